Context: an optimization exercise on an open-source flow, tuned for small area and a short achievable clock period. The choices shown serve that exercise and are no tape-out recipe.
At most, simulation tests tie the RTL to the original design; equivalence was not proved.
Order is by start time. A run may have started before the one above it ended, and the first run may already hold edits.
The series may have gaps, and a smaller design here may also do less where the tests do not look.
Only the layout flow was run in runs 2 to 6, 8 and 38; the RTL was not checked for function there.
Power and IR drop assume default switching activity.

--- design.v ---
package gemv_pkg;
  localparam int unsigned SZ_DEF     = 3;
  localparam int unsigned DW_DEF     = 16;
  localparam int unsigned N_ROWS_DEF = 3;
  typedef enum logic [1:0] {
    IDLE  = 2'd0,
    RUN   = 2'd1,
    DRAIN = 2'd2,
    DONE  = 2'd3
  } state_t;
  function automatic integer gemv_aw(input integer sz, input integer dw);
    gemv_aw = 2 * dw + $clog2(sz) + 1;
  endfunction
  function automatic logic signed [63:0] sat_to_dw(input logic signed [63:0] v,
                                                   input integer              dw);
    logic signed [63:0] hi;
    logic signed [63:0] lo;
    hi = (64'sd1 <<< (dw - 1)) - 64'sd1;
    lo = -(64'sd1 <<< (dw - 1));
    if (v > hi) begin
      sat_to_dw = hi;
    end else if (v < lo) begin
      sat_to_dw = lo;
    end else begin
      sat_to_dw = v;
    end
  endfunction
endpackage
module gemv_dot_pipe
#(
  parameter int unsigned SZ = gemv_pkg::SZ_DEF,
  parameter int unsigned DW = gemv_pkg::DW_DEF,
  parameter int unsigned AW = gemv_pkg::gemv_aw(gemv_pkg::SZ_DEF, gemv_pkg::DW_DEF),
  parameter int unsigned IW = 2
) (
  input  logic             clk,
  input  logic             rst_n,
  input  logic             adv_i,
  input  logic             in_valid_i,
  input  logic [SZ*DW-1:0] w_i,
  input  logic [SZ*DW-1:0] row_i,
  input  logic [IW-1:0]    idx_i,
  input  logic [AW-1:0]    acc_add_i,
  output logic             s1_valid_o,
  output logic [IW-1:0]    s1_idx_o,
  output logic [AW-1:0]    s2_next_c,
  output logic             s2_valid_o,
  output logic [IW-1:0]    s2_idx_o,
  output logic [AW-1:0]    s2_sum_o
);
  localparam int unsigned PW = 2 * DW;
  logic signed [PW-1:0] prod_c [SZ];
  logic signed [PW-1:0] prod_d [SZ];
  logic signed [PW-1:0] prod_q [SZ];
  logic signed [AW-1:0] sum_c;
  logic          s1_valid_d, s1_valid_q;
  logic [IW-1:0] s1_idx_d,   s1_idx_q;
  logic          s2_valid_d, s2_valid_q;
  logic [IW-1:0] s2_idx_d,   s2_idx_q;
  logic [AW-1:0] s2_sum_d,   s2_sum_q;
  always_comb begin
    for (int i = 0; i < int'(SZ); i++) begin
      prod_c[i] = PW'($signed(w_i[i*DW +: DW])) * PW'($signed(row_i[i*DW +: DW]));
    end
  end
  always_comb begin
    sum_c = $signed(acc_add_i);
    for (int i = 0; i < int'(SZ); i++) begin
      sum_c = sum_c + AW'(prod_q[i]);
    end
  end
  always_comb begin
    for (int i = 0; i < int'(SZ); i++) begin
      prod_d[i] = prod_q[i];
    end
    s1_valid_d = s1_valid_q;
    s1_idx_d   = s1_idx_q;
    s2_valid_d = s2_valid_q;
    s2_idx_d   = s2_idx_q;
    s2_sum_d   = s2_sum_q;
    if (adv_i) begin
      s1_valid_d = in_valid_i;
      if (in_valid_i) begin
        for (int i = 0; i < int'(SZ); i++) begin
          prod_d[i] = prod_c[i];
        end
        s1_idx_d = idx_i;
      end
      s2_valid_d = s1_valid_q;
      if (s1_valid_q) begin
        s2_idx_d = s1_idx_q;
        s2_sum_d = AW'(sum_c);
      end
    end
  end
  always_ff @(posedge clk or negedge rst_n) begin
    if (!rst_n) begin
      for (int i = 0; i < int'(SZ); i++) begin
        prod_q[i] <= '0;
      end
      s1_valid_q <= 1'b0;
      s1_idx_q   <= '0;
      s2_valid_q <= 1'b0;
      s2_idx_q   <= '0;
      s2_sum_q   <= '0;
    end else begin
      for (int i = 0; i < int'(SZ); i++) begin
        prod_q[i] <= prod_d[i];
      end
      s1_valid_q <= s1_valid_d;
      s1_idx_q   <= s1_idx_d;
      s2_valid_q <= s2_valid_d;
      s2_idx_q   <= s2_idx_d;
      s2_sum_q   <= s2_sum_d;
    end
  end
  assign s1_valid_o = s1_valid_q;
  assign s1_idx_o   = s1_idx_q;
  assign s2_next_c  = AW'(sum_c);
  assign s2_valid_o = s2_valid_q;
  assign s2_idx_o   = s2_idx_q;
  assign s2_sum_o   = s2_sum_q;
endmodule
module gemv_stream_engine
#(
  parameter int unsigned SZ     = gemv_pkg::SZ_DEF,
  parameter int unsigned DW     = gemv_pkg::DW_DEF,
  parameter int unsigned N_ROWS = gemv_pkg::N_ROWS_DEF,
  parameter int unsigned AW     = gemv_pkg::gemv_aw(SZ, DW),
  localparam int unsigned IW    = (N_ROWS > 1) ? $clog2(N_ROWS) : 1
) (
  input  logic             clk,
  input  logic             rst_n,
  input  logic             start_i,
  input  logic             accum_i,
  input  logic [SZ*DW-1:0] w_i,
  input  logic             a_valid_i,
  output logic             a_ready_o,
  input  logic [SZ*DW-1:0] a_row_i,
  output logic             o_valid_o,
  input  logic             o_ready_i,
  output logic [DW-1:0]    o_data_o,
  output logic [IW-1:0]    o_idx_o,
  output logic             busy_o,
  output logic             done_o,
  output logic             ovf_o
);
  localparam int unsigned CW = $clog2(N_ROWS) + 1;
  gemv_pkg::state_t state_d, state_q;
  logic [SZ*DW-1:0] w_d,         w_q;
  logic             accum_d,     accum_q;
  logic [CW-1:0]    in_cnt_d,    in_cnt_q;
  logic [CW-1:0]    out_cnt_d,   out_cnt_q;
  logic             ovf_d,       ovf_q;
  logic             out_valid_d, out_valid_q;
  logic [DW-1:0]    out_data_d,  out_data_q;
  logic [IW-1:0]    out_idx_d,   out_idx_q;
  logic [AW-1:0]    acc_mem_d [N_ROWS];
  logic [AW-1:0]    acc_mem_q [N_ROWS];
  logic             adv_c;
  logic             accept_c;
  logic             out_hs_c;
  logic             start_ok_c;
  logic             last_in_c;
  logic             last_out_c;
  logic [AW-1:0]    acc_add_c;
  logic signed [63:0] s2_wide_c;
  logic signed [63:0] sat_c;
  logic             clamp_c;
  logic             s1_valid;
  logic [IW-1:0]    s1_idx;
  logic [AW-1:0]    s2_next;
  logic             s2_valid;
  logic [IW-1:0]    s2_idx;
  logic [AW-1:0]    s2_sum;
  assign adv_c      = !out_valid_q || o_ready_i;
  assign accept_c   = a_valid_i && a_ready_o;
  assign out_hs_c   = out_valid_q && o_ready_i;
  assign start_ok_c = (state_q == gemv_pkg::IDLE) && start_i;
  assign last_in_c  = accept_c && (in_cnt_q == CW'(N_ROWS - 1));
  assign last_out_c = out_hs_c && (out_cnt_q == CW'(N_ROWS - 1));
  assign acc_add_c = accum_q ? acc_mem_q[s1_idx] : '0;
  assign s2_wide_c = 64'($signed(s2_sum));
  assign sat_c     = gemv_pkg::sat_to_dw(s2_wide_c, DW);
  assign clamp_c   = (sat_c != s2_wide_c);
  gemv_dot_pipe #(
    .SZ (SZ),
    .DW (DW),
    .AW (AW),
    .IW (IW)
  ) u_dot_pipe (
    .clk        (clk),
    .rst_n      (rst_n),
    .adv_i      (adv_c),
    .in_valid_i (accept_c),
    .w_i        (w_q),
    .row_i      (a_row_i),
    .idx_i      (IW'(in_cnt_q)),
    .acc_add_i  (acc_add_c),
    .s1_valid_o (s1_valid),
    .s1_idx_o   (s1_idx),
    .s2_next_c  (s2_next),
    .s2_valid_o (s2_valid),
    .s2_idx_o   (s2_idx),
    .s2_sum_o   (s2_sum)
  );
  always_ff @(posedge clk or negedge rst_n) begin
    if (!rst_n) begin
      state_q <= gemv_pkg::IDLE;
    end else begin
      state_q <= state_d;
    end
  end
  always_comb begin
    state_d = state_q;
    case (state_q)
      gemv_pkg::IDLE:    if (start_i)    state_d = gemv_pkg::RUN;
      gemv_pkg::RUN:     if (last_in_c)  state_d = gemv_pkg::DRAIN;
      gemv_pkg::DRAIN:   if (last_out_c) state_d = gemv_pkg::DONE;
      gemv_pkg::DONE:                    state_d = gemv_pkg::IDLE;
      default:                 state_d = gemv_pkg::IDLE;
    endcase
  end
  always_comb begin
    busy_o    = 1'b0;
    done_o    = 1'b0;
    a_ready_o = 1'b0;
    case (state_q)
      gemv_pkg::RUN: begin
        busy_o    = 1'b1;
        a_ready_o = adv_c;
      end
      gemv_pkg::DRAIN:   busy_o = 1'b1;
      gemv_pkg::DONE: begin
        busy_o = 1'b1;
        done_o = 1'b1;
      end
      default: ;
    endcase
  end
  always_comb begin
    w_d         = w_q;
    accum_d     = accum_q;
    in_cnt_d    = in_cnt_q;
    out_cnt_d   = out_cnt_q;
    ovf_d       = ovf_q;
    out_valid_d = out_valid_q;
    out_data_d  = out_data_q;
    out_idx_d   = out_idx_q;
    for (int r = 0; r < int'(N_ROWS); r++) begin
      acc_mem_d[r] = acc_mem_q[r];
    end
    if (accept_c) begin
      in_cnt_d = in_cnt_q + CW'(1);
    end
    if (out_hs_c) begin
      out_cnt_d = out_cnt_q + CW'(1);
    end
    if (adv_c) begin
      out_valid_d = s2_valid;
      if (s2_valid) begin
        out_data_d = DW'(sat_c);
        out_idx_d  = s2_idx;
        if (clamp_c) begin
          ovf_d = 1'b1;
        end
      end
      if (s1_valid) begin
        acc_mem_d[s1_idx] = s2_next;
      end
    end
    if (start_ok_c) begin
      w_d       = w_i;
      accum_d   = accum_i;
      in_cnt_d  = '0;
      out_cnt_d = '0;
      ovf_d     = 1'b0;
    end
  end
  always_ff @(posedge clk or negedge rst_n) begin
    if (!rst_n) begin
      w_q         <= '0;
      accum_q     <= 1'b0;
      in_cnt_q    <= '0;
      out_cnt_q   <= '0;
      ovf_q       <= 1'b0;
      out_valid_q <= 1'b0;
      out_data_q  <= '0;
      out_idx_q   <= '0;
      for (int r = 0; r < int'(N_ROWS); r++) begin
        acc_mem_q[r] <= '0;
      end
    end else begin
      w_q         <= w_d;
      accum_q     <= accum_d;
      in_cnt_q    <= in_cnt_d;
      out_cnt_q   <= out_cnt_d;
      ovf_q       <= ovf_d;
      out_valid_q <= out_valid_d;
      out_data_q  <= out_data_d;
      out_idx_q   <= out_idx_d;
      for (int r = 0; r < int'(N_ROWS); r++) begin
        acc_mem_q[r] <= acc_mem_d[r];
      end
    end
  end
  assign o_valid_o = out_valid_q;
  assign o_data_o  = out_data_q;
  assign o_idx_o   = out_idx_q;
  assign ovf_o     = ovf_q;
endmodule
--- run.sh ---
#!/bin/bash
# synth_recipe.tcl (not shown) runs the flow's synth.tcl, then flattens the netlist and writes it again
# the make line also repeats each setting of config.mk as NAME=value (left out here)
make -C /OpenROAD-flow-scripts/flow DESIGN_CONFIG=/design/flow/config.mk WORK_HOME=/design/flow/orfs CLKGATE_MAP_FILE= SYNTH_SCRIPT=/design/flow/synth_recipe.tcl finish
--- config.mk ---
export PLATFORM = sky130hd
export DESIGN_NAME = gemv_stream_engine
export DESIGN_NICKNAME = gemv_stream_engine
export VERILOG_FILES = /design/flow/design.v
export SDC_FILE = /design/flow/constraint.sdc
export NUM_CORES = 4
export LEC_CHECK = 0
export CAP_MARGIN = 20
export CORE_MARGIN = 2
export CORE_UTILIZATION = 40
export SLEW_MARGIN = 20
--- constraint.sdc ---
create_clock -name core_clock -period 9.0 [get_ports {clk}]
set_input_delay 1.8000 -clock core_clock [delete_from_list [all_inputs] [get_ports {clk}]]
set_output_delay 1.8000 -clock core_clock [all_outputs]
set_load 0.01 [all_outputs]
==> summary.md, run 1 <==
| Metric | Value |
|---|---|
| Port Buf Inserts | 124 |
| Fin Setup TNS | 0 ns |
| Syn_area_per_cell | 9.430 µm² |
| Top FF cell, synth | dfrtp_1 |
| Clk sinks | 319 |
| Hold Path End | out_valid_q |
| Reg-to-reg slack, setup | 2.08 ns |
| Pins Over Slew Limit | 0 |
| Arr. time, crit path | 8.48 ns |
| Clock-pin slew on the worst setup and hold paths | 0.06 ns |
| Final Net Count | 6135 |
| Clock tree buffer depth | 3 |
| Post-CTS Setup Bufs | 0 |
| Yosys warns | 7 |
| Layout cell share with drive strength beyond 1 | 4.756% |
| Wire length per cell | 17.70 µm |
| Hold_sp | u_dot_pipe.s2_valid_q |
| Final setup fails | 0 |
| DRC Markers | 0 |
| Crit. End Element | flip-flop |
| CP Max Fanout | 16 |
| Slew headroom | 33.40% |
| Crit Reg-Reg Startpoint | w_q[31] |
| Cell variety after synth | 74 |
| Cell area after synthesis | 45890 µm² |
| # fillers | 11.14k |
| Post-DRT Antenna Nets | 0 |
| Multi-input gate area | 33830 µm² |
| First-pass GRT wire length | 188300 µm |
| CTS resizes | 0 |
| Htree depth | 2 |
| Worst path required time | 9.49 ns |
| Area share of the largest cell type after synthesis | 37.16% |
| Site Rows | 124 |
| Floorplan die width | 342.7 µm |
| Hold buffers post-CTS | 0 |
| Post-synth ARST share | 100.0% |
| Routed wire length | 113800 µm |
| IO Pins | 125 |
| EDFF count, synth | 0 |
| Final Critical Period | 7.999 ns |
| DR vias | 32.94k |
| Area of the die | 117500 µm² |
| Reg-to-Reg End | u_dot_pipe.prod_q[1][30] |
| Root Buffer | clkbuf_16 |
| Hold depth | 2 |
| Worst Max-Slew Pin Slew | 0.9860 ns |
| F_max | 125.0 MHz |
| Worst reg2reg path depth | 17 |
| Most frequent cell after synthesis | inv_1 |
| Total grt overflow | 0 |
| Drt first-iter violations | 1955 |
| Cells after Synth | 4867 |
| Startpoint types | input port |
| Outcome | finished clean |
| Layout Skew | 0.04267 ns |
| Worst-skew pair later-pin latency | 0.64 ns |
| Die height | 342.7 µm |
| Commonest cells post-synth | inv_1, fa_1, nand2_1 |
| Final Cycle Share | 88.87% |
| Synth area leaders | fa_1, dfrtp_1, ha_1, inv_1, nand2_1 |
| CP Class | input port to flip-flop |
| P&R area growth vs syn | 9.182% |
| Mapped Nets | 6115 |
| Worst min path class | flip-flop to flip-flop |
| CTS tree | built |
| Pin count of the biggest net entering global routing | 119 |
| Vias per cell | 5.120 |
| Initial core utilization | 40.25% |
| Num CTS Buffers | 43 |
| First drt pass iteration count | 5 |
| #FFs+latches synth | 319 |
| RePlAce Congestion | 0.8523 |
| Core Footprint | 114000 µm² |
| RSZ-0062 raised after global routing | no |
| Fin util | 43.94% |
| Initial antenna violation count | 1 |
| Storage cell area | 7983 µm² |
| Sequential share of the synthesized area | 17.39% |
| # diodes | 0 |
| Number of max-cap violations | 0 |
| Number of global-route vias before repair | 34.62k |
| Hold Violations, Final | 0 |
| Area leader, netlist | fa_1 |
| Overall routing resource usage | 20.19% |
| DP Wirelength | 90040 µm |
worst max-delay path: stages:
cell	delay (ns)
clkdlybuf4s50_1	0.79
nand2_1	0.29
inv_1	0.11
fa_1	0.64
fa_1	0.88
fa_1	0.52
fa_1	0.51
fa_1	0.49
inv_1	0.05
fa_1	0.47
inv_1	0.04
ha_1	0.32
nand2_1	0.10
nor2_1	0.17
a21boi_0	0.50
o21ai_0	0.25
a31oi_1	0.21
mux2i_1	0.20
o311ai_0	0.13
metrics by stage:
step                      setup WS [ns]  instances  hold WS, ns  area, µm²
after global placement           0.4633       6354       0.4564      48680
after CTS                         1.037       6432       0.4779      50110
after floorplan                   1.422       4867       0.4281      45890
after global routing             0.5428       6432       0.4972      50110
after detailed placement         0.3406       6354       0.4635      48680
final                             1.001       6432       0.4684      50110
placed cells by master (no fill, tap or decap), types with 11 or more instances in the layout:
master	n
xnor2_1	85
clkbuf_16	43
a31oi_1	13
a211oi_1	65
mux2_2	87
ha_1	293
nand2b_1	26
buf_4	46
o22a_1	16
fa_1	852
nand3_1	45
nor2_1	147
a22oi_1	35
o31ai_1	20
and2_1	383
o21ai_0	183
o21bai_1	11
o21a_1	16
nor4_1	13
nand4_1	12
a21oi_1	103
clkdlybuf4s50_1	123
nor2b_1	32
o211ai_1	22
a21o_1	39
inv_1	896
xor2_1	28
nor3_1	23
nand2_1	754
dfrtp_1	319
and3_1	18
kinds of logic after synthesis:
| kind of cell | count (synthesis) | synth area share (%) |
|---|---|---|
| simple gates | 1503 | 15.49 |
| fa+ha+maj | 1146 | 45.18 |
| buf+inv | 1093 | 8.945 |
| compound gates | 596 | 8.479 |
| flops | 319 | 17.39 |
| xor+xnor | 113 | 2.156 |
| mux | 97 | 2.353 |
registers in the layout (all words and copies together) (netlist names), 3 cells and up:
signal               flops
in_cnt_q                 3
out_data_q              16
acc_mem_q              105
u_dot_pipe.s2_sum_q     35
u_dot_pipe.prod_q       96
w_q                     48
out_cnt_q                3
area by class of cell:
class	instances	share of cell area [%]
well taps	1512	3.775
repair buffers	171	3.216
multi-input cells	3455	67.51
clock buffers	56	2.405
inverters	897	6.719
flip-flops and latches	319	15.93
clock inverters	22	0.4445
how the worst max path moves through the flow:
stage | start | to | slack, ns | cells past startpoint
2_1_floorplan | a_row_i[17] | u_dot_pipe.prod_q[1][30] | 1.42 | 18
3_3_place_gp | a_row_i[1] | u_dot_pipe.prod_q[0][30] | 0.46 | 19
3_5_place_dp | a_row_i[1] | u_dot_pipe.prod_q[0][30] | 0.34 | 19
4_1_cts | a_row_i[1] | u_dot_pipe.prod_q[0][30] | 1.04 | 19
5_1_grt | a_row_i[1] | u_dot_pipe.prod_q[0][30] | 0.54 | 22
6_report | a_row_i[1] | u_dot_pipe.prod_q[0][30] | 1.00 | 19
per-layer routing:
layer	part of all wire (%)	up-vias	wire length (µm)	GRT usage, %
li1	-	15150	-	-
met1	45	16980	51400	28.41
met2	48	662	54570	33.43
met3	4.3	145	4865	1.978
met4	2.6	0	2973	5.327
met5	0	-	0	0
Power of run 1 is not shown: default switching activity piles up to over one toggle a cycle in this logic, so the estimate is an artifact.
==> run 2: too many edits to list; what changed since run 1 <==
design.v: 311 -> 2791 lines; modules unchanged: 0
  gemv_dot_pipe: edited, 95 -> 2646 lines, shown in part
  gemv_stream_engine: edited, 188 -> 140 lines
  code outside the modules changed too, not shown
==> module gemv_dot_pipe, changes in run 2, first 54 of 2740 lines <==
@@ -1,95 +1,2646 @@
-module gemv_dot_pipe
-#(
-  parameter int unsigned SZ = gemv_pkg::SZ_DEF,
-  parameter int unsigned DW = gemv_pkg::DW_DEF,
-  parameter int unsigned AW = gemv_pkg::gemv_aw(gemv_pkg::SZ_DEF, gemv_pkg::DW_DEF),
-  parameter int unsigned IW = 2
-) (
-  input  logic             clk,
-  input  logic             rst_n,
-  input  logic             adv_i,
-  input  logic             in_valid_i,
-  input  logic [SZ*DW-1:0] w_i,
-  input  logic [SZ*DW-1:0] row_i,
-  input  logic [IW-1:0]    idx_i,
-  input  logic [AW-1:0]    acc_add_i,
-  output logic             s1_valid_o,
-  output logic [IW-1:0]    s1_idx_o,
-  output logic [AW-1:0]    s2_next_c,
-  output logic             s2_valid_o,
-  output logic [IW-1:0]    s2_idx_o,
-  output logic [AW-1:0]    s2_sum_o
+module gemv_dot_pipe (
+  input  logic [47:0] w_i,
+  input  logic [47:0] row_i,
+  input  logic [34:0] acc_i,
+  output logic [34:0] sa_o,
+  output logic [34:0] sb_o
 );
-  localparam int unsigned PW = 2 * DW;
-  logic signed [PW-1:0] prod_c [SZ];
-  logic signed [PW-1:0] prod_d [SZ];
-  logic signed [PW-1:0] prod_q [SZ];
-  logic signed [AW-1:0] sum_c;
-  logic          s1_valid_d, s1_valid_q;
-  logic [IW-1:0] s1_idx_d,   s1_idx_q;
-  logic          s2_valid_d, s2_valid_q;
-  logic [IW-1:0] s2_idx_d,   s2_idx_q;
-  logic [AW-1:0] s2_sum_d,   s2_sum_q;
-  always_comb begin
-    for (int i = 0; i < int'(SZ); i++) begin
-      prod_c[i] = PW'($signed(w_i[i*DW +: DW])) * PW'($signed(row_i[i*DW +: DW]));
-    end
-  end
-  always_comb begin
-    sum_c = $signed(acc_add_i);
-    for (int i = 0; i < int'(SZ); i++) begin
-      sum_c = sum_c + AW'(prod_q[i]);
-    end
-  end
-  always_comb begin
-    for (int i = 0; i < int'(SZ); i++) begin
-      prod_d[i] = prod_q[i];
-    end
==> module gemv_stream_engine as of run 2 <==
module gemv_stream_engine (
  input  logic        clk,
  input  logic        rst_n,
  input  logic        start_i,
  input  logic        accum_i,
  input  logic [47:0] w_i,
  input  logic        a_valid_i,
  output logic        a_ready_o,
  input  logic [47:0] a_row_i,
  output logic        o_valid_o,
  input  logic        o_ready_i,
  output logic [15:0] o_data_o,
  output logic [1:0]  o_idx_o,
  output logic        busy_o,
  output logic        done_o,
  output logic        ovf_o
);
  logic [1:0]  state_q;
  logic [47:0] w_q;
  logic        accum_q;
  logic [1:0]  in_cnt_q;
  logic        ovf_q;
  logic        out_valid_q;
  logic [15:0] out_data_q;
  logic [1:0]  out_idx_q;
  logic [47:0] row_q;
  logic        s1_valid_q;
  logic        s2_valid_q;
  logic [1:0]  s2_idx_q;
  logic [34:0] s2a_q, s2b_q;
  logic [34:0] acc0_q, acc1_q, acc2_q;
  logic [2:0]  acc_vld_q;
  logic        st_idle, st_run, st_done;
  logic        adv_c, accept_c, start_ok_c, last_in_c, last_out_c;
  logic [1:0]  s1_idx_c;
  logic [34:0] acc_add_c, sa_c, sb_c, v_c;
  logic [15:0] sat_c;
  logic        clamp_c;
  assign st_idle  = (state_q == 2'd0);
  assign st_run   = (state_q == 2'd1);
  assign st_done  = (state_q == 2'd3);
  assign adv_c      = !out_valid_q || o_ready_i;
  assign a_ready_o  = st_run && adv_c;
  assign accept_c   = a_valid_i && a_ready_o;
  assign start_ok_c = st_idle && start_i;
  assign last_in_c  = accept_c && (in_cnt_q == 2'd2);
  assign last_out_c = out_valid_q && o_ready_i && (out_idx_q == 2'd2);
  assign busy_o = !st_idle;
  assign done_o = st_done;
  assign s1_idx_c = in_cnt_q - 2'd1;
  always_comb begin
    acc_add_c = '0;
    if (accum_q) begin
      case (s1_idx_c)
        2'd0:    if (acc_vld_q[0]) acc_add_c = acc0_q;
        2'd1:    if (acc_vld_q[1]) acc_add_c = acc1_q;
        default: if (acc_vld_q[2]) acc_add_c = acc2_q;
      endcase
    end
  end
  gemv_dot_pipe u_dot (
    .w_i   (w_q),
    .row_i (row_q),
    .acc_i (acc_add_c),
    .sa_o  (sa_c),
    .sb_o  (sb_c)
  );
  assign v_c = s2a_q + s2b_q;
  always_comb begin
    clamp_c = 1'b0;
    sat_c   = v_c[15:0];
    if (!v_c[34] && (v_c[33:15] != '0)) begin
      clamp_c = 1'b1;
      sat_c   = 16'h7fff;
    end else if (v_c[34] && (v_c[33:15] != '1)) begin
      clamp_c = 1'b1;
      sat_c   = 16'h8000;
    end
  end
  always_ff @(posedge clk or negedge rst_n) begin
    if (!rst_n) begin
      state_q     <= 2'd0;
      in_cnt_q    <= '0;
      ovf_q       <= 1'b0;
      out_valid_q <= 1'b0;
      out_data_q  <= '0;
      out_idx_q   <= '0;
      s1_valid_q  <= 1'b0;
      s2_valid_q  <= 1'b0;
      s2_idx_q    <= '0;
      acc_vld_q   <= '0;
    end else begin
      case (state_q)
        2'd0:    if (start_i)    state_q <= 2'd1;
        2'd1:    if (last_in_c)  state_q <= 2'd2;
        2'd2:    if (last_out_c) state_q <= 2'd3;
        default:                 state_q <= 2'd0;
      endcase
      if (accept_c) in_cnt_q <= in_cnt_q + 2'd1;
      if (adv_c) begin
        s1_valid_q  <= accept_c;
        s2_valid_q  <= s1_valid_q;
        out_valid_q <= s2_valid_q;
        if (s1_valid_q) s2_idx_q <= s1_idx_c;
        if (s2_valid_q) begin
          acc_vld_q[s2_idx_q] <= 1'b1;
          out_data_q <= sat_c;
          out_idx_q  <= s2_idx_q;
          if (clamp_c) ovf_q <= 1'b1;
        end
      end
      if (start_ok_c) begin
        in_cnt_q <= '0;
        ovf_q    <= 1'b0;
      end
    end
  end
  always_ff @(posedge clk) begin
    if (start_ok_c) begin
      w_q     <= w_i;
      accum_q <= accum_i;
    end
    if (adv_c) begin
      row_q <= a_row_i;
      s2a_q <= sa_c;
      s2b_q <= sb_c;
      if (s2_valid_q) begin
        case (s2_idx_q)
          2'd0:    acc0_q <= v_c;
          2'd1:    acc1_q <= v_c;
          default: acc2_q <= v_c;
        endcase
      end
    end
  end
  assign o_valid_o = out_valid_q;
  assign o_data_o  = out_data_q;
  assign o_idx_o   = out_idx_q;
  assign ovf_o     = ovf_q;
endmodule
--- a/config.mk
+++ b/config.mk
@@ -6,6 +6,8 @@
 export NUM_CORES = 4
 export LEC_CHECK = 0
+export ABC_CLOCK_PERIOD_IN_PS = 4200
 export CAP_MARGIN = 20
 export CORE_MARGIN = 2
 export CORE_UTILIZATION = 40
+export SETUP_SLACK_MARGIN = 4.6
 export SLEW_MARGIN = 20
==> run 2 against run 1 <==
  * Maximum frequency rose by 56%
  * Still clean on timing, DRC and antenna
  * Non-clock buffer count is 381 higher
  * Register-to-register slack improved by 1.8 ns
  * Worst hold slack gained 0.0082 ns
  * Routed wire length rose by 33%
  * Critical path depth is 4 lower
  * Setup slack improved by 2.9 ns
  * Synthesized cell count decreased by 9.0%
==> summary.md, run 2 <==
| Metric | Value |
|---|---|
| Outcome | finished clean (unchanged) |
| Post-synth ARST share | 10.23% (was 100.0%) |
| Num CTS Buffers | 39 (was 43) |
| Clock tree buffer depth | 3 (unchanged) |
| XOR/XNOR Fraction of Synth Area | 2.771% (was 2.156%) |
| Area share of the largest cell type after synthesis | 21.77% (was 37.16%) |
| Clk sinks | 303 (was 319) |
| Number of global-route vias before repair | 31.89k (was 34.62k) |
| Clock-pin slew on the worst setup and hold paths | 0.06 ns (about the same) |
| Post-synthesis simple-gate area fraction | 13.53% (was 15.49%) |
| Layout cell share with drive strength beyond 1 | 26.79% (was 4.756%) |
| Startpoint types | flip-flop (was input port) |
| Initial core utilization | 40.26% (was 40.25%) |
| Final Net Count | 5112 (was 6135) |
| Core Footprint | 93190 µm² (was 114000 µm²) |
| Final Cycle Share | 57.05% (was 88.87%) |
| Cell variety after synth | 86 (was 74) |
| First-pass GRT wire length | 216300 µm (was 188300 µm) |
| DRC Markers | 0 (unchanged) |
| Yosys warns | 1 (was 7) |
| Die height | 310.3 µm (was 342.7 µm) |
| DP Wirelength | 99470 µm (was 90040 µm) |
| Largest family of logic cells by synthesized area | adder cells (unchanged) |
| Hold depth | 2 (unchanged) |
| Cells after Synth | 4428 (was 4867) |
| Setup ws final | 3.866 ns (was 1.001 ns) |
| Worst min path class | flip-flop to flip-flop (unchanged) |
| Top Registers | row_q x48, w_q x48 (was acc_mem_q x105, u_dot_pipe.prod_q x96, w_q x48) |
| Initial antenna violation count | 0 (was 1) |
| Sequential share of the synthesized area | 23.84% (was 17.39%) |
| Commonest non-fill, non-tap cell in the layout | nand2_1 (was inv_1) |
| DR vias | 35.40k (was 32.94k) |
| Total grt overflow | 0 (unchanged) |
| Port Buf Inserts | 124 (unchanged) |
| Number of max-cap violations | 0 (unchanged) |
| Pwr Density | 171.6 nW/µm² |
| Fin Setup TNS | 0 ns (unchanged) |
| Synth area leaders | edfxtp_1, fa_1, nand2_1, a21oi_1, inv_1 (was fa_1, dfrtp_1, ha_1, inv_1, nand2_1) |
| Arr. time, crit path | 5.52 ns (was 8.48 ns) |
| Mapped Nets | 4987 (was 6115) |
| CP Max Fanout | 26 (was 16) |
| Crit-path cells | buf_4 > buf_4 > nor2_2 > buf_6 > a211oi_1 > o21ai_0 > fa_1 > fa_1 > inv_1 > fa_1 > inv_2 > fa_2 > inv_1 > fa_2 > fa_2 (was clkdlybuf4s50_1 > nand2_1 > inv_1 > fa_1 > fa_1 > fa_1 > fa_1 > fa_1 > inv_1 > fa_1 > inv_1 > ha_1 > nand2_1 > nor2_1 > a21boi_0 > o21ai_0 > a31oi_1 > mux2i_1 > o311ai_0) |
| Floorplan die width | 310.3 µm (was 342.7 µm) |
| Commonest cells post-synth | nand2_1, a21oi_1, inv_1 (was inv_1, fa_1, nand2_1) |
| Htree depth | 2 (unchanged) |
| Syn_area_per_cell | 8.473 µm² (was 9.430 µm²) |
| Hold Violations, Final | 0 (unchanged) |
| Post-DRT Antenna Nets | 0 (unchanged) |
| Worst-skew pair later-pin latency | 0.64 ns (about the same) |
| Worst reg2reg path depth | 15 (was 17) |
| Area leader, netlist | edfxtp_1 (was fa_1) |
| Worst path depth | 15 (was 19) |
| Layout Skew | 0.03680 ns (was 0.04267 ns) |
| Static Leak | 18.12 nW |
| Adder-Cell Fraction of Synth Area | 26.69% (was 45.18%) |
| Top FF cell, synth | edfxtp_1 (was dfrtp_1) |
| Proportion of synthesized area in mux cells | 0.08338% (was 2.353%) |
| Most frequent cell after synthesis | nand2_1 (was inv_1) |
| Root Buffer | clkbuf_16 (unchanged) |
| # diodes | 0 (unchanged) |
| IO Pins | 125 (unchanged) |
| Pins Over Slew Limit | 0 (unchanged) |
| Worst Max-Slew Pin Slew | 1.107 ns (was 0.9860 ns) |
| Delay-heaviest family, CP | adder cells (unchanged) |
| RePlAce Congestion | 0.9881 (was 0.8523) |
| Crit. End Element | flip-flop (unchanged) |
| #FFs+latches synth | 303 (was 319) |
| Buf+Inv Stages, Crit Path | 6 (was 4) |
| CP Class | flip-flop to flip-flop (was input port to flip-flop) |
| First drt pass iteration count | 12 (was 5) |
| Max incr delay on CP | 0.57 ns (was 0.88 ns) |
| F_max | 194.8 MHz (was 125.0 MHz) |
| Final Critical Period | 5.134 ns (was 7.999 ns) |
| Worst vdd ir | 0.1319 mV |
| Cell area after synthesis | 37520 µm² (was 45890 µm²) |
| CTS tree | built (unchanged) |
| Hold buffers post-CTS | 0 (unchanged) |
| P&R area growth vs syn | 27.40% (was 9.182%) |
| Pin count of the biggest net entering global routing | 68 (was 119) |
| RSZ-0062 raised after global routing | yes (was no) |
| Pre-CTS setup slack | 3.093 ns (was 0.3406 ns) |
| Area of the die | 96260 µm² (was 117500 µm²) |
| Overall routing resource usage | 30.38% (was 20.19%) |
| Critical path's slowest cell | o21ai_0 (was fa_1) |
| Drt first-iter violations | 4875 (was 1955) |
| Worst path required time | 9.38 ns (was 9.49 ns) |
| Final setup fails | 0 (unchanged) |
| Vias per cell | 6.065 (was 5.120) |
| Slew headroom | 25.42% (was 33.40%) |
| Wire length per cell | 25.96 µm (was 17.70 µm) |
| Fraction of the mapped netlist area in compound gates | 24.06% (was 8.479%) |
| EDFF count, synth | 272 (was 0) |
| Most frequent cells in the layout | nand2_1, a21oi_1, inv_1, edfxtp_1, buf_4 (was inv_1, fa_1, nand2_1, and2_1, dfrtp_1) |
| Site Rows | 112 (was 124) |
| Routed wire length | 151500 µm (was 113800 µm) |
-- run 2: changes by cell type in the layout (fill, tap and decap cells not counted), sizes merged, moves of 114 or more --
cell,delta
buf,+340
dfrtp,-288
edfxtp,+272
ha,-237
o22ai,+114
a22oi,+125
maj3,+129
a21oi,+322
fa,-452
inv,-503
nand2,-184
and2,-308
-- run 2: through the flow --
stage | power [mW] | instances | hold slack (ns) | area [µm²] | utilization [%]
after floorplan | 4.788 | 4428 | 0.4301 | 38500 | -
after CTS | 7.999 | 5730 | 0.4816 | 45640 | 48.97
after global placement | 5.965 | 5436 | 0.4510 | 39660 | 42.56
final | 8.200 | 5837 | 0.4766 | 47800 | 51.29
after global routing | 8.714 | 5837 | 0.4896 | 47800 | 51.29
after detailed placement | 6.070 | 5436 | 0.4568 | 39660 | 42.56
-- run 2: power breakdown --
part           total [mW]  switching, mW  internal, mW  leakage (nW)
Sequential           2.12         0.0662          2.06          3.07
Combinational        4.40           2.72          1.67          14.4
Clock                1.68          0.697         0.983         0.649
Total                8.20           3.49          4.71          18.1
-- run 2: cell type report --
cell class | instances | area (µm²)
Fill cell | 8513 | 45390
Sequential cell | 303 | 8944
Timing Repair inverter | 1 | 7.507
Timing Repair Buffer | 552 | 6509
Clock buffer | 46 | 1002
Clock inverter | 25 | 335.3
Multi-Input combinational cell | 3236 | 27770
Tap cell | 1254 | 1569
Inverter | 420 | 1664
-- run 2: logic make-up after synthesis --
family,Yosys count
xor gates and xnor gates,117
and+or+nand+nor,1129
muxes,3
AOI/OAI and AO/OA,1397
DFF,303
adders and majority gates,586
buffers and inverters,893
-- run 2: path summary, 6_finish.rpt --
path                                startpoint              to  slack (ns)
max in group asynchronous                rst_n     in_cnt_q[1]        7.12
worst max register to register         w_q[43]       s2b_q[16]        3.87
min in group asynchronous                rst_n   out_data_q[6]        1.57
worst max-delay path                   w_q[43]       s2b_q[16]        3.87
worst min register to register  out_data_q[10]  out_data_q[10]        0.48
worst min-delay path            out_data_q[10]  out_data_q[10]        0.48
-- run 2: worst register-to-register path, cell delays in order (launching register included) --
cell	delay (ns)
edfxtp_1	0.42
buf_4	0.17
buf_4	0.14
nor2_2	0.09
buf_6	0.23
a211oi_1	0.08
o21ai_0	0.57
fa_1	0.54
fa_1	0.54
inv_1	0.05
fa_1	0.49
inv_2	0.04
fa_2	0.51
inv_1	0.05
fa_2	0.54
fa_2	0.43
-- run 2: layer usage --
| metal | vias up | track usage [%] | routed length, µm |
|---|---|---|---|
| met4 | 0 | 15.40 | 10490 |
| met1 | 17160 | 41.06 | 59350 |
| met2 | 2082 | 47.35 | 67190 |
| li1 | 15680 | - | - |
| met3 | 478 | 4.720 | 14520 |
| met5 | - | 0 | 0 |
-- run 2: what timing repair did --
action,4_1_cts,5_1_grt
setup buffers,182,94
cloned,41,13
endpoints found under the setup margin,57,62
gates resized for setup,554,372
pin swaps,141,168
==> run 3: too many edits to list; what changed since run 2 <==
design.v: 2791 -> 2386 lines; modules unchanged: 0
  gemv_dot_pipe: edited, 2646 -> 2228 lines, shown in part
  gemv_stream_engine: edited, 140 -> 153 lines
==> module gemv_dot_pipe, changes in run 3, first 96 of 2752 lines <==
@@ -3,10 +3,16 @@
   input  logic [47:0] row_i,
   input  logic [34:0] acc_i,
-  output logic [34:0] sa_o,
-  output logic [34:0] sb_o
+  output logic [34:0] s0_o,
+  output logic [34:0] s1_o,
+  output logic [34:0] s2_o,
+  output logic [34:0] s3_o
 );
   logic one_0_0;
   logic two_0_0;
   logic neg_0_0;
+  logic p1_0_0;
+  logic n1_0_0;
+  logic p2_0_0;
+  logic n2_0_0;
   logic pp_0_0_0;
   logic pp_0_0_1;
@@ -29,4 +35,8 @@
   logic two_0_1;
   logic neg_0_1;
+  logic p1_0_1;
+  logic n1_0_1;
+  logic p2_0_1;
+  logic n2_0_1;
   logic pp_0_1_0;
   logic pp_0_1_1;
@@ -49,4 +59,8 @@
   logic two_0_2;
   logic neg_0_2;
+  logic p1_0_2;
+  logic n1_0_2;
+  logic p2_0_2;
+  logic n2_0_2;
   logic pp_0_2_0;
   logic pp_0_2_1;
@@ -69,4 +83,8 @@
   logic two_0_3;
   logic neg_0_3;
+  logic p1_0_3;
+  logic n1_0_3;
+  logic p2_0_3;
+  logic n2_0_3;
   logic pp_0_3_0;
   logic pp_0_3_1;
@@ -89,4 +107,8 @@
   logic two_0_4;
   logic neg_0_4;
+  logic p1_0_4;
+  logic n1_0_4;
+  logic p2_0_4;
+  logic n2_0_4;
   logic pp_0_4_0;
   logic pp_0_4_1;
@@ -109,4 +131,8 @@
   logic two_0_5;
   logic neg_0_5;
+  logic p1_0_5;
+  logic n1_0_5;
+  logic p2_0_5;
+  logic n2_0_5;
   logic pp_0_5_0;
   logic pp_0_5_1;
@@ -129,4 +155,8 @@
   logic two_0_6;
   logic neg_0_6;
+  logic p1_0_6;
+  logic n1_0_6;
+  logic p2_0_6;
+  logic n2_0_6;
   logic pp_0_6_0;
   logic pp_0_6_1;
@@ -149,4 +179,8 @@
   logic two_0_7;
   logic neg_0_7;
+  logic p1_0_7;
+  logic n1_0_7;
+  logic p2_0_7;
+  logic n2_0_7;
   logic pp_0_7_0;
   logic pp_0_7_1;
@@ -169,4 +203,8 @@
   logic two_1_0;
   logic neg_1_0;
+  logic p1_1_0;
+  logic n1_1_0;
+  logic p2_1_0;
+  logic n2_1_0;
   logic pp_1_0_0;
   logic pp_1_0_1;
@@ -189,4 +227,8 @@
   logic two_1_1;
   logic neg_1_1;
+  logic p1_1_1;
+  logic n1_1_1;
==> module gemv_stream_engine, changes in run 3 <==
@@ -28,5 +28,5 @@
   logic        s2_valid_q;
   logic [1:0]  s2_idx_q;
-  logic [34:0] s2a_q, s2b_q;
+  logic [34:0] s2a_q, s2b_q, s2c_q, s2d_q;
   logic [34:0] acc0_q, acc1_q, acc2_q;
   logic [2:0]  acc_vld_q;
@@ -34,5 +34,6 @@
   logic        adv_c, accept_c, start_ok_c, last_in_c, last_out_c;
   logic [1:0]  s1_idx_c;
-  logic [34:0] acc_add_c, sa_c, sb_c, v_c;
+  logic [34:0] acc_add_c, sa_c, sb_c, sc_c, sd_c, v_c;
+  logic [34:0] t1s_c, t1c_c, t2s_c, t2c_c;
   logic [15:0] sat_c;
   logic        clamp_c;
@@ -63,8 +64,18 @@
     .row_i (row_q),
     .acc_i (acc_add_c),
-    .sa_o  (sa_c),
-    .sb_o  (sb_c)
+    .s0_o  (sa_c),
+    .s1_o  (sb_c),
+    .s2_o  (sc_c),
+    .s3_o  (sd_c)
   );
-  assign v_c = s2a_q + s2b_q;
+  for (genvar i = 0; i < 35; i++) begin : g_csa
+    assign {t1c_c[i], t1s_c[i]} = {1'b0, s2a_q[i]} + {1'b0, s2b_q[i]} + {1'b0, s2c_q[i]};
+    if (i == 0) begin : g_lsb
+      assign {t2c_c[i], t2s_c[i]} = {1'b0, t1s_c[i]} + {1'b0, s2d_q[i]};
+    end else begin : g_bit
+      assign {t2c_c[i], t2s_c[i]} = {1'b0, t1s_c[i]} + {1'b0, t1c_c[i-1]} + {1'b0, s2d_q[i]};
+    end
+  end
+  assign v_c = t2s_c + {t2c_c[33:0], 1'b0};
   always_comb begin
     clamp_c = 1'b0;
@@ -125,4 +136,6 @@
       s2a_q <= sa_c;
       s2b_q <= sb_c;
+      s2c_q <= sc_c;
+      s2d_q <= sd_c;
       if (s2_valid_q) begin
         case (s2_idx_q)
--- a/config.mk
+++ b/config.mk
@@ -6,8 +6,9 @@
 export NUM_CORES = 4
 export LEC_CHECK = 0
-export ABC_CLOCK_PERIOD_IN_PS = 4200
+export ABC_CLOCK_PERIOD_IN_PS = 4300
 export CAP_MARGIN = 20
 export CORE_MARGIN = 2
 export CORE_UTILIZATION = 40
-export SETUP_SLACK_MARGIN = 4.6
+export SETUP_SLACK_MARGIN = 4.7
 export SLEW_MARGIN = 20
+export TNS_END_PERCENT = 10
==> run 3 against run 2 <==
  * Worst hold slack gained 0.0057 ns
  * Die area shrank 9.2%
  * Area after synthesis shrank 9.3%
  * Routed wire length shrank 25%
  * Sequential share of layout area grew 8.0 points
  * First-iteration DRC count shrank 38%
  * Final cell count shrank 23%
  * Power grew 57%
  * Still clean
  * Critical path type unchanged
  * Clock power grew 7%
  * Global-route usage shrank 4.9 points
  * Synthesized cell count shrank 26%
  * Highest routed layer unchanged
  * Clock-buffer cell count grew 5
==> summary.md, run 3 <==
| Metric | Value |
|---|---|
| Pin count of the biggest net entering global routing | 75 (was 68) |
| F_max | 206.7 MHz (was 194.8 MHz) |
| Synth area leaders | edfxtp_1, fa_1, xnor2_1, a221oi_1, nor2_1 (was edfxtp_1, fa_1, nand2_1, a21oi_1, inv_1) |
| Wire length per cell | 25.58 µm (was 25.96 µm) |
| Number of max-cap violations | 0 (unchanged) |
| Most numerous cell on the critical path | fa_1 |
| Sw Pwr | 6.023 mW (was 3.488 mW) |
| First-pass GRT wire length | 165100 µm (was 216300 µm) |
| Clock-pin slew on the worst setup and hold paths | 0.06 ns (about the same) |
| Area share of the largest cell type after synthesis | 29.20% (was 21.77%) |
| Final Critical Period | 4.839 ns (was 5.134 ns) |
| Final setup fails | 0 (unchanged) |
| Yosys warns | 1 (unchanged) |
| Worst path depth | 14 (was 15) |
| Fin cells | 4472 (was 5837) |
| P&R area growth vs syn | 17.76% (was 27.40%) |
| Post-DRT Antenna Nets | 0 (unchanged) |
| Crit-path cells | fa_1 > fa_1 > ha_1 > a21o_2 > a21oi_2 > a2111o_1 > a311oi_4 > buf_4 > nor3_1 > nor2_2 > or4b_1 > or4_4 > a21o_4 > o22a_2 (was buf_4 > buf_4 > nor2_2 > buf_6 > a211oi_1 > o21ai_0 > fa_1 > fa_1 > inv_1 > fa_1 > inv_2 > fa_2 > inv_1 > fa_2 > fa_2) |
| Initial antenna violation count | 2 (was 0) |
| EDFF count, synth | 331 (was 272) |
| Outcome | finished clean (unchanged) |
| Top FF cell, synth | edfxtp_1 (unchanged) |
| RSZ-0062 raised after global routing | yes (unchanged) |
| Layout Skew | 0.03652 ns (was 0.03680 ns) |
| Startpoint types | flip-flop (unchanged) |
| Initial core utilization | 40.55% (was 40.26%) |
| Overall routing resource usage | 25.44% (was 30.38%) |
| Slew headroom | 26.83% (was 25.42%) |
| First drt pass iteration count | 6 (was 12) |
| Cell variety after synth | 77 (was 86) |
| Reg power frac | 22.7% (was 25.9%) |
| DP Wirelength | 81860 µm (was 99470 µm) |
| Final Net Count | 3889 (was 5112) |
| Post-synth ARST share | 8.564% (was 10.23%) |
| Fin Setup TNS | 0 ns (unchanged) |
| Final Cycle Share | 53.77% (was 57.05%) |
| Post-DP Area | 36060 µm² (was 39660 µm²) |
| Num CTS Buffers | 43 (was 39) |
| Worst Max-Slew Pin Slew | 1.086 ns (was 1.107 ns) |
| Cells after Synth | 3256 (was 4428) |
| Clock power share | 14.0% (was 20.5%) |
| CP Class | flip-flop to flip-flop (unchanged) |
| Total grt overflow | 0 (unchanged) |
| Commonest cells post-synth | fa_1, xnor2_1, nor2_1 (was nand2_1, a21oi_1, inv_1) |
| Sequential share of the synthesized area | 31.48% (was 23.84%) |
| Drt first-iter violations | 3003 (was 4875) |
| CP Max Fanout | 6 (was 26) |
| Number of global-route vias before repair | 24.48k (was 31.89k) |
| Sw Ratio | 46.86% (was 42.53%) |
| Htree depth | 2 (unchanged) |
| Site Rows | 106 (was 112) |
| Pwr Density | 320.6 nW/µm² (was 171.6 nW/µm²) |
| RePlAce Congestion | 0.9440 (was 0.9881) |
| Final cell area excluding filler cells | 40090 µm² (was 47800 µm²) |
| Int Power | 6.830 mW (was 4.713 mW) |
| Buf+Inv Stages, Crit Path | 1 (was 6) |
| Crit. End Element | flip-flop (unchanged) |
| Die height | 295.7 µm (was 310.3 µm) |
| Worst reg2reg path depth | 14 (was 15) |
| Critical path's slowest cell | fa_1 (was o21ai_0) |
| Hold depth | 1 (was 2) |
| Syn_area_per_cell | 10.45 µm² (was 8.473 µm²) |
| Arr. time, crit path | 5.34 ns (was 5.52 ns) |
| # fillers | 7656 (was 8513) |
| DRC Markers | 0 (unchanged) |
| Hold Violations, Final | 0 (unchanged) |
| Commonest non-fill, non-tap cell in the layout | fa_1 (was nand2_1) |
| Delay-heaviest family, CP | compound AO/OA/AOI/OAI gates (was adder cells) |
| Root Buffer | clkbuf_16 (unchanged) |
| Static Leak | 14.66 nW (was 18.12 nW) |
| Hold buffers post-CTS | 0 (unchanged) |
| Area of the die | 87450 µm² (was 96260 µm²) |
| Routed wire length | 114400 µm (was 151500 µm) |
| Layout cell share with drive strength beyond 1 | 16.39% (was 26.79%) |
| CTS tree | built (unchanged) |
| Top Registers | row_q x48, w_q x48 (unchanged) |
| Mapped Nets | 3840 (was 4987) |
| Worst vdd ir | 0.4320 mV (was 0.1319 mV) |
| Placed cell count | 4274 (was 5436) |
| Clk sinks | 362 (was 303) |
| #FFs+latches synth | 362 (was 303) |
| Max incr delay on CP | 0.57 ns (about the same) |
| Most frequent cell after synthesis | fa_1 (was nand2_1) |
| # diodes | 0 (unchanged) |
| IO Pins | 125 (unchanged) |
| Floorplan die width | 295.7 µm (was 310.3 µm) |
| Port Buf Inserts | 124 (unchanged) |
| Vias per cell | 5.865 (was 6.065) |
| Clock tree buffer depth | 3 (unchanged) |
| Worst-skew pair later-pin latency | 0.63 ns (was 0.64 ns) |
| Worst min path class | flip-flop to flip-flop (unchanged) |
| Core Footprint | 83950 µm² (was 93190 µm²) |
| Pins Over Slew Limit | 0 (unchanged) |
| Worst path required time | 9.50 ns (was 9.38 ns) |
| Area leader, netlist | edfxtp_1 (unchanged) |
| Cell area after synthesis | 34040 µm² (was 37520 µm²) |
| Most frequent cells in the layout | fa_1, xnor2_1, nor2_1, edfxtp_1, a221oi_1 (was nand2_1, a21oi_1, inv_1, edfxtp_1, buf_4) |
| DR vias | 26.23k (was 35.40k) |
| Combinational fraction of design power | 63.3% (was 53.6%) |
## run 3: changes by cell type in the layout (fill, tap and decap cells not counted), sizes merged, moves of 74 or more
cell | previous run | this run
inv | 400 | 228
o21ai | 291 | 142
o22ai | 117 | 1
buf | 388 | 183
nor2 | 250 | 348
a22oi | 160 | 86
maj3 | 129 | 0
a221oi | 79 | 281
a21oi | 425 | 97
nand2 | 574 | 222
xnor2 | 35 | 355
## run 3: worst register-to-register path, delay by kind of cell, from the launching register on
family | cells | cell delay, ns
compound gates | 6 | 1.49
fa+ha+maj | 3 | 1.37
flops | 1 | 0.39
buf+inv | 1 | 0.17
simple gates | 4 | 1.32
## run 3: kinds of logic (layout without fill, tap and decap cells)
family                     after synthesis  count (layout)  share of synthesized area [%]
AOI/OAI and AO/OA                      717             718                          15.30
and+or+nand+nor                        735             738                          9.402
buffers and inverters                  544             622                          6.432
muxes                                   39              39                          1.150
adders and majority gates              482             482                          26.54
xor gates and xnor gates               377             377                          9.700
DFF                                    362             362                          31.48
## run 3: worst paths after layout
check | endpoint | start | slack [ns]
min reg2reg | acc_vld_q[0] | acc_vld_q[0] | 0.48
max in group asynchronous | out_data_q[13] | rst_n | 7.10
min | acc_vld_q[0] | acc_vld_q[0] | 0.48
max | out_data_q[3] | s2a_q[4] | 4.16
min in group asynchronous | in_cnt_q[0] | rst_n | 1.60
max reg2reg | out_data_q[3] | s2a_q[4] | 4.16
## run 3: final cells by class
| cell class | count | area (µm²) | share of cell area, % |
|---|---|---|---|
| tap | 1134 | 1419 | 3.539 |
| sequential | 362 | 10720 | 26.73 |
| multi-input combinational | 2354 | 22620 | 56.42 |
| clock inverter | 27 | 332.8 | 0.8302 |
| timing repair buffer | 312 | 2893 | 7.216 |
| inverter | 232 | 1005 | 2.506 |
| clock buffer | 51 | 1106 | 2.759 |
## run 3: metrics by stage
stage	hold slack [ns]	utilization [%]	total power, mW	worst slack, ns
finish	0.4823	47.75	12.85	4.161
floorplan	0.4301	-	8.504	4.479
detailed placement	0.4501	42.95	10.28	3.372
global placement	0.4450	42.95	10.21	3.342
global route	0.4980	47.75	13.71	4.044
CTS	0.4645	45.12	12.70	4.070
## run 3: metal layers
metal | routed length (µm) | share of wire [%] | track usage (%) | vias to the layer above
met2 | 51000 | 45 | 39.70 | 1462
met3 | 11110 | 9.7 | 4.587 | 235
met1 | 48060 | 42 | 36.87 | 13080
met4 | 4213 | 3.7 | 5.757 | 0
met5 | 0 | 0 | 0 | -
li1 | - | - | - | 11460
## run 3: power by group through the flow
| stage | clock, mW | sequential [mW] | combinational (mW) |
|---|---|---|---|
| 2_1_floorplan | 0 | 2.91 | 5.59 |
| 3_3_place_gp | 0 | 2.96 | 7.25 |
| 3_5_place_dp | 0 | 2.97 | 7.31 |
| 4_1_cts | 1.83 | 2.93 | 7.93 |
| 5_1_grt | 1.89 | 2.95 | 8.88 |
| 6_report | 1.80 | 2.92 | 8.13 |
## run 3: repair_timing
item,CTS,global route
pin swaps,20,56
cloned,3,6
setup buffers,19,91
endpoints found under the setup margin,158,89
resized for setup,54,355
==> inputs of run 4 (changes only) <==
--- a/config.mk
+++ b/config.mk
@@ -6,9 +6,8 @@
 export NUM_CORES = 4
 export LEC_CHECK = 0
-export ABC_CLOCK_PERIOD_IN_PS = 4300
 export CAP_MARGIN = 20
 export CORE_MARGIN = 2
 export CORE_UTILIZATION = 40
-export SETUP_SLACK_MARGIN = 4.7
+export SETUP_SLACK_MARGIN = 4.0
 export SLEW_MARGIN = 20
-export TNS_END_PERCENT = 10
+export TNS_END_PERCENT = 5
==> run 4 against run 3 <==
  * Still clean
  * Core utilization fell by 2.7 points
  * Register-to-register slack got worse by 0.095 ns
  * Critical path depth fell by 3
  * Routed wire length fell by 3.9%
  * Clock-buffer cell count rose by 3
  * Global-route usage fell by 0.27 points
  * Largest cell class unchanged
  * Highest routed layer is now met5
==> summary.md, run 4 <==
| Metric | Value |
|---|---|
| Area share of the largest cell type after synthesis | 29.20% (unchanged) |
| Syn_area_per_cell | 10.45 µm² (unchanged) |
| Clock-pin slew on the worst setup and hold paths | 0.06 ns (about the same) |
| Cell area after synthesis | 34040 µm² (unchanged) |
| M3 GR Usage | 4.639% (was 4.587%) |
| RePlAce Congestion | 0.9678 (was 0.9440) |
| Max incr delay on CP | 0.87 ns (was 0.57 ns) |
| Final Cycle Share | 54.82% (was 53.77%) |
| First-pass GRT wire length | 163700 µm (was 165100 µm) |
| Port Buf Inserts | 124 (unchanged) |
| Initial antenna violation count | 4 (was 2) |
| Top FF cell, synth | edfxtp_1 (unchanged) |
| Arr. time, crit path | 5.27 ns (was 5.34 ns) |
| Hold Violations, Final | 0 (unchanged) |
| Total power | 12.48 mW (was 12.85 mW) |
| Sequential share of the synthesized area | 31.48% (unchanged) |
| Layout cell share with drive strength beyond 1 | 7.704% (was 16.39%) |
| Clk sinks | 362 (unchanged) |
| First drt pass iteration count | 9 (was 6) |
| Commonest cells post-synth | fa_1, xnor2_1, nor2_1 (unchanged) |
| #FFs+latches synth | 362 (unchanged) |
| Crit-path cells | ha_1 > nor2b_1 > inv_2 > xnor2_1 > a221oi_1 > fa_1 > fa_1 > fa_1 > inv_1 > ha_1 > ha_1 (was fa_1 > fa_1 > ha_1 > a21o_2 > a21oi_2 > a2111o_1 > a311oi_4 > buf_4 > nor3_1 > nor2_2 > or4b_1 > or4_4 > a21o_4 > o22a_2) |
| Static Leak | 13.70 nW (was 14.66 nW) |
| Core Footprint | 83950 µm² (unchanged) |
| Wire length per cell | 25.16 µm (was 25.58 µm) |
| Met1 Use GR | 35.34% (was 36.87%) |
| Root Buffer | clkbuf_16 (unchanged) |
| Pwr Density | 330.1 nW/µm² (was 320.6 nW/µm²) |
| GRT busiest layer | met2 (unchanged) |
| Slew headroom | 21.23% (was 26.83%) |
| Final Critical Period | 4.934 ns (was 4.839 ns) |
| Outcome | finished clean (unchanged) |
| Pins Over Slew Limit | 0 (unchanged) |
| Reg-to-reg slack, setup | 4.07 ns (was 4.16 ns) |
| Area leader, netlist | edfxtp_1 (unchanged) |
| Number of global-route vias before repair | 24.51k (was 24.48k) |
| Critical path's slowest cell | a221oi_1 (was fa_1) |
| Mapped Nets | 3840 (unchanged) |
| Hold Path End | acc_vld_q[0] (unchanged) |
| IO Pins | 125 (unchanged) |
| Post-DRT Antenna Nets | 0 (unchanged) |
| Worst Max-Slew Pin Slew | 1.182 ns (was 1.086 ns) |
| Top Registers | row_q x48, w_q x48 (unchanged) |
| Initial core utilization | 40.55% (unchanged) |
| Hold depth | 1 (unchanged) |
| Layout Skew | 0.03685 ns (was 0.03652 ns) |
| Routed wire length | 109900 µm (was 114400 µm) |
| Startpoint types | flip-flop (unchanged) |
| Crit. End Element | flip-flop (unchanged) |
| Yosys warns | 1 (unchanged) |
| Worst vdd ir | 0.4204 mV (was 0.4320 mV) |
| Fin util | 45.03% (was 47.75%) |
| Drt first-iter violations | 3001 (was 3003) |
| DP Wirelength | 83710 µm (was 81860 µm) |
| Cells after Synth | 3256 (unchanged) |
| Worst-skew pair later-pin latency | 0.61 ns (was 0.63 ns) |
| Final setup fails | 0 (unchanged) |
| Most frequent cell after synthesis | fa_1 (unchanged) |
| P&R area growth vs syn | 11.07% (was 17.76%) |
| Fin Setup TNS | 0 ns (unchanged) |
| Hold buffers post-CTS | 0 (unchanged) |
| Pre-CTS setup slack | 3.445 ns (was 3.372 ns) |
| DRC Markers | 0 (unchanged) |
| Reg-to-Reg End | s2d_q[11] (was out_data_q[3]) |
| F_max | 202.7 MHz (was 206.7 MHz) |
| Cell variety after synth | 77 (unchanged) |
| Floorplan die width | 295.7 µm (unchanged) |
| Worst path required time | 9.34 ns (was 9.50 ns) |
| RSZ-0062 raised after global routing | yes (unchanged) |
| Site Rows | 106 (unchanged) |
| Total grt overflow | 0 (unchanged) |
| Num CTS Buffers | 44 (was 43) |
| Pin count of the biggest net entering global routing | 54 (was 75) |
| Met2 Use GR | 39.74% (was 39.70%) |
| EDFF count, synth | 331 (unchanged) |
| Die height | 295.7 µm (unchanged) |
| Worst hold slack | 0.4654 ns (was 0.4823 ns) |
| CP Max Fanout | 19 (was 6) |
| CP Class | flip-flop to flip-flop (unchanged) |
| Post-synth ARST share | 8.564% (unchanged) |
| Final Net Count | 3781 (was 3889) |
| Worst min path class | flip-flop to flip-flop (unchanged) |
| Most frequent cells in the layout | fa_1, xnor2_1, nor2_1, edfxtp_1, a221oi_1 (unchanged) |
| CTS tree | built (unchanged) |
| Crit Reg-Reg Startpoint | w_q[23] (was s2a_q[4]) |
| Vias per cell | 5.817 (was 5.865) |
| DR vias | 25.40k (was 26.23k) |
| Number of max-cap violations | 0 (unchanged) |
| Htree depth | 2 (unchanged) |
| Hold_sp | acc_vld_q[0] (unchanged) |
| Setup ws final | 4.066 ns (was 4.161 ns) |
| Commonest non-fill, non-tap cell in the layout | fa_1 (unchanged) |
| Clock tree buffer depth | 3 (unchanged) |
| Overall routing resource usage | 25.17% (was 25.44%) |
| Worst reg2reg path depth | 11 (was 14) |
| Area of the die | 87450 µm² (unchanged) |
| Synth area leaders | edfxtp_1, fa_1, xnor2_1, a221oi_1, nor2_1 (unchanged) |
## run 4: cell types whose count changed in the layout (fill, tap and decap cells not counted), moves of 14 or more
cell,delta
nor2b_1,+19
inv_2,+14
nand2_1,+21
nor2b_4,-20
ha_1,+23
buf_4,-86
fa_2,-42
a221oi_1,+64
nand2_4,-19
a221oi_2,-62
fa_1,+42
## run 4: worst max-delay path by stage
stage                                end  slack [ns]  depth (start not counted)       from
after global routing       out_data_q[4]        3.94                         16   s2c_q[2]
after CTS                 out_data_q[11]        3.84                         15   s2a_q[2]
final                          s2d_q[11]        4.07                         11    w_q[23]
after floorplan                acc0_q[0]        3.99                          4  o_ready_i
after detailed placement   out_data_q[1]        3.44                         14   s2a_q[1]
after global placement         a_ready_o        3.55                          4  o_ready_i
## run 4: metal layers
layer	up-vias	routed length [µm]	share of wire, %
li1	11230	-	-
met1	12840	46750	43
met2	1133	50240	46
met3	197	9222	8.4
met4	4	3630	3.3
met5	-	27	0.025
## run 4: logic make-up after synthesis
logic type,count (synthesis),synth area share [%]
adders and majority gates,482,26.54
DFF,362,31.48
muxes,39,1.150
xor gates and xnor gates,377,9.700
buffers and inverters,544,6.432
AOI/OAI and AO/OA,717,15.30
and+or+nand+nor,735,9.402
## run 4: stage by stage
stage | cells | area (µm²)
3_5_place_dp | 4265 | 35900
4_1_cts | 4353 | 37410
2_1_floorplan | 3256 | 34060
5_1_grt | 4366 | 37810
6_report | 4367 | 37810
3_3_place_gp | 4265 | 35900
## run 4: power by group
part	switching [mW]	internal, mW	total (mW)
Clock	0.768	0.993	1.76
Combinational	4.97	2.82	7.79
Sequential	0.127	2.80	2.93
Total	5.86	6.62	12.5
## run 4: cell type report
type	count	area, µm²
Fill cell	7870	46150
Clock inverter	27	255.2
Multi-Input combinational cell	2353	21470
Inverter	232	883.3
Tap cell	1134	1419
Clock buffer	54	1169
Antenna cell	1	2.502
Timing Repair Buffer	204	1894
Sequential cell	362	10720
## run 4: what timing repair did
item | CTS | global route
setup buffers | 5 | 6
resized for setup | 5 | 73
gates cloned | 2 | 1
setup endpoints to repair | 24 | 41
pin swaps | 2 | 19
## run 4: critical path, delay by kind of cell, from the launching register on
family	cells	cell delay, ns
buf+inv	2	0.38
compound gates	1	0.87
flops	1	0.49
xor+xnor	1	0.22
simple gates	1	0.21
fa+ha+maj	6	2.46
==> inputs of run 5 (changes only) <==
--- a/design.v
+++ b/design.v
@@ -2271,4 +2271,7 @@
   logic [15:0] sat_c;
   logic        clamp_c;
+  logic [15:0] lo_c;
+  logic [19:0] xh_c, yh_c, hx_c, hor_c, hand_c;
+  logic        sum_m1_c, sum_0_c, sum_m2_c;
   assign st_idle  = (state_q == 2'd0);
   assign st_run   = (state_q == 2'd1);
@@ -2311,15 +2314,15 @@
   end
   assign v_c = t2s_c + {t2c_c[33:0], 1'b0};
-  always_comb begin
-    clamp_c = 1'b0;
-    sat_c   = v_c[15:0];
-    if (!v_c[34] && (v_c[33:15] != '0)) begin
-      clamp_c = 1'b1;
-      sat_c   = 16'h7fff;
-    end else if (v_c[34] && (v_c[33:15] != '1)) begin
-      clamp_c = 1'b1;
-      sat_c   = 16'h8000;
-    end
-  end
+  assign lo_c    = {1'b0, t2s_c[14:0]} + {1'b0, t2c_c[13:0], 1'b0};
+  assign xh_c    = t2s_c[34:15];
+  assign yh_c    = t2c_c[33:14];
+  assign hx_c    = xh_c ^ yh_c;
+  assign hor_c   = xh_c | yh_c;
+  assign hand_c  = xh_c & yh_c;
+  assign sum_m1_c = &hx_c;
+  assign sum_0_c  = ~|(hx_c ^ {hor_c[18:0], 1'b0});
+  assign sum_m2_c = ~|(hx_c ^ {19'h7ffff, 1'b0} ^ {hand_c[18:1], hor_c[0], 1'b0});
+  assign clamp_c  = lo_c[15] ? !(sum_m1_c || sum_m2_c) : !(sum_0_c || sum_m1_c);
+  assign sat_c    = clamp_c ? (v_c[34] ? 16'h8000 : 16'h7fff) : v_c[15:0];
   always_ff @(posedge clk or negedge rst_n) begin
     if (!rst_n) begin
--- a/config.mk
+++ b/config.mk
@@ -9,5 +9,5 @@
 export CORE_MARGIN = 2
 export CORE_UTILIZATION = 40
-export SETUP_SLACK_MARGIN = 4.0
+export SETUP_SLACK_MARGIN = 4.7
 export SLEW_MARGIN = 20
 export TNS_END_PERCENT = 5
==> run 5 against run 4 <==
  * Largest cell class unchanged
  * Flip-flop and latch count unchanged
  * Largest power group unchanged
  * Sequential power up 2%
  * Clock power increased by 7%
==> summary.md, run 5 <==
| Metric | Value |
|---|---|
| Outcome | finished clean (unchanged) |
| Most frequent cell after synthesis | fa_1 (unchanged) |
| Fin Setup TNS | 0 ns (unchanged) |
| First drt pass iteration count | 6 (was 9) |
| Number of max-cap violations | 0 (unchanged) |
| Largest family of logic cells by synthesized area | adder cells (unchanged) |
| Area share of the largest cell type after synthesis | 29.04% (was 29.20%) |
| First-pass GRT wire length | 171800 µm (was 163700 µm) |
| Post-synthesis simple-gate area fraction | 8.208% (was 9.402%) |
| Vias per cell | 5.870 (was 5.817) |
| P&R area growth vs syn | 18.36% (was 11.07%) |
| Root Buffer | clkbuf_16 (unchanged) |
| XOR/XNOR Fraction of Synth Area | 10.16% (was 9.700%) |
| Total grt overflow | 0 (unchanged) |
| Area leader, netlist | edfxtp_1 (unchanged) |
| Worst-skew pair later-pin latency | 0.63 ns (was 0.61 ns) |
| Max incr delay on CP | 0.26 ns (was 0.87 ns) |
| Int Power | 6.464 mW (was 6.619 mW) |
| RSZ-0062 raised after global routing | yes (unchanged) |
| Mapped Nets | 3825 (was 3840) |
| Worst path required time | 7.20 ns (was 9.34 ns) |
| Final cell area excluding filler cells | 40510 µm² (was 37810 µm²) |
| Port Buf Inserts | 124 (unchanged) |
| Final Net Count | 3902 (was 3781) |
| DR vias | 26.19k (was 25.40k) |
| #FFs+latches synth | 362 (unchanged) |
| Clock-pin slew on the worst setup and hold paths | 0.06 ns (about the same) |
| Synth area leaders | edfxtp_1, fa_1, xnor2_1, a221oi_1, ha_1 (was edfxtp_1, fa_1, xnor2_1, a221oi_1, nor2_1) |
| Die height | 296.5 µm (was 295.7 µm) |
| Initial core utilization | 40.25% (was 40.55%) |
| # fillers | 7685 (was 7870) |
| Crit. End Element | output port (was flip-flop) |
| CP Max Fanout | 3 (was 19) |
| Crit-path cells | dlygate4sd2_1 > nand2b_4 > and2_4 > clkdlybuf4s15_1 (was ha_1 > nor2b_1 > inv_2 > xnor2_1 > a221oi_1 > fa_1 > fa_1 > fa_1 > inv_1 > ha_1 > ha_1) |
| Reg power frac | 25.5% (was 23.5%) |
| Combinational fraction of design power | 58.4% (was 62.4%) |
| CP Class | input port to output port (was flip-flop to flip-flop) |
| Sw Ratio | 44.59% (was 46.97%) |
| Final Cycle Share | 48.57% (was 54.82%) |
| Hold Violations, Final | 0 (unchanged) |
| Final Critical Period | 4.371 ns (was 4.934 ns) |
| Routed wire length | 118800 µm (was 109900 µm) |
| Buf+Inv Stages, Crit Path | 2 (unchanged) |
| Cell area after synthesis | 34220 µm² (was 34040 µm²) |
| Critical path's slowest cell | dlygate4sd2_1 (was a221oi_1) |
| F_max | 228.8 MHz (was 202.7 MHz) |
| Startpoint types | input port (was flip-flop) |
| Drt first-iter violations | 3552 (was 3001) |
| Most frequent cells in the layout | fa_1, edfxtp_1, nor2_1, xnor2_1, inv_1 (was fa_1, xnor2_1, nor2_1, edfxtp_1, a221oi_1) |
| Static Leak | 15.33 nW (was 13.70 nW) |
| Number of global-route vias before repair | 24.93k (was 24.51k) |
| Initial antenna violation count | 0 (was 4) |
| Post-DRT Antenna Nets | 0 (unchanged) |
| # diodes | 0 (was 1) |
| Overall routing resource usage | 26.71% (was 25.17%) |
| Num CTS Buffers | 47 (was 44) |
| Delay-heaviest family, CP | buffers and inverters (was adder cells) |
| Cells after Synth | 3206 (was 3256) |
| Arr. time, crit path | 2.57 ns (was 5.27 ns) |
| RePlAce Congestion | 0.9561 (was 0.9678) |
| Fraction of the mapped netlist area in compound gates | 14.11% (was 15.30%) |
| Adder-Cell Fraction of Synth Area | 27.90% (was 26.54%) |
| Worst Max-Slew Pin Slew | 1.175 ns (was 1.182 ns) |
| Post-synth ARST share | 8.564% (unchanged) |
| Final setup fails | 0 (unchanged) |
| Clock power share | 16.1% (was 14.1%) |
| Sw Pwr | 5.202 mW (was 5.862 mW) |
| Total power | 11.67 mW (was 12.48 mW) |
| Hold buffers post-CTS | 0 (unchanged) |
| Sequential share of the synthesized area | 31.31% (was 31.48%) |
| Setup ws final | 4.629 ns (was 4.066 ns) |
| Wire length per cell | 26.63 µm (was 25.16 µm) |
| Pin count of the biggest net entering global routing | 71 (was 54) |
| Slew headroom | 21.00% (was 21.23%) |
| Htree depth | 2 (unchanged) |
| Post-DP Area | 36280 µm² (was 35900 µm²) |
| Floorplan die width | 296.5 µm (was 295.7 µm) |
| Worst min path class | flip-flop to flip-flop (unchanged) |
| Syn_area_per_cell | 10.67 µm² (was 10.45 µm²) |
| Worst vdd ir | 0.3058 mV (was 0.4204 mV) |
| Top Registers | row_q x48, w_q x48 (unchanged) |
| DRC Markers | 0 (unchanged) |
| Yosys warns | 1 (unchanged) |
| Pre-CTS setup slack | 3.459 ns (was 3.445 ns) |
| Area of the die | 87910 µm² (was 87450 µm²) |
| EDFF count, synth | 331 (unchanged) |
| Pwr Density | 288.0 nW/µm² (was 330.1 nW/µm²) |
| Layout Skew | 0.04351 ns (was 0.03685 ns) |
| Top FF cell, synth | edfxtp_1 (unchanged) |
| Core Footprint | 85010 µm² (was 83950 µm²) |
| Proportion of synthesized area in mux cells | 1.806% (was 1.150%) |
| IO Pins | 125 (unchanged) |
| CTS tree | built (unchanged) |
| Pins Over Slew Limit | 0 (unchanged) |
| Clk sinks | 362 (unchanged) |
| Clock tree buffer depth | 3 (unchanged) |
| Cell variety after synth | 61 (was 77) |
| DP Wirelength | 85810 µm (was 83710 µm) |
| Site Rows | 107 (was 106) |
| Layout cell share with drive strength beyond 1 | 15.49% (was 7.704%) |
| Commonest non-fill, non-tap cell in the layout | fa_1 (unchanged) |
| Commonest cells post-synth | fa_1, nor2_1, edfxtp_1 (was fa_1, xnor2_1, nor2_1) |
run 5: cell count changes after synthesis, sizes merged, moves of 19 or more:
cell,previous run,this run
ha,82,107
xor2,22,83
a21oi,97,50
inv,232,263
clkbuf,231,250
xnor2,355,312
nand2,222,168
o21ai,142,107
run 5: routing by layer:
metal,track usage [%],share of wire (%)
met1,37.89,42
met2,41.09,44
met3,5.499,9.7
met4,8.376,4.6
met5,0,0
run 5: power by group through the flow:
stage | combinational, mW | sequential (mW) | clock [mW]
3_3_place_gp | 6.51 | 3.01 | 0
5_1_grt | 7.50 | 2.99 | 1.98
3_5_place_dp | 6.60 | 3.02 | 0
2_1_floorplan | 4.65 | 2.94 | 0
4_1_cts | 6.74 | 2.98 | 1.92
6_report | 6.81 | 2.98 | 1.88
run 5: final timing paths:
| kind | endpoint | from | depth (start not counted) | slack, ns |
|---|---|---|---|---|
| max | a_ready_o | o_ready_i | 4 | 4.63 |
| min reg2reg | acc_vld_q[1] | acc_vld_q[1] | 1 | 0.46 |
| min in group asynchronous | out_data_q[8] | rst_n | 2 | 1.58 |
| max reg2reg | s2d_q[19] | w_q[5] | 12 | 4.63 |
| min | acc_vld_q[1] | acc_vld_q[1] | 1 | 0.46 |
| max in group asynchronous | state_q[1] | rst_n | 2 | 7.11 |
run 5: logic make-up (layout without fill, tap and decap cells):
logic type      Yosys count  in the layout
mux                      61             61
fa+ha+maj               517            517
buf+inv                 581            692
simple gates            652            653
compound gates          638            638
xor+xnor                395            395
flops                   362            362
run 5: final cells by class:
cell class / count / area (µm²) / area share [%]
multi-input cells: 2264 / 22440 / 55.39
flip-flops and latches: 362 / 10720 / 26.45
repair buffers: 345 / 3386 / 8.359
well taps: 1144 / 1431 / 3.534
clock buffers: 59 / 1241 / 3.064
inverters: 263 / 1002 / 2.474
clock inverters: 25 / 294.0 / 0.7259
run 5: worst register-to-register path: stages (launching register included):
cell	delay, ns
edfxtp_1	0.42
buf_4	0.18
nor2_1	0.24
nand3_1	0.13
o21ai_1	0.09
buf_4	0.28
a221oi_1	0.17
fa_1	0.65
fa_1	0.47
fa_1	0.44
inv_1	0.09
fa_1	0.46
fa_1	0.49
run 5: stage by stage:
step           hold slack, ns  util, %  std cells
2_1_floorplan          0.4301        -       3206
3_3_place_gp           0.4460    42.68       4233
3_5_place_dp           0.4491    42.68       4233
4_1_cts                0.4642    46.55       4399
5_1_grt                0.5068    47.65       4462
6_report               0.4605    47.65       4462
run 5: repair_timing:
| item | 4_1_cts | 5_1_grt |
|---|---|---|
| gates resized for setup | 232 | 83 |
| gates cloned | 4 | 4 |
| endpoints found under the setup margin | 176 | 131 |
| setup buffers | 78 | 58 |
| pin swaps | 20 | 34 |
==> inputs of run 6 (changes only) <==
--- a/config.mk
+++ b/config.mk
@@ -9,5 +9,5 @@
 export CORE_MARGIN = 2
 export CORE_UTILIZATION = 40
-export SETUP_SLACK_MARGIN = 4.7
+export SETUP_SLACK_MARGIN = 4.4
 export SLEW_MARGIN = 20
 export TNS_END_PERCENT = 5
==> run 6 against run 5 <==
  * Final cell count down 2.7%
  * First-iteration DRC count fell by 20%
  * Maximum frequency is 6.9% lower
  * Area after synthesis stayed put
  * Die area is the same
  * Critical path type is now flip-flop to flip-flop
  * Critical endpoint is now s2d_q[16]
==> summary.md, run 6 <==
| Metric | Value |
|---|---|
| Hold depth | 1 (unchanged) |
| Number of global-route vias before repair | 24.15k (was 24.93k) |
| Most frequent cell after synthesis | fa_1 (unchanged) |
| Combinational fraction of design power | 58.2% (was 58.4%) |
| Worst-skew pair later-pin latency | 0.62 ns (was 0.63 ns) |
| Drt first-iter violations | 2849 (was 3552) |
| Worst reg2reg path depth | 11 (was 12) |
| Mapped Nets | 3825 (unchanged) |
| Floorplan die width | 296.5 µm (unchanged) |
| Initial core utilization | 40.25% (unchanged) |
| Number of max-cap violations | 0 (unchanged) |
| DR vias | 25.30k (was 26.19k) |
| Final Cycle Share | 52.18% (was 48.57%) |
| Delay-heaviest family, CP | adder cells (was buffers and inverters) |
| Total grt overflow | 0 (unchanged) |
| Site Rows | 107 (unchanged) |
| Worst path depth | 11 (was 4) |
| Final setup fails | 0 (unchanged) |
| RSZ-0062 raised after global routing | yes (unchanged) |
| P&R area growth vs syn | 12.57% (was 18.36%) |
| Initial antenna violation count | 1 (was 0) |
| Syn_area_per_cell | 10.67 µm² (unchanged) |
| Cells after Synth | 3206 (unchanged) |
| DP Wirelength | 86510 µm (was 85810 µm) |
| Worst min path class | flip-flop to flip-flop (unchanged) |
| Cell variety after synth | 61 (unchanged) |
| Reg power frac | 25.4% (was 25.5%) |
| Hold buffers post-CTS | 0 (unchanged) |
| Port Buf Inserts | 124 (unchanged) |
| Clock-pin slew on the worst setup and hold paths | 0.06 ns (about the same) |
| Routed wire length | 114900 µm (was 118800 µm) |
| Root Buffer | clkbuf_16 (unchanged) |
| Worst hold slack | 0.4605 ns (about the same) |
| Overall routing resource usage | 26.15% (was 26.71%) |
| F_max | 212.9 MHz (was 228.8 MHz) |
| Buf+Inv Stages, Crit Path | 1 (was 2) |
| Crit Reg-Reg Startpoint | w_q[6] (was w_q[5]) |
| Sequential share of the synthesized area | 31.31% (unchanged) |
| Outcome | finished clean (unchanged) |
| Crit-path cells | ha_1 > nor2b_2 > nand2_4 > nor2_1 > a221oi_2 > fa_1 > fa_1 > fa_1 > inv_1 > fa_1 > fa_1 (was dlygate4sd2_1 > nand2b_4 > and2_4 > clkdlybuf4s15_1) |
| Area leader, netlist | edfxtp_1 (unchanged) |
| Clock tree buffer depth | 3 (unchanged) |
| Top FF cell, synth | edfxtp_1 (unchanged) |
| Yosys warns | 1 (unchanged) |
| CP Class | flip-flop to flip-flop (was input port to output port) |
| Htree depth | 2 (unchanged) |
| Area share of the largest cell type after synthesis | 29.04% (unchanged) |
| Fin Setup TNS | 0 ns (unchanged) |
| Sw Pwr | 5.208 mW (was 5.202 mW) |
| Most frequent cells in the layout | fa_1, nor2_1, edfxtp_1, xnor2_1, a221oi_1 (was fa_1, edfxtp_1, nor2_1, xnor2_1, inv_1) |
| Num CTS Buffers | 45 (was 47) |
| RePlAce Congestion | 0.9474 (was 0.9561) |
| Worst Max-Slew Pin Slew | 1.239 ns (was 1.175 ns) |
| #FFs+latches synth | 362 (unchanged) |
| Reg-to-Reg End | s2d_q[16] (was s2d_q[19]) |
| Final Critical Period | 4.696 ns (was 4.371 ns) |
| Vias per cell | 5.830 (was 5.870) |
| Clock power share | 16.4% (was 16.1%) |
| Core Footprint | 85010 µm² (unchanged) |
| Cell area after synthesis | 34220 µm² (unchanged) |
| First-pass GRT wire length | 168300 µm (was 171800 µm) |
| Final Net Count | 3778 (was 3902) |
| Pwr Density | 303.2 nW/µm² (was 288.0 nW/µm²) |
| Most numerous cell on the critical path | fa_1 |
| DRC Markers | 0 (unchanged) |
| Sw Ratio | 44.59% (about the same) |
| Max incr delay on CP | 0.61 ns (was 0.26 ns) |
| Hold_sp | acc_vld_q[0] (was acc_vld_q[1]) |
| CP Max Fanout | 17 (was 3) |
| Post-DRT Antenna Nets | 0 (unchanged) |
| Placed cell count | 4236 (was 4233) |
| IO Pins | 125 (unchanged) |
| Slew headroom | 16.72% (was 21.00%) |
| Area of the die | 87910 µm² (unchanged) |
| Hold Violations, Final | 0 (unchanged) |
| Top Registers | row_q x48, w_q x48 (unchanged) |
| Pins Over Slew Limit | 0 (unchanged) |
| Layout cell share with drive strength beyond 1 | 8.917% (was 15.49%) |
| Reg-to-reg slack, setup | 4.30 ns (was 4.63 ns) |
| Fin cells | 4340 (was 4462) |
| Wire length per cell | 26.48 µm (was 26.63 µm) |
| Pin count of the biggest net entering global routing | 66 (was 71) |
| Clk sinks | 362 (unchanged) |
| Startpoint types | flip-flop (was input port) |
| Worst vdd ir | 0.3238 mV (was 0.3058 mV) |
| Crit. End Element | flip-flop (was output port) |
| Synth area leaders | edfxtp_1, fa_1, xnor2_1, a221oi_1, ha_1 (unchanged) |
| Static Leak | 14.52 nW (was 15.33 nW) |
| First drt pass iteration count | 6 (unchanged) |
| Arr. time, crit path | 5.05 ns (was 2.57 ns) |
| Post-synth ARST share | 8.564% (unchanged) |
| Critical path's slowest cell | fa_1 (was dlygate4sd2_1) |
| Int Power | 6.472 mW (was 6.464 mW) |
| # diodes | 0 (unchanged) |
| Hold Path End | acc_vld_q[0] (was acc_vld_q[1]) |
| Layout Skew | 0.02871 ns (was 0.04351 ns) |
| CTS tree | built (unchanged) |
| EDFF count, synth | 331 (unchanged) |
| Commonest non-fill, non-tap cell in the layout | fa_1 (unchanged) |
| Commonest cells post-synth | fa_1, nor2_1, edfxtp_1 (unchanged) |
| Die height | 296.5 µm (unchanged) |
| Worst path required time | 9.35 ns (was 7.20 ns) |
==> run 6: logic make-up (layout without fill, tap and decap cells) <==
family	count (synthesis)	in the layout	share of synthesized area [%]
and+or+nand+nor	652	654	8.208
AOI/OAI and AO/OA	638	638	14.11
buffers and inverters	581	569	6.504
adders and majority gates	517	517	27.90
xor gates and xnor gates	395	395	10.16
DFF	362	362	31.31
muxes	61	61	1.806
==> run 6: worst reg2reg max path: stages (launching register included) <==
cell	delay (ns)
edfxtp_1	0.47
ha_1	0.27
nor2b_2	0.44
nand2_4	0.30
nor2_1	0.20
a221oi_2	0.07
fa_1	0.61
fa_1	0.50
fa_1	0.52
inv_1	0.06
fa_1	0.52
fa_1	0.49
==> run 6: cell type report <==
type                    instances  area (µm²)
multi-input cells            2265       21810
well taps                    1144        1431
inverters                     263       991.0
clock inverters                28       366.6
flip-flops and latches        362       10720
clock buffers                  56        1177
fillers                      7886       46490
repair buffers                222        2027
==> run 6: worst max path at each step <==
| stage | slack (ns) | end | startpoint |
|---|---|---|---|
| 6_report | 4.30 | s2d_q[16] | w_q[6] |
| 5_1_grt | 4.25 | s2d_q[16] | w_q[27] |
| 4_1_cts | 4.38 | s2d_q[18] | w_q[3] |
| 3_5_place_dp | 3.17 | s2d_q[18] | w_q[17] |
| 3_3_place_gp | 3.23 | s2d_q[18] | w_q[17] |
| 2_1_floorplan | 4.31 | s2d_q[17] | w_q[25] |
==> run 6: what timing repair did <==
item / in CTS / in global routing
cloned: 2 / 0
gates resized for setup: 108 / 21
setup buffers: 13 / 4
pin swaps: 2 / 2
setup endpoints to repair: 127 / 55
==> run 6: power by group through the flow <==
stage | clock [mW] | combinational, mW | sequential [mW]
4_1_cts | 1.95 | 6.68 | 2.97
5_1_grt | 2.01 | 7.44 | 2.99
3_5_place_dp | 0 | 6.66 | 3.01
2_1_floorplan | 0 | 4.65 | 2.94
6_report | 1.91 | 6.79 | 2.97
3_3_place_gp | 0 | 6.56 | 3.00
==> run 6: per-layer routing <==
metal / vias up / part of all wire [%] / GRT usage (%) / wire [µm]
met1: 12920 / 43 / 37.95 / 49870
met5: - / 0 / 0 / 0
li1: 11020 / - / - / -
met2: 1200 / 45 / 40.28 / 51220
met4: 0 / 3.3 / 7.182 / 3755
met3: 170 / 8.8 / 4.588 / 10080
==> run 6: stage by stage <==
| step | instance area, µm² | util (%) | power, mW | worst slack, ns |
|---|---|---|---|---|
| finish | 38520 | 45.31 | 11.68 | 4.304 |
| global route | 38520 | 45.31 | 12.44 | 4.250 |
| CTS | 38370 | 45.13 | 11.61 | 4.380 |
| detailed placement | 36320 | 42.73 | 9.668 | 3.165 |
| global placement | 36300 | 42.69 | 9.564 | 3.235 |
| floorplan | 34260 | - | 7.590 | 4.306 |
## Run 7: large edit since run 6, in outline
design.v: 2389 -> 2135 lines; modules unchanged: 0
  gemv_booth_enc: new, 77 lines
  gemv_dot_pipe: edited, 2228 -> 1892 lines, shown in part
  gemv_stream_engine: edited, 156 -> 161 lines
==> module gemv_booth_enc as of run 7 <==
module gemv_booth_enc (
  input  logic [47:0] w_i,
  output logic [71:0] sel_o
);
  assign sel_o[0] = w_i[0] ^ 1'b0;
  assign sel_o[1] = (w_i[1] & ~w_i[0] & ~1'b0) | (~w_i[1] & w_i[0] & 1'b0);
  assign sel_o[2] = w_i[1] & ~(w_i[0] & 1'b0);
  assign sel_o[3] = w_i[2] ^ w_i[1];
  assign sel_o[4] = (w_i[3] & ~w_i[2] & ~w_i[1]) | (~w_i[3] & w_i[2] & w_i[1]);
  assign sel_o[5] = w_i[3] & ~(w_i[2] & w_i[1]);
  assign sel_o[6] = w_i[4] ^ w_i[3];
  assign sel_o[7] = (w_i[5] & ~w_i[4] & ~w_i[3]) | (~w_i[5] & w_i[4] & w_i[3]);
  assign sel_o[8] = w_i[5] & ~(w_i[4] & w_i[3]);
  assign sel_o[9] = w_i[6] ^ w_i[5];
  assign sel_o[10] = (w_i[7] & ~w_i[6] & ~w_i[5]) | (~w_i[7] & w_i[6] & w_i[5]);
  assign sel_o[11] = w_i[7] & ~(w_i[6] & w_i[5]);
  assign sel_o[12] = w_i[8] ^ w_i[7];
  assign sel_o[13] = (w_i[9] & ~w_i[8] & ~w_i[7]) | (~w_i[9] & w_i[8] & w_i[7]);
  assign sel_o[14] = w_i[9] & ~(w_i[8] & w_i[7]);
  assign sel_o[15] = w_i[10] ^ w_i[9];
  assign sel_o[16] = (w_i[11] & ~w_i[10] & ~w_i[9]) | (~w_i[11] & w_i[10] & w_i[9]);
  assign sel_o[17] = w_i[11] & ~(w_i[10] & w_i[9]);
  assign sel_o[18] = w_i[12] ^ w_i[11];
  assign sel_o[19] = (w_i[13] & ~w_i[12] & ~w_i[11]) | (~w_i[13] & w_i[12] & w_i[11]);
  assign sel_o[20] = w_i[13] & ~(w_i[12] & w_i[11]);
  assign sel_o[21] = w_i[14] ^ w_i[13];
  assign sel_o[22] = (w_i[15] & ~w_i[14] & ~w_i[13]) | (~w_i[15] & w_i[14] & w_i[13]);
  assign sel_o[23] = w_i[15] & ~(w_i[14] & w_i[13]);
  assign sel_o[24] = w_i[16] ^ 1'b0;
  assign sel_o[25] = (w_i[17] & ~w_i[16] & ~1'b0) | (~w_i[17] & w_i[16] & 1'b0);
  assign sel_o[26] = w_i[17] & ~(w_i[16] & 1'b0);
  assign sel_o[27] = w_i[18] ^ w_i[17];
  assign sel_o[28] = (w_i[19] & ~w_i[18] & ~w_i[17]) | (~w_i[19] & w_i[18] & w_i[17]);
  assign sel_o[29] = w_i[19] & ~(w_i[18] & w_i[17]);
  assign sel_o[30] = w_i[20] ^ w_i[19];
  assign sel_o[31] = (w_i[21] & ~w_i[20] & ~w_i[19]) | (~w_i[21] & w_i[20] & w_i[19]);
  assign sel_o[32] = w_i[21] & ~(w_i[20] & w_i[19]);
  assign sel_o[33] = w_i[22] ^ w_i[21];
  assign sel_o[34] = (w_i[23] & ~w_i[22] & ~w_i[21]) | (~w_i[23] & w_i[22] & w_i[21]);
  assign sel_o[35] = w_i[23] & ~(w_i[22] & w_i[21]);
  assign sel_o[36] = w_i[24] ^ w_i[23];
  assign sel_o[37] = (w_i[25] & ~w_i[24] & ~w_i[23]) | (~w_i[25] & w_i[24] & w_i[23]);
  assign sel_o[38] = w_i[25] & ~(w_i[24] & w_i[23]);
  assign sel_o[39] = w_i[26] ^ w_i[25];
  assign sel_o[40] = (w_i[27] & ~w_i[26] & ~w_i[25]) | (~w_i[27] & w_i[26] & w_i[25]);
  assign sel_o[41] = w_i[27] & ~(w_i[26] & w_i[25]);
  assign sel_o[42] = w_i[28] ^ w_i[27];
  assign sel_o[43] = (w_i[29] & ~w_i[28] & ~w_i[27]) | (~w_i[29] & w_i[28] & w_i[27]);
  assign sel_o[44] = w_i[29] & ~(w_i[28] & w_i[27]);
  assign sel_o[45] = w_i[30] ^ w_i[29];
  assign sel_o[46] = (w_i[31] & ~w_i[30] & ~w_i[29]) | (~w_i[31] & w_i[30] & w_i[29]);
  assign sel_o[47] = w_i[31] & ~(w_i[30] & w_i[29]);
  assign sel_o[48] = w_i[32] ^ 1'b0;
  assign sel_o[49] = (w_i[33] & ~w_i[32] & ~1'b0) | (~w_i[33] & w_i[32] & 1'b0);
  assign sel_o[50] = w_i[33] & ~(w_i[32] & 1'b0);
  assign sel_o[51] = w_i[34] ^ w_i[33];
  assign sel_o[52] = (w_i[35] & ~w_i[34] & ~w_i[33]) | (~w_i[35] & w_i[34] & w_i[33]);
  assign sel_o[53] = w_i[35] & ~(w_i[34] & w_i[33]);
  assign sel_o[54] = w_i[36] ^ w_i[35];
  assign sel_o[55] = (w_i[37] & ~w_i[36] & ~w_i[35]) | (~w_i[37] & w_i[36] & w_i[35]);
  assign sel_o[56] = w_i[37] & ~(w_i[36] & w_i[35]);
  assign sel_o[57] = w_i[38] ^ w_i[37];
  assign sel_o[58] = (w_i[39] & ~w_i[38] & ~w_i[37]) | (~w_i[39] & w_i[38] & w_i[37]);
  assign sel_o[59] = w_i[39] & ~(w_i[38] & w_i[37]);
  assign sel_o[60] = w_i[40] ^ w_i[39];
  assign sel_o[61] = (w_i[41] & ~w_i[40] & ~w_i[39]) | (~w_i[41] & w_i[40] & w_i[39]);
  assign sel_o[62] = w_i[41] & ~(w_i[40] & w_i[39]);
  assign sel_o[63] = w_i[42] ^ w_i[41];
  assign sel_o[64] = (w_i[43] & ~w_i[42] & ~w_i[41]) | (~w_i[43] & w_i[42] & w_i[41]);
  assign sel_o[65] = w_i[43] & ~(w_i[42] & w_i[41]);
  assign sel_o[66] = w_i[44] ^ w_i[43];
  assign sel_o[67] = (w_i[45] & ~w_i[44] & ~w_i[43]) | (~w_i[45] & w_i[44] & w_i[43]);
  assign sel_o[68] = w_i[45] & ~(w_i[44] & w_i[43]);
  assign sel_o[69] = w_i[46] ^ w_i[45];
  assign sel_o[70] = (w_i[47] & ~w_i[46] & ~w_i[45]) | (~w_i[47] & w_i[46] & w_i[45]);
  assign sel_o[71] = w_i[47] & ~(w_i[46] & w_i[45]);
endmodule
==> module gemv_dot_pipe as of run 7, first 94 of 1892 lines <==
module gemv_dot_pipe (
  input  logic [71:0] sel_i,
  input  logic [47:0] row_i,
  input  logic [34:0] acc_i,
  output logic [34:0] s0_o,
  output logic [34:0] s1_o,
  output logic [34:0] s2_o,
  output logic [34:0] s3_o
);
  logic pp_0_0_0;
  logic pp_0_0_1;
  logic pp_0_0_2;
  logic pp_0_0_3;
  logic pp_0_0_4;
  logic pp_0_0_5;
  logic pp_0_0_6;
  logic pp_0_0_7;
  logic pp_0_0_8;
  logic pp_0_0_9;
  logic pp_0_0_10;
  logic pp_0_0_11;
  logic pp_0_0_12;
  logic pp_0_0_13;
  logic pp_0_0_14;
  logic pp_0_0_15;
  logic pp_0_0_16;
  logic pp_0_1_0;
  logic pp_0_1_1;
  logic pp_0_1_2;
  logic pp_0_1_3;
  logic pp_0_1_4;
  logic pp_0_1_5;
  logic pp_0_1_6;
  logic pp_0_1_7;
  logic pp_0_1_8;
  logic pp_0_1_9;
  logic pp_0_1_10;
  logic pp_0_1_11;
  logic pp_0_1_12;
  logic pp_0_1_13;
  logic pp_0_1_14;
  logic pp_0_1_15;
  logic pp_0_1_16;
  logic pp_0_2_0;
  logic pp_0_2_1;
  logic pp_0_2_2;
  logic pp_0_2_3;
  logic pp_0_2_4;
  logic pp_0_2_5;
  logic pp_0_2_6;
  logic pp_0_2_7;
  logic pp_0_2_8;
  logic pp_0_2_9;
  logic pp_0_2_10;
  logic pp_0_2_11;
  logic pp_0_2_12;
  logic pp_0_2_13;
  logic pp_0_2_14;
  logic pp_0_2_15;
  logic pp_0_2_16;
  logic pp_0_3_0;
  logic pp_0_3_1;
  logic pp_0_3_2;
  logic pp_0_3_3;
  logic pp_0_3_4;
  logic pp_0_3_5;
  logic pp_0_3_6;
  logic pp_0_3_7;
  logic pp_0_3_8;
  logic pp_0_3_9;
  logic pp_0_3_10;
  logic pp_0_3_11;
  logic pp_0_3_12;
  logic pp_0_3_13;
  logic pp_0_3_14;
  logic pp_0_3_15;
  logic pp_0_3_16;
  logic pp_0_4_0;
  logic pp_0_4_1;
  logic pp_0_4_2;
  logic pp_0_4_3;
  logic pp_0_4_4;
  logic pp_0_4_5;
  logic pp_0_4_6;
  logic pp_0_4_7;
  logic pp_0_4_8;
  logic pp_0_4_9;
  logic pp_0_4_10;
  logic pp_0_4_11;
  logic pp_0_4_12;
  logic pp_0_4_13;
  logic pp_0_4_14;
  logic pp_0_4_15;
  logic pp_0_4_16;
==> module gemv_stream_engine, changes in run 7 <==
@@ -17,5 +17,6 @@
 );
   logic [1:0]  state_q;
-  logic [47:0] w_q;
+  logic [71:0] sel_q;      
+  logic [71:0] sel_c;
   logic        accum_q;
   logic [1:0]  in_cnt_q;
@@ -63,6 +64,10 @@
     end
   end
+  gemv_booth_enc u_enc (
+    .w_i   (w_i),
+    .sel_o (sel_c)
+  );
   gemv_dot_pipe u_dot (
-    .w_i   (w_q),
+    .sel_i (sel_q),
     .row_i (row_q),
     .acc_i (acc_add_c),
@@ -132,5 +137,5 @@
   always_ff @(posedge clk) begin
     if (start_ok_c) begin
-      w_q     <= w_i;
+      sel_q   <= sel_c;
       accum_q <= accum_i;
     end
--- a/config.mk
+++ b/config.mk
@@ -9,5 +9,5 @@
 export CORE_MARGIN = 2
 export CORE_UTILIZATION = 40
-export SETUP_SLACK_MARGIN = 4.4
+export SETUP_SLACK_MARGIN = 4.7
 export SLEW_MARGIN = 20
 export TNS_END_PERCENT = 5
==> run 7 against run 6 <==
  * Cell area grew 4.4%
  * Maximum frequency grew 8.9%
  * Area after synthesis grew 5.4%
  * Clock skew grew 0.043 ns
  * Final cell count grew 3.5%
==> summary.md, run 7 <==
| Metric | Value |
|---|---|
| DP Wirelength | 87700 µm (was 86510 µm) |
| Total grt overflow | 0 (unchanged) |
| Fraction of the mapped netlist area in compound gates | 23.01% (was 14.11%) |
| First drt pass iteration count | 7 (was 6) |
| Crit. End Element | flip-flop (unchanged) |
| Final Cycle Share | 47.92% (was 52.18%) |
| Commonest non-fill, non-tap cell in the layout | nand2_1 (was fa_1) |
| Met3 wire length | 10680 µm (was 10080 µm) |
| Final Critical Period | 4.313 ns (was 4.696 ns) |
| Vias per cell | 6.362 (was 5.830) |
| Clock tree buffer depth | 3 (unchanged) |
| Yosys warns | 1 (unchanged) |
| Clock-pin slew on the worst setup and hold paths | 0.06 ns (about the same) |
| WL met2 | 56080 µm (was 51220 µm) |
| Core Footprint | 89740 µm² (was 85010 µm²) |
| Hold buffers post-CTS | 0 (unchanged) |
| Most frequent cells in the layout | nand2_1, fa_1, edfxtp_1, inv_1, o221ai_1 (was fa_1, nor2_1, edfxtp_1, xnor2_1, a221oi_1) |
| Cells after Synth | 3367 (was 3206) |
| Worst Max-Slew Pin Slew | 0.9413 ns (was 1.239 ns) |
| Routed wire length | 122000 µm (was 114900 µm) |
| Largest family of logic cells by synthesized area | adder cells (unchanged) |
| Max layer used | met4 (unchanged) |
| Adder-Cell Fraction of Synth Area | 26.66% (was 27.90%) |
| DR vias | 28.59k (was 25.30k) |
| Most frequent cell after synthesis | nand2_1 (was fa_1) |
| CP Class | flip-flop to flip-flop (unchanged) |
| Site Rows | 110 (was 107) |
| Layout cell share with drive strength beyond 1 | 9.436% (was 8.917%) |
| Cell variety after synth | 71 (was 61) |
| Wire length on met1 | 50080 µm (was 49870 µm) |
| Layout Skew | 0.07135 ns (was 0.02871 ns) |
| Fin Setup TNS | 0 ns (unchanged) |
| Area share of the largest cell type after synthesis | 29.57% (was 29.04%) |
| Proportion of synthesized area in mux cells | 0.9647% (was 1.806%) |
| EDFF count, synth | 355 (was 331) |
| Register with the most flip-flops | sel_q |
| RePlAce Congestion | 0.9990 (was 0.9474) |
| Max FFs per register | 72 |
| Wire length per cell | 27.14 µm (was 26.48 µm) |
| Cell area after synthesis | 36050 µm² (was 34220 µm²) |
| Clk sinks | 386 (was 362) |
| First-pass GRT wire length | 180800 µm (was 168300 µm) |
| Startpoint types | flip-flop (unchanged) |
| CTS tree | built (unchanged) |
| Num CTS Buffers | 48 (was 45) |
| Post-DRT Antenna Nets | 0 (unchanged) |
| # diodes | 0 (unchanged) |
| Arr. time, crit path | 4.69 ns (was 5.05 ns) |
| Pins Over Slew Limit | 0 (unchanged) |
| Drt first-iter violations | 4144 (was 2849) |
| Final Net Count | 3900 (was 3778) |
| Final setup fails | 0 (unchanged) |
| Post-synth ARST share | 8.031% (was 8.564%) |
| #FFs+latches synth | 386 (was 362) |
| F_max | 231.9 MHz (was 212.9 MHz) |
| Pin count of the biggest net entering global routing | 128 (was 66) |
| Top Registers | sel_q x72, row_q x48 (was row_q x48, w_q x48) |
| Worst path required time | 9.38 ns (was 9.35 ns) |
| Syn_area_per_cell | 10.71 µm² (was 10.67 µm²) |
| Outcome | finished clean (unchanged) |
| XOR/XNOR Fraction of Synth Area | 2.106% (was 10.16%) |
| Area of the die | 92550 µm² (was 87910 µm²) |
| CP Max Fanout | 17 (unchanged) |
| Overall routing resource usage | 25.90% (was 26.15%) |
| Number of global-route vias before repair | 26.55k (was 24.15k) |
| Area leader, netlist | edfxtp_1 (unchanged) |
| Commonest cells post-synth | nand2_1, fa_1, clkbuf_1 (was fa_1, nor2_1, edfxtp_1) |
| Top FF cell, synth | edfxtp_1 (unchanged) |
| Number of max-cap violations | 0 (unchanged) |
| # fillers | 8435 (was 7886) |
| DRC Markers | 0 (unchanged) |
| Worst min path class | flip-flop to flip-flop (unchanged) |
| Synth area leaders | edfxtp_1, fa_1, a221o_1, o221ai_1, nand2_1 (was edfxtp_1, fa_1, xnor2_1, a221oi_1, ha_1) |
| Die height | 304.2 µm (was 296.5 µm) |
| IO Pins | 125 (unchanged) |
| Mapped Nets | 3987 (was 3825) |
| Initial antenna violation count | 1 (unchanged) |
| Port Buf Inserts | 124 (unchanged) |
| Root Buffer | clkbuf_16 (unchanged) |
| Worst-skew pair later-pin latency | 0.65 ns (was 0.62 ns) |
| Post-synthesis simple-gate area fraction | 7.826% (was 8.208%) |
| RSZ-0062 raised after global routing | yes (unchanged) |
| Initial core utilization | 40.18% (was 40.25%) |
| P&R area growth vs syn | 11.58% (was 12.57%) |
| Htree depth | 2 (unchanged) |
| Floorplan die width | 304.2 µm (was 296.5 µm) |
| Hold Violations, Final | 0 (unchanged) |
| Slew headroom | 37.25% (was 16.72%) |
| Sequential share of the synthesized area | 31.72% (was 31.31%) |
run 7: critical path: stages (launching register included):
cell	delay, ns
edfxtp_1	0.35
buf_4	0.21
inv_1	0.44
o21ai_0	0.18
a21oi_1	0.65
fa_1	0.56
fa_1	0.55
fa_1	0.45
fa_1	0.38
inv_1	0.07
ha_1	0.23
run 7: worst paths after layout:
| kind | from | endpoint | slack [ns] | cells after the start |
|---|---|---|---|---|
| worst max-delay path | sel_q[40] | s2d_q[12] | 4.69 | 10 |
| worst min-delay path | acc_vld_q[0] | acc_vld_q[0] | 0.46 | 1 |
| worst max register to register | sel_q[40] | s2d_q[12] | 4.69 | 10 |
| worst min register to register | acc_vld_q[0] | acc_vld_q[0] | 0.46 | 1 |
| max in group asynchronous | rst_n | out_idx_q[1] | 7.13 | 2 |
| min in group asynchronous | rst_n | out_data_q[13] | 1.57 | 2 |
run 7: area by class of cell:
cell class / count / area (µm²) / share of cell area (%)
Multi-Input combinational cell: 2254 / 21930 / 54.52
Sequential cell: 386 / 11440 / 28.43
Timing Repair Buffer: 275 / 2580 / 6.413
Tap cell: 1176 / 1471 / 3.658
Clock buffer: 63 / 1297 / 3.225
Inverter: 315 / 1197 / 2.976
Clock inverter: 24 / 312.8 / 0.7775
run 7: timing repair:
item,4_1_cts,5_1_grt
cloned,4,1
endpoints found under the hold margin,0,0
setup buffers,59,8
endpoints found under the setup margin,45,54
pin swaps,3,4
resized for setup,26,14
run 7: logic make-up after synthesis:
family	after synthesis
compound gates	970
buf+inv	729
simple gates	645
fa+ha+maj	518
flops	386
xor+xnor	85
mux	34
run 7: through the flow:
stage          instance area, µm²  cells  hold slack [ns]  utilization, %  setup WS [ns]
6_report                    40230   4493           0.4601           44.83          4.687
5_1_grt                     40230   4493           0.4853           44.83          4.612
4_1_cts                     40090   4484           0.4628           44.68          4.676
3_5_place_dp                37830   4334           0.4476           42.15          3.398
3_3_place_gp                37830   4334           0.4438           42.15          3.390
2_1_floorplan               36100   3367           0.4301               -          4.396
run 7: layer usage:
metal / global-route usage (%) / vias up
met5: 0 / -
met4: 9.521 / 0
met3: 4.172 / 217
met2: 40.69 / 1537
met1: 36.20 / 14530
li1: - / 12310
Power of run 7 is left out: the tool's default activity adds up to more than one toggle a clock period on the data nets, which glitch-free logic cannot reach.
==> inputs of run 8 (changes only) <==
==> design.v: back to that of run 5 <==
==> flow/run.sh (new file) <==
#!/bin/bash
# Standard layout, with the port buffers inserted by buffer_ports made of buf_4
# instead of the tool's default pick (a delay buffer), so the ports' buffers are fast.
set -e
echo "export BUFFER_PORTS_ARGS = -buffer_cell sky130_fd_sc_hd__buf_4" >> config.mk
bash standard.sh > standard.log 2>&1
==> standard.sh (new file) <==
#!/bin/bash
# synth_recipe.tcl (not shown) runs the flow's synth.tcl, then flattens the netlist and writes it again
# the make line also repeats each setting of config.mk as NAME=value (left out here)
make -C /OpenROAD-flow-scripts/flow DESIGN_CONFIG=/design/flow/config.mk WORK_HOME=/design/flow/orfs CLKGATE_MAP_FILE= SYNTH_SCRIPT=/design/flow/synth_recipe.tcl "${@:-finish}"
--- a/config.mk
+++ b/config.mk
@@ -12,2 +12,3 @@
 export SLEW_MARGIN = 20
 export TNS_END_PERCENT = 5
+export BUFFER_PORTS_ARGS = -buffer_cell sky130_fd_sc_hd__buf_4
removed: run.sh
==> run 8 against run 7 <==
  * Clock-buffer cell count shrank 6
  * Setup slack got worse by 0.011 ns
  * Die area decreased by 5.0%
  * Sequential share of layout area is 1.6 points lower
  * Global-route usage up 0.58 points
  * Critical path depth decreased by 1
  * Cell area decreased by 0.57%
  * Largest cell class unchanged
==> summary.md, run 8 <==
| Metric | Value |
|---|---|
| Outcome | finished clean (unchanged) |
| Fin util | 47.05% (was 44.83%) |
| Layout cell share with drive strength beyond 1 | 19.44% (was 9.436%) |
| Synth area leaders | edfxtp_1, fa_1, xnor2_1, a221oi_1, ha_1 (was edfxtp_1, fa_1, a221o_1, o221ai_1, nand2_1) |
| Clock tree buffer depth | 3 (unchanged) |
| CP Max Fanout | 18 (was 17) |
| Commonest non-fill, non-tap cell in the layout | fa_1 (was nand2_1) |
| Startpoint types | flip-flop (unchanged) |
| Cell variety after synth | 61 (was 71) |
| First drt pass iteration count | 6 (was 7) |
| CP Class | flip-flop to flip-flop (unchanged) |
| DRC Markers | 0 (unchanged) |
| GRT busiest layer | met2 (unchanged) |
| Pwr Density | 296.1 nW/µm² |
| Fin Setup TNS | 0 ns (unchanged) |
| Hold_sp | acc_vld_q[1] (was acc_vld_q[0]) |
| Most numerous cell on the critical path | fa_1 (unchanged) |
| First-pass GRT wire length | 171200 µm (was 180800 µm) |
| Most frequent cell after synthesis | fa_1 (was nand2_1) |
| Worst Max-Slew Pin Slew | 1.131 ns (was 0.9413 ns) |
| Post-synth ARST share | 8.564% (was 8.031%) |
| Reg-to-reg slack, setup | 4.68 ns (was 4.69 ns) |
| Crit-path cells | ha_2 > o21ai_0 > mux2i_1 > fa_2 > fa_1 > fa_2 > inv_2 > fa_1 > fa_1 (was buf_4 > inv_1 > o21ai_0 > a21oi_1 > fa_1 > fa_1 > fa_1 > fa_1 > inv_1 > ha_1) |
| Layout Skew | 0.02688 ns (was 0.07135 ns) |
| Hold buffers post-CTS | 0 (unchanged) |
| Static Leak | 15.30 nW |
| Crit Reg-Reg Startpoint | w_q[2] (was sel_q[40]) |
| Setup crit end | s2d_q[19] (was s2d_q[12]) |
| CP startpoint | w_q[2] (was sel_q[40]) |
| Reg-to-Reg End | s2d_q[19] (was s2d_q[12]) |
| Top Registers | row_q x48, w_q x48 (was sel_q x72, row_q x48) |
| Sequential share of the synthesized area | 31.31% (was 31.72%) |
| Port Buf Inserts | 124 (unchanged) |
| Number of global-route vias before repair | 24.91k (was 26.55k) |
| Die height | 296.5 µm (was 304.2 µm) |
| Wire length per cell | 26.68 µm (was 27.14 µm) |
| Core Footprint | 85010 µm² (was 89740 µm²) |
| Mapped Nets | 3825 (was 3987) |
| Pin count of the biggest net entering global routing | 59 (was 128) |
| Post-DP Area | 35960 µm² (was 37830 µm²) |
| Worst path depth | 9 (was 10) |
| Root Buffer | clkbuf_16 (unchanged) |
| Buf+Inv Stages, Crit Path | 1 (was 3) |
| Arr. time, crit path | 4.70 ns (was 4.69 ns) |
| Crit. End Element | flip-flop (unchanged) |
| CTS tree | built (unchanged) |
| Max incr delay on CP | 0.64 ns (was 0.65 ns) |
| Num CTS Buffers | 46 (was 48) |
| Clock-pin slew on the worst setup and hold paths | 0.06 ns (about the same) |
| Worst vdd ir | 0.3269 mV |
| #FFs+latches synth | 362 (was 386) |
| Initial core utilization | 40.25% (was 40.18%) |
| F_max | 231.3 MHz (was 231.9 MHz) |
| Worst min path class | flip-flop to flip-flop (unchanged) |
| Cells after Synth | 3206 (was 3367) |
| M3 GR Usage | 4.595% (was 4.172%) |
| Delay-heaviest family, CP | adder cells (unchanged) |
| Placed cell count | 4230 (was 4334) |
| Pins Over Slew Limit | 0 (unchanged) |
| RePlAce Congestion | 0.9561 (was 0.9990) |
| # fillers | 7775 (was 8435) |
| Syn_area_per_cell | 10.67 µm² (was 10.71 µm²) |
| Most frequent cells in the layout | fa_1, edfxtp_1, nor2_1, xnor2_1, buf_4 (was nand2_1, fa_1, edfxtp_1, inv_1, o221ai_1) |
| Site Rows | 107 (was 110) |
| Clk sinks | 362 (was 386) |
| Final setup fails | 0 (unchanged) |
| Worst reg2reg path depth | 9 (was 10) |
| DR vias | 25.92k (was 28.59k) |
| Final Net Count | 3874 (was 3900) |
| Post-DRT Antenna Nets | 0 (unchanged) |
| Worst path required time | 9.37 ns (was 9.38 ns) |
| Htree depth | 2 (unchanged) |
| Met1 Use GR | 37.90% (was 36.20%) |
| Yosys warns | 1 (unchanged) |
| Final Critical Period | 4.324 ns (was 4.313 ns) |
| Number of max-cap violations | 0 (unchanged) |
| Slew headroom | 24.61% (was 37.25%) |
| Fin cells | 4437 (was 4493) |
| EDFF count, synth | 331 (was 355) |
| Routed wire length | 118400 µm (was 122000 µm) |
| DP Wirelength | 86740 µm (was 87700 µm) |
| Area share of the largest cell type after synthesis | 29.04% (was 29.57%) |
| Vias per cell | 5.842 (was 6.362) |
| Cell area after synthesis | 34220 µm² (was 36050 µm²) |
| Hold Violations, Final | 0 (unchanged) |
| Met2 Use GR | 41.02% (was 40.69%) |
| Top FF cell, synth | edfxtp_1 (unchanged) |
| Area leader, netlist | edfxtp_1 (unchanged) |
| Total grt overflow | 0 (unchanged) |
| Area of the die | 87910 µm² (was 92550 µm²) |
| Commonest cells post-synth | fa_1, nor2_1, edfxtp_1 (was nand2_1, fa_1, clkbuf_1) |
| Drt first-iter violations | 3301 (was 4144) |
| Floorplan die width | 296.5 µm (was 304.2 µm) |
| Worst-skew pair later-pin latency | 0.63 ns (was 0.65 ns) |
| P&R area growth vs syn | 16.88% (was 11.58%) |
| Initial antenna violation count | 1 (unchanged) |
| Final cell area excluding filler cells | 40000 µm² (was 40230 µm²) |
| Critical path's slowest cell | ha_2 (was a21oi_1) |
| Final Cycle Share | 48.04% (was 47.92%) |
| RSZ-0062 raised after global routing | yes (unchanged) |
| IO Pins | 125 (unchanged) |
| Overall routing resource usage | 26.48% (was 25.90%) |
[run 8: worst min path at each step]
| stage | endpoint | cells past startpoint |
|---|---|---|
| after global routing | acc_vld_q[1] | 1 |
| after CTS | acc_vld_q[1] | 1 |
| after floorplan | acc_vld_q[0] | 1 |
| after global placement | acc_vld_q[1] | 1 |
| after detailed placement | acc_vld_q[1] | 1 |
| final | acc_vld_q[1] | 1 |
[run 8: timing repair]
action / 4_1_cts / 5_1_grt
gates resized for setup: 190 / 147
pin swaps: 11 / 43
cloned: 0 / 5
setup buffers: 56 / 59
setup endpoints to repair: 111 / 93
[run 8: report_power, final]
part,switching (mW),internal (mW)
registers,0.141,2.83
clock network,0.809,1.05
logic,4.40,2.61
total,5.35,6.49
[run 8: cells by family after synthesis]
| logic type | Yosys count | share of synthesized area [%] |
|---|---|---|
| multiplexers | 61 | 1.806 |
| adder cells (fa/ha/maj) | 517 | 27.90 |
| AND/OR/NAND/NOR | 652 | 8.208 |
| buffers and inverters | 581 | 6.504 |
| XOR/XNOR | 395 | 10.16 |
| AO/OA/AOI/OAI | 638 | 14.11 |
| flip-flops | 362 | 31.31 |
[run 8: final cells by class]
type	instances	area (µm²)	share of cell area [%]
sequential	362	10720	26.79
inverter	263	1002	2.506
clock buffer	57	1202	3.006
tap	1144	1431	3.578
multi-input combinational	2265	22640	56.59
clock inverter	28	302.8	0.7570
timing repair buffer	317	2706	6.766
antenna	1	2.502	0.006256
[run 8: per-stage QoR]
step / hold slack, ns / power (mW) / setup WS (ns)
floorplan: 0.4301 / 7.590 / 4.479
global placement: 0.4442 / 9.540 / 3.421
detailed placement: 0.4462 / 9.670 / 3.310
CTS: 0.4644 / 11.61 / 4.574
global route: 0.5108 / 12.65 / 4.573
finish: 0.4727 / 11.84 / 4.676
[run 8: routing by layer]
layer	share of wire, %	wire length, µm	vias to the layer above
met3	8.5	10060	233
met1	42	50250	13240
met2	45	53300	1240
li1	-	-	11210
met4	4.0	4789	0
met5	0	0	-
--- run 9: outline of the changes from run 8 ---
design.v: 2389 -> 2147 lines; modules unchanged: 0
  gemv_booth_enc: new, 77 lines
  gemv_dot_pipe: edited, 2228 -> 1892 lines, shown in part
  gemv_stream_engine: edited, 156 -> 173 lines
==> module gemv_booth_enc as of run 9 <==
module gemv_booth_enc (
  input  logic [47:0] w_i,
  output logic [71:0] sel_o
);
  assign sel_o[0] = w_i[0] ^ 1'b0;
  assign sel_o[1] = (w_i[1] & ~w_i[0] & ~1'b0) | (~w_i[1] & w_i[0] & 1'b0);
  assign sel_o[2] = w_i[1] & ~(w_i[0] & 1'b0);
  assign sel_o[3] = w_i[2] ^ w_i[1];
  assign sel_o[4] = (w_i[3] & ~w_i[2] & ~w_i[1]) | (~w_i[3] & w_i[2] & w_i[1]);
  assign sel_o[5] = w_i[3] & ~(w_i[2] & w_i[1]);
  assign sel_o[6] = w_i[4] ^ w_i[3];
  assign sel_o[7] = (w_i[5] & ~w_i[4] & ~w_i[3]) | (~w_i[5] & w_i[4] & w_i[3]);
  assign sel_o[8] = w_i[5] & ~(w_i[4] & w_i[3]);
  assign sel_o[9] = w_i[6] ^ w_i[5];
  assign sel_o[10] = (w_i[7] & ~w_i[6] & ~w_i[5]) | (~w_i[7] & w_i[6] & w_i[5]);
  assign sel_o[11] = w_i[7] & ~(w_i[6] & w_i[5]);
  assign sel_o[12] = w_i[8] ^ w_i[7];
  assign sel_o[13] = (w_i[9] & ~w_i[8] & ~w_i[7]) | (~w_i[9] & w_i[8] & w_i[7]);
  assign sel_o[14] = w_i[9] & ~(w_i[8] & w_i[7]);
  assign sel_o[15] = w_i[10] ^ w_i[9];
  assign sel_o[16] = (w_i[11] & ~w_i[10] & ~w_i[9]) | (~w_i[11] & w_i[10] & w_i[9]);
  assign sel_o[17] = w_i[11] & ~(w_i[10] & w_i[9]);
  assign sel_o[18] = w_i[12] ^ w_i[11];
  assign sel_o[19] = (w_i[13] & ~w_i[12] & ~w_i[11]) | (~w_i[13] & w_i[12] & w_i[11]);
  assign sel_o[20] = w_i[13] & ~(w_i[12] & w_i[11]);
  assign sel_o[21] = w_i[14] ^ w_i[13];
  assign sel_o[22] = (w_i[15] & ~w_i[14] & ~w_i[13]) | (~w_i[15] & w_i[14] & w_i[13]);
  assign sel_o[23] = w_i[15] & ~(w_i[14] & w_i[13]);
  assign sel_o[24] = w_i[16] ^ 1'b0;
  assign sel_o[25] = (w_i[17] & ~w_i[16] & ~1'b0) | (~w_i[17] & w_i[16] & 1'b0);
  assign sel_o[26] = w_i[17] & ~(w_i[16] & 1'b0);
  assign sel_o[27] = w_i[18] ^ w_i[17];
  assign sel_o[28] = (w_i[19] & ~w_i[18] & ~w_i[17]) | (~w_i[19] & w_i[18] & w_i[17]);
  assign sel_o[29] = w_i[19] & ~(w_i[18] & w_i[17]);
  assign sel_o[30] = w_i[20] ^ w_i[19];
  assign sel_o[31] = (w_i[21] & ~w_i[20] & ~w_i[19]) | (~w_i[21] & w_i[20] & w_i[19]);
  assign sel_o[32] = w_i[21] & ~(w_i[20] & w_i[19]);
  assign sel_o[33] = w_i[22] ^ w_i[21];
  assign sel_o[34] = (w_i[23] & ~w_i[22] & ~w_i[21]) | (~w_i[23] & w_i[22] & w_i[21]);
  assign sel_o[35] = w_i[23] & ~(w_i[22] & w_i[21]);
  assign sel_o[36] = w_i[24] ^ w_i[23];
  assign sel_o[37] = (w_i[25] & ~w_i[24] & ~w_i[23]) | (~w_i[25] & w_i[24] & w_i[23]);
  assign sel_o[38] = w_i[25] & ~(w_i[24] & w_i[23]);
  assign sel_o[39] = w_i[26] ^ w_i[25];
  assign sel_o[40] = (w_i[27] & ~w_i[26] & ~w_i[25]) | (~w_i[27] & w_i[26] & w_i[25]);
  assign sel_o[41] = w_i[27] & ~(w_i[26] & w_i[25]);
  assign sel_o[42] = w_i[28] ^ w_i[27];
  assign sel_o[43] = (w_i[29] & ~w_i[28] & ~w_i[27]) | (~w_i[29] & w_i[28] & w_i[27]);
  assign sel_o[44] = w_i[29] & ~(w_i[28] & w_i[27]);
  assign sel_o[45] = w_i[30] ^ w_i[29];
  assign sel_o[46] = (w_i[31] & ~w_i[30] & ~w_i[29]) | (~w_i[31] & w_i[30] & w_i[29]);
  assign sel_o[47] = w_i[31] & ~(w_i[30] & w_i[29]);
  assign sel_o[48] = w_i[32] ^ 1'b0;
  assign sel_o[49] = (w_i[33] & ~w_i[32] & ~1'b0) | (~w_i[33] & w_i[32] & 1'b0);
  assign sel_o[50] = w_i[33] & ~(w_i[32] & 1'b0);
  assign sel_o[51] = w_i[34] ^ w_i[33];
  assign sel_o[52] = (w_i[35] & ~w_i[34] & ~w_i[33]) | (~w_i[35] & w_i[34] & w_i[33]);
  assign sel_o[53] = w_i[35] & ~(w_i[34] & w_i[33]);
  assign sel_o[54] = w_i[36] ^ w_i[35];
  assign sel_o[55] = (w_i[37] & ~w_i[36] & ~w_i[35]) | (~w_i[37] & w_i[36] & w_i[35]);
  assign sel_o[56] = w_i[37] & ~(w_i[36] & w_i[35]);
  assign sel_o[57] = w_i[38] ^ w_i[37];
  assign sel_o[58] = (w_i[39] & ~w_i[38] & ~w_i[37]) | (~w_i[39] & w_i[38] & w_i[37]);
  assign sel_o[59] = w_i[39] & ~(w_i[38] & w_i[37]);
  assign sel_o[60] = w_i[40] ^ w_i[39];
  assign sel_o[61] = (w_i[41] & ~w_i[40] & ~w_i[39]) | (~w_i[41] & w_i[40] & w_i[39]);
  assign sel_o[62] = w_i[41] & ~(w_i[40] & w_i[39]);
  assign sel_o[63] = w_i[42] ^ w_i[41];
  assign sel_o[64] = (w_i[43] & ~w_i[42] & ~w_i[41]) | (~w_i[43] & w_i[42] & w_i[41]);
  assign sel_o[65] = w_i[43] & ~(w_i[42] & w_i[41]);
  assign sel_o[66] = w_i[44] ^ w_i[43];
  assign sel_o[67] = (w_i[45] & ~w_i[44] & ~w_i[43]) | (~w_i[45] & w_i[44] & w_i[43]);
  assign sel_o[68] = w_i[45] & ~(w_i[44] & w_i[43]);
  assign sel_o[69] = w_i[46] ^ w_i[45];
  assign sel_o[70] = (w_i[47] & ~w_i[46] & ~w_i[45]) | (~w_i[47] & w_i[46] & w_i[45]);
  assign sel_o[71] = w_i[47] & ~(w_i[46] & w_i[45]);
endmodule
==> module gemv_dot_pipe as of run 9, first 94 of 1892 lines <==
module gemv_dot_pipe (
  input  logic [71:0] sel_i,
  input  logic [47:0] row_i,
  input  logic [34:0] acc_i,
  output logic [34:0] s0_o,
  output logic [34:0] s1_o,
  output logic [34:0] s2_o,
  output logic [34:0] s3_o
);
  logic pp_0_0_0;
  logic pp_0_0_1;
  logic pp_0_0_2;
  logic pp_0_0_3;
  logic pp_0_0_4;
  logic pp_0_0_5;
  logic pp_0_0_6;
  logic pp_0_0_7;
  logic pp_0_0_8;
  logic pp_0_0_9;
  logic pp_0_0_10;
  logic pp_0_0_11;
  logic pp_0_0_12;
  logic pp_0_0_13;
  logic pp_0_0_14;
  logic pp_0_0_15;
  logic pp_0_0_16;
  logic pp_0_1_0;
  logic pp_0_1_1;
  logic pp_0_1_2;
  logic pp_0_1_3;
  logic pp_0_1_4;
  logic pp_0_1_5;
  logic pp_0_1_6;
  logic pp_0_1_7;
  logic pp_0_1_8;
  logic pp_0_1_9;
  logic pp_0_1_10;
  logic pp_0_1_11;
  logic pp_0_1_12;
  logic pp_0_1_13;
  logic pp_0_1_14;
  logic pp_0_1_15;
  logic pp_0_1_16;
  logic pp_0_2_0;
  logic pp_0_2_1;
  logic pp_0_2_2;
  logic pp_0_2_3;
  logic pp_0_2_4;
  logic pp_0_2_5;
  logic pp_0_2_6;
  logic pp_0_2_7;
  logic pp_0_2_8;
  logic pp_0_2_9;
  logic pp_0_2_10;
  logic pp_0_2_11;
  logic pp_0_2_12;
  logic pp_0_2_13;
  logic pp_0_2_14;
  logic pp_0_2_15;
  logic pp_0_2_16;
  logic pp_0_3_0;
  logic pp_0_3_1;
  logic pp_0_3_2;
  logic pp_0_3_3;
  logic pp_0_3_4;
  logic pp_0_3_5;
  logic pp_0_3_6;
  logic pp_0_3_7;
  logic pp_0_3_8;
  logic pp_0_3_9;
  logic pp_0_3_10;
  logic pp_0_3_11;
  logic pp_0_3_12;
  logic pp_0_3_13;
  logic pp_0_3_14;
  logic pp_0_3_15;
  logic pp_0_3_16;
  logic pp_0_4_0;
  logic pp_0_4_1;
  logic pp_0_4_2;
  logic pp_0_4_3;
  logic pp_0_4_4;
  logic pp_0_4_5;
  logic pp_0_4_6;
  logic pp_0_4_7;
  logic pp_0_4_8;
  logic pp_0_4_9;
  logic pp_0_4_10;
  logic pp_0_4_11;
  logic pp_0_4_12;
  logic pp_0_4_13;
  logic pp_0_4_14;
  logic pp_0_4_15;
  logic pp_0_4_16;
==> module gemv_stream_engine, changes in run 9 <==
@@ -17,5 +17,6 @@
 );
   logic [1:0]  state_q;
-  logic [47:0] w_q;
+  logic [71:0] sel_q;      
+  logic [71:0] sel_c;
   logic        accum_q;
   logic [1:0]  in_cnt_q;
@@ -32,4 +33,7 @@
   logic [2:0]  acc_vld_q;
   logic        st_idle, st_run, st_done;
+  logic [1:0]  state_d;
+  logic        out_valid_d;
+  logic        run_q, run_nv_q;
   logic        adv_c, accept_c, start_ok_c, last_in_c, last_out_c;
   logic [1:0]  s1_idx_c;
@@ -45,5 +49,5 @@
   assign st_done  = (state_q == 2'd3);
   assign adv_c      = !out_valid_q || o_ready_i;
-  assign a_ready_o  = st_run && adv_c;
+  assign a_ready_o  = run_nv_q || (run_q && o_ready_i);
   assign accept_c   = a_valid_i && a_ready_o;
   assign start_ok_c = st_idle && start_i;
@@ -63,6 +67,10 @@
     end
   end
+  gemv_booth_enc u_enc (
+    .w_i   (w_i),
+    .sel_o (sel_c)
+  );
   gemv_dot_pipe u_dot (
-    .w_i   (w_q),
+    .sel_i (sel_q),
     .row_i (row_q),
     .acc_i (acc_add_c),
@@ -92,7 +100,19 @@
   assign clamp_c  = lo_c[15] ? !(sum_m1_c || sum_m2_c) : !(sum_0_c || sum_m1_c);
   assign sat_c    = clamp_c ? (v_c[34] ? 16'h8000 : 16'h7fff) : v_c[15:0];
+  always_comb begin
+    state_d = state_q;
+    case (state_q)
+      2'd0:    if (start_i)    state_d = 2'd1;
+      2'd1:    if (last_in_c)  state_d = 2'd2;
+      2'd2:    if (last_out_c) state_d = 2'd3;
+      default:                 state_d = 2'd0;
+    endcase
+  end
+  assign out_valid_d = adv_c ? s2_valid_q : out_valid_q;
   always_ff @(posedge clk or negedge rst_n) begin
     if (!rst_n) begin
       state_q     <= 2'd0;
+      run_q       <= 1'b0;
+      run_nv_q    <= 1'b0;
       in_cnt_q    <= '0;
       ovf_q       <= 1'b0;
@@ -105,15 +125,12 @@
       acc_vld_q   <= '0;
     end else begin
-      case (state_q)
-        2'd0:    if (start_i)    state_q <= 2'd1;
-        2'd1:    if (last_in_c)  state_q <= 2'd2;
-        2'd2:    if (last_out_c) state_q <= 2'd3;
-        default:                 state_q <= 2'd0;
-      endcase
+      state_q     <= state_d;
+      run_q       <= (state_d == 2'd1);
+      run_nv_q    <= (state_d == 2'd1) && !out_valid_d;
+      out_valid_q <= out_valid_d;
       if (accept_c) in_cnt_q <= in_cnt_q + 2'd1;
       if (adv_c) begin
         s1_valid_q  <= accept_c;
         s2_valid_q  <= s1_valid_q;
-        out_valid_q <= s2_valid_q;
         if (s1_valid_q) s2_idx_q <= s1_idx_c;
         if (s2_valid_q) begin
@@ -132,5 +149,5 @@
   always_ff @(posedge clk) begin
     if (start_ok_c) begin
-      w_q     <= w_i;
+      sel_q   <= sel_c;
       accum_q <= accum_i;
     end
--- a/config.mk
+++ b/config.mk
@@ -6,8 +6,9 @@
 export NUM_CORES = 4
 export LEC_CHECK = 0
+export ABC_AREA = 1
 export CAP_MARGIN = 20
 export CORE_MARGIN = 2
-export CORE_UTILIZATION = 40
-export SETUP_SLACK_MARGIN = 4.7
+export CORE_UTILIZATION = 60
+export SETUP_SLACK_MARGIN = 4.75
 export SLEW_MARGIN = 20
 export TNS_END_PERCENT = 5
==> run 9 against run 8 <==
  * Die area decreased by 33%
  * Cell area is 5.6% lower
  * Core utilization rose by 20 points
  * Critical path type unchanged
  * Clock skew increased by 0.018 ns
  * Area after synthesis increased by 0.58%
  * Global-route usage up 11 points
  * Synthesized cell count increased by 7.2%
  * Sequential share of layout area is 3.6 points higher
  * Maximum frequency hardly changed
  * Final cell count down 3.3%
  * Flip-flop and latch count grew 26
  * Still clean
==> summary.md, run 9 <==
| Metric | Value |
|---|---|
| Top FF cell, synth | edfxtp_1 (unchanged) |
| Number of max-cap violations | 0 (unchanged) |
| Hold buffers post-CTS | 0 (unchanged) |
| Port Buf Inserts | 124 (unchanged) |
| CP Max Fanout | 36 (was 18) |
| Worst reg2reg path depth | 11 (was 9) |
| Slew headroom | 35.22% (was 24.61%) |
| Worst min path class | flip-flop to flip-flop (unchanged) |
| Post-synth ARST share | 8.505% (was 8.564%) |
| Most frequent cell after synthesis | inv_1 (was fa_1) |
| Cells after Synth | 3436 (was 3206) |
| Hold Violations, Final | 0 (unchanged) |
| Max incr delay on CP | 0.59 ns (was 0.64 ns) |
| Crit Reg-Reg Startpoint | in_cnt_q[0] (was w_q[2]) |
| First drt pass iteration count | 6 (unchanged) |
| Startpoint types | flip-flop (unchanged) |
| #FFs+latches synth | 388 (was 362) |
| Number of global-route vias before repair | 25.92k (was 24.91k) |
| Vias per cell | 5.962 (was 5.842) |
| Site Rows | 87 (was 107) |
| Pins Over Slew Limit | 0 (unchanged) |
| Area of the die | 59300 µm² (was 87910 µm²) |
| DR vias | 25.58k (was 25.92k) |
| Hold depth | 2 (was 1) |
| Yosys warns | 1 (unchanged) |
| Critical path's slowest cell | fa_1 (was ha_2) |
| Final Net Count | 4115 (was 3874) |
| Final setup fails | 0 (unchanged) |
| Initial core utilization | 60.81% (was 40.25%) |
| Total grt overflow | 0 (unchanged) |
| Die height | 243.5 µm (was 296.5 µm) |
| Root Buffer | clkbuf_16 (unchanged) |
| IO Pins | 125 (unchanged) |
| Commonest non-fill, non-tap cell in the layout | inv_1 (was fa_1) |
| EDFF count, synth | 355 (was 331) |
| Cell area after synthesis | 34420 µm² (was 34220 µm²) |
| Max FFs per register | 72 |
| Mapped Nets | 4051 (was 3825) |
| Final Critical Period | 4.326 ns (was 4.324 ns) |
| DRC Markers | 0 (unchanged) |
| Area leader, netlist | edfxtp_1 (unchanged) |
| Clock-pin slew on the worst setup and hold paths | 0.06 ns (about the same) |
| Wire length per cell | 25.28 µm (was 26.68 µm) |
| # fillers | 4371 (was 7775) |
| Worst Max-Slew Pin Slew | 0.9717 ns (was 1.131 ns) |
| CTS tree | built (unchanged) |
| Fin Setup TNS | 0 ns (unchanged) |
| Crit-path cells | inv_1 > ha_4 > buf_12 > nand3_1 > a311o_1 > fa_1 > fa_1 > fa_1 > fa_1 > inv_1 > fa_1 (was ha_2 > o21ai_0 > mux2i_1 > fa_2 > fa_1 > fa_2 > inv_2 > fa_1 > fa_1) |
| Arr. time, crit path | 4.68 ns (was 4.70 ns) |
| Crit. End Element | flip-flop (unchanged) |
| Most frequent cells in the layout | inv_1, fa_1, xnor2_1, edfxtp_1, o22ai_1 (was fa_1, edfxtp_1, nor2_1, xnor2_1, buf_4) |
| Worst path required time | 9.35 ns (was 9.37 ns) |
| # diodes | 0 (was 1) |
| Routed wire length | 108500 µm (was 118400 µm) |
| Most numerous cell on the critical path | fa_1 (unchanged) |
| Sequential share of the synthesized area | 33.37% (was 31.31%) |
| First-pass GRT wire length | 161300 µm (was 171200 µm) |
| Syn_area_per_cell | 10.02 µm² (was 10.67 µm²) |
| RePlAce Congestion | 1.065 (was 0.9561) |
| Area share of the largest cell type after synthesis | 30.97% (was 29.04%) |
| Clock tree buffer depth | 3 (unchanged) |
| Layout cell share with drive strength beyond 1 | 9.479% (was 19.44%) |
| Reg-to-reg slack, setup | 4.67 ns (was 4.68 ns) |
| Layout Skew | 0.04442 ns (was 0.02688 ns) |
| Pin count of the biggest net entering global routing | 169 (was 59) |
| Clk sinks | 388 (was 362) |
| Num CTS Buffers | 44 (was 46) |
| Post-DRT Antenna Nets | 0 (unchanged) |
| P&R area growth vs syn | 9.706% (was 16.88%) |
| Overall routing resource usage | 37.13% (was 26.48%) |
| Commonest cells post-synth | inv_1, fa_1, xnor2_1 (was fa_1, nor2_1, edfxtp_1) |
| Final Cycle Share | 48.06% (was 48.04%) |
| F_max | 231.2 MHz (was 231.3 MHz) |
| Reg-to-Reg End | s2d_q[15] (was s2d_q[19]) |
| Outcome | finished clean (unchanged) |
| Core Footprint | 56600 µm² (was 85010 µm²) |
| DP Wirelength | 88170 µm (was 86740 µm) |
| RSZ-0062 raised after global routing | yes (unchanged) |
| Initial antenna violation count | 3 (was 1) |
| CP Class | flip-flop to flip-flop (unchanged) |
| Hold_sp | out_data_q[11] (was acc_vld_q[1]) |
| Drt first-iter violations | 2739 (was 3301) |
| Top Registers | sel_q x72, row_q x48 (was row_q x48, w_q x48) |
| Synth area leaders | edfxtp_1, fa_1, xnor2_1, inv_1, o22ai_1 (was edfxtp_1, fa_1, xnor2_1, a221oi_1, ha_1) |
| Cell variety after synth | 46 (was 61) |
| Floorplan die width | 243.5 µm (was 296.5 µm) |
| Htree depth | 2 (unchanged) |
| Register with the most flip-flops | sel_q |
| Hold Path End | out_data_q[11] (was acc_vld_q[1]) |
| Worst-skew pair later-pin latency | 0.62 ns (was 0.63 ns) |
==> run 9: changes by cell type after synthesis, moves of 91 or more <==
| cell | delta |
|---|---|
| o22ai_1 | +342 |
| a22oi_1 | -91 |
| a221oi_1 | -292 |
| nand2_1 | +147 |
| nor2_1 | -218 |
| clkbuf_1 | -139 |
| inv_1 | +484 |
==> run 9: per-layer routing <==
| layer | track usage (%) | wire [µm] | up-vias |
|---|---|---|---|
| met4 | 15.10 | 5480 | 2 |
| li1 | - | - | 11170 |
| met2 | 60.11 | 50820 | 1448 |
| met3 | 6.521 | 10240 | 268 |
| met1 | 50.09 | 41930 | 12690 |
| met5 | 0 | 13 | - |
==> run 9: what timing repair did <==
item	4_1_cts	5_1_grt
resized for setup	12	1
pin swaps	2	0
setup endpoints to repair	43	26
cloned	2	0
setup buffers	41	3
==> run 9: final cells by class <==
type	count	area (µm²)	area share, %
Sequential cell	388	11490	30.42
Multi-Input combinational cell	2110	19390	51.35
Tap cell	756	945.9	2.505
Clock buffer	57	1160	3.072
Timing Repair inverter	1	6.256	0.01657
Timing Repair Buffer	196	1667	4.414
Clock inverter	23	246.5	0.6527
Inverter	759	2861	7.578
==> run 9: worst max-delay path by stage <==
stage / from / endpoint / slack (ns)
finish: in_cnt_q[0] / s2d_q[15] / 4.67
global route: in_cnt_q[0] / s2d_q[15] / 4.60
CTS: in_cnt_q[0] / s2d_q[15] / 4.76
detailed placement: in_cnt_q[0] / s2d_q[17] / 4.43
global placement: in_cnt_q[0] / s2d_q[17] / 4.47
floorplan: o_ready_i / s2_valid_q / 3.93
==> run 9: kinds of logic after synthesis <==
family	share of synthesized area [%]
compound gates	9.895
xor+xnor	10.56
fa+ha+maj	27.74
buf+inv	10.45
flops	33.37
simple gates	7.979
==> run 9: per-stage QoR <==
step	utilization, %	setup slack, ns	cell area, µm²	instances	hold slack (ns)
2_1_floorplan	-	3.929	34440	3436	0.4529
3_3_place_gp	63.22	4.469	35790	4162	0.4690
3_5_place_dp	63.27	4.428	35810	4163	0.4706
4_1_cts	66.58	4.757	37690	4286	0.4873
5_1_grt	66.71	4.599	37760	4290	0.5050
6_report	66.71	4.674	37760	4290	0.4797
==> run 9: critical path, delay by kind of cell (launching register included) <==
kind	cells	cell delay, ns
adder cells (fa/ha/maj)	6	2.68
AND/OR/NAND/NOR	1	0.11
AO/OA/AOI/OAI	1	0.44
flip-flops	1	0.40
buffers and inverters	3	0.43
Power of run 9 is left out: the tool's default activity adds up to more than one toggle a clock period on the data nets, which glitch-free logic cannot reach.
==> inputs of run 10 (changes only) <==
--- a/config.mk
+++ b/config.mk
@@ -9,5 +9,5 @@
 export CAP_MARGIN = 20
 export CORE_MARGIN = 2
-export CORE_UTILIZATION = 60
+export CORE_UTILIZATION = 40
 export SETUP_SLACK_MARGIN = 4.75
 export SLEW_MARGIN = 20
==> run 10 against run 9 <==
  * Die area is 49% higher
  * Maximum frequency up 3.5%
  * Cell area grew 1.8%
  * Clock-buffer cell count fell by 4
  * Synthesized cell count unchanged
  * Global-route usage fell by 13 points
  * Area after synthesis is the same
  * Largest cell class unchanged
==> summary.md, run 10 <==
| Metric | Value |
|---|---|
| Outcome | finished clean (unchanged) |
| Area share of the largest cell type after synthesis | 30.97% (unchanged) |
| Register with the most flip-flops | sel_q (unchanged) |
| Total grt overflow | 0 (unchanged) |
| Post-synthesis simple-gate area fraction | 7.979% (unchanged) |
| Number of global-route vias before repair | 24.46k (was 25.92k) |
| Clock-pin slew on the worst setup and hold paths | 0.06 ns (about the same) |
| Post-synth ARST share | 8.505% (unchanged) |
| Vias per cell | 5.220 (was 5.962) |
| Slew headroom | 30.34% (was 35.22%) |
| EDFF count, synth | 355 (unchanged) |
| Core Footprint | 85280 µm² (was 56600 µm²) |
| Layout cell share with drive strength beyond 1 | 9.910% (was 9.479%) |
| Largest family of logic cells by synthesized area | adder cells (unchanged) |
| Final Net Count | 4120 (was 4115) |
| Hold buffers post-CTS | 0 (unchanged) |
| Worst path required time | 9.35 ns (about the same) |
| DRC Markers | 0 (unchanged) |
| Wire length per cell | 22.58 µm (was 25.28 µm) |
| DR vias | 24.46k (was 25.58k) |
| Floorplan die width | 297.3 µm (was 243.5 µm) |
| Most frequent cell after synthesis | inv_1 (unchanged) |
| Pin count of the biggest net entering global routing | 174 (was 169) |
| Final cell area excluding filler cells | 38430 µm² (was 37760 µm²) |
| CTS tree | built (unchanged) |
| P&R area growth vs syn | 11.65% (was 9.706%) |
| Overall routing resource usage | 23.85% (was 37.13%) |
| Fraction of the mapped netlist area in compound gates | 9.895% (unchanged) |
| Proportion of synthesized area in mux cells | 0% (unchanged) |
| Initial core utilization | 40.36% (was 60.81%) |
| Top FF cell, synth | edfxtp_1 (unchanged) |
| Die height | 297.3 µm (was 243.5 µm) |
| Crit. End Element | flip-flop (unchanged) |
| Syn_area_per_cell | 10.02 µm² (unchanged) |
| Cell variety after synth | 46 (unchanged) |
| Adder-Cell Fraction of Synth Area | 27.74% (unchanged) |
| Post-DP Area | 36300 µm² (was 35810 µm²) |
| Commonest non-fill, non-tap cell in the layout | inv_1 (unchanged) |
| Htree depth | 2 (unchanged) |
| Mapped Nets | 4051 (unchanged) |
| CP Max Fanout | 8 (was 36) |
| Synth area leaders | edfxtp_1, fa_1, xnor2_1, inv_1, o22ai_1 (unchanged) |
| Arr. time, crit path | 4.53 ns (was 4.68 ns) |
| Initial antenna violation count | 1 (was 3) |
| Worst min path class | flip-flop to flip-flop (unchanged) |
| Fin Setup TNS | 0 ns (unchanged) |
| RePlAce Congestion | 0.9679 (was 1.065) |
| Drt first-iter violations | 1940 (was 2739) |
| F_max | 239.3 MHz (was 231.2 MHz) |
| Worst-skew pair later-pin latency | 0.62 ns (about the same) |
| Yosys warns | 1 (unchanged) |
| Worst Max-Slew Pin Slew | 1.045 ns (was 0.9717 ns) |
| Max FFs per register | 72 (unchanged) |
| RSZ-0062 raised after global routing | yes (unchanged) |
| DP Wirelength | 86440 µm (was 88170 µm) |
| Layout Skew | 0.02319 ns (was 0.04442 ns) |
| Final setup fails | 0 (unchanged) |
| First drt pass iteration count | 6 (unchanged) |
| Post-DRT Antenna Nets | 0 (unchanged) |
| Final Critical Period | 4.179 ns (was 4.326 ns) |
| Commonest cells post-synth | inv_1, fa_1, xnor2_1 (unchanged) |
| # diodes | 0 (unchanged) |
| Clk sinks | 388 (unchanged) |
| Cells after Synth | 3436 (unchanged) |
| IO Pins | 125 (unchanged) |
| Site Rows | 107 (was 87) |
| Cell area after synthesis | 34420 µm² (unchanged) |
| Top Registers | sel_q x72, row_q x48 (unchanged) |
| Most frequent cells in the layout | inv_1, fa_1, xnor2_1, edfxtp_1, o22ai_1 (unchanged) |
| Clock tree buffer depth | 3 (unchanged) |
| Number of max-cap violations | 0 (unchanged) |
| Sequential share of the synthesized area | 33.37% (unchanged) |
| First-pass GRT wire length | 157100 µm (was 161300 µm) |
| Pins Over Slew Limit | 0 (unchanged) |
| Routed wire length | 105800 µm (was 108500 µm) |
| #FFs+latches synth | 388 (unchanged) |
| Startpoint types | flip-flop (unchanged) |
| Final Cycle Share | 46.43% (was 48.06%) |
| CP Class | flip-flop to flip-flop (unchanged) |
| Num CTS Buffers | 46 (was 44) |
| Port Buf Inserts | 124 (unchanged) |
| XOR/XNOR Fraction of Synth Area | 10.56% (unchanged) |
| Hold Violations, Final | 0 (unchanged) |
| Area leader, netlist | edfxtp_1 (unchanged) |
| Area of the die | 88410 µm² (was 59300 µm²) |
| Root Buffer | clkbuf_16 (unchanged) |
==> run 10: cell types whose count changed in the layout (fill, tap and decap cells not counted), moves of 3 or more <==
cell       change
fa_2           +7
inv_8          -4
fa_1           -7
inv_6          +4
bufinv_16      +4
clkbuf_1       -5
clkinv_1       +5
clkinv_2       +3
==> run 10: worst max-delay path: stages, from the launching register on <==
cell and delay (ns):
edfxtp_1 0.79, xnor2_1 0.20, o22ai_1 0.14, inv_1 0.11, fa_1 0.56, fa_1 0.52, fa_1 0.56, inv_1 0.05
fa_1 0.50, fa_1 0.47
==> run 10: worst paths after layout <==
path | start | to | slack [ns] | depth (start not counted)
setup / recovery | row_q[47] | s2d_q[16] | 4.82 | 9
hold / removal | out_data_q[14] | out_data_q[14] | 0.49 | 2
setup reg to reg | row_q[47] | s2d_q[16] | 4.82 | 9
hold reg to reg | out_data_q[14] | out_data_q[14] | 0.49 | 2
max in group asynchronous | rst_n | out_data_q[9] | 7.56 | 1
min in group asynchronous | rst_n | state_q[1] | 1.13 | 1
==> run 10: metrics by stage <==
stage	utilization [%]	cells	hold WS, ns	setup slack (ns)
floorplan	-	3436	0.4529	3.929
global route	45.07	4686	0.5049	4.706
detailed placement	42.57	4554	0.4746	4.272
CTS	44.85	4669	0.4916	4.724
finish	45.07	4686	0.4857	4.821
global placement	42.57	4554	0.4652	4.327
==> run 10: metal layers <==
| metal | track usage (%) | vias up | routed length (µm) |
|---|---|---|---|
| met2 | 38.99 | 838 | 49500 |
| met5 | 0 | - | 0 |
| met3 | 2.702 | 145 | 6225 |
| li1 | - | 11210 | - |
| met4 | 6.530 | 0 | 3033 |
| met1 | 33.72 | 12270 | 47050 |
==> run 10: logic make-up after synthesis <==
| kind of cell | after synthesis |
|---|---|
| xor+xnor | 415 |
| simple gates | 629 |
| buf+inv | 938 |
| flops | 388 |
| fa+ha+maj | 513 |
| compound gates | 553 |
==> run 10: final cells by class <==
| cell class | instances | area (µm²) |
|---|---|---|
| inverter | 759 | 2867 |
| clock inverter | 32 | 347.8 |
| multi-input combinational | 2110 | 19410 |
| fill | 8125 | 46850 |
| clock buffer | 53 | 1177 |
| tap | 1144 | 1431 |
| timing repair buffer | 199 | 1702 |
| timing repair inverter | 1 | 8.758 |
| sequential | 388 | 11490 |
==> run 10: repair_timing <==
action | CTS | global route
setup buffers | 28 | 16
endpoints found under the hold margin | 0 | 0
gates resized for setup | 13 | 12
cloned | 2 | 1
pin swaps | 1 | 7
endpoints found under the setup margin | 54 | 21
Power of run 10 is left out for the same reason.
==> inputs of run 11 (changes only) <==
--- a/design.v
+++ b/design.v
@@ -2007,7 +2007,4 @@
   logic [2:0]  acc_vld_q;
   logic        st_idle, st_run, st_done;
-  logic [1:0]  state_d;
-  logic        out_valid_d;
-  logic        run_q, run_nv_q;
   logic        adv_c, accept_c, start_ok_c, last_in_c, last_out_c;
   logic [1:0]  s1_idx_c;
@@ -2023,5 +2020,5 @@
   assign st_done  = (state_q == 2'd3);
   assign adv_c      = !out_valid_q || o_ready_i;
-  assign a_ready_o  = run_nv_q || (run_q && o_ready_i);
+  assign a_ready_o  = st_run && adv_c;
   assign accept_c   = a_valid_i && a_ready_o;
   assign start_ok_c = st_idle && start_i;
@@ -2074,19 +2071,7 @@
   assign clamp_c  = lo_c[15] ? !(sum_m1_c || sum_m2_c) : !(sum_0_c || sum_m1_c);
   assign sat_c    = clamp_c ? (v_c[34] ? 16'h8000 : 16'h7fff) : v_c[15:0];
-  always_comb begin
-    state_d = state_q;
-    case (state_q)
-      2'd0:    if (start_i)    state_d = 2'd1;
-      2'd1:    if (last_in_c)  state_d = 2'd2;
-      2'd2:    if (last_out_c) state_d = 2'd3;
-      default:                 state_d = 2'd0;
-    endcase
-  end
-  assign out_valid_d = adv_c ? s2_valid_q : out_valid_q;
   always_ff @(posedge clk or negedge rst_n) begin
     if (!rst_n) begin
       state_q     <= 2'd0;
-      run_q       <= 1'b0;
-      run_nv_q    <= 1'b0;
       in_cnt_q    <= '0;
       ovf_q       <= 1'b0;
@@ -2099,12 +2084,15 @@
       acc_vld_q   <= '0;
     end else begin
-      state_q     <= state_d;
-      run_q       <= (state_d == 2'd1);
-      run_nv_q    <= (state_d == 2'd1) && !out_valid_d;
-      out_valid_q <= out_valid_d;
+      case (state_q)
+        2'd0:    if (start_i)    state_q <= 2'd1;
+        2'd1:    if (last_in_c)  state_q <= 2'd2;
+        2'd2:    if (last_out_c) state_q <= 2'd3;
+        default:                 state_q <= 2'd0;
+      endcase
       if (accept_c) in_cnt_q <= in_cnt_q + 2'd1;
       if (adv_c) begin
         s1_valid_q  <= accept_c;
         s2_valid_q  <= s1_valid_q;
+        out_valid_q <= s2_valid_q;
         if (s1_valid_q) s2_idx_q <= s1_idx_c;
         if (s2_valid_q) begin
==> run.sh (new file) <==
#!/bin/bash
# synth_recipe.tcl (not shown) runs the flow's synth.tcl, then flattens the netlist and writes it again
# the make line also repeats each setting of config.mk as NAME=value (left out here)
make -C /OpenROAD-flow-scripts/flow DESIGN_CONFIG=/design/flow/config.mk WORK_HOME=/design/flow/orfs CLKGATE_MAP_FILE= SYNTH_SCRIPT=/design/flow/synth_recipe.tcl finish
--- a/config.mk
+++ b/config.mk
@@ -10,6 +10,5 @@
 export CORE_MARGIN = 2
 export CORE_UTILIZATION = 40
-export SETUP_SLACK_MARGIN = 4.75
+export SETUP_SLACK_MARGIN = 4.7
 export SLEW_MARGIN = 20
 export TNS_END_PERCENT = 5
-export BUFFER_PORTS_ARGS = -buffer_cell sky130_fd_sc_hd__buf_4
removed: flow/run.sh
removed: standard.sh
==> run 11 against run 10 <==
  * First-iteration DRC count up 12%
  * Critical path depth shrank 5
  * Still clean
  * Cell area grew 0.98%
  * Worst hold slack got worse by 0.013 ns
  * Synthesized cell count unchanged
  * Non-clock buffer count is 13 higher
  * Sequential share of layout area fell by 0.42 points
  * Core utilization increased by 0.51 points
  * Flip-flop and latch count decreased by 2
  * Maximum frequency decreased by 3.5%
  * Clock skew is 0.010 ns higher
==> summary.md, run 11 <==
| Metric | Value |
|---|---|
| Mapped Nets | 4056 (was 4051) |
| Post-synth ARST share | 8.031% (was 8.505%) |
| Clk sinks | 386 (was 388) |
| Pins Over Slew Limit | 0 (unchanged) |
| Core Footprint | 85150 µm² (was 85280 µm²) |
| # diodes | 0 (unchanged) |
| Outcome | finished clean (unchanged) |
| Overall routing resource usage | 23.09% (was 23.85%) |
| Initial antenna violation count | 0 (was 1) |
| Cell variety after synth | 45 (was 46) |
| Cells after Synth | 3436 (unchanged) |
| Final Critical Period | 4.330 ns (was 4.179 ns) |
| EDFF count, synth | 355 (unchanged) |
| Area of the die | 88190 µm² (was 88410 µm²) |
| CP Class | input port to output port (was flip-flop to flip-flop) |
| Most frequent cells in the layout | inv_1, fa_1, xnor2_1, edfxtp_1, o22ai_1 (unchanged) |
| Cell area after synthesis | 34330 µm² (was 34420 µm²) |
| DR vias | 24.41k (was 24.46k) |
| WL met2 | 48430 µm (was 49500 µm) |
| Top FF cell, synth | edfxtp_1 (unchanged) |
| F_max | 230.9 MHz (was 239.3 MHz) |
| Total grt overflow | 0 (unchanged) |
| Wire length on met1 | 44610 µm (was 47050 µm) |
| Layout Skew | 0.03340 ns (was 0.02319 ns) |
| Wire length per cell | 21.95 µm (was 22.58 µm) |
| Commonest non-fill, non-tap cell in the layout | inv_1 (unchanged) |
| CP Max Fanout | 4 (was 8) |
| Hold Violations, Final | 0 (unchanged) |
| CTS tree | built (unchanged) |
| Floorplan die width | 297.0 µm (was 297.3 µm) |
| Synth area leaders | edfxtp_1, fa_1, xnor2_1, inv_1, o22ai_1 (unchanged) |
| Worst min path class | flip-flop to flip-flop (unchanged) |
| Worst path required time | 7.20 ns (was 9.35 ns) |
| Commonest cells post-synth | inv_1, fa_1, xnor2_1 (unchanged) |
| Final Net Count | 4136 (was 4120) |
| Area share of the largest cell type after synthesis | 31.05% (was 30.97%) |
| Area leader, netlist | edfxtp_1 (unchanged) |
| Startpoint types | input port (was flip-flop) |
| Syn_area_per_cell | 9.992 µm² (was 10.02 µm²) |
| IO Pins | 125 (unchanged) |
| #FFs+latches synth | 386 (was 388) |
| Root Buffer | clkbuf_16 (unchanged) |
| Arr. time, crit path | 2.53 ns (was 4.53 ns) |
| First-pass GRT wire length | 153400 µm (was 157100 µm) |
| Htree depth | 2 (unchanged) |
| Most frequent cell after synthesis | inv_1 (unchanged) |
| Slew headroom | 32.10% (was 30.34%) |
| Sequential share of the synthesized area | 33.31% (was 33.37%) |
| Routed wire length | 103100 µm (was 105800 µm) |
| Final setup fails | 0 (unchanged) |
| Die height | 297.0 µm (was 297.3 µm) |
| Met3 wire length | 7521 µm (was 6225 µm) |
| Crit. End Element | output port (was flip-flop) |
| Num CTS Buffers | 46 (unchanged) |
| RePlAce Congestion | 0.9726 (was 0.9679) |
| Initial core utilization | 40.32% (was 40.36%) |
| Site Rows | 107 (unchanged) |
| Number of global-route vias before repair | 24.87k (was 24.46k) |
| DP Wirelength | 84280 µm (was 86440 µm) |
| Port Buf Inserts | 124 (unchanged) |
| First drt pass iteration count | 6 (unchanged) |
| Fin Setup TNS | 0 ns (unchanged) |
| Number of max-cap violations | 0 (unchanged) |
| Yosys warns | 1 (unchanged) |
| Layout cell share with drive strength beyond 1 | 5.656% (was 9.910%) |
| Max FFs per register | 72 (unchanged) |
| Final Cycle Share | 48.11% (was 46.43%) |
| Worst-skew pair later-pin latency | 0.62 ns (about the same) |
| Register with the most flip-flops | sel_q (unchanged) |
| RSZ-0062 raised after global routing | yes (unchanged) |
| # fillers | 8132 (was 8125) |
| Drt first-iter violations | 2170 (was 1940) |
| Post-DRT Antenna Nets | 0 (unchanged) |
| Top Registers | sel_q x72, row_q x48 (unchanged) |
| P&R area growth vs syn | 13.03% (was 11.65%) |
| DRC Markers | 0 (unchanged) |
| Worst Max-Slew Pin Slew | 1.019 ns (was 1.045 ns) |
| Vias per cell | 5.196 (was 5.220) |
| Max layer used | met4 (unchanged) |
| Clock tree buffer depth | 3 (unchanged) |
| Pin count of the biggest net entering global routing | 76 (was 174) |
| Clock-pin slew on the worst setup and hold paths | 0.06 ns (about the same) |
[run 11: worst max-delay path: stages]
cell and delay, ns:
dlygate4sd2_1 0.26, nor2_4 0.18, nor2_2 0.06, clkdlybuf4s15_2 0.22
[run 11: logic make-up (layout without fill, tap and decap cells)]
group / count (synthesis) / in the layout / share of synthesized area [%]
buf+inv: 933 / 1051 / 10.45
xor+xnor: 415 / 415 / 10.59
flops: 386 / 386 / 33.31
fa+ha+maj: 518 / 518 / 27.99
simple gates: 632 / 632 / 7.806
compound gates: 552 / 552 / 9.858
[run 11: layout make-up]
class                   count  area (µm²)  share of cell area [%]
clock buffers              51        1170                   3.015
clock inverters            35       435.4                   1.122
inverters                 753        2834                   7.303
multi-input cells        2117       19360                   49.89
flip-flops and latches    386       11440                   29.47
well taps                1144        1431                   3.688
repair buffers            212        2141                   5.517
[run 11: path summary, 6_finish.rpt]
kind / from / slack [ns] / to / depth (start not counted)
max in group asynchronous: rst_n / 7.12 / state_q[1] / 2
worst max register to register: in_cnt_q[0] / 4.70 / s2d_q[19] / 12
min in group asynchronous: rst_n / 1.58 / in_cnt_q[0] / 2
worst max-delay path: o_ready_i / 4.67 / a_ready_o / 4
worst min register to register: s2_valid_q / 0.47 / out_valid_q / 2
worst min-delay path: s2_valid_q / 0.47 / out_valid_q / 2
[run 11: layer usage]
metal  up-vias  GRT usage [%]
met5         -              0
met4         0          5.832
met3       153          3.842
met2       855          37.77
met1     12150          32.01
li1      11250              -
[run 11: what timing repair did]
item / 4_1_cts / 5_1_grt
gates resized for setup: 9 / 10
pin swaps: 0 / 2
cloned: 0 / 3
endpoints found under the setup margin: 36 / 45
hold buffers: 0 / 0
setup buffers: 15 / 39
[run 11: stage by stage]
step,setup slack [ns],utilization [%],instances,hold WS [ns],area [µm²]
floorplan,3.940,-,3436,0.4317,34350
global placement,4.097,42.88,4554,0.4443,36510
detailed placement,4.093,42.88,4554,0.4596,36510
CTS,4.604,44.98,4655,0.4758,38300
global route,4.572,45.58,4698,0.4927,38810
finish,4.670,45.58,4698,0.4723,38810
Power of run 11 is left out for the same reason.
==> inputs of run 12 (changes only) <==
--- a/design.v
+++ b/design.v
@@ -2007,4 +2007,7 @@
   logic [2:0]  acc_vld_q;
   logic        st_idle, st_run, st_done;
+  logic [1:0]  state_d;
+  logic        out_valid_d;
+  logic        run_q, run_nv_q;
   logic        adv_c, accept_c, start_ok_c, last_in_c, last_out_c;
   logic [1:0]  s1_idx_c;
@@ -2020,5 +2023,5 @@
   assign st_done  = (state_q == 2'd3);
   assign adv_c      = !out_valid_q || o_ready_i;
-  assign a_ready_o  = st_run && adv_c;
+  assign a_ready_o  = run_nv_q || (run_q && o_ready_i);
   assign accept_c   = a_valid_i && a_ready_o;
   assign start_ok_c = st_idle && start_i;
@@ -2071,7 +2074,19 @@
   assign clamp_c  = lo_c[15] ? !(sum_m1_c || sum_m2_c) : !(sum_0_c || sum_m1_c);
   assign sat_c    = clamp_c ? (v_c[34] ? 16'h8000 : 16'h7fff) : v_c[15:0];
+  always_comb begin
+    state_d = state_q;
+    case (state_q)
+      2'd0:    if (start_i)    state_d = 2'd1;
+      2'd1:    if (last_in_c)  state_d = 2'd2;
+      2'd2:    if (last_out_c) state_d = 2'd3;
+      default:                 state_d = 2'd0;
+    endcase
+  end
+  assign out_valid_d = adv_c ? s2_valid_q : out_valid_q;
   always_ff @(posedge clk or negedge rst_n) begin
     if (!rst_n) begin
       state_q     <= 2'd0;
+      run_q       <= 1'b0;
+      run_nv_q    <= 1'b0;
       in_cnt_q    <= '0;
       ovf_q       <= 1'b0;
@@ -2084,15 +2099,12 @@
       acc_vld_q   <= '0;
     end else begin
-      case (state_q)
-        2'd0:    if (start_i)    state_q <= 2'd1;
-        2'd1:    if (last_in_c)  state_q <= 2'd2;
-        2'd2:    if (last_out_c) state_q <= 2'd3;
-        default:                 state_q <= 2'd0;
-      endcase
+      state_q     <= state_d;
+      run_q       <= (state_d == 2'd1);
+      run_nv_q    <= (state_d == 2'd1) && !out_valid_d;
+      out_valid_q <= out_valid_d;
       if (accept_c) in_cnt_q <= in_cnt_q + 2'd1;
       if (adv_c) begin
         s1_valid_q  <= accept_c;
         s2_valid_q  <= s1_valid_q;
-        out_valid_q <= s2_valid_q;
         if (s1_valid_q) s2_idx_q <= s1_idx_c;
         if (s2_valid_q) begin
==> flow/run.sh (new file) <==
#!/bin/bash
# Standard layout, with the port buffers inserted by buffer_ports made of buf_4
# instead of the tool's default pick (a delay buffer), so the ports' buffers are fast.
set -e
echo "export BUFFER_PORTS_ARGS = -buffer_cell sky130_fd_sc_hd__buf_4" >> config.mk
bash standard.sh > standard.log 2>&1
==> standard.sh (new file) <==
#!/bin/bash
# synth_recipe.tcl (not shown) runs the flow's synth.tcl, then flattens the netlist and writes it again
# the make line also repeats each setting of config.mk as NAME=value (left out here)
make -C /OpenROAD-flow-scripts/flow DESIGN_CONFIG=/design/flow/config.mk WORK_HOME=/design/flow/orfs CLKGATE_MAP_FILE= SYNTH_SCRIPT=/design/flow/synth_recipe.tcl "${@:-finish}"
--- a/config.mk
+++ b/config.mk
@@ -10,5 +10,6 @@
 export CORE_MARGIN = 2
 export CORE_UTILIZATION = 40
-export SETUP_SLACK_MARGIN = 4.7
+export SETUP_SLACK_MARGIN = 5.0
 export SLEW_MARGIN = 20
 export TNS_END_PERCENT = 5
+export BUFFER_PORTS_ARGS = -buffer_cell sky130_fd_sc_hd__buf_4
removed: run.sh
==> run 12 against run 11 <==
  * Area after synthesis is 0.25% higher
  * Via count is 2.3% higher
  * Cell area is 2.2% higher
  * Critical path type is now flip-flop to flip-flop
  * Worst hold slack better by 0.0097 ns
  * Critical endpoint is now s2d_q[18]
  * Synthesized cell count stayed put
==> summary.md, run 12 <==
| Metric | Value |
|---|---|
| # diodes | 0 (unchanged) |
| Reg-to-Reg End | s2d_q[18] (was s2d_q[19]) |
| Post-synthesis simple-gate area fraction | 7.979% (was 7.806%) |
| First drt pass iteration count | 5 (was 6) |
| Final Net Count | 4211 (was 4136) |
| DR vias | 24.97k (was 24.41k) |
| Placed cell count | 4551 (was 4554) |
| Sequential share of the synthesized area | 33.37% (was 33.31%) |
| DP Wirelength | 86750 µm (was 84280 µm) |
| Largest family of logic cells by synthesized area | adder cells (unchanged) |
| Worst reg2reg path depth | 9 (was 12) |
| Hold Violations, Final | 0 (unchanged) |
| Adder-Cell Fraction of Synth Area | 27.74% (was 27.99%) |
| Wire length per cell | 22.55 µm (was 21.95 µm) |
| Root Buffer | clkbuf_16 (unchanged) |
| Worst min path class | flip-flop to flip-flop (unchanged) |
| RePlAce Congestion | 0.9644 (was 0.9726) |
| Vias per cell | 5.226 (was 5.196) |
| Die height | 297.3 µm (was 297.0 µm) |
| Total grt overflow | 0 (unchanged) |
| CP Max Fanout | 8 (was 4) |
| Most frequent cells in the layout | inv_1, fa_1, xnor2_1, edfxtp_1, o22ai_1 (unchanged) |
| Overall routing resource usage | 24.37% (was 23.09%) |
| Worst Max-Slew Pin Slew | 1.012 ns (was 1.019 ns) |
| Hold Path End | out_data_q[11] (was out_valid_q) |
| XOR/XNOR Fraction of Synth Area | 10.56% (was 10.59%) |
| Fin Setup TNS | 0 ns (unchanged) |
| RSZ-0062 raised after global routing | yes (unchanged) |
| Clock-pin slew on the worst setup and hold paths | 0.06 ns (about the same) |
| Drt first-iter violations | 2122 (was 2170) |
| Final Critical Period | 4.073 ns (was 4.330 ns) |
| Commonest non-fill, non-tap cell in the layout | inv_1 (unchanged) |
| CTS tree | built (unchanged) |
| Floorplan die width | 297.3 µm (was 297.0 µm) |
| Hold buffers post-CTS | 0 (unchanged) |
| Clock tree buffer depth | 3 (unchanged) |
| EDFF count, synth | 355 (unchanged) |
| Syn_area_per_cell | 10.02 µm² (was 9.992 µm²) |
| IO Pins | 125 (unchanged) |
| Layout cell share with drive strength beyond 1 | 12.60% (was 5.656%) |
| Outcome | finished clean (unchanged) |
| Worst-skew pair later-pin latency | 0.63 ns (was 0.62 ns) |
| Routed wire length | 107800 µm (was 103100 µm) |
| Worst path required time | 9.36 ns (was 7.20 ns) |
| Top Registers | sel_q x72, row_q x48 (unchanged) |
| Area of the die | 88410 µm² (was 88190 µm²) |
| Max FFs per register | 72 (unchanged) |
| Clk sinks | 388 (was 386) |
| Fraction of the mapped netlist area in compound gates | 9.895% (was 9.858%) |
| Cell area after synthesis | 34420 µm² (was 34330 µm²) |
| F_max | 245.5 MHz (was 230.9 MHz) |
| Post-DRT Antenna Nets | 0 (unchanged) |
| DRC Markers | 0 (unchanged) |
| Layout Skew | 0.02674 ns (was 0.03340 ns) |
| Mapped Nets | 4051 (was 4056) |
| Post-DP Area | 36270 µm² (was 36510 µm²) |
| Fin cells | 4779 (was 4698) |
| Htree depth | 2 (unchanged) |
| Crit. End Element | flip-flop (was output port) |
| Yosys warns | 1 (unchanged) |
| Crit Reg-Reg Startpoint | row_q[37] (was in_cnt_q[0]) |
| Hold_sp | out_data_q[11] (was s2_valid_q) |
| Site Rows | 107 (unchanged) |
| Top FF cell, synth | edfxtp_1 (unchanged) |
| Final cell area excluding filler cells | 39650 µm² (was 38810 µm²) |
| Slew headroom | 32.54% (was 32.10%) |
| Synth area leaders | edfxtp_1, fa_1, xnor2_1, inv_1, o22ai_1 (unchanged) |
| Final Cycle Share | 45.25% (was 48.11%) |
| P&R area growth vs syn | 15.20% (was 13.03%) |
| Number of global-route vias before repair | 25.18k (was 24.87k) |
| Core Footprint | 85280 µm² (was 85150 µm²) |
| #FFs+latches synth | 388 (was 386) |
| Initial core utilization | 40.36% (was 40.32%) |
| Register with the most flip-flops | sel_q (unchanged) |
| Area share of the largest cell type after synthesis | 30.97% (was 31.05%) |
| Startpoint types | flip-flop (was input port) |
| First-pass GRT wire length | 160400 µm (was 153400 µm) |
| Number of max-cap violations | 0 (unchanged) |
| Pins Over Slew Limit | 0 (unchanged) |
| Hold depth | 2 (unchanged) |
| Area leader, netlist | edfxtp_1 (unchanged) |
| Post-synth ARST share | 8.505% (was 8.031%) |
| Port Buf Inserts | 124 (unchanged) |
| Proportion of synthesized area in mux cells | 0% (unchanged) |
| Cell variety after synth | 46 (was 45) |
| Arr. time, crit path | 4.43 ns (was 2.53 ns) |
| Initial antenna violation count | 1 (was 0) |
| Most frequent cell after synthesis | inv_1 (unchanged) |
| Commonest cells post-synth | inv_1, fa_1, xnor2_1 (unchanged) |
| Final setup fails | 0 (unchanged) |
| Num CTS Buffers | 48 (was 46) |
| Reg-to-reg slack, setup | 4.93 ns (was 4.70 ns) |
| CP Class | flip-flop to flip-flop (was input port to output port) |
| Cells after Synth | 3436 (unchanged) |
| Pin count of the biggest net entering global routing | 81 (was 76) |
run 12: cell types whose count changed after synthesis, moves of 5 or more:
| cell | previous run | this run |
|---|---|---|
| nor2_1 | 125 | 118 |
| inv_2 | 2 | 7 |
| clkbuf_1 | 102 | 111 |
| buf_1 | 25 | 31 |
| nand2_2 | 4 | 35 |
| ha_1 | 101 | 96 |
| o21ai_0 | 91 | 85 |
| buf_2 | 50 | 34 |
| nand3_1 | 137 | 120 |
| nand2_1 | 329 | 315 |
run 12: cell families (layout without fill, tap and decap cells):
logic type	count (synthesis)	after routing
AOI/OAI and AO/OA	553	553
and+or+nand+nor	629	629
buffers and inverters	938	1137
adders and majority gates	513	513
DFF	388	388
xor gates and xnor gates	415	415
run 12: worst max path at each step:
stage / start / depth (start not counted) / endpoint / slack (ns)
after floorplan: o_ready_i / 4 / s2_valid_q / 3.95
after global placement: in_cnt_q[0] / 12 / s2d_q[16] / 4.34
after detailed placement: in_cnt_q[0] / 12 / s2d_q[16] / 4.30
after CTS: row_q[20] / 9 / s2d_q[16] / 4.97
after global routing: in_cnt_q[0] / 13 / s2d_q[15] / 4.83
final: row_q[37] / 9 / s2d_q[18] / 4.93
run 12: routing by layer:
layer  vias up  global-route usage, %  wire length [µm]
li1      11400                      -                 -
met1     12510                  33.58             46450
met2       900                  40.47             50810
met3       166                  3.192              7210
met4         0                  6.770              3307
met5         -                      0                 0
run 12: what timing repair did:
item | CTS | global route
gates resized for setup | 27 | 11
endpoints found under the setup margin | 71 | 54
gates cloned | 3 | 0
setup buffers | 120 | 16
pin swaps | 16 | 6
run 12: worst max-delay path, cell delays in order, from the launching register on:
cell and delay [ns]:
edfxtp_1 0.75, xnor2_1 0.20, o22ai_1 0.20, inv_1 0.08
fa_1 0.45, fa_1 0.53, fa_1 0.57, fa_1 0.55
inv_1 0.05, fa_1 0.42
run 12: cell type report:
| class | count | area (µm²) |
|---|---|---|
| clock inverters | 36 | 456.7 |
| fillers | 8007 | 45630 |
| well taps | 1144 | 1431 |
| inverters | 759 | 2878 |
| repair buffers | 289 | 2731 |
| multi-input cells | 2110 | 19420 |
| clock buffers | 53 | 1241 |
| flip-flops and latches | 388 | 11490 |
run 12: metrics by stage:
stage               setup WS, ns  util [%]  hold WS, ns
floorplan                  3.945         -       0.4529
global placement           4.340     42.53       0.4700
detailed placement         4.295     42.53       0.4713
CTS                        4.974     46.30       0.4885
global route               4.831     46.50       0.5141
finish                     4.927     46.50       0.4820
Power of run 12 is left out for the same reason.
==> inputs of run 13 (changes only) <==
--- a/config.mk
+++ b/config.mk
@@ -9,5 +9,5 @@
 export CAP_MARGIN = 20
 export CORE_MARGIN = 2
-export CORE_UTILIZATION = 40
+export CORE_UTILIZATION = 50
 export SETUP_SLACK_MARGIN = 5.0
 export SLEW_MARGIN = 20
==> run 13 against run 12 <==
  * Still clean on timing, DRC and antenna
  * Register-to-register slack gained 0.02 ns
  * Core utilization rose by 12 points
  * Final cell count shrank 3.8%
  * Worst hold slack about the same
  * Routed wire length rose by 3.4%
  * Critical path depth grew 2
  * First-iteration DRC count rose by 13%
  * Maximum frequency up 0.37%
  * Synthesized cell count stayed put
  * Cell area is 0.50% higher
  * Critical path type unchanged
  * Critical endpoint is now s2d_q[16]
==> summary.md, run 13 <==
| Metric | Value |
|---|---|
| Initial antenna violation count | 2 (was 1) |
| Area leader, netlist | edfxtp_1 (unchanged) |
| Num CTS Buffers | 44 (was 48) |
| RePlAce Congestion | 0.9976 (was 0.9644) |
| DP Wirelength | 89450 µm (was 86750 µm) |
| Crit-path cells | inv_2 > ha_4 > inv_6 > bufbuf_16 > a311o_1 > fa_2 > fa_1 > fa_2 > inv_1 > fa_1 > fa_1 (was xnor2_1 > o22ai_1 > inv_1 > fa_1 > fa_1 > fa_1 > fa_1 > inv_1 > fa_1) |
| Cell area after synthesis | 34420 µm² (unchanged) |
| Worst-skew pair later-pin latency | 0.61 ns (was 0.63 ns) |
| DR vias | 25.71k (was 24.97k) |
| Root Buffer | clkbuf_16 (unchanged) |
| Wire length per cell | 24.23 µm (was 22.55 µm) |
| Adder-Cell Fraction of Synth Area | 27.74% (unchanged) |
| Final setup fails | 0 (unchanged) |
| P&R area growth vs syn | 15.78% (was 15.20%) |
| Post-synthesis simple-gate area fraction | 7.979% (unchanged) |
| Most numerous cell on the critical path | fa_1 (unchanged) |
| Clock-pin slew on the worst setup and hold paths | 0.06 ns (about the same) |
| XOR/XNOR Fraction of Synth Area | 10.56% (unchanged) |
| Routed wire length | 111400 µm (was 107800 µm) |
| Core Footprint | 68350 µm² (was 85280 µm²) |
| Port Buf Inserts | 124 (unchanged) |
| Initial core utilization | 50.36% (was 40.36%) |
| CTS tree | built (unchanged) |
| EDFF count, synth | 355 (unchanged) |
| Slew headroom | 33.47% (was 32.54%) |
| Commonest non-fill, non-tap cell in the layout | inv_1 (unchanged) |
| Crit Reg-Reg Startpoint | in_cnt_q[0] (was row_q[37]) |
| Critical path's slowest cell | fa_1 (was edfxtp_1) |
| Startpoint types | flip-flop (unchanged) |
| Clock tree buffer depth | 3 (unchanged) |
| Pins Over Slew Limit | 0 (unchanged) |
| Number of global-route vias before repair | 25.39k (was 25.18k) |
| Setup crit end | s2d_q[16] (was s2d_q[18]) |
| Top FF cell, synth | edfxtp_1 (unchanged) |
| CP Class | flip-flop to flip-flop (unchanged) |
| Htree depth | 2 (unchanged) |
| Proportion of synthesized area in mux cells | 0% (unchanged) |
| Site Rows | 96 (was 107) |
| Final Cycle Share | 45.08% (was 45.25%) |
| Hold_sp | out_data_q[12] (was out_data_q[11]) |
| Layout Skew | 0.03197 ns (was 0.02674 ns) |
| CP Max Fanout | 5 (was 8) |
| Overall routing resource usage | 31.32% (was 24.37%) |
| Fin Setup TNS | 0 ns (unchanged) |
| Crit. End Element | flip-flop (unchanged) |
| Most frequent cell after synthesis | inv_1 (unchanged) |
| Fraction of the mapped netlist area in compound gates | 9.895% (unchanged) |
| Worst reg2reg path depth | 11 (was 9) |
| RSZ-0062 raised after global routing | yes (unchanged) |
| IO Pins | 125 (unchanged) |
| Top Registers | sel_q x72, row_q x48 (unchanged) |
| Commonest cells post-synth | inv_1, fa_1, xnor2_1 (unchanged) |
| Buf+Inv Stages, Crit Path | 4 (was 2) |
| Reg-to-reg slack, setup | 4.94 ns (was 4.93 ns) |
| Number of max-cap violations | 0 (unchanged) |
| # diodes | 0 (unchanged) |
| Clk sinks | 388 (unchanged) |
| Pin count of the biggest net entering global routing | 169 (was 81) |
| Worst path required time | 9.35 ns (was 9.36 ns) |
| Yosys warns | 1 (unchanged) |
| CP startpoint | in_cnt_q[0] (was row_q[37]) |
| Max incr delay on CP | 0.56 ns (was 0.75 ns) |
| Synth area leaders | edfxtp_1, fa_1, xnor2_1, inv_1, o22ai_1 (unchanged) |
| Outcome | finished clean (unchanged) |
| Max FFs per register | 72 (unchanged) |
| Cell variety after synth | 46 (unchanged) |
| Layout cell share with drive strength beyond 1 | 15.24% (was 12.60%) |
| Post-synth ARST share | 8.505% (unchanged) |
| Drt first-iter violations | 2403 (was 2122) |
| Final Critical Period | 4.057 ns (was 4.073 ns) |
| #FFs+latches synth | 388 (unchanged) |
| Worst path depth | 11 (was 9) |
| Syn_area_per_cell | 10.02 µm² (unchanged) |
| Arr. time, crit path | 4.41 ns (was 4.43 ns) |
| F_max | 246.5 MHz (was 245.5 MHz) |
| Area share of the largest cell type after synthesis | 30.97% (unchanged) |
| First drt pass iteration count | 5 (unchanged) |
| Most frequent cells in the layout | inv_1, fa_1, xnor2_1, edfxtp_1, o22ai_1 (unchanged) |
| Worst min path class | flip-flop to flip-flop (unchanged) |
| Vias per cell | 5.592 (was 5.226) |
| Largest family of logic cells by synthesized area | adder cells (unchanged) |
| Reg-to-Reg End | s2d_q[16] (was s2d_q[18]) |
| First-pass GRT wire length | 161800 µm (was 160400 µm) |
| DRC Markers | 0 (unchanged) |
| Sequential share of the synthesized area | 33.37% (unchanged) |
| Final Net Count | 4298 (was 4211) |
| Area of the die | 70960 µm² (was 88410 µm²) |
| Mapped Nets | 4051 (unchanged) |
| Worst Max-Slew Pin Slew | 0.9980 ns (was 1.012 ns) |
| Delay-heaviest family, CP | adder cells (unchanged) |
| Total grt overflow | 0 (unchanged) |
| Register with the most flip-flops | sel_q (unchanged) |
| Die height | 266.4 µm (was 297.3 µm) |
| Cells after Synth | 3436 (unchanged) |
| Floorplan die width | 266.4 µm (was 297.3 µm) |
| Hold buffers post-CTS | 0 (unchanged) |
| Post-DRT Antenna Nets | 0 (unchanged) |
| Hold Violations, Final | 0 (unchanged) |
-- run 13: cell counts after synthesis --
Identical to the previous run, type by type.
-- run 13: per-stage QoR --
stage                     utilization [%]  area (µm²)  instances  hold slack, ns  setup WS (ns)
final                               58.31       39850       4597          0.4823          4.943
after global routing                58.31       39850       4597          0.5144          4.881
after CTS                           55.73       38090       4422          0.4833          4.840
after detailed placement            52.64       35980       4289          0.4668          4.338
after global placement              52.58       35940       4287          0.4732          4.425
after floorplan                         -       34440       3436          0.4529          3.945
-- run 13: layout make-up --
cell class              count  area, µm²
fillers                  5847      28490
multi-input cells        2110      19480
flip-flops and latches    388      11490
repair buffers            379       3522
inverters                 759       2912
clock buffers              52       1131
well taps                 882       1104
clock inverters            26      206.4
repair inverters            1      5.005
-- run 13: metal layers --
layer	vias to the layer above	GRT usage (%)	wire length (µm)
met2	1085	51.08	52270
met5	-	0	0
met4	0	10.36	4517
li1	11560	-	-
met3	236	4.179	7601
met1	12830	43.48	47010
-- run 13: worst register-to-register path: stages, from the launching register on --
cell	delay (ns)
dfrtp_1	0.37
inv_2	0.07
ha_4	0.29
inv_6	0.05
bufbuf_16	0.26
a311o_1	0.34
fa_2	0.38
fa_1	0.47
fa_2	0.55
inv_1	0.06
fa_1	0.56
fa_1	0.42
-- run 13: worst min path at each step --
stage                           endpoint  cells past startpoint  slack, ns
final                     out_data_q[12]                      2       0.48
after global routing       out_data_q[7]                      2       0.51
after CTS                 out_data_q[12]                      2       0.48
after detailed placement  out_data_q[12]                      2       0.47
after global placement     out_data_q[1]                      2       0.47
after floorplan               s1_valid_q                      2       0.45
-- run 13: timing repair --
action | 4_1_cts | 5_1_grt
setup buffers | 51 | 173
pin swaps | 12 | 31
setup endpoints to repair | 76 | 73
cloned | 4 | 2
gates resized for setup | 23 | 54
-- run 13: cells by family (layout without fill, tap and decap cells) --
logic type               Yosys count  in the layout
AND/OR/NAND/NOR                  629            629
XOR/XNOR                         415            415
flip-flops                       388            388
adder cells (fa/ha/maj)          513            513
AO/OA/AOI/OAI                    553            553
buffers and inverters            938           1217
Power of run 13 is left out for the same reason.
==> inputs of run 14 (changes only) <==
--- a/config.mk
+++ b/config.mk
@@ -9,6 +9,7 @@
 export CAP_MARGIN = 20
 export CORE_MARGIN = 2
-export CORE_UTILIZATION = 50
-export SETUP_SLACK_MARGIN = 5.0
+export CORE_UTILIZATION = 40
+export CTS_BUF_LIST = sky130_fd_sc_hd__clkbuf_4 sky130_fd_sc_hd__clkbuf_8
+export SETUP_SLACK_MARGIN = 4.75
 export SLEW_MARGIN = 20
 export TNS_END_PERCENT = 5
==> run 14 against run 13 <==
  * Highest routed layer unchanged
  * Worst hold slack improved by 0.0018 ns
  * Sequential share of layout area increased by 0.89 points
  * Clock skew increased by 0.011 ns
  * Global-route usage decreased by 7.4 points
  * Still clean
==> summary.md, run 14 <==
| Metric | Value |
|---|---|
| Outcome | finished clean (unchanged) |
| Clock-pin slew on the worst setup and hold paths | 0.06 ns (about the same) |
| Site Rows | 107 (was 96) |
| Crit Reg-Reg Startpoint | row_q[8] (was in_cnt_q[0]) |
| Startpoint types | flip-flop (unchanged) |
| Worst reg2reg path depth | 9 (was 11) |
| Mapped Nets | 4051 (unchanged) |
| Slew headroom | 29.57% (was 33.47%) |
| P&R area growth vs syn | 12.30% (was 15.78%) |
| Commonest cells post-synth | inv_1, fa_1, xnor2_1 (unchanged) |
| Max FFs per register | 72 (unchanged) |
| Final Critical Period | 4.162 ns (was 4.057 ns) |
| Reg-to-Reg End | s2d_q[17] (was s2d_q[16]) |
| Drt first-iter violations | 1996 (was 2403) |
| Post-DRT Antenna Nets | 0 (unchanged) |
| Arr. time, crit path | 4.61 ns (was 4.41 ns) |
| Initial core utilization | 40.36% (was 50.36%) |
| Top Registers | sel_q x72, row_q x48 (unchanged) |
| Pins Over Slew Limit | 0 (unchanged) |
| DP Wirelength | 86440 µm (was 89450 µm) |
| Worst min path class | flip-flop to flip-flop (unchanged) |
| Cell area after synthesis | 34420 µm² (unchanged) |
| Htree depth | 3 (was 2) |
| IO Pins | 125 (unchanged) |
| Total grt overflow | 0 (unchanged) |
| Met2 Use GR | 38.76% (was 51.08%) |
| Layout Skew | 0.04328 ns (was 0.03197 ns) |
| Overall routing resource usage | 23.97% (was 31.32%) |
| Wire length per cell | 22.35 µm (was 24.23 µm) |
| CP Max Fanout | 8 (was 5) |
| Worst path required time | 9.45 ns (was 9.35 ns) |
| CTS tree | built (unchanged) |
| Final setup fails | 0 (unchanged) |
| CP startpoint | row_q[8] (was in_cnt_q[0]) |
| Num CTS Buffers | 74 (was 44) |
| Pin count of the biggest net entering global routing | 174 (was 169) |
| Most frequent cell after synthesis | inv_1 (unchanged) |
| Commonest non-fill, non-tap cell in the layout | inv_1 (unchanged) |
| EDFF count, synth | 355 (unchanged) |
| Floorplan die width | 297.3 µm (was 266.4 µm) |
| Routed wire length | 106300 µm (was 111400 µm) |
| Final Cycle Share | 46.25% (was 45.08%) |
| Port Buf Inserts | 124 (unchanged) |
| Cells after Synth | 3436 (unchanged) |
| Top FF cell, synth | edfxtp_1 (unchanged) |
| GRT busiest layer | met2 (unchanged) |
| Crit. End Element | flip-flop (unchanged) |
| Cell variety after synth | 46 (unchanged) |
| Core Footprint | 85280 µm² (was 68350 µm²) |
| Hold buffers post-CTS | 0 (unchanged) |
| Synth area leaders | edfxtp_1, fa_1, xnor2_1, inv_1, o22ai_1 (unchanged) |
| Register with the most flip-flops | sel_q (unchanged) |
| First drt pass iteration count | 8 (was 5) |
| Sequential share of the synthesized area | 33.37% (unchanged) |
| Post-synth ARST share | 8.505% (unchanged) |
| Initial antenna violation count | 2 (unchanged) |
| Clock tree buffer depth | 3 (unchanged) |
| DRC Markers | 0 (unchanged) |
| Clk sinks | 388 (unchanged) |
| CP Class | flip-flop to flip-flop (unchanged) |
| Yosys warns | 1 (unchanged) |
| First-pass GRT wire length | 157200 µm (was 161800 µm) |
| M3 GR Usage | 3.279% (was 4.179%) |
| Die height | 297.3 µm (was 266.4 µm) |
| DR vias | 24.58k (was 25.71k) |
| Root Buffer | clkbuf_8 (was clkbuf_16) |
| Worst Max-Slew Pin Slew | 1.056 ns (was 0.9980 ns) |
| Most frequent cells in the layout | inv_1, fa_1, xnor2_1, edfxtp_1, o22ai_1 (unchanged) |
| Met1 Use GR | 33.52% (was 43.48%) |
| Number of max-cap violations | 0 (unchanged) |
| Area leader, netlist | edfxtp_1 (unchanged) |
| Reg-to-reg slack, setup | 4.84 ns (was 4.94 ns) |
| F_max | 240.3 MHz (was 246.5 MHz) |
| Layout cell share with drive strength beyond 1 | 11.42% (was 15.24%) |
| Vias per cell | 5.169 (was 5.592) |
| RSZ-0062 raised after global routing | yes (unchanged) |
| Worst-skew pair later-pin latency | 0.71 ns (was 0.61 ns) |
| Area of the die | 88410 µm² (was 70960 µm²) |
| Setup crit end | s2d_q[17] (was s2d_q[16]) |
| Area share of the largest cell type after synthesis | 30.97% (unchanged) |
| Syn_area_per_cell | 10.02 µm² (unchanged) |
| #FFs+latches synth | 388 (unchanged) |
| Number of global-route vias before repair | 24.68k (was 25.39k) |
| Fin Setup TNS | 0 ns (unchanged) |
| Hold Violations, Final | 0 (unchanged) |
| Final Net Count | 4165 (was 4298) |
| RePlAce Congestion | 0.9679 (was 0.9976) |
[run 14: cell count changes in the layout (fill, tap and decap cells not counted), moves of 12 or more]
cell and delta:
buf_12 -26, clkbuf_4 +21, clkbuf_16 -44, clkinvlp_4 -12, clkbuf_8 +78, fa_1 +27, buf_4 -128, fa_2 -27
[run 14: layout make-up]
type	instances	area [µm²]
diodes	3	7.507
clock buffers	99	1231
clock inverters	35	320.3
fillers	8144	46630
inverters	759	2867
multi-input cells	2110	19400
flip-flops and latches	388	11490
well taps	1144	1431
repair buffers	216	1904
repair inverters	1	8.758
[run 14: worst max-delay path, cell delays in order (launching register included)]
cell and delay [ns]:
edfxtp_1 0.85, xnor2_1 0.24, o22ai_1 0.16, inv_1 0.09
fa_1 0.46, fa_1 0.51, fa_1 0.54, inv_1 0.06
fa_1 0.51, fa_1 0.47
[run 14: metrics by stage]
step	setup slack [ns]	instances	hold WS, ns	util, %	area, µm²
3_5_place_dp	4.272	4554	0.4746	42.57	36300
5_1_grt	4.728	4753	0.5038	45.32	38650
3_3_place_gp	4.327	4554	0.4652	42.57	36300
2_1_floorplan	3.929	3436	0.4529	-	34440
6_report	4.838	4755	0.4840	45.32	38650
4_1_cts	4.735	4711	0.4907	44.78	38190
[run 14: repair_timing]
| action | in CTS | in global routing |
|---|---|---|
| cloned | 1 | 2 |
| gates resized for setup | 14 | 7 |
| setup buffers | 22 | 39 |
| endpoints found under the hold margin | 0 | 0 |
| pin swaps | 1 | 6 |
| setup endpoints to repair | 51 | 20 |
[run 14: kinds of logic after synthesis]
| family | after synthesis | share of synthesized area, % |
|---|---|---|
| and+or+nand+nor | 629 | 7.979 |
| DFF | 388 | 33.37 |
| AOI/OAI and AO/OA | 553 | 9.895 |
| xor gates and xnor gates | 415 | 10.56 |
| buffers and inverters | 938 | 10.45 |
| adders and majority gates | 513 | 27.74 |
[run 14: worst min path at each step]
stage / startpoint / endpoint / cells past startpoint
floorplan: s1_valid_q / s1_valid_q / 2
global placement: out_data_q[11] / out_data_q[11] / 2
detailed placement: out_data_q[11] / out_data_q[11] / 2
CTS: out_data_q[11] / out_data_q[11] / 2
global route: out_data_q[0] / out_data_q[0] / 2
finish: out_data_q[14] / out_data_q[14] / 2
[run 14: per-layer routing]
layer  wire [µm]  vias up
met5           0        -
met4        3197        0
met3        7356      158
met2       49710      909
met1       46000    12210
li1            -    11300
Power of run 14 is left out for the same reason.
==> inputs of run 15 (changes only) <==
--- a/config.mk
+++ b/config.mk
@@ -10,5 +10,6 @@
 export CORE_MARGIN = 2
 export CORE_UTILIZATION = 40
-export CTS_BUF_LIST = sky130_fd_sc_hd__clkbuf_4 sky130_fd_sc_hd__clkbuf_8
+export CTS_BUF_LIST = sky130_fd_sc_hd__clkbuf_8
+export CTS_CLUSTER_SIZE = 30
 export SETUP_SLACK_MARGIN = 4.75
 export SLEW_MARGIN = 20
==> run 15 against run 14 <==
  * Still clean
  * Die area stayed put
  * Final cell count stayed put
  * Non-clock buffer count stayed put
  * Flip-flop and latch count stayed put
  * Critical path depth stayed put
==> summary.md, run 15 <==
| Metric | Value |
|---|---|
| Arr. time, crit path | 4.61 ns (about the same) |
| Total grt overflow | 0 (unchanged) |
| First-pass GRT wire length | 157100 µm (was 157200 µm) |
| Clock tree buffer depth | 3 (unchanged) |
| Initial antenna violation count | 2 (unchanged) |
| RePlAce Congestion | 0.9679 (unchanged) |
| Cells after Synth | 3436 (unchanged) |
| Sequential share of the synthesized area | 33.37% (unchanged) |
| First drt pass iteration count | 5 (was 8) |
| Multi-input gate area | 19400 µm² (unchanged) |
| Worst-skew pair later-pin latency | 0.71 ns (about the same) |
| P&R area growth vs syn | 12.07% (was 12.30%) |
| CP Max Fanout | 8 (unchanged) |
| Wire length per cell | 22.35 µm (about the same) |
| Core Footprint | 85280 µm² (unchanged) |
| Register with the most flip-flops | sel_q (unchanged) |
| Outcome | finished clean (unchanged) |
| Worst min path class | flip-flop to flip-flop (unchanged) |
| Synth area leaders | edfxtp_1, fa_1, xnor2_1, inv_1, o22ai_1 (unchanged) |
| Top Registers | sel_q x72, row_q x48 (unchanged) |
| DP Wirelength | 86440 µm (unchanged) |
| Final Net Count | 4165 (unchanged) |
| #FFs+latches synth | 388 (unchanged) |
| Area share of the largest cell type after synthesis | 30.97% (unchanged) |
| Storage cell area | 11490 µm² (unchanged) |
| Clock-pin slew on the worst setup and hold paths | 0.06 ns (about the same) |
| Max FFs per register | 72 (unchanged) |
| Hold Violations, Final | 0 (unchanged) |
| Final Cycle Share | 46.17% (was 46.25%) |
| Layout Skew | 0.04469 ns (was 0.04328 ns) |
| # fillers | 8152 (was 8144) |
| Die height | 297.3 µm (unchanged) |
| Cell area after synthesis | 34420 µm² (unchanged) |
| RSZ-0062 raised after global routing | yes (unchanged) |
| Vias per cell | 5.168 (was 5.169) |
| Final setup fails | 0 (unchanged) |
| F_max | 240.6 MHz (was 240.3 MHz) |
| Hold buffers post-CTS | 0 (unchanged) |
| Pin count of the biggest net entering global routing | 174 (unchanged) |
| EDFF count, synth | 355 (unchanged) |
| Final Critical Period | 4.155 ns (was 4.162 ns) |
| Port Buf Inserts | 124 (unchanged) |
| Cell variety after synth | 46 (unchanged) |
| Most frequent cells in the layout | inv_1, fa_1, xnor2_1, edfxtp_1, o22ai_1 (unchanged) |
| Drt first-iter violations | 1930 (was 1996) |
| Commonest cells post-synth | inv_1, fa_1, xnor2_1 (unchanged) |
| DR vias | 24.58k (about the same) |
| Number of max-cap violations | 0 (unchanged) |
| Fin Setup TNS | 0 ns (unchanged) |
| DRC Markers | 0 (unchanged) |
| Slew headroom | 29.01% (was 29.57%) |
| Most frequent cell after synthesis | inv_1 (unchanged) |
| Mapped Nets | 4051 (unchanged) |
| Initial core utilization | 40.36% (unchanged) |
| Crit. End Element | flip-flop (unchanged) |
| Post-DRT Antenna Nets | 0 (unchanged) |
| Commonest non-fill, non-tap cell in the layout | inv_1 (unchanged) |
| CTS tree | built (unchanged) |
| Site Rows | 107 (unchanged) |
| Layout cell share with drive strength beyond 1 | 10.84% (was 11.42%) |
| Htree depth | 3 (unchanged) |
| Worst path required time | 9.45 ns (about the same) |
| Floorplan die width | 297.3 µm (unchanged) |
| Routed wire length | 106300 µm (about the same) |
| Top FF cell, synth | edfxtp_1 (unchanged) |
| Clk sinks | 388 (unchanged) |
| Number of global-route vias before repair | 24.66k (was 24.68k) |
| CP Class | flip-flop to flip-flop (unchanged) |
| Root Buffer | clkbuf_8 (unchanged) |
| Yosys warns | 1 (unchanged) |
| Worst Max-Slew Pin Slew | 1.065 ns (was 1.056 ns) |
| Num CTS Buffers | 74 (unchanged) |
| Startpoint types | flip-flop (unchanged) |
| Overall routing resource usage | 23.95% (was 23.97%) |
| Area of the die | 88410 µm² (unchanged) |
| Post-synth ARST share | 8.505% (unchanged) |
| IO Pins | 125 (unchanged) |
| Pins Over Slew Limit | 0 (unchanged) |
| Area leader, netlist | edfxtp_1 (unchanged) |
| Syn_area_per_cell | 10.02 µm² (unchanged) |
[run 15: cell counts after synthesis]
Identical to the previous run, type by type.
[run 15: area by class of cell]
class / instances / area share [%]
Tap cell: 1144 / 3.711
Timing Repair inverter: 1 / 0.02271
Clock buffer: 78 / 2.783
Sequential cell: 388 / 29.78
Multi-Input combinational cell: 2110 / 50.29
Timing Repair Buffer: 216 / 4.937
Clock inverter: 56 / 1.035
Antenna cell: 3 / 0.01946
Inverter: 759 / 7.431
[run 15: through the flow]
step / hold slack (ns) / setup slack [ns] / cell area (µm²) / util [%] / std cells
4_1_cts: 0.4907 / 4.735 / 38110 / 44.69 / 4711
5_1_grt: 0.5038 / 4.728 / 38570 / 45.23 / 4753
3_5_place_dp: 0.4746 / 4.272 / 36300 / 42.57 / 4554
2_1_floorplan: 0.4529 / 3.929 / 34440 / - / 3436
6_report: 0.4840 / 4.845 / 38570 / 45.23 / 4755
3_3_place_gp: 0.4652 / 4.327 / 36300 / 42.57 / 4554
[run 15: cell families after synthesis]
logic type | Yosys count | synth area share, %
AOI/OAI and AO/OA | 553 | 9.895
xor gates and xnor gates | 415 | 10.56
adders and majority gates | 513 | 27.74
buffers and inverters | 938 | 10.45
DFF | 388 | 33.37
and+or+nand+nor | 629 | 7.979
[run 15: worst paths after layout]
path | slack [ns] | cells past startpoint | start | to
min in group asynchronous | 1.05 | 1 | rst_n | state_q[1]
worst max register to register | 4.84 | 9 | row_q[8] | s2d_q[17]
max in group asynchronous | 7.64 | 1 | rst_n | out_data_q[9]
worst max-delay path | 4.84 | 9 | row_q[8] | s2d_q[17]
worst min register to register | 0.48 | 2 | out_data_q[14] | out_data_q[14]
worst min-delay path | 0.48 | 2 | out_data_q[14] | out_data_q[14]
[run 15: metal layers]
layer  up-vias  global-route usage [%]  share of wire, %
met5         -                       0                 0
met4         0                   7.431               3.1
met3       160                   3.279               6.7
met2       885                   38.77                47
met1     12220                   33.46                44
li1      11310                       -                 -
[run 15: critical path: stages (launching register included)]
cell	delay (ns)
edfxtp_1	0.84
xnor2_1	0.25
o22ai_1	0.16
inv_1	0.09
fa_1	0.47
fa_1	0.51
fa_1	0.54
inv_1	0.06
fa_1	0.51
fa_1	0.47
[run 15: what timing repair did]
action / CTS / global route
setup buffers: 22 / 39
setup endpoints to repair: 51 / 20
cloned: 1 / 2
resized for setup: 14 / 7
pin swaps: 1 / 6
Power of run 15 is left out for the same reason.
==> inputs of run 16 (changes only) <==
==> flow/run.sh (replaced) <==
#!/bin/bash
# Standard layout with two changes:
#  - the port buffers that buffer_ports inserts are buf_4 instead of the tool's default
#    pick (a delay buffer), so the ports' buffers are fast;
#  - after the standard synthesis, flow/polarity.py chooses for each full adder whether it
#    works on true or complemented signals (a full adder is self-dual), which removes most
#    of the inverters that the adder extraction leaves between full adders. Registers and
#    all other cells are unchanged.
set -e
echo "export BUFFER_PORTS_ARGS = -buffer_cell sky130_fd_sc_hd__buf_4" >> config.mk
bash standard.sh synth > synth.log 2>&1
R=orfs/results/sky130hd/gemv_stream_engine/base
python3 flow/polarity.py $R/1_2_yosys.v $R/1_2_yosys_pol.v > polarity.log 2>&1
cp $R/1_2_yosys.v $R/1_2_yosys_std.v
cp $R/1_2_yosys_pol.v $R/1_2_yosys.v
rm -f $R/1_synth.odb $R/1_synth.sdc
bash standard.sh > standard.log 2>&1
==> flow/polarity.py (new file) <==
#!/usr/bin/env python3
"""Full-adder polarity pass on a flat sky130 netlist written by Yosys.

A full adder is self-dual: complementing its three inputs complements both outputs.
Yosys's adder extraction leaves inverters between full adders and between the
logic that feeds them and the full adders. This pass chooses, for every fa cell,
whether it works on true or complemented signals so that as few inverters as
possible are needed, then rebuilds the inverters: every signal that some load
needs complemented gets exactly one inverter.

usage: polarity.py IN.v OUT.v
"""
import re
import sys

src = open(sys.argv[1]).read()

cell_re = re.compile(r'^  (sky130_fd_sc_hd__\w+) (\S+)\s+\((.*?)\n  \);\n', re.S | re.M)
pin_re = re.compile(r'\.(\w+)\(((?:\\\S+ )|[^()]*?)\)')

OUTPINS = {'X', 'Y', 'Q', 'Q_N', 'SUM', 'COUT', 'HI', 'LO'}

cells = []   # [type, name, [(pin, net)]]
spans = []
for m in cell_re.finditer(src):
    pins = [(p, n.strip()) for p, n in pin_re.findall(m.group(3))]
    cells.append([m.group(1), m.group(2), pins])
    spans.append((m.start(), m.end()))

port_names = set()
hdr = re.search(r'module \w+\((.*?)\);', src, re.S)
for p in hdr.group(1).split(','):
    port_names.add(p.strip())

def is_port(net):
    base = net.lstrip('\\').split('[')[0].strip()
    return base in port_names

driver = {}
for ci, (t, name, pins) in enumerate(cells):
    for p, n in pins:
        if p in OUTPINS:
            driver[n] = (ci, p)

TWINS = """
a2111o_1:a2111oi_1:X:Y a2111o_2:a2111oi_2:X:Y a2111o_4:a2111oi_4:X:Y
a2111oi_1:a2111o_1:Y:X a2111oi_2:a2111o_2:Y:X a2111oi_4:a2111o_4:Y:X
a211o_1:a211oi_1:X:Y a211o_2:a211oi_2:X:Y a211o_4:a211oi_4:X:Y a211oi_1:a211o_1:Y:X
a211oi_2:a211o_2:Y:X a211oi_4:a211o_4:Y:X a21bo_1:a21boi_1:X:Y a21bo_2:a21boi_2:X:Y
a21bo_4:a21boi_4:X:Y a21boi_1:a21bo_1:Y:X a21boi_2:a21bo_2:Y:X a21boi_4:a21bo_4:Y:X
a21o_1:a21oi_1:X:Y a21o_2:a21oi_2:X:Y a21o_4:a21oi_4:X:Y a21oi_1:a21o_1:Y:X
a21oi_2:a21o_2:Y:X a21oi_4:a21o_4:Y:X a221o_1:a221oi_1:X:Y a221o_2:a221oi_2:X:Y
a221o_4:a221oi_4:X:Y a221oi_1:a221o_1:Y:X a221oi_2:a221o_2:Y:X a221oi_4:a221o_4:Y:X
a22o_1:a22oi_1:X:Y a22o_2:a22oi_2:X:Y a22o_4:a22oi_4:X:Y a22oi_1:a22o_1:Y:X
a22oi_2:a22o_2:Y:X a22oi_4:a22o_4:Y:X a2bb2o_1:a2bb2oi_1:X:Y a2bb2o_2:a2bb2oi_2:X:Y
a2bb2o_4:a2bb2oi_4:X:Y a2bb2oi_1:a2bb2o_1:Y:X a2bb2oi_2:a2bb2o_2:Y:X
a2bb2oi_4:a2bb2o_4:Y:X a311o_1:a311oi_1:X:Y a311o_2:a311oi_2:X:Y a311o_4:a311oi_4:X:Y
a311oi_1:a311o_1:Y:X a311oi_2:a311o_2:Y:X a311oi_4:a311o_4:Y:X a31o_1:a31oi_1:X:Y
a31o_2:a31oi_2:X:Y a31o_4:a31oi_4:X:Y a31oi_1:a31o_1:Y:X a31oi_2:a31o_2:Y:X
a31oi_4:a31o_4:Y:X a32o_1:a32oi_1:X:Y a32o_2:a32oi_2:X:Y a32o_4:a32oi_4:X:Y
a32oi_1:a32o_1:Y:X a32oi_2:a32o_2:Y:X a32oi_4:a32o_4:Y:X a41o_1:a41oi_1:X:Y
a41o_2:a41oi_2:X:Y a41o_4:a41oi_4:X:Y a41oi_1:a41o_1:Y:X a41oi_2:a41o_2:Y:X
a41oi_4:a41o_4:Y:X and2_1:nand2_1:X:Y and2_2:nand2_2:X:Y and2_4:nand2_4:X:Y
and2b_1:nand2b_1:X:Y and2b_2:nand2b_2:X:Y and2b_4:nand2b_4:X:Y and3_1:nand3_1:X:Y
and3_2:nand3_2:X:Y and3_4:nand3_4:X:Y and3b_1:nand3b_1:X:Y and3b_2:nand3b_2:X:Y
and3b_4:nand3b_4:X:Y and4_1:nand4_1:X:Y and4_2:nand4_2:X:Y and4_4:nand4_4:X:Y
and4b_1:nand4b_1:X:Y and4b_2:nand4b_2:X:Y and4b_4:nand4b_4:X:Y and4bb_1:nand4bb_1:X:Y
and4bb_2:nand4bb_2:X:Y and4bb_4:nand4bb_4:X:Y buf_1:clkinv_1:X:Y buf_2:clkinv_2:X:Y
buf_4:clkinv_4:X:Y clkinv_1:buf_1:Y:X clkinv_2:buf_2:Y:X clkinv_4:buf_4:Y:X
clkinvlp_2:buf_2:Y:X clkinvlp_4:buf_4:Y:X ebufn_1:einvn_1:Z:Z ebufn_2:einvn_2:Z:Z
ebufn_4:einvn_4:Z:Z einvn_1:ebufn_1:Z:Z einvn_2:ebufn_2:Z:Z einvn_4:ebufn_4:Z:Z
inv_1:buf_1:Y:X inv_2:buf_2:Y:X inv_4:buf_4:Y:X mux2_1:mux2i_1:X:Y mux2_2:mux2i_2:X:Y
mux2_4:mux2i_4:X:Y mux2i_1:mux2_1:Y:X mux2i_2:mux2_2:Y:X mux2i_4:mux2_4:Y:X
nand2_1:and2_1:Y:X nand2_2:and2_2:Y:X nand2_4:and2_4:Y:X nand2b_1:and2b_1:Y:X
nand2b_2:and2b_2:Y:X nand2b_4:and2b_4:Y:X nand3_1:and3_1:Y:X nand3_2:and3_2:Y:X
nand3_4:and3_4:Y:X nand3b_1:and3b_1:Y:X nand3b_2:and3b_2:Y:X nand3b_4:and3b_4:Y:X
nand4_1:and4_1:Y:X nand4_2:and4_2:Y:X nand4_4:and4_4:Y:X nand4b_1:and4b_1:Y:X
nand4b_2:and4b_2:Y:X nand4b_4:and4b_4:Y:X nand4bb_1:and4bb_1:Y:X nand4bb_2:and4bb_2:Y:X
nand4bb_4:and4bb_4:Y:X nor2_1:or2_1:Y:X nor2_2:or2_2:Y:X nor2_4:or2_4:Y:X
nor2b_1:or2b_1:Y:X nor2b_2:or2b_2:Y:X nor2b_4:or2b_4:Y:X nor3_1:or3_1:Y:X
nor3_2:or3_2:Y:X nor3_4:or3_4:Y:X nor3b_1:or3b_1:Y:X nor3b_2:or3b_2:Y:X
nor3b_4:or3b_4:Y:X nor4_1:or4_1:Y:X nor4_2:or4_2:Y:X nor4_4:or4_4:Y:X nor4b_1:or4b_1:Y:X
nor4b_2:or4b_2:Y:X nor4b_4:or4b_4:Y:X nor4bb_1:or4bb_1:Y:X nor4bb_2:or4bb_2:Y:X
nor4bb_4:or4bb_4:Y:X o2111a_1:o2111ai_1:X:Y o2111a_2:o2111ai_2:X:Y
o2111a_4:o2111ai_4:X:Y o2111ai_1:o2111a_1:Y:X o2111ai_2:o2111a_2:Y:X
o2111ai_4:o2111a_4:Y:X o211a_1:o211ai_1:X:Y o211a_2:o211ai_2:X:Y o211a_4:o211ai_4:X:Y
o211ai_1:o211a_1:Y:X o211ai_2:o211a_2:Y:X o211ai_4:o211a_4:Y:X o21a_1:o21ai_1:X:Y
o21a_2:o21ai_2:X:Y o21a_4:o21ai_4:X:Y o21ai_1:o21a_1:Y:X o21ai_2:o21a_2:Y:X
o21ai_4:o21a_4:Y:X o21ba_1:o21bai_1:X:Y o21ba_2:o21bai_2:X:Y o21ba_4:o21bai_4:X:Y
o21bai_1:o21ba_1:Y:X o21bai_2:o21ba_2:Y:X o21bai_4:o21ba_4:Y:X o221a_1:o221ai_1:X:Y
o221a_2:o221ai_2:X:Y o221a_4:o221ai_4:X:Y o221ai_1:o221a_1:Y:X o221ai_2:o221a_2:Y:X
o221ai_4:o221a_4:Y:X o22a_1:o22ai_1:X:Y o22a_2:o22ai_2:X:Y o22a_4:o22ai_4:X:Y
o22ai_1:o22a_1:Y:X o22ai_2:o22a_2:Y:X o22ai_4:o22a_4:Y:X o2bb2a_1:o2bb2ai_1:X:Y
o2bb2a_2:o2bb2ai_2:X:Y o2bb2a_4:o2bb2ai_4:X:Y o2bb2ai_1:o2bb2a_1:Y:X
o2bb2ai_2:o2bb2a_2:Y:X o2bb2ai_4:o2bb2a_4:Y:X o311a_1:o311ai_1:X:Y o311a_2:o311ai_2:X:Y
o311a_4:o311ai_4:X:Y o311ai_1:o311a_1:Y:X o311ai_2:o311a_2:Y:X o311ai_4:o311a_4:Y:X
o31a_1:o31ai_1:X:Y o31a_2:o31ai_2:X:Y o31a_4:o31ai_4:X:Y o31ai_1:o31a_1:Y:X
o31ai_2:o31a_2:Y:X o31ai_4:o31a_4:Y:X o32a_1:o32ai_1:X:Y o32a_2:o32ai_2:X:Y
o32a_4:o32ai_4:X:Y o32ai_1:o32a_1:Y:X o32ai_2:o32a_2:Y:X o32ai_4:o32a_4:Y:X
o41a_1:o41ai_1:X:Y o41a_2:o41ai_2:X:Y o41a_4:o41ai_4:X:Y o41ai_1:o41a_1:Y:X
o41ai_2:o41a_2:Y:X o41ai_4:o41a_4:Y:X or2_1:nor2_1:X:Y or2_2:nor2_2:X:Y or2_4:nor2_4:X:Y
or2b_1:nor2b_1:X:Y or2b_2:nor2b_2:X:Y or2b_4:nor2b_4:X:Y or3_1:nor3_1:X:Y
or3_2:nor3_2:X:Y or3_4:nor3_4:X:Y or3b_1:nor3b_1:X:Y or3b_2:nor3b_2:X:Y
or3b_4:nor3b_4:X:Y or4_1:nor4_1:X:Y or4_2:nor4_2:X:Y or4_4:nor4_4:X:Y or4b_1:nor4b_1:X:Y
or4b_2:nor4b_2:X:Y or4b_4:nor4b_4:X:Y or4bb_1:nor4bb_1:X:Y or4bb_2:nor4bb_2:X:Y
or4bb_4:nor4bb_4:X:Y xnor2_1:xor2_1:Y:X xnor2_2:xor2_2:Y:X xnor2_4:xor2_4:Y:X
xnor3_1:xor3_1:X:X xnor3_2:xor3_2:X:X xnor3_4:xor3_4:X:X xor2_1:xnor2_1:X:Y
xor2_2:xnor2_2:X:Y xor2_4:xnor2_4:X:Y xor3_1:xnor3_1:X:X xor3_2:xnor3_2:X:X
xor3_4:xnor3_4:X:X
"""
# cell -> (cell computing the complement with the same inputs, its output pin)
TWIN = {}
for it in TWINS.split():
    a, b, oa, ob = it.split(':')
    TWIN['sky130_fd_sc_hd__' + a] = ('sky130_fd_sc_hd__' + b, oa, ob)

INV = 'sky130_fd_sc_hd__inv_1'
FA = 'sky130_fd_sc_hd__fa_1'

# removable inverters: input not a port, output not a port
inv_cells = set()
for ci, (t, name, pins) in enumerate(cells):
    if t == INV:
        d = dict(pins)
        if not is_port(d['A']) and not is_port(d['Y']) and not d['A'].startswith(("1'", "0'")):
            inv_cells.add(ci)

inv_in = {}
for ci in inv_cells:
    d = dict(cells[ci][2])
    inv_in[d['Y']] = d['A']

def literal(net):
    """(base net, polarity) through chains of removable inverters."""
    pol = 0
    seen = 0
    while net in inv_in and seen < 50:
        net = inv_in[net]
        pol ^= 1
        seen += 1
    return net, pol

# loads: every input pin of a kept cell, as (cell, pin, base, pol)
loads = []
for ci, (t, name, pins) in enumerate(cells):
    if ci in inv_cells:
        continue
    for p, n in pins:
        if p in OUTPINS:
            continue
        b, pol = literal(n)
        loads.append((ci, p, b, pol))

# port nets driven by a removable inverter chain are also loads (keep them driven)
# (excluded above: inverters with port outputs are not removable)

fa_cells = [ci for ci, c in enumerate(cells) if c[0] == FA]
flip = {ci: 0 for ci in fa_cells}

by_base = {}
for L in loads:
    by_base.setdefault(L[2], []).append(L)

def drv_flip(base):
    d = driver.get(base)
    if d and d[0] in flip:
        return flip[d[0]]
    return 0

def needs_inv(base):
    f = drv_flip(base)
    for ci, p, b, pol in by_base.get(base, []):
        if pol ^ flip.get(ci, 0) ^ f:
            return True
    return False

def cost_of(bases):
    return sum(1 for b in bases if needs_inv(b))

def touched(ci):
    bs = set()
    for p, n in cells[ci][2]:
        if p in OUTPINS:
            bs.add(n)
        else:
            bs.add(literal(n)[0])
    return bs

before = cost_of(by_base.keys())
for it in range(20):
    changed = 0
    for ci in fa_cells:
        bs = touched(ci)
        c0 = cost_of(bs)
        flip[ci] ^= 1
        c1 = cost_of(bs)
        if c1 < c0:
            changed += 1
        else:
            flip[ci] ^= 1
    if not changed:
        break
after = cost_of(by_base.keys())
sys.stderr.write(f"inverters: {len(inv_cells)} removable before, {before} needed as is, {after} after {sum(flip.values())} flips\n")

def esc(n):
    return n + ' ' if n.startswith('\\') else n

# rebuild
want = {}
for ci, p, b, pol in loads:
    want[(ci, p)] = pol ^ flip.get(ci, 0) ^ drv_flip(b)
# A signal that every load wants complemented, driven by a cell that has a complementing
# twin, gets the twin instead of an inverter.
swap = {}
for b, ls in by_base.items():
    ws = [want[(ci, p)] for ci, p, _, _ in ls]
    d = driver.get(b)
    if not ws or not all(ws) or d is None or is_port(b):
        continue
    dc = cells[d[0]]
    if d[0] in flip or d[0] in inv_cells or dc[0] not in TWIN:
        continue
    tb, oa, ob = TWIN[dc[0]]
    if d[1] != oa:
        continue
    swap[d[0]] = (tb, oa, ob)
    for ci, p, _, _ in ls:
        want[(ci, p)] = 0
for ci, (tb, oa, ob) in swap.items():
    cells[ci][0] = tb
    cells[ci][2] = [(ob if p == oa else p, n) for p, n in cells[ci][2]]
sys.stderr.write(f"{len(swap)} cells swapped for their complementing twins\n")

conn = {}   # (ci, pin) -> net
need = {}
for ci, p, b, pol in loads:
    if want[(ci, p)]:
        if b not in need:
            nn = f"_pol{len(need)}_"
            need[b] = nn
        conn[(ci, p)] = need[b]
    else:
        conn[(ci, p)] = b
# fa outputs keep their nets; a flipped fa's nets now carry complements, which the
# loads above already account for.

out = []
pos = 0
wires = []
for ci, (t, name, pins) in enumerate(cells):
    s, e = spans[ci]
    out.append(src[pos:s])
    pos = e
    if ci in inv_cells:
        continue
    plist = []
    for p, n in pins:
        if p not in OUTPINS:
            n = conn[(ci, p)]
        plist.append(f"    .{p}({esc(n)})")
    out.append(f"  {t} {esc(name)} (\n" + ",\n".join(plist) + "\n  );\n")
for b, nn in need.items():
    wires.append(f"  wire {nn};\n")
    out.append(f"  {INV} {nn}inv (\n    .A({esc(b)}),\n    .Y({nn})\n  );\n")
out.append(src[pos:])
res = "".join(out)
# declare the new wires after the module header's port list
i = res.index(';', res.index('module ')) + 2
res = res[:i] + "".join(wires) + res[i:]
open(sys.argv[2], 'w').write(res)
==> run 16 against run 15 <==
  * Area after synthesis shrank 5.9%
  * Die area down 5.8%
  * Critical endpoint is now s2d_q[24]
  * Global-route usage grew 1.4 points
  * Critical path depth unchanged
==> summary.md, run 16 <==
| Metric | Value |
|---|---|
| CP startpoint | in_cnt_q[0] (was row_q[8]) |
| DR vias | 23.15k (was 24.58k) |
| Most frequent cells in the layout | fa_1, xnor2_1, edfxtp_1, o22ai_1, nand2_1 (was inv_1, fa_1, xnor2_1, edfxtp_1, o22ai_1) |
| Pin count of the biggest net entering global routing | 64 (was 174) |
| Worst reg2reg path depth | 9 (unchanged) |
| Yosys warns | 1 (unchanged) |
| Worst-skew pair later-pin latency | 0.67 ns (was 0.71 ns) |
| Overall routing resource usage | 25.38% (was 23.95%) |
| Post-DRT Antenna Nets | 0 (unchanged) |
| P&R area growth vs syn | 12.70% (was 12.07%) |
| Final Critical Period | 4.252 ns (was 4.155 ns) |
| Slew headroom | 20.71% (was 29.01%) |
| Drt first-iter violations | 2354 (was 1930) |
| Number of global-route vias before repair | 23.99k (was 24.66k) |
| Core Footprint | 80290 µm² (was 85280 µm²) |
| Floorplan die width | 288.5 µm (was 297.3 µm) |
| Final setup fails | 0 (unchanged) |
| Crit Reg-Reg Startpoint | in_cnt_q[0] (was row_q[8]) |
| Met3 wire length | 7435 µm (was 7100 µm) |
| Total grt overflow | 0 (unchanged) |
| Htree depth | 3 (unchanged) |
| Clock-pin slew on the worst setup and hold paths | 0.06 ns (about the same) |
| Layout cell share with drive strength beyond 1 | 13.22% (was 10.84%) |
| Mapped Nets | 3510 (was 4051) |
| F_max | 235.2 MHz (was 240.6 MHz) |
| CP Class | flip-flop to flip-flop (unchanged) |
| Reg-to-Reg End | s2d_q[24] (was s2d_q[17]) |
| RePlAce Congestion | 1.014 (was 0.9679) |
| Register with the most flip-flops | sel_q (unchanged) |
| Initial antenna violation count | 3 (was 2) |
| RSZ-0062 raised after global routing | yes (unchanged) |
| Final Net Count | 3633 (was 4165) |
| CTS tree | built (unchanged) |
| WL met2 | 48050 µm (was 49560 µm) |
| # fillers | 7374 (was 8152) |
| Port Buf Inserts | 124 (unchanged) |
| CP Max Fanout | 19 (was 8) |
| IO Pins | 125 (unchanged) |
| Final Cycle Share | 47.24% (was 46.17%) |
| Top Registers | sel_q x72, row_q x48 (unchanged) |
| Pre-CTS setup slack | 3.952 ns (was 4.272 ns) |
| Worst Max-Slew Pin Slew | 1.181 ns (was 1.065 ns) |
| Wire length per cell | 25.42 µm (was 22.35 µm) |
| Clock tree buffer depth | 3 (unchanged) |
| Startpoint types | flip-flop (unchanged) |
| Commonest non-fill, non-tap cell in the layout | fa_1 (was inv_1) |
| Fin util | 45.46% (was 45.23%) |
| Pins Over Slew Limit | 0 (unchanged) |
| Num CTS Buffers | 68 (was 74) |
| Die height | 288.5 µm (was 297.3 µm) |
| Worst path required time | 9.39 ns (was 9.45 ns) |
| Routed wire length | 105100 µm (was 106300 µm) |
| Reg-to-reg slack, setup | 4.75 ns (was 4.84 ns) |
| Vias per cell | 5.602 (was 5.168) |
| Number of max-cap violations | 0 (unchanged) |
| Max layer used | met5 (was met4) |
| Outcome | finished clean (unchanged) |
| Area of the die | 83240 µm² (was 88410 µm²) |
| Clk sinks | 388 (unchanged) |
| Root Buffer | clkbuf_8 (unchanged) |
| Arr. time, crit path | 4.64 ns (was 4.61 ns) |
| Hold Violations, Final | 0 (unchanged) |
| Site Rows | 104 (was 107) |
| Cells after Synth | 2895 (was 3436) |
| Crit. End Element | flip-flop (unchanged) |
| Max FFs per register | 72 (unchanged) |
| First drt pass iteration count | 6 (was 5) |
| DP Wirelength | 85090 µm (was 86440 µm) |
| Initial core utilization | 40.33% (was 40.36%) |
| Layout Skew | 0.03058 ns (was 0.04469 ns) |
| First-pass GRT wire length | 153800 µm (was 157100 µm) |
| Setup ws final | 4.748 ns (was 4.845 ns) |
| Cell area after synthesis | 32380 µm² (was 34420 µm²) |
| Setup crit end | s2d_q[24] (was s2d_q[17]) |
| Syn_area_per_cell | 11.19 µm² (was 10.02 µm²) |
| DRC Markers | 0 (unchanged) |
| Wire length on met1 | 44780 µm (was 46330 µm) |
| Worst min path class | flip-flop to flip-flop (unchanged) |
| Fin Setup TNS | 0 ns (unchanged) |
[run 16: changes by cell type in the layout (fill, tap and decap cells not counted), moves of 5 or more]
cell	previous run	this run
clkbuf_8	78	69
a311oi_4	0	5
a21o_1	2	8
a311oi_1	0	17
a311oi_2	0	8
a311o_1	31	1
a21oi_1	72	66
buf_4	195	212
inv_1	760	218
[run 16: stage by stage]
stage	area, µm²	cells	hold WS, ns
3_3_place_gp	34130	3927	0.4683
2_1_floorplan	32400	2895	0.4529
5_1_grt	36490	4132	0.5032
4_1_cts	35830	4073	0.4845
3_5_place_dp	34150	3928	0.4681
6_report	36500	4133	0.4772
[run 16: final cells by class]
type	instances	area [µm²]	area share, %
multi-input cells	2110	19510	53.46
flip-flops and latches	388	11490	31.47
repair buffers	231	1996	5.468
well taps	1060	1326	3.634
clock buffers	69	949.7	2.602
inverters	218	832.0	2.280
clock inverters	53	382.9	1.049
diodes	3	7.507	0.02057
repair inverters	1	3.754	0.01029
[run 16: worst min-delay path by stage]
stage / startpoint / end / slack (ns) / cells after the start
final: out_data_q[3] / out_data_q[3] / 0.48 / 2
after global routing: out_data_q[3] / out_data_q[3] / 0.50 / 2
after global placement: out_data_q[14] / out_data_q[14] / 0.47 / 2
after floorplan: s1_valid_q / s1_valid_q / 0.45 / 2
after detailed placement: out_data_q[13] / out_data_q[13] / 0.47 / 2
after CTS: out_data_q[3] / out_data_q[3] / 0.48 / 2
[run 16: metal layers]
metal / GRT usage, % / vias up
met4: 10.26 / 2
met2: 40.00 / 1009
met3: 4.123 / 236
met5: 0 / -
li1: - / 10250
met1: 35.07 / 11650
[run 16: critical path: stages, from the launching register on]
cell and delay, ns:
dfrtp_1 0.40, inv_2 0.08, ha_4 0.32, inv_8 0.05, bufbuf_16 0.29, a311oi_1 0.96
fa_1 0.40, fa_1 0.46, fa_1 0.52, fa_1 0.48
[run 16: repair_timing]
item / 4_1_cts / 5_1_grt
hold buffers: 0 / 0
endpoints found under the setup margin: 58 / 35
pin swaps: 7 / 5
gates resized for setup: 26 / 11
setup buffers: 21 / 55
gates cloned: 2 / 1
Power of run 16 is left out for the same reason.
==> inputs of run 17 (changes only) <==
--- a/config.mk
+++ b/config.mk
@@ -12,5 +12,5 @@
 export CTS_BUF_LIST = sky130_fd_sc_hd__clkbuf_8
 export CTS_CLUSTER_SIZE = 30
-export SETUP_SLACK_MARGIN = 4.75
+export SETUP_SLACK_MARGIN = 4.9
 export SLEW_MARGIN = 20
 export TNS_END_PERCENT = 5
==> run 17 against run 16 <==
  * Setup slack gained 0.047 ns
  * Worst hold slack gained 0.0013 ns
  * Clock skew grew 0.0031 ns
  * Critical path type unchanged
  * Critical path depth is the same
  * Synthesized cell count is the same
  * Sequential share of layout area shrank 0.22 points
  * Largest cell class unchanged
  * Routed wire length grew 0.73%
  * Maximum frequency grew 1.1%
==> summary.md, run 17 <==
| Metric | Value |
|---|---|
| Outcome | finished clean (unchanged) |
| Clk sinks | 388 (unchanged) |
| RePlAce Congestion | 1.014 (unchanged) |
| Mapped Nets | 3510 (unchanged) |
| Layout cell share with drive strength beyond 1 | 14.02% (was 13.22%) |
| Core Footprint | 80290 µm² (unchanged) |
| Buf+Inv Stages, Crit Path | 3 (unchanged) |
| First drt pass iteration count | 6 (unchanged) |
| Worst min path class | flip-flop to flip-flop (unchanged) |
| Num CTS Buffers | 68 (unchanged) |
| DRC Markers | 0 (unchanged) |
| Initial core utilization | 40.33% (unchanged) |
| Fin Setup TNS | 0 ns (unchanged) |
| Slew headroom | 14.71% (was 20.71%) |
| Htree depth | 3 (unchanged) |
| Final Critical Period | 4.205 ns (was 4.252 ns) |
| Initial antenna violation count | 3 (unchanged) |
| Post-DRT Antenna Nets | 0 (unchanged) |
| Commonest non-fill, non-tap cell in the layout | fa_1 (unchanged) |
| Worst Max-Slew Pin Slew | 1.271 ns (was 1.181 ns) |
| Clock-pin slew on the worst setup and hold paths | 0.06 ns (about the same) |
| Cell area after synthesis | 32380 µm² (unchanged) |
| Total grt overflow | 0 (unchanged) |
| IO Pins | 125 (unchanged) |
| Final setup fails | 0 (unchanged) |
| Hold Violations, Final | 0 (unchanged) |
| Worst-skew pair later-pin latency | 0.68 ns (was 0.67 ns) |
| Cells after Synth | 2895 (unchanged) |
| Port Buf Inserts | 124 (unchanged) |
| Most frequent cells in the layout | fa_1, xnor2_1, edfxtp_1, o22ai_1, nand2_1 (unchanged) |
| F_max | 237.8 MHz (was 235.2 MHz) |
| Register with the most flip-flops | sel_q (unchanged) |
| Layout Skew | 0.03370 ns (was 0.03058 ns) |
| Site Rows | 104 (unchanged) |
| Number of global-route vias before repair | 24.28k (was 23.99k) |
| Arr. time, crit path | 4.60 ns (was 4.64 ns) |
| Yosys warns | 1 (unchanged) |
| Syn_area_per_cell | 11.19 µm² (unchanged) |
| Max FFs per register | 72 (unchanged) |
| Max incr delay on CP | 0.93 ns (was 0.96 ns) |
| Pins Over Slew Limit | 0 (unchanged) |
| Overall routing resource usage | 25.67% (was 25.38%) |
| DR vias | 23.18k (was 23.15k) |
| CP Class | flip-flop to flip-flop (unchanged) |
| Final Net Count | 3644 (was 3633) |
| CTS tree | built (unchanged) |
| Vias per cell | 5.593 (was 5.602) |
| Routed wire length | 105800 µm (was 105100 µm) |
| Pin count of the biggest net entering global routing | 64 (unchanged) |
| Critical path's slowest cell | a311oi_1 (unchanged) |
| Clock tree buffer depth | 3 (unchanged) |
| Number of max-cap violations | 0 (unchanged) |
| DP Wirelength | 85090 µm (unchanged) |
| Final Cycle Share | 46.72% (was 47.24%) |
| Worst path required time | 9.39 ns (about the same) |
| Hold buffers post-CTS | 0 (unchanged) |
| P&R area growth vs syn | 13.48% (was 12.70%) |
| Crit. End Element | flip-flop (unchanged) |
| Die height | 288.5 µm (unchanged) |
| Startpoint types | flip-flop (unchanged) |
| Floorplan die width | 288.5 µm (unchanged) |
| RSZ-0062 raised after global routing | yes (unchanged) |
| CP Max Fanout | 19 (unchanged) |
| Top Registers | sel_q x72, row_q x48 (unchanged) |
| Root Buffer | clkbuf_8 (unchanged) |
| Most numerous cell on the critical path | fa_1 (unchanged) |
| Drt first-iter violations | 2302 (was 2354) |
| Wire length per cell | 25.54 µm (was 25.42 µm) |
| Crit-path cells | inv_2 > ha_4 > inv_8 > bufbuf_16 > a311oi_1 > fa_1 > fa_1 > fa_1 > fa_1 (unchanged) |
| Delay-heaviest family, CP | adder cells (unchanged) |
| First-pass GRT wire length | 155600 µm (was 153800 µm) |
| Area of the die | 83240 µm² (unchanged) |
-- run 17: final timing paths --
| check | depth (start not counted) | endpoint | slack (ns) | startpoint |
|---|---|---|---|---|
| hold reg to reg | 2 | out_data_q[3] | 0.48 | out_data_q[3] |
| max in group asynchronous | 1 | s1_valid_q | 7.63 | rst_n |
| hold / removal | 2 | out_data_q[3] | 0.48 | out_data_q[3] |
| min in group asynchronous | 1 | s2_idx_q[0] | 1.05 | rst_n |
| setup reg to reg | 9 | s2d_q[24] | 4.80 | in_cnt_q[0] |
| setup / recovery | 9 | s2d_q[24] | 4.80 | in_cnt_q[0] |
-- run 17: area by class of cell --
type	instances	area, µm²
fill	7362	43540
clock buffer	69	949.7
multi-input combinational	2110	19590
timing repair buffer	242	2166
inverter	218	832.0
clock inverter	53	382.9
tap	1060	1326
sequential	388	11490
timing repair inverter	1	3.754
antenna	3	7.507
-- run 17: worst register-to-register path: stages, from the launching register on --
cell	delay (ns)
dfrtp_1	0.40
inv_2	0.08
ha_4	0.31
inv_8	0.05
bufbuf_16	0.29
a311oi_1	0.93
fa_1	0.41
fa_1	0.46
fa_1	0.53
fa_1	0.49
-- run 17: per-stage QoR --
stage                     hold WS (ns)  cell area (µm²)  setup slack, ns  util (%)  std cells
after floorplan                 0.4529            32400            3.929         -       2895
after global placement          0.4683            34130            4.062     42.51       3927
after detailed placement        0.4681            34150            3.952     42.54       3928
after CTS                       0.4845            36500            4.873     45.47       4124
after global routing            0.5032            36740            4.785     45.77       4143
final                           0.4784            36750            4.795     45.77       4144
-- run 17: timing repair --
item,in CTS,in global routing
setup buffers,70,15
setup endpoints to repair,67,25
cloned,4,1
pin swaps,13,14
resized for setup,42,12
-- run 17: per-layer routing --
| metal | GRT usage [%] | up-vias | share of wire (%) |
|---|---|---|---|
| met4 | 11.30 | 2 | 4.6 |
| li1 | - | 10270 | - |
| met2 | 40.47 | 968 | 46 |
| met3 | 4.700 | 226 | 7.3 |
| met1 | 34.77 | 11710 | 42 |
| met5 | 0 | - | 0.011 |
Power of run 17 is left out for the same reason.
==> inputs of run 18 (changes only) <==
==> flow/polarity.py (replaced) <==
#!/usr/bin/env python3
"""Full-adder polarity pass on a flat sky130 netlist written by Yosys.

A full adder is self-dual: complementing its three inputs complements both outputs.
Yosys's adder extraction leaves inverters between full adders and between the
logic that feeds them and the full adders. This pass chooses, for every fa cell,
whether it works on true or complemented signals so that as few inverters as
possible are needed, then rebuilds the inverters: every signal that some load
needs complemented gets exactly one inverter.

usage: polarity.py IN.v OUT.v
"""
import re
import sys

src = open(sys.argv[1]).read()

cell_re = re.compile(r'^  (sky130_fd_sc_hd__\w+) (\S+)\s+\((.*?)\n  \);\n', re.S | re.M)
pin_re = re.compile(r'\.(\w+)\(((?:\\\S+ )|[^()]*?)\)')

OUTPINS = {'X', 'Y', 'Q', 'Q_N', 'SUM', 'COUT', 'HI', 'LO'}

cells = []   # [type, name, [(pin, net)]]
spans = []
for m in cell_re.finditer(src):
    pins = [(p, n.strip()) for p, n in pin_re.findall(m.group(3))]
    cells.append([m.group(1), m.group(2), pins])
    spans.append((m.start(), m.end()))

port_names = set()
hdr = re.search(r'module \w+\((.*?)\);', src, re.S)
for p in hdr.group(1).split(','):
    port_names.add(p.strip())

def is_port(net):
    base = net.lstrip('\\').split('[')[0].strip()
    return base in port_names

driver = {}
for ci, (t, name, pins) in enumerate(cells):
    for p, n in pins:
        if p in OUTPINS:
            driver[n] = (ci, p)

INV = 'sky130_fd_sc_hd__inv_1'
FA = 'sky130_fd_sc_hd__fa_1'

# removable inverters: input not a port, output not a port
inv_cells = set()
for ci, (t, name, pins) in enumerate(cells):
    if t == INV:
        d = dict(pins)
        if not is_port(d['A']) and not is_port(d['Y']) and not d['A'].startswith(("1'", "0'")):
            inv_cells.add(ci)

inv_in = {}
for ci in inv_cells:
    d = dict(cells[ci][2])
    inv_in[d['Y']] = d['A']

def literal(net):
    """(base net, polarity) through chains of removable inverters."""
    pol = 0
    seen = 0
    while net in inv_in and seen < 50:
        net = inv_in[net]
        pol ^= 1
        seen += 1
    return net, pol

# loads: every input pin of a kept cell, as (cell, pin, base, pol)
loads = []
for ci, (t, name, pins) in enumerate(cells):
    if ci in inv_cells:
        continue
    for p, n in pins:
        if p in OUTPINS:
            continue
        b, pol = literal(n)
        loads.append((ci, p, b, pol))

# port nets driven by a removable inverter chain are also loads (keep them driven)
# (excluded above: inverters with port outputs are not removable)

fa_cells = [ci for ci, c in enumerate(cells) if c[0] == FA]
flip = {ci: 0 for ci in fa_cells}

by_base = {}
for L in loads:
    by_base.setdefault(L[2], []).append(L)

def drv_flip(base):
    d = driver.get(base)
    if d and d[0] in flip:
        return flip[d[0]]
    return 0

def needs_inv(base):
    f = drv_flip(base)
    for ci, p, b, pol in by_base.get(base, []):
        if pol ^ flip.get(ci, 0) ^ f:
            return True
    return False

def cost_of(bases):
    return sum(1 for b in bases if needs_inv(b))

def touched(ci):
    bs = set()
    for p, n in cells[ci][2]:
        if p in OUTPINS:
            bs.add(n)
        else:
            bs.add(literal(n)[0])
    return bs

before = cost_of(by_base.keys())
for it in range(20):
    changed = 0
    for ci in fa_cells:
        bs = touched(ci)
        c0 = cost_of(bs)
        flip[ci] ^= 1
        c1 = cost_of(bs)
        if c1 < c0:
            changed += 1
        else:
            flip[ci] ^= 1
    if not changed:
        break
after = cost_of(by_base.keys())
sys.stderr.write(f"inverters: {len(inv_cells)} removable before, {before} needed as is, {after} after {sum(flip.values())} flips\n")

def esc(n):
    return n + ' ' if n.startswith('\\') else n

# rebuild
conn = {}   # (ci, pin) -> net
new_cells = []
need = {}
for ci, p, b, pol in loads:
    want = pol ^ flip.get(ci, 0) ^ drv_flip(b)
    if want:
        if b not in need:
            nn = f"_pol{len(need)}_"
            need[b] = nn
        conn[(ci, p)] = need[b]
    else:
        conn[(ci, p)] = b
# fa outputs keep their nets; a flipped fa's nets now carry complements, which the
# loads above already account for.

out = []
pos = 0
wires = []
for ci, (t, name, pins) in enumerate(cells):
    s, e = spans[ci]
    out.append(src[pos:s])
    pos = e
    if ci in inv_cells:
        continue
    plist = []
    for p, n in pins:
        if p not in OUTPINS:
            n = conn[(ci, p)]
        plist.append(f"    .{p}({esc(n)})")
    out.append(f"  {t} {esc(name)} (\n" + ",\n".join(plist) + "\n  );\n")
for b, nn in need.items():
    wires.append(f"  wire {nn};\n")
    out.append(f"  {INV} {nn}inv (\n    .A({esc(b)}),\n    .Y({nn})\n  );\n")
out.append(src[pos:])
res = "".join(out)
# declare the new wires after the module header's port list
i = res.index(';', res.index('module ')) + 2
res = res[:i] + "".join(wires) + res[i:]
open(sys.argv[2], 'w').write(res)
--- a/config.mk
+++ b/config.mk
@@ -12,5 +12,5 @@
 export CTS_BUF_LIST = sky130_fd_sc_hd__clkbuf_8
 export CTS_CLUSTER_SIZE = 30
-export SETUP_SLACK_MARGIN = 4.9
+export SETUP_SLACK_MARGIN = 4.75
 export SLEW_MARGIN = 20
 export TNS_END_PERCENT = 5
==> run 18 against run 17 <==
  * Still clean
  * First-iteration DRC count is 15% lower
  * Global-route usage is 1.6 points lower
  * Maximum frequency is 1.4% higher
  * Synthesized cell count is 1.5% higher
  * Non-clock buffer count is 49 lower
==> summary.md, run 18 <==
| Metric | Value |
|---|---|
| Number of max-cap violations | 0 (unchanged) |
| Worst path required time | 9.40 ns (was 9.39 ns) |
| Yosys warns | 1 (unchanged) |
| RSZ-0062 raised after global routing | yes (unchanged) |
| Initial antenna violation count | 2 (was 3) |
| Pin count of the biggest net entering global routing | 78 (was 64) |
| Floorplan die width | 289.3 µm (was 288.5 µm) |
| Wire length per cell | 24.18 µm (was 25.54 µm) |
| Root Buffer | clkbuf_8 (unchanged) |
| Slew headroom | 31.77% (was 14.71%) |
| Site Rows | 104 (unchanged) |
| Crit. End Element | flip-flop (unchanged) |
| Top Registers | sel_q x72, row_q x48 (unchanged) |
| Final setup fails | 0 (unchanged) |
| Final Cycle Share | 46.06% (was 46.72%) |
| Area of the die | 83690 µm² (was 83240 µm²) |
| Outcome | finished clean (unchanged) |
| Num CTS Buffers | 73 (was 68) |
| First drt pass iteration count | 6 (unchanged) |
| F_max | 241.2 MHz (was 237.8 MHz) |
| Drt first-iter violations | 1961 (was 2302) |
| Worst min path class | flip-flop to flip-flop (unchanged) |
| Hold depth | 2 (unchanged) |
| Pins Over Slew Limit | 0 (unchanged) |
| Startpoint types | flip-flop (unchanged) |
| Vias per cell | 5.564 (was 5.593) |
| Met1 Use GR | 32.30% (was 34.77%) |
| P&R area growth vs syn | 11.33% (was 13.48%) |
| Layout Skew | 0.03312 ns (was 0.03370 ns) |
| Clock-pin slew on the worst setup and hold paths | 0.06 ns (about the same) |
| DRC Markers | 0 (unchanged) |
| Routed wire length | 100300 µm (was 105800 µm) |
| Max FFs per register | 72 (unchanged) |
| Syn_area_per_cell | 11.08 µm² (was 11.19 µm²) |
| Layout cell share with drive strength beyond 1 | 12.05% (was 14.02%) |
| Mapped Nets | 3554 (was 3510) |
| CTS tree | built (unchanged) |
| Register with the most flip-flops | sel_q (unchanged) |
| Die height | 289.3 µm (was 288.5 µm) |
| Worst Max-Slew Pin Slew | 1.023 ns (was 1.271 ns) |
| Worst-skew pair later-pin latency | 0.68 ns (about the same) |
| Commonest non-fill, non-tap cell in the layout | fa_1 (unchanged) |
| Arr. time, crit path | 4.55 ns (was 4.60 ns) |
| RePlAce Congestion | 1.023 (was 1.014) |
| Final Critical Period | 4.145 ns (was 4.205 ns) |
| DP Wirelength | 82260 µm (was 85090 µm) |
| Worst reg2reg path depth | 7 (was 9) |
| Cell area after synthesis | 32550 µm² (was 32380 µm²) |
| Hold Violations, Final | 0 (unchanged) |
| Clock tree buffer depth | 3 (unchanged) |
| Core Footprint | 80550 µm² (was 80290 µm²) |
| Fin Setup TNS | 0 ns (unchanged) |
| GRT busiest layer | met2 (unchanged) |
| CP Class | flip-flop to flip-flop (unchanged) |
| Overall routing resource usage | 24.09% (was 25.67%) |
| IO Pins | 125 (unchanged) |
| Port Buf Inserts | 124 (unchanged) |
| Most frequent cells in the layout | fa_1, xnor2_1, edfxtp_1, o22ai_1, nand2_1 (unchanged) |
| DR vias | 23.09k (was 23.18k) |
| Cells after Synth | 2939 (was 2895) |
| Clk sinks | 388 (unchanged) |
| Number of global-route vias before repair | 23.55k (was 24.28k) |
| Final Net Count | 3643 (was 3644) |
| CP Max Fanout | 8 (was 19) |
| Total grt overflow | 0 (unchanged) |
| Initial core utilization | 40.42% (was 40.33%) |
| Htree depth | 3 (unchanged) |
| Met2 Use GR | 38.50% (was 40.47%) |
| Post-DRT Antenna Nets | 0 (unchanged) |
| First-pass GRT wire length | 147900 µm (was 155600 µm) |
| M3 GR Usage | 4.512% (was 4.700%) |
[run 18: final cells by class]
class	instances	area (µm²)
Sequential cell	388	11490
Multi-Input combinational cell	2110	19370
Clock inverter	61	488.0
Clock buffer	73	1005
Tap cell	1060	1326
Antenna cell	2	5.005
Fill cell	7562	44300
Timing Repair Buffer	193	1560
Inverter	262	994.7
[run 18: per-layer routing]
layer  share of wire [%]  up-vias
met5                   0        -
met4                 4.8        0
met3                 7.8      232
met2                  46     1018
met1                  41    11550
li1                    -    10280
[run 18: through the flow]
step	util [%]	hold slack [ns]	cell area, µm²	instances	worst slack (ns)
floorplan	-	0.4529	32570	2939	3.929
global placement	42.59	0.4656	34310	3971	4.673
detailed placement	42.59	0.4675	34310	3971	4.625
CTS	44.54	0.4837	35870	4112	4.725
global route	45.00	0.5016	36240	4149	4.712
finish	45.00	0.4752	36240	4149	4.855
[run 18: timing repair]
item | CTS | global route
gates resized for setup | 2 | 9
gates cloned | 0 | 1
hold buffers | 0 | 0
setup endpoints to repair | 9 | 19
setup buffers | 7 | 34
[run 18: final timing paths]
check / from / end / slack, ns
min: out_data_q[7] / out_data_q[7] / 0.48
max: row_q[39] / s2d_q[16] / 4.85
min reg2reg: out_data_q[7] / out_data_q[7] / 0.48
max in group asynchronous: rst_n / acc_vld_q[1] / 7.59
min in group asynchronous: rst_n / out_data_q[15] / 1.07
max reg2reg: row_q[39] / s2d_q[16] / 4.85
[run 18: critical path, stage by stage, from the launching register on]
cell,delay (ns)
edfxtp_1,0.69
xnor2_1,0.42
o22ai_1,0.16
fa_1,0.48
fa_1,0.60
fa_1,0.48
fa_1,0.59
fa_1,0.44
Power of run 18 is left out for the same reason.
==> inputs of run 19 (changes only) <==
--- a/flow/run.sh
+++ b/flow/run.sh
@@ -1,5 +1,5 @@
 #!/bin/bash
 # Standard layout with two changes:
-#  - the port buffers that buffer_ports inserts are buf_4 instead of the tool's default
+#  - the port buffers that buffer_ports inserts are buf_2 instead of the tool's default
 #    pick (a delay buffer), so the ports' buffers are fast;
 #  - after the standard synthesis, flow/polarity.py chooses for each full adder whether it
@@ -8,5 +8,5 @@
 #    all other cells are unchanged.
 set -e
-echo "export BUFFER_PORTS_ARGS = -buffer_cell sky130_fd_sc_hd__buf_4" >> config.mk
+echo "export BUFFER_PORTS_ARGS = -buffer_cell sky130_fd_sc_hd__buf_2" >> config.mk
 bash standard.sh synth > synth.log 2>&1
 R=orfs/results/sky130hd/gemv_stream_engine/base
--- a/config.mk
+++ b/config.mk
@@ -15,3 +15,3 @@
 export SLEW_MARGIN = 20
 export TNS_END_PERCENT = 5
-export BUFFER_PORTS_ARGS = -buffer_cell sky130_fd_sc_hd__buf_4
+export BUFFER_PORTS_ARGS = -buffer_cell sky130_fd_sc_hd__buf_2
==> run 19 against run 18 <==
  * Routed wire length up 1.8%
  * Final cell count up 0.31%
  * Register-to-register slack worse by 0.02 ns
  * Cell area down 0.41%
  * First-iteration DRC count up 3.1%
  * Global-route usage up 0.66 points
  * Synthesized cell count unchanged
  * Sequential share of layout area up 0.12 points
  * Clock-buffer cell count up 1
  * Core utilization down 0.18 points
  * Worst hold slack about the same
  * Non-clock buffer count up 23
==> summary.md, run 19 <==
| Metric | Value |
|---|---|
| Outcome | finished clean (unchanged) |
| Final Cycle Share | 46.29% (was 46.06%) |
| Crit Reg-Reg Startpoint | row_q[29] (was row_q[39]) |
| Wire length per cell | 24.52 µm (was 24.18 µm) |
| Arr. time, crit path | 4.56 ns (was 4.55 ns) |
| Storage cell area | 11490 µm² (about the same) |
| RePlAce Congestion | 1.009 (was 1.023) |
| Worst reg2reg path depth | 7 (unchanged) |
| Initial core utilization | 40.42% (unchanged) |
| Htree depth | 3 (unchanged) |
| Most frequent cells in the layout | fa_1, xnor2_1, edfxtp_1, o22ai_1, nand2_1 (unchanged) |
| Floorplan die width | 289.3 µm (unchanged) |
| Core Footprint | 80550 µm² (unchanged) |
| Fin Setup TNS | 0 ns (unchanged) |
| First-pass GRT wire length | 151800 µm (was 147900 µm) |
| Vias per cell | 5.537 (was 5.564) |
| Port Buf Inserts | 124 (unchanged) |
| Multi-input gate area | 19380 µm² (was 19370 µm²) |
| Reg-to-reg slack, setup | 4.83 ns (was 4.85 ns) |
| Total grt overflow | 0 (unchanged) |
| Worst Max-Slew Pin Slew | 0.9973 ns (was 1.023 ns) |
| Final setup fails | 0 (unchanged) |
| Number of max-cap violations | 0 (unchanged) |
| Hold Violations, Final | 0 (unchanged) |
| Initial antenna violation count | 1 (was 2) |
| IO Pins | 125 (unchanged) |
| DR vias | 23.05k (was 23.09k) |
| Worst min path class | flip-flop to flip-flop (unchanged) |
| First drt pass iteration count | 5 (was 6) |
| Crit-path cells | xnor2_1 > o22ai_1 > fa_1 > fa_1 > fa_1 > fa_1 > fa_1 (unchanged) |
| Routed wire length | 102100 µm (was 100300 µm) |
| Reg-to-Reg End | s2d_q[19] (was s2d_q[16]) |
| F_max | 240.0 MHz (was 241.2 MHz) |
| Site Rows | 104 (unchanged) |
| Commonest non-fill, non-tap cell in the layout | fa_1 (unchanged) |
| Num CTS Buffers | 72 (was 73) |
| DRC Markers | 0 (unchanged) |
| Clock-pin slew on the worst setup and hold paths | 0.08 ns (was 0.06 ns) |
| DP Wirelength | 82400 µm (was 82260 µm) |
| CTS tree | built (unchanged) |
| # fillers | 7599 (was 7562) |
| Max FFs per register | 72 (unchanged) |
| Max incr delay on CP | 0.76 ns (was 0.69 ns) |
| Final Critical Period | 4.166 ns (was 4.145 ns) |
| Layout cell share with drive strength beyond 1 | 12.28% (was 12.05%) |
| Startpoint types | flip-flop (unchanged) |
| Crit. End Element | flip-flop (unchanged) |
| Delay-heaviest family, CP | adder cells (unchanged) |
| CP Max Fanout | 8 (unchanged) |
| Worst-skew pair later-pin latency | 0.70 ns (was 0.68 ns) |
| Number of global-route vias before repair | 23.84k (was 23.55k) |
| Post-DRT Antenna Nets | 0 (unchanged) |
| Pin count of the biggest net entering global routing | 173 (was 78) |
| Clock tree buffer depth | 3 (unchanged) |
| CP Class | flip-flop to flip-flop (unchanged) |
| Top Registers | sel_q x72, row_q x48 (unchanged) |
| Pins Over Slew Limit | 0 (unchanged) |
| Worst path required time | 9.39 ns (was 9.40 ns) |
| Final Net Count | 3665 (was 3643) |
| Syn_area_per_cell | 11.08 µm² (unchanged) |
| # diodes | 0 (was 2) |
| Hold depth | 2 (unchanged) |
| Mapped Nets | 3554 (unchanged) |
| Buf+Inv Stages, Crit Path | 0 (unchanged) |
| Root Buffer | clkbuf_8 (unchanged) |
| Cell area after synthesis | 32550 µm² (unchanged) |
| Drt first-iter violations | 2022 (was 1961) |
| Area of the die | 83690 µm² (unchanged) |
| Slew headroom | 33.52% (was 31.77%) |
| Hold_sp | out_data_q[15] (was out_data_q[7]) |
| Layout Skew | 0.05570 ns (was 0.03312 ns) |
| Die height | 289.3 µm (unchanged) |
| Hold Path End | out_data_q[15] (was out_data_q[7]) |
| Critical path's slowest cell | edfxtp_1 (unchanged) |
| Overall routing resource usage | 24.76% (was 24.09%) |
| Register with the most flip-flops | sel_q (unchanged) |
| Cells after Synth | 2939 (unchanged) |
| P&R area growth vs syn | 10.88% (was 11.33%) |
| RSZ-0062 raised after global routing | yes (unchanged) |
| Most numerous cell on the critical path | fa_1 (unchanged) |
| Yosys warns | 1 (unchanged) |
| Clk sinks | 388 (unchanged) |
==> run 19: changes by cell type in the layout (fill, tap and decap cells not counted), sizes merged <==
| cell | before | now |
|---|---|---|
| bufbuf | 0 | 1 |
| clkinvlp | 6 | 4 |
| bufinv | 6 | 3 |
| inv | 272 | 275 |
| diode | 2 | 0 |
| buf | 191 | 214 |
| clkinv | 39 | 32 |
==> run 19: cell type report <==
cell class	count	area share, %
clock inverter	52	0.9532
sequential	388	31.83
inverter	262	2.756
multi-input combinational	2110	53.69
timing repair buffer	216	4.270
tap	1060	3.674
clock buffer	74	2.822
==> run 19: worst min-delay path, delay by kind of cell, from the launching register on <==
family           cells  cell delay (ns)
flip-flops           1             0.34
AND/OR/NAND/NOR      2             0.10
==> run 19: how the worst max path moves through the flow <==
| stage | end | slack, ns | cells after the start | start |
|---|---|---|---|---|
| after global placement | s2d_q[19] | 4.47 | 12 | in_cnt_q[0] |
| after CTS | s2d_q[18] | 4.65 | 7 | sel_q[38] |
| after detailed placement | s2d_q[19] | 4.38 | 12 | in_cnt_q[0] |
| after global routing | s2d_q[14] | 4.74 | 7 | sel_q[42] |
| after floorplan | s2_valid_q | 3.93 | 4 | o_ready_i |
| final | s2d_q[19] | 4.83 | 7 | row_q[29] |
==> run 19: stage by stage <==
step	hold WS (ns)	cells	instance area, µm²	util (%)	setup WS [ns]
finish	0.4753	4162	36100	44.81	4.834
global route	0.5008	4162	36100	44.81	4.739
CTS	0.4724	4107	35520	44.10	4.648
detailed placement	0.4636	3968	33990	42.19	4.378
global placement	0.4565	3968	33990	42.19	4.469
floorplan	0.4529	2939	32570	-	3.929
==> run 19: what timing repair did <==
action                                  4_1_cts  5_1_grt
hold buffers                                  0        0
endpoints found under the setup margin       35       32
gates resized for setup                       3       13
setup buffers                                12       54
cloned                                        1        1
==> run 19: routing by layer <==
layer	track usage, %	routed length (µm)	vias to the layer above
li1	-	-	10300
met1	33.60	43190	11680
met2	39.58	47180	887
met3	4.953	7740	183
met4	8.750	3943	2
met5	0	11	-
Power of run 19 is left out for the same reason.
==> run 20: too many edits to list; what changed since run 19 <==
design.v: 2147 -> 2228 lines; modules unchanged: 2
  gemv_dot_pipe: edited, 1892 -> 1973 lines, shown in part
==> module gemv_dot_pipe, changes in run 20, first 110 of 946 lines <==
@@ -424,10 +424,10 @@
   logic fs_2;
   logic fc_2;
+  logic hs_1;
+  logic hc_1;
   logic fs_3;
   logic fc_3;
   logic fs_4;
   logic fc_4;
-  logic hs_1;
-  logic hc_1;
   logic fs_5;
   logic fc_5;
@@ -448,8 +448,8 @@
   logic fs_12;
   logic fc_12;
-  logic fs_13;
-  logic fc_13;
   logic hs_3;
   logic hc_3;
+  logic fs_13;
+  logic fc_13;
   logic fs_14;
   logic fc_14;
@@ -464,8 +464,8 @@
   logic fs_19;
   logic fc_19;
-  logic hs_4;
-  logic hc_4;
   logic fs_20;
   logic fc_20;
+  logic hs_4;
+  logic hc_4;
   logic fs_21;
   logic fc_21;
@@ -504,10 +504,10 @@
   logic fs_37;
   logic fc_37;
-  logic hs_6;
-  logic hc_6;
   logic fs_38;
   logic fc_38;
   logic fs_39;
   logic fc_39;
+  logic hs_6;
+  logic hc_6;
   logic fs_40;
   logic fc_40;
@@ -530,8 +530,8 @@
   logic fs_49;
   logic fc_49;
-  logic hs_7;
-  logic hc_7;
   logic fs_50;
   logic fc_50;
+  logic hs_7;
+  logic hc_7;
   logic fs_51;
   logic fc_51;
@@ -556,6 +556,4 @@
   logic fs_61;
   logic fc_61;
-  logic hs_8;
-  logic hc_8;
   logic fs_62;
   logic fc_62;
@@ -586,8 +584,8 @@
   logic fs_75;
   logic fc_75;
+  logic hs_8;
+  logic hc_8;
   logic fs_76;
   logic fc_76;
-  logic hs_9;
-  logic hc_9;
   logic fs_77;
   logic fc_77;
@@ -618,8 +616,8 @@
   logic fs_90;
   logic fc_90;
+  logic hs_9;
+  logic hc_9;
   logic fs_91;
   logic fc_91;
-  logic hs_10;
-  logic hc_10;
   logic fs_92;
   logic fc_92;
@@ -658,6 +656,4 @@
   logic fs_109;
   logic fc_109;
-  logic hs_11;
-  logic hc_11;
   logic fs_110;
   logic fc_110;
@@ -692,10 +688,10 @@
   logic fs_125;
   logic fc_125;
+  logic hs_10;
+  logic hc_10;
   logic fs_126;
   logic fc_126;
   logic fs_127;
   logic fc_127;
-  logic hs_12;
-  logic hc_12;
   logic fs_128;
   logic fc_128;
@@ -730,4 +726,6 @@
   logic fs_143;
--- a/flow/run.sh
+++ b/flow/run.sh
@@ -1,5 +1,5 @@
 #!/bin/bash
 # Standard layout with two changes:
-#  - the port buffers that buffer_ports inserts are buf_2 instead of the tool's default
+#  - the port buffers that buffer_ports inserts are buf_4 instead of the tool's default
 #    pick (a delay buffer), so the ports' buffers are fast;
 #  - after the standard synthesis, flow/polarity.py chooses for each full adder whether it
@@ -8,5 +8,5 @@
 #    all other cells are unchanged.
 set -e
-echo "export BUFFER_PORTS_ARGS = -buffer_cell sky130_fd_sc_hd__buf_2" >> config.mk
+echo "export BUFFER_PORTS_ARGS = -buffer_cell sky130_fd_sc_hd__buf_4" >> config.mk
 bash standard.sh synth > synth.log 2>&1
 R=orfs/results/sky130hd/gemv_stream_engine/base
--- a/config.mk
+++ b/config.mk
@@ -10,8 +10,8 @@
 export CORE_MARGIN = 2
 export CORE_UTILIZATION = 40
-export CTS_BUF_LIST = sky130_fd_sc_hd__clkbuf_8
-export CTS_CLUSTER_SIZE = 30
+export CTS_BUF_LIST = sky130_fd_sc_hd__clkbuf_16
+export CTS_CLUSTER_SIZE = 40
 export SETUP_SLACK_MARGIN = 4.75
 export SLEW_MARGIN = 20
 export TNS_END_PERCENT = 5
-export BUFFER_PORTS_ARGS = -buffer_cell sky130_fd_sc_hd__buf_2
+export BUFFER_PORTS_ARGS = -buffer_cell sky130_fd_sc_hd__buf_4
==> run 20 against run 19 <==
  * Sequential share of layout area decreased by 1.7 points
  * Register-to-register slack about the same
  * Setup slack improved by 0.014 ns
  * First-iteration DRC count decreased by 13%
  * Final cell count decreased by 0.91%
  * Die area decreased by 1.2%
  * Critical path depth increased by 4
  * Routed wire length decreased by 4.7%
  * Clock skew decreased by 0.039 ns
  * Non-clock buffer count decreased by 14
  * Largest cell class unchanged
==> summary.md, run 20 <==
| Metric | Value |
|---|---|
| Num CTS Buffers | 44 (was 72) |
| Die height | 287.6 µm (was 289.3 µm) |
| Initial core utilization | 40.58% (was 40.42%) |
| First drt pass iteration count | 5 (unchanged) |
| RePlAce Congestion | 0.9702 (was 1.009) |
| CP startpoint | in_cnt_q[0] (was row_q[29]) |
| DRC Markers | 0 (unchanged) |
| CTS tree | built (unchanged) |
| Final Cycle Share | 46.14% (was 46.29%) |
| Number of global-route vias before repair | 23.47k (was 23.84k) |
| Root Buffer | clkbuf_16 (was clkbuf_8) |
| # diodes | 0 (unchanged) |
| Clock-pin slew on the worst setup and hold paths | 0.06 ns (was 0.08 ns) |
| Slew headroom | 36.39% (was 33.52%) |
| DP Wirelength | 80260 µm (was 82400 µm) |
| Reg-to-reg slack, setup | 4.85 ns (was 4.83 ns) |
| Clk sinks | 367 (was 388) |
| Final setup fails | 0 (unchanged) |
| Mapped Nets | 3614 (was 3554) |
| Worst Max-Slew Pin Slew | 0.9542 ns (was 0.9973 ns) |
| Arr. time, crit path | 4.48 ns (was 4.56 ns) |
| Drt first-iter violations | 1759 (was 2022) |
| Layout Skew | 0.01701 ns (was 0.05570 ns) |
| RSZ-0062 raised after global routing | yes (unchanged) |
| Htree depth | 2 (was 3) |
| Hold Violations, Final | 0 (unchanged) |
| F_max | 240.8 MHz (was 240.0 MHz) |
| Crit. End Element | flip-flop (unchanged) |
| Final Net Count | 3682 (was 3665) |
| Fin Setup TNS | 0 ns (unchanged) |
| Worst reg2reg path depth | 11 (was 7) |
| Clock tree buffer depth | 3 (unchanged) |
| Hold buffers post-CTS | 0 (unchanged) |
| Most frequent cells in the layout | fa_1, xnor2_1, nand2_1, o22ai_1, edfxtp_1 (was fa_1, xnor2_1, edfxtp_1, o22ai_1, nand2_1) |
| IO Pins | 125 (unchanged) |
| Commonest non-fill, non-tap cell in the layout | fa_1 (unchanged) |
| Worst-skew pair later-pin latency | 0.61 ns (was 0.70 ns) |
| Pins Over Slew Limit | 0 (unchanged) |
| Post-DP Area | 33880 µm² (was 33990 µm²) |
| Final cell area excluding filler cells | 35990 µm² (was 36100 µm²) |
| Register with the most flip-flops | sel_q (unchanged) |
| Routed wire length | 97270 µm (was 102100 µm) |
| Cells after Synth | 2975 (was 2939) |
| Wire length per cell | 23.59 µm (was 24.52 µm) |
| Syn_area_per_cell | 10.81 µm² (was 11.08 µm²) |
| Total grt overflow | 0 (unchanged) |
| Pin count of the biggest net entering global routing | 65 (was 173) |
| Fin util | 45.41% (was 44.81%) |
| Worst min path class | flip-flop to flip-flop (unchanged) |
| Port Buf Inserts | 124 (unchanged) |
| Crit Reg-Reg Startpoint | in_cnt_q[0] (was row_q[29]) |
| Max FFs per register | 72 (unchanged) |
| Storage cell area | 10860 µm² (was 11490 µm²) |
| Number of max-cap violations | 0 (unchanged) |
| DR vias | 22.65k (was 23.05k) |
| Layout cell share with drive strength beyond 1 | 10.74% (was 12.28%) |
| Multi-input gate area | 19560 µm² (was 19380 µm²) |
| CP Max Fanout | 37 (was 8) |
| Post-DRT Antenna Nets | 0 (unchanged) |
| CP Class | flip-flop to flip-flop (unchanged) |
| Cell area after synthesis | 32160 µm² (was 32550 µm²) |
| First-pass GRT wire length | 145300 µm (was 151800 µm) |
| Startpoint types | flip-flop (unchanged) |
| Setup crit end | s2d_q[15] (was s2d_q[19]) |
| Initial antenna violation count | 0 (was 1) |
| Overall routing resource usage | 23.65% (was 24.76%) |
| Vias per cell | 5.491 (was 5.537) |
| Final Critical Period | 4.152 ns (was 4.166 ns) |
| Core Footprint | 79260 µm² (was 80550 µm²) |
| Yosys warns | 1 (unchanged) |
| Worst path required time | 9.33 ns (was 9.39 ns) |
| Site Rows | 103 (was 104) |
| P&R area growth vs syn | 11.90% (was 10.88%) |
| # fillers | 7370 (was 7599) |
| Area of the die | 82700 µm² (was 83690 µm²) |
| Reg-to-Reg End | s2d_q[15] (was s2d_q[19]) |
| Floorplan die width | 287.6 µm (was 289.3 µm) |
| Outcome | finished clean (unchanged) |
| Top Registers | sel_q x72, row_q x48 (unchanged) |
## run 20: area by class of cell
cell class | instances | share of cell area (%)
multi-input combinational | 2145 | 54.34
tap | 1050 | 3.650
inverter | 283 | 2.976
clock buffer | 44 | 3.059
sequential | 367 | 30.16
timing repair buffer | 202 | 4.929
clock inverter | 33 | 0.8864
## run 20: what timing repair did
action | in CTS | in global routing
endpoints found under the setup margin | 33 | 26
resized for setup | 5 | 9
cloned | 0 | 0
hold endpoints to repair | 0 | 0
setup buffers | 21 | 31
pin swaps | 0 | 1
## run 20: worst min path at each step
stage                      from           to  slack (ns)  cells past startpoint
floorplan            s1_valid_q   s1_valid_q        0.45                      2
global placement    in_cnt_q[0]  s2_idx_q[0]        0.48                      1
detailed placement        ovf_q        ovf_q        0.49                      1
CTS                       ovf_q        ovf_q        0.51                      1
global route              ovf_q        ovf_q        0.54                      1
finish                    ovf_q        ovf_q        0.50                      1
## run 20: per-stage QoR
step                setup WS, ns  cells  hold WS [ns]
floorplan                  4.769   2975        0.4534
detailed placement         4.349   3993        0.4920
global placement           4.381   3993        0.4798
global route               4.739   4124        0.5373
finish                     4.848   4124        0.5040
CTS                        4.736   4091        0.5060
## run 20: worst max-delay path: stages (launching register included)
cell and delay (ns):
dfrtp_1 0.42, inv_1 0.13, ha_4 0.23, inv_6 0.25
nand3_1 0.12, nand3_1 0.08, inv_1 0.10, fa_1 0.50
fa_1 0.47, fa_1 0.45, fa_1 0.63, fa_1 0.46
## run 20: layer usage
layer  wire [µm]  track usage [%]
met1       40530            31.85
met2       46160            39.03
met3        6946            3.494
met4        3630            8.216
met5           0                0
Power of run 20 is left out for the same reason.
==> inputs of run 21 (changes only) <==
--- a/config.mk
+++ b/config.mk
@@ -10,7 +10,7 @@
 export CORE_MARGIN = 2
 export CORE_UTILIZATION = 40
-export CTS_BUF_LIST = sky130_fd_sc_hd__clkbuf_16
-export CTS_CLUSTER_SIZE = 40
-export SETUP_SLACK_MARGIN = 4.75
+export CTS_BUF_LIST = sky130_fd_sc_hd__clkbuf_8
+export CTS_CLUSTER_SIZE = 30
+export SETUP_SLACK_MARGIN = 4.55
 export SLEW_MARGIN = 20
 export TNS_END_PERCENT = 5
==> run 21 against run 20 <==
  * Final cell count increased by 0.36%
  * Global-route usage increased by 0.27 points
  * Via count increased by 0.17%
  * Still clean on timing, DRC and antenna
  * Maximum frequency decreased by 4.3%
  * Critical path depth decreased by 4
  * Area after synthesis unchanged
==> summary.md, run 21 <==
| Metric | Value |
|---|---|
| Site Rows | 103 (unchanged) |
| Crit. End Element | flip-flop (unchanged) |
| Cells after Synth | 2975 (unchanged) |
| Total grt overflow | 0 (unchanged) |
| Wire length per cell | 23.75 µm (was 23.59 µm) |
| First drt pass iteration count | 5 (unchanged) |
| Cell area after synthesis | 32160 µm² (unchanged) |
| Area of the die | 82700 µm² (unchanged) |
| Max incr delay on CP | 1.04 ns (was 0.63 ns) |
| Mapped Nets | 3614 (unchanged) |
| Overall routing resource usage | 23.92% (was 23.65%) |
| Pin count of the biggest net entering global routing | 94 (was 65) |
| Port Buf Inserts | 124 (unchanged) |
| Final Cycle Share | 48.21% (was 46.14%) |
| Die height | 287.6 µm (unchanged) |
| Final setup fails | 0 (unchanged) |
| First-pass GRT wire length | 146100 µm (was 145300 µm) |
| Register with the most flip-flops | sel_q (unchanged) |
| # fillers | 7505 (was 7370) |
| Fin util | 44.81% (was 45.41%) |
| Final Critical Period | 4.339 ns (was 4.152 ns) |
| Buf+Inv Stages, Crit Path | 0 (was 3) |
| Met2 Use GR | 39.21% (was 39.03%) |
| Hold Violations, Final | 0 (unchanged) |
| Outcome | finished clean (unchanged) |
| Worst-skew pair later-pin latency | 0.67 ns (was 0.61 ns) |
| GRT busiest layer | met2 (unchanged) |
| Initial antenna violation count | 2 (was 0) |
| M3 GR Usage | 3.978% (was 3.494%) |
| Fin Setup TNS | 0 ns (unchanged) |
| Clk sinks | 367 (unchanged) |
| Layout Skew | 0.04050 ns (was 0.01701 ns) |
| F_max | 230.5 MHz (was 240.8 MHz) |
| DRC Markers | 0 (unchanged) |
| Final cell area excluding filler cells | 35510 µm² (was 35990 µm²) |
| Initial core utilization | 40.58% (unchanged) |
| Most numerous cell on the critical path | fa_1 (unchanged) |
| Crit-path cells | xnor2_1 > o22ai_1 > fa_1 > fa_1 > fa_1 > fa_1 > fa_1 (was inv_1 > ha_4 > inv_6 > nand3_1 > nand3_1 > inv_1 > fa_1 > fa_1 > fa_1 > fa_1 > fa_1) |
| RSZ-0062 raised after global routing | yes (unchanged) |
| Post-DP Area | 33880 µm² (about the same) |
| DR vias | 22.69k (was 22.65k) |
| Arr. time, crit path | 4.74 ns (was 4.48 ns) |
| Syn_area_per_cell | 10.81 µm² (unchanged) |
| Final Net Count | 3671 (was 3682) |
| DP Wirelength | 80510 µm (was 80260 µm) |
| Pins Over Slew Limit | 0 (unchanged) |
| Commonest non-fill, non-tap cell in the layout | fa_1 (unchanged) |
| Storage cell area | 10860 µm² (unchanged) |
| Routed wire length | 98310 µm (was 97270 µm) |
| Yosys warns | 1 (unchanged) |
| IO Pins | 125 (unchanged) |
| Worst Max-Slew Pin Slew | 1.130 ns (was 0.9542 ns) |
| Most frequent cells in the layout | fa_1, xnor2_1, nand2_1, o22ai_1, edfxtp_1 (unchanged) |
| Multi-input gate area | 19540 µm² (was 19560 µm²) |
| Met1 Use GR | 32.29% (was 31.85%) |
| RePlAce Congestion | 0.9748 (was 0.9702) |
| Startpoint types | flip-flop (unchanged) |
| Top Registers | sel_q x72, row_q x48 (unchanged) |
| Drt first-iter violations | 1987 (was 1759) |
| P&R area growth vs syn | 10.41% (was 11.90%) |
| Slew headroom | 24.69% (was 36.39%) |
| Vias per cell | 5.481 (was 5.491) |
| Number of global-route vias before repair | 23.19k (was 23.47k) |
| CP Max Fanout | 18 (was 37) |
| Critical path's slowest cell | edfxtp_1 (was fa_1) |
| Num CTS Buffers | 70 (was 44) |
| Floorplan die width | 287.6 µm (unchanged) |
| CP Class | flip-flop to flip-flop (unchanged) |
| Layout cell share with drive strength beyond 1 | 10.33% (was 10.74%) |
| CTS tree | built (unchanged) |
| Number of max-cap violations | 0 (unchanged) |
| Delay-heaviest family, CP | adder cells (unchanged) |
| Core Footprint | 79260 µm² (unchanged) |
| Clock-pin slew on the worst setup and hold paths | 0.06 ns (about the same) |
| Worst path required time | 9.40 ns (was 9.33 ns) |
| Htree depth | 3 (was 2) |
| Post-DRT Antenna Nets | 0 (unchanged) |
| Worst min path class | flip-flop to flip-flop (unchanged) |
| Max FFs per register | 72 (unchanged) |
| Root Buffer | clkbuf_8 (was clkbuf_16) |
| Clock tree buffer depth | 3 (unchanged) |
-- run 21: layout make-up --
type | count | share of cell area (%)
multi-input cells | 2145 | 55.03
flip-flops and latches | 367 | 30.57
well taps | 1050 | 3.700
repair buffers | 165 | 3.650
inverters | 283 | 3.002
clock buffers | 72 | 2.790
clock inverters | 56 | 1.254
diodes | 1 | 0.007047
-- run 21: metal layers --
metal	share of wire (%)	up-vias	wire length (µm)
li1	-	10220	-
met1	42	11430	41650
met4	3.4	0	3317
met3	6.9	167	6827
met2	47	872	46520
met5	0	-	0
-- run 21: worst paths after layout --
path                       cells past startpoint  startpoint  slack, ns             to
min reg2reg                                    2  s1_valid_q       0.49     s1_valid_q
min in group asynchronous                      1       rst_n       1.08   acc_vld_q[0]
max reg2reg                                    7   sel_q[59]       4.66      s2d_q[18]
max in group asynchronous                      1       rst_n       7.59  out_data_q[3]
min                                            2  s1_valid_q       0.49     s1_valid_q
max                                            7   sel_q[59]       4.66      s2d_q[18]
-- run 21: worst min-delay path, delay by kind of cell, from the launching register on --
kind	cells	cell delay, ns
compound gates	1	0.05
flops	1	0.34
simple gates	1	0.05
-- run 21: timing repair --
action	in CTS	in global routing
setup buffers	0	16
setup endpoints to repair	0	25
gates resized for setup	0	3
hold buffers	0	0
-- run 21: stage by stage --
stage | hold slack, ns | setup WS, ns | std cells
after global placement | 0.4831 | 4.464 | 3993
after CTS | 0.4907 | 4.572 | 4121
after global routing | 0.5355 | 4.531 | 4139
after floorplan | 0.4534 | 4.557 | 2975
after detailed placement | 0.4770 | 4.452 | 3993
final | 0.4856 | 4.661 | 4139
Power of run 21 is left out for the same reason.
==> inputs of run 22 (changes only) <==
--- a/config.mk
+++ b/config.mk
@@ -12,5 +12,5 @@
 export CTS_BUF_LIST = sky130_fd_sc_hd__clkbuf_8
 export CTS_CLUSTER_SIZE = 30
-export SETUP_SLACK_MARGIN = 4.55
+export SETUP_SLACK_MARGIN = 5.0
 export SLEW_MARGIN = 20
 export TNS_END_PERCENT = 5
==> run 22 against run 21 <==
  * Via count is 3.4% higher
  * Cell area is 4.9% higher
  * Final cell count is 3.7% higher
  * Setup slack better by 0.34 ns
  * Synthesized cell count stayed put
  * Maximum frequency is 8.4% higher
  * Critical path type unchanged
  * Critical endpoint is now s2d_q[16]
  * Highest routed layer unchanged
==> summary.md, run 22 <==
| Metric | Value |
|---|---|
| Outcome | finished clean (unchanged) |
| Register with the most flip-flops | sel_q (unchanged) |
| Htree depth | 3 (unchanged) |
| Num CTS Buffers | 70 (unchanged) |
| Worst Max-Slew Pin Slew | 1.008 ns (was 1.130 ns) |
| Area of the die | 82700 µm² (unchanged) |
| Crit. End Element | flip-flop (unchanged) |
| Fin Setup TNS | 0 ns (unchanged) |
| Commonest non-fill, non-tap cell in the layout | fa_1 (unchanged) |
| Vias per cell | 5.461 (was 5.481) |
| Pin count of the biggest net entering global routing | 67 (was 94) |
| CTS tree | built (unchanged) |
| Startpoint types | flip-flop (unchanged) |
| Most frequent cells in the layout | fa_1, xnor2_1, nand2_1, o22ai_1, edfxtp_1 (unchanged) |
| Site Rows | 103 (unchanged) |
| Clock-pin slew on the worst setup and hold paths | 0.05 ns (was 0.06 ns) |
| Clk sinks | 367 (unchanged) |
| Hold buffers post-CTS | 0 (unchanged) |
| Max FFs per register | 72 (unchanged) |
| # fillers | 7321 (was 7505) |
| Wire length per cell | 23.51 µm (was 23.75 µm) |
| Cell area after synthesis | 32160 µm² (unchanged) |
| IO Pins | 125 (unchanged) |
| First drt pass iteration count | 5 (unchanged) |
| DP Wirelength | 80040 µm (was 80510 µm) |
| Mapped Nets | 3614 (unchanged) |
| RePlAce Congestion | 0.9670 (was 0.9748) |
| Overall routing resource usage | 24.45% (was 23.92%) |
| Worst path required time | 9.36 ns (was 9.40 ns) |
| Final Net Count | 3827 (was 3671) |
| RSZ-0062 raised after global routing | yes (unchanged) |
| Clock tree buffer depth | 3 (unchanged) |
| Floorplan die width | 287.6 µm (unchanged) |
| Hold Violations, Final | 0 (unchanged) |
| Initial antenna violation count | 1 (was 2) |
| Layout Skew | 0.07915 ns (was 0.04050 ns) |
| CP Max Fanout | 15 (was 18) |
| Root Buffer | clkbuf_8 (unchanged) |
| Pins Over Slew Limit | 0 (unchanged) |
| Cells after Synth | 2975 (unchanged) |
| Post-DRT Antenna Nets | 0 (unchanged) |
| Number of global-route vias before repair | 23.99k (was 23.19k) |
| Die height | 287.6 µm (unchanged) |
| DR vias | 23.45k (was 22.69k) |
| CP Class | flip-flop to flip-flop (unchanged) |
| Final Critical Period | 4.001 ns (was 4.339 ns) |
| First-pass GRT wire length | 149500 µm (was 146100 µm) |
| Final Cycle Share | 44.46% (was 48.21%) |
| Worst hold slack | 0.4922 ns (was 0.4856 ns) |
| Slew headroom | 32.83% (was 24.69%) |
| Yosys warns | 1 (unchanged) |
| P&R area growth vs syn | 15.86% (was 10.41%) |
| Layout cell share with drive strength beyond 1 | 16.25% (was 10.33%) |
| Syn_area_per_cell | 10.81 µm² (unchanged) |
| # diodes | 0 (was 1) |
| Arr. time, crit path | 4.36 ns (was 4.74 ns) |
| Total grt overflow | 0 (unchanged) |
| Number of max-cap violations | 0 (unchanged) |
| Top Registers | sel_q x72, row_q x48 (unchanged) |
| Routed wire length | 100900 µm (was 98310 µm) |
| Core Footprint | 79260 µm² (unchanged) |
| Initial core utilization | 40.58% (unchanged) |
| Worst min path class | flip-flop to flip-flop (unchanged) |
| Drt first-iter violations | 2121 (was 1987) |
| Final setup fails | 0 (unchanged) |
| Worst-skew pair later-pin latency | 0.70 ns (was 0.67 ns) |
| DRC Markers | 0 (unchanged) |
| Port Buf Inserts | 124 (unchanged) |
| F_max | 249.9 MHz (was 230.5 MHz) |
==> run 22: final timing paths <==
| kind | start | endpoint | slack, ns | cells past startpoint |
|---|---|---|---|---|
| min in group asynchronous | rst_n | state_q[0] | 1.07 | 1 |
| worst min-delay path | ovf_q | ovf_q | 0.49 | 1 |
| worst max-delay path | sel_q[51] | s2d_q[16] | 5.00 | 7 |
| max in group asynchronous | rst_n | out_data_q[14] | 7.59 | 1 |
| worst max register to register | sel_q[51] | s2d_q[16] | 5.00 | 7 |
| worst min register to register | ovf_q | ovf_q | 0.49 | 1 |
==> run 22: stage by stage <==
stage / util (%) / worst slack [ns] / area, µm² / instances
6_report: 47.02 / 4.999 / 37260 / 4293
5_1_grt: 47.02 / 4.935 / 37260 / 4293
4_1_cts: 46.54 / 4.996 / 36890 / 4271
3_5_place_dp: 42.75 / 4.339 / 33880 / 3993
3_3_place_gp: 42.75 / 4.352 / 33880 / 3993
2_1_floorplan: - / 4.792 / 32220 / 2975
==> run 22: what timing repair did <==
action / CTS / global route
resized for setup: 36 / 44
setup buffers: 147 / 19
pin swaps: 2 / 3
endpoints found under the setup margin: 68 / 35
gates cloned: 4 / 1
==> run 22: final cells by class <==
class	count	area, µm²	share of cell area [%]
inverters	283	1182	3.173
clock inverters	57	435.4	1.168
multi-input cells	2145	19640	52.71
repair inverters	2	10.01	0.02686
flip-flops and latches	367	10860	29.13
clock buffers	70	963.4	2.585
repair buffers	319	2861	7.679
well taps	1050	1314	3.526
==> run 22: critical path, stage by stage, from the launching register on <==
cell and delay [ns]:
edfxtp_1 0.50, clkinvlp_4 0.36, o22ai_1 0.32, fa_1 0.49
fa_1 0.48, fa_1 0.54, fa_1 0.52, fa_1 0.47
==> run 22: layer usage <==
layer / up-vias / wire (µm) / part of all wire (%) / global-route usage, %
li1: 10520 / - / - / -
met1: 11700 / 41590 / 41 / 32.33
met2: 1004 / 47670 / 47 / 40.46
met3: 217 / 7364 / 7.3 / 3.930
met4: 0 / 4284 / 4.2 / 9.180
met5: - / 0 / 0 / 0
Power of run 22 is left out for the same reason.
==> inputs of run 23 (changes only) <==
--- a/config.mk
+++ b/config.mk
@@ -12,5 +12,5 @@
 export CTS_BUF_LIST = sky130_fd_sc_hd__clkbuf_8
 export CTS_CLUSTER_SIZE = 30
-export SETUP_SLACK_MARGIN = 5.0
+export SETUP_SLACK_MARGIN = 4.75
 export SLEW_MARGIN = 20
 export TNS_END_PERCENT = 5
==> run 23 against run 22 <==
  * Global-route usage decreased by 0.61 points
  * Maximum frequency is 4.0% lower
  * Clock skew is 0.034 ns lower
  * Cell area fell by 3.9%
  * Synthesized cell count stayed put
  * Core utilization decreased by 1.8 points
  * Final cell count decreased by 2.8%
==> summary.md, run 23 <==
| Metric | Value |
|---|---|
| Crit Reg-Reg Startpoint | row_q[30] (was sel_q[51]) |
| Port Buf Inserts | 124 (unchanged) |
| Drt first-iter violations | 1756 (was 2121) |
| CP startpoint | row_q[30] (was sel_q[51]) |
| Slew headroom | 35.35% (was 32.83%) |
| Pins Over Slew Limit | 0 (unchanged) |
| DR vias | 22.92k (was 23.45k) |
| Number of global-route vias before repair | 23.58k (was 23.99k) |
| Yosys warns | 1 (unchanged) |
| First drt pass iteration count | 5 (unchanged) |
| F_max | 239.8 MHz (was 249.9 MHz) |
| Post-DP Area | 33880 µm² (about the same) |
| Cells after Synth | 2975 (unchanged) |
| Placed cell count | 3993 (unchanged) |
| Hold Violations, Final | 0 (unchanged) |
| P&R area growth vs syn | 11.34% (was 15.86%) |
| WL met2 | 46490 µm (was 47670 µm) |
| Mapped Nets | 3614 (unchanged) |
| Final Cycle Share | 46.34% (was 44.46%) |
| Wire length per cell | 23.43 µm (was 23.51 µm) |
| DP Wirelength | 80260 µm (was 80040 µm) |
| Syn_area_per_cell | 10.81 µm² (unchanged) |
| Final Net Count | 3709 (was 3827) |
| Outcome | finished clean (unchanged) |
| RSZ-0062 raised after global routing | yes (unchanged) |
| Area of the die | 82700 µm² (unchanged) |
| Fin Setup TNS | 0 ns (unchanged) |
| Post-DRT Antenna Nets | 0 (unchanged) |
| Overall routing resource usage | 23.84% (was 24.45%) |
| Root Buffer | clkbuf_8 (unchanged) |
| Met3 wire length | 7717 µm (was 7364 µm) |
| Clock-pin slew on the worst setup and hold paths | 0.05 ns (about the same) |
| Crit. End Element | flip-flop (unchanged) |
| Num CTS Buffers | 68 (was 70) |
| Final cell area excluding filler cells | 35810 µm² (was 37260 µm²) |
| DRC Markers | 0 (unchanged) |
| Most frequent cells in the layout | fa_1, xnor2_1, nand2_1, o22ai_1, edfxtp_1 (unchanged) |
| Layout Skew | 0.04497 ns (was 0.07915 ns) |
| Max layer used | met4 (unchanged) |
| CTS tree | built (unchanged) |
| Initial core utilization | 40.58% (unchanged) |
| RePlAce Congestion | 0.9702 (was 0.9670) |
| Fin util | 45.18% (was 47.02%) |
| CP Max Fanout | 8 (was 15) |
| Hold_sp | ovf_q (unchanged) |
| # fillers | 7442 (was 7321) |
| Layout cell share with drive strength beyond 1 | 11.08% (was 16.25%) |
| Routed wire length | 97760 µm (was 100900 µm) |
| Worst path required time | 9.38 ns (was 9.36 ns) |
| Worst-skew pair later-pin latency | 0.69 ns (was 0.70 ns) |
| Commonest non-fill, non-tap cell in the layout | fa_1 (unchanged) |
| Cell area after synthesis | 32160 µm² (unchanged) |
| Fin cells | 4173 (was 4293) |
| Worst min path class | flip-flop to flip-flop (unchanged) |
| Startpoint types | flip-flop (unchanged) |
| Max FFs per register | 72 (unchanged) |
| Htree depth | 3 (unchanged) |
| Clk sinks | 367 (unchanged) |
| Vias per cell | 5.492 (was 5.461) |
| Number of max-cap violations | 0 (unchanged) |
| Final setup fails | 0 (unchanged) |
| IO Pins | 125 (unchanged) |
| Clock tree buffer depth | 3 (unchanged) |
| Floorplan die width | 287.6 µm (unchanged) |
| CP Class | flip-flop to flip-flop (unchanged) |
| Site Rows | 103 (unchanged) |
| Hold depth | 1 (unchanged) |
| Arr. time, crit path | 4.55 ns (was 4.36 ns) |
| Pin count of the biggest net entering global routing | 65 (was 67) |
| First-pass GRT wire length | 145900 µm (was 149500 µm) |
| Initial antenna violation count | 1 (unchanged) |
| Core Footprint | 79260 µm² (unchanged) |
| Top Registers | sel_q x72, row_q x48 (unchanged) |
| Final Critical Period | 4.170 ns (was 4.001 ns) |
| Worst reg2reg path depth | 7 (unchanged) |
| Total grt overflow | 0 (unchanged) |
| Die height | 287.6 µm (unchanged) |
| Register with the most flip-flops | sel_q (unchanged) |
| Wire length on met1 | 40120 µm (was 41590 µm) |
| Worst Max-Slew Pin Slew | 0.9698 ns (was 1.008 ns) |
run 23: cell types whose count changed in the layout (fill, tap and decap cells not counted), moves of 5 or more:
cell,change
buf_4,-96
inv_1,+44
clkinvlp_4,-25
buf_12,-14
fa_1,+8
fa_2,-8
inv_2,-8
clkinv_2,-5
xnor2_1,+5
xnor2_2,-5
run 23: worst paths after layout:
check                                 to  slack [ns]
min reg2reg                        ovf_q        0.50
max                            s2d_q[18]        4.83
min in group asynchronous   acc_vld_q[1]        1.07
max in group asynchronous  out_data_q[3]        7.60
max reg2reg                    s2d_q[18]        4.83
min                                ovf_q        0.50
run 23: repair_timing:
action                     in CTS  in global routing
pin swaps                       0                  0
setup buffers                  16                 39
hold buffers                    0                  0
cloned                          0                  0
setup endpoints to repair      35                 26
resized for setup               5                  7
run 23: per-stage QoR:
stage	hold WS, ns	setup slack (ns)
after floorplan	0.4534	4.769
after global placement	0.4798	4.381
after detailed placement	0.4920	4.349
after CTS	0.5036	4.722
after global routing	0.5352	4.721
final	0.5024	4.830
run 23: worst max-delay path: stages, from the launching register on:
cell	delay, ns
edfxtp_1	0.75
xnor2_1	0.18
o22ai_1	0.45
fa_1	0.56
fa_1	0.52
fa_1	0.41
fa_1	0.52
fa_1	0.48
run 23: layout make-up:
| cell class | count | area [µm²] | area share, % |
|---|---|---|---|
| well taps | 1050 | 1314 | 3.669 |
| clock buffers | 69 | 949.7 | 2.652 |
| multi-input cells | 2145 | 19560 | 54.62 |
| diodes | 1 | 2.502 | 0.006988 |
| flip-flops and latches | 367 | 10860 | 30.31 |
| inverters | 283 | 1071 | 2.991 |
| clock inverters | 53 | 296.5 | 0.8281 |
| repair buffers | 205 | 1763 | 4.923 |
run 23: per-layer routing:
metal,global-route usage [%],vias to the layer above
li1,-,10280
met1,31.77,11560
met2,39.14,892
met3,4.176,183
met4,8.477,0
met5,0,-
Power of run 23 is left out for the same reason.
==> inputs of run 24 (changes only) <==
==> flow/polarity.py: back to that of run 16 <==
==> run 24 against run 23 <==
  * Routed wire length is 8.1% higher
  * Flip-flop and latch count did not move
  * Via count up 0.65%
  * Cell area is 0.13% lower
  * Sequential share of layout area about the same
  * Final cell count is 1.4% lower
  * Worst hold slack worse by 0.0093 ns
  * Die area is 0.36% lower
  * Register-to-register slack lost 0.08 ns
  * Area after synthesis down 0.37%
  * Clock skew grew 0.013 ns
  * Critical path depth unchanged
  * Critical endpoint unchanged
  * Highest routed layer unchanged
==> summary.md, run 24 <==
| Metric | Value |
|---|---|
| Outcome | finished clean (unchanged) |
| Hold Path End | out_data_q[15] (was ovf_q) |
| DP Wirelength | 86260 µm (was 80260 µm) |
| Total grt overflow | 0 (unchanged) |
| CP startpoint | row_q[20] (was row_q[30]) |
| Port Buf Inserts | 124 (unchanged) |
| Max incr delay on CP | 0.83 ns (was 0.75 ns) |
| DR vias | 23.07k (was 22.92k) |
| Most numerous cell on the critical path | fa_1 (unchanged) |
| Initial core utilization | 40.50% (was 40.58%) |
| Max FFs per register | 72 (unchanged) |
| CP Max Fanout | 8 (unchanged) |
| RePlAce Congestion | 0.9976 (was 0.9702) |
| Root Buffer | clkbuf_8 (unchanged) |
| Worst path required time | 9.38 ns (about the same) |
| Slew headroom | 37.11% (was 35.35%) |
| Initial antenna violation count | 0 (was 1) |
| Final setup fails | 0 (unchanged) |
| Worst reg2reg path depth | 7 (unchanged) |
| Reg-to-reg slack, setup | 4.75 ns (was 4.83 ns) |
| Routed wire length | 105600 µm (was 97760 µm) |
| Most frequent cells in the layout | fa_1, xnor2_1, o22ai_1, nand2_1, edfxtp_1 (was fa_1, xnor2_1, nand2_1, o22ai_1, edfxtp_1) |
| Hold_sp | out_data_q[15] (was ovf_q) |
| CP Class | flip-flop to flip-flop (unchanged) |
| Startpoint types | flip-flop (unchanged) |
| Vias per cell | 5.609 (was 5.492) |
| Crit. End Element | flip-flop (unchanged) |
| Arr. time, crit path | 4.62 ns (was 4.55 ns) |
| P&R area growth vs syn | 11.60% (was 11.34%) |
| Layout Skew | 0.05765 ns (was 0.04497 ns) |
| Critical path's slowest cell | edfxtp_1 (unchanged) |
| Syn_area_per_cell | 11.01 µm² (was 10.81 µm²) |
| Post-DP Area | 33770 µm² (was 33880 µm²) |
| Site Rows | 103 (unchanged) |
| Final Cycle Share | 47.19% (was 46.34%) |
| Cells after Synth | 2911 (was 2975) |
| Crit Reg-Reg Startpoint | row_q[20] (was row_q[30]) |
| Drt first-iter violations | 2137 (was 1756) |
| Core Footprint | 79130 µm² (was 79260 µm²) |
| Final cell area excluding filler cells | 35760 µm² (was 35810 µm²) |
| # diodes | 0 (was 1) |
| Clock-pin slew on the worst setup and hold paths | 0.06 ns (was 0.05 ns) |
| Yosys warns | 1 (unchanged) |
| Final Net Count | 3654 (was 3709) |
| Worst hold slack | 0.4930 ns (was 0.5024 ns) |
| Layout cell share with drive strength beyond 1 | 11.59% (was 11.08%) |
| Die height | 287.0 µm (was 287.6 µm) |
| Reg-to-Reg End | s2d_q[18] (unchanged) |
| Cell area after synthesis | 32050 µm² (was 32160 µm²) |
| Clock tree buffer depth | 3 (unchanged) |
| Worst-skew pair later-pin latency | 0.70 ns (was 0.69 ns) |
| F_max | 235.5 MHz (was 239.8 MHz) |
| Post-DRT Antenna Nets | 0 (unchanged) |
| Mapped Nets | 3550 (was 3614) |
| Htree depth | 3 (unchanged) |
| First-pass GRT wire length | 154100 µm (was 145900 µm) |
| Overall routing resource usage | 25.67% (was 23.84%) |
| DRC Markers | 0 (unchanged) |
| Final Critical Period | 4.247 ns (was 4.170 ns) |
| Top Registers | sel_q x72, row_q x48 (unchanged) |
| First drt pass iteration count | 5 (unchanged) |
| # fillers | 7351 (was 7442) |
| Pin count of the biggest net entering global routing | 68 (was 65) |
| Number of global-route vias before repair | 23.48k (was 23.58k) |
| Area of the die | 82390 µm² (was 82700 µm²) |
| Wire length per cell | 25.69 µm (was 23.43 µm) |
| IO Pins | 125 (unchanged) |
| Hold Violations, Final | 0 (unchanged) |
| Pins Over Slew Limit | 0 (unchanged) |
| Hold depth | 2 (was 1) |
| Crit-path cells | xnor2_1 > o22ai_1 > fa_1 > fa_1 > fa_1 > fa_1 > fa_1 (unchanged) |
| Number of max-cap violations | 0 (unchanged) |
| Fin Setup TNS | 0 ns (unchanged) |
| Floorplan die width | 287.0 µm (was 287.6 µm) |
| RSZ-0062 raised after global routing | yes (unchanged) |
| Worst min path class | flip-flop to flip-flop (unchanged) |
| Worst Max-Slew Pin Slew | 0.9434 ns (was 0.9698 ns) |
| Commonest non-fill, non-tap cell in the layout | fa_1 (unchanged) |
| Register with the most flip-flops | sel_q (unchanged) |
| Clk sinks | 367 (unchanged) |
| Num CTS Buffers | 66 (was 68) |
| CTS tree | built (unchanged) |
[run 24: per-stage QoR]
step,utilization [%],setup WS [ns],instances
2_1_floorplan,-,4.769,2911
3_3_place_gp,42.63,4.303,3925
3_5_place_dp,42.68,4.293,3927
4_1_cts,44.87,4.696,4090
5_1_grt,45.20,4.707,4113
6_report,45.20,4.753,4113
[run 24: layout make-up]
| cell class | instances | area (µm²) | area share [%] |
|---|---|---|---|
| multi-input cells | 2145 | 19660 | 54.98 |
| flip-flops and latches | 367 | 10860 | 30.35 |
| repair buffers | 216 | 1839 | 5.143 |
| well taps | 1050 | 1314 | 3.674 |
| clock buffers | 66 | 908.4 | 2.540 |
| inverters | 219 | 852.1 | 2.383 |
| clock inverters | 50 | 330.3 | 0.9236 |
[run 24: critical path: cells and delay by family (launching register included)]
kind / cells / cell delay [ns]
AO/OA/AOI/OAI: 1 / 0.29
adder cells (fa/ha/maj): 5 / 2.63
flip-flops: 1 / 0.83
XOR/XNOR: 1 / 0.21
[run 24: how the worst max path moves through the flow]
| stage | to | slack (ns) | cells after the start |
|---|---|---|---|
| after floorplan | acc1_q[0] | 4.77 | 6 |
| after global placement | s2d_q[16] | 4.30 | 11 |
| after detailed placement | s2d_q[16] | 4.29 | 11 |
| after CTS | s2d_q[18] | 4.70 | 7 |
| after global routing | s2d_q[19] | 4.71 | 11 |
| final | s2d_q[18] | 4.75 | 7 |
[run 24: metal layers]
layer	share of wire, %	track usage, %	vias to the layer above	wire length, µm
met5	0	0	-	0
met4	4.0	9.674	0	4238
met3	6.9	3.508	201	7284
met2	47	41.39	1030	49440
met1	42	35.32	11620	44680
li1	-	-	10220	-
[run 24: repair_timing]
action | 4_1_cts | 5_1_grt
gates resized for setup | 11 | 11
cloned | 0 | 1
setup endpoints to repair | 67 | 21
pin swaps | 0 | 1
hold buffers | 0 | 0
setup buffers | 47 | 22
hold endpoints to repair | 0 | 0
Power of run 24 is left out for the same reason.
==> inputs of run 25 (changes only) <==
==> flow/polarity.py: back to that of run 18 <==
--- a/config.mk
+++ b/config.mk
@@ -12,4 +12,5 @@
 export CTS_BUF_LIST = sky130_fd_sc_hd__clkbuf_8
 export CTS_CLUSTER_SIZE = 30
+export PLACE_DENSITY = 0.8
 export SETUP_SLACK_MARGIN = 4.75
 export SLEW_MARGIN = 20
==> run 25 against run 24 <==
  * Setup slack gained 0.081 ns
  * Final cell count rose by 1.9%
  * Sequential share of layout area is 0.28 points lower
  * Worst hold slack better by 0.0010 ns
  * Register-to-register slack gained 0.08 ns
  * Clock-buffer cell count is 8 higher
  * Die area grew 0.37%
  * Global-route usage shrank 2.4 points
  * Non-clock buffer count decreased by 2
  * Core utilization up 0.35 points
  * Largest cell class unchanged
  * Highest routed layer unchanged
==> summary.md, run 25 <==
| Metric | Value |
|---|---|
| Outcome | finished clean (unchanged) |
| P&R area growth vs syn | 12.24% (was 11.60%) |
| DP Wirelength | 77880 µm (was 86260 µm) |
| Number of global-route vias before repair | 24.16k (was 23.48k) |
| Post-DRT Antenna Nets | 0 (unchanged) |
| Fin Setup TNS | 0 ns (unchanged) |
| Reg-to-Reg End | s2d_q[16] (was s2d_q[18]) |
| Cell area after synthesis | 32160 µm² (was 32050 µm²) |
| Critical path's slowest cell | edfxtp_1 (unchanged) |
| Final Net Count | 3721 (was 3654) |
| Yosys warns | 1 (unchanged) |
| Layout cell share with drive strength beyond 1 | 11.79% (was 11.59%) |
| Worst-skew pair later-pin latency | 0.67 ns (was 0.70 ns) |
| RSZ-0062 raised after global routing | yes (unchanged) |
| Floorplan die width | 287.6 µm (was 287.0 µm) |
| Reg-to-reg slack, setup | 4.83 ns (was 4.75 ns) |
| F_max | 240.0 MHz (was 235.5 MHz) |
| Clock-pin slew on the worst setup and hold paths | 0.06 ns (about the same) |
| Top Registers | sel_q x72, row_q x48 (unchanged) |
| Pins Over Slew Limit | 0 (unchanged) |
| Pin count of the biggest net entering global routing | 89 (was 68) |
| Max incr delay on CP | 0.78 ns (was 0.83 ns) |
| Clk sinks | 367 (unchanged) |
| Hold Violations, Final | 0 (unchanged) |
| Startpoint types | flip-flop (unchanged) |
| Buf+Inv Stages, Crit Path | 0 (unchanged) |
| Register with the most flip-flops | sel_q (unchanged) |
| Port Buf Inserts | 124 (unchanged) |
| Initial antenna violation count | 2 (was 0) |
| First-pass GRT wire length | 143500 µm (was 154100 µm) |
| CP startpoint | row_q[44] (was row_q[20]) |
| CP Max Fanout | 8 (unchanged) |
| Number of max-cap violations | 0 (unchanged) |
| Site Rows | 103 (unchanged) |
| Htree depth | 3 (unchanged) |
| Most numerous cell on the critical path | fa_1 (unchanged) |
| Setup ws final | 4.834 ns (was 4.753 ns) |
| DRC Markers | 0 (unchanged) |
| Setup crit end | s2d_q[16] (was s2d_q[18]) |
| DR vias | 23.51k (was 23.07k) |
| RePlAce Congestion | 1.012 (was 0.9976) |
| # fillers | 7198 (was 7351) |
| Crit. End Element | flip-flop (unchanged) |
| Crit-path cells | xnor2_1 > o22ai_1 > fa_1 > fa_1 > fa_1 > fa_1 > fa_1 (unchanged) |
| Commonest non-fill, non-tap cell in the layout | fa_1 (unchanged) |
| Final setup fails | 0 (unchanged) |
| Syn_area_per_cell | 10.81 µm² (was 11.01 µm²) |
| Most frequent cells in the layout | fa_1, xnor2_1, nand2_1, o22ai_1, edfxtp_1 (was fa_1, xnor2_1, o22ai_1, nand2_1, edfxtp_1) |
| Clock tree buffer depth | 3 (unchanged) |
| Wire length per cell | 22.97 µm (was 25.69 µm) |
| Worst reg2reg path depth | 7 (unchanged) |
| Final Critical Period | 4.166 ns (was 4.247 ns) |
| Die height | 287.6 µm (was 287.0 µm) |
| Initial core utilization | 40.58% (was 40.50%) |
| Area of the die | 82700 µm² (was 82390 µm²) |
| Worst min path class | flip-flop to flip-flop (unchanged) |
| Max FFs per register | 72 (unchanged) |
| Delay-heaviest family, CP | adder cells (unchanged) |
| Mapped Nets | 3614 (was 3550) |
| Crit Reg-Reg Startpoint | row_q[44] (was row_q[20]) |
| Final Cycle Share | 46.29% (was 47.19%) |
| IO Pins | 125 (unchanged) |
| Core Footprint | 79260 µm² (was 79130 µm²) |
| Slew headroom | 26.88% (was 37.11%) |
| Worst Max-Slew Pin Slew | 1.094 ns (was 0.9434 ns) |
| Vias per cell | 5.609 (about the same) |
| Drt first-iter violations | 2368 (was 2137) |
| Arr. time, crit path | 4.58 ns (was 4.62 ns) |
| CTS tree | built (unchanged) |
| Layout Skew | 0.03473 ns (was 0.05765 ns) |
| Cells after Synth | 2975 (was 2911) |
| Overall routing resource usage | 23.23% (was 25.67%) |
| Routed wire length | 96280 µm (was 105600 µm) |
| First drt pass iteration count | 6 (was 5) |
| Root Buffer | clkbuf_8 (unchanged) |
| Num CTS Buffers | 71 (was 66) |
| Pre-CTS setup slack | 4.207 ns (was 4.293 ns) |
| Worst path depth | 7 (unchanged) |
| CP Class | flip-flop to flip-flop (unchanged) |
| Worst path required time | 9.41 ns (was 9.38 ns) |
| Total grt overflow | 0 (unchanged) |
## run 25: cell count changes in the layout (fill, tap and decap cells not counted), moves of 3 or more
cell and change:
inv_1 +58, nand3_1 +31, and3_1 -28, and2_1 -20
nand2_1 +20, a21o_1 -11, a21oi_1 +11, clkbuf_8 +8
clkinv_2 +8, bufinv_16 +5, buf_4 -4, clkinv_8 -4
and3_2 -3
## run 25: worst register-to-register path, cell delays in order, from the launching register on
cell and delay (ns):
edfxtp_1 0.78, xnor2_1 0.20, o22ai_1 0.36, fa_1 0.51, fa_1 0.51, fa_1 0.55, fa_1 0.52, fa_1 0.48
## run 25: timing repair
action	4_1_cts	5_1_grt
cloned	0	1
setup buffers	37	33
gates resized for setup	7	6
endpoints found under the setup margin	58	83
hold buffers	0	0
pin swaps	0	1
hold endpoints to repair	0	0
## run 25: routing by layer
| layer | share of wire, % | GRT usage (%) | wire [µm] |
|---|---|---|---|
| met4 | 5.2 | 10.09 | 4959 |
| met2 | 47 | 37.64 | 44790 |
| met1 | 38 | 29.42 | 36840 |
| met3 | 10 | 5.967 | 9691 |
| met5 | 0 | 0 | 0 |
## run 25: worst min path at each step
| stage | start | endpoint | slack (ns) | cells after the start |
|---|---|---|---|---|
| floorplan | s1_valid_q | s1_valid_q | 0.45 | 2 |
| CTS | ovf_q | ovf_q | 0.50 | 1 |
| finish | ovf_q | ovf_q | 0.49 | 1 |
| detailed placement | ovf_q | ovf_q | 0.49 | 1 |
| global placement | s1_valid_q | s1_valid_q | 0.47 | 2 |
| global route | ovf_q | ovf_q | 0.52 | 1 |
## run 25: final cells by class
type | count | area [µm²] | area share (%)
multi-input cells | 2145 | 19550 | 54.14
flip-flops and latches | 367 | 10860 | 30.07
repair buffers | 214 | 1836 | 5.084
well taps | 1050 | 1314 | 3.639
inverters | 283 | 1079 | 2.988
clock buffers | 74 | 1018 | 2.821
clock inverters | 56 | 447.9 | 1.241
diodes | 2 | 5.005 | 0.01386
## run 25: per-stage QoR
stage / utilization (%) / instance area [µm²] / cells / hold WS (ns)
after global routing: 45.55 / 36100 / 4190 / 0.5168
after detailed placement: 42.70 / 33840 / 3988 / 0.4891
final: 45.55 / 36100 / 4191 / 0.4941
after floorplan: - / 32210 / 2975 / 0.4534
after global placement: 42.70 / 33840 / 3988 / 0.4725
after CTS: 45.05 / 35710 / 4155 / 0.5012
Power of run 25 is left out for the same reason.
==> inputs of run 26 (changes only) <==
==> flow/run.sh (replaced) <==
#!/bin/bash
# Standard layout with three changes:
#  - the port buffers that buffer_ports inserts are buf_4 instead of the tool's default
#    pick (a delay buffer), so the ports' buffers are fast;
#  - after the standard synthesis, flow/remap.tcl re-maps the combinational cells other
#    than the full and half adders with ABC's area mapper (flow/amap.abc); registers,
#    adders and port names are unchanged;
#  - then flow/polarity.py chooses for each full adder whether it works on true or
#    complemented signals (a full adder is self-dual), which removes most of the
#    inverters around the full adders.
set -e
echo "export BUFFER_PORTS_ARGS = -buffer_cell sky130_fd_sc_hd__buf_4" >> config.mk
bash standard.sh synth > synth.log 2>&1
R=orfs/results/sky130hd/gemv_stream_engine/base
YOSYS=$(command -v yosys || echo $FLOW_HOME/../tools/install/yosys/bin/yosys)
cp $R/1_2_yosys.v $R/1_2_yosys_std.v
DONTUSE='*lpflow* *probe*' \
LIB=$FLOW_HOME/platforms/sky130hd/lib/sky130_fd_sc_hd__tt_025C_1v80.lib \
IN=$R/1_2_yosys_std.v OUT=$R/1_2_yosys_remap.v TOP=$FLOW_TOP ABCSCRIPT=flow/amap.abc \
STAT=remap_stat.txt $YOSYS -c flow/remap.tcl > remap.log 2>&1
python3 flow/polarity.py $R/1_2_yosys_remap.v $R/1_2_yosys_pol.v > polarity.log 2>&1
cp $R/1_2_yosys_pol.v $R/1_2_yosys.v
rm -f $R/1_synth.odb $R/1_synth.sdc
bash standard.sh > standard.log 2>&1
==> flow/amap.abc (new file) <==
strash
dch
amap
topo
stime -c
--- a/flow/polarity.py
+++ b/flow/polarity.py
@@ -43,5 +43,78 @@
             driver[n] = (ci, p)
 
+TWINS = """
+a2111o_1:a2111oi_1:X:Y a2111o_2:a2111oi_2:X:Y a2111o_4:a2111oi_4:X:Y
+a2111oi_1:a2111o_1:Y:X a2111oi_2:a2111o_2:Y:X a2111oi_4:a2111o_4:Y:X
+a211o_1:a211oi_1:X:Y a211o_2:a211oi_2:X:Y a211o_4:a211oi_4:X:Y a211oi_1:a211o_1:Y:X
+a211oi_2:a211o_2:Y:X a211oi_4:a211o_4:Y:X a21bo_1:a21boi_1:X:Y a21bo_2:a21boi_2:X:Y
+a21bo_4:a21boi_4:X:Y a21boi_1:a21bo_1:Y:X a21boi_2:a21bo_2:Y:X a21boi_4:a21bo_4:Y:X
+a21o_1:a21oi_1:X:Y a21o_2:a21oi_2:X:Y a21o_4:a21oi_4:X:Y a21oi_1:a21o_1:Y:X
+a21oi_2:a21o_2:Y:X a21oi_4:a21o_4:Y:X a221o_1:a221oi_1:X:Y a221o_2:a221oi_2:X:Y
+a221o_4:a221oi_4:X:Y a221oi_1:a221o_1:Y:X a221oi_2:a221o_2:Y:X a221oi_4:a221o_4:Y:X
+a22o_1:a22oi_1:X:Y a22o_2:a22oi_2:X:Y a22o_4:a22oi_4:X:Y a22oi_1:a22o_1:Y:X
+a22oi_2:a22o_2:Y:X a22oi_4:a22o_4:Y:X a2bb2o_1:a2bb2oi_1:X:Y a2bb2o_2:a2bb2oi_2:X:Y
+a2bb2o_4:a2bb2oi_4:X:Y a2bb2oi_1:a2bb2o_1:Y:X a2bb2oi_2:a2bb2o_2:Y:X
+a2bb2oi_4:a2bb2o_4:Y:X a311o_1:a311oi_1:X:Y a311o_2:a311oi_2:X:Y a311o_4:a311oi_4:X:Y
+a311oi_1:a311o_1:Y:X a311oi_2:a311o_2:Y:X a311oi_4:a311o_4:Y:X a31o_1:a31oi_1:X:Y
+a31o_2:a31oi_2:X:Y a31o_4:a31oi_4:X:Y a31oi_1:a31o_1:Y:X a31oi_2:a31o_2:Y:X
+a31oi_4:a31o_4:Y:X a32o_1:a32oi_1:X:Y a32o_2:a32oi_2:X:Y a32o_4:a32oi_4:X:Y
+a32oi_1:a32o_1:Y:X a32oi_2:a32o_2:Y:X a32oi_4:a32o_4:Y:X a41o_1:a41oi_1:X:Y
+a41o_2:a41oi_2:X:Y a41o_4:a41oi_4:X:Y a41oi_1:a41o_1:Y:X a41oi_2:a41o_2:Y:X
+a41oi_4:a41o_4:Y:X and2_1:nand2_1:X:Y and2_2:nand2_2:X:Y and2_4:nand2_4:X:Y
+and2b_1:nand2b_1:X:Y and2b_2:nand2b_2:X:Y and2b_4:nand2b_4:X:Y and3_1:nand3_1:X:Y
+and3_2:nand3_2:X:Y and3_4:nand3_4:X:Y and3b_1:nand3b_1:X:Y and3b_2:nand3b_2:X:Y
+and3b_4:nand3b_4:X:Y and4_1:nand4_1:X:Y and4_2:nand4_2:X:Y and4_4:nand4_4:X:Y
+and4b_1:nand4b_1:X:Y and4b_2:nand4b_2:X:Y and4b_4:nand4b_4:X:Y and4bb_1:nand4bb_1:X:Y
+and4bb_2:nand4bb_2:X:Y and4bb_4:nand4bb_4:X:Y buf_1:clkinv_1:X:Y buf_2:clkinv_2:X:Y
+buf_4:clkinv_4:X:Y clkinv_1:buf_1:Y:X clkinv_2:buf_2:Y:X clkinv_4:buf_4:Y:X
+clkinvlp_2:buf_2:Y:X clkinvlp_4:buf_4:Y:X ebufn_1:einvn_1:Z:Z ebufn_2:einvn_2:Z:Z
+ebufn_4:einvn_4:Z:Z einvn_1:ebufn_1:Z:Z einvn_2:ebufn_2:Z:Z einvn_4:ebufn_4:Z:Z
+inv_1:buf_1:Y:X inv_2:buf_2:Y:X inv_4:buf_4:Y:X mux2_1:mux2i_1:X:Y mux2_2:mux2i_2:X:Y
+mux2_4:mux2i_4:X:Y mux2i_1:mux2_1:Y:X mux2i_2:mux2_2:Y:X mux2i_4:mux2_4:Y:X
+nand2_1:and2_1:Y:X nand2_2:and2_2:Y:X nand2_4:and2_4:Y:X nand2b_1:and2b_1:Y:X
+nand2b_2:and2b_2:Y:X nand2b_4:and2b_4:Y:X nand3_1:and3_1:Y:X nand3_2:and3_2:Y:X
+nand3_4:and3_4:Y:X nand3b_1:and3b_1:Y:X nand3b_2:and3b_2:Y:X nand3b_4:and3b_4:Y:X
+nand4_1:and4_1:Y:X nand4_2:and4_2:Y:X nand4_4:and4_4:Y:X nand4b_1:and4b_1:Y:X
+nand4b_2:and4b_2:Y:X nand4b_4:and4b_4:Y:X nand4bb_1:and4bb_1:Y:X nand4bb_2:and4bb_2:Y:X
+nand4bb_4:and4bb_4:Y:X nor2_1:or2_1:Y:X nor2_2:or2_2:Y:X nor2_4:or2_4:Y:X
+nor2b_1:or2b_1:Y:X nor2b_2:or2b_2:Y:X nor2b_4:or2b_4:Y:X nor3_1:or3_1:Y:X
+nor3_2:or3_2:Y:X nor3_4:or3_4:Y:X nor3b_1:or3b_1:Y:X nor3b_2:or3b_2:Y:X
+nor3b_4:or3b_4:Y:X nor4_1:or4_1:Y:X nor4_2:or4_2:Y:X nor4_4:or4_4:Y:X nor4b_1:or4b_1:Y:X
+nor4b_2:or4b_2:Y:X nor4b_4:or4b_4:Y:X nor4bb_1:or4bb_1:Y:X nor4bb_2:or4bb_2:Y:X
+nor4bb_4:or4bb_4:Y:X o2111a_1:o2111ai_1:X:Y o2111a_2:o2111ai_2:X:Y
+o2111a_4:o2111ai_4:X:Y o2111ai_1:o2111a_1:Y:X o2111ai_2:o2111a_2:Y:X
+o2111ai_4:o2111a_4:Y:X o211a_1:o211ai_1:X:Y o211a_2:o211ai_2:X:Y o211a_4:o211ai_4:X:Y
+o211ai_1:o211a_1:Y:X o211ai_2:o211a_2:Y:X o211ai_4:o211a_4:Y:X o21a_1:o21ai_1:X:Y
+o21a_2:o21ai_2:X:Y o21a_4:o21ai_4:X:Y o21ai_1:o21a_1:Y:X o21ai_2:o21a_2:Y:X
+o21ai_4:o21a_4:Y:X o21ba_1:o21bai_1:X:Y o21ba_2:o21bai_2:X:Y o21ba_4:o21bai_4:X:Y
+o21bai_1:o21ba_1:Y:X o21bai_2:o21ba_2:Y:X o21bai_4:o21ba_4:Y:X o221a_1:o221ai_1:X:Y
+o221a_2:o221ai_2:X:Y o221a_4:o221ai_4:X:Y o221ai_1:o221a_1:Y:X o221ai_2:o221a_2:Y:X
+o221ai_4:o221a_4:Y:X o22a_1:o22ai_1:X:Y o22a_2:o22ai_2:X:Y o22a_4:o22ai_4:X:Y
+o22ai_1:o22a_1:Y:X o22ai_2:o22a_2:Y:X o22ai_4:o22a_4:Y:X o2bb2a_1:o2bb2ai_1:X:Y
+o2bb2a_2:o2bb2ai_2:X:Y o2bb2a_4:o2bb2ai_4:X:Y o2bb2ai_1:o2bb2a_1:Y:X
+o2bb2ai_2:o2bb2a_2:Y:X o2bb2ai_4:o2bb2a_4:Y:X o311a_1:o311ai_1:X:Y o311a_2:o311ai_2:X:Y
+o311a_4:o311ai_4:X:Y o311ai_1:o311a_1:Y:X o311ai_2:o311a_2:Y:X o311ai_4:o311a_4:Y:X
+o31a_1:o31ai_1:X:Y o31a_2:o31ai_2:X:Y o31a_4:o31ai_4:X:Y o31ai_1:o31a_1:Y:X
+o31ai_2:o31a_2:Y:X o31ai_4:o31a_4:Y:X o32a_1:o32ai_1:X:Y o32a_2:o32ai_2:X:Y
+o32a_4:o32ai_4:X:Y o32ai_1:o32a_1:Y:X o32ai_2:o32a_2:Y:X o32ai_4:o32a_4:Y:X
+o41a_1:o41ai_1:X:Y o41a_2:o41ai_2:X:Y o41a_4:o41ai_4:X:Y o41ai_1:o41a_1:Y:X
+o41ai_2:o41a_2:Y:X o41ai_4:o41a_4:Y:X or2_1:nor2_1:X:Y or2_2:nor2_2:X:Y or2_4:nor2_4:X:Y
+or2b_1:nor2b_1:X:Y or2b_2:nor2b_2:X:Y or2b_4:nor2b_4:X:Y or3_1:nor3_1:X:Y
+or3_2:nor3_2:X:Y or3_4:nor3_4:X:Y or3b_1:nor3b_1:X:Y or3b_2:nor3b_2:X:Y
+or3b_4:nor3b_4:X:Y or4_1:nor4_1:X:Y or4_2:nor4_2:X:Y or4_4:nor4_4:X:Y or4b_1:nor4b_1:X:Y
+or4b_2:nor4b_2:X:Y or4b_4:nor4b_4:X:Y or4bb_1:nor4bb_1:X:Y or4bb_2:nor4bb_2:X:Y
+or4bb_4:nor4bb_4:X:Y xnor2_1:xor2_1:Y:X xnor2_2:xor2_2:Y:X xnor2_4:xor2_4:Y:X
+xnor3_1:xor3_1:X:X xnor3_2:xor3_2:X:X xnor3_4:xor3_4:X:X xor2_1:xnor2_1:X:Y
+xor2_2:xnor2_2:X:Y xor2_4:xnor2_4:X:Y xor3_1:xnor3_1:X:X xor3_2:xnor3_2:X:X
+xor3_4:xnor3_4:X:X
+"""
+# cell -> (cell computing the complement with the same inputs, its output pin)
+TWIN = {}
+for it in TWINS.split():
+    a, b, oa, ob = it.split(':')
+    TWIN['sky130_fd_sc_hd__' + a] = ('sky130_fd_sc_hd__' + b, oa, ob)
+
 INV = 'sky130_fd_sc_hd__inv_1'
+INVS = (INV, 'sky130_fd_sc_hd__clkinv_1')
 FA = 'sky130_fd_sc_hd__fa_1'
 
@@ -49,5 +122,5 @@
 inv_cells = set()
 for ci, (t, name, pins) in enumerate(cells):
-    if t == INV:
+    if t in INVS:
         d = dict(pins)
         if not is_port(d['A']) and not is_port(d['Y']) and not d['A'].startswith(("1'", "0'")):
@@ -136,10 +209,33 @@
 
 # rebuild
+want = {}
+for ci, p, b, pol in loads:
+    want[(ci, p)] = pol ^ flip.get(ci, 0) ^ drv_flip(b)
+# A signal that every load wants complemented, driven by a cell that has a complementing
+# twin, gets the twin instead of an inverter.
+swap = {}
+for b, ls in by_base.items():
+    ws = [want[(ci, p)] for ci, p, _, _ in ls]
+    d = driver.get(b)
+    if not ws or not all(ws) or d is None or is_port(b):
+        continue
+    dc = cells[d[0]]
+    if d[0] in flip or d[0] in inv_cells or dc[0] not in TWIN:
+        continue
+    tb, oa, ob = TWIN[dc[0]]
+    if d[1] != oa:
+        continue
+    swap[d[0]] = (tb, oa, ob)
+    for ci, p, _, _ in ls:
+        want[(ci, p)] = 0
+for ci, (tb, oa, ob) in swap.items():
+    cells[ci][0] = tb
+    cells[ci][2] = [(ob if p == oa else p, n) for p, n in cells[ci][2]]
+sys.stderr.write(f"{len(swap)} cells swapped for their complementing twins\n")
+
 conn = {}   # (ci, pin) -> net
-new_cells = []
 need = {}
 for ci, p, b, pol in loads:
-    want = pol ^ flip.get(ci, 0) ^ drv_flip(b)
-    if want:
+    if want[(ci, p)]:
         if b not in need:
             nn = f"_pol{len(need)}_"
==> flow/remap.tcl (new file) <==
# Re-map the combinational cells of the standard synthesis with ABC's area mapper.
# Registers, full adders and half adders stay as they are (same instances, same names).
set lib $::env(LIB)
yosys read_liberty -ignore_miss_func $lib
yosys read_verilog $::env(IN)
yosys hierarchy -top $::env(TOP)
yosys blackbox sky130_fd_sc_hd__fa_1 sky130_fd_sc_hd__ha_1 sky130_fd_sc_hd__edfxtp_1 sky130_fd_sc_hd__dfrtp_1 sky130_fd_sc_hd__dfxtp_1 sky130_fd_sc_hd__conb_1
yosys flatten
yosys rename -hide w:*.*
yosys opt_clean
set du {}
foreach c $::env(DONTUSE) { lappend du -dont_use $c }
yosys abc -script $::env(ABCSCRIPT) -liberty $lib {*}$du
yosys opt_clean -purge
yosys splitnets
yosys opt_clean -purge
yosys tee -o $::env(STAT) stat -liberty $lib
yosys write_verilog -noattr -nohex -nodec $::env(OUT)
--- a/config.mk
+++ b/config.mk
@@ -12,5 +12,4 @@
 export CTS_BUF_LIST = sky130_fd_sc_hd__clkbuf_8
 export CTS_CLUSTER_SIZE = 30
-export PLACE_DENSITY = 0.8
 export SETUP_SLACK_MARGIN = 4.75
 export SLEW_MARGIN = 20
==> run 26 against run 25 <==
  * Cell area rose by 1.3%
  * Routed wire length rose by 33%
  * Worst hold slack lost 0.0056 ns
  * Still clean
==> summary.md, run 26 <==
| Metric | Value |
|---|---|
| F_max | 231.8 MHz (was 240.0 MHz) |
| Syn_area_per_cell | 11.75 µm² (was 10.81 µm²) |
| Most frequent cells in the layout | o22ai_1, fa_1, edfxtp_1, o22a_1, inv_1 (was fa_1, xnor2_1, nand2_1, o22ai_1, edfxtp_1) |
| Setup ws final | 4.687 ns (was 4.834 ns) |
| Htree depth | 3 (unchanged) |
| Final Critical Period | 4.313 ns (was 4.166 ns) |
| Fin Setup TNS | 0 ns (unchanged) |
| First-pass GRT wire length | 183600 µm (was 143500 µm) |
| Hold buffers post-CTS | 0 (unchanged) |
| Routed wire length | 128300 µm (was 96280 µm) |
| Clock tree buffer depth | 3 (unchanged) |
| Crit-path cells | inv_2 > ha_4 > bufbuf_16 > a221oi_1 > or3_4 > fa_2 > fa_1 > fa_2 > fa_1 > fa_1 > inv_1 (was xnor2_1 > o22ai_1 > fa_1 > fa_1 > fa_1 > fa_1 > fa_1) |
| Core Footprint | 76080 µm² (was 79260 µm²) |
| Drt first-iter violations | 2930 (was 2368) |
| Slew headroom | 21.50% (was 26.88%) |
| Layout cell share with drive strength beyond 1 | 17.28% (was 11.79%) |
| Top Registers | sel_q x72, row_q x48 (unchanged) |
| Mapped Nets | 3258 (was 3614) |
| Area of the die | 79160 µm² (was 82700 µm²) |
| Hold Violations, Final | 0 (unchanged) |
| Register with the most flip-flops | sel_q (unchanged) |
| Critical path's slowest cell | fa_2 (was edfxtp_1) |
| Number of max-cap violations | 0 (unchanged) |
| Cell area after synthesis | 30770 µm² (was 32160 µm²) |
| Root Buffer | clkbuf_8 (unchanged) |
| Final Cycle Share | 47.92% (was 46.29%) |
| DRC Markers | 0 (unchanged) |
| Initial antenna violation count | 1 (was 2) |
| CP Class | flip-flop to flip-flop (unchanged) |
| Pins Over Slew Limit | 0 (unchanged) |
| Post-DRT Antenna Nets | 0 (unchanged) |
| Num CTS Buffers | 70 (was 71) |
| Outcome | finished clean (unchanged) |
| IO Pins | 125 (unchanged) |
| Wire length per cell | 31.62 µm (was 22.97 µm) |
| Layout Skew | 0.04498 ns (was 0.03473 ns) |
| Die height | 281.4 µm (was 287.6 µm) |
| Worst Max-Slew Pin Slew | 1.165 ns (was 1.094 ns) |
| First drt pass iteration count | 6 (unchanged) |
| Port Buf Inserts | 124 (unchanged) |
| Commonest non-fill, non-tap cell in the layout | o22ai_1 (was fa_1) |
| Final setup fails | 0 (unchanged) |
| Floorplan die width | 281.4 µm (was 287.6 µm) |
| Fin util | 48.05% (was 45.55%) |
| Worst-skew pair later-pin latency | 0.67 ns (about the same) |
| Yosys warns | 1 (unchanged) |
| Cells after Synth | 2619 (was 2975) |
| RePlAce Congestion | 0.9918 (was 1.012) |
| RSZ-0062 raised after global routing | yes (unchanged) |
| Worst min path class | flip-flop to flip-flop (unchanged) |
| DP Wirelength | 100300 µm (was 77880 µm) |
| Max incr delay on CP | 0.63 ns (was 0.78 ns) |
| Number of global-route vias before repair | 26.36k (was 24.16k) |
| Arr. time, crit path | 4.71 ns (was 4.58 ns) |
| Startpoint types | flip-flop (unchanged) |
| DR vias | 25.76k (was 23.51k) |
| Most numerous cell on the critical path | fa_1 (unchanged) |
| Pin count of the biggest net entering global routing | 137 (was 89) |
| Final Net Count | 3616 (was 3721) |
| Initial core utilization | 40.45% (was 40.58%) |
| Vias per cell | 6.348 (was 5.609) |
| Pre-CTS setup slack | 4.047 ns (was 4.207 ns) |
| Total grt overflow | 0 (unchanged) |
| CP Max Fanout | 6 (was 8) |
| Clk sinks | 367 (unchanged) |
| CTS tree | built (unchanged) |
| Crit. End Element | flip-flop (unchanged) |
| Worst path required time | 9.40 ns (was 9.41 ns) |
| Clock-pin slew on the worst setup and hold paths | 0.06 ns (about the same) |
| P&R area growth vs syn | 18.79% (was 12.24%) |
| # fillers | 6934 (was 7198) |
| Max FFs per register | 72 (unchanged) |
| Overall routing resource usage | 32.39% (was 23.23%) |
| Site Rows | 101 (was 103) |
run 26: final cells by class:
cell class              count  area (µm²)  share of cell area (%)
flip-flops and latches    367       10860                   29.71
multi-input cells        1863       18950                   51.85
inverters                 390        1633                   4.467
repair buffers            285        2450                   6.702
well taps                1030        1289                   3.526
clock inverters            51       390.4                   1.068
clock buffers              71       977.2                   2.673
diodes                      1       2.502                0.006846
run 26: metal layers:
metal / GRT usage (%) / wire [µm] / up-vias
met5: 0 / 0 / -
met4: 15.85 / 7348 / 0
met3: 5.278 / 10380 / 330
met2: 52.32 / 59510 / 1470
met1: 42.54 / 51100 / 13140
li1: - / - / 10820
run 26: worst paths after layout:
path                                   start              to  slack, ns  cells past startpoint
worst max-delay path             in_cnt_q[0]       s2d_q[19]       4.69                     11
worst min-delay path            acc_vld_q[1]    acc_vld_q[1]       0.49                      1
worst max register to register   in_cnt_q[0]       s2d_q[19]       4.69                     11
worst min register to register  acc_vld_q[1]    acc_vld_q[1]       0.49                      1
max in group asynchronous              rst_n    acc_vld_q[2]       7.54                      1
min in group asynchronous              rst_n  out_data_q[12]       1.11                      1
run 26: stage by stage:
step,hold slack [ns],std cells,area (µm²)
after floorplan,0.4352,2619,30790
after global placement,0.4573,3796,33220
after detailed placement,0.4606,3799,33290
after CTS,0.4834,4037,36000
after global routing,0.5141,4058,36550
final,0.4885,4058,36550
run 26: what timing repair did:
item | CTS | global route
setup endpoints to repair | 89 | 76
gates resized for setup | 83 | 90
setup buffers | 111 | 19
gates cloned | 5 | 1
pin swaps | 8 | 20
run 26: critical path, delay by kind of cell, from the launching register on:
kind            cells  cell delay, ns
compound gates      1            0.06
flops               1            0.39
simple gates        1            0.42
buf+inv             3            0.40
fa+ha+maj           6            2.79
Power of run 26 is left out for the same reason.
==> inputs of run 27 (changes only) <==
==> flow/run.sh (replaced) <==
#!/bin/bash
# Standard layout, with the standard synthesis's netlist reworked before floorplanning:
#  1. flow/polarity.py --hard chooses for each full adder whether it works on true or
#     complemented signals (a full adder is self-dual), so that as few inverters as
#     possible sit between adders, registers and ports;
#  2. flow/remap.tcl re-maps all other combinational cells with ABC's area mapper
#     (flow/amap.abc), which folds the remaining inversions into the logic gates;
#  3. flow/polarity.py again, to clean up inverters the mapper left next to adders.
# Registers, adders and ports keep their instances and names. The port buffers that
# buffer_ports inserts are buf_4 instead of the tool's default pick (a delay buffer).
set -e
echo "export BUFFER_PORTS_ARGS = -buffer_cell sky130_fd_sc_hd__buf_4" >> config.mk
bash standard.sh synth > synth.log 2>&1
R=orfs/results/sky130hd/gemv_stream_engine/base
YOSYS=$(command -v yosys || echo $FLOW_HOME/../tools/install/yosys/bin/yosys)
cp $R/1_2_yosys.v $R/1_2_yosys_std.v
python3 flow/polarity.py $R/1_2_yosys_std.v $R/1_2_yosys_pol1.v --hard > polarity1.log 2>&1
DONTUSE='*lpflow* *probe*' \
LIB=$FLOW_HOME/platforms/sky130hd/lib/sky130_fd_sc_hd__tt_025C_1v80.lib \
IN=$R/1_2_yosys_pol1.v OUT=$R/1_2_yosys_remap.v TOP=$FLOW_TOP ABCSCRIPT=flow/amap.abc \
STAT=remap_stat.txt $YOSYS -c flow/remap.tcl > remap.log 2>&1
python3 flow/polarity.py $R/1_2_yosys_remap.v $R/1_2_yosys_pol2.v > polarity2.log 2>&1
cp $R/1_2_yosys_pol2.v $R/1_2_yosys.v
rm -f $R/1_synth.odb $R/1_synth.sdc
bash standard.sh > standard.log 2>&1
--- a/flow/polarity.py
+++ b/flow/polarity.py
@@ -9,5 +9,5 @@
 needs complemented gets exactly one inverter.
 
-usage: polarity.py IN.v OUT.v
+usage: polarity.py IN.v OUT.v [--hard]
 """
 import re
@@ -169,8 +169,22 @@
     return 0
 
+# With --hard, only inverters between cells that a later re-mapping cannot change
+# (adders, registers, ports) count: the mapper absorbs the others into logic gates.
+HARD_ONLY = '--hard' in sys.argv
+HARD = ('sky130_fd_sc_hd__fa_1', 'sky130_fd_sc_hd__ha_1', 'sky130_fd_sc_hd__edfxtp_1',
+        'sky130_fd_sc_hd__dfrtp_1', 'sky130_fd_sc_hd__dfxtp_1')
+
+def is_hard_net(base):
+    d = driver.get(base)
+    return d is None or cells[d[0]][0] in HARD
+
 def needs_inv(base):
     f = drv_flip(base)
+    if HARD_ONLY and not is_hard_net(base):
+        return False
     for ci, p, b, pol in by_base.get(base, []):
         if pol ^ flip.get(ci, 0) ^ f:
+            if HARD_ONLY and cells[ci][0] not in HARD:
+                continue
             return True
     return False
@@ -236,8 +250,11 @@
 conn = {}   # (ci, pin) -> net
 need = {}
+tag = 0
+while f"_pol{tag}n" in src:
+    tag += 1
 for ci, p, b, pol in loads:
     if want[(ci, p)]:
         if b not in need:
-            nn = f"_pol{len(need)}_"
+            nn = f"_pol{tag}n{len(need)}_"
             need[b] = nn
         conn[(ci, p)] = need[b]
==> run 27 against run 26 <==
  * Non-clock buffer count grew 22
  * Synthesized cell count decreased by 2.4%
  * Die area decreased by 0.35%
  * Maximum frequency is 1.7% lower
  * Setup slack got worse by 0.072 ns
  * Critical path depth up 3
  * First-iteration DRC count up 12%
  * Core utilization increased by 0.19 points
  * Final cell count fell by 0.91%
  * Critical path type unchanged
==> summary.md, run 27 <==
| Metric | Value |
|---|---|
| Syn_area_per_cell | 12.00 µm² (was 11.75 µm²) |
| Register with the most flip-flops | sel_q (unchanged) |
| Commonest non-fill, non-tap cell in the layout | o22ai_1 (unchanged) |
| CP Max Fanout | 8 (was 6) |
| Fin Setup TNS | 0 ns (unchanged) |
| RSZ-0062 raised after global routing | yes (unchanged) |
| DR vias | 25.86k (was 25.76k) |
| Floorplan die width | 280.9 µm (was 281.4 µm) |
| Clock tree buffer depth | 3 (unchanged) |
| Worst path required time | 9.65 ns (was 9.40 ns) |
| Most frequent cells in the layout | o22ai_1, fa_1, o22a_1, edfxtp_1, buf_4 (was o22ai_1, fa_1, edfxtp_1, o22a_1, inv_1) |
| Yosys warns | 1 (unchanged) |
| DP Wirelength | 97580 µm (was 100300 µm) |
| Num CTS Buffers | 69 (was 70) |
| Worst min path class | flip-flop to flip-flop (unchanged) |
| Worst reg2reg path depth | 14 (was 11) |
| Pin count of the biggest net entering global routing | 73 (was 137) |
| Worst Max-Slew Pin Slew | 1.028 ns (was 1.165 ns) |
| Routed wire length | 126900 µm (was 128300 µm) |
| Reg-to-Reg End | out_data_q[10] (was s2d_q[19]) |
| Arr. time, crit path | 5.03 ns (was 4.71 ns) |
| Layout cell share with drive strength beyond 1 | 18.19% (was 17.28%) |
| P&R area growth vs syn | 19.48% (was 18.79%) |
| Hold_sp | acc_vld_q[1] (unchanged) |
| Die height | 280.9 µm (was 281.4 µm) |
| IO Pins | 125 (unchanged) |
| F_max | 228.0 MHz (was 231.8 MHz) |
| Reg-to-reg slack, setup | 4.61 ns (was 4.69 ns) |
| Hold depth | 1 (unchanged) |
| Number of max-cap violations | 0 (unchanged) |
| Wire length per cell | 31.57 µm (was 31.62 µm) |
| Cells after Synth | 2555 (was 2619) |
| Final Critical Period | 4.386 ns (was 4.313 ns) |
| Htree depth | 3 (unchanged) |
| Number of global-route vias before repair | 26.49k (was 26.36k) |
| First drt pass iteration count | 6 (unchanged) |
| Startpoint types | flip-flop (unchanged) |
| Max FFs per register | 72 (unchanged) |
| Root Buffer | clkbuf_8 (unchanged) |
| CTS tree | built (unchanged) |
| Crit. End Element | flip-flop (unchanged) |
| Final Net Count | 3574 (was 3616) |
| Clk sinks | 367 (unchanged) |
| Area of the die | 78890 µm² (was 79160 µm²) |
| Port Buf Inserts | 124 (unchanged) |
| Hold Violations, Final | 0 (unchanged) |
| Pins Over Slew Limit | 0 (unchanged) |
| Cell area after synthesis | 30660 µm² (was 30770 µm²) |
| Crit Reg-Reg Startpoint | s2b_q[15] (was in_cnt_q[0]) |
| CP Class | flip-flop to flip-flop (unchanged) |
| RePlAce Congestion | 1.035 (was 0.9918) |
| Final setup fails | 0 (unchanged) |
| Layout Skew | 0.04001 ns (was 0.04498 ns) |
| Top Registers | sel_q x72, row_q x48 (unchanged) |
| DRC Markers | 0 (unchanged) |
| First-pass GRT wire length | 183800 µm (was 183600 µm) |
| Final Cycle Share | 48.73% (was 47.92%) |
| Drt first-iter violations | 3292 (was 2930) |
| Initial core utilization | 40.37% (was 40.45%) |
| Mapped Nets | 3194 (was 3258) |
| Worst hold slack | 0.4813 ns (was 0.4885 ns) |
| Vias per cell | 6.431 (was 6.348) |
| Worst-skew pair later-pin latency | 0.71 ns (was 0.67 ns) |
| Overall routing resource usage | 32.41% (was 32.39%) |
| Site Rows | 101 (unchanged) |
| Total grt overflow | 0 (unchanged) |
| Outcome | finished clean (unchanged) |
| Initial antenna violation count | 0 (was 1) |
| Clock-pin slew on the worst setup and hold paths | 0.06 ns (about the same) |
| Slew headroom | 31.50% (was 21.50%) |
| Hold buffers post-CTS | 0 (unchanged) |
| Core Footprint | 75950 µm² (was 76080 µm²) |
| Post-DRT Antenna Nets | 0 (unchanged) |
| Hold Path End | acc_vld_q[1] (unchanged) |
[run 27: critical path, cell delays in order, from the launching register on]
cell and delay, ns:
edfxtp_1 0.46, fa_1 0.57, fa_1 0.45, ha_1 0.49
nand2_1 0.22, o32ai_1 0.36, nor3_1 0.09, buf_4 0.19
o41ai_4 0.27, buf_4 0.18, o21ai_4 0.06, buf_12 0.14
or4b_4 0.56, o21ai_1 0.13, o22a_1 0.14
[run 27: per-stage QoR]
step	instances	worst slack, ns	util [%]	cell area (µm²)
after floorplan	2555	4.321	-	30680
after global placement	3727	3.458	43.53	33060
after detailed placement	3727	3.314	43.54	33070
after CTS	4014	4.611	47.95	36420
after global routing	4020	4.475	48.23	36630
final	4021	4.614	48.24	36640
[run 27: worst max path at each step]
stage           startpoint             end  slack [ns]  cells after the start
4_1_cts          s2b_q[20]  out_data_q[15]        4.61                     15
3_5_place_dp   in_cnt_q[0]       s2d_q[18]        3.31                     11
6_report         s2b_q[15]  out_data_q[10]        4.61                     14
2_1_floorplan    o_ready_i        row_q[0]        4.32                      2
5_1_grt           s2a_q[7]   out_data_q[4]        4.48                     18
3_3_place_gp   in_cnt_q[0]       s2d_q[18]        3.46                     11
[run 27: layout make-up]
class,count,area (µm²)
multi-input cells,1839,19070
clock inverters,57,444.2
repair inverters,1,7.507
repair buffers,307,2567
inverters,350,1453
flip-flops and latches,367,10860
clock buffers,69,949.7
well taps,1030,1289
diodes,1,2.502
fillers,6954,39310
[run 27: timing repair]
action | in CTS | in global routing
gates cloned | 6 | 0
pin swaps | 36 | 5
resized for setup | 156 | 21
endpoints found under the hold margin | 0 | 0
setup endpoints to repair | 135 | 80
setup buffers | 155 | 3
[run 27: metal layers]
| metal | track usage, % | part of all wire (%) |
|---|---|---|
| met5 | 0.06254 | 0 |
| met2 | 52.06 | 46 |
| met4 | 12.52 | 4.7 |
| met3 | 7.357 | 9.3 |
| met1 | 42.72 | 40 |
Power of run 27 is left out for the same reason.
==> inputs of run 28 (changes only) <==
==> flow/run.sh (replaced) <==
#!/bin/bash
# Standard layout with two changes:
#  - the port buffers that buffer_ports inserts are buf_4 instead of the tool's default
#    pick (a delay buffer), so the ports' buffers are fast;
#  - after the standard synthesis, flow/polarity.py chooses for each full adder whether it
#    works on true or complemented signals (a full adder is self-dual), which removes most
#    of the inverters that the adder extraction leaves between full adders. Registers and
#    all other cells are unchanged.
set -e
echo "export BUFFER_PORTS_ARGS = -buffer_cell sky130_fd_sc_hd__buf_4" >> config.mk
bash standard.sh synth > synth.log 2>&1
R=orfs/results/sky130hd/gemv_stream_engine/base
python3 flow/polarity.py $R/1_2_yosys.v $R/1_2_yosys_pol.v > polarity.log 2>&1
cp $R/1_2_yosys.v $R/1_2_yosys_std.v
cp $R/1_2_yosys_pol.v $R/1_2_yosys.v
rm -f $R/1_synth.odb $R/1_synth.sdc
bash standard.sh > standard.log 2>&1
==> flow/polarity.py: back to that of run 18 <==
--- a/config.mk
+++ b/config.mk
@@ -12,5 +12,5 @@
 export CTS_BUF_LIST = sky130_fd_sc_hd__clkbuf_8
 export CTS_CLUSTER_SIZE = 30
-export SETUP_SLACK_MARGIN = 4.75
+export SETUP_SLACK_MARGIN = 4.85
 export SLEW_MARGIN = 20
 export TNS_END_PERCENT = 5
removed: flow/amap.abc
removed: flow/remap.tcl
==> run 28 against run 27 <==
  * Routed wire length is 23% lower
  * Critical endpoint is now s2d_q[18]
  * Critical path depth shrank 7
  * Worst hold slack better by 0.020 ns
  * Final cell count grew 3.6%
  * Cell area decreased by 2.2%
  * Maximum frequency up 5.9%
  * Flip-flop and latch count is the same
  * Still clean
  * Core utilization decreased by 3.0 points
  * Clock skew grew 0.0067 ns
  * Register-to-register slack better by 0.24 ns
  * Die area up 4.8%
==> summary.md, run 28 <==
| Metric | Value |
|---|---|
| Outcome | finished clean (unchanged) |
| Final Critical Period | 4.143 ns (was 4.386 ns) |
| Worst reg2reg path depth | 7 (was 14) |
| Vias per cell | 5.493 (was 6.431) |
| Worst min path class | flip-flop to flip-flop (unchanged) |
| F_max | 241.4 MHz (was 228.0 MHz) |
| DP Wirelength | 80260 µm (was 97580 µm) |
| Startpoint types | flip-flop (unchanged) |
| DR vias | 22.87k (was 25.86k) |
| Pins Over Slew Limit | 0 (unchanged) |
| # fillers | 7440 (was 6954) |
| Most frequent cells in the layout | fa_1, xnor2_1, nand2_1, o22ai_1, edfxtp_1 (was o22ai_1, fa_1, o22a_1, edfxtp_1, buf_4) |
| Clock-pin slew on the worst setup and hold paths | 0.05 ns (was 0.06 ns) |
| Pin count of the biggest net entering global routing | 65 (was 73) |
| Top Registers | sel_q x72, row_q x48 (unchanged) |
| IO Pins | 125 (unchanged) |
| Max incr delay on CP | 0.80 ns (was 0.57 ns) |
| Layout cell share with drive strength beyond 1 | 10.95% (was 18.19%) |
| DRC Markers | 0 (unchanged) |
| P&R area growth vs syn | 11.37% (was 19.48%) |
| Pre-CTS setup slack | 4.349 ns (was 3.314 ns) |
| Post-DRT Antenna Nets | 0 (unchanged) |
| Slew headroom | 36.55% (was 31.50%) |
| Layout Skew | 0.04666 ns (was 0.04001 ns) |
| RSZ-0062 raised after global routing | yes (unchanged) |
| Commonest non-fill, non-tap cell in the layout | fa_1 (was o22ai_1) |
| Final Net Count | 3701 (was 3574) |
| Core Footprint | 79260 µm² (was 75950 µm²) |
| Clock tree buffer depth | 3 (unchanged) |
| Num CTS Buffers | 68 (was 69) |
| Fin Setup TNS | 0 ns (unchanged) |
| Hold depth | 1 (unchanged) |
| Area of the die | 82700 µm² (was 78890 µm²) |
| Register with the most flip-flops | sel_q (unchanged) |
| Most numerous cell on the critical path | fa_1 |
| Number of max-cap violations | 0 (unchanged) |
| Mapped Nets | 3614 (was 3194) |
| Yosys warns | 1 (unchanged) |
| First drt pass iteration count | 5 (was 6) |
| Cell area after synthesis | 32160 µm² (was 30660 µm²) |
| First-pass GRT wire length | 146700 µm (was 183800 µm) |
| RePlAce Congestion | 0.9702 (was 1.035) |
| Syn_area_per_cell | 10.81 µm² (was 12.00 µm²) |
| Setup ws final | 4.857 ns (was 4.614 ns) |
| Clk sinks | 367 (unchanged) |
| Max FFs per register | 72 (unchanged) |
| Total grt overflow | 0 (unchanged) |
| Port Buf Inserts | 124 (unchanged) |
| Wire length per cell | 23.54 µm (was 31.57 µm) |
| Routed wire length | 98030 µm (was 126900 µm) |
| Arr. time, crit path | 4.53 ns (was 5.03 ns) |
| # diodes | 0 (was 1) |
| Worst path required time | 9.39 ns (was 9.65 ns) |
| Cells after Synth | 2975 (was 2555) |
| Critical path's slowest cell | edfxtp_1 (was fa_1) |
| Drt first-iter violations | 1863 (was 3292) |
| Site Rows | 103 (was 101) |
| Number of global-route vias before repair | 23.75k (was 26.49k) |
| Hold Violations, Final | 0 (unchanged) |
| Crit. End Element | flip-flop (unchanged) |
| Crit-path cells | xnor2_1 > o22ai_1 > fa_1 > fa_1 > fa_1 > fa_1 > fa_1 (was fa_1 > fa_1 > ha_1 > nand2_1 > o32ai_1 > nor3_1 > buf_4 > o41ai_4 > buf_4 > o21ai_4 > buf_12 > or4b_4 > o21ai_1 > o22a_1) |
| CP Class | flip-flop to flip-flop (unchanged) |
| Worst-skew pair later-pin latency | 0.69 ns (was 0.71 ns) |
| Worst Max-Slew Pin Slew | 0.9517 ns (was 1.028 ns) |
| Overall routing resource usage | 23.97% (was 32.41%) |
| Die height | 287.6 µm (was 280.9 µm) |
| Final Cycle Share | 46.03% (was 48.73%) |
| CP Max Fanout | 8 (unchanged) |
| Initial core utilization | 40.58% (was 40.37%) |
| Multi-input gate area | 19560 µm² (was 19070 µm²) |
| Final setup fails | 0 (unchanged) |
| Storage cell area | 10860 µm² (unchanged) |
| Final cell area excluding filler cells | 35820 µm² (was 36640 µm²) |
| Initial antenna violation count | 1 (was 0) |
| Htree depth | 3 (unchanged) |
| Post-DP Area | 33880 µm² (was 33070 µm²) |
| CTS tree | built (unchanged) |
| Floorplan die width | 287.6 µm (was 280.9 µm) |
| Root Buffer | clkbuf_8 (unchanged) |
-- run 28: critical path: cells and delay by family, from the launching register on --
kind | cells | cell delay [ns]
DFF | 1 | 0.80
AOI/OAI and AO/OA | 1 | 0.26
xor gates and xnor gates | 1 | 0.20
adders and majority gates | 5 | 2.57
-- run 28: repair_timing --
| action | in CTS | in global routing |
|---|---|---|
| setup buffers | 41 | 5 |
| hold buffers | 0 | 0 |
| endpoints found under the setup margin | 47 | 23 |
| pin swaps | 0 | 1 |
| gates cloned | 0 | 1 |
| resized for setup | 11 | 10 |
-- run 28: path summary, 6_finish.rpt --
| check | slack (ns) | startpoint | endpoint |
|---|---|---|---|
| hold / removal | 0.50 | ovf_q | ovf_q |
| min in group asynchronous | 1.06 | rst_n | acc_vld_q[1] |
| hold reg to reg | 0.50 | ovf_q | ovf_q |
| setup reg to reg | 4.86 | row_q[42] | s2d_q[18] |
| max in group asynchronous | 7.60 | rst_n | out_data_q[3] |
| setup / recovery | 4.86 | row_q[42] | s2d_q[18] |
-- run 28: through the flow --
step / hold WS, ns / util [%] / std cells
3_5_place_dp: 0.4920 / 42.75 / 3993
6_report: 0.5013 / 45.20 / 4164
2_1_floorplan: 0.4534 / - / 2975
3_3_place_gp: 0.4798 / 42.75 / 3993
5_1_grt: 0.5352 / 45.20 / 4164
4_1_cts: 0.5036 / 44.99 / 4156
-- run 28: final cells by class --
type	instances	share of cell area, %
clock buffer	69	2.651
sequential	367	30.30
inverter	283	3.070
multi-input combinational	2145	54.60
timing repair buffer	197	4.876
clock inverter	53	0.8278
tap	1050	3.668
-- run 28: routing by layer --
layer | global-route usage, % | part of all wire, %
met1 | 31.58 | 41
met2 | 39.35 | 48
met3 | 4.580 | 8.2
met4 | 8.841 | 3.6
met5 | 0 | 0
Power of run 28 is left out for the same reason.
==> inputs of run 29 (changes only) <==
--- a/config.mk
+++ b/config.mk
@@ -12,6 +12,6 @@
 export CTS_BUF_LIST = sky130_fd_sc_hd__clkbuf_8
 export CTS_CLUSTER_SIZE = 30
-export SETUP_SLACK_MARGIN = 4.85
+export SETUP_SLACK_MARGIN = 4.75
 export SLEW_MARGIN = 20
-export TNS_END_PERCENT = 5
+export TNS_END_PERCENT = 20
 export BUFFER_PORTS_ARGS = -buffer_cell sky130_fd_sc_hd__buf_4
==> run 29 against run 28 <==
  * First-iteration DRC count shrank 3.2%
  * Critical path depth unchanged
  * Register-to-register slack worse by 0.02 ns
  * Global-route usage shrank 0.11 points
  * Setup slack lost 0.021 ns
  * Flip-flop and latch count unchanged
  * Area after synthesis unchanged
  * Clock skew shrank 0.0023 ns
  * Non-clock buffer count is the same
  * Via count is 0.13% lower
  * Synthesized cell count is the same
  * Still clean on timing, DRC and antenna
  * Critical endpoint unchanged
  * Sequential share of layout area rose by 0.052 points
==> summary.md, run 29 <==
| Metric | Value |
|---|---|
| Pins Over Slew Limit | 0 (unchanged) |
| Max FFs per register | 72 (unchanged) |
| Layout cell share with drive strength beyond 1 | 10.85% (was 10.95%) |
| Mapped Nets | 3614 (unchanged) |
| Hold Violations, Final | 0 (unchanged) |
| Number of global-route vias before repair | 23.59k (was 23.75k) |
| IO Pins | 125 (unchanged) |
| Most frequent cells in the layout | fa_1, xnor2_1, nand2_1, o22ai_1, edfxtp_1 (unchanged) |
| Final Cycle Share | 46.27% (was 46.03%) |
| DRC Markers | 0 (unchanged) |
| DP Wirelength | 80260 µm (unchanged) |
| Htree depth | 3 (unchanged) |
| Commonest non-fill, non-tap cell in the layout | fa_1 (unchanged) |
| Final Critical Period | 4.164 ns (was 4.143 ns) |
| RSZ-0062 raised after global routing | no (was yes) |
| DR vias | 22.84k (was 22.87k) |
| Hold depth | 1 (unchanged) |
| Port Buf Inserts | 124 (unchanged) |
| Number of max-cap violations | 0 (unchanged) |
| Startpoint types | flip-flop (unchanged) |
| Initial core utilization | 40.58% (unchanged) |
| Final Net Count | 3701 (unchanged) |
| Clock-pin slew on the worst setup and hold paths | 0.05 ns (about the same) |
| Initial antenna violation count | 1 (unchanged) |
| First-pass GRT wire length | 146000 µm (was 146700 µm) |
| Top Registers | sel_q x72, row_q x48 (unchanged) |
| Slew headroom | 36.34% (was 36.55%) |
| Crit. End Element | flip-flop (unchanged) |
| P&R area growth vs syn | 11.18% (was 11.37%) |
| Outcome | finished clean (unchanged) |
| Worst-skew pair later-pin latency | 0.68 ns (was 0.69 ns) |
| CTS tree | built (unchanged) |
| Reg-to-reg slack, setup | 4.84 ns (was 4.86 ns) |
| Arr. time, crit path | 4.55 ns (was 4.53 ns) |
| Drt first-iter violations | 1804 (was 1863) |
| Worst reg2reg path depth | 7 (unchanged) |
| Worst min path class | flip-flop to flip-flop (unchanged) |
| Wire length per cell | 23.50 µm (was 23.54 µm) |
| Post-DRT Antenna Nets | 0 (unchanged) |
| First drt pass iteration count | 5 (unchanged) |
| F_max | 240.2 MHz (was 241.4 MHz) |
| CP Class | flip-flop to flip-flop (unchanged) |
| Worst Max-Slew Pin Slew | 0.9549 ns (was 0.9517 ns) |
| Cells after Synth | 2975 (unchanged) |
| Area of the die | 82700 µm² (unchanged) |
| Cell area after synthesis | 32160 µm² (unchanged) |
| Hold_sp | ovf_q (unchanged) |
| Final setup fails | 0 (unchanged) |
| Site Rows | 103 (unchanged) |
| Fin Setup TNS | 0 ns (unchanged) |
| Reg-to-Reg End | s2d_q[18] (unchanged) |
| Vias per cell | 5.484 (was 5.493) |
| RePlAce Congestion | 0.9702 (unchanged) |
| Routed wire length | 97900 µm (was 98030 µm) |
| Yosys warns | 1 (unchanged) |
| Syn_area_per_cell | 10.81 µm² (unchanged) |
| Worst path required time | 9.38 ns (was 9.39 ns) |
| Total grt overflow | 0 (unchanged) |
| Hold Path End | ovf_q (unchanged) |
| Clk sinks | 367 (unchanged) |
| CP Max Fanout | 8 (unchanged) |
| Crit Reg-Reg Startpoint | row_q[30] (was row_q[42]) |
| Core Footprint | 79260 µm² (unchanged) |
| Register with the most flip-flops | sel_q (unchanged) |
| Clock tree buffer depth | 3 (unchanged) |
| Num CTS Buffers | 68 (unchanged) |
| Floorplan die width | 287.6 µm (unchanged) |
| Root Buffer | clkbuf_8 (unchanged) |
| Overall routing resource usage | 23.86% (was 23.97%) |
| Pin count of the biggest net entering global routing | 65 (unchanged) |
| Layout Skew | 0.04433 ns (was 0.04666 ns) |
| Die height | 287.6 µm (unchanged) |
run 29: layout make-up:
type	count	area [µm²]
diodes	1	2.502
clock buffers	69	949.7
clock inverters	53	296.5
fillers	7443	43500
inverters	283	1071
multi-input cells	2145	19560
flip-flops and latches	367	10860
well taps	1050	1314
repair buffers	197	1712
run 29: stage by stage:
stage	std cells	instance area [µm²]	hold WS, ns	util, %	setup slack (ns)
floorplan	2975	32210	0.4534	-	4.769
global placement	3993	33880	0.4798	42.75	4.381
detailed placement	3993	33880	0.4920	42.75	4.349
CTS	4137	35410	0.5036	44.67	4.722
global route	4164	35760	0.5352	45.11	4.730
finish	4165	35760	0.5024	45.12	4.836
run 29: worst max-delay path, stage by stage, from the launching register on:
cell and delay [ns]:
edfxtp_1 0.76, xnor2_1 0.17, o22ai_1 0.44, fa_1 0.56, fa_1 0.52, fa_1 0.41, fa_1 0.52, fa_1 0.48
run 29: how the worst max path moves through the flow:
stage	from	to	slack, ns	cells after the start
final	row_q[30]	s2d_q[18]	4.84	7
after global routing	in_cnt_q[0]	s2d_q[15]	4.73	11
after CTS	sel_q[35]	s2d_q[18]	4.72	7
after detailed placement	o_ready_i	acc1_q[28]	4.35	7
after global placement	o_ready_i	acc1_q[26]	4.38	7
after floorplan	o_ready_i	acc1_q[0]	4.77	6
run 29: metal layers:
layer / track usage, % / wire [µm] / up-vias
li1: - / - / 10270
met1: 31.79 / 40790 / 11540
met2: 39.24 / 46460 / 849
met3: 4.176 / 7232 / 183
met4: 8.398 / 3419 / 0
met5: 0 / 0 / -
run 29: timing repair:
action                     CTS  global route
pin swaps                    0             0
setup endpoints to repair   35            26
setup buffers               22            25
resized for setup            5             9
hold buffers                 0             0
Power of run 29 is left out for the same reason.
==> inputs of run 30 (changes only) <==
--- a/design.v
+++ b/design.v
@@ -2054,4 +2054,153 @@
   assign s3_o = {1'b0, 1'b0, 1'b0, 1'b0, 1'b0, 1'b0, fc_349, 1'b0, 1'b0, fs_335, fs_327, fc_306, fs_306, fs_293, fs_279, fs_263, fs_246, fs_227, fs_207, fs_185, fs_164, fs_143, fc_107, fs_107, 1'b0, fs_75, hc_7, fc_40, 1'b0, 1'b0, 1'b0, 1'b0, 1'b0, 1'b0, 1'b0};
 endmodule
+module gemv_csa (
+  input  logic [34:0] r0_i,
+  input  logic [34:0] r1_i,
+  input  logic [34:0] r2_i,
+  input  logic [34:0] r3_i,
+  output logic [34:0] x_o,
+  output logic [34:0] y_o
+);
+  logic cfs_0;
+  logic cfc_0;
+  logic cfs_1;
+  logic cfc_1;
+  logic chs_0;
+  logic chc_0;
+  logic cfs_2;
+  logic cfc_2;
+  logic cfs_3;
+  logic cfc_3;
+  logic cfs_4;
+  logic cfc_4;
+  logic cfs_5;
+  logic cfc_5;
+  logic chs_1;
+  logic chc_1;
+  logic cfs_6;
+  logic cfc_6;
+  logic cfs_7;
+  logic cfc_7;
+  logic cfs_8;
+  logic cfc_8;
+  logic cfs_9;
+  logic cfc_9;
+  logic cfs_10;
+  logic cfc_10;
+  logic cfs_11;
+  logic cfc_11;
+  logic cfs_12;
+  logic cfc_12;
+  logic cfs_13;
+  logic cfc_13;
+  logic cfs_14;
+  logic cfc_14;
+  logic cfs_15;
+  logic cfc_15;
+  logic cfs_16;
+  logic cfc_16;
+  logic cfs_17;
+  logic cfc_17;
+  logic cfs_18;
+  logic cfc_18;
+  logic cfs_19;
+  logic cfc_19;
+  logic cfs_20;
+  logic cfc_20;
+  logic cfs_21;
+  logic cfc_21;
+  logic cfs_22;
+  logic cfc_22;
+  logic cfs_23;
+  logic cfc_23;
+  logic cfs_24;
+  logic cfc_24;
+  logic cfs_25;
+  logic cfc_25;
+  logic cfs_26;
+  logic cfc_26;
+  logic cfs_27;
+  logic cfc_27;
+  logic cfs_28;
+  logic cfc_28;
+  logic cfs_29;
+  logic cfc_29;
+  logic cfs_30;
+  logic cfc_30;
+  logic cfs_31;
+  logic cfc_31;
+  logic cfs_32;
+  logic cfc_32;
+  logic cfs_33;
+  logic cfc_33;
+  logic cfs_34;
+  logic cfc_34;
+  logic chs_2;
+  logic chc_2;
+  logic cfs_35;
+  logic cfc_35;
+  logic chs_3;
+  logic chc_3;
+  logic cfs_36;
+  logic cfc_36;
+  logic chs_4;
+  logic chc_4;
+  logic chs_5;
+  logic chc_5;
+  logic chs_6;
+  logic chc_6;
+  logic chs_7;
+  logic chc_7;
+  logic chs_8;
+  logic chc_8;
+  assign {cfc_0, cfs_0} = {1'b0, r0_i[7]} + {1'b0, r1_i[7]} + {1'b0, r2_i[7]};
+  assign {cfc_1, cfs_1} = {1'b0, r0_i[8]} + {1'b0, r1_i[8]} + {1'b0, r2_i[8]};
+  assign {chc_0, chs_0} = {1'b0, r3_i[8]} + {1'b0, cfc_0};
+  assign {cfc_2, cfs_2} = {1'b0, r0_i[9]} + {1'b0, r1_i[9]} + {1'b0, r2_i[9]};
+  assign {cfc_3, cfs_3} = {1'b0, r3_i[9]} + {1'b0, cfc_1} + {1'b0, cfs_2};
+  assign {cfc_4, cfs_4} = {1'b0, r0_i[10]} + {1'b0, r1_i[10]} + {1'b0, cfc_2};
+  assign {cfc_5, cfs_5} = {1'b0, r0_i[11]} + {1'b0, r1_i[11]} + {1'b0, r2_i[11]};
+  assign {chc_1, chs_1} = {1'b0, r3_i[11]} + {1'b0, cfs_5};
+  assign {cfc_6, cfs_6} = {1'b0, r0_i[12]} + {1'b0, r1_i[12]} + {1'b0, r2_i[12]};
+  assign {cfc_7, cfs_7} = {1'b0, r3_i[12]} + {1'b0, cfc_5} + {1'b0, cfs_6};
+  assign {cfc_8, cfs_8} = {1'b0, r0_i[13]} + {1'b0, r1_i[13]} + {1'b0, r2_i[13]};
+  assign {cfc_9, cfs_9} = {1'b0, r3_i[13]} + {1'b0, cfc_6} + {1'b0, cfs_8};
+  assign {cfc_10, cfs_10} = {1'b0, r0_i[14]} + {1'b0, r1_i[14]} + {1'b0, r2_i[14]};
+  assign {cfc_11, cfs_11} = {1'b0, r3_i[14]} + {1'b0, cfc_8} + {1'b0, cfs_10};
+  assign {cfc_12, cfs_12} = {1'b0, r0_i[15]} + {1'b0, r1_i[15]} + {1'b0, r2_i[15]};
+  assign {cfc_13, cfs_13} = {1'b0, r3_i[15]} + {1'b0, cfc_10} + {1'b0, cfs_12};
+  assign {cfc_14, cfs_14} = {1'b0, r0_i[16]} + {1'b0, r1_i[16]} + {1'b0, r2_i[16]};
+  assign {cfc_15, cfs_15} = {1'b0, r3_i[16]} + {1'b0, cfc_12} + {1'b0, cfs_14};
+  assign {cfc_16, cfs_16} = {1'b0, r0_i[17]} + {1'b0, r1_i[17]} + {1'b0, r2_i[17]};
+  assign {cfc_17, cfs_17} = {1'b0, r3_i[17]} + {1'b0, cfc_14} + {1'b0, cfs_16};
+  assign {cfc_18, cfs_18} = {1'b0, r0_i[18]} + {1'b0, r1_i[18]} + {1'b0, r2_i[18]};
+  assign {cfc_19, cfs_19} = {1'b0, r3_i[18]} + {1'b0, cfc_16} + {1'b0, cfs_18};
+  assign {cfc_20, cfs_20} = {1'b0, r0_i[19]} + {1'b0, r1_i[19]} + {1'b0, r2_i[19]};
+  assign {cfc_21, cfs_21} = {1'b0, r3_i[19]} + {1'b0, cfc_18} + {1'b0, cfs_20};
+  assign {cfc_22, cfs_22} = {1'b0, r0_i[20]} + {1'b0, r1_i[20]} + {1'b0, r2_i[20]};
+  assign {cfc_23, cfs_23} = {1'b0, r3_i[20]} + {1'b0, cfc_20} + {1'b0, cfs_22};
+  assign {cfc_24, cfs_24} = {1'b0, r0_i[21]} + {1'b0, r1_i[21]} + {1'b0, r2_i[21]};
+  assign {cfc_25, cfs_25} = {1'b0, r3_i[21]} + {1'b0, cfc_22} + {1'b0, cfs_24};
+  assign {cfc_26, cfs_26} = {1'b0, r0_i[22]} + {1'b0, r1_i[22]} + {1'b0, r2_i[22]};
+  assign {cfc_27, cfs_27} = {1'b0, r3_i[22]} + {1'b0, cfc_24} + {1'b0, cfs_26};
+  assign {cfc_28, cfs_28} = {1'b0, r0_i[23]} + {1'b0, r1_i[23]} + {1'b0, r2_i[23]};
+  assign {cfc_29, cfs_29} = {1'b0, r3_i[23]} + {1'b0, cfc_26} + {1'b0, cfs_28};
+  assign {cfc_30, cfs_30} = {1'b0, r0_i[24]} + {1'b0, r1_i[24]} + {1'b0, r2_i[24]};
+  assign {cfc_31, cfs_31} = {1'b0, r3_i[24]} + {1'b0, cfc_28} + {1'b0, cfs_30};
+  assign {cfc_32, cfs_32} = {1'b0, r0_i[25]} + {1'b0, r1_i[25]} + {1'b0, r2_i[25]};
+  assign {cfc_33, cfs_33} = {1'b0, r3_i[25]} + {1'b0, cfc_30} + {1'b0, cfs_32};
+  assign {cfc_34, cfs_34} = {1'b0, r0_i[26]} + {1'b0, r1_i[26]} + {1'b0, cfc_32};
+  assign {chc_2, chs_2} = {1'b0, r0_i[27]} + {1'b0, r1_i[27]};
+  assign {cfc_35, cfs_35} = {1'b0, r0_i[28]} + {1'b0, r1_i[28]} + {1'b0, r2_i[28]};
+  assign {chc_3, chs_3} = {1'b0, r3_i[28]} + {1'b0, chc_2};
+  assign {cfc_36, cfs_36} = {1'b0, r0_i[29]} + {1'b0, r1_i[29]} + {1'b0, cfc_35};
+  assign {chc_4, chs_4} = {1'b0, r0_i[30]} + {1'b0, r1_i[30]};
+  assign {chc_5, chs_5} = {1'b0, r0_i[31]} + {1'b0, r1_i[31]};
+  assign {chc_6, chs_6} = {1'b0, r0_i[32]} + {1'b0, r1_i[32]};
+  assign {chc_7, chs_7} = {1'b0, r0_i[33]} + {1'b0, r1_i[33]};
+  assign {chc_8, chs_8} = {1'b0, r0_i[34]} + {1'b0, r1_i[34]};
+  assign x_o = {chc_7, chc_6, chc_5, chc_4, chs_4, chc_3, cfs_35, chs_2, cfc_33, cfc_31, cfc_29, cfc_27, cfc_25, cfc_23, cfc_21, cfc_19, cfc_17, cfc_15, cfc_13, cfc_11, cfc_9, cfc_7, chc_1, chs_1, cfc_3, chc_0, cfs_1, r3_i[7], r0_i[6], r0_i[5], r0_i[4], r0_i[3], r0_i[2], r0_i[1], r0_i[0]};
+  assign y_o = {chs_8, chs_7, chs_6, chs_5, cfc_36, cfs_36, chs_3, cfc_34, cfs_34, cfs_33, cfs_31, cfs_29, cfs_27, cfs_25, cfs_23, cfs_21, cfs_19, cfs_17, cfs_15, cfs_13, cfs_11, cfs_9, cfs_7, cfc_4, cfs_4, cfs_3, chs_0, cfs_0, r1_i[6], r1_i[5], r1_i[4], r1_i[3], r1_i[2], r1_i[1], r1_i[0]};
+endmodule
 module gemv_stream_engine (
   input  logic        clk,
@@ -2094,5 +2243,5 @@
   logic [1:0]  s1_idx_c;
   logic [34:0] acc_add_c, sa_c, sb_c, sc_c, sd_c, v_c;
-  logic [34:0] t1s_c, t1c_c, t2s_c, t2c_c;
+  logic [34:0] x_c, y_c;
   logic [15:0] sat_c;
   logic        clamp_c;
@@ -2135,16 +2284,16 @@
     .s3_o  (sd_c)
   );
-  for (genvar i = 0; i < 35; i++) begin : g_csa
-    assign {t1c_c[i], t1s_c[i]} = {1'b0, s2a_q[i]} + {1'b0, s2b_q[i]} + {1'b0, s2c_q[i]};
-    if (i == 0) begin : g_lsb
-      assign {t2c_c[i], t2s_c[i]} = {1'b0, t1s_c[i]} + {1'b0, s2d_q[i]};
-    end else begin : g_bit
-      assign {t2c_c[i], t2s_c[i]} = {1'b0, t1s_c[i]} + {1'b0, t1c_c[i-1]} + {1'b0, s2d_q[i]};
-    end
-  end
-  assign v_c = t2s_c + {t2c_c[33:0], 1'b0};
-  assign lo_c    = {1'b0, t2s_c[14:0]} + {1'b0, t2c_c[13:0], 1'b0};
-  assign xh_c    = t2s_c[34:15];
-  assign yh_c    = t2c_c[33:14];
+  gemv_csa u_csa (
+    .r0_i (s2a_q),
+    .r1_i (s2b_q),
+    .r2_i (s2c_q),
+    .r3_i (s2d_q),
+    .x_o  (x_c),
+    .y_o  (y_c)
+  );
+  assign v_c = x_c + y_c;
+  assign lo_c    = {1'b0, x_c[14:0]} + {1'b0, y_c[14:0]};
+  assign xh_c    = x_c[34:15];
+  assign yh_c    = y_c[34:15];
   assign hx_c    = xh_c ^ yh_c;
   assign hor_c   = xh_c | yh_c;
==> run 30 against run 29 <==
  * Routed wire length grew 2.0%
  * Synthesized cell count about the same
  * Maximum frequency is 1.1% higher
  * Non-clock buffer count rose by 10
  * Die area fell by 0.62%
  * Largest cell class unchanged
  * Sequential share of layout area up 0.063 points
  * Cell area down 0.20%
==> summary.md, run 30 <==
| Metric | Value |
|---|---|
| Most frequent cells in the layout | fa_1, xnor2_1, nand2_1, o22ai_1, edfxtp_1 (unchanged) |
| CP Max Fanout | 8 (unchanged) |
| Syn_area_per_cell | 10.74 µm² (was 10.81 µm²) |
| CP Class | flip-flop to flip-flop (unchanged) |
| IO Pins | 125 (unchanged) |
| Wire length per cell | 23.93 µm (was 23.50 µm) |
| Final Net Count | 3690 (was 3701) |
| Root Buffer | clkbuf_8 (unchanged) |
| # diodes | 0 (was 1) |
| Top Registers | sel_q x72, row_q x48 (unchanged) |
| First-pass GRT wire length | 148200 µm (was 146000 µm) |
| Most numerous cell on the critical path | fa_1 (unchanged) |
| # fillers | 7457 (was 7443) |
| Commonest non-fill, non-tap cell in the layout | fa_1 (unchanged) |
| Startpoint types | flip-flop (unchanged) |
| Max layer used | met5 (was met4) |
| Clock tree buffer depth | 3 (unchanged) |
| DR vias | 23.02k (was 22.84k) |
| DRC Markers | 0 (unchanged) |
| Crit. End Element | flip-flop (unchanged) |
| Final setup fails | 0 (unchanged) |
| Vias per cell | 5.519 (was 5.484) |
| Overall routing resource usage | 24.36% (was 23.86%) |
| Fin util | 45.18% (was 45.12%) |
| Hold depth | 2 (was 1) |
| Critical path's slowest cell | edfxtp_1 (unchanged) |
| Fin Setup TNS | 0 ns (unchanged) |
| Core Footprint | 79000 µm² (was 79260 µm²) |
| Buf+Inv Stages, Crit Path | 0 (unchanged) |
| Storage cell area | 10860 µm² (about the same) |
| Crit-path cells | xnor2_1 > o21ai_0 > fa_1 > fa_1 > fa_1 > fa_1 > fa_1 (was xnor2_1 > o22ai_1 > fa_1 > fa_1 > fa_1 > fa_1 > fa_1) |
| F_max | 242.8 MHz (was 240.2 MHz) |
| Slew headroom | 30.20% (was 36.34%) |
| Worst reg2reg path depth | 7 (unchanged) |
| Worst path depth | 7 (unchanged) |
| Total grt overflow | 0 (unchanged) |
| Num CTS Buffers | 70 (was 68) |
| DP Wirelength | 80780 µm (was 80260 µm) |
| First drt pass iteration count | 5 (unchanged) |
| Initial antenna violation count | 1 (unchanged) |
| Pin count of the biggest net entering global routing | 160 (was 65) |
| Final Critical Period | 4.119 ns (was 4.164 ns) |
| Mapped Nets | 3596 (was 3614) |
| Clock-pin slew on the worst setup and hold paths | 0.06 ns (was 0.05 ns) |
| Drt first-iter violations | 1975 (was 1804) |
| Number of global-route vias before repair | 23.78k (was 23.59k) |
| Area of the die | 82180 µm² (was 82700 µm²) |
| Floorplan die width | 286.7 µm (was 287.6 µm) |
| Pins Over Slew Limit | 0 (unchanged) |
| Final Cycle Share | 45.77% (was 46.27%) |
| Number of max-cap violations | 0 (unchanged) |
| Register with the most flip-flops | sel_q (unchanged) |
| Outcome | finished clean (unchanged) |
| RSZ-0062 raised after global routing | no (unchanged) |
| Worst-skew pair later-pin latency | 0.69 ns (was 0.68 ns) |
| Post-DP Area | 33640 µm² (was 33880 µm²) |
| Multi-input gate area | 19470 µm² (was 19560 µm²) |
| Post-DRT Antenna Nets | 0 (unchanged) |
| Htree depth | 3 (unchanged) |
| Cells after Synth | 2977 (was 2975) |
| Max FFs per register | 72 (unchanged) |
| Hold buffers post-CTS | 0 (unchanged) |
| Site Rows | 103 (unchanged) |
| RePlAce Congestion | 0.9593 (was 0.9702) |
| Die height | 286.7 µm (was 287.6 µm) |
| Layout Skew | 0.03860 ns (was 0.04433 ns) |
| WL met2 | 44950 µm (was 46460 µm) |
| Port Buf Inserts | 124 (unchanged) |
| P&R area growth vs syn | 11.67% (was 11.18%) |
| Arr. time, crit path | 4.52 ns (was 4.55 ns) |
| Clk sinks | 367 (unchanged) |
| Layout cell share with drive strength beyond 1 | 10.96% (was 10.85%) |
| Worst Max-Slew Pin Slew | 1.047 ns (was 0.9549 ns) |
| Routed wire length | 99830 µm (was 97900 µm) |
| Initial core utilization | 40.46% (was 40.58%) |
| Cell area after synthesis | 31960 µm² (was 32160 µm²) |
| Hold Violations, Final | 0 (unchanged) |
| Wire length on met1 | 41360 µm (was 40790 µm) |
| Final cell area excluding filler cells | 35690 µm² (was 35760 µm²) |
| Worst min path class | flip-flop to flip-flop (unchanged) |
| Yosys warns | 1 (unchanged) |
| Worst path required time | 9.40 ns (was 9.38 ns) |
| Max incr delay on CP | 0.64 ns (was 0.76 ns) |
| Met3 wire length | 8621 µm (was 7232 µm) |
| CTS tree | built (unchanged) |
| Delay-heaviest family, CP | adder cells (unchanged) |
==> run 30: layout make-up <==
class | instances | area share (%)
clock buffer | 70 | 2.699
clock inverter | 52 | 0.9325
inverter | 242 | 2.633
multi-input combinational | 2183 | 54.55
sequential | 367 | 30.42
tap | 1050 | 3.681
timing repair buffer | 207 | 5.083
==> run 30: final timing paths <==
path | from | to | slack, ns
worst max-delay path | row_q[16] | s2d_q[14] | 4.88
worst min-delay path | out_data_q[11] | out_data_q[11] | 0.49
worst max register to register | row_q[16] | s2d_q[14] | 4.88
worst min register to register | out_data_q[11] | out_data_q[11] | 0.49
max in group asynchronous | rst_n | acc_vld_q[0] | 7.64
min in group asynchronous | rst_n | out_data_q[14] | 1.05
==> run 30: timing repair <==
action | 4_1_cts | 5_1_grt
endpoints found under the setup margin | 76 | 30
gates cloned | 0 | 2
pin swaps | 0 | 2
setup buffers | 38 | 19
resized for setup | 6 | 19
==> run 30: worst min-delay path, stage by stage, from the launching register on <==
cell	delay, ns
dfrtp_1	0.35
nand2_1	0.06
nand2_1	0.05
==> run 30: layer usage <==
layer	GRT usage, %	up-vias
li1	-	10300
met1	32.48	11530
met2	37.68	967
met3	5.787	224
met4	11.23	2
met5	0	-
==> run 30: metrics by stage <==
step	std cells	hold WS (ns)	setup slack, ns
final	4171	0.4874	4.881
after global routing	4171	0.5106	4.750
after CTS	4149	0.4890	4.731
after detailed placement	3989	0.4744	4.267
after global placement	3989	0.4729	4.357
after floorplan	2977	0.4529	4.235
Power of run 30 is left out for the same reason.
==> inputs of run 31 (changes only) <==
--- a/flow/run.sh
+++ b/flow/run.sh
@@ -1,5 +1,5 @@
 #!/bin/bash
 # Standard layout with two changes:
-#  - the port buffers that buffer_ports inserts are buf_4 instead of the tool's default
+#  - the port buffers that buffer_ports inserts are buf_1 instead of the tool's default
 #    pick (a delay buffer), so the ports' buffers are fast;
 #  - after the standard synthesis, flow/polarity.py chooses for each full adder whether it
@@ -8,5 +8,5 @@
 #    all other cells are unchanged.
 set -e
-echo "export BUFFER_PORTS_ARGS = -buffer_cell sky130_fd_sc_hd__buf_4" >> config.mk
+echo "export BUFFER_PORTS_ARGS = -buffer_cell sky130_fd_sc_hd__buf_1" >> config.mk
 bash standard.sh synth > synth.log 2>&1
 R=orfs/results/sky130hd/gemv_stream_engine/base
--- a/config.mk
+++ b/config.mk
@@ -15,3 +15,3 @@
 export SLEW_MARGIN = 20
 export TNS_END_PERCENT = 20
-export BUFFER_PORTS_ARGS = -buffer_cell sky130_fd_sc_hd__buf_4
+export BUFFER_PORTS_ARGS = -buffer_cell sky130_fd_sc_hd__buf_1
==> run 31 against run 30 <==
  * Routed wire length up 0.60%
  * Still clean
  * Core utilization down 0.58 points
  * Die area unchanged
==> summary.md, run 31 <==
| Metric | Value |
|---|---|
| IO Pins | 125 (unchanged) |
| Number of max-cap violations | 0 (unchanged) |
| # fillers | 7479 (was 7457) |
| Reg-to-Reg End | s2d_q[16] (was s2d_q[14]) |
| Storage cell area | 10860 µm² (about the same) |
| Final setup fails | 0 (unchanged) |
| Wire length per cell | 24.12 µm (was 23.93 µm) |
| Most numerous cell on the critical path | fa_1 (unchanged) |
| Crit-path cells | xnor2_1 > o22ai_1 > fa_1 > fa_1 > fa_1 > fa_1 > fa_1 (was xnor2_1 > o21ai_0 > fa_1 > fa_1 > fa_1 > fa_1 > fa_1) |
| # diodes | 0 (unchanged) |
| Initial core utilization | 40.46% (unchanged) |
| Top Registers | sel_q x72, row_q x48 (unchanged) |
| Outcome | finished clean (unchanged) |
| Mapped Nets | 3596 (unchanged) |
| Clk sinks | 367 (unchanged) |
| Vias per cell | 5.549 (was 5.519) |
| Total grt overflow | 0 (unchanged) |
| Htree depth | 3 (unchanged) |
| Overall routing resource usage | 24.50% (was 24.36%) |
| Placed cell count | 3991 (was 3989) |
| Critical path's slowest cell | edfxtp_1 (unchanged) |
| Pin count of the biggest net entering global routing | 160 (unchanged) |
| Drt first-iter violations | 1947 (was 1975) |
| Floorplan die width | 286.7 µm (unchanged) |
| Worst path required time | 9.41 ns (was 9.40 ns) |
| Yosys warns | 1 (unchanged) |
| Multi-input gate area | 19460 µm² (was 19470 µm²) |
| DRC Markers | 0 (unchanged) |
| Area of the die | 82180 µm² (unchanged) |
| Worst Max-Slew Pin Slew | 1.134 ns (was 1.047 ns) |
| RePlAce Congestion | 0.9499 (was 0.9593) |
| Cell area after synthesis | 31960 µm² (unchanged) |
| Die height | 286.7 µm (unchanged) |
| Number of global-route vias before repair | 23.75k (was 23.78k) |
| Crit. End Element | flip-flop (unchanged) |
| DP Wirelength | 81110 µm (was 80780 µm) |
| Cells after Synth | 2977 (unchanged) |
| First drt pass iteration count | 8 (was 5) |
| Reg-to-reg slack, setup | 4.83 ns (was 4.88 ns) |
| Final cell area excluding filler cells | 35230 µm² (was 35690 µm²) |
| Final Critical Period | 4.168 ns (was 4.119 ns) |
| Commonest non-fill, non-tap cell in the layout | fa_1 (unchanged) |
| Crit Reg-Reg Startpoint | row_q[40] (was row_q[16]) |
| Pins Over Slew Limit | 0 (unchanged) |
| Clock-pin slew on the worst setup and hold paths | 0.06 ns (about the same) |
| Port Buf Inserts | 124 (unchanged) |
| Num CTS Buffers | 70 (unchanged) |
| Hold Violations, Final | 0 (unchanged) |
| Initial antenna violation count | 0 (was 1) |
| Arr. time, crit path | 4.57 ns (was 4.52 ns) |
| Setup crit end | s2d_q[16] (was s2d_q[14]) |
| Post-DP Area | 33190 µm² (was 33640 µm²) |
| RSZ-0062 raised after global routing | no (unchanged) |
| Worst reg2reg path depth | 7 (unchanged) |
| Final Net Count | 3684 (was 3690) |
| F_max | 239.9 MHz (was 242.8 MHz) |
| Root Buffer | clkbuf_8 (unchanged) |
| Hold buffers post-CTS | 0 (unchanged) |
| Max FFs per register | 72 (unchanged) |
| Site Rows | 103 (unchanged) |
| Layout cell share with drive strength beyond 1 | 6.874% (was 10.96%) |
| Most frequent cells in the layout | fa_1, xnor2_1, nand2_1, o22ai_1, edfxtp_1 (unchanged) |
| CP Class | flip-flop to flip-flop (unchanged) |
| Fin Setup TNS | 0 ns (unchanged) |
| Worst min path class | flip-flop to flip-flop (unchanged) |
| Slew headroom | 24.39% (was 30.20%) |
| First-pass GRT wire length | 149900 µm (was 148200 µm) |
| Worst-skew pair later-pin latency | 0.69 ns (about the same) |
| Post-DRT Antenna Nets | 0 (unchanged) |
| P&R area growth vs syn | 10.24% (was 11.67%) |
| Syn_area_per_cell | 10.74 µm² (unchanged) |
| DR vias | 23.10k (was 23.02k) |
| Pre-CTS setup slack | 4.243 ns (was 4.267 ns) |
| Fin cells | 4163 (was 4171) |
| Routed wire length | 100400 µm (was 99830 µm) |
| Clock tree buffer depth | 3 (unchanged) |
| Startpoint types | flip-flop (unchanged) |
| CTS tree | built (unchanged) |
| Core Footprint | 79000 µm² (unchanged) |
| Layout Skew | 0.04640 ns (was 0.03860 ns) |
| Max incr delay on CP | 0.69 ns (was 0.64 ns) |
| CP startpoint | row_q[40] (was row_q[16]) |
| Final Cycle Share | 46.31% (was 45.77%) |
| Register with the most flip-flops | sel_q (unchanged) |
| CP Max Fanout | 8 (unchanged) |
| Setup ws final | 4.832 ns (was 4.881 ns) |
[run 31: routing by layer]
layer  up-vias  track usage, %  routed length, µm
met4         0           7.958               3482
met3       198           4.038               7460
met1     11650           33.94              42940
met5         -               0                  0
met2       967           39.31              46540
li1      10280               -                  -
[run 31: worst min-delay path by stage]
stage	startpoint	endpoint	slack, ns	cells past startpoint
global placement	out_data_q[10]	out_data_q[10]	0.47	2
CTS	out_data_q[4]	out_data_q[4]	0.48	2
floorplan	s1_valid_q	s1_valid_q	0.45	2
detailed placement	out_data_q[9]	out_data_q[9]	0.47	2
finish	out_data_q[6]	out_data_q[6]	0.48	2
global route	ovf_q	ovf_q	0.51	1
[run 31: repair_timing]
action                     4_1_cts  5_1_grt
resized for setup                7       14
setup buffers                   27       21
pin swaps                        0        1
setup endpoints to repair       79       30
gates cloned                     0        3
[run 31: layout make-up]
| class | instances | share of cell area, % |
|---|---|---|
| clock buffer | 75 | 2.930 |
| clock inverter | 45 | 0.9695 |
| inverter | 242 | 2.667 |
| multi-input combinational | 2183 | 55.22 |
| sequential | 367 | 30.82 |
| tap | 1050 | 3.729 |
| timing repair buffer | 200 | 3.633 |
| timing repair inverter | 1 | 0.03196 |
[run 31: per-stage QoR]
| step | utilization, % | hold WS [ns] |
|---|---|---|
| after floorplan | - | 0.4529 |
| after global placement | 42.02 | 0.4666 |
| after detailed placement | 42.02 | 0.4682 |
| after CTS | 44.14 | 0.4838 |
| after global routing | 44.60 | 0.5075 |
| final | 44.60 | 0.4776 |
[run 31: worst max-delay path, delay by kind of cell, from the launching register on]
kind                     cells  cell delay, ns
AO/OA/AOI/OAI                1            0.15
XOR/XNOR                     1            0.42
adder cells (fa/ha/maj)      5            2.62
flip-flops                   1            0.69
Power of run 31 is left out for the same reason.
==> inputs of run 32 (changes only) <==
--- a/flow/run.sh
+++ b/flow/run.sh
@@ -1,5 +1,5 @@
 #!/bin/bash
 # Standard layout with two changes:
-#  - the port buffers that buffer_ports inserts are buf_1 instead of the tool's default
+#  - the port buffers that buffer_ports inserts are buf_4 instead of the tool's default
 #    pick (a delay buffer), so the ports' buffers are fast;
 #  - after the standard synthesis, flow/polarity.py chooses for each full adder whether it
@@ -8,5 +8,5 @@
 #    all other cells are unchanged.
 set -e
-echo "export BUFFER_PORTS_ARGS = -buffer_cell sky130_fd_sc_hd__buf_1" >> config.mk
+echo "export BUFFER_PORTS_ARGS = -buffer_cell sky130_fd_sc_hd__buf_4" >> config.mk
 bash standard.sh synth > synth.log 2>&1
 R=orfs/results/sky130hd/gemv_stream_engine/base
--- a/config.mk
+++ b/config.mk
@@ -11,7 +11,7 @@
 export CORE_UTILIZATION = 40
 export CTS_BUF_LIST = sky130_fd_sc_hd__clkbuf_8
-export CTS_CLUSTER_SIZE = 30
+export CTS_CLUSTER_SIZE = 40
 export SETUP_SLACK_MARGIN = 4.75
 export SLEW_MARGIN = 20
 export TNS_END_PERCENT = 20
-export BUFFER_PORTS_ARGS = -buffer_cell sky130_fd_sc_hd__buf_1
+export BUFFER_PORTS_ARGS = -buffer_cell sky130_fd_sc_hd__buf_4
==> run 32 against run 31 <==
  * Clock skew down 0.0078 ns
  * Flip-flop and latch count unchanged
  * Die area unchanged
  * Sequential share of layout area down 0.40 points
  * Via count down 0.36%
  * Non-clock buffer count up 7
  * Cell area up 1.3%
  * Core utilization up 0.58 points
  * Register-to-register slack better by 0.05 ns
  * First-iteration DRC count up 1.4%
  * Highest routed layer is now met5
==> summary.md, run 32 <==
| Metric | Value |
|---|---|
| Total grt overflow | 0 (unchanged) |
| Pins Over Slew Limit | 0 (unchanged) |
| CP startpoint | row_q[16] (was row_q[40]) |
| DP Wirelength | 80780 µm (was 81110 µm) |
| Port Buf Inserts | 124 (unchanged) |
| CP Class | flip-flop to flip-flop (unchanged) |
| Crit Reg-Reg Startpoint | row_q[16] (was row_q[40]) |
| P&R area growth vs syn | 11.67% (was 10.24%) |
| Startpoint types | flip-flop (unchanged) |
| Final Cycle Share | 45.77% (was 46.31%) |
| Worst min path class | flip-flop to flip-flop (unchanged) |
| Multi-input gate area | 19470 µm² (was 19460 µm²) |
| Root Buffer | clkbuf_8 (unchanged) |
| DR vias | 23.02k (was 23.10k) |
| Hold Path End | out_data_q[11] (was out_data_q[6]) |
| Max incr delay on CP | 0.64 ns (was 0.69 ns) |
| Pin count of the biggest net entering global routing | 160 (unchanged) |
| First-pass GRT wire length | 148200 µm (was 149900 µm) |
| Worst-skew pair later-pin latency | 0.69 ns (about the same) |
| Site Rows | 103 (unchanged) |
| Post-DRT Antenna Nets | 0 (unchanged) |
| F_max | 242.8 MHz (was 239.9 MHz) |
| Reg-to-Reg End | s2d_q[14] (was s2d_q[16]) |
| Clk sinks | 367 (unchanged) |
| IO Pins | 125 (unchanged) |
| Final Net Count | 3690 (was 3684) |
| Most frequent cells in the layout | fa_1, xnor2_1, nand2_1, o22ai_1, edfxtp_1 (unchanged) |
| Hold buffers post-CTS | 0 (unchanged) |
| Drt first-iter violations | 1975 (was 1947) |
| Reg-to-reg slack, setup | 4.88 ns (was 4.83 ns) |
| Worst Max-Slew Pin Slew | 1.047 ns (was 1.134 ns) |
| Most numerous cell on the critical path | fa_1 (unchanged) |
| Initial antenna violation count | 1 (was 0) |
| CTS tree | built (unchanged) |
| Layout cell share with drive strength beyond 1 | 10.96% (was 6.874%) |
| Buf+Inv Stages, Crit Path | 0 (unchanged) |
| Fin Setup TNS | 0 ns (unchanged) |
| Slew headroom | 30.20% (was 24.39%) |
| Num CTS Buffers | 70 (unchanged) |
| Htree depth | 3 (unchanged) |
| Delay-heaviest family, CP | adder cells (unchanged) |
| Critical path's slowest cell | edfxtp_1 (unchanged) |
| Cell area after synthesis | 31960 µm² (unchanged) |
| Vias per cell | 5.519 (was 5.549) |
| Final Critical Period | 4.119 ns (was 4.168 ns) |
| Syn_area_per_cell | 10.74 µm² (unchanged) |
| Clock tree buffer depth | 3 (unchanged) |
| Area of the die | 82180 µm² (unchanged) |
| DRC Markers | 0 (unchanged) |
| Hold depth | 2 (unchanged) |
| Storage cell area | 10860 µm² (about the same) |
| Register with the most flip-flops | sel_q (unchanged) |
| Number of max-cap violations | 0 (unchanged) |
| Die height | 286.7 µm (unchanged) |
| Final setup fails | 0 (unchanged) |
| Layout Skew | 0.03860 ns (was 0.04640 ns) |
| Top Registers | sel_q x72, row_q x48 (unchanged) |
| Cells after Synth | 2977 (unchanged) |
| Mapped Nets | 3596 (unchanged) |
| Clock-pin slew on the worst setup and hold paths | 0.06 ns (about the same) |
| Commonest non-fill, non-tap cell in the layout | fa_1 (unchanged) |
| Floorplan die width | 286.7 µm (unchanged) |
| Max FFs per register | 72 (unchanged) |
| Worst path required time | 9.40 ns (was 9.41 ns) |
| Yosys warns | 1 (unchanged) |
| # fillers | 7457 (was 7479) |
| Overall routing resource usage | 24.36% (was 24.50%) |
| Initial core utilization | 40.46% (unchanged) |
| Crit. End Element | flip-flop (unchanged) |
| Arr. time, crit path | 4.52 ns (was 4.57 ns) |
| # diodes | 0 (unchanged) |
| Hold_sp | out_data_q[11] (was out_data_q[6]) |
| Core Footprint | 79000 µm² (unchanged) |
| RSZ-0062 raised after global routing | no (unchanged) |
| RePlAce Congestion | 0.9593 (was 0.9499) |
| First drt pass iteration count | 5 (was 8) |
| Worst path depth | 7 (unchanged) |
| CP Max Fanout | 8 (unchanged) |
| Number of global-route vias before repair | 23.78k (was 23.75k) |
| Worst reg2reg path depth | 7 (unchanged) |
| Crit-path cells | xnor2_1 > o21ai_0 > fa_1 > fa_1 > fa_1 > fa_1 > fa_1 (was xnor2_1 > o22ai_1 > fa_1 > fa_1 > fa_1 > fa_1 > fa_1) |
| Hold Violations, Final | 0 (unchanged) |
| Routed wire length | 99830 µm (was 100400 µm) |
| Wire length per cell | 23.93 µm (was 24.12 µm) |
| Outcome | finished clean (unchanged) |
## run 32: what timing repair did
action                                  4_1_cts  5_1_grt
pin swaps                                     0        2
setup buffers                                38       19
cloned                                        0        2
endpoints found under the setup margin       76       30
resized for setup                             6       19
## run 32: area by class of cell
class                           count  area share (%)
Tap cell                         1050           3.681
Clock buffer                       70           2.699
Clock inverter                     52          0.9325
Timing Repair Buffer              207           5.083
Inverter                          242           2.633
Multi-Input combinational cell   2183           54.55
Sequential cell                   367           30.42
## run 32: routing by layer
| metal | up-vias | GRT usage, % | part of all wire, % |
|---|---|---|---|
| met4 | 2 | 11.23 | 4.9 |
| li1 | 10300 | - | - |
| met5 | - | 0 | 0.010 |
| met1 | 11530 | 32.48 | 41 |
| met3 | 224 | 5.787 | 8.6 |
| met2 | 967 | 37.68 | 45 |
## run 32: worst max-delay path by stage
stage	endpoint
3_3_place_gp	s2d_q[13]
2_1_floorplan	s2_valid_q
6_report	s2d_q[14]
5_1_grt	s2d_q[16]
3_5_place_dp	s2d_q[13]
4_1_cts	s2d_q[13]
## run 32: worst reg2reg max path, delay by kind of cell (launching register included)
family	cells	cell delay, ns
fa+ha+maj	5	2.54
flops	1	0.64
compound gates	1	0.43
xor+xnor	1	0.24
## run 32: metrics by stage
step / area, µm² / util, % / instances / hold WS [ns] / worst slack, ns
after floorplan: 31980 / - / 2977 / 0.4529 / 4.235
after global placement: 33640 / 42.59 / 3989 / 0.4729 / 4.357
after detailed placement: 33640 / 42.59 / 3989 / 0.4744 / 4.267
after CTS: 35360 / 44.76 / 4149 / 0.4890 / 4.731
after global routing: 35690 / 45.18 / 4171 / 0.5106 / 4.750
final: 35690 / 45.18 / 4171 / 0.4874 / 4.881
Power of run 32 is left out for the same reason.
==> inputs of run 33 (changes only) <==
--- a/flow/run.sh
+++ b/flow/run.sh
@@ -1,5 +1,5 @@
 #!/bin/bash
 # Standard layout with two changes:
-#  - the port buffers that buffer_ports inserts are buf_4 instead of the tool's default
+#  - the port buffers that buffer_ports inserts are buf_1 instead of the tool's default
 #    pick (a delay buffer), so the ports' buffers are fast;
 #  - after the standard synthesis, flow/polarity.py chooses for each full adder whether it
@@ -8,5 +8,5 @@
 #    all other cells are unchanged.
 set -e
-echo "export BUFFER_PORTS_ARGS = -buffer_cell sky130_fd_sc_hd__buf_4" >> config.mk
+echo "export BUFFER_PORTS_ARGS = -buffer_cell sky130_fd_sc_hd__buf_1" >> config.mk
 bash standard.sh synth > synth.log 2>&1
 R=orfs/results/sky130hd/gemv_stream_engine/base
--- a/config.mk
+++ b/config.mk
@@ -11,7 +11,7 @@
 export CORE_UTILIZATION = 40
 export CTS_BUF_LIST = sky130_fd_sc_hd__clkbuf_8
-export CTS_CLUSTER_SIZE = 40
-export SETUP_SLACK_MARGIN = 4.75
+export CTS_CLUSTER_SIZE = 30
+export SETUP_SLACK_MARGIN = 4.85
 export SLEW_MARGIN = 20
 export TNS_END_PERCENT = 20
-export BUFFER_PORTS_ARGS = -buffer_cell sky130_fd_sc_hd__buf_4
+export BUFFER_PORTS_ARGS = -buffer_cell sky130_fd_sc_hd__buf_1
==> run 33 against run 32 <==
  * Routed wire length increased by 0.96%
  * Sequential share of layout area grew 0.14 points
  * Largest cell class unchanged
  * Critical endpoint is now s2b_q[10]
  * Final cell count is 0.50% higher
  * Area after synthesis is the same
  * Setup slack gained 0.037 ns
  * Still clean on timing, DRC and antenna
  * Clock skew is 0.0025 ns lower
==> summary.md, run 33 <==
| Metric | Value |
|---|---|
| Outcome | finished clean (unchanged) |
| Clock tree buffer depth | 3 (unchanged) |
| DR vias | 23.15k (was 23.02k) |
| Final Net Count | 3713 (was 3690) |
| Drt first-iter violations | 2019 (was 1975) |
| Mapped Nets | 3596 (unchanged) |
| Arr. time, crit path | 4.49 ns (was 4.52 ns) |
| Initial core utilization | 40.46% (unchanged) |
| Critical path's slowest cell | fa_1 (was edfxtp_1) |
| CTS tree | built (unchanged) |
| Register with the most flip-flops | sel_q (unchanged) |
| P&R area growth vs syn | 11.17% (was 11.67%) |
| Commonest non-fill, non-tap cell in the layout | fa_1 (unchanged) |
| Initial antenna violation count | 0 (was 1) |
| Floorplan die width | 286.7 µm (unchanged) |
| Number of global-route vias before repair | 23.80k (was 23.78k) |
| IO Pins | 125 (unchanged) |
| Final Critical Period | 4.082 ns (was 4.119 ns) |
| Crit. End Element | flip-flop (unchanged) |
| CP Max Fanout | 17 (was 8) |
| DP Wirelength | 81110 µm (was 80780 µm) |
| First drt pass iteration count | 5 (unchanged) |
| Htree depth | 3 (unchanged) |
| Area of the die | 82180 µm² (unchanged) |
| Post-DRT Antenna Nets | 0 (unchanged) |
| CP Class | flip-flop to flip-flop (unchanged) |
| Most numerous cell on the critical path | fa_1 (unchanged) |
| Hold Violations, Final | 0 (unchanged) |
| Wire length per cell | 24.04 µm (was 23.93 µm) |
| Site Rows | 103 (unchanged) |
| Pins Over Slew Limit | 0 (unchanged) |
| F_max | 245.0 MHz (was 242.8 MHz) |
| Final setup fails | 0 (unchanged) |
| Syn_area_per_cell | 10.74 µm² (unchanged) |
| Hold_sp | out_data_q[10] (was out_data_q[11]) |
| Worst min path class | flip-flop to flip-flop (unchanged) |
| Worst Max-Slew Pin Slew | 1.183 ns (was 1.047 ns) |
| DRC Markers | 0 (unchanged) |
| RSZ-0062 raised after global routing | yes (was no) |
| Hold buffers post-CTS | 0 (unchanged) |
| Crit-path cells | clkinv_1 > o21ai_0 > fa_1 > fa_1 > fa_1 > ha_1 > fa_1 (was xnor2_1 > o21ai_0 > fa_1 > fa_1 > fa_1 > fa_1 > fa_1) |
| CP startpoint | sel_q[15] (was row_q[16]) |
| Most frequent cells in the layout | fa_1, xnor2_1, nand2_1, o22ai_1, edfxtp_1 (unchanged) |
| Clock-pin slew on the worst setup and hold paths | 0.05 ns (was 0.06 ns) |
| Worst path required time | 9.41 ns (was 9.40 ns) |
| Max incr delay on CP | 0.58 ns (was 0.64 ns) |
| Slew headroom | 21.16% (was 30.20%) |
| # diodes | 0 (unchanged) |
| Overall routing resource usage | 24.55% (was 24.36%) |
| Root Buffer | clkbuf_8 (unchanged) |
| Layout Skew | 0.03609 ns (was 0.03860 ns) |
| Worst-skew pair later-pin latency | 0.68 ns (was 0.69 ns) |
| Crit Reg-Reg Startpoint | sel_q[15] (was row_q[16]) |
| Core Footprint | 79000 µm² (unchanged) |
| Routed wire length | 100800 µm (was 99830 µm) |
| RePlAce Congestion | 0.9499 (was 0.9593) |
| Total grt overflow | 0 (unchanged) |
| Yosys warns | 1 (unchanged) |
| Die height | 286.7 µm (unchanged) |
| Layout cell share with drive strength beyond 1 | 7.893% (was 10.96%) |
| Final Cycle Share | 45.35% (was 45.77%) |
| First-pass GRT wire length | 150100 µm (was 148200 µm) |
| Cells after Synth | 2977 (unchanged) |
| Num CTS Buffers | 70 (unchanged) |
| Vias per cell | 5.522 (was 5.519) |
| Cell area after synthesis | 31960 µm² (unchanged) |
| Top Registers | sel_q x72, row_q x48 (unchanged) |
| Pin count of the biggest net entering global routing | 160 (unchanged) |
| Max FFs per register | 72 (unchanged) |
| Clk sinks | 367 (unchanged) |
| Fin Setup TNS | 0 ns (unchanged) |
| Number of max-cap violations | 0 (unchanged) |
| Port Buf Inserts | 124 (unchanged) |
| Startpoint types | flip-flop (unchanged) |
-- run 33: layout make-up --
class / instances / area, µm²
Sequential cell: 367 / 10860
Multi-Input combinational cell: 2183 / 19470
Clock inverter: 45 / 341.6
Timing Repair Buffer: 230 / 1579
Inverter: 242 / 933.4
Clock buffer: 75 / 1032
Fill cell: 7449 / 43470
Tap cell: 1050 / 1314
-- run 33: repair_timing --
action                                  CTS  global route
cloned                                    0             3
endpoints found under the setup margin   84            28
gates resized for setup                  13            11
pin swaps                                 0             1
hold endpoints to repair                  0             0
setup buffers                            40            37
-- run 33: worst paths after layout --
check | endpoint | slack [ns] | cells after the start
max | s2b_q[10] | 4.92 | 7
min | out_data_q[10] | 0.48 | 2
max reg2reg | s2b_q[10] | 4.92 | 7
min reg2reg | out_data_q[10] | 0.48 | 2
max in group asynchronous | acc_vld_q[0] | 7.21 | 1
min in group asynchronous | out_data_q[9] | 1.20 | 1
-- run 33: per-stage QoR --
step           util [%]  setup WS, ns  hold WS (ns)  instances  cell area [µm²]
6_report          44.98         4.918        0.4781       4192            35530
4_1_cts           44.36         4.857        0.4838       4151            35040
5_1_grt           44.98         4.832        0.5075       4192            35530
3_5_place_dp      42.02         4.243        0.4682       3991            33190
2_1_floorplan         -         4.235        0.4529       2977            31980
3_3_place_gp      42.02         4.326        0.4666       3991            33190
-- run 33: worst max-delay path: cells and delay by family, from the launching register on --
kind            cells  cell delay (ns)
fa+ha+maj           5             2.42
buf+inv             1             0.53
compound gates      1             0.52
flops               1             0.33
-- run 33: per-layer routing --
metal  vias to the layer above  global-route usage, %  part of all wire [%]
met4                         0                  8.181                   3.8
met3                       219                  3.951                   6.9
met1                     11630                  33.98                    43
met5                         -                      0                     0
met2                       958                  39.40                    46
li1                      10340                      -                     -
Power of run 33 is left out for the same reason.
==> inputs of run 34 (changes only) <==
--- a/config.mk
+++ b/config.mk
@@ -9,8 +9,8 @@
 export CAP_MARGIN = 20
 export CORE_MARGIN = 2
-export CORE_UTILIZATION = 40
+export CORE_UTILIZATION = 45
 export CTS_BUF_LIST = sky130_fd_sc_hd__clkbuf_8
 export CTS_CLUSTER_SIZE = 30
-export SETUP_SLACK_MARGIN = 4.85
+export SETUP_SLACK_MARGIN = 4.75
 export SLEW_MARGIN = 20
 export TNS_END_PERCENT = 20
==> run 34 against run 33 <==
  * Still clean on timing, DRC and antenna
  * Routed wire length increased by 1.9%
  * Final cell count down 3.4%
  * Register-to-register slack got worse by 0.04 ns
  * Clock skew shrank 0.0041 ns
  * Critical path type unchanged
==> summary.md, run 34 <==
| Metric | Value |
|---|---|
| Outcome | finished clean (unchanged) |
| IO Pins | 125 (unchanged) |
| CP Class | flip-flop to flip-flop (unchanged) |
| Hold Violations, Final | 0 (unchanged) |
| Num CTS Buffers | 68 (was 70) |
| Met3 wire length | 7901 µm (was 6947 µm) |
| Pin count of the biggest net entering global routing | 160 (unchanged) |
| Crit-path cells | xnor2_1 > o22ai_1 > fa_1 > fa_1 > fa_1 > fa_1 > fa_1 (was clkinv_1 > o21ai_0 > fa_1 > fa_1 > fa_1 > ha_1 > fa_1) |
| Core Footprint | 70150 µm² (was 79000 µm²) |
| Final Cycle Share | 45.83% (was 45.35%) |
| Register with the most flip-flops | sel_q (unchanged) |
| Commonest non-fill, non-tap cell in the layout | fa_1 (unchanged) |
| Hold Path End | out_data_q[6] (was out_data_q[10]) |
| Crit Reg-Reg Startpoint | row_q[23] (was sel_q[15]) |
| Most frequent cells in the layout | fa_1, xnor2_1, nand2_1, o22ai_1, edfxtp_1 (unchanged) |
| Worst reg2reg path depth | 7 (unchanged) |
| Fin util | 49.84% (was 44.98%) |
| Final Net Count | 3678 (was 3713) |
| Drt first-iter violations | 2296 (was 2019) |
| Final setup fails | 0 (unchanged) |
| F_max | 242.5 MHz (was 245.0 MHz) |
| P&R area growth vs syn | 9.403% (was 11.17%) |
| Worst min path class | flip-flop to flip-flop (unchanged) |
| Crit. End Element | flip-flop (unchanged) |
| Overall routing resource usage | 28.23% (was 24.55%) |
| Htree depth | 3 (unchanged) |
| Clock tree buffer depth | 3 (unchanged) |
| Reg-to-reg slack, setup | 4.88 ns (was 4.92 ns) |
| # diodes | 0 (unchanged) |
| RSZ-0062 raised after global routing | yes (unchanged) |
| Wire length on met1 | 43460 µm (was 43550 µm) |
| Wire length per cell | 25.36 µm (was 24.04 µm) |
| Die height | 270.5 µm (was 286.7 µm) |
| Number of max-cap violations | 0 (unchanged) |
| Hold_sp | out_data_q[6] (was out_data_q[10]) |
| Max incr delay on CP | 0.65 ns (was 0.58 ns) |
| Floorplan die width | 270.5 µm (was 286.7 µm) |
| Max FFs per register | 72 (unchanged) |
| Clock-pin slew on the worst setup and hold paths | 0.06 ns (was 0.05 ns) |
| Arr. time, crit path | 4.53 ns (was 4.49 ns) |
| Top Registers | sel_q x72, row_q x48 (unchanged) |
| Startpoint types | flip-flop (unchanged) |
| First-pass GRT wire length | 153500 µm (was 150100 µm) |
| CP Max Fanout | 8 (was 17) |
| DP Wirelength | 83610 µm (was 81110 µm) |
| Port Buf Inserts | 124 (unchanged) |
| Pre-CTS setup slack | 4.246 ns (was 4.243 ns) |
| Max layer used | met4 (unchanged) |
| Routed wire length | 102700 µm (was 100800 µm) |
| Slew headroom | 34.12% (was 21.16%) |
| Mapped Nets | 3596 (unchanged) |
| Root Buffer | clkbuf_8 (unchanged) |
| First drt pass iteration count | 6 (was 5) |
| Initial antenna violation count | 1 (was 0) |
| Reg-to-Reg End | s2d_q[15] (was s2b_q[10]) |
| Vias per cell | 5.757 (was 5.522) |
| Worst-skew pair later-pin latency | 0.68 ns (about the same) |
| Initial core utilization | 45.56% (was 40.46%) |
| Site Rows | 97 (was 103) |
| Fin Setup TNS | 0 ns (unchanged) |
| Pins Over Slew Limit | 0 (unchanged) |
| Post-DRT Antenna Nets | 0 (unchanged) |
| Number of global-route vias before repair | 24.36k (was 23.80k) |
| Total grt overflow | 0 (unchanged) |
| DR vias | 23.31k (was 23.15k) |
| Final Critical Period | 4.125 ns (was 4.082 ns) |
| Yosys warns | 1 (unchanged) |
| Clk sinks | 367 (unchanged) |
| Critical path's slowest cell | edfxtp_1 (was fa_1) |
| WL met2 | 47520 µm (was 46420 µm) |
| DRC Markers | 0 (unchanged) |
| Setup ws final | 4.875 ns (was 4.918 ns) |
| RePlAce Congestion | 1.019 (was 0.9499) |
| Layout cell share with drive strength beyond 1 | 6.562% (was 7.893%) |
| Syn_area_per_cell | 10.74 µm² (unchanged) |
| Layout Skew | 0.03195 ns (was 0.03609 ns) |
| CTS tree | built (unchanged) |
| Cells after Synth | 2977 (unchanged) |
| Most numerous cell on the critical path | fa_1 (unchanged) |
| Area of the die | 73170 µm² (was 82180 µm²) |
| Hold buffers post-CTS | 0 (unchanged) |
| Worst Max-Slew Pin Slew | 0.9883 ns (was 1.183 ns) |
| Cell area after synthesis | 31960 µm² (unchanged) |
| Worst path required time | 9.40 ns (was 9.41 ns) |
| Final cell area excluding filler cells | 34970 µm² (was 35530 µm²) |
| Hold depth | 2 (unchanged) |
| Post-DP Area | 33080 µm² (was 33190 µm²) |
-- run 34: per-stage QoR --
step                      hold WS (ns)  cells
final                           0.4780   4049
after global routing            0.5024   4049
after CTS                       0.4825   4028
after detailed placement        0.4672   3882
after global placement          0.4652   3881
after floorplan                 0.4529   2977
-- run 34: how the worst max path moves through the flow --
stage | cells after the start | start | end
2_1_floorplan | 4 | o_ready_i | s2_valid_q
3_3_place_gp | 12 | in_cnt_q[0] | s2d_q[13]
3_5_place_dp | 12 | in_cnt_q[0] | s2d_q[13]
4_1_cts | 12 | in_cnt_q[0] | s2d_q[13]
5_1_grt | 12 | in_cnt_q[1] | s2d_q[14]
6_report | 7 | row_q[23] | s2d_q[15]
-- run 34: final cells by class --
class	count	area [µm²]
sequential	367	10860
multi-input combinational	2183	19460
inverter	242	939.7
clock inverter	50	386.6
clock buffer	70	963.4
timing repair buffer	197	1189
tap	940	1176
fill	6470	35180
-- run 34: routing by layer --
metal,GRT usage (%),vias to the layer above
li1,-,10270
met1,38.61,11810
met2,45.28,1000
met3,5.494,227
met4,9.378,0
met5,0,-
-- run 34: critical path, delay by kind of cell (launching register included) --
kind | cells | cell delay [ns]
xor+xnor | 1 | 0.36
fa+ha+maj | 5 | 2.68
flops | 1 | 0.65
compound gates | 1 | 0.16
-- run 34: timing repair --
action,4_1_cts,5_1_grt
setup buffers,26,19
endpoints found under the hold margin,0,0
gates cloned,0,1
setup endpoints to repair,73,23
gates resized for setup,4,15
pin swaps,0,0
Power of run 34 is left out for the same reason.
==> inputs of run 35 (changes only) <==
--- a/config.mk
+++ b/config.mk
@@ -12,4 +12,5 @@
 export CTS_BUF_LIST = sky130_fd_sc_hd__clkbuf_8
 export CTS_CLUSTER_SIZE = 30
+export GPL_TIMING_DRIVEN = 0
 export SETUP_SLACK_MARGIN = 4.75
 export SLEW_MARGIN = 20
==> run 35 against run 34 <==
  * Still clean on timing, DRC and antenna
  * Global-route usage increased by 1.8 points
  * Final cell count up 3.3%
  * Synthesized cell count is the same
  * Clock-buffer cell count down 1
  * Sequential share of layout area fell by 0.70 points
  * Non-clock buffer count rose by 136
  * Cell area rose by 2.3%
  * Core utilization is 1.2 points higher
  * Highest routed layer unchanged
==> summary.md, run 35 <==
| Metric | Value |
|---|---|
| Outcome | finished clean (unchanged) |
| Worst path required time | 9.42 ns (was 9.40 ns) |
| Initial antenna violation count | 0 (was 1) |
| Number of global-route vias before repair | 24.46k (was 24.36k) |
| Worst reg2reg path depth | 9 (was 7) |
| Final setup fails | 0 (unchanged) |
| Port Buf Inserts | 124 (unchanged) |
| Crit Reg-Reg Startpoint | sel_q[26] (was row_q[23]) |
| Vias per cell | 5.625 (was 5.757) |
| Most numerous cell on the critical path | fa_1 (unchanged) |
| Crit. End Element | flip-flop (unchanged) |
| Area of the die | 73170 µm² (unchanged) |
| Total grt overflow | 0 (unchanged) |
| Mapped Nets | 3596 (unchanged) |
| IO Pins | 125 (unchanged) |
| Arr. time, crit path | 4.63 ns (was 4.53 ns) |
| Num CTS Buffers | 69 (was 68) |
| Syn_area_per_cell | 10.74 µm² (unchanged) |
| First-pass GRT wire length | 158600 µm (was 153500 µm) |
| Clk sinks | 367 (unchanged) |
| Slew headroom | 26.41% (was 34.12%) |
| P&R area growth vs syn | 11.93% (was 9.403%) |
| Setup crit end | s2d_q[16] (was s2d_q[15]) |
| CP Class | flip-flop to flip-flop (unchanged) |
| Wire length per cell | 26.19 µm (was 25.36 µm) |
| Critical path's slowest cell | fa_1 (was edfxtp_1) |
| Layout Skew | 0.05380 ns (was 0.03195 ns) |
| DRC Markers | 0 (unchanged) |
| Delay-heaviest family, CP | adder cells (unchanged) |
| DR vias | 23.54k (was 23.31k) |
| Commonest non-fill, non-tap cell in the layout | fa_1 (unchanged) |
| Top Registers | sel_q x72, row_q x48 (unchanged) |
| Clock tree buffer depth | 3 (unchanged) |
| Htree depth | 3 (unchanged) |
| Cells after Synth | 2977 (unchanged) |
| F_max | 237.5 MHz (was 242.5 MHz) |
| Hold depth | 2 (unchanged) |
| Max FFs per register | 72 (unchanged) |
| Register with the most flip-flops | sel_q (unchanged) |
| Final Net Count | 3815 (was 3678) |
| Site Rows | 97 (unchanged) |
| Fin Setup TNS | 0 ns (unchanged) |
| Max incr delay on CP | 0.61 ns (was 0.65 ns) |
| Worst-skew pair later-pin latency | 0.71 ns (was 0.68 ns) |
| Die height | 270.5 µm (unchanged) |
| Initial core utilization | 45.56% (unchanged) |
| Root Buffer | clkbuf_8 (unchanged) |
| Final Critical Period | 4.211 ns (was 4.125 ns) |
| Reg-to-Reg End | s2d_q[16] (was s2d_q[15]) |
| First drt pass iteration count | 6 (unchanged) |
| Yosys warns | 1 (unchanged) |
| Most frequent cells in the layout | fa_1, nand2_1, xnor2_1, edfxtp_1, o22ai_1 (was fa_1, xnor2_1, nand2_1, o22ai_1, edfxtp_1) |
| CTS tree | built (unchanged) |
| Core Footprint | 70150 µm² (unchanged) |
| Worst min path class | flip-flop to flip-flop (unchanged) |
| Final Cycle Share | 46.79% (was 45.83%) |
| # diodes | 0 (unchanged) |
| Cell area after synthesis | 31960 µm² (unchanged) |
| Pin count of the biggest net entering global routing | 57 (was 160) |
| RSZ-0062 raised after global routing | yes (unchanged) |
| Overall routing resource usage | 30.02% (was 28.23%) |
| Reg-to-reg slack, setup | 4.79 ns (was 4.88 ns) |
| CP startpoint | sel_q[26] (was row_q[23]) |
| Routed wire length | 109600 µm (was 102700 µm) |
| Crit-path cells | clkbuf_4 > buf_4 > xnor2_1 > o21ai_0 > fa_1 > fa_1 > fa_1 > fa_1 > fa_1 (was xnor2_1 > o22ai_1 > fa_1 > fa_1 > fa_1 > fa_1 > fa_1) |
| Worst Max-Slew Pin Slew | 1.092 ns (was 0.9883 ns) |
| Worst path depth | 9 (was 7) |
| Hold Violations, Final | 0 (unchanged) |
| CP Max Fanout | 10 (was 8) |
| Drt first-iter violations | 2248 (was 2296) |
| Post-DRT Antenna Nets | 0 (unchanged) |
| Post-DP Area | 33830 µm² (was 33080 µm²) |
| RePlAce Congestion | 0.9758 (was 1.019) |
| Clock-pin slew on the worst setup and hold paths | 0.06 ns (about the same) |
| Buf+Inv Stages, Crit Path | 2 (was 0) |
| Final cell area excluding filler cells | 35770 µm² (was 34970 µm²) |
| # fillers | 6442 (was 6470) |
| Layout cell share with drive strength beyond 1 | 10.88% (was 6.562%) |
| Floorplan die width | 270.5 µm (unchanged) |
| Number of max-cap violations | 0 (unchanged) |
| Pins Over Slew Limit | 0 (unchanged) |
| DP Wirelength | 93290 µm (was 83610 µm) |
| Startpoint types | flip-flop (unchanged) |
==> run 35: final cells by class <==
class	instances	area (µm²)	share of cell area, %
Multi-Input combinational cell	2183	19690	55.03
Sequential cell	367	10860	30.35
Tap cell	940	1176	3.288
Buffer	185	1114	3.113
Clock buffer	69	949.7	2.655
Inverter	242	922.1	2.578
Timing Repair Buffer	148	769.5	2.151
Clock inverter	50	299.0	0.8359
==> run 35: worst min-delay path by stage <==
| stage | from | end | slack (ns) |
|---|---|---|---|
| floorplan | s1_valid_q | s1_valid_q | 0.45 |
| finish | out_data_q[7] | out_data_q[7] | 0.48 |
| CTS | out_data_q[9] | out_data_q[9] | 0.48 |
| detailed placement | out_data_q[9] | out_data_q[9] | 0.47 |
| global placement | out_data_q[9] | out_data_q[9] | 0.46 |
| global route | out_data_q[2] | out_data_q[2] | 0.51 |
==> run 35: what timing repair did <==
action,CTS,global route
hold buffers,0,0
setup endpoints to repair,85,46
setup buffers,6,8
pin swaps,5,16
resized for setup,125,137
==> run 35: through the flow <==
stage                     hold slack, ns  worst slack (ns)  instances  utilization (%)
final                             0.4829             4.789       4184            51.00
after global routing              0.5052             4.707       4184            51.00
after CTS                         0.4825             4.668       4175            50.51
after detailed placement          0.4675             3.945       4050            48.23
after global placement            0.4630             2.820       4041            47.92
after floorplan                   0.4529             4.235       2977                -
==> run 35: worst reg2reg max path: cells and delay by family (launching register included) <==
kind | cells | cell delay (ns)
DFF | 1 | 0.50
buffers and inverters | 2 | 0.48
AOI/OAI and AO/OA | 1 | 0.31
adders and majority gates | 5 | 2.50
xor gates and xnor gates | 1 | 0.17
==> run 35: metal layers <==
metal | track usage (%) | vias up | part of all wire (%)
met5 | 0 | - | 0
met4 | 9.785 | 0 | 3.5
met3 | 4.953 | 179 | 6.7
met2 | 51.43 | 924 | 49
met1 | 38.86 | 11870 | 41
li1 | - | 10560 | -
Power of run 35 is left out for the same reason.
==> inputs of run 36 (changes only) <==
--- a/config.mk
+++ b/config.mk
@@ -9,8 +9,7 @@
 export CAP_MARGIN = 20
 export CORE_MARGIN = 2
-export CORE_UTILIZATION = 45
+export CORE_UTILIZATION = 50
 export CTS_BUF_LIST = sky130_fd_sc_hd__clkbuf_8
 export CTS_CLUSTER_SIZE = 30
-export GPL_TIMING_DRIVEN = 0
 export SETUP_SLACK_MARGIN = 4.75
 export SLEW_MARGIN = 20
==> run 36 against run 35 <==
  * Maximum frequency rose by 1.3%
  * Still clean on timing, DRC and antenna
  * Largest cell class unchanged
  * Core utilization rose by 4.1 points
  * Highest routed layer unchanged
  * Register-to-register slack gained 0.05 ns
  * Final cell count decreased by 5.7%
  * Critical endpoint unchanged
  * Routed wire length decreased by 7.2%
  * Cell area fell by 2.9%
  * Critical path depth is 2 lower
==> summary.md, run 36 <==
| Metric | Value |
|---|---|
| Wire length per cell | 25.78 µm (was 26.19 µm) |
| P&R area growth vs syn | 8.738% (was 11.93%) |
| Layout Skew | 0.04769 ns (was 0.05380 ns) |
| Worst Max-Slew Pin Slew | 0.9952 ns (was 1.092 ns) |
| RePlAce Congestion | 0.9844 (was 0.9758) |
| CP Max Fanout | 8 (was 10) |
| Fin util | 55.09% (was 51.00%) |
| IO Pins | 125 (unchanged) |
| Root Buffer | clkbuf_8 (unchanged) |
| Arr. time, crit path | 4.57 ns (was 4.63 ns) |
| Hold Violations, Final | 0 (unchanged) |
| Number of max-cap violations | 0 (unchanged) |
| Max FFs per register | 72 (unchanged) |
| Most frequent cells in the layout | fa_1, xnor2_1, nand2_1, o22ai_1, edfxtp_1 (was fa_1, nand2_1, xnor2_1, edfxtp_1, o22ai_1) |
| DRC Markers | 0 (unchanged) |
| CTS tree | built (unchanged) |
| Outcome | finished clean (unchanged) |
| Area of the die | 65960 µm² (was 73170 µm²) |
| Syn_area_per_cell | 10.74 µm² (unchanged) |
| Slew headroom | 32.95% (was 26.41%) |
| Overall routing resource usage | 31.00% (was 30.02%) |
| Initial core utilization | 50.67% (was 45.56%) |
| Crit Reg-Reg Startpoint | row_q[44] (was sel_q[26]) |
| DR vias | 23.24k (was 23.54k) |
| Final Critical Period | 4.158 ns (was 4.211 ns) |
| Mapped Nets | 3596 (unchanged) |
| First drt pass iteration count | 6 (unchanged) |
| Num CTS Buffers | 67 (was 69) |
| Pins Over Slew Limit | 0 (unchanged) |
| Clk sinks | 367 (unchanged) |
| First-pass GRT wire length | 150900 µm (was 158600 µm) |
| RSZ-0062 raised after global routing | yes (unchanged) |
| Htree depth | 3 (unchanged) |
| Worst min path class | flip-flop to flip-flop (unchanged) |
| Cell area after synthesis | 31960 µm² (unchanged) |
| Final setup fails | 0 (unchanged) |
| Top Registers | sel_q x72, row_q x48 (unchanged) |
| CP Class | flip-flop to flip-flop (unchanged) |
| Register with the most flip-flops | sel_q (unchanged) |
| Startpoint types | flip-flop (unchanged) |
| Clock-pin slew on the worst setup and hold paths | 0.06 ns (about the same) |
| Commonest non-fill, non-tap cell in the layout | fa_1 (unchanged) |
| Routed wire length | 101700 µm (was 109600 µm) |
| Hold_sp | out_data_q[14] (was out_data_q[7]) |
| Number of global-route vias before repair | 23.59k (was 24.46k) |
| F_max | 240.5 MHz (was 237.5 MHz) |
| Floorplan die width | 256.8 µm (was 270.5 µm) |
| Site Rows | 92 (was 97) |
| Worst path required time | 9.41 ns (was 9.42 ns) |
| Final Net Count | 3667 (was 3815) |
| Crit. End Element | flip-flop (unchanged) |
| Layout cell share with drive strength beyond 1 | 6.456% (was 10.88%) |
| Post-DRT Antenna Nets | 0 (unchanged) |
| Worst-skew pair later-pin latency | 0.69 ns (was 0.71 ns) |
| Final Cycle Share | 46.20% (was 46.79%) |
| Clock tree buffer depth | 3 (unchanged) |
| Cells after Synth | 2977 (unchanged) |
| Reg-to-reg slack, setup | 4.84 ns (was 4.79 ns) |
| CP startpoint | row_q[44] (was sel_q[26]) |
| DP Wirelength | 82990 µm (was 93290 µm) |
| Die height | 256.8 µm (was 270.5 µm) |
| Yosys warns | 1 (unchanged) |
| Core Footprint | 63080 µm² (was 70150 µm²) |
| Fin Setup TNS | 0 ns (unchanged) |
| Total grt overflow | 0 (unchanged) |
| Drt first-iter violations | 2206 (was 2248) |
| Initial antenna violation count | 1 (was 0) |
| Pin count of the biggest net entering global routing | 74 (was 57) |
| Hold buffers post-CTS | 0 (unchanged) |
| Vias per cell | 5.890 (was 5.625) |
| Port Buf Inserts | 124 (unchanged) |
## run 36: cell types whose count changed in the layout (fill, tap and decap cells not counted), moves of 11 or more
cell,change
xnor2_2,-11
clkbuf_2,-70
clkbuf_1,-28
buf_4,+11
fa_2,-20
clkbuf_4,-16
xnor2_1,+11
buf_2,-20
o22ai_1,+14
fa_1,+20
buf_1,-13
o22ai_2,-14
## run 36: final timing paths
path	endpoint	depth (start not counted)
max reg2reg	s2d_q[16]	7
min reg2reg	out_data_q[14]	2
max in group asynchronous	s2_valid_q	1
min in group asynchronous	out_data_q[8]	1
min	out_data_q[14]	2
max	s2d_q[16]	7
## run 36: metrics by stage
stage / cells / hold slack, ns / setup WS [ns] / instance area, µm²
2_1_floorplan: 2977 / 0.4529 / 4.235 / 31980
3_3_place_gp: 3789 / 0.4678 / 4.485 / 32940
3_5_place_dp: 3790 / 0.4694 / 4.487 / 32960
4_1_cts: 3939 / 0.4844 / 4.762 / 34650
5_1_grt: 3945 / 0.5143 / 4.741 / 34750
6_report: 3945 / 0.4833 / 4.842 / 34750
## run 36: cell type report
type / count / area, µm²
Timing Repair Buffer: 187 / 1145
Sequential cell: 367 / 10860
Fill cell: 5625 / 28330
Antenna cell: 1 / 2.502
Clock inverter: 46 / 306.5
Tap cell: 846 / 1059
Clock buffer: 73 / 1005
Inverter: 242 / 924.6
Multi-Input combinational cell: 2183 / 19460
## run 36: metal layers
metal	share of wire (%)	vias up	routed length [µm]	track usage, %
li1	-	10230	-	-
met5	0	-	0	0
met2	46	1045	47240	49.51
met4	3.6	0	3645	10.34
met1	42	11760	42450	42.78
met3	8.2	196	8382	5.911
## run 36: critical path, cell delays in order (launching register included)
cell and delay (ns):
edfxtp_1 0.79, xnor2_1 0.20, o22ai_1 0.37, fa_1 0.51
fa_1 0.49, fa_1 0.54, fa_1 0.52, fa_1 0.48
## run 36: what timing repair did
action,in CTS,in global routing
gates cloned,0,1
setup buffers,30,4
endpoints found under the setup margin,44,26
gates resized for setup,8,13
Power of run 36 is left out for the same reason.
==> inputs of run 37 (changes only) <==
--- a/config.mk
+++ b/config.mk
@@ -9,5 +9,5 @@
 export CAP_MARGIN = 20
 export CORE_MARGIN = 2
-export CORE_UTILIZATION = 50
+export CORE_UTILIZATION = 55
 export CTS_BUF_LIST = sky130_fd_sc_hd__clkbuf_8
 export CTS_CLUSTER_SIZE = 30
==> run 37 against run 36 <==
  * Non-clock buffer count down 2
  * Setup slack got worse by 0.057 ns
  * Core utilization is 5.2 points higher
  * Global-route usage up 3.4 points
  * Routed wire length down 0.20%
  * First-iteration DRC count rose by 4.9%
  * Sequential share of layout area barely moved
  * Clock skew fell by 0.010 ns
  * Cell area hardly changed
  * Register-to-register slack got worse by 0.06 ns
  * Flip-flop and latch count unchanged
  * Critical path depth unchanged
  * Largest cell class unchanged
==> summary.md, run 37 <==
| Metric | Value |
|---|---|
| Outcome | finished clean (unchanged) |
| Initial core utilization | 55.50% (was 50.67%) |
| Mapped Nets | 3596 (unchanged) |
| Cell area after synthesis | 31960 µm² (unchanged) |
| DR vias | 23.32k (was 23.24k) |
| Clock-pin slew on the worst setup and hold paths | 0.06 ns (about the same) |
| Port Buf Inserts | 124 (unchanged) |
| Number of max-cap violations | 0 (unchanged) |
| Number of global-route vias before repair | 24.10k (was 23.59k) |
| Post-DRT Antenna Nets | 0 (unchanged) |
| Num CTS Buffers | 68 (was 67) |
| Htree depth | 3 (unchanged) |
| Fin Setup TNS | 0 ns (unchanged) |
| Routed wire length | 101500 µm (was 101700 µm) |
| RePlAce Congestion | 0.9954 (was 0.9844) |
| Worst-skew pair later-pin latency | 0.68 ns (was 0.69 ns) |
| CTS tree | built (unchanged) |
| WL met2 | 46730 µm (was 47240 µm) |
| Max layer used | met4 (unchanged) |
| Die height | 245.1 µm (was 256.8 µm) |
| Commonest non-fill, non-tap cell in the layout | fa_1 (unchanged) |
| Pins Over Slew Limit | 0 (unchanged) |
| Wire length per cell | 26.24 µm (was 25.78 µm) |
| Clk sinks | 367 (unchanged) |
| Arr. time, crit path | 4.60 ns (was 4.57 ns) |
| IO Pins | 125 (unchanged) |
| Max FFs per register | 72 (unchanged) |
| P&R area growth vs syn | 8.667% (was 8.738%) |
| Hold Violations, Final | 0 (unchanged) |
| Initial antenna violation count | 1 (unchanged) |
| Crit. End Element | flip-flop (unchanged) |
| Worst path required time | 9.38 ns (was 9.41 ns) |
| First-pass GRT wire length | 151300 µm (was 150900 µm) |
| Final Cycle Share | 46.84% (was 46.20%) |
| Drt first-iter violations | 2313 (was 2206) |
| Most frequent cells in the layout | fa_1, xnor2_1, nand2_1, o22ai_1, edfxtp_1 (unchanged) |
| Layout cell share with drive strength beyond 1 | 6.288% (was 6.456%) |
| Worst hold slack | 0.4797 ns (was 0.4833 ns) |
| Site Rows | 88 (was 92) |
| Final Critical Period | 4.215 ns (was 4.158 ns) |
| Root Buffer | clkbuf_8 (unchanged) |
| Worst min path class | flip-flop to flip-flop (unchanged) |
| Met3 wire length | 8929 µm (was 8382 µm) |
| Register with the most flip-flops | sel_q (unchanged) |
| Startpoint types | flip-flop (unchanged) |
| Area of the die | 60050 µm² (was 65960 µm²) |
| Slew headroom | 36.69% (was 32.95%) |
| RSZ-0062 raised after global routing | no (was yes) |
| Floorplan die width | 245.1 µm (was 256.8 µm) |
| Top Registers | sel_q x72, row_q x48 (unchanged) |
| Pin count of the biggest net entering global routing | 151 (was 74) |
| Final Net Count | 3666 (was 3667) |
| DRC Markers | 0 (unchanged) |
| Wire length on met1 | 42020 µm (was 42450 µm) |
| Clock tree buffer depth | 3 (unchanged) |
| Worst Max-Slew Pin Slew | 0.9496 ns (was 0.9952 ns) |
| Hold buffers post-CTS | 0 (unchanged) |
| Yosys warns | 1 (unchanged) |
| CP Max Fanout | 8 (unchanged) |
| Vias per cell | 6.028 (was 5.890) |
| Cells after Synth | 2977 (unchanged) |
| Overall routing resource usage | 34.36% (was 31.00%) |
| F_max | 237.2 MHz (was 240.5 MHz) |
| DP Wirelength | 82050 µm (was 82990 µm) |
| Layout Skew | 0.03724 ns (was 0.04769 ns) |
| Final setup fails | 0 (unchanged) |
| First drt pass iteration count | 5 (was 6) |
| Core Footprint | 57590 µm² (was 63080 µm²) |
| Syn_area_per_cell | 10.74 µm² (unchanged) |
| Total grt overflow | 0 (unchanged) |
| CP Class | flip-flop to flip-flop (unchanged) |
run 37: area by class of cell:
type,instances,area [µm²]
Antenna cell,2,5.005
Multi-Input combinational cell,2183,19470
Clock buffer,70,963.4
Inverter,242,929.6
Tap cell,765,957.2
Timing Repair Buffer,185,1177
Sequential cell,367,10860
Clock inverter,54,374.1
Fill cell,4844,22850
run 37: timing repair:
item,in CTS,in global routing
gates resized for setup,5,17
endpoints found under the setup margin,70,24
setup buffers,22,9
gates cloned,0,3
run 37: path summary, 6_finish.rpt:
kind	startpoint	end	slack, ns	cells after the start
worst min register to register	out_data_q[2]	out_data_q[2]	0.48	2
max in group asynchronous	rst_n	out_data_q[4]	7.28	1
worst max register to register	row_q[16]	s2d_q[14]	4.78	7
worst min-delay path	out_data_q[2]	out_data_q[2]	0.48	2
worst max-delay path	row_q[16]	s2d_q[14]	4.78	7
min in group asynchronous	rst_n	out_data_q[14]	1.21	1
run 37: critical path, stage by stage, from the launching register on:
cell and delay, ns:
edfxtp_1 0.65, xnor2_1 0.23, o21ai_0 0.47, fa_1 0.56
fa_1 0.60, fa_1 0.50, fa_1 0.46, fa_1 0.47
run 37: layer usage:
layer | global-route usage, % | vias up
met4 | 11.87 | 0
met2 | 54.13 | 1067
met1 | 47.41 | 11800
li1 | - | 10250
met3 | 7.380 | 195
met5 | 0 | -
run 37: metrics by stage:
stage | area (µm²) | cells | util, % | setup slack (ns)
3_3_place_gp | 32840 | 3707 | 57.04 | 4.419
2_1_floorplan | 31980 | 2977 | - | 4.235
3_5_place_dp | 32840 | 3707 | 57.04 | 4.277
4_1_cts | 34460 | 3853 | 59.84 | 4.729
6_report | 34730 | 3868 | 60.31 | 4.785
5_1_grt | 34730 | 3867 | 60.31 | 4.756
Power of run 37 is left out for the same reason.
## Run 38: large edit since run 37, in outline
design.v: 2377 -> 2386 lines; modules unchanged: 2
  gemv_dot_pipe: edited, 1973 -> 1991 lines, shown in part
  gemv_csa: edited, 149 -> 140 lines
==> module gemv_dot_pipe, changes in run 38, first 105 of 757 lines <==
@@ -584,6 +584,4 @@
   logic fs_75;
   logic fc_75;
-  logic hs_8;
-  logic hc_8;
   logic fs_76;
   logic fc_76;
@@ -616,10 +614,10 @@
   logic fs_90;
   logic fc_90;
-  logic hs_9;
-  logic hc_9;
   logic fs_91;
   logic fc_91;
   logic fs_92;
   logic fc_92;
+  logic hs_8;
+  logic hc_8;
   logic fs_93;
   logic fc_93;
@@ -688,10 +686,10 @@
   logic fs_125;
   logic fc_125;
-  logic hs_10;
-  logic hc_10;
   logic fs_126;
   logic fc_126;
   logic fs_127;
   logic fc_127;
+  logic hs_9;
+  logic hc_9;
   logic fs_128;
   logic fc_128;
@@ -726,10 +724,10 @@
   logic fs_143;
   logic fc_143;
-  logic hs_11;
-  logic hc_11;
   logic fs_144;
   logic fc_144;
   logic fs_145;
   logic fc_145;
+  logic hs_10;
+  logic hc_10;
   logic fs_146;
   logic fc_146;
@@ -770,10 +768,10 @@
   logic fs_164;
   logic fc_164;
-  logic hs_12;
-  logic hc_12;
   logic fs_165;
   logic fc_165;
   logic fs_166;
   logic fc_166;
+  logic hs_11;
+  logic hc_11;
   logic fs_167;
   logic fc_167;
@@ -814,10 +812,10 @@
   logic fs_185;
   logic fc_185;
-  logic hs_13;
-  logic hc_13;
   logic fs_186;
   logic fc_186;
   logic fs_187;
   logic fc_187;
+  logic hs_12;
+  logic hc_12;
   logic fs_188;
   logic fc_188;
@@ -1106,4 +1104,6 @@
   logic fs_330;
   logic fc_330;
+  logic hs_13;
+  logic hc_13;
   logic fs_331;
   logic fc_331;
@@ -1122,4 +1122,6 @@
   logic fs_338;
   logic fc_338;
+  logic hs_14;
+  logic hc_14;
   logic fs_339;
   logic fc_339;
@@ -1142,6 +1144,4 @@
   logic fs_348;
   logic fc_348;
-  logic hs_14;
-  logic hc_14;
   logic fs_349;
   logic fc_349;
@@ -1152,4 +1152,6 @@
   logic fs_352;
   logic fc_352;
+  logic hs_15;
+  logic hc_15;
   logic fs_353;
   logic fc_353;
@@ -1160,6 +1162,4 @@
   logic fs_356;
   logic fc_356;
-  logic hs_15;
-  logic hc_15;
==> module gemv_csa as of run 38 <==
module gemv_csa (
  input  logic [34:0] r0_i,
  input  logic [34:0] r1_i,
  input  logic [34:0] r2_i,
  input  logic [34:0] r3_i,
  output logic [34:0] x_o,
  output logic [34:0] y_o
);
  logic cfs_0;
  logic cfc_0;
  logic chs_0;
  logic chc_0;
  logic cfs_1;
  logic cfc_1;
  logic chs_1;
  logic chc_1;
  logic cfs_2;
  logic cfc_2;
  logic cfs_3;
  logic cfc_3;
  logic chs_2;
  logic chc_2;
  logic cfs_4;
  logic cfc_4;
  logic cfs_5;
  logic cfc_5;
  logic cfs_6;
  logic cfc_6;
  logic cfs_7;
  logic cfc_7;
  logic cfs_8;
  logic cfc_8;
  logic cfs_9;
  logic cfc_9;
  logic cfs_10;
  logic cfc_10;
  logic cfs_11;
  logic cfc_11;
  logic cfs_12;
  logic cfc_12;
  logic cfs_13;
  logic cfc_13;
  logic cfs_14;
  logic cfc_14;
  logic cfs_15;
  logic cfc_15;
  logic cfs_16;
  logic cfc_16;
  logic cfs_17;
  logic cfc_17;
  logic cfs_18;
  logic cfc_18;
  logic cfs_19;
  logic cfc_19;
  logic cfs_20;
  logic cfc_20;
  logic cfs_21;
  logic cfc_21;
  logic cfs_22;
  logic cfc_22;
  logic cfs_23;
  logic cfc_23;
  logic cfs_24;
  logic cfc_24;
  logic cfs_25;
  logic cfc_25;
  logic cfs_26;
  logic cfc_26;
  logic cfs_27;
  logic cfc_27;
  logic chs_3;
  logic chc_3;
  logic cfs_28;
  logic cfc_28;
  logic cfs_29;
  logic cfc_29;
  logic chs_4;
  logic chc_4;
  logic cfs_30;
  logic cfc_30;
  logic chs_5;
  logic chc_5;
  logic chs_6;
  logic chc_6;
  logic chs_7;
  logic chc_7;
  logic chs_8;
  logic chc_8;
  logic chs_9;
  logic chc_9;
  logic chs_10;
  logic chc_10;
  logic chs_11;
  logic chc_11;
  assign {cfc_0, cfs_0} = {1'b0, r0_i[7]} + {1'b0, r1_i[7]} + {1'b0, r2_i[7]};
  assign {chc_0, chs_0} = {1'b0, r0_i[8]} + {1'b0, r1_i[8]};
  assign {cfc_1, cfs_1} = {1'b0, r0_i[9]} + {1'b0, r1_i[9]} + {1'b0, r2_i[9]};
  assign {chc_1, chs_1} = {1'b0, r3_i[9]} + {1'b0, chc_0};
  assign {cfc_2, cfs_2} = {1'b0, r0_i[10]} + {1'b0, r1_i[10]} + {1'b0, cfc_1};
  assign {cfc_3, cfs_3} = {1'b0, r0_i[11]} + {1'b0, r1_i[11]} + {1'b0, r2_i[11]};
  assign {chc_2, chs_2} = {1'b0, r3_i[11]} + {1'b0, cfs_3};
  assign {cfc_4, cfs_4} = {1'b0, r0_i[12]} + {1'b0, r1_i[12]} + {1'b0, r2_i[12]};
  assign {cfc_5, cfs_5} = {1'b0, r3_i[12]} + {1'b0, cfc_3} + {1'b0, cfs_4};
  assign {cfc_6, cfs_6} = {1'b0, r0_i[13]} + {1'b0, r1_i[13]} + {1'b0, r2_i[13]};
  assign {cfc_7, cfs_7} = {1'b0, r3_i[13]} + {1'b0, cfc_4} + {1'b0, cfs_6};
  assign {cfc_8, cfs_8} = {1'b0, r0_i[14]} + {1'b0, r1_i[14]} + {1'b0, r2_i[14]};
  assign {cfc_9, cfs_9} = {1'b0, r3_i[14]} + {1'b0, cfc_6} + {1'b0, cfs_8};
  assign {cfc_10, cfs_10} = {1'b0, r0_i[15]} + {1'b0, r1_i[15]} + {1'b0, r2_i[15]};
  assign {cfc_11, cfs_11} = {1'b0, r3_i[15]} + {1'b0, cfc_8} + {1'b0, cfs_10};
  assign {cfc_12, cfs_12} = {1'b0, r0_i[16]} + {1'b0, r1_i[16]} + {1'b0, r2_i[16]};
  assign {cfc_13, cfs_13} = {1'b0, r3_i[16]} + {1'b0, cfc_10} + {1'b0, cfs_12};
  assign {cfc_14, cfs_14} = {1'b0, r0_i[17]} + {1'b0, r1_i[17]} + {1'b0, r2_i[17]};
  assign {cfc_15, cfs_15} = {1'b0, r3_i[17]} + {1'b0, cfc_12} + {1'b0, cfs_14};
  assign {cfc_16, cfs_16} = {1'b0, r0_i[18]} + {1'b0, r1_i[18]} + {1'b0, r2_i[18]};
  assign {cfc_17, cfs_17} = {1'b0, r3_i[18]} + {1'b0, cfc_14} + {1'b0, cfs_16};
  assign {cfc_18, cfs_18} = {1'b0, r0_i[19]} + {1'b0, r1_i[19]} + {1'b0, r2_i[19]};
  assign {cfc_19, cfs_19} = {1'b0, r3_i[19]} + {1'b0, cfc_16} + {1'b0, cfs_18};
  assign {cfc_20, cfs_20} = {1'b0, r0_i[20]} + {1'b0, r1_i[20]} + {1'b0, r2_i[20]};
  assign {cfc_21, cfs_21} = {1'b0, r3_i[20]} + {1'b0, cfc_18} + {1'b0, cfs_20};
  assign {cfc_22, cfs_22} = {1'b0, r0_i[21]} + {1'b0, r1_i[21]} + {1'b0, r2_i[21]};
  assign {cfc_23, cfs_23} = {1'b0, r3_i[21]} + {1'b0, cfc_20} + {1'b0, cfs_22};
  assign {cfc_24, cfs_24} = {1'b0, r0_i[22]} + {1'b0, r1_i[22]} + {1'b0, r2_i[22]};
  assign {cfc_25, cfs_25} = {1'b0, r3_i[22]} + {1'b0, cfc_22} + {1'b0, cfs_24};
  assign {cfc_26, cfs_26} = {1'b0, r0_i[23]} + {1'b0, r1_i[23]} + {1'b0, cfc_24};
  assign {cfc_27, cfs_27} = {1'b0, r0_i[24]} + {1'b0, r1_i[24]} + {1'b0, r2_i[24]};
  assign {chc_3, chs_3} = {1'b0, r3_i[24]} + {1'b0, cfs_27};
  assign {cfc_28, cfs_28} = {1'b0, r0_i[25]} + {1'b0, r1_i[25]} + {1'b0, cfc_27};
  assign {cfc_29, cfs_29} = {1'b0, r0_i[26]} + {1'b0, r1_i[26]} + {1'b0, r2_i[26]};
  assign {chc_4, chs_4} = {1'b0, r3_i[26]} + {1'b0, cfs_29};
  assign {cfc_30, cfs_30} = {1'b0, r0_i[27]} + {1'b0, r1_i[27]} + {1'b0, cfc_29};
  assign {chc_5, chs_5} = {1'b0, r0_i[28]} + {1'b0, r1_i[28]};
  assign {chc_6, chs_6} = {1'b0, r0_i[29]} + {1'b0, r1_i[29]};
  assign {chc_7, chs_7} = {1'b0, r0_i[30]} + {1'b0, r1_i[30]};
  assign {chc_8, chs_8} = {1'b0, r0_i[31]} + {1'b0, r1_i[31]};
  assign {chc_9, chs_9} = {1'b0, r0_i[32]} + {1'b0, r1_i[32]};
  assign {chc_10, chs_10} = {1'b0, r0_i[33]} + {1'b0, r1_i[33]};
  assign {chc_11, chs_11} = {1'b0, r0_i[34]} + {1'b0, r1_i[34]};
  assign x_o = {chc_10, chc_9, chc_8, chc_7, chc_6, chc_5, chs_5, chc_4, chs_4, chc_3, chs_3, cfc_25, cfc_23, cfc_21, cfc_19, cfc_17, cfc_15, cfc_13, cfc_11, cfc_9, cfc_7, cfc_5, chc_2, chs_2, chc_1, cfs_1, chs_0, r3_i[7], r0_i[6], r0_i[5], r0_i[4], r0_i[3], r0_i[2], r0_i[1], r0_i[0]};
  assign y_o = {chs_11, chs_10, chs_9, chs_8, chs_7, chs_6, cfc_30, cfs_30, cfc_28, cfs_28, cfc_26, cfs_26, cfs_25, cfs_23, cfs_21, cfs_19, cfs_17, cfs_15, cfs_13, cfs_11, cfs_9, cfs_7, cfs_5, cfc_2, cfs_2, chs_1, cfc_0, cfs_0, r1_i[6], r1_i[5], r1_i[4], r1_i[3], r1_i[2], r1_i[1], r1_i[0]};
endmodule
--- a/flow/run.sh
+++ b/flow/run.sh
@@ -2,5 +2,6 @@
 # Standard layout with two changes:
 #  - the port buffers that buffer_ports inserts are buf_1 instead of the tool's default
-#    pick (a delay buffer), so the ports' buffers are fast;
+#    pick (a delay buffer), which is smaller and faster; timing repair upsizes the few
+#    that need it;
 #  - after the standard synthesis, flow/polarity.py chooses for each full adder whether it
 #    works on true or complemented signals (a full adder is self-dual), which removes most
--- a/config.mk
+++ b/config.mk
@@ -9,5 +9,5 @@
 export CAP_MARGIN = 20
 export CORE_MARGIN = 2
-export CORE_UTILIZATION = 55
+export CORE_UTILIZATION = 50
 export CTS_BUF_LIST = sky130_fd_sc_hd__clkbuf_8
 export CTS_CLUSTER_SIZE = 30
==> run 38 against run 37 <==
  * Core utilization decreased by 4.7 points
  * Largest cell class unchanged
  * Clock-buffer cell count unchanged
  * Still clean on timing, DRC and antenna
  * Critical path type unchanged
  * Critical path depth unchanged
  * Final cell count increased by 2.9%
==> summary.md, run 38 <==
| Metric | Value |
|---|---|
| Layout cell share with drive strength beyond 1 | 6.609% (was 6.288%) |
| Outcome | finished clean (unchanged) |
| Critical path's slowest cell | edfxtp_1 (unchanged) |
| Clk sinks | 361 (was 367) |
| Commonest non-fill, non-tap cell in the layout | fa_1 (unchanged) |
| Worst Max-Slew Pin Slew | 1.019 ns (was 0.9496 ns) |
| IO Pins | 125 (unchanged) |
| Final setup fails | 0 (unchanged) |
| Delay-heaviest family, CP | adder cells (unchanged) |
| Buf+Inv Stages, Crit Path | 0 (unchanged) |
| Max incr delay on CP | 0.63 ns (was 0.65 ns) |
| Pin count of the biggest net entering global routing | 147 (was 151) |
| Worst reg2reg path depth | 7 (unchanged) |
| Final Net Count | 3701 (was 3666) |
| Register with the most flip-flops | sel_q (unchanged) |
| DP Wirelength | 82400 µm (was 82050 µm) |
| Post-DRT Antenna Nets | 0 (unchanged) |
| Site Rows | 92 (was 88) |
| Num CTS Buffers | 69 (was 68) |
| Setup crit end | s2d_q[14] (unchanged) |
| RePlAce Congestion | 0.9722 (was 0.9954) |
| Cell area after synthesis | 31790 µm² (was 31960 µm²) |
| Number of max-cap violations | 0 (unchanged) |
| Area of the die | 65600 µm² (was 60050 µm²) |
| Clock-pin slew on the worst setup and hold paths | 0.06 ns (about the same) |
| Wire length per cell | 25.73 µm (was 26.24 µm) |
| CP Class | flip-flop to flip-flop (unchanged) |
| Initial antenna violation count | 1 (unchanged) |
| Initial core utilization | 50.48% (was 55.50%) |
| Most numerous cell on the critical path | fa_1 (unchanged) |
| CP Max Fanout | 8 (unchanged) |
| F_max | 240.6 MHz (was 237.2 MHz) |
| Die height | 256.1 µm (was 245.1 µm) |
| Drt first-iter violations | 2317 (was 2313) |
| Hold buffers post-CTS | 0 (unchanged) |
| Reg-to-Reg End | s2d_q[14] (unchanged) |
| Port Buf Inserts | 124 (unchanged) |
| Number of global-route vias before repair | 24.75k (was 24.10k) |
| Clock tree buffer depth | 3 (unchanged) |
| Root Buffer | clkbuf_8 (unchanged) |
| Syn_area_per_cell | 10.67 µm² (was 10.74 µm²) |
| Mapped Nets | 3601 (was 3596) |
| CTS tree | built (unchanged) |
| Crit. End Element | flip-flop (unchanged) |
| Routed wire length | 102400 µm (was 101500 µm) |
| Reg-to-reg slack, setup | 4.84 ns (was 4.78 ns) |
| RSZ-0062 raised after global routing | yes (was no) |
| Final Critical Period | 4.157 ns (was 4.215 ns) |
| Fin Setup TNS | 0 ns (unchanged) |
| First drt pass iteration count | 6 (was 5) |
| DRC Markers | 0 (unchanged) |
| Hold Violations, Final | 0 (unchanged) |
| Startpoint types | flip-flop (unchanged) |
| Layout Skew | 0.05882 ns (was 0.03724 ns) |
| Slew headroom | 32.06% (was 36.69%) |
| Crit Reg-Reg Startpoint | row_q[16] (unchanged) |
| Htree depth | 3 (unchanged) |
| Most frequent cells in the layout | fa_1, nand2_1, xnor2_1, o22ai_1, edfxtp_1 (was fa_1, xnor2_1, nand2_1, o22ai_1, edfxtp_1) |
| Cells after Synth | 2979 (was 2977) |
| Worst path required time | 9.41 ns (was 9.38 ns) |
| Floorplan die width | 256.1 µm (was 245.1 µm) |
| Arr. time, crit path | 4.56 ns (was 4.60 ns) |
| Crit-path cells | xnor2_1 > o21ai_0 > fa_1 > fa_1 > fa_1 > fa_1 > fa_1 (unchanged) |
| Worst path depth | 7 (unchanged) |
| Top Registers | sel_q x72, row_q x48 (unchanged) |
| Worst-skew pair later-pin latency | 0.69 ns (was 0.68 ns) |
| Max FFs per register | 72 (unchanged) |
| Pins Over Slew Limit | 0 (unchanged) |
| P&R area growth vs syn | 10.18% (was 8.667%) |
| Yosys warns | 1 (unchanged) |
| First-pass GRT wire length | 153800 µm (was 151300 µm) |
| Total grt overflow | 0 (unchanged) |
| Overall routing resource usage | 31.40% (was 34.36%) |
| Vias per cell | 5.941 (was 6.028) |
| Final Cycle Share | 46.18% (was 46.84%) |
| Worst min path class | flip-flop to flip-flop (unchanged) |
| DR vias | 23.64k (was 23.32k) |
| Core Footprint | 62970 µm² (was 57590 µm²) |
| CP startpoint | row_q[16] (unchanged) |
[run 38: cell type report]
cell class,count,area [µm²]
diodes,1,2.502
clock buffers,70,963.4
clock inverters,54,350.3
fillers,5572,27950
inverters,261,1001
multi-input cells,2174,19450
flip-flops and latches,361,10680
well taps,846,1059
repair buffers,211,1508
repair inverters,1,8.758
[run 38: worst min path at each step]
stage	from	end	slack (ns)	cells past startpoint
floorplan	s2_valid_q	out_valid_q	0.44	2
global placement	out_data_q[10]	out_data_q[10]	0.46	2
detailed placement	out_data_q[1]	out_data_q[1]	0.46	2
CTS	out_data_q[1]	out_data_q[1]	0.48	2
global route	out_data_q[1]	out_data_q[1]	0.50	2
finish	out_data_q[1]	out_data_q[1]	0.48	2
[run 38: per-stage QoR]
stage	std cells	cell area, µm²	utilization [%]	setup slack (ns)	hold WS (ns)
5_1_grt	3979	35020	55.62	4.722	0.5022
2_1_floorplan	2979	31800	-	4.338	0.4439
4_1_cts	3969	34880	55.40	4.750	0.4783
3_5_place_dp	3781	32740	52.00	4.190	0.4634
3_3_place_gp	3781	32740	52.00	4.264	0.4626
6_report	3979	35020	55.62	4.843	0.4757
[run 38: tightest hold or removal path, delay by kind of cell (launching register included)]
kind	cells	cell delay (ns)
flip-flops	1	0.34
AND/OR/NAND/NOR	2	0.11
[run 38: repair_timing]
item,4_1_cts,5_1_grt
setup buffers,62,7
gates cloned,2,1
setup endpoints to repair,83,23
resized for setup,13,3
[run 38: metal layers]
metal / track usage [%] / part of all wire [%] / vias up
li1: - / - / 10330
met1: 43.00 / 42 / 11950
met2: 49.80 / 46 / 1136
met3: 6.516 / 8.1 / 221
met4: 11.19 / 3.8 / 0
met5: 0 / 0 / -
Power of run 38 is left out for the same reason.
==> inputs of run 39 (changes only) <==
==> design.v: back to that of run 30 <==
--- a/flow/run.sh
+++ b/flow/run.sh
@@ -2,6 +2,5 @@
 # Standard layout with two changes:
 #  - the port buffers that buffer_ports inserts are buf_1 instead of the tool's default
-#    pick (a delay buffer), which is smaller and faster; timing repair upsizes the few
-#    that need it;
+#    pick (a delay buffer), so the ports' buffers are fast;
 #  - after the standard synthesis, flow/polarity.py chooses for each full adder whether it
 #    works on true or complemented signals (a full adder is self-dual), which removes most
--- a/config.mk
+++ b/config.mk
@@ -6,5 +6,5 @@
 export NUM_CORES = 4
 export LEC_CHECK = 0
-export ABC_AREA = 1
+export ABC_AREA = 0
 export CAP_MARGIN = 20
 export CORE_MARGIN = 2
==> run 39 against run 38 <==
  * Sequential share of layout area down 1.6 points
  * Setup slack lost 0.038 ns
  * Flip-flop and latch count grew 6
  * Worst hold slack better by 0.0048 ns
==> summary.md, run 39 <==
| Metric | Value |
|---|---|
| F_max | 238.4 MHz (was 240.6 MHz) |
| Slew headroom | 30.42% (was 32.06%) |
| Hold Violations, Final | 0 (unchanged) |
| DP Wirelength | 84780 µm (was 82400 µm) |
| Area of the die | 69690 µm² (was 65600 µm²) |
| Worst Max-Slew Pin Slew | 1.033 ns (was 1.019 ns) |
| Outcome | finished clean (unchanged) |
| Register with the most flip-flops | sel_q (unchanged) |
| Max FFs per register | 72 (unchanged) |
| Wire length per cell | 28.26 µm (was 25.73 µm) |
| Core Footprint | 67040 µm² (was 62970 µm²) |
| Crit-path cells | inv_2 > ha_4 > and2_4 > buf_12 > buf_4 > a22oi_1 > o21ai_0 > nand2_1 > fa_1 > fa_1 > fa_1 > fa_1 > inv_1 > fa_1 (was xnor2_1 > o21ai_0 > fa_1 > fa_1 > fa_1 > fa_1 > fa_1) |
| Commonest non-fill, non-tap cell in the layout | fa_1 (unchanged) |
| Post-DRT Antenna Nets | 0 (unchanged) |
| Top Registers | sel_q x72, row_q x48 (unchanged) |
| Cell area after synthesis | 33800 µm² (was 31790 µm²) |
| CTS tree | built (unchanged) |
| Worst hold slack | 0.4805 ns (was 0.4757 ns) |
| Cells after Synth | 3006 (was 2979) |
| Final Cycle Share | 46.61% (was 46.18%) |
| Floorplan die width | 264.0 µm (was 256.1 µm) |
| Overall routing resource usage | 32.20% (was 31.40%) |
| Max incr delay on CP | 0.54 ns (was 0.63 ns) |
| # fillers | 5783 (was 5572) |
| Layout Skew | 0.05266 ns (was 0.05882 ns) |
| Most numerous cell on the critical path | fa_1 (unchanged) |
| Final Critical Period | 4.195 ns (was 4.157 ns) |
| Die height | 264.0 µm (was 256.1 µm) |
| Storage cell area | 10860 µm² (was 10680 µm²) |
| Crit. End Element | flip-flop (unchanged) |
| CP Max Fanout | 15 (was 8) |
| Worst path required time | 9.44 ns (was 9.41 ns) |
| Num CTS Buffers | 70 (was 69) |
| Port Buf Inserts | 124 (unchanged) |
| Drt first-iter violations | 3601 (was 2317) |
| First-pass GRT wire length | 166700 µm (was 153800 µm) |
| Yosys warns | 1 (unchanged) |
| RePlAce Congestion | 0.9863 (was 0.9722) |
| Number of global-route vias before repair | 25.02k (was 24.75k) |
| DRC Markers | 0 (unchanged) |
| WL met2 | 51580 µm (was 47000 µm) |
| Wire length on met1 | 45950 µm (was 43150 µm) |
| Clk sinks | 367 (was 361) |
| Fin Setup TNS | 0 ns (unchanged) |
| P&R area growth vs syn | 11.11% (was 10.18%) |
| First drt pass iteration count | 8 (was 6) |
| CP Class | flip-flop to flip-flop (unchanged) |
| Final Net Count | 3679 (was 3701) |
| RSZ-0062 raised after global routing | yes (unchanged) |
| Routed wire length | 112800 µm (was 102400 µm) |
| Worst-skew pair later-pin latency | 0.70 ns (was 0.69 ns) |
| Pin count of the biggest net entering global routing | 58 (was 147) |
| Clock tree buffer depth | 3 (unchanged) |
| Root Buffer | clkbuf_8 (unchanged) |
| Max layer used | met5 (was met4) |
| Arr. time, crit path | 4.63 ns (was 4.56 ns) |
| Startpoint types | flip-flop (unchanged) |
| Met3 wire length | 11000 µm (was 8302 µm) |
| Multi-input gate area | 20940 µm² (was 19450 µm²) |
| Initial antenna violation count | 2 (was 1) |
| Worst min path class | flip-flop to flip-flop (unchanged) |
| Syn_area_per_cell | 11.24 µm² (was 10.67 µm²) |
| Clock-pin slew on the worst setup and hold paths | 0.06 ns (about the same) |
| Vias per cell | 6.484 (was 5.941) |
| Pins Over Slew Limit | 0 (unchanged) |
| Initial core utilization | 50.42% (was 50.48%) |
| Final setup fails | 0 (unchanged) |
| Htree depth | 3 (unchanged) |
| Mapped Nets | 3625 (was 3601) |
| Total grt overflow | 0 (unchanged) |
| Critical path's slowest cell | fa_1 (was edfxtp_1) |
| Site Rows | 95 (was 92) |
| Most frequent cells in the layout | fa_1, edfxtp_1, nand2_1, inv_1, xor2_1 (was fa_1, nand2_1, xnor2_1, o22ai_1, edfxtp_1) |
| Buf+Inv Stages, Crit Path | 4 (was 0) |
| DR vias | 25.88k (was 23.64k) |
| Number of max-cap violations | 0 (unchanged) |
| IO Pins | 125 (unchanged) |
| Delay-heaviest family, CP | adder cells (unchanged) |
| Layout cell share with drive strength beyond 1 | 12.80% (was 6.609%) |
## run 39: path summary, 6_finish.rpt
check	start	to	slack, ns	depth (start not counted)
setup / recovery	in_cnt_q[0]	s2b_q[10]	4.81	14
hold / removal	acc_vld_q[0]	acc_vld_q[0]	0.48	1
setup reg to reg	in_cnt_q[0]	s2b_q[10]	4.81	14
hold reg to reg	acc_vld_q[0]	acc_vld_q[0]	0.48	1
max in group asynchronous	rst_n	acc_vld_q[0]	7.26	1
min in group asynchronous	rst_n	out_data_q[5]	1.21	1
## run 39: per-layer routing
metal / track usage (%) / vias up
met5: 0 / -
met4: 9.321 / 2
met3: 6.833 / 275
met2: 50.99 / 1567
met1: 44.90 / 13060
li1: - / 10980
## run 39: final cells by class
type | instances | share of cell area (%)
clock buffers | 75 | 2.749
clock inverters | 55 | 1.169
inverters | 234 | 2.399
flip-flops and latches | 367 | 28.91
well taps | 873 | 2.909
repair buffers | 320 | 6.081
diodes | 1 | 0.006664
repair inverters | 1 | 0.01333
multi-input cells | 2066 | 55.77
## run 39: repair_timing
item,in CTS,in global routing
gates cloned,3,2
setup endpoints to repair,78,74
resized for setup,21,38
hold buffers,0,0
pin swaps,1,14
setup buffers,43,106
## run 39: metrics by stage
step | setup slack [ns] | util, % | cells | area [µm²]
floorplan | 4.646 | - | 3006 | 33850
global placement | 4.387 | 51.31 | 3705 | 34400
detailed placement | 4.268 | 51.31 | 3705 | 34400
CTS | 4.545 | 54.29 | 3881 | 36400
global route | 4.666 | 56.02 | 3992 | 37550
finish | 4.805 | 56.02 | 3992 | 37550
Power of run 39 is left out for the same reason.

## re-timing with driven ports
In the flow no input, the clock included, has a driving cell. The finished layouts below were timed again as built, in two steps. Step 1 assumes that a clkbuf_16 drives the clock port and a buf_2 every other input. Step 2 also shifts input and output timing later by t, the mid clock arrival at the registers, as if the neighbouring blocks saw the same clock. Three values: ideal, step 1, step 2; two values: the first two.
run	t, ns	setup WS [ns]	latest minus earliest clock arrival (ns)	slew at the worst register clock pin (ns)
run 1	0.689	1.001 / 1.035 / 0.346	0.043 / 0.043	0.08 / 0.08
run 2	0.690	3.866 / 3.866 / 3.866	0.039 / 0.038	0.06 / 0.06
run 3	0.679	4.161 / 4.161 / 4.161	0.038 / 0.038	0.07 / 0.07
run 4	0.659	4.066 / 4.059 / 4.059	0.037 / 0.037	0.07 / 0.07
run 5	0.679	4.629 / 4.609 / 4.352	0.044 / 0.044	0.07 / 0.07
run 6	0.676	4.304 / 4.304 / 4.304	0.028 / 0.029	0.06 / 0.06
run 7	0.690	4.687 / 4.665 / 4.665	0.071 / 0.072	0.07 / 0.07
run 8	0.683	4.676 / 4.655 / 4.655	0.027 / 0.027	0.07 / 0.07
run 9	0.663	4.674 / 4.674 / 4.674	0.047 / 0.047	0.07 / 0.07
run 10	0.675	4.821 / 4.821 / 4.797	0.023 / 0.023	0.07 / 0.07
run 11	0.669	4.670 / 4.644 / 4.644	0.034 / 0.034	0.07 / 0.07
run 12	0.679	4.927 / 4.927 / 4.732	0.027 / 0.027	0.08 / 0.08
run 13	0.663	4.943 / 4.943 / 4.674	0.032 / 0.032	0.06 / 0.06
run 14	0.751	4.838 / 4.838 / 4.796	0.044 / 0.044	0.07 / 0.07
run 15	0.752	4.845 / 4.845 / 4.793	0.045 / 0.045	0.07 / 0.07
run 16	0.727	4.748 / 4.748 / 4.748	0.030 / 0.030	0.07 / 0.07
run 17	0.733	4.795 / 4.795 / 4.795	0.034 / 0.034	0.07 / 0.07
run 18	0.728	4.855 / 4.855 / 4.850	0.033 / 0.033	0.07 / 0.07
run 19	0.734	4.834 / 4.834 / 4.752	0.056 / 0.056	0.08 / 0.08
run 20	0.667	4.848 / 4.848 / 4.693	0.018 / 0.018	0.06 / 0.06
run 21	0.716	4.661 / 4.661 / 4.622	0.053 / 0.053	0.07 / 0.07
run 22	0.720	4.999 / 4.995 / 4.680	0.079 / 0.079	0.06 / 0.06
run 23	0.722	4.830 / 4.830 / 4.684	0.045 / 0.045	0.06 / 0.06
run 24	0.728	4.753 / 4.753 / 4.697	0.058 / 0.058	0.07 / 0.07
run 25	0.714	4.834 / 4.834 / 4.272	0.034 / 0.035	0.07 / 0.07
run 26	0.718	4.687 / 4.687 / 4.687	0.045 / 0.045	0.08 / 0.08
run 27	0.750	4.614 / 4.614 / 4.614	0.040 / 0.041	0.07 / 0.07
run 28	0.730	4.857 / 4.857 / 4.686	0.047 / 0.047	0.07 / 0.07
run 29	0.720	4.836 / 4.836 / 4.684	0.044 / 0.044	0.06 / 0.06
run 30	0.733	4.881 / 4.881 / 4.812	0.040 / 0.040	0.06 / 0.06
run 31	0.729	4.832 / 4.832 / 4.733	0.050 / 0.050	0.06 / 0.06
run 32	0.733	4.881 / 4.881 / 4.812	0.040 / 0.040	0.06 / 0.06
run 33	0.728	4.918 / 4.918 / 4.846	0.039 / 0.039	0.06 / 0.06
run 34	0.724	4.875 / 4.875 / 4.661	0.032 / 0.033	0.07 / 0.07
run 35	0.743	4.789 / 4.789 / 4.789	0.054 / 0.054	0.06 / 0.06
run 36	0.727	4.842 / 4.842 / 4.681	0.048 / 0.048	0.06 / 0.06
run 37	0.716	4.785 / 4.785 / 4.541	0.037 / 0.037	0.07 / 0.07
run 38	0.718	4.843 / 4.843 / 4.843	0.059 / 0.059	0.06 / 0.06
run 39	0.741	4.805 / 4.805 / 4.247	0.054 / 0.054	0.08 / 0.08
After both steps setup and hold are still met in every run listed. For run 1, which loses most, drivers alone change the setup slack by +0.034 ns; drivers and shift together by -0.655 ns.
